Context: an optimization exercise on an open-source flow, tuned for small area. The choices shown serve that exercise and are no tape-out recipe. Where RTL was checked, it was by simulation tests only, not by an equivalence proof against the original. Order is by start time. A run may have started before the one above it ended, and the first run may already hold edits. Not every run is shown, and edits may drop behaviour that the tests do not exercise. Function not checked in runs 10 to 13, 18, 19, 21 and 23 to 27: the RTL went through the layout flow alone. Power and IR drop assume default switching activity.

File: flow/config.mk
export PLATFORM = sky130hd
export DESIGN_NAME = eegFirFilter
export DESIGN_NICKNAME = eegFirFilter
export VERILOG_FILES = /design/flow/design.v
export SDC_FILE = /design/flow/constraint.sdc
export NUM_CORES = 4
export LEC_CHECK = 0
export CAP_MARGIN = 20
export CORE_MARGIN = 2
export CORE_UTILIZATION = 40
export PLACE_DENSITY = 0.6
export SLEW_MARGIN = 20
File: flow/constraint.sdc
create_clock -name core_clock -period 6.0 [get_ports {clk}]
set_input_delay 1.2000 -clock core_clock [delete_from_list [all_inputs] [get_ports {clk}]]
set_output_delay 1.2000 -clock core_clock [all_outputs]
set_load 0.01 [all_outputs]
File: flow/design.v
`default_nettype none
package eegFirPkg;
    localparam int SampleWidth = 12;
    localparam int WeightWidth = 12;
    localparam int ProductWidth = SampleWidth + WeightWidth;
    localparam int AccWidth = 29;
    localparam int NumTaps = 17;
    typedef logic signed [SampleWidth-1:0] sample_t;
    typedef logic signed [WeightWidth-1:0] weight_t;
    typedef logic signed [ProductWidth-1:0] product_t;
    typedef logic signed [AccWidth-1:0] acc_t;
    typedef weight_t [NumTaps-1:0] weightArray_t;
    localparam weightArray_t DefaultWeights = {
        weight_t'(-5),
        weight_t'(-30),
        weight_t'(-86),
        weight_t'(-151),
        weight_t'(-157),
        weight_t'(-41),
        weight_t'(45),
        weight_t'(404),
        weight_t'(249),
        weight_t'(404),
        weight_t'(45),
        weight_t'(-41),
        weight_t'(-157),
        weight_t'(-151),
        weight_t'(-86),
        weight_t'(-30),
        weight_t'(-5)
    };
    typedef struct packed {
        logic valid;
        sample_t sample;
    } sampleBeat_t;
    typedef struct packed {
        logic valid;
        logic settled;
        acc_t sum;
    } filterBeat_t;
endpackage
`default_nettype wire
`default_nettype none
`timescale 1ns/1ps
module firIngress (
    input logic clk,
    input logic reset,
    input eegFirPkg::sampleBeat_t sampleIn,
    output eegFirPkg::sample_t tapSample,
    output logic productStrobe,
    output logic sumStrobe
);
    always_ff @(posedge clk)
    begin
        if (reset)
        begin
            tapSample <= '0;
        end
        else if (sampleIn.valid)
        begin
            tapSample <= sampleIn.sample;
        end
    end
    always_ff @(posedge clk)
    begin
        if (reset)
        begin
            productStrobe <= 1'b0;
            sumStrobe <= 1'b0;
        end
        else
        begin
            productStrobe <= sampleIn.valid;
            sumStrobe <= productStrobe;
        end
    end
endmodule
`default_nettype wire
`default_nettype none
`timescale 1ns/1ps
module firTap #(
    parameter logic signed [eegFirPkg::WeightWidth-1:0] Weight = '0
) (
    input logic clk,
    input logic reset,
    input eegFirPkg::sample_t tapSample,
    input logic productStrobe,
    input logic sumStrobe,
    input eegFirPkg::acc_t partialIn,
    output eegFirPkg::acc_t partialOut
);
    eegFirPkg::product_t product;
    always_ff @(posedge clk)
    begin
        if (reset)
        begin
            product <= '0;
        end
        else if (productStrobe)
        begin
            product <= eegFirPkg::product_t'(tapSample) * eegFirPkg::product_t'(Weight);
        end
    end
    always_ff @(posedge clk)
    begin
        if (reset)
        begin
            partialOut <= '0;
        end
        else if (sumStrobe)
        begin
            partialOut <= eegFirPkg::acc_t'(product) + partialIn;
        end
    end
endmodule
`default_nettype wire
`default_nettype none
`timescale 1ns/1ps
module firEgress #(
    parameter int NumTaps = 17
) (
    input logic clk,
    input logic reset,
    input logic sumStrobe,
    input eegFirPkg::acc_t partialOut,
    output eegFirPkg::filterBeat_t filterOut
);
    localparam int CountWidth = $clog2(NumTaps + 1);
    logic [CountWidth-1:0] outCount;
    logic [CountWidth-1:0] countNext;
    logic sumDone;
    logic outValid;
    logic [$bits(partialOut)-1:0] outSum;
    always_comb
    begin
        if (sumDone && (outCount != CountWidth'(NumTaps)))
        begin
            countNext = outCount + 1'b1;
        end
        else
        begin
            countNext = outCount;
        end
    end
    always_ff @(posedge clk)
    begin
        if (reset)
        begin
            sumDone <= 1'b0;
            outCount <= '0;
            outValid <= 1'b0;
        end
        else
        begin
            sumDone <= sumStrobe;
            outCount <= countNext;
            outValid <= sumDone;
        end
    end
    always_ff @(posedge clk)
    begin
        if (sumDone)
        begin
            outSum <= partialOut;
        end
    end
    assign filterOut.valid = outValid;
    assign filterOut.settled = (outCount == CountWidth'(NumTaps));
    assign filterOut.sum = outSum;
endmodule
`default_nettype wire
`default_nettype none
`timescale 1ns/1ps
module eegFirFilter #(
    parameter logic [eegFirPkg::NumTaps*eegFirPkg::WeightWidth-1:0] Weights = eegFirPkg::DefaultWeights
) (
    input logic clk,
    input logic reset,
    input eegFirPkg::sampleBeat_t sampleIn,
    output eegFirPkg::filterBeat_t filterOut
);
    eegFirPkg::sample_t tapSample;
    logic productStrobe;
    logic sumStrobe;
    eegFirPkg::acc_t partialChain [0:eegFirPkg::NumTaps];
    firIngress uIngress (
        .clk(clk),
        .reset(reset),
        .sampleIn(sampleIn),
        .tapSample(tapSample),
        .productStrobe(productStrobe),
        .sumStrobe(sumStrobe)
    );
    assign partialChain[eegFirPkg::NumTaps] = '0;
    for (genvar k = 0; k < eegFirPkg::NumTaps; k++)
    begin : gTap
        firTap #(
            .Weight(Weights[k*eegFirPkg::WeightWidth +: eegFirPkg::WeightWidth])
        ) uTap (
            .clk(clk),
            .reset(reset),
            .tapSample(tapSample),
            .productStrobe(productStrobe),
            .sumStrobe(sumStrobe),
            .partialIn(partialChain[k+1]),
            .partialOut(partialChain[k])
        );
    end
    firEgress #(
        .NumTaps(eegFirPkg::NumTaps)
    ) uEgress (
        .clk(clk),
        .reset(reset),
        .sumStrobe(sumStrobe),
        .partialOut(partialChain[0]),
        .filterOut(filterOut)
    );
endmodule
`default_nettype wire
File: flow/run.sh
#!/bin/bash
# synth_recipe.tcl (not shown) runs the flow's synth.tcl, then flattens the netlist and writes it again
# the make line also repeats each setting of config.mk as NAME=value (left out here)
make -C /OpenROAD-flow-scripts/flow DESIGN_CONFIG=/design/flow/config.mk WORK_HOME=/design/flow/orfs CLKGATE_MAP_FILE= SYNTH_SCRIPT=/design/flow/synth_recipe.tcl finish
==> results_dict.tcl, run 1 <==
set metrics [dict create \
    required_ns 6.57 \
    tightestPinTransition_ns 1.14 \
    final-hold-violation-count 0 \
    floorplan.die_area_um2 140000 \
    drcViolationCount 0 \
    global_routing_usage_summed_across_all_routing_layers_pct 24.5 \
    postSynthNetCount 7300 \
    start_util_pct 40.4 \
    synthesis.yosys.warnings 14 \
    cts_hold_buf 0 \
    share_of_cells_above_drive_strength_1_pct 4.00 \
    route.antenna.remaining_nets 0 \
    cellInternalPower_mw 10.0 \
    cellPowerDensity_nw_per_um2 268 \
    slew_headroom_pct 24.1 \
    rsz_0062_raised_after_global_routing "false" \
    critPathMaxFanout 6 \
    synth-edff-count 29 \
    yosysUniqueCellTypes 81 \
    clock_power_share_pct 31.8 \
    final_cell_area_um2 60000 \
    worst_ep_arrival_time_ns 6.06 \
    syn_inst 6319 \
    switchingPower_mw 6.07 \
    final_max_slew_viol_count 0 \
    status "timing/DRC/antenna clean" \
    cts_max_level 3 \
    yosysSeqAreaShare_pct 25.1 \
    io-pin-count 46 \
    min_path_type "reg2reg" \
    placed_cells 7998 \
    worst_skew_pair.late_latency_ns 0.71 \
    setup.worst_path.end_class "flop" \
    timing.hold.worst_path_depth 0 \
    avg_inst_size_synth_um2 8.67 \
    master_cell_of_the_clock_root_buffer "clkbuf_16" \
    post-synth-top-area-fraction_pct 23.5 \
    cp.depth 20 \
    finalNetCount 7283 \
    placed_cell_area_um2 57200 \
    placement_rows 135 \
    crit_start "uIngress.tapSample[2]" \
    synthArstFlopShare_pct 0 \
    clock_skew_ns 0.0399 \
    setup.worst_path.start_class "flop" \
    grt_first_pass_wirelength_um 267000 \
    timing.critical_path.slowest_stage_cell "fa_1" \
    synth_top_cell_by_area "dfxtp_1" \
    ctsLongestPathBuffers 3 \
    grt_max_degree 166 \
    maximum_clock_frequency_mhz 182 \
    largest_delay_share_family_worst_path "adder cells" \
    floorplan_die_width_um 374 \
    final.period_utilization_pct 91.4 \
    cts_setup_buffers 0 \
    drt_first_pass_iters 6 \
    worst_hold_slack_ns 0.427 \
    finalWeightedCongestion 0.953 \
    tns_ns 0 \
    grt_remaining_overflow 0 \
    report.power.total_mw 16.1 \
    wl_um 175000 \
    max-cap-violations 0 \
    setup_viol 0 \
    clk_transition_reported_paths_ns 0.06 \
    cpPeakStageDelay_ns 0.53 \
    power.switching_fraction_pct 37.7 \
    cts_sinks 671 \
    criticalPathCategory "reg2reg" \
    min_from "gTap[0].uTap.partialOut[21]" \
    insertedDiodeCount 0 \
    initialDrtViolationCount 3191 \
    synthTopCellsByArea "dfxtp_1 23%, ha_1 17%, fa_1 7.5%" \
    rr_startpoint "uIngress.tapSample[2]" \
    vias_per_cell 5.59 \
    share_comb_of_total_power_pct 36.3 \
    timing.final.ws_setup_ns 0.516 \
    first_global_vias 44000 \
    ir_drop_mv 0.197 \
    critical_path_cell_by_cell "inv_1, ha_1, inv_1, ha_1, inv_1, fa_1, inv_1, fa_1, ha_1, ha_1, a21o_1, a21oi_1, o21bai_1, a31oi_1, o21ai_0, o41ai_1, o21ai_0, xor2_1, mux2i_1, nor2_1" \
    wire_per_inst_um 21.4 \
    route.vias.total 45500 \
    finalWorstPathRequiredPeriod_ns 5.48 \
    tritoncts.num_buffers 83 \
    yosys_register_bits 671 \
    critPathBufInv 4 \
    fp.coreArea_um2 136000 \
    antenna_violations_before_repair 2 \
    synth.cell_area_um2 54800 \
    sequentialPowerShare_pct 31.9 \
    dp_worst_setup_slack_ns 0.379 \
    timing.reg2reg.worst_path_depth 20 \
    cts_tree "built" \
    area.growth.synth_to_final_pct 9.57 \
    power.leakage_nw 28.1 \
    final_core_util_pct 44.2 \
    cts_resized 0 \
    io_buffers 45 \
    nFillCells 13400 \
    final-instance-count-excl-fill 8149 \
    dominantRegCellSynth "dfxtp_1" \
    hpwlAfterDp_um 138000 \
    die_h_um 374 \
]
[power groups by stage]
stage / registers, mW / logic [mW] / clock network, mW
floorplan: 5.05 / 4.15 / 0
finish: 5.13 / 5.84 / 5.11
global placement: 5.21 / 5.70 / 0
detailed placement: 5.22 / 5.73 / 0
CTS: 5.12 / 5.79 / 5.22
global route: 5.15 / 6.45 / 5.40
[layout by cell type (no fill, tap or decap), drive strengths merged, types with 68 or more instances in the layout]
cell	instances
dfxtp	642
o21a	68
a21o	272
nor3	85
a211oi	100
clkbuf	110
mux2i	307
nand2	373
nand3	86
o21ai	355
buf	74
a21oi	482
nor2b	74
fa	205
xnor2	314
nor2	731
inv	434
xor2	170
ha	761
[worst reg2reg max path: cells and delay by family (launching register included)]
kind	cells	cell delay, ns
compound gates	7	1.61
flops	1	0.49
fa+ha+maj	6	2.46
simple gates	1	0.05
buf+inv	4	0.44
xor+xnor	1	0.18
mux	1	0.14
[layer usage]
layer	routed length [µm]	track usage [%]
met5	27	0
met4	4240	6.65
met3	8980	3.18
met2	79000	40.1
met1	82500	33.9
[synthesized netlist by cell type, types with 18 or more instances]
library cell    n
nand4_1        44
nand2b_1       53
nor2b_1        74
xnor2_1       314
o31ai_1        25
nand2_1       373
buf_1          32
mux2i_1       307
edfxtp_1       29
fa_1          205
clkbuf_1      187
a21o_1        272
o21ai_0       342
nand3_1        86
a211oi_1      100
o21a_1         68
o21bai_1       56
a31oi_1        55
nor3_1         85
xor2_1        170
ha_1          761
dfxtp_1       642
or3_1          20
and3_1         40
nor2_1        731
a221o_1        18
a21oi_1       482
inv_1         427
and2_1         22
[kinds of logic after synthesis]
family / synth area share, %
AND/OR/NAND/NOR: 12.8
multiplexers: 5.65
adder cells (fa/ha/maj): 24.9
AO/OA/AOI/OAI: 19.4
flip-flops: 25.1
XOR/XNOR: 7.74
buffers and inverters: 4.45
[sequential cells by signal, indices dropped and copies added (netlist names)]
name,cells
uEgress.sumDone,1
gTap.uTap.product,151
uEgress.outSum,29
uEgress.outCount,5
uIngress.tapSample,12
uEgress.outValid,1
uIngress.productStrobe,1
uIngress.sumStrobe,1
gTap.uTap.partialOut,470
[cell type report]
type	instances	area (µm²)	area share (%)
multi-input cells	5000	38600	64.4
well taps	1781	2230	3.71
repair buffers	118	1050	1.76
clock inverters	41	390	0.651
clock buffers	110	2350	3.92
flip-flops and latches	671	13700	22.9
inverters	428	1610	2.69
[worst paths after layout]
path | endpoint | slack (ns)
setup / recovery | gTap[13].uTap.product[19] | 0.52
setup reg to reg | gTap[13].uTap.product[19] | 0.52
hold / removal | uEgress.outSum[21] | 0.43
hold reg to reg | uEgress.outSum[21] | 0.43
==> inputs of run 2 (changes only) <==
==> flow/design.v (replaced) <==
`default_nettype none
package eegFirPkg;
    localparam int SampleWidth = 12;
    localparam int WeightWidth = 12;
    localparam int ProductWidth = SampleWidth + WeightWidth;
    localparam int AccWidth = 29;
    localparam int NumTaps = 17;
    typedef logic signed [SampleWidth-1:0] sample_t;
    typedef logic signed [WeightWidth-1:0] weight_t;
    typedef logic signed [ProductWidth-1:0] product_t;
    typedef logic signed [AccWidth-1:0] acc_t;
    typedef weight_t [NumTaps-1:0] weightArray_t;
    localparam weightArray_t DefaultWeights = {
        weight_t'(-5),
        weight_t'(-30),
        weight_t'(-86),
        weight_t'(-151),
        weight_t'(-157),
        weight_t'(-41),
        weight_t'(45),
        weight_t'(404),
        weight_t'(249),
        weight_t'(404),
        weight_t'(45),
        weight_t'(-41),
        weight_t'(-157),
        weight_t'(-151),
        weight_t'(-86),
        weight_t'(-30),
        weight_t'(-5)
    };
    typedef struct packed {
        logic valid;
        sample_t sample;
    } sampleBeat_t;
    typedef struct packed {
        logic valid;
        logic settled;
        acc_t sum;
    } filterBeat_t;
endpackage
`default_nettype wire
`default_nettype none
`timescale 1ns/1ps
module firFa (
    input logic a,
    input logic b,
    input logic c,
    output logic s,
    output logic co
);
    assign s = a ^ b ^ c;
    assign co = (a & b) | (a & c) | (b & c);
endmodule
module firHa (
    input logic a,
    input logic b,
    output logic s,
    output logic co
);
    assign s = a ^ b;
    assign co = a & b;
endmodule
`default_nettype wire
`default_nettype none
`timescale 1ns/1ps
module eegFirFilter (
    input logic clk,
    input logic reset,
    input logic [12:0] sampleIn,
    output logic [30:0] filterOut
);
    logic v1, v2, v3, v4;
    logic [4:0] outCount;
    logic [11:0] d1, d2;
    logic [11:0] winIn;
    logic [11:0] w0;
    logic [11:0] w1;
    logic [11:0] w2;
    logic [11:0] w3;
    logic [11:0] w4;
    logic [11:0] w5;
    logic [11:0] w6;
    logic [11:0] w7;
    logic [11:0] w8;
    logic [11:0] w9;
    logic [11:0] w10;
    logic [11:0] w11;
    logic [11:0] w12;
    logic [11:0] w13;
    logic [11:0] w14;
    logic [11:0] w15;
    logic [11:0] w16;
    logic r2_0;
    logic r2_1;
    logic r2_2;
    logic r2_3;
    logic r2_4;
    logic r2_5;
    logic r2_6;
    logic r2_7;
    logic r2_8;
    logic r3_9;
    logic r2_10;
    logic r3_11;
    logic r2_12;
    logic r3_13;
    logic r2_14;
    logic r3_15;
    logic r2_16;
    logic r3_17;
    logic r2_18;
    logic r3_19;
    logic r2_20;
    logic r3_21;
    logic r2_22;
    logic r2_23;
    logic r3_24;
    logic r2_25;
    logic r2_26;
    logic r2_27;
    logic r3_28;
    logic r2_29;
    logic r2_30;
    logic r3_31;
    logic r2_32;
    logic r2_33;
    logic r2_34;
    logic r3_35;
    logic r2_36;
    logic r2_37;
    logic r3_38;
    logic r2_39;
    logic r2_40;
    logic r3_41;
    logic r2_42;
    logic r2_43;
    logic r3_44;
    logic r2_45;
    logic r2_46;
    logic r2_47;
    logic r3_48;
    logic r3_49;
    logic r2_50;
    logic r3_51;
    logic r3_52;
    logic r2_53;
    logic r3_54;
    logic r3_55;
    logic r3_56;
    logic r3_57;
    logic r3_58;
    logic r3_59;
    logic r3_60;
    logic r3_61;
    logic r3_62;
    logic r3_63;
    logic r3_64;
    logic r3_65;
    logic r3_66;
    always_ff @(posedge clk) begin
        v1 <= sampleIn[12] & ~reset;
        v2 <= v1 & ~reset;
        v3 <= v2 & ~reset;
        v4 <= v3 & ~reset;
    end
    always_ff @(posedge clk) begin
        d1[0] <= sampleIn[0];
        d1[1] <= sampleIn[1];
        d1[2] <= sampleIn[2];
        d1[3] <= sampleIn[3];
        d1[4] <= sampleIn[4];
        d1[5] <= sampleIn[5];
        d1[6] <= sampleIn[6];
        d1[7] <= sampleIn[7];
        d2[7] <= d1[7];
        d1[8] <= sampleIn[8];
        d2[8] <= d1[8];
        d1[9] <= sampleIn[9];
        d2[9] <= d1[9];
        d1[10] <= sampleIn[10];
        d2[10] <= d1[10];
        d1[11] <= sampleIn[11];
        d2[11] <= d1[11];
    end
    assign d2[0] = 1'b0;
    assign d2[1] = 1'b0;
    assign d2[2] = 1'b0;
    assign d2[3] = 1'b0;
    assign d2[4] = 1'b0;
    assign d2[5] = 1'b0;
    assign d2[6] = 1'b0;
    logic [2:0] shiftEn, holdEn;
    assign shiftEn[0] = sampleIn[12] & ~reset;
    assign shiftEn[1] = v1 & ~reset;
    assign shiftEn[2] = v2 & ~reset;
    assign holdEn = ~shiftEn & {3{~reset}};
    assign winIn[0] = d1[0];
    assign winIn[1] = d1[1];
    assign winIn[2] = d1[2];
    assign winIn[3] = d1[3];
    assign winIn[4] = d1[4];
    assign winIn[5] = d1[5];
    assign winIn[6] = d1[6];
    assign winIn[7] = d2[7];
    assign winIn[8] = d2[8];
    assign winIn[9] = d2[9];
    assign winIn[10] = d2[10];
    assign winIn[11] = d2[11];
    logic [11:0] sEn, hEn;
    assign sEn[0] = shiftEn[1];
    assign hEn[0] = holdEn[1];
    assign sEn[1] = shiftEn[1];
    assign hEn[1] = holdEn[1];
    assign sEn[2] = shiftEn[1];
    assign hEn[2] = holdEn[1];
    assign sEn[3] = shiftEn[1];
    assign hEn[3] = holdEn[1];
    assign sEn[4] = shiftEn[1];
    assign hEn[4] = holdEn[1];
    assign sEn[5] = shiftEn[1];
    assign hEn[5] = holdEn[1];
    assign sEn[6] = shiftEn[1];
    assign hEn[6] = holdEn[1];
    assign sEn[7] = shiftEn[2];
    assign hEn[7] = holdEn[2];
    assign sEn[8] = shiftEn[2];
    assign hEn[8] = holdEn[2];
    assign sEn[9] = shiftEn[2];
    assign hEn[9] = holdEn[2];
    assign sEn[10] = shiftEn[2];
    assign hEn[10] = holdEn[2];
    assign sEn[11] = shiftEn[2];
    assign hEn[11] = holdEn[2];
    always_ff @(posedge clk) begin
        w0 <= (winIn & sEn) | (w0 & hEn);
        w1 <= (w0 & sEn) | (w1 & hEn);
        w2 <= (w1 & sEn) | (w2 & hEn);
        w3 <= (w2 & sEn) | (w3 & hEn);
        w4 <= (w3 & sEn) | (w4 & hEn);
        w5 <= (w4 & sEn) | (w5 & hEn);
        w6 <= (w5 & sEn) | (w6 & hEn);
        w7 <= (w6 & sEn) | (w7 & hEn);
        w8 <= (w7 & sEn) | (w8 & hEn);
        w9 <= (w8 & sEn) | (w9 & hEn);
        w10 <= (w9 & sEn) | (w10 & hEn);
        w11 <= (w10 & sEn) | (w11 & hEn);
        w12 <= (w11 & sEn) | (w12 & hEn);
        w13 <= (w12 & sEn) | (w13 & hEn);
        w14 <= (w13 & sEn) | (w14 & hEn);
        w15 <= (w14 & sEn) | (w15 & hEn);
        w16 <= (w15 & sEn) | (w16 & hEn);
    end
    always_ff @(posedge clk) begin
        if (reset) outCount <= '0;
        else if (v3 && outCount != 5'd17) outCount <= outCount + 5'd1;
    end
    wire n1s, n1c;
    firHa u1 (.a(w0[0]), .b(w16[0]), .s(n1s), .co(n1c));
    wire n2s, n2c;
    firFa u2 (.a(w0[1]), .b(w16[1]), .c(n1c), .s(n2s), .co(n2c));
    wire n3s, n3c;
    firFa u3 (.a(w0[2]), .b(w16[2]), .c(n2c), .s(n3s), .co(n3c));
    wire n4s, n4c;
    firFa u4 (.a(w0[3]), .b(w16[3]), .c(n3c), .s(n4s), .co(n4c));
    wire n5s, n5c;
    firFa u5 (.a(w0[4]), .b(w16[4]), .c(n4c), .s(n5s), .co(n5c));
    wire n6s, n6c;
    firFa u6 (.a(w0[5]), .b(w16[5]), .c(n5c), .s(n6s), .co(n6c));
    wire n7s, n7c;
    firFa u7 (.a(w0[6]), .b(w16[6]), .c(n6c), .s(n7s), .co(n7c));
    wire n8s, n8c;
    firFa u8 (.a(w0[7]), .b(w16[7]), .c(r2_0), .s(n8s), .co(n8c));
    wire n9s, n9c;
    firFa u9 (.a(w0[8]), .b(w16[8]), .c(n8c), .s(n9s), .co(n9c));
    wire n10s, n10c;
    firFa u10 (.a(w0[9]), .b(w16[9]), .c(n9c), .s(n10s), .co(n10c));
    wire n11s, n11c;
    firFa u11 (.a(w0[10]), .b(w16[10]), .c(n10c), .s(n11s), .co(n11c));
    wire n12 = ~n11c;
    wire n13s, n13c;
    firFa u13 (.a(w0[11]), .b(w16[11]), .c(n12), .s(n13s), .co(n13c));
    wire n14s, n14c;
    firHa u14 (.a(w1[0]), .b(w15[0]), .s(n14s), .co(n14c));
    wire n15s, n15c;
    firFa u15 (.a(w1[1]), .b(w15[1]), .c(n14c), .s(n15s), .co(n15c));
    wire n16s, n16c;
    firFa u16 (.a(w1[2]), .b(w15[2]), .c(n15c), .s(n16s), .co(n16c));
    wire n17s, n17c;
    firFa u17 (.a(w1[3]), .b(w15[3]), .c(n16c), .s(n17s), .co(n17c));
    wire n18s, n18c;
    firFa u18 (.a(w1[4]), .b(w15[4]), .c(n17c), .s(n18s), .co(n18c));
    wire n19s, n19c;
    firFa u19 (.a(w1[5]), .b(w15[5]), .c(n18c), .s(n19s), .co(n19c));
    wire n20s, n20c;
    firFa u20 (.a(w1[6]), .b(w15[6]), .c(n19c), .s(n20s), .co(n20c));
    wire n21s, n21c;
    firFa u21 (.a(w1[7]), .b(w15[7]), .c(r2_1), .s(n21s), .co(n21c));
    wire n22s, n22c;
    firFa u22 (.a(w1[8]), .b(w15[8]), .c(n21c), .s(n22s), .co(n22c));
    wire n23s, n23c;
    firFa u23 (.a(w1[9]), .b(w15[9]), .c(n22c), .s(n23s), .co(n23c));
    wire n24s, n24c;
    firFa u24 (.a(w1[10]), .b(w15[10]), .c(n23c), .s(n24s), .co(n24c));
    wire n25 = ~n24c;
    wire n26s, n26c;
    firFa u26 (.a(w1[11]), .b(w15[11]), .c(n25), .s(n26s), .co(n26c));
    wire n27s, n27c;
    firHa u27 (.a(w2[0]), .b(w14[0]), .s(n27s), .co(n27c));
    wire n28s, n28c;
    firFa u28 (.a(w2[1]), .b(w14[1]), .c(n27c), .s(n28s), .co(n28c));
    wire n29s, n29c;
    firFa u29 (.a(w2[2]), .b(w14[2]), .c(n28c), .s(n29s), .co(n29c));
    wire n30s, n30c;
    firFa u30 (.a(w2[3]), .b(w14[3]), .c(n29c), .s(n30s), .co(n30c));
    wire n31s, n31c;
    firFa u31 (.a(w2[4]), .b(w14[4]), .c(n30c), .s(n31s), .co(n31c));
    wire n32s, n32c;
    firFa u32 (.a(w2[5]), .b(w14[5]), .c(n31c), .s(n32s), .co(n32c));
    wire n33s, n33c;
    firFa u33 (.a(w2[6]), .b(w14[6]), .c(n32c), .s(n33s), .co(n33c));
    wire n34s, n34c;
    firFa u34 (.a(w2[7]), .b(w14[7]), .c(r2_2), .s(n34s), .co(n34c));
    wire n35s, n35c;
    firFa u35 (.a(w2[8]), .b(w14[8]), .c(n34c), .s(n35s), .co(n35c));
    wire n36s, n36c;
    firFa u36 (.a(w2[9]), .b(w14[9]), .c(n35c), .s(n36s), .co(n36c));
    wire n37s, n37c;
    firFa u37 (.a(w2[10]), .b(w14[10]), .c(n36c), .s(n37s), .co(n37c));
    wire n38 = ~n37c;
    wire n39s, n39c;
    firFa u39 (.a(w2[11]), .b(w14[11]), .c(n38), .s(n39s), .co(n39c));
    wire n40s, n40c;
    firHa u40 (.a(w3[0]), .b(w13[0]), .s(n40s), .co(n40c));
    wire n41s, n41c;
    firFa u41 (.a(w3[1]), .b(w13[1]), .c(n40c), .s(n41s), .co(n41c));
    wire n42s, n42c;
    firFa u42 (.a(w3[2]), .b(w13[2]), .c(n41c), .s(n42s), .co(n42c));
    wire n43s, n43c;
    firFa u43 (.a(w3[3]), .b(w13[3]), .c(n42c), .s(n43s), .co(n43c));
    wire n44s, n44c;
    firFa u44 (.a(w3[4]), .b(w13[4]), .c(n43c), .s(n44s), .co(n44c));
    wire n45s, n45c;
    firFa u45 (.a(w3[5]), .b(w13[5]), .c(n44c), .s(n45s), .co(n45c));
    wire n46s, n46c;
    firFa u46 (.a(w3[6]), .b(w13[6]), .c(n45c), .s(n46s), .co(n46c));
    wire n47s, n47c;
    firFa u47 (.a(w3[7]), .b(w13[7]), .c(r2_3), .s(n47s), .co(n47c));
    wire n48s, n48c;
    firFa u48 (.a(w3[8]), .b(w13[8]), .c(n47c), .s(n48s), .co(n48c));
    wire n49s, n49c;
    firFa u49 (.a(w3[9]), .b(w13[9]), .c(n48c), .s(n49s), .co(n49c));
    wire n50s, n50c;
    firFa u50 (.a(w3[10]), .b(w13[10]), .c(n49c), .s(n50s), .co(n50c));
    wire n51 = ~n50c;
    wire n52s, n52c;
    firFa u52 (.a(w3[11]), .b(w13[11]), .c(n51), .s(n52s), .co(n52c));
    wire n53s, n53c;
    firHa u53 (.a(w4[0]), .b(w12[0]), .s(n53s), .co(n53c));
    wire n54s, n54c;
    firFa u54 (.a(w4[1]), .b(w12[1]), .c(n53c), .s(n54s), .co(n54c));
    wire n55s, n55c;
    firFa u55 (.a(w4[2]), .b(w12[2]), .c(n54c), .s(n55s), .co(n55c));
    wire n56s, n56c;
    firFa u56 (.a(w4[3]), .b(w12[3]), .c(n55c), .s(n56s), .co(n56c));
    wire n57s, n57c;
    firFa u57 (.a(w4[4]), .b(w12[4]), .c(n56c), .s(n57s), .co(n57c));
    wire n58s, n58c;
    firFa u58 (.a(w4[5]), .b(w12[5]), .c(n57c), .s(n58s), .co(n58c));
    wire n59s, n59c;
    firFa u59 (.a(w4[6]), .b(w12[6]), .c(n58c), .s(n59s), .co(n59c));
    wire n60s, n60c;
    firFa u60 (.a(w4[7]), .b(w12[7]), .c(r2_4), .s(n60s), .co(n60c));
    wire n61s, n61c;
    firFa u61 (.a(w4[8]), .b(w12[8]), .c(n60c), .s(n61s), .co(n61c));
    wire n62s, n62c;
    firFa u62 (.a(w4[9]), .b(w12[9]), .c(n61c), .s(n62s), .co(n62c));
    wire n63s, n63c;
    firFa u63 (.a(w4[10]), .b(w12[10]), .c(n62c), .s(n63s), .co(n63c));
    wire n64 = ~n63c;
    wire n65s, n65c;
    firFa u65 (.a(w4[11]), .b(w12[11]), .c(n64), .s(n65s), .co(n65c));
    wire n66s, n66c;
    firHa u66 (.a(w5[0]), .b(w11[0]), .s(n66s), .co(n66c));
    wire n67s, n67c;
    firFa u67 (.a(w5[1]), .b(w11[1]), .c(n66c), .s(n67s), .co(n67c));
    wire n68s, n68c;
    firFa u68 (.a(w5[2]), .b(w11[2]), .c(n67c), .s(n68s), .co(n68c));
    wire n69s, n69c;
    firFa u69 (.a(w5[3]), .b(w11[3]), .c(n68c), .s(n69s), .co(n69c));
    wire n70s, n70c;
    firFa u70 (.a(w5[4]), .b(w11[4]), .c(n69c), .s(n70s), .co(n70c));
    wire n71s, n71c;
    firFa u71 (.a(w5[5]), .b(w11[5]), .c(n70c), .s(n71s), .co(n71c));
    wire n72s, n72c;
    firFa u72 (.a(w5[6]), .b(w11[6]), .c(n71c), .s(n72s), .co(n72c));
    wire n73s, n73c;
    firFa u73 (.a(w5[7]), .b(w11[7]), .c(r2_5), .s(n73s), .co(n73c));
    wire n74s, n74c;
    firFa u74 (.a(w5[8]), .b(w11[8]), .c(n73c), .s(n74s), .co(n74c));
    wire n75s, n75c;
    firFa u75 (.a(w5[9]), .b(w11[9]), .c(n74c), .s(n75s), .co(n75c));
    wire n76s, n76c;
    firFa u76 (.a(w5[10]), .b(w11[10]), .c(n75c), .s(n76s), .co(n76c));
    wire n77 = ~n76c;
    wire n78s, n78c;
    firFa u78 (.a(w5[11]), .b(w11[11]), .c(n77), .s(n78s), .co(n78c));
    wire n79s, n79c;
    firHa u79 (.a(w6[0]), .b(w10[0]), .s(n79s), .co(n79c));
    wire n80s, n80c;
    firFa u80 (.a(w6[1]), .b(w10[1]), .c(n79c), .s(n80s), .co(n80c));
    wire n81s, n81c;
    firFa u81 (.a(w6[2]), .b(w10[2]), .c(n80c), .s(n81s), .co(n81c));
    wire n82s, n82c;
    firFa u82 (.a(w6[3]), .b(w10[3]), .c(n81c), .s(n82s), .co(n82c));
    wire n83s, n83c;
    firFa u83 (.a(w6[4]), .b(w10[4]), .c(n82c), .s(n83s), .co(n83c));
    wire n84s, n84c;
    firFa u84 (.a(w6[5]), .b(w10[5]), .c(n83c), .s(n84s), .co(n84c));
    wire n85s, n85c;
    firFa u85 (.a(w6[6]), .b(w10[6]), .c(n84c), .s(n85s), .co(n85c));
    wire n86s, n86c;
    firFa u86 (.a(w6[7]), .b(w10[7]), .c(r2_6), .s(n86s), .co(n86c));
    wire n87s, n87c;
    firFa u87 (.a(w6[8]), .b(w10[8]), .c(n86c), .s(n87s), .co(n87c));
    wire n88s, n88c;
    firFa u88 (.a(w6[9]), .b(w10[9]), .c(n87c), .s(n88s), .co(n88c));
    wire n89s, n89c;
    firFa u89 (.a(w6[10]), .b(w10[10]), .c(n88c), .s(n89s), .co(n89c));
    wire n90 = ~n89c;
    wire n91s, n91c;
    firFa u91 (.a(w6[11]), .b(w10[11]), .c(n90), .s(n91s), .co(n91c));
    wire n92s, n92c;
    firHa u92 (.a(w7[0]), .b(w9[0]), .s(n92s), .co(n92c));
    wire n93s, n93c;
    firFa u93 (.a(w7[1]), .b(w9[1]), .c(n92c), .s(n93s), .co(n93c));
    wire n94s, n94c;
    firFa u94 (.a(w7[2]), .b(w9[2]), .c(n93c), .s(n94s), .co(n94c));
    wire n95s, n95c;
    firFa u95 (.a(w7[3]), .b(w9[3]), .c(n94c), .s(n95s), .co(n95c));
    wire n96s, n96c;
    firFa u96 (.a(w7[4]), .b(w9[4]), .c(n95c), .s(n96s), .co(n96c));
    wire n97s, n97c;
    firFa u97 (.a(w7[5]), .b(w9[5]), .c(n96c), .s(n97s), .co(n97c));
    wire n98s, n98c;
    firFa u98 (.a(w7[6]), .b(w9[6]), .c(n97c), .s(n98s), .co(n98c));
    wire n99s, n99c;
    firFa u99 (.a(w7[7]), .b(w9[7]), .c(r2_7), .s(n99s), .co(n99c));
    wire n100s, n100c;
    firFa u100 (.a(w7[8]), .b(w9[8]), .c(n99c), .s(n100s), .co(n100c));
    wire n101s, n101c;
    firFa u101 (.a(w7[9]), .b(w9[9]), .c(n100c), .s(n101s), .co(n101c));
    wire n102s, n102c;
    firFa u102 (.a(w7[10]), .b(w9[10]), .c(n101c), .s(n102s), .co(n102c));
    wire n103 = ~n102c;
    wire n104s, n104c;
    firFa u104 (.a(w7[11]), .b(w9[11]), .c(n103), .s(n104s), .co(n104c));
    wire n105 = w8[0] ^ n40s;
    wire n106 = w8[0] | n40s;
    wire n107s, n107c;
    firFa u107 (.a(n1s), .b(n53s), .c(n66s), .s(n107s), .co(n107c));
    wire n108 = ~n79s;
    wire n109s, n109c;
    firFa u109 (.a(n108), .b(n105), .c(n107s), .s(n109s), .co(n109c));
    wire n110 = ~n27s;
    wire n111s, n111c;
    firFa u111 (.a(w8[1]), .b(n14s), .c(n110), .s(n111s), .co(n111c));
    wire n112 = ~n2s;
    wire n113s, n113c;
    firFa u113 (.a(n106), .b(n112), .c(n41s), .s(n113s), .co(n113c));
    wire n114s, n114c;
    firFa u114 (.a(n54s), .b(n67s), .c(n107c), .s(n114s), .co(n114c));
    wire n115 = ~n109c;
    wire n116s, n116c;
    firFa u116 (.a(n80s), .b(n111s), .c(n115), .s(n116s), .co(n116c));
    wire n117 = ~n114s;
    wire n118s, n118c;
    firFa u118 (.a(n117), .b(n113s), .c(n116s), .s(n118s), .co(n118c));
    wire n119 = w8[2] ^ n53s;
    wire n120 = w8[2] | n53s;
    wire n121 = ~n79s;
    wire n122s, n122c;
    firFa u122 (.a(n1s), .b(n27s), .c(n121), .s(n122s), .co(n122c));
    wire n123 = ~n119;
    wire n124s, n124c;
    firFa u124 (.a(n92s), .b(n123), .c(n15s), .s(n124s), .co(n124c));
    wire n125 = ~n111c;
    wire n126s, n126c;
    firFa u126 (.a(n28s), .b(n125), .c(n122s), .s(n126s), .co(n126c));
    wire n127s, n127c;
    firFa u127 (.a(n3s), .b(n55s), .c(n68s), .s(n127s), .co(n127c));
    wire n128s, n128c;
    firFa u128 (.a(n42s), .b(n81s), .c(n124s), .s(n128s), .co(n128c));
    wire n129 = ~n113c;
    wire n130s, n130c;
    firFa u130 (.a(n114c), .b(n129), .c(n126s), .s(n130s), .co(n130c));
    wire n131 = ~n127s;
    wire n132s, n132c;
    firFa u132 (.a(n131), .b(n128s), .c(n116c), .s(n132s), .co(n132c));
    wire n133 = ~n130s;
    wire n134s, n134c;
    firFa u134 (.a(n133), .b(n118c), .c(n132s), .s(n134s), .co(n134c));
    wire n135 = w8[3] ^ w8[0];
    wire n136 = w8[3] | ~w8[0];
    wire n137s, n137c;
    firFa u137 (.a(n135), .b(n40s), .c(n79s), .s(n137s), .co(n137c));
    wire n138s, n138c;
    firFa u138 (.a(n66s), .b(n2s), .c(n28s), .s(n138s), .co(n138c));
    wire n139s, n139c;
    firFa u139 (.a(n120), .b(n54s), .c(n80s), .s(n139s), .co(n139c));
    wire n140 = ~n122c;
    wire n141s, n141c;
    firFa u141 (.a(n93s), .b(n137s), .c(n140), .s(n141s), .co(n141c));
    wire n142 = ~n29s;
    wire n143s, n143c;
    firFa u143 (.a(n16s), .b(n142), .c(n124c), .s(n143s), .co(n143c));
    wire n144 = ~n139s;
    wire n145s, n145c;
    firFa u145 (.a(n138s), .b(n144), .c(n126c), .s(n145s), .co(n145c));
    wire n146 = ~n4s;
    wire n147s, n147c;
    firFa u147 (.a(n141s), .b(n146), .c(n43s), .s(n147s), .co(n147c));
    wire n148s, n148c;
    firFa u148 (.a(n56s), .b(n69s), .c(n127c), .s(n148s), .co(n148c));
    wire n149s, n149c;
    firFa u149 (.a(n82s), .b(n128c), .c(n143s), .s(n149s), .co(n149c));
    wire n150s, n150c;
    firFa u150 (.a(n130c), .b(n145s), .c(n148s), .s(n150s), .co(n150c));
    wire n151s, n151c;
    firFa u151 (.a(n147s), .b(n132c), .c(n149s), .s(n151s), .co(n151c));
    wire n152 = ~n150s;
    wire n153s, n153c;
    firFa u153 (.a(n152), .b(n134c), .c(n151s), .s(n153s), .co(n153c));
    wire n154 = ~w8[1];
    wire n155s, n155c;
    firFa u155 (.a(n154), .b(w8[4]), .c(n136), .s(n155s), .co(n155c));
    wire n156 = ~n27s;
    wire n157s, n157c;
    firFa u157 (.a(n156), .b(n92s), .c(n41s), .s(n157s), .co(n157c));
    wire n158s, n158c;
    firFa u158 (.a(n80s), .b(n155s), .c(n137c), .s(n158s), .co(n158c));
    wire n159s, n159c;
    firFa u159 (.a(n67s), .b(n3s), .c(n29s), .s(n159s), .co(n159c));
    wire n160s, n160c;
    firFa u160 (.a(n55s), .b(n81s), .c(n94s), .s(n160s), .co(n160c));
    wire n161s, n161c;
    firFa u161 (.a(n139c), .b(n157s), .c(n158s), .s(n161s), .co(n161c));
    wire n162 = ~n138c;
    wire n163s, n163c;
    firFa u163 (.a(n162), .b(n141c), .c(n17s), .s(n163s), .co(n163c));
    wire n164 = ~n160s;
    wire n165s, n165c;
    firFa u165 (.a(n30s), .b(n159s), .c(n164), .s(n165s), .co(n165c));
    wire n166 = ~n145c;
    wire n167s, n167c;
    firFa u167 (.a(n143c), .b(n161s), .c(n166), .s(n167s), .co(n167c));
    wire n168s, n168c;
    firFa u168 (.a(n5s), .b(n57s), .c(n70s), .s(n168s), .co(n168c));
    wire n169s, n169c;
    firFa u169 (.a(n44s), .b(n83s), .c(n163s), .s(n169s), .co(n169c));
    wire n170 = ~n148c;
    wire n171s, n171c;
    firFa u171 (.a(n170), .b(n147c), .c(n149c), .s(n171s), .co(n171c));
    wire n172s, n172c;
    firFa u172 (.a(n165s), .b(n150c), .c(n168s), .s(n172s), .co(n172c));
    wire n173s, n173c;
    firFa u173 (.a(n167s), .b(n169s), .c(n171s), .s(n173s), .co(n173c));
    wire n174s, n174c;
    firFa u174 (.a(n151c), .b(n173s), .c(n153c), .s(n174s), .co(n174c));
    wire n175 = n174s ^ n172s;
    wire n176 = n174s & ~n172s;
    wire n177 = w8[5] ^ w8[2];
    wire n178 = w8[5] | ~w8[2];
    wire n179s, n179c;
    firFa u179 (.a(n14s), .b(n40s), .c(n53s), .s(n179s), .co(n179c));
    wire n180 = ~n66s;
    wire n181s, n181c;
    firFa u181 (.a(n177), .b(n180), .c(n79s), .s(n181s), .co(n181c));
    wire n182 = ~n28s;
    wire n183s, n183c;
    firFa u183 (.a(n155c), .b(n182), .c(n93s), .s(n183s), .co(n183c));
    wire n184 = ~n179s;
    wire n185s, n185c;
    firFa u185 (.a(n184), .b(n181s), .c(n42s), .s(n185s), .co(n185c));
    wire n186s, n186c;
    firFa u186 (.a(n81s), .b(n157c), .c(n158c), .s(n186s), .co(n186c));
    wire n187s, n187c;
    firFa u187 (.a(n68s), .b(n4s), .c(n30s), .s(n187s), .co(n187c));
    wire n188s, n188c;
    firFa u188 (.a(n183s), .b(n56s), .c(n82s), .s(n188s), .co(n188c));
    wire n189s, n189c;
    firFa u189 (.a(n95s), .b(n160c), .c(n185s), .s(n189s), .co(n189c));
    wire n190 = ~n159c;
    wire n191s, n191c;
    firFa u191 (.a(n190), .b(n161c), .c(n186s), .s(n191s), .co(n191c));
    wire n192 = ~n31s;
    wire n193s, n193c;
    firFa u193 (.a(n18s), .b(n192), .c(n163c), .s(n193s), .co(n193c));
    wire n194 = ~n187s;
    wire n195s, n195c;
    firFa u195 (.a(n194), .b(n188s), .c(n189s), .s(n195s), .co(n195c));
    wire n196 = ~n165c;
    wire n197s, n197c;
    firFa u197 (.a(n196), .b(n191s), .c(n167c), .s(n197s), .co(n197c));
    wire n198s, n198c;
    firFa u198 (.a(n6s), .b(n58s), .c(n71s), .s(n198s), .co(n198c));
    wire n199s, n199c;
    firFa u199 (.a(n45s), .b(n84s), .c(n169c), .s(n199s), .co(n199c));
    wire n200s, n200c;
    firFa u200 (.a(n171c), .b(n193s), .c(n195s), .s(n200s), .co(n200c));
    wire n201s, n201c;
    firFa u201 (.a(n168c), .b(n198s), .c(n172c), .s(n201s), .co(n201c));
    wire n202s, n202c;
    firFa u202 (.a(n197s), .b(n199s), .c(n173c), .s(n202s), .co(n202c));
    wire n203s, n203c;
    firFa u203 (.a(n200s), .b(n202s), .c(n174c), .s(n203s), .co(n203c));
    wire n204 = ~n201s;
    wire n205s, n205c;
    firFa u205 (.a(n204), .b(n176), .c(n203s), .s(n205s), .co(n205c));
    wire n206 = w8[6] ^ w8[3];
    wire n207 = w8[6] | ~w8[3];
    wire n208 = ~n27s;
    wire n209s, n209c;
    firFa u209 (.a(n178), .b(n206), .c(n208), .s(n209s), .co(n209c));
    wire n210s, n210c;
    firFa u210 (.a(n15s), .b(n41s), .c(n54s), .s(n210s), .co(n210c));
    wire n211 = ~n80s;
    wire n212s, n212c;
    firFa u212 (.a(n67s), .b(n211), .c(n179c), .s(n212s), .co(n212c));
    wire n213s, n213c;
    firFa u213 (.a(n181c), .b(n209s), .c(n94s), .s(n213s), .co(n213c));
    wire n214s, n214c;
    firFa u214 (.a(n29s), .b(n210s), .c(n212s), .s(n214s), .co(n214c));
    wire n215s, n215c;
    firFa u215 (.a(n183c), .b(n43s), .c(n82s), .s(n215s), .co(n215c));
    wire n216s, n216c;
    firFa u216 (.a(n185c), .b(n186c), .c(n213s), .s(n216s), .co(n216c));
    wire n217s, n217c;
    firFa u217 (.a(n69s), .b(n214s), .c(n5s), .s(n217s), .co(n217c));
    wire n218s, n218c;
    firFa u218 (.a(n57s), .b(n83s), .c(n96s), .s(n218s), .co(n218c));
    wire n219 = ~n188c;
    wire n220s, n220c;
    firFa u220 (.a(n31s), .b(n187c), .c(n219), .s(n220s), .co(n220c));
    wire n221s, n221c;
    firFa u221 (.a(n189c), .b(n215s), .c(n191c), .s(n221s), .co(n221c));
    wire n222 = ~n32s;
    wire n223s, n223c;
    firFa u223 (.a(n216s), .b(n19s), .c(n222), .s(n223s), .co(n223c));
    wire n224s, n224c;
    firFa u224 (.a(n218s), .b(n193c), .c(n195c), .s(n224s), .co(n224c));
    wire n225 = ~n221s;
    wire n226s, n226c;
    firFa u226 (.a(n217s), .b(n220s), .c(n225), .s(n226s), .co(n226c));
    wire n227 = ~n7s;
    wire n228s, n228c;
    firFa u228 (.a(n197c), .b(n227), .c(n46s), .s(n228s), .co(n228c));
    wire n229s, n229c;
    firFa u229 (.a(n59s), .b(n72s), .c(n198c), .s(n229s), .co(n229c));
    wire n230s, n230c;
    firFa u230 (.a(n85s), .b(n199c), .c(n223s), .s(n230s), .co(n230c));
    wire n231 = ~n226s;
    wire n232s, n232c;
    firFa u232 (.a(n200c), .b(n224s), .c(n231), .s(n232s), .co(n232c));
    wire n233 = ~n228s;
    wire n234s, n234c;
    firFa u234 (.a(n229s), .b(n201c), .c(n233), .s(n234s), .co(n234c));
    wire n235s, n235c;
    firFa u235 (.a(n230s), .b(n202c), .c(n232s), .s(n235s), .co(n235c));
    wire n236 = ~n234s;
    wire n237s, n237c;
    firFa u237 (.a(n203c), .b(n236), .c(n235s), .s(n237s), .co(n237c));
    wire n238s, n238c;
    firHa u238 (.a(n205c), .b(n237s), .s(n238s), .co(n238c));
    wire n239s, n239c;
    firHa u239 (.a(w8[4]), .b(n40s), .s(n239s), .co(n239c));
    wire n240 = ~n53s;
    wire n241s, n241c;
    firFa u241 (.a(n207), .b(n240), .c(n92s), .s(n241s), .co(n241c));
    wire n242 = ~n209c;
    wire n243s, n243c;
    firFa u243 (.a(n239s), .b(n28s), .c(n242), .s(n243s), .co(n243c));
    wire n244s, n244c;
    firFa u244 (.a(n16s), .b(n42s), .c(n55s), .s(n244s), .co(n244c));
    wire n245 = ~n68s;
    wire n246s, n246c;
    firFa u246 (.a(n241s), .b(n245), .c(n81s), .s(n246s), .co(n246c));
    wire n247s, n247c;
    firFa u247 (.a(n210c), .b(n212c), .c(n243s), .s(n247s), .co(n247c));
    wire n248 = ~n30s;
    wire n249s, n249c;
    firFa u249 (.a(n248), .b(n95s), .c(n213c), .s(n249s), .co(n249c));
    wire n250 = ~n246s;
    wire n251s, n251c;
    firFa u251 (.a(n244s), .b(n214c), .c(n250), .s(n251s), .co(n251c));
    wire n252 = ~n44s;
    wire n253s, n253c;
    firFa u253 (.a(n247s), .b(n252), .c(n70s), .s(n253s), .co(n253c));
    wire n254s, n254c;
    firFa u254 (.a(n83s), .b(n215c), .c(n216c), .s(n254s), .co(n254c));
    wire n255s, n255c;
    firFa u255 (.a(n251s), .b(n6s), .c(n32s), .s(n255s), .co(n255c));
    wire n256s, n256c;
    firFa u256 (.a(n249s), .b(n58s), .c(n84s), .s(n256s), .co(n256c));
    wire n257 = ~n217c;
    wire n258s, n258c;
    firFa u258 (.a(n97s), .b(n257), .c(n218c), .s(n258s), .co(n258c));
    wire n259 = ~n220c;
    wire n260s, n260c;
    firFa u260 (.a(n259), .b(n221c), .c(n254s), .s(n260s), .co(n260c));
    wire n261s, n261c;
    firFa u261 (.a(n253s), .b(n33s), .c(n255s), .s(n261s), .co(n261c));
    wire n262s, n262c;
    firFa u262 (.a(n20s), .b(n256s), .c(n223c), .s(n262s), .co(n262c));
    wire n263s, n263c;
    firFa u263 (.a(n224c), .b(n258s), .c(n260s), .s(n263s), .co(n263c));
    wire n264s, n264c;
    firFa u264 (.a(n226c), .b(n229c), .c(n261s), .s(n264s), .co(n264c));
    wire n265s, n265c;
    firFa u265 (.a(n228c), .b(n230c), .c(n262s), .s(n265s), .co(n265c));
    wire n266s, n266c;
    firFa u266 (.a(n263s), .b(n232c), .c(n265s), .s(n266s), .co(n266c));
    wire n267 = ~n235c;
    wire n268s, n268c;
    firFa u268 (.a(n264s), .b(n234c), .c(n267), .s(n268s), .co(n268c));
    wire n269 = ~n268s;
    wire n270s, n270c;
    firFa u270 (.a(n266s), .b(n237c), .c(n269), .s(n270s), .co(n270c));
    wire n271s, n271c;
    firFa u271 (.a(r2_22), .b(r2_23), .c(w8[7]), .s(n271s), .co(n271c));
    wire n272s, n272c;
    firFa u272 (.a(n8s), .b(n60s), .c(n73s), .s(n272s), .co(n272c));
    wire n273s, n273c;
    firFa u273 (.a(n47s), .b(n86s), .c(n271s), .s(n273s), .co(n273c));
    wire n274 = n273s ^ n272s;
    wire n275 = n273s & ~n272s;
    wire n276 = w8[0] ^ w8[5];
    wire n277 = w8[0] | ~w8[5];
    wire n278 = ~n239c;
    wire n279s, n279c;
    firFa u279 (.a(n276), .b(n92s), .c(n278), .s(n279s), .co(n279c));
    wire n280 = ~n93s;
    wire n281s, n281c;
    firFa u281 (.a(n41s), .b(n54s), .c(n280), .s(n281s), .co(n281c));
    wire n282 = ~n29s;
    wire n283s, n283c;
    firFa u283 (.a(n241c), .b(n279s), .c(n282), .s(n283s), .co(n283c));
    wire n284s, n284c;
    firFa u284 (.a(n281s), .b(n243c), .c(n17s), .s(n284s), .co(n284c));
    wire n285s, n285c;
    firFa u285 (.a(n43s), .b(n56s), .c(n69s), .s(n285s), .co(n285c));
    wire n286s, n286c;
    firFa u286 (.a(n82s), .b(n246c), .c(n283s), .s(n286s), .co(n286c));
    wire n287s, n287c;
    firFa u287 (.a(n244c), .b(n247c), .c(n31s), .s(n287s), .co(n287c));
    wire n288 = ~n96s;
    wire n289s, n289c;
    firFa u289 (.a(n288), .b(n284s), .c(n285s), .s(n289s), .co(n289c));
    wire n290 = ~n251c;
    wire n291s, n291c;
    firFa u291 (.a(n249c), .b(n286s), .c(n290), .s(n291s), .co(n291c));
    wire n292s, n292c;
    firFa u292 (.a(n45s), .b(n84s), .c(n254c), .s(n292s), .co(n292c));
    wire n293s, n293c;
    firFa u293 (.a(n71s), .b(n287s), .c(n253c), .s(n293s), .co(n293c));
    wire n294s, n294c;
    firFa u294 (.a(n289s), .b(n7s), .c(n33s), .s(n294s), .co(n294c));
    wire n295s, n295c;
    firFa u295 (.a(n291s), .b(n59s), .c(n85s), .s(n295s), .co(n295c));
    wire n296s, n296c;
    firFa u296 (.a(n98s), .b(n256c), .c(n258c), .s(n296s), .co(n296c));
    wire n297 = ~n292s;
    wire n298s, n298c;
    firFa u298 (.a(n255c), .b(n297), .c(n293s), .s(n298s), .co(n298c));
    wire n299 = ~n260c;
    wire n300s, n300c;
    firFa u300 (.a(n299), .b(n261c), .c(n294s), .s(n300s), .co(n300c));
    wire n301s, n301c;
    firFa u301 (.a(n295s), .b(n262c), .c(n296s), .s(n301s), .co(n301c));
    wire n302s, n302c;
    firFa u302 (.a(n298s), .b(n264c), .c(n300s), .s(n302s), .co(n302c));
    wire n303s, n303c;
    firFa u303 (.a(n263c), .b(n265c), .c(n301s), .s(n303s), .co(n303c));
    wire n304 = ~n302s;
    wire n305s, n305c;
    firFa u305 (.a(n304), .b(n266c), .c(n303s), .s(n305s), .co(n305c));
    wire n306 = ~r2_25;
    wire n307s, n307c;
    firFa u307 (.a(n306), .b(r2_26), .c(r2_27), .s(n307s), .co(n307c));
    wire n308s, n308c;
    firFa u308 (.a(w8[8]), .b(n271c), .c(n21s), .s(n308s), .co(n308c));
    wire n309 = ~n307s;
    wire n310s, n310c;
    firFa u310 (.a(n34s), .b(n309), .c(n9s), .s(n310s), .co(n310c));
    wire n311 = ~n48s;
    wire n312s, n312c;
    firFa u312 (.a(n311), .b(n61s), .c(n74s), .s(n312s), .co(n312c));
    wire n313s, n313c;
    firFa u313 (.a(n87s), .b(n273c), .c(n308s), .s(n313s), .co(n313c));
    wire n314 = ~n275;
    wire n315s, n315c;
    firFa u315 (.a(n272c), .b(n314), .c(n310s), .s(n315s), .co(n315c));
    wire n316 = ~n313s;
    wire n317s, n317c;
    firFa u317 (.a(n316), .b(n312s), .c(n315s), .s(n317s), .co(n317c));
    wire n318 = ~w8[6];
    wire n319s, n319c;
    firFa u319 (.a(w8[1]), .b(n318), .c(n277), .s(n319s), .co(n319c));
    wire n320s, n320c;
    firFa u320 (.a(n93s), .b(n319s), .c(n279c), .s(n320s), .co(n320c));
    wire n321s, n321c;
    firFa u321 (.a(n42s), .b(n55s), .c(n281c), .s(n321s), .co(n321c));
    wire n322s, n322c;
    firFa u322 (.a(n94s), .b(n320s), .c(n283c), .s(n322s), .co(n322c));
    wire n323s, n323c;
    firFa u323 (.a(n30s), .b(n321s), .c(n18s), .s(n323s), .co(n323c));
    wire n324s, n324c;
    firFa u324 (.a(n44s), .b(n57s), .c(n70s), .s(n324s), .co(n324c));
    wire n325 = ~n83s;
    wire n326s, n326c;
    firFa u326 (.a(n325), .b(n284c), .c(n285c), .s(n326s), .co(n326c));
    wire n327s, n327c;
    firFa u327 (.a(n286c), .b(n322s), .c(n97s), .s(n327s), .co(n327c));
    wire n328s, n328c;
    firFa u328 (.a(n32s), .b(n287c), .c(n323s), .s(n328s), .co(n328c));
    wire n329s, n329c;
    firFa u329 (.a(n324s), .b(n289c), .c(n326s), .s(n329s), .co(n329c));
    wire n330s, n330c;
    firFa u330 (.a(n291c), .b(n46s), .c(n85s), .s(n330s), .co(n330c));
    wire n331 = ~n72s;
    wire n332s, n332c;
    firFa u332 (.a(n331), .b(n327s), .c(n292c), .s(n332s), .co(n332c));
    wire n333s, n333c;
    firFa u333 (.a(n293c), .b(n328s), .c(n329s), .s(n333s), .co(n333c));
    wire n334s, n334c;
    firFa u334 (.a(n295c), .b(n330s), .c(n296c), .s(n334s), .co(n334c));
    wire n335s, n335c;
    firFa u335 (.a(n294c), .b(n298c), .c(n333s), .s(n335s), .co(n335c));
    wire n336s, n336c;
    firFa u336 (.a(n332s), .b(n301c), .c(n334s), .s(n336s), .co(n336c));
    wire n337s, n337c;
    firFa u337 (.a(n300c), .b(n335s), .c(n302c), .s(n337s), .co(n337c));
    wire n338s, n338c;
    firFa u338 (.a(n303c), .b(n336s), .c(n305c), .s(n338s), .co(n338c));
    wire n339 = ~r2_29;
    wire n340s, n340c;
    firFa u340 (.a(n339), .b(r2_30), .c(w8[9]), .s(n340s), .co(n340c));
    wire n341 = ~n60s;
    wire n342s, n342c;
    firFa u342 (.a(n8s), .b(n34s), .c(n341), .s(n342s), .co(n342c));
    wire n343s, n343c;
    firFa u343 (.a(n86s), .b(n99s), .c(n307c), .s(n343s), .co(n343c));
    wire n344s, n344c;
    firFa u344 (.a(n340s), .b(n22s), .c(n308c), .s(n344s), .co(n344c));
    wire n345 = ~n343s;
    wire n346s, n346c;
    firFa u346 (.a(n35s), .b(n345), .c(n342s), .s(n346s), .co(n346c));
    wire n347s, n347c;
    firFa u347 (.a(n10s), .b(n62s), .c(n75s), .s(n347s), .co(n347c));
    wire n348s, n348c;
    firFa u348 (.a(n49s), .b(n88s), .c(n313c), .s(n348s), .co(n348c));
    wire n349 = ~n344s;
    wire n350s, n350c;
    firFa u350 (.a(n310c), .b(n349), .c(n312c), .s(n350s), .co(n350c));
    wire n351s, n351c;
    firFa u351 (.a(n346s), .b(n315c), .c(n347s), .s(n351s), .co(n351c));
    wire n352s, n352c;
    firFa u352 (.a(n350s), .b(n317c), .c(n351s), .s(n352s), .co(n352c));
    wire n353 = n348s ^ n352s;
    wire n354 = n348s & ~n352s;
    wire n355s, n355c;
    firFa u355 (.a(w8[2]), .b(n319c), .c(n94s), .s(n355s), .co(n355c));
    wire n356 = ~n320c;
    wire n357s, n357c;
    firFa u357 (.a(n356), .b(n43s), .c(n56s), .s(n357s), .co(n357c));
    wire n358 = ~n321c;
    wire n359s, n359c;
    firFa u359 (.a(n95s), .b(n355s), .c(n358), .s(n359s), .co(n359c));
    wire n360 = ~n322c;
    wire n361s, n361c;
    firFa u361 (.a(n31s), .b(n357s), .c(n360), .s(n361s), .co(n361c));
    wire n362s, n362c;
    firFa u362 (.a(n19s), .b(n45s), .c(n58s), .s(n362s), .co(n362c));
    wire n363 = ~n71s;
    wire n364s, n364c;
    firFa u364 (.a(n359s), .b(n363), .c(n84s), .s(n364s), .co(n364c));
    wire n365s, n365c;
    firFa u365 (.a(n323c), .b(n324c), .c(n326c), .s(n365s), .co(n365c));
    wire n366 = ~n98s;
    wire n367s, n367c;
    firFa u367 (.a(n361s), .b(n33s), .c(n366), .s(n367s), .co(n367c));
    wire n368 = ~n327c;
    wire n369s, n369c;
    firFa u369 (.a(n368), .b(n362s), .c(n328c), .s(n369s), .co(n369c));
    wire n370 = ~n364s;
    wire n371s, n371c;
    firFa u371 (.a(n370), .b(n329c), .c(n365s), .s(n371s), .co(n371c));
    wire n372 = ~n367s;
    wire n373s, n373c;
    firFa u373 (.a(n330c), .b(n332c), .c(n372), .s(n373s), .co(n373c));
    wire n374s, n374c;
    firFa u374 (.a(n369s), .b(n333c), .c(n371s), .s(n374s), .co(n374c));
    wire n375 = ~n335c;
    wire n376s, n376c;
    firFa u376 (.a(n334c), .b(n375), .c(n373s), .s(n376s), .co(n376c));
    wire n377 = ~n374s;
    wire n378s, n378c;
    firFa u378 (.a(n377), .b(n336c), .c(n376s), .s(n378s), .co(n378c));
    wire n379 = ~r2_32;
    wire n380s, n380c;
    firFa u380 (.a(n379), .b(r2_33), .c(r2_34), .s(n380s), .co(n380c));
    wire n381 = ~w8[7];
    wire n382s, n382c;
    firFa u382 (.a(n381), .b(w8[10]), .c(n47s), .s(n382s), .co(n382c));
    wire n383s, n383c;
    firFa u383 (.a(n86s), .b(n340c), .c(n380s), .s(n383s), .co(n383c));
    wire n384s, n384c;
    firFa u384 (.a(n73s), .b(n9s), .c(n35s), .s(n384s), .co(n384c));
    wire n385s, n385c;
    firFa u385 (.a(n61s), .b(n87s), .c(n100s), .s(n385s), .co(n385c));
    wire n386s, n386c;
    firFa u386 (.a(n343c), .b(n382s), .c(n383s), .s(n386s), .co(n386c));
    wire n387 = ~n23s;
    wire n388s, n388c;
    firFa u388 (.a(n342c), .b(n387), .c(n36s), .s(n388s), .co(n388c));
    wire n389 = ~n384s;
    wire n390s, n390c;
    firFa u390 (.a(n344c), .b(n389), .c(n385s), .s(n390s), .co(n390c));
    wire n391 = ~n386s;
    wire n392s, n392c;
    firFa u392 (.a(n346c), .b(n391), .c(n11s), .s(n392s), .co(n392c));
    wire n393 = ~n50s;
    wire n394s, n394c;
    firFa u394 (.a(n393), .b(n63s), .c(n76s), .s(n394s), .co(n394c));
    wire n395 = ~n347c;
    wire n396s, n396c;
    firFa u396 (.a(n89s), .b(n395), .c(n348c), .s(n396s), .co(n396c));
    wire n397 = ~n390s;
    wire n398s, n398c;
    firFa u398 (.a(n350c), .b(n388s), .c(n397), .s(n398s), .co(n398c));
    wire n399s, n399c;
    firFa u399 (.a(n351c), .b(n392s), .c(n394s), .s(n399s), .co(n399c));
    wire n400s, n400c;
    firFa u400 (.a(n398s), .b(n352c), .c(n399s), .s(n400s), .co(n400c));
    wire n401 = ~n400s;
    wire n402s, n402c;
    firFa u402 (.a(n396s), .b(n354), .c(n401), .s(n402s), .co(n402c));
    wire n403 = w8[3] ^ n95s;
    wire n404 = w8[3] | n95s;
    wire n405s, n405c;
    firFa u405 (.a(n403), .b(n44s), .c(n57s), .s(n405s), .co(n405c));
    wire n406 = ~n357c;
    wire n407s, n407c;
    firFa u407 (.a(n355c), .b(n96s), .c(n406), .s(n407s), .co(n407c));
    wire n408 = ~n359c;
    wire n409s, n409c;
    firFa u409 (.a(n408), .b(n32s), .c(n405s), .s(n409s), .co(n409c));
    wire n410s, n410c;
    firFa u410 (.a(n361c), .b(n20s), .c(n46s), .s(n410s), .co(n410c));
    wire n411 = ~n407s;
    wire n412s, n412c;
    firFa u412 (.a(n411), .b(n59s), .c(n72s), .s(n412s), .co(n412c));
    wire n413 = ~n362c;
    wire n414s, n414c;
    firFa u414 (.a(n85s), .b(n413), .c(n364c), .s(n414s), .co(n414c));
    wire n415s, n415c;
    firFa u415 (.a(n365c), .b(n409s), .c(n410s), .s(n415s), .co(n415c));
    wire n416s, n416c;
    firFa u416 (.a(n412s), .b(n367c), .c(n369c), .s(n416s), .co(n416c));
    wire n417s, n417c;
    firFa u417 (.a(n371c), .b(n415s), .c(n416s), .s(n417s), .co(n417c));
    wire n418 = ~n374c;
    wire n419s, n419c;
    firFa u419 (.a(n414s), .b(n373c), .c(n418), .s(n419s), .co(n419c));
    wire n420 = ~n417s;
    wire n421s, n421c;
    firFa u421 (.a(n420), .b(n376c), .c(n419s), .s(n421s), .co(n421c));
    wire n422 = ~w8[8];
    wire n423s, n423c;
    firFa u423 (.a(r2_36), .b(r2_37), .c(n422), .s(n423s), .co(n423c));
    wire n424 = ~n99s;
    wire n425s, n425c;
    firFa u425 (.a(w8[11]), .b(n34s), .c(n424), .s(n425s), .co(n425c));
    wire n426s, n426c;
    firFa u426 (.a(n380c), .b(n423s), .c(n48s), .s(n426s), .co(n426c));
    wire n427s, n427c;
    firFa u427 (.a(n87s), .b(n382c), .c(n383c), .s(n427s), .co(n427c));
    wire n428s, n428c;
    firFa u428 (.a(n74s), .b(n425s), .c(n10s), .s(n428s), .co(n428c));
    wire n429s, n429c;
    firFa u429 (.a(n62s), .b(n88s), .c(n101s), .s(n429s), .co(n429c));
    wire n430 = ~n385c;
    wire n431s, n431c;
    firFa u431 (.a(n36s), .b(n384c), .c(n430), .s(n431s), .co(n431c));
    wire n432s, n432c;
    firFa u432 (.a(n426s), .b(n386c), .c(n427s), .s(n432s), .co(n432c));
    wire n433 = ~n24s;
    wire n434s, n434c;
    firFa u434 (.a(n433), .b(n37s), .c(n428s), .s(n434s), .co(n434c));
    wire n435 = ~n388c;
    wire n436s, n436c;
    firFa u436 (.a(n429s), .b(n435), .c(n390c), .s(n436s), .co(n436c));
    wire n437 = ~n432s;
    wire n438s, n438c;
    firFa u438 (.a(n431s), .b(n437), .c(n392c), .s(n438s), .co(n438c));
    wire n439s, n439c;
    firFa u439 (.a(n13s), .b(n65s), .c(n78s), .s(n439s), .co(n439c));
    wire n440s, n440c;
    firFa u440 (.a(n52s), .b(n91s), .c(n394c), .s(n440s), .co(n440c));
    wire n441 = ~n434s;
    wire n442s, n442c;
    firFa u442 (.a(n396c), .b(n441), .c(n436s), .s(n442s), .co(n442c));
    wire n443s, n443c;
    firFa u443 (.a(n398c), .b(n438s), .c(n399c), .s(n443s), .co(n443c));
    wire n444 = ~n440s;
    wire n445s, n445c;
    firFa u445 (.a(n439s), .b(n444), .c(n442s), .s(n445s), .co(n445c));
    wire n446 = ~n445s;
    wire n447s, n447c;
    firFa u447 (.a(n400c), .b(n443s), .c(n446), .s(n447s), .co(n447c));
    wire n448 = n402c ^ n447s;
    wire n449 = n402c & ~n447s;
    wire n450s, n450c;
    firFa u450 (.a(w8[4]), .b(n404), .c(n96s), .s(n450s), .co(n450c));
    wire n451s, n451c;
    firFa u451 (.a(n45s), .b(n58s), .c(n405c), .s(n451s), .co(n451c));
    wire n452s, n452c;
    firFa u452 (.a(n97s), .b(n450s), .c(n407c), .s(n452s), .co(n452c));
    wire n453s, n453c;
    firFa u453 (.a(n33s), .b(n409c), .c(n451s), .s(n453s), .co(n453c));
    wire n454 = ~n452s;
    wire n455s, n455c;
    firFa u455 (.a(n454), .b(n410c), .c(n412c), .s(n455s), .co(n455c));
    wire n456s, n456c;
    firFa u456 (.a(n453s), .b(n415c), .c(n455s), .s(n456s), .co(n456c));
    wire n457s, n457c;
    firFa u457 (.a(n416c), .b(n456s), .c(n417c), .s(n457s), .co(n457c));
    wire n458 = ~n457s;
    wire n459s, n459c;
    firFa u459 (.a(n414c), .b(n419c), .c(n458), .s(n459s), .co(n459c));
    wire n460 = ~w8[9];
    wire n461s, n461c;
    firFa u461 (.a(r2_39), .b(r2_40), .c(n460), .s(n461s), .co(n461c));
    wire n462s, n462c;
    firFa u462 (.a(n21s), .b(n47s), .c(n60s), .s(n462s), .co(n462c));
    wire n463s, n463c;
    firFa u463 (.a(n86s), .b(n423c), .c(n461s), .s(n463s), .co(n463c));
    wire n464s, n464c;
    firFa u464 (.a(n73s), .b(n35s), .c(n462s), .s(n464s), .co(n464c));
    wire n465 = ~n425c;
    wire n466s, n466c;
    firFa u466 (.a(n100s), .b(n465), .c(n463s), .s(n466s), .co(n466c));
    wire n467s, n467c;
    firFa u467 (.a(n49s), .b(n88s), .c(n426c), .s(n467s), .co(n467c));
    wire n468 = ~n427c;
    wire n469s, n469c;
    firFa u469 (.a(n75s), .b(n468), .c(n464s), .s(n469s), .co(n469c));
    wire n470 = ~n466s;
    wire n471s, n471c;
    firFa u471 (.a(n470), .b(n11s), .c(n37s), .s(n471s), .co(n471c));
    wire n472s, n472c;
    firFa u472 (.a(n63s), .b(n89s), .c(n102s), .s(n472s), .co(n472c));
    wire n473 = ~n428c;
    wire n474s, n474c;
    firFa u474 (.a(n473), .b(n429c), .c(n467s), .s(n474s), .co(n474c));
    wire n475 = ~n432c;
    wire n476s, n476c;
    firFa u476 (.a(n431c), .b(n475), .c(n469s), .s(n476s), .co(n476c));
    wire n477s, n477c;
    firFa u477 (.a(n13c), .b(n65c), .c(n78c), .s(n477s), .co(n477c));
    wire n478s, n478c;
    firFa u478 (.a(n52c), .b(n91c), .c(n471s), .s(n478s), .co(n478c));
    wire n479 = ~n26s;
    wire n480s, n480c;
    firFa u480 (.a(n472s), .b(n479), .c(n39s), .s(n480s), .co(n480c));
    wire n481 = ~n434c;
    wire n482s, n482c;
    firFa u482 (.a(n481), .b(n474s), .c(n436c), .s(n482s), .co(n482c));
    wire n483s, n483c;
    firFa u483 (.a(n476s), .b(n438c), .c(n440c), .s(n483s), .co(n483c));
    wire n484s, n484c;
    firFa u484 (.a(n439c), .b(n477s), .c(n442c), .s(n484s), .co(n484c));
    wire n485 = ~n478s;
    wire n486s, n486c;
    firFa u486 (.a(n485), .b(n480s), .c(n482s), .s(n486s), .co(n486c));
    wire n487 = ~n445c;
    wire n488s, n488c;
    firFa u488 (.a(n443c), .b(n483s), .c(n487), .s(n488s), .co(n488c));
    wire n489 = ~n447c;
    wire n490s, n490c;
    firFa u490 (.a(n484s), .b(n486s), .c(n489), .s(n490s), .co(n490c));
    wire n491 = ~n488s;
    wire n492s, n492c;
    firFa u492 (.a(n491), .b(n449), .c(n490s), .s(n492s), .co(n492c));
    wire n493 = w8[5] ^ n97s;
    wire n494 = w8[5] | n97s;
    wire n495s, n495c;
    firFa u495 (.a(n493), .b(n46s), .c(n59s), .s(n495s), .co(n495c));
    wire n496s, n496c;
    firFa u496 (.a(n450c), .b(n98s), .c(n452c), .s(n496s), .co(n496c));
    wire n497s, n497c;
    firFa u497 (.a(n451c), .b(n495s), .c(n453c), .s(n497s), .co(n497c));
    wire n498 = ~n496s;
    wire n499s, n499c;
    firFa u499 (.a(n498), .b(n455c), .c(n497s), .s(n499s), .co(n499c));
    wire n500s, n500c;
    firFa u500 (.a(n456c), .b(n499s), .c(n457c), .s(n500s), .co(n500c));
    wire n501 = ~r2_43;
    wire n502s, n502c;
    firFa u502 (.a(r2_42), .b(n501), .c(w8[10]), .s(n502s), .co(n502c));
    wire n503 = ~n461c;
    wire n504s, n504c;
    firFa u504 (.a(n34s), .b(n503), .c(n502s), .s(n504s), .co(n504c));
    wire n505s, n505c;
    firFa u505 (.a(n22s), .b(n48s), .c(n61s), .s(n505s), .co(n505c));
    wire n506 = ~n87s;
    wire n507s, n507c;
    firFa u507 (.a(n74s), .b(n506), .c(n462c), .s(n507s), .co(n507c));
    wire n508 = ~n463c;
    wire n509s, n509c;
    firFa u509 (.a(n508), .b(n504s), .c(n36s), .s(n509s), .co(n509c));
    wire n510s, n510c;
    firFa u510 (.a(n464c), .b(n505s), .c(n507s), .s(n510s), .co(n510c));
    wire n511s, n511c;
    firFa u511 (.a(n101s), .b(n466c), .c(n50s), .s(n511s), .co(n511c));
    wire n512 = ~n76s;
    wire n513s, n513c;
    firFa u513 (.a(n512), .b(n89s), .c(n467c), .s(n513s), .co(n513c));
    wire n514s, n514c;
    firFa u514 (.a(n509s), .b(n469c), .c(n510s), .s(n514s), .co(n514c));
    wire n515 = ~n472c;
    wire n516s, n516c;
    firFa u516 (.a(n471c), .b(n515), .c(n26c), .s(n516s), .co(n516c));
    wire n517s, n517c;
    firFa u517 (.a(n39c), .b(n511s), .c(n13s), .s(n517s), .co(n517c));
    wire n518s, n518c;
    firFa u518 (.a(n65s), .b(n91s), .c(n104s), .s(n518s), .co(n518c));
    wire n519s, n519c;
    firFa u519 (.a(n39s), .b(n474c), .c(n513s), .s(n519s), .co(n519c));
    wire n520s, n520c;
    firFa u520 (.a(n476c), .b(n514s), .c(n478c), .s(n520s), .co(n520c));
    wire n521 = ~n516s;
    wire n522s, n522c;
    firFa u522 (.a(n477c), .b(n521), .c(n517s), .s(n522s), .co(n522c));
    wire n523s, n523c;
    firFa u523 (.a(n480c), .b(n482c), .c(n519s), .s(n523s), .co(n523c));
    wire n524s, n524c;
    firFa u524 (.a(n518s), .b(n483c), .c(n520s), .s(n524s), .co(n524c));
    wire n525s, n525c;
    firFa u525 (.a(n484c), .b(n486c), .c(n523s), .s(n525s), .co(n525c));
    wire n526 = ~n524s;
    wire n527s, n527c;
    firFa u527 (.a(n522s), .b(n526), .c(n525s), .s(n527s), .co(n527c));
    wire n528 = ~n488c;
    wire n529s, n529c;
    firFa u529 (.a(n528), .b(n527s), .c(n490c), .s(n529s), .co(n529c));
    wire n530s, n530c;
    firHa u530 (.a(n492c), .b(n529s), .s(n530s), .co(n530c));
    wire n531 = w8[6] ^ n494;
    wire n532 = w8[6] | n494;
    wire n533 = ~n98s;
    wire n534s, n534c;
    firFa u534 (.a(n533), .b(n531), .c(n495c), .s(n534s), .co(n534c));
    wire n535 = ~n496c;
    wire n536s, n536c;
    firFa u536 (.a(n535), .b(n534s), .c(n497c), .s(n536s), .co(n536c));
    wire n537s, n537c;
    firFa u537 (.a(r2_45), .b(r2_46), .c(r2_47), .s(n537s), .co(n537c));
    wire n538 = ~w8[11];
    wire n539s, n539c;
    firFa u539 (.a(n538), .b(n47s), .c(n60s), .s(n539s), .co(n539c));
    wire n540 = ~n99s;
    wire n541s, n541c;
    firFa u541 (.a(n540), .b(n537s), .c(n502c), .s(n541s), .co(n541c));
    wire n542s, n542c;
    firFa u542 (.a(n35s), .b(n539s), .c(n504c), .s(n542s), .co(n542c));
    wire n543s, n543c;
    firFa u543 (.a(n541s), .b(n23s), .c(n49s), .s(n543s), .co(n543c));
    wire n544s, n544c;
    firFa u544 (.a(n62s), .b(n75s), .c(n505c), .s(n544s), .co(n544c));
    wire n545 = ~n88s;
    wire n546s, n546c;
    firFa u546 (.a(n545), .b(n507c), .c(n542s), .s(n546s), .co(n546c));
    wire n547s, n547c;
    firFa u547 (.a(n37s), .b(n509c), .c(n543s), .s(n547s), .co(n547c));
    wire n548s, n548c;
    firFa u548 (.a(n544s), .b(n510c), .c(n546s), .s(n548s), .co(n548c));
    wire n549s, n549c;
    firFa u549 (.a(n102s), .b(n511c), .c(n13c), .s(n549s), .co(n549c));
    wire n550s, n550c;
    firFa u550 (.a(n65c), .b(n91c), .c(n104c), .s(n550s), .co(n550c));
    wire n551 = ~n52s;
    wire n552s, n552c;
    firFa u552 (.a(n39c), .b(n551), .c(n78s), .s(n552s), .co(n552c));
    wire n553s, n553c;
    firFa u553 (.a(n91s), .b(n547s), .c(n514c), .s(n553s), .co(n553c));
    wire n554 = ~n513c;
    wire n555s, n555c;
    firFa u555 (.a(n554), .b(n548s), .c(n516c), .s(n555s), .co(n555c));
    wire n556 = ~n518c;
    wire n557s, n557c;
    firFa u557 (.a(n517c), .b(n556), .c(n549s), .s(n557s), .co(n557c));
    wire n558 = ~n550s;
    wire n559s, n559c;
    firFa u559 (.a(n558), .b(n519c), .c(n552s), .s(n559s), .co(n559c));
    wire n560s, n560c;
    firFa u560 (.a(n553s), .b(n520c), .c(n555s), .s(n560s), .co(n560c));
    wire n561s, n561c;
    firFa u561 (.a(n523c), .b(n522c), .c(n557s), .s(n561s), .co(n561c));
    wire n562 = ~n559s;
    wire n563s, n563c;
    firFa u563 (.a(n562), .b(n524c), .c(n560s), .s(n563s), .co(n563c));
    wire n564s, n564c;
    firFa u564 (.a(n525c), .b(n561s), .c(n527c), .s(n564s), .co(n564c));
    wire n565 = ~n563s;
    wire n566s, n566c;
    firFa u566 (.a(n565), .b(n564s), .c(n529c), .s(n566s), .co(n566c));
    wire n567s, n567c;
    firHa u567 (.a(r3_48), .b(r3_49), .s(n567s), .co(n567c));
    wire n568 = ~n532;
    wire n569s, n569c;
    firFa u569 (.a(n568), .b(n534c), .c(n536c), .s(n569s), .co(n569c));
    wire n570 = ~w8[7];
    wire n571s, n571c;
    firFa u571 (.a(r2_50), .b(n570), .c(n537c), .s(n571s), .co(n571c));
    wire n572 = ~n99s;
    wire n573s, n573c;
    firFa u573 (.a(n572), .b(n48s), .c(n61s), .s(n573s), .co(n573c));
    wire n574s, n574c;
    firFa u574 (.a(n539c), .b(n571s), .c(n541c), .s(n574s), .co(n574c));
    wire n575s, n575c;
    firFa u575 (.a(n36s), .b(n573s), .c(n542c), .s(n575s), .co(n575c));
    wire n576s, n576c;
    firFa u576 (.a(n574s), .b(n24s), .c(n50s), .s(n576s), .co(n576c));
    wire n577 = ~n100s;
    wire n578s, n578c;
    firFa u578 (.a(n577), .b(n63s), .c(n76s), .s(n578s), .co(n578c));
    wire n579 = ~n89s;
    wire n580s, n580c;
    firFa u580 (.a(n579), .b(n543c), .c(n544c), .s(n580s), .co(n580c));
    wire n581s, n581c;
    firFa u581 (.a(n546c), .b(n575s), .c(n52c), .s(n581s), .co(n581c));
    wire n582s, n582c;
    firFa u582 (.a(n91c), .b(n547c), .c(n576s), .s(n582s), .co(n582c));
    wire n583 = ~n578s;
    wire n584s, n584c;
    firFa u584 (.a(n78c), .b(n583), .c(n39s), .s(n584s), .co(n584c));
    wire n585s, n585c;
    firFa u585 (.a(n104s), .b(n580s), .c(n548c), .s(n585s), .co(n585c));
    wire n586s, n586c;
    firFa u586 (.a(n550c), .b(n581s), .c(n582s), .s(n586s), .co(n586c));
    wire n587s, n587c;
    firFa u587 (.a(n549c), .b(n552c), .c(n584s), .s(n587s), .co(n587c));
    wire n588s, n588c;
    firFa u588 (.a(n553c), .b(n585s), .c(n555c), .s(n588s), .co(n588c));
    wire n589s, n589c;
    firFa u589 (.a(n557c), .b(n559c), .c(n587s), .s(n589s), .co(n589c));
    wire n590s, n590c;
    firFa u590 (.a(n586s), .b(n560c), .c(n588s), .s(n590s), .co(n590c));
    wire n591 = ~n563c;
    wire n592s, n592c;
    firFa u592 (.a(n561c), .b(n589s), .c(n591), .s(n592s), .co(n592c));
    wire n593 = ~n590s;
    wire n594s, n594c;
    firFa u594 (.a(n593), .b(n564c), .c(n592s), .s(n594s), .co(n594c));
    wire n595s, n595c;
    firFa u595 (.a(r3_51), .b(r3_52), .c(n567c), .s(n595s), .co(n595c));
    wire n596 = ~w8[8];
    wire n597s, n597c;
    firFa u597 (.a(r2_53), .b(n596), .c(n571c), .s(n597s), .co(n597c));
    wire n598 = ~n100s;
    wire n599s, n599c;
    firFa u599 (.a(n598), .b(n49s), .c(n62s), .s(n599s), .co(n599c));
    wire n600s, n600c;
    firFa u600 (.a(n573c), .b(n597s), .c(n574c), .s(n600s), .co(n600c));
    wire n601s, n601c;
    firFa u601 (.a(n37s), .b(n599s), .c(n575c), .s(n601s), .co(n601c));
    wire n602s, n602c;
    firFa u602 (.a(n600s), .b(n576c), .c(n578c), .s(n602s), .co(n602c));
    wire n603s, n603c;
    firFa u603 (.a(n101s), .b(n39c), .c(n26s), .s(n603s), .co(n603c));
    wire n604s, n604c;
    firFa u604 (.a(n52s), .b(n65s), .c(n78s), .s(n604s), .co(n604c));
    wire n605s, n605c;
    firFa u605 (.a(n104c), .b(n91s), .c(n580c), .s(n605s), .co(n605c));
    wire n606s, n606c;
    firFa u606 (.a(n601s), .b(n581c), .c(n582c), .s(n606s), .co(n606c));
    wire n607s, n607c;
    firFa u607 (.a(n584c), .b(n603s), .c(n604s), .s(n607s), .co(n607c));
    wire n608s, n608c;
    firFa u608 (.a(n602s), .b(n605s), .c(n585c), .s(n608s), .co(n608c));
    wire n609 = ~n587c;
    wire n610s, n610c;
    firFa u610 (.a(n586c), .b(n606s), .c(n609), .s(n610s), .co(n610c));
    wire n611 = ~n607s;
    wire n612s, n612c;
    firFa u612 (.a(n611), .b(n608s), .c(n588c), .s(n612s), .co(n612c));
    wire n613s, n613c;
    firFa u613 (.a(n610s), .b(n590c), .c(n612s), .s(n613s), .co(n613c));
    wire n614 = ~n613s;
    wire n615s, n615c;
    firFa u615 (.a(n589c), .b(n614), .c(n592c), .s(n615s), .co(n615c));
    wire n616s, n616c;
    firFa u616 (.a(r3_54), .b(r3_55), .c(n595c), .s(n616s), .co(n616c));
    wire n617 = ~n597c;
    wire n618s, n618c;
    firFa u618 (.a(w8[9]), .b(n617), .c(n101s), .s(n618s), .co(n618c));
    wire n619s, n619c;
    firFa u619 (.a(n50s), .b(n63s), .c(n599c), .s(n619s), .co(n619c));
    wire n620 = ~n600c;
    wire n621s, n621c;
    firFa u621 (.a(n102s), .b(n620), .c(n618s), .s(n621s), .co(n621c));
    wire n622s, n622c;
    firFa u622 (.a(n26c), .b(n52c), .c(n65c), .s(n622s), .co(n622c));
    wire n623 = ~n78c;
    wire n624s, n624c;
    firFa u624 (.a(n623), .b(n91c), .c(n619s), .s(n624s), .co(n624c));
    wire n625 = ~n601c;
    wire n626s, n626c;
    firFa u626 (.a(n39s), .b(n625), .c(n621s), .s(n626s), .co(n626c));
    wire n627 = ~n602c;
    wire n628s, n628c;
    firFa u628 (.a(n627), .b(n603c), .c(n604c), .s(n628s), .co(n628c));
    wire n629 = ~n622s;
    wire n630s, n630c;
    firFa u630 (.a(n605c), .b(n629), .c(n624s), .s(n630s), .co(n630c));
    wire n631s, n631c;
    firFa u631 (.a(n626s), .b(n607c), .c(n628s), .s(n631s), .co(n631c));
    wire n632s, n632c;
    firFa u632 (.a(n606c), .b(n608c), .c(n630s), .s(n632s), .co(n632c));
    wire n633 = ~n631s;
    wire n634s, n634c;
    firFa u634 (.a(n633), .b(n610c), .c(n632s), .s(n634s), .co(n634c));
    wire n635s, n635c;
    firFa u635 (.a(n612c), .b(n634s), .c(n613c), .s(n635s), .co(n635c));
    wire n636 = ~r3_56;
    wire n637s, n637c;
    firFa u637 (.a(n636), .b(r3_57), .c(n616c), .s(n637s), .co(n637c));
    wire n638 = w8[10] ^ n102s;
    wire n639 = w8[10] | n102s;
    wire n640 = ~n618c;
    wire n641s, n641c;
    firFa u641 (.a(n640), .b(n638), .c(n619c), .s(n641s), .co(n641c));
    wire n642s, n642c;
    firFa u642 (.a(n39c), .b(n52s), .c(n65s), .s(n642s), .co(n642c));
    wire n643 = ~n104s;
    wire n644s, n644c;
    firFa u644 (.a(n643), .b(n621c), .c(n622c), .s(n644s), .co(n644c));
    wire n645 = ~n642s;
    wire n646s, n646c;
    firFa u646 (.a(n641s), .b(n624c), .c(n645), .s(n646s), .co(n646c));
    wire n647s, n647c;
    firFa u647 (.a(n626c), .b(n628c), .c(n644s), .s(n647s), .co(n647c));
    wire n648 = ~n631c;
    wire n649s, n649c;
    firFa u649 (.a(n630c), .b(n646s), .c(n648), .s(n649s), .co(n649c));
    wire n650s, n650c;
    firFa u650 (.a(n632c), .b(n634c), .c(n649s), .s(n650s), .co(n650c));
    wire n651 = ~n647s;
    wire n652s, n652c;
    firFa u652 (.a(n651), .b(n650s), .c(n635c), .s(n652s), .co(n652c));
    wire n653 = n637c ^ r3_58;
    wire n654 = n637c & ~r3_58;
    wire n655 = n639 ^ w8[11];
    wire n656 = n639 | ~w8[11];
    wire n657 = ~n104c;
    wire n658s, n658c;
    firFa u658 (.a(n52c), .b(n65c), .c(n657), .s(n658s), .co(n658c));
    wire n659 = ~n655;
    wire n660s, n660c;
    firFa u660 (.a(n104s), .b(n659), .c(n641c), .s(n660s), .co(n660c));
    wire n661s, n661c;
    firFa u661 (.a(n642c), .b(n658s), .c(n644c), .s(n661s), .co(n661c));
    wire n662 = ~n647c;
    wire n663s, n663c;
    firFa u663 (.a(n660s), .b(n646c), .c(n662), .s(n663s), .co(n663c));
    wire n664 = ~n661s;
    wire n665s, n665c;
    firFa u665 (.a(n664), .b(n649c), .c(n663s), .s(n665s), .co(n665c));
    wire n666s, n666c;
    firFa u666 (.a(r3_59), .b(r3_60), .c(r3_61), .s(n666s), .co(n666c));
    wire n667 = n654 ^ n666s;
    wire n668 = n654 & ~n666s;
    wire n669 = n656 ^ n104c;
    wire n670 = n656 | ~n104c;
    wire n671 = ~n660c;
    wire n672s, n672c;
    firFa u672 (.a(n669), .b(n658c), .c(n671), .s(n672s), .co(n672c));
    wire n673 = ~n663c;
    wire n674s, n674c;
    firFa u674 (.a(n661c), .b(n672s), .c(n673), .s(n674s), .co(n674c));
    wire n675 = ~r3_63;
    wire n676s, n676c;
    firFa u676 (.a(r3_62), .b(n675), .c(n666c), .s(n676s), .co(n676c));
    wire n677 = n668 ^ n676s;
    wire n678 = n668 & ~n676s;
    wire n679 = n670 ^ n672c;
    wire n680 = n670 | n672c;
    wire n681 = ~r3_65;
    wire n682s, n682c;
    firFa u682 (.a(r3_64), .b(n681), .c(n676c), .s(n682s), .co(n682c));
    wire n683 = n678 ^ n682s;
    wire n684 = n678 & ~n682s;
    wire n685 = ~n682c;
    wire n686s, n686c;
    firFa u686 (.a(r3_66), .b(n685), .c(n684), .s(n686s), .co(n686c));
    always_ff @(posedge clk) begin
        r2_0 <= n7c;
        r2_1 <= n20c;
        r2_2 <= n33c;
        r2_3 <= n46c;
        r2_4 <= n59c;
        r2_5 <= n72c;
        r2_6 <= n85c;
        r2_7 <= n98c;
        r2_8 <= n109s;
        r3_9 <= r2_8;
        r2_10 <= n118s;
        r3_11 <= r2_10;
        r2_12 <= n134s;
        r3_13 <= r2_12;
        r2_14 <= n153s;
        r3_15 <= r2_14;
        r2_16 <= n175;
        r3_17 <= r2_16;
        r2_18 <= n205s;
        r3_19 <= r2_18;
        r2_20 <= n238s;
        r3_21 <= r2_20;
        r2_22 <= n238c;
        r2_23 <= n270s;
        r3_24 <= n274;
        r2_25 <= n268c;
        r2_26 <= n305s;
        r2_27 <= n270c;
        r3_28 <= n317s;
        r2_29 <= n337s;
        r2_30 <= n338s;
        r3_31 <= n353;
        r2_32 <= n337c;
        r2_33 <= n378s;
        r2_34 <= n338c;
        r3_35 <= n402s;
        r2_36 <= n378c;
        r2_37 <= n421s;
        r3_38 <= n448;
        r2_39 <= n421c;
        r2_40 <= n459s;
        r3_41 <= n492s;
        r2_42 <= n500s;
        r2_43 <= n459c;
        r3_44 <= n530s;
        r2_45 <= n499c;
        r2_46 <= n536s;
        r2_47 <= n500c;
        r3_48 <= n530c;
        r3_49 <= n566s;
        r2_50 <= n569s;
        r3_51 <= n594s;
        r3_52 <= n566c;
        r2_53 <= n569c;
        r3_54 <= n594c;
        r3_55 <= n615s;
        r3_56 <= n635s;
        r3_57 <= n615c;
        r3_58 <= n652s;
        r3_59 <= n650c;
        r3_60 <= n665s;
        r3_61 <= n652c;
        r3_62 <= n665c;
        r3_63 <= n674s;
        r3_64 <= n679;
        r3_65 <= n674c;
        r3_66 <= n680;
    end
    logic [23:0] sum;
    assign sum[0] = ~r3_9;
    assign sum[1] = r3_11;
    assign sum[2] = r3_13;
    assign sum[3] = r3_15;
    assign sum[4] = ~r3_17;
    assign sum[5] = r3_19;
    assign sum[6] = r3_21;
    assign sum[7] = ~r3_24;
    assign sum[8] = ~r3_28;
    assign sum[9] = ~r3_31;
    assign sum[10] = r3_35;
    assign sum[11] = ~r3_38;
    assign sum[12] = r3_41;
    assign sum[13] = r3_44;
    assign sum[14] = n567s;
    assign sum[15] = n595s;
    assign sum[16] = n616s;
    assign sum[17] = n637s;
    assign sum[18] = ~n653;
    assign sum[19] = ~n667;
    assign sum[20] = ~n677;
    assign sum[21] = ~n683;
    assign sum[22] = n686s;
    assign sum[23] = ~n686c;
    assign filterOut = {v4, outCount == 5'd17, {6{sum[23]}}, sum[22:0]};
endmodule
`default_nettype wire
--- a/flow/config.mk
+++ b/flow/config.mk
@@ -6,7 +6,10 @@
 export NUM_CORES = 4
 export LEC_CHECK = 0
+export ABC_AREA = 1
 export CAP_MARGIN = 20
 export CORE_MARGIN = 2
-export CORE_UTILIZATION = 40
-export PLACE_DENSITY = 0.6
+export CORE_UTILIZATION = 55
+export PLACE_DENSITY = 0.7
 export SLEW_MARGIN = 20
+export SYNTH_HIERARCHICAL = 1
+export SYNTH_MINIMUM_KEEP_SIZE = 0
==> results_dict.tcl, run 2 <==
set metrics [dict create \
    final_max_slew_viol_count 0 \
    initialDrtViolationCount 707 \
    max-cap-violations 0 \
    final_cell_mix "450 x fa_1, 403 x inv_1, 297 x dfxtp_1, 180 x o22ai_1, 45 x clkdlybuf4s50_1" \
    tritoncts.num_buffers 34 \
    worst_hold_slack_ns 0.323 \
    nFillCells 2613 \
    yosys_register_bits 297 \
    cts_sinks 297 \
    share_of_cells_above_drive_strength_1_pct 4.48 \
    critPathMaxFanout 4 \
    power.leakage_nw 8.63 \
    maximum_clock_frequency_mhz 173 \
    timing.reg2reg.worst_path_depth 13 \
    wl_um 36900 \
    floorplan_die_width_um 189 \
    synth_top_cells_by_count "451 x fa_1, 403 x inv_1, 297 x dfxtp_1" \
    floorplan.die_area_um2 35800 \
    finalWorstPathRequiredPeriod_ns 5.77 \
    synth-edff-count 0 \
    setup.worst_path.start_class "flop" \
    start_util_pct 56.1 \
    timing.critical_path.slowest_stage_cell "fa_1" \
    synthArstFlopShare_pct 0 \
    insertedDiodeCount 0 \
    synth_top_cell_by_area "fa_1" \
    dominantRegCellSynth "dfxtp_1" \
    timing.hold.worst_path_depth 0 \
    yosysSeqAreaShare_pct 31.5 \
    cts_hold_buf 0 \
    clock_skew_ns 0.0160 \
    final-hold-violation-count 0 \
    cpPeakStageDelay_ns 0.61 \
    post-synth-top-area-fraction_pct 47.9 \
    clk_transition_reported_paths_ns 0.06 \
    cts_max_level 2 \
    post-synth-top-count-cell "fa_1" \
    final_core_util_pct 61.4 \
    placement_rows 67 \
    ir_drop_mv 0.290 \
    route.antenna.remaining_nets 0 \
    tightestPinTransition_ns 1.01 \
    cts_tree "built" \
    placed_cells 1954 \
    io-pin-count 46 \
    min_path_type "reg2reg" \
    yosysUniqueCellTypes 19 \
    finalWeightedCongestion 0.892 \
    postSynthNetCount 2012 \
    route.vias.total 10500 \
    master_cell_of_the_clock_root_buffer "clkbuf_16" \
    worst_skew_pair.late_latency_ns 0.53 \
    layout_commonest_cell "fa_1" \
    synth.cell_area_um2 18900 \
    grt_remaining_overflow 0 \
    io_buffers 45 \
    required_ns 6.41 \
    drcViolationCount 0 \
    tns_ns 0 \
    fp.coreArea_um2 33600 \
    final.period_utilization_pct 96.2 \
    vias_per_cell 5.22 \
    global_routing_usage_summed_across_all_routing_layers_pct 22.3 \
    die_h_um 189 \
    hpwlAfterDp_um 30100 \
    drt_first_pass_iters 7 \
    wire_per_inst_um 18.4 \
    antenna_violations_before_repair 0 \
    critical_path_cell_by_cell "fa_1, fa_1, fa_1, fa_1, fa_1, inv_1, fa_1, fa_1, fa_1, inv_1, fa_1, fa_1, fa_1" \
    regToRegSetupSlack_ns 0.23 \
    first_global_vias 11700 \
    setup.worst_path.end_class "flop" \
    final-instance-count-excl-fill 2011 \
    ctsLongestPathBuffers 3 \
    grt_max_degree 113 \
    finalNetCount 2043 \
    criticalPathCategory "reg2reg" \
    synthTopCellsByArea "fa_1 48%, dfxtp_1 32%, inv_1 8.0%" \
    grt_first_pass_wirelength_um 60400 \
    report.power.total_mw 6.15 \
    rsz_0062_raised_after_global_routing "false" \
    worst_ep_arrival_time_ns 6.18 \
    cellPowerDensity_nw_per_um2 298 \
    syn_inst 1511 \
    slew_headroom_pct 33.0 \
    status "timing/DRC/antenna clean" \
    area.growth.synth_to_final_pct 9.46 \
    avg_inst_size_synth_um2 12.5 \
    cpMostUsedCell "fa_1" \
    synthesis.yosys.warnings 14 \
    setup_viol 0 \
]
run 2: cell types whose count changed after synthesis, sizes merged, moves of 331 or more:
cell and delta:
nand2 -345, nor2 -724, dfxtp -345, o21ai -331, a21oi -479, ha -726
run 2: final cells by class:
cell class,instances,area [µm²],area share [%]
Clock inverter,13,129,0.625
Timing Repair Buffer,56,533,2.58
Inverter,406,1530,7.40
Sequential cell,297,5950,28.8
Multi-Input combinational cell,747,11000,53.3
Tap cell,448,561,2.72
Clock buffer,44,950,4.60
run 2: per-module statistics from Yosys, one instance, submodules excluded:
module | flip-flops and latches | cell area, µm² | cells inside
eegFirFilter | 297 | 9670 | 1048
firFa | 0 | 20.0 | 1
firHa | 0 | 12.5 | 1
run 2: kinds of logic after synthesis:
logic type | count (synthesis) | synth area share [%]
compound gates | 207 | 6.69
xor+xnor | 1 | 0.0465
fa+ha+maj | 486 | 50.2
buf+inv | 467 | 10.3
flops | 297 | 31.5
simple gates | 53 | 1.23
run 2: per-stage QoR:
stage	worst slack [ns]	instance area, µm²
floorplan	0.445	18900
global placement	0.274	19500
detailed placement	0.169	19500
CTS	0.162	20600
global route	0.0380	20600
finish	0.230	20600
run 2: routing by layer:
layer | global-route usage, % | part of all wire (%) | vias to the layer above
met5 | 0 | 0 | -
met4 | 5.11 | 1.8 | 0
met3 | 7.15 | 9.3 | 42
met2 | 32.6 | 45 | 296
met1 | 32.8 | 44 | 5520
li1 | - | - | 4635
run 2: worst max-delay path: cells and delay by family, from the launching register on:
family | cells | cell delay (ns)
flops | 1 | 0.33
fa+ha+maj | 11 | 5.22
buf+inv | 2 | 0.12
run 2: timing repair:
item	in CTS	in global routing
setup endpoints to repair	0	1
hold endpoints to repair	0	0
gates resized for setup	0	1
setup buffers	0	0
run 2: where the power goes:
part           internal (mW)  switching, mW
combinational          0.981          0.974
sequential              2.15         0.0486
clock                   1.17          0.828
run 2: path summary, 6_finish.rpt:
check	to	from
setup / recovery	r3_58	w4[7]
setup reg to reg	r3_58	w4[7]
hold reg to reg	r3_17	r2_16
hold / removal	r3_17	r2_16
==> run 3: too many edits to list; what changed since run 2 <==
flow/design.v: 1503 -> 1378 lines; modules unchanged: 2
  firHold: new, 9 lines
  eegFirFilter: edited, 1436 -> 1302 lines, shown in part
==> module firHold as of run 3 <==
module firHold (
    input logic a,
    input logic b,
    input logic s,
    input logic h,
    output logic y
);
    assign y = (a & s) | (b & h);
endmodule
==> module eegFirFilter, changes in run 3, first 99 of 1996 lines <==
@@ -35,13 +35,13 @@
     logic r2_7;
     logic r2_8;
-    logic r3_9;
+    logic r2_9;
     logic r2_10;
-    logic r3_11;
+    logic r2_11;
     logic r2_12;
-    logic r3_13;
+    logic r2_13;
     logic r2_14;
-    logic r3_15;
+    logic r2_15;
     logic r2_16;
-    logic r3_17;
+    logic r2_17;
     logic r2_18;
     logic r3_19;
@@ -49,11 +49,11 @@
     logic r3_21;
     logic r2_22;
-    logic r2_23;
-    logic r3_24;
-    logic r2_25;
+    logic r3_23;
+    logic r2_24;
+    logic r3_25;
     logic r2_26;
-    logic r2_27;
-    logic r3_28;
-    logic r2_29;
+    logic r3_27;
+    logic r2_28;
+    logic r3_29;
     logic r2_30;
     logic r3_31;
@@ -64,33 +64,46 @@
     logic r2_36;
     logic r2_37;
-    logic r3_38;
+    logic r2_38;
     logic r2_39;
-    logic r2_40;
-    logic r3_41;
+    logic r3_40;
+    logic r2_41;
     logic r2_42;
-    logic r2_43;
-    logic r3_44;
+    logic r3_43;
+    logic r2_44;
     logic r2_45;
     logic r2_46;
-    logic r2_47;
-    logic r3_48;
-    logic r3_49;
-    logic r2_50;
-    logic r3_51;
-    logic r3_52;
+    logic r3_47;
+    logic r2_48;
+    logic r2_49;
+    logic r3_50;
+    logic r2_51;
+    logic r2_52;
     logic r2_53;
     logic r3_54;
-    logic r3_55;
-    logic r3_56;
+    logic r2_55;
+    logic r2_56;
     logic r3_57;
-    logic r3_58;
-    logic r3_59;
+    logic r2_58;
+    logic r2_59;
     logic r3_60;
     logic r3_61;
     logic r3_62;
-    logic r3_63;
+    logic r2_63;
     logic r3_64;
-    logic r3_65;
+    logic r2_65;
     logic r3_66;
+    logic r3_67;
+    logic r3_68;
+    logic r3_69;
+    logic r3_70;
+    logic r3_71;
+    logic r3_72;
+    logic r3_73;
+    logic r3_74;
+    logic r3_75;
+    logic r3_76;
+    logic r3_77;
+    logic r3_78;
+    logic r3_79;
removed: flow/run.sh
==> flow/flow/run.sh (new file) <==
#!/bin/bash
# Layout flow: the standard ORFS flow, with the port buffers made from the
# smallest buffer cell (every input and output port still gets its own buffer).
set -euo pipefail
bash standard.sh "BUFFER_PORTS_ARGS=-buffer_cell sky130_fd_sc_hd__buf_1" finish > standard_flow.log 2>&1
==> flow/standard.sh (new file) <==
#!/bin/bash
# synth_recipe.tcl (not shown) runs the flow's synth.tcl, then flattens the netlist and writes it again
# the make line also repeats each setting of config.mk as NAME=value (left out here)
make -C /OpenROAD-flow-scripts/flow DESIGN_CONFIG=/design/flow/config.mk WORK_HOME=/design/flow/orfs CLKGATE_MAP_FILE= SYNTH_SCRIPT=/design/flow/synth_recipe.tcl "${@:-finish}"
--- a/flow/config.mk
+++ b/flow/config.mk
@@ -6,9 +6,12 @@
 export NUM_CORES = 4
 export LEC_CHECK = 0
-export ABC_AREA = 1
+export ABC_AREA = 0
 export CAP_MARGIN = 20
 export CORE_MARGIN = 2
-export CORE_UTILIZATION = 55
-export PLACE_DENSITY = 0.7
+export CORE_UTILIZATION = 75
+export CTS_BUF_LIST = sky130_fd_sc_hd__clkbuf_8
+export CTS_CLUSTER_DIAMETER = 80
+export CTS_CLUSTER_SIZE = 16
+export PLACE_DENSITY = 0.85
 export SLEW_MARGIN = 20
 export SYNTH_HIERARCHICAL = 1
==> results_dict.tcl, run 3 <==
set metrics [dict create \
    route.antenna.remaining_nets 0 \
    fp.coreArea_um2 21800 \
    maximum_clock_frequency_mhz 168 \
    post-synth-top-count-cell "fa_1" \
    synth_top_cell_by_area "fa_1" \
    power.leakage_nw 7.72 \
    finalNetCount 1610 \
    rr_startpoint "w6[0]" \
    route.vias.total 9021 \
    area.growth.synth_to_final_pct 6.31 \
    grt_remaining_overflow 0 \
    floorplan_die_width_um 153 \
    setup.worst_path.start_class "flop" \
    setup_viol 0 \
    start_util_pct 76.3 \
    timing.final.ws_setup_ns 0.0565 \
    cts_max_level 1 \
    finalWeightedCongestion 0.917 \
    hpwlAfterDp_um 27100 \
    cts_hold_buf 0 \
    vias_per_cell 6.13 \
    crit_start "w6[0]" \
    wl_um 34300 \
    dp_worst_setup_slack_ns -0.0597 \
    yosysSeqAreaShare_pct 37.1 \
    master_cell_of_the_clock_root_buffer "clkbuf_8" \
    layout_commonest_cell "fa_1" \
    synth.cell_area_um2 16700 \
    clock_skew_ns 0.0208 \
    tritoncts.num_buffers 23 \
    grt_max_degree 97 \
    worst_ep_arrival_time_ns 6.39 \
    io-pin-count 46 \
    first_global_vias 9979 \
    rsz_0062_raised_after_global_routing "true" \
    ff_latch_area_um2 6200 \
    grt_first_pass_wirelength_um 54100 \
    postSynthNetCount 1541 \
    drt_first_pass_iters 6 \
    required_ns 6.45 \
    min_path_type "reg2reg" \
    m1_wl_um 14800 \
    top_layer_used "met4" \
    synthArstFlopShare_pct 0 \
    global_routing_usage_summed_across_all_routing_layers_pct 30.2 \
    dominantRegCellSynth "dfxtp_1" \
    synth_top_cells_by_count "363 x fa_1, 309 x dfxtp_1, 204 x a22o_1" \
    nFillCells 1147 \
    ir_drop_mv 0.227 \
    clk_transition_reported_paths_ns 0.10 \
    yosysUniqueCellTypes 20 \
    synthTopCellsByArea "fa_1 44%, dfxtp_1 37%, a22o_1 11%" \
    share_of_cells_above_drive_strength_1_pct 9.49 \
    detailed_routed_wire_length_on_met2_um 15900 \
    tightestPinTransition_ns 1.08 \
    min_from "r2_20" \
    slew_headroom_pct 27.6 \
    dr_wl_met3_um 2720 \
    synthesis.yosys.warnings 15 \
    wire_per_inst_um 23.3 \
    post-synth-top-area-fraction_pct 43.6 \
    report.power.total_mw 4.44 \
    multi_input_area_um2 9870 \
    worst_skew_pair.late_latency_ns 0.57 \
    final-hold-violation-count 0 \
    antenna_violations_before_repair 0 \
    synth-edff-count 0 \
    final_cell_mix "310 x fa_1, 302 x dfxtp_1, 204 x a22o_1, 158 x inv_1, 53 x fa_2" \
    final_max_slew_viol_count 0 \
    final_core_util_pct 81.1 \
    avg_inst_size_synth_um2 14.8 \
    final.period_utilization_pct 99.1 \
    syn_inst 1122 \
    yosys_register_bits 309 \
    cts_tree "built" \
    io_buffers 45 \
    placement_rows 54 \
    status "timing/DRC/antenna clean" \
    criticalPathCategory "reg2reg" \
    cts_sinks 309 \
    ctsLongestPathBuffers 3 \
    critPathMaxFanout 3 \
    drcViolationCount 0 \
    cellPowerDensity_nw_per_um2 251 \
    max-cap-violations 0 \
    floorplan.die_area_um2 23400 \
    setup.worst_path.end_class "flop" \
    initialDrtViolationCount 805 \
    die_h_um 153 \
    finalWorstPathRequiredPeriod_ns 5.94 \
]
-- run 3: cell count changes after synthesis, sizes merged, moves of 16 or more --
cell and change:
fa -88, a22o +204, nand3 -16, nand2 -26, buf -39, o22ai -180
o21ai -23, inv -246
-- run 3: final timing paths --
path | endpoint | slack (ns) | cells past startpoint
worst max-delay path | r2_42 | 0.06 | 14
worst min-delay path | r3_21 | 0.33 | 0
worst max register to register | r2_42 | 0.06 | 14
worst min register to register | r3_21 | 0.33 | 0
-- run 3: power by group --
group	leakage [nW]	switching [mW]	internal (mW)	total (mW)
Combinational	5.03	0.693	0.526	1.22
Sequential	2.51	0.0449	2.19	2.23
Clock	0.178	0.633	0.354	0.988
Total	7.72	1.37	3.07	4.44
-- run 3: what timing repair did --
action,in CTS,in global routing
setup endpoints to repair,4,17
setup buffers,2,6
pin swaps,1,19
cloned,0,0
resized for setup,9,53
-- run 3: cell type report --
type / count / area share (%)
Antenna cell: 1 / 0.0141
Clock buffer: 23 / 1.79
Clock inverter: 2 / 0.155
Inverter: 159 / 3.37
Multi-Input combinational cell: 631 / 55.7
Sequential cell: 309 / 35.0
Tap cell: 280 / 1.98
Timing Repair Buffer: 67 / 1.96
-- run 3: Yosys stat by module, one instance, submodules excluded --
module,cell area (µm²),cells,times used
eegFirFilter,7390,538,1
firHa,12.5,1,17
firHold,8.76,1,204
firFa,20.0,1,363
-- run 3: layer usage --
metal / up-vias / track usage, %
met5: - / 0
met4: 0 / 7.28
met3: 72 / 7.63
met2: 415 / 45.9
met1: 4720 / 45.4
li1: 3814 / -
-- run 3: cells by family after synthesis --
logic type               count (synthesis)  synth area share, %
AO/OA/AOI/OAI                          207                 10.9
adder cells (fa/ha/maj)                404                 46.7
buffers and inverters                  182                 4.58
XOR/XNOR                                 3                0.158
flip-flops                             309                 37.1
AND/OR/NAND/NOR                         17                0.541
-- run 3: metrics by stage --
step | TNS, ns | hold slack, ns | area (µm²) | instances
finish | 0 | 0.334 | 17700 | 1472
global route | -0.133 | 0.345 | 17700 | 1471
CTS | 0 | 0.336 | 17500 | 1465
detailed placement | -0.0642 | 0.312 | 17200 | 1438
global placement | 0 | 0.311 | 17200 | 1438
floorplan | 0 | 0.310 | 16700 | 1122
-- run 3: worst max-delay path, cell delays in order, from the launching register on --
cell,delay (ns)
dfxtp_1,0.37
ha_1,0.23
fa_2,0.35
fa_2,0.55
inv_1,0.08
fa_2,0.49
fa_1,0.46
fa_1,0.43
fa_2,0.37
fa_2,0.42
fa_2,0.63
fa_1,0.44
fa_1,0.50
inv_1,0.05
fa_1,0.43
==> inputs of run 4 (changes only) <==
--- a/flow/config.mk
+++ b/flow/config.mk
@@ -14,4 +14,5 @@
 export CTS_CLUSTER_SIZE = 16
 export PLACE_DENSITY = 0.85
+export SETUP_SLACK_MARGIN = 0.3
 export SLEW_MARGIN = 20
 export SYNTH_HIERARCHICAL = 1
==> results_dict.tcl, run 4 <==
set metrics [dict create \
    timing.final.ws_setup_ns 0.128 \
    first_global_vias 10400 \
    cellInternalPower_mw 3.11 \
    final_max_slew_viol_count 0 \
    status "timing/DRC/antenna clean" \
    cellPowerDensity_nw_per_um2 248 \
    required_ns 6.44 \
    cts_tree "built" \
    hpwlAfterDp_um 27100 \
    floorplan_die_width_um 153 \
    wire_per_inst_um 25.7 \
    antenna_violations_before_repair 0 \
    setup.worst_path.end_class "flop" \
    wl_um 38600 \
    finalWeightedCongestion 0.917 \
    post-synth-top-area-fraction_pct 43.6 \
    grt_remaining_overflow 0 \
    synth_top_cells_by_count "363 x fa_1, 309 x dfxtp_1, 204 x a22o_1" \
    tritoncts.num_buffers 23 \
    switchingPower_mw 1.43 \
    route.antenna.remaining_nets 0 \
    die_h_um 153 \
    rr_startpoint "w10[0]" \
    dp_worst_setup_slack_ns -0.0597 \
    share_of_cells_above_drive_strength_1_pct 22.7 \
    master_cell_of_the_clock_root_buffer "clkbuf_8" \
    io-pin-count 46 \
    synth_top_cell_by_area "fa_1" \
    cts_sinks 309 \
    synthTopCellsByArea "fa_1 44%, dfxtp_1 37%, a22o_1 11%" \
    power.leakage_nw 7.71 \
    clock_skew_ns 0.0232 \
    drt_first_pass_iters 5 \
    grt_first_pass_wirelength_um 58500 \
    fp.coreArea_um2 21800 \
    crit-reg2reg-capture "r2_42" \
    final_cell_mix "292 x dfxtp_1, 206 x fa_1, 204 x a22o_1, 157 x fa_2, 146 x inv_1" \
    avg_inst_size_synth_um2 14.8 \
    area.growth.synth_to_final_pct 9.84 \
    placed_cells 1438 \
    worst_skew_pair.late_latency_ns 0.57 \
    rsz_0062_raised_after_global_routing "true" \
    drcViolationCount 0 \
    tightestPinTransition_ns 1.07 \
    slew_headroom_pct 28.6 \
    layout_commonest_cell "dfxtp_1" \
    share_comb_of_total_power_pct 28.7 \
    synthesis.yosys.warnings 15 \
    vias_per_cell 6.32 \
    nFillCells 1006 \
    finalNetCount 1641 \
    min_from "d1[8]" \
    post-synth-top-count-cell "fa_1" \
    criticalPathCategory "reg2reg" \
    regToRegSetupSlack_ns 0.13 \
    final.period_utilization_pct 97.9 \
    max-cap-violations 0 \
    setup_viol 0 \
    timing.reg2reg.worst_path_depth 14 \
    worst_hold_slack_ns 0.334 \
    postSynthNetCount 1541 \
    critPathMaxFanout 3 \
    crit_start "w10[0]" \
    route.vias.total 9502 \
    cts_max_level 1 \
    yosys_register_bits 309 \
    global_routing_usage_summed_across_all_routing_layers_pct 33.1 \
    maximum_clock_frequency_mhz 170 \
    yosysUniqueCellTypes 20 \
    placement_rows 54 \
    setup.worst_path.end "r2_42" \
    power.switching_fraction_pct 31.5 \
    ctsLongestPathBuffers 3 \
    initialDrtViolationCount 850 \
    io_buffers 45 \
    synthArstFlopShare_pct 0 \
    min_path_type "reg2reg" \
    worst_ep_arrival_time_ns 6.31 \
    ir_drop_mv 0.231 \
    sequentialPowerShare_pct 49.2 \
    grt_max_degree 97 \
    syn_inst 1122 \
    final-instance-count-excl-fill 1503 \
    clk_transition_reported_paths_ns 0.10 \
    floorplan.die_area_um2 23400 \
    finalWorstPathRequiredPeriod_ns 5.87 \
    synth.cell_area_um2 16700 \
    dominantRegCellSynth "dfxtp_1" \
    final-hold-violation-count 0 \
    setup.worst_path.start_class "flop" \
    start_util_pct 76.3 \
    synth-edff-count 0 \
    yosysSeqAreaShare_pct 37.1 \
    clock_power_share_pct 22.1 \
]
## run 4: cell counts after synthesis
Identical to the previous run, type by type.
## run 4: how the worst min path moves through the flow
stage | end | slack, ns | depth (start not counted)
global placement | d2[11] | 0.31 | 0
CTS | d2[8] | 0.34 | 0
finish | d2[8] | 0.33 | 0
detailed placement | d2[8] | 0.31 | 0
global route | d2[8] | 0.34 | 0
floorplan | d2[10] | 0.31 | 0
## run 4: what timing repair did
item,in CTS,in global routing
pin swaps,77,66
hold buffers,0,0
setup buffers,25,14
endpoints found under the hold margin,0,0
resized for setup,145,58
setup endpoints to repair,24,24
## run 4: cells by family after synthesis
kind of cell | Yosys count | share of synthesized area (%)
XOR/XNOR | 3 | 0.158
AND/OR/NAND/NOR | 17 | 0.541
flip-flops | 309 | 37.1
buffers and inverters | 182 | 4.58
AO/OA/AOI/OAI | 207 | 10.9
adder cells (fa/ha/maj) | 404 | 46.7
## run 4: modules after synthesis, one instance, submodules excluded
module        times used  cells  area, µm²
eegFirFilter           1    538       7390
firFa                363      1       20.0
firHa                 17      1       12.5
firHold              204      1       8.76
## run 4: final cells by class
class                   instances  area [µm²]  area share (%)
diodes                          1        2.50          0.0137
clock buffers                  23         317            1.73
clock inverters                 2        27.5           0.150
inverters                     159         597            3.26
multi-input cells             631       10200            55.7
flip-flops and latches        309        6220            34.0
well taps                     280         350            1.92
repair buffers                 98         587            3.21
## run 4: metrics by stage
step	utilization [%]	power [mW]	cell area [µm²]	TNS, ns
floorplan	-	3.22	16700	0
global placement	78.6	3.40	17200	0
detailed placement	78.6	3.50	17200	-0.0642
CTS	82.6	4.50	18000	0
global route	83.8	4.81	18300	0
finish	83.8	4.54	18300	0
## run 4: power groups by stage
stage	sequential [mW]	combinational (mW)	clock (mW)
finish	2.23	1.30	1.00
global route	2.25	1.48	1.09
CTS	2.24	1.26	1.01
detailed placement	2.28	1.22	0
global placement	2.28	1.12	0
floorplan	2.27	0.952	0
## run 4: per-layer routing
metal	up-vias	track usage (%)	share of wire, %
met4	0	10.8	4.3
li1	3883	-	-
met5	-	0	0
met1	4923	47.4	40
met3	134	8.79	9.1
met2	562	50.9	47
## run 4: critical path, stage by stage (launching register included)
cell,delay (ns)
dfxtp_4,0.37
ha_4,0.16
fa_2,0.56
inv_1,0.06
fa_2,0.53
ha_1,0.31
fa_1,0.58
fa_1,0.46
fa_2,0.37
fa_1,0.42
fa_2,0.36
fa_1,0.51
fa_1,0.53
inv_1,0.07
fa_1,0.45
==> inputs of run 5 (changes only) <==
--- a/flow/design.v
+++ b/flow/design.v
@@ -144,25 +144,25 @@
     logic r2_41;
     logic r2_42;
-    logic r3_43;
+    logic r2_43;
     logic r2_44;
-    logic r2_45;
+    logic r3_45;
     logic r2_46;
-    logic r3_47;
-    logic r2_48;
+    logic r2_47;
+    logic r3_48;
     logic r2_49;
-    logic r3_50;
+    logic r2_50;
     logic r2_51;
     logic r2_52;
-    logic r2_53;
-    logic r3_54;
+    logic r3_53;
+    logic r2_54;
     logic r2_55;
-    logic r2_56;
-    logic r3_57;
+    logic r3_56;
+    logic r2_57;
     logic r2_58;
-    logic r2_59;
-    logic r3_60;
-    logic r3_61;
+    logic r3_59;
+    logic r2_60;
+    logic r2_61;
     logic r3_62;
-    logic r2_63;
+    logic r3_63;
     logic r3_64;
     logic r2_65;
@@ -170,5 +170,5 @@
     logic r3_67;
     logic r3_68;
-    logic r3_69;
+    logic r2_69;
     logic r3_70;
     logic r3_71;
@@ -181,4 +181,10 @@
     logic r3_78;
     logic r3_79;
+    logic r3_80;
+    logic r3_81;
+    logic r3_82;
+    logic r3_83;
+    logic r3_84;
+    logic r3_85;
     always_ff @(posedge clk) begin
         v1 <= sampleIn[12] & ~reset;
@@ -954,9 +960,9 @@
     wire n351s, n351c;
     firFa u351 (.a(n331c), .b(n348s), .c(n350s), .s(n351s), .co(n351c));
-    wire n352 = ~n351s;
+    wire n352 = ~r2_43;
     wire n353s, n353c;
-    firFa u353 (.a(n330c), .b(n332c), .c(n352), .s(n353s), .co(n353c));
+    firFa u353 (.a(r2_41), .b(r2_42), .c(n352), .s(n353s), .co(n353c));
     wire n354s, n354c;
-    firFa u354 (.a(r2_41), .b(r2_42), .c(n9s), .s(n354s), .co(n354c));
+    firFa u354 (.a(r2_44), .b(n9s), .c(n353s), .s(n354s), .co(n354c));
     wire n355 = ~n335c;
     wire n356s, n356c;
@@ -985,286 +991,287 @@
     wire n369s, n369c;
     firFa u369 (.a(n350c), .b(n367s), .c(n351c), .s(n369s), .co(n369c));
-    wire n370 = ~r2_46;
+    wire n370s, n370c;
+    firFa u370 (.a(r2_46), .b(r2_47), .c(n35s), .s(n370s), .co(n370c));
     wire n371s, n371c;
-    firFa u371 (.a(r2_44), .b(r2_45), .c(n370), .s(n371s), .co(n371c));
-    wire n372 = ~n87s;
+    firFa u371 (.a(n87s), .b(n353c), .c(n10s), .s(n371s), .co(n371c));
+    wire n372s, n372c;
+    firFa u372 (.a(n354c), .b(n371s), .c(n356c), .s(n372s), .co(n372c));
     wire n373s, n373c;
-    firFa u373 (.a(n35s), .b(n372), .c(n371s), .s(n373s), .co(n373c));
-    wire n374 = ~n373s;
-    wire n375s, n375c;
-    firFa u375 (.a(n10s), .b(n354c), .c(n374), .s(n375s), .co(n375c));
+    firFa u373 (.a(n163s), .b(n236s), .c(n357c), .s(n373s), .co(n373c));
+    wire n374s, n374c;
+    firFa u374 (.a(n372s), .b(n220s), .c(n358c), .s(n374s), .co(n374c));
+    wire n375 = ~n373s;
     wire n376s, n376c;
-    firFa u376 (.a(n356c), .b(n375s), .c(n163s), .s(n376s), .co(n376c));
-    wire n377s, n377c;
-    firFa u377 (.a(n236s), .b(n357c), .c(n220s), .s(n377s), .co(n377c));
-    wire n378 = ~n140s;
-    wire n379s, n379c;
-    firFa u379 (.a(n376s), .b(n378), .c(n358c), .s(n379s), .co(n379c));
-    wire n380s, n380c;
-    firFa u380 (.a(n377s), .b(n360c), .c(n379s), .s(n380s), .co(n380c));
-    wire n381 = w8[3] ^ n362c;
-    wire n382 = w8[3] | n362c;
+    firFa u376 (.a(n370s), .b(n140s), .c(n375), .s(n376s), .co(n376c));
+    wire n377 = ~n376s;
+    wire n378s, n378c;
+    firFa u378 (.a(n360c), .b(n374s), .c(n377), .s(n378s), .co(n378c));
+    wire n379 = w8[3] ^ n362c;
+    wire n380 = w8[3] | n362c;
+    wire n381s, n381c;
+    firFa u381 (.a(n57s), .b(n379), .c(n191s), .s(n381s), .co(n381c));
+    wire n382s, n382c;
+    firFa u382 (.a(n381s), .b(n364c), .c(n197s), .s(n382s), .co(n382c));
     wire n383s, n383c;
-    firFa u383 (.a(n57s), .b(n381), .c(n191s), .s(n383s), .co(n383c));
+    firFa u383 (.a(n365c), .b(n233s), .c(n136s), .s(n383s), .co(n383c));
     wire n384s, n384c;
-    firFa u384 (.a(n383s), .b(n364c), .c(n197s), .s(n384s), .co(n384c));
+    firFa u384 (.a(n366c), .b(n382s), .c(n383s), .s(n384s), .co(n384c));
     wire n385s, n385c;
-    firFa u385 (.a(n365c), .b(n233s), .c(n136s), .s(n385s), .co(n385c));
+    firFa u385 (.a(r2_49), .b(r2_50), .c(r2_51), .s(n385s), .co(n385c));
     wire n386s, n386c;
-    firFa u386 (.a(n366c), .b(n384s), .c(n385s), .s(n386s), .co(n386c));
+    firFa u386 (.a(r2_52), .b(n385s), .c(n36s), .s(n386s), .co(n386c));
     wire n387s, n387c;
-    firFa u387 (.a(n367c), .b(n368c), .c(n386s), .s(n387s), .co(n387c));
+    firFa u387 (.a(n88s), .b(n11s), .c(n371c), .s(n387s), .co(n387c));
     wire n388s, n388c;
-    firFa u388 (.a(r2_48), .b(r2_49), .c(n371c), .s(n388s), .co(n388c));
-    wire n389s, n389c;
-    firFa u389 (.a(n36s), .b(n373c), .c(n388s), .s(n389s), .co(n389c));
+    firFa u388 (.a(n370c), .b(n386s), .c(n218s), .s(n388s), .co(n388c));
+    wire n389 = ~n138s;
     wire n390s, n390c;
-    firFa u390 (.a(n218s), .b(n389s), .c(n138s), .s(n390s), .co(n390c));
+    firFa u390 (.a(n389), .b(n387s), .c(n372c), .s(n390s), .co(n390c));
     wire n391s, n391c;
-    firFa u391 (.a(n88s), .b(n11s), .c(n375c), .s(n391s), .co(n391c));
+    firFa u391 (.a(n237s), .b(n373c), .c(n390s), .s(n391s), .co(n391c));
     wire n392s, n392c;
-    firFa u392 (.a(n391s), .b(n376c), .c(n237s), .s(n392s), .co(n392c));
-    wire n393s, n393c;
-    firFa u393 (.a(n390s), .b(n165s), .c(n222s), .s(n393s), .co(n393c));
+    firFa u392 (.a(n388s), .b(n165s), .c(n222s), .s(n392s), .co(n392c));
+    wire n393 = ~n141s;
     wire n394s, n394c;
-    firFa u394 (.a(n377c), .b(n392s), .c(n379c), .s(n394s), .co(n394c));
-    wire n395 = ~n380c;
+    firFa u394 (.a(n393), .b(n374c), .c(n391s), .s(n394s), .co(n394c));
+    wire n395 = ~n394s;
     wire n396s, n396c;
-    firFa u396 (.a(n141s), .b(n393s), .c(n395), .s(n396s), .co(n396c));
-    wire n397 = n394s ^ n396s;
-    wire n398 = n394s & ~n396s;
+    firFa u396 (.a(n376c), .b(n392s), .c(n395), .s(n396s), .co(n396c));
+    wire n397 = n378c ^ n396s;
+    wire n398 = n378c & ~n396s;
     wire n399 = ~n58s;
     wire n400s, n400c;
-    firFa u400 (.a(w8[4]), .b(n382), .c(n399), .s(n400s), .co(n400c));
+    firFa u400 (.a(w8[4]), .b(n380), .c(n399), .s(n400s), .co(n400c));
     wire n401 = ~n400s;
     wire n402s, n402c;
-    firFa u402 (.a(n193s), .b(n383c), .c(n401), .s(n402s), .co(n402c));
+    firFa u402 (.a(n193s), .b(n381c), .c(n401), .s(n402s), .co(n402c));
     wire n403s, n403c;
-    firFa u403 (.a(n402s), .b(n384c), .c(n234s), .s(n403s), .co(n403c));
+    firFa u403 (.a(n402s), .b(n382c), .c(n234s), .s(n403s), .co(n403c));
     wire n404s, n404c;
-    firFa u404 (.a(n137s), .b(n385c), .c(n403s), .s(n404s), .co(n404c));
+    firFa u404 (.a(n137s), .b(n383c), .c(n403s), .s(n404s), .co(n404c));
     wire n405s, n405c;
-    firFa u405 (.a(r2_51), .b(r2_52), .c(r2_53), .s(n405s), .co(n405c));
+    firFa u405 (.a(r2_54), .b(r2_55), .c(n385c), .s(n405s), .co(n405c));
     wire n406s, n406c;
-    firFa u406 (.a(n405s), .b(n388c), .c(n199s), .s(n406s), .co(n406c));
+    firFa u406 (.a(n405s), .b(n199s), .c(n37s), .s(n406s), .co(n406c));
     wire n407s, n407c;
-    firFa u407 (.a(n37s), .b(n389c), .c(n406s), .s(n407s), .co(n407c));
+    firFa u407 (.a(n386c), .b(n406s), .c(n13s), .s(n407s), .co(n407c));
     wire n408s, n408c;
-    firFa u408 (.a(n13s), .b(n219s), .c(n407s), .s(n408s), .co(n408c));
-    wire n409 = ~n89s;
+    firFa u408 (.a(n219s), .b(n388c), .c(n139s), .s(n408s), .co(n408c));
+    wire n409s, n409c;
+    firFa u409 (.a(n89s), .b(n387c), .c(n390c), .s(n409s), .co(n409c));
     wire n410s, n410c;
-    firFa u410 (.a(n409), .b(n139s), .c(n390c), .s(n410s), .co(n410c));
-    wire n411 = ~n391c;
+    firFa u410 (.a(n407s), .b(n408s), .c(n166s), .s(n410s), .co(n410c));
+    wire n411s, n411c;
+    firFa u411 (.a(n391c), .b(n409s), .c(n223), .s(n411s), .co(n411c));
     wire n412s, n412c;
-    firFa u412 (.a(n411), .b(n408s), .c(n410s), .s(n412s), .co(n412c));
-    wire n413s, n413c;
-    firFa u413 (.a(n166s), .b(n239s), .c(n412s), .s(n413s), .co(n413c));
+    firFa u412 (.a(n239s), .b(n392c), .c(n410s), .s(n412s), .co(n412c));
+    wire n413 = ~n143s;
     wire n414s, n414c;
-    firFa u414 (.a(n392c), .b(n223), .c(n394c), .s(n414s), .co(n414c));
-    wire n415s, n415c;
-    firFa u415 (.a(n393c), .b(n143s), .c(n413s), .s(n415s), .co(n415c));
-    wire n416 = ~n414s;
-    wire n417s, n417c;
-    firFa u417 (.a(n416), .b(n396c), .c(n415s), .s(n417s), .co(n417c));
-    wire n418 = n398 ^ n417s;
-    wire n419 = n398 & ~n417s;
-    wire n420 = w8[5] ^ n400c;
-    wire n421 = w8[5] | n400c;
+    firFa u414 (.a(n413), .b(n394c), .c(n411s), .s(n414s), .co(n414c));
+    wire n415 = ~n414s;
+    wire n416s, n416c;
+    firFa u416 (.a(n412s), .b(n396c), .c(n415), .s(n416s), .co(n416c));
+    wire n417 = n398 ^ n416s;
+    wire n418 = n398 & ~n416s;
+    wire n419 = w8[5] ^ n400c;
+    wire n420 = w8[5] | n400c;
+    wire n421s, n421c;
+    firFa u421 (.a(n59s), .b(n419), .c(n195s), .s(n421s), .co(n421c));
     wire n422s, n422c;
-    firFa u422 (.a(n59s), .b(n420), .c(n195s), .s(n422s), .co(n422c));
+    firFa u422 (.a(n402c), .b(n421s), .c(n403c), .s(n422s), .co(n422c));
     wire n423s, n423c;
-    firFa u423 (.a(n402c), .b(n422s), .c(n403c), .s(n423s), .co(n423c));
+    firFa u423 (.a(r2_57), .b(r2_58), .c(n405c), .s(n423s), .co(n423c));
     wire n424s, n424c;
-    firFa u424 (.a(r2_55), .b(r2_56), .c(n405c), .s(n424s), .co(n424c));
+    firFa u424 (.a(n423s), .b(n201s), .c(n235s), .s(n424s), .co(n424c));
     wire n425s, n425c;
-    firFa u425 (.a(n424s), .b(n201s), .c(n406c), .s(n425s), .co(n425c));
-    wire n426s, n426c;
-    firFa u426 (.a(n235s), .b(n138s), .c(n13c), .s(n426s), .co(n426c));
+    firFa u425 (.a(n138s), .b(n406c), .c(n13c), .s(n425s), .co(n425c));
+    wire n426 = ~n39s;
     wire n427s, n427c;
-    firFa u427 (.a(n91s), .b(n407c), .c(n425s), .s(n427s), .co(n427c));
+    firFa u427 (.a(n426), .b(n91s), .c(n424s), .s(n427s), .co(n427c));
     wire n428s, n428c;
-    firFa u428 (.a(n426s), .b(n220s), .c(n408c), .s(n428s), .co(n428c));
+    firFa u428 (.a(n407c), .b(n425s), .c(n220s), .s(n428s), .co(n428c));
     wire n429s, n429c;
-    firFa u429 (.a(n427s), .b(n140s), .c(n410c), .s(n429s), .co(n429c));
+    firFa u429 (.a(n140s), .b(n408c), .c(n427s), .s(n429s), .co(n429c));
     wire n430s, n430c;
-    firFa u430 (.a(n428s), .b(n412c), .c(n429s), .s(n430s), .co(n430c));
-    wire n431s, n431c;
-    firFa u431 (.a(n167), .b(n240s), .c(n413c), .s(n431s), .co(n431c));
-    wire n432 = ~n430s;
-    wire n433s, n433c;
-    firFa u433 (.a(n39s), .b(n225), .c(n432), .s(n433s), .co(n433c));
+    firFa u430 (.a(n428s), .b(n429s), .c(n167), .s(n430s), .co(n430c));
+    wire n431 = ~n409c;
+    wire n432s, n432c;
+    firFa u432 (.a(n431), .b(n410c), .c(n240s), .s(n432s), .co(n432c));
+    wire n433 = ~n430s;
     wire n434s, n434c;
-    firFa u434 (.a(n145s), .b(n415c), .c(n431s), .s(n434s), .co(n434c));
-    wire n435 = ~n417c;
-    wire n436s, n436c;
-    firFa u436 (.a(n414c), .b(n433s), .c(n435), .s(n436s), .co(n436c));
-    wire n437 = ~n434s;
-    wire n438s, n438c;
-    firFa u438 (.a(n437), .b(n419), .c(n436s), .s(n438s), .co(n438c));
-    wire n439 = ~n60s;
-    wire n440s, n440c;
-    firFa u440 (.a(w8[6]), .b(n421), .c(n439), .s(n440s), .co(n440c));
-    wire n441 = ~n440s;
-    wire n442s, n442c;
-    firFa u442 (.a(n197s), .b(n422c), .c(n441), .s(n442s), .co(n442c));
+    firFa u434 (.a(n225), .b(n411c), .c(n433), .s(n434s), .co(n434c));
+    wire n435s, n435c;
+    firFa u435 (.a(n412c), .b(n432s), .c(n145s), .s(n435s), .co(n435c));
+    wire n436 = ~n435s;
+    wire n437s, n437c;
+    firFa u437 (.a(n414c), .b(n434s), .c(n436), .s(n437s), .co(n437c));
+    wire n438 = ~n416c;
+    wire n439s, n439c;
+    firFa u439 (.a(n438), .b(n418), .c(n437s), .s(n439s), .co(n439c));
+    wire n440 = ~n60s;
+    wire n441s, n441c;
+    firFa u441 (.a(w8[6]), .b(n420), .c(n440), .s(n441s), .co(n441c));
+    wire n442 = ~n441s;
     wire n443s, n443c;
-    firFa u443 (.a(r2_58), .b(r2_59), .c(n424c), .s(n443s), .co(n443c));
+    firFa u443 (.a(n197s), .b(n421c), .c(n442), .s(n443s), .co(n443c));
     wire n444s, n444c;
-    firFa u444 (.a(n443s), .b(n91c), .c(n203s), .s(n444s), .co(n444c));
+    firFa u444 (.a(r2_60), .b(r2_61), .c(n423c), .s(n444s), .co(n444c));
     wire n445s, n445c;
-    firFa u445 (.a(n425c), .b(n236s), .c(n139s), .s(n445s), .co(n445c));
+    firFa u445 (.a(n444s), .b(n91c), .c(n203s), .s(n445s), .co(n445c));
     wire n446s, n446c;
-    firFa u446 (.a(n426c), .b(n427c), .c(n444s), .s(n446s), .co(n446c));
+    firFa u446 (.a(n236s), .b(n424c), .c(n139s), .s(n446s), .co(n446c));
     wire n447s, n447c;
-    firFa u447 (.a(n445s), .b(n428c), .c(n446s), .s(n447s), .co(n447c));
-    wire n448 = ~n429c;
-    wire n449s, n449c;
-    firFa u449 (.a(n39c), .b(n222s), .c(n448), .s(n449s), .co(n449c));
+    firFa u447 (.a(n425c), .b(n445s), .c(n427c), .s(n447s), .co(n447c));
+    wire n448s, n448c;
+    firFa u448 (.a(n446s), .b(n428c), .c(n429c), .s(n448s), .co(n448c));
+    wire n449 = ~n447s;
     wire n450s, n450c;
-    firFa u450 (.a(n141s), .b(n226), .c(n447s), .s(n450s), .co(n450c));
+    firFa u450 (.a(n39c), .b(n222s), .c(n449), .s(n450s), .co(n450c));
     wire n451s, n451c;
-    firFa u451 (.a(n169s), .b(n449s), .c(n241), .s(n451s), .co(n451c));
+    firFa u451 (.a(n141s), .b(n226), .c(n448s), .s(n451s), .co(n451c));
     wire n452s, n452c;
-    firFa u452 (.a(n430c), .b(n145c), .c(n450s), .s(n452s), .co(n452c));
-    wire n453 = ~n431c;
-    wire n454s, n454c;
-    firFa u454 (.a(n453), .b(n433c), .c(n451s), .s(n454s), .co(n454c));
-    wire n455 = ~n454s;
-    wire n456s, n456c;
-    firFa u456 (.a(n452s), .b(n434c), .c(n455), .s(n456s), .co(n456c));
-    wire n457 = ~r3_61;
-    wire n458s, n458c;
-    firFa u458 (.a(r3_60), .b(n457), .c(r3_62), .s(n458s), .co(n458c));
-    wire n459 = ~n442c;
-    wire n460s, n460c;
-    firFa u460 (.a(w8[7]), .b(n440c), .c(n459), .s(n460s), .co(n460c));
-    wire n461 = ~r2_63;
-    wire n462s, n462c;
-    firFa u462 (.a(n461), .b(n61s), .c(n199s), .s(n462s), .co(n462c));
+    firFa u452 (.a(n169s), .b(n450s), .c(n241), .s(n452s), .co(n452c));
+    wire n453s, n453c;
+    firFa u453 (.a(n430c), .b(n432c), .c(n145c), .s(n453s), .co(n453c));
+    wire n454 = ~n451s;
+    wire n455s, n455c;
+    firFa u455 (.a(n454), .b(n452s), .c(n434c), .s(n455s), .co(n455c));
+    wire n456 = ~n455s;
+    wire n457s, n457c;
+    firFa u457 (.a(n435c), .b(n453s), .c(n456), .s(n457s), .co(n457c));
+    wire n458 = ~r3_63;
+    wire n459s, n459c;
+    firFa u459 (.a(r3_62), .b(n458), .c(r3_64), .s(n459s), .co(n459c));
+    wire n460 = ~n443c;
+    wire n461s, n461c;
+    firFa u461 (.a(w8[7]), .b(n441c), .c(n460), .s(n461s), .co(n461c));
+    wire n462 = ~r2_65;
     wire n463s, n463c;
-    firFa u463 (.a(n443c), .b(n462s), .c(n444c), .s(n463s), .co(n463c));
+    firFa u463 (.a(n462), .b(n61s), .c(n199s), .s(n463s), .co(n463c));
     wire n464s, n464c;
-    firFa u464 (.a(n237s), .b(n140s), .c(n445c), .s(n464s), .co(n464c));
+    firFa u464 (.a(n463s), .b(n444c), .c(n445c), .s(n464s), .co(n464c));
     wire n465s, n465c;
-    firFa u465 (.a(n446c), .b(n463s), .c(n464s), .s(n465s), .co(n465c));
+    firFa u465 (.a(n237s), .b(n140s), .c(n446c), .s(n465s), .co(n465c));
     wire n466s, n466c;
-    firFa u466 (.a(n205s), .b(n169c), .c(n449c), .s(n466s), .co(n466c));
+    firFa u466 (.a(n464s), .b(n447c), .c(n465s), .s(n466s), .co(n466c));
     wire n467s, n467c;
-    firFa u467 (.a(n223), .b(n447c), .c(n143s), .s(n467s), .co(n467c));
+    firFa u467 (.a(n223), .b(n448c), .c(n143s), .s(n467s), .co(n467c));
     wire n468s, n468c;
-    firFa u468 (.a(n465s), .b(n243), .c(n450c), .s(n468s), .co(n468c));
-    wire n469 = ~n467s;
-    wire n470s, n470c;
-    firFa u470 (.a(n466s), .b(n469), .c(n451c), .s(n470s), .co(n470c));
-    wire n471 = ~n454c;
-    wire n472s, n472c;
-    firFa u472 (.a(n452c), .b(n468s), .c(n471), .s(n472s), .co(n472c));
-    wire n473 = ~n470s;
-    wire n474s, n474c;
-    firFa u474 (.a(n473), .b(n456c), .c(n472s), .s(n474s), .co(n474c));
-    wire n475 = n458c ^ r3_64;
-    wire n476 = n458c & ~r3_64;
-    wire n477 = ~n62s;
-    wire n478s, n478c;
-    firFa u478 (.a(r2_65), .b(w8[8]), .c(n477), .s(n478s), .co(n478c));
-    wire n479 = ~n478s;
-    wire n480s, n480c;
-    firFa u480 (.a(n201s), .b(n462c), .c(n479), .s(n480s), .co(n480c));
+    firFa u468 (.a(n205s), .b(n169c), .c(n450c), .s(n468s), .co(n468c));
+    wire n469s, n469c;
+    firFa u469 (.a(n466s), .b(n243), .c(n451c), .s(n469s), .co(n469c));
+    wire n470 = ~n467s;
+    wire n471s, n471c;
+    firFa u471 (.a(n470), .b(n468s), .c(n452c), .s(n471s), .co(n471c));
+    wire n472 = ~n471s;
+    wire n473s, n473c;
+    firFa u473 (.a(n453c), .b(n469s), .c(n472), .s(n473s), .co(n473c));
+    wire n474 = ~r3_66;
+    wire n475s, n475c;
+    firFa u475 (.a(n474), .b(r3_67), .c(r3_68), .s(n475s), .co(n475c));
+    wire n476 = n459c ^ n475s;
+    wire n477 = n459c & ~n475s;
+    wire n478 = ~n62s;
+    wire n479s, n479c;
+    firFa u479 (.a(r2_69), .b(w8[8]), .c(n478), .s(n479s), .co(n479c));
+    wire n480 = ~n479s;
     wire n481s, n481c;
-    firFa u481 (.a(n480s), .b(n463c), .c(n464c), .s(n481s), .co(n481c));
-    wire n482 = ~n141s;
-    wire n483s, n483c;
-    firFa u483 (.a(n207s), .b(n239s), .c(n482), .s(n483s), .co(n483c));
+    firFa u481 (.a(n201s), .b(n463c), .c(n480), .s(n481s), .co(n481c));
+    wire n482s, n482c;
+    firFa u482 (.a(n481s), .b(n464c), .c(n465c), .s(n482s), .co(n482c));
+    wire n483 = ~n141s;
     wire n484s, n484c;
-    firFa u484 (.a(n225), .b(n465c), .c(n481s), .s(n484s), .co(n484c));
+    firFa u484 (.a(n207s), .b(n239s), .c(n483), .s(n484s), .co(n484c));
     wire n485s, n485c;
-    firFa u485 (.a(n145s), .b(n467c), .c(n484s), .s(n485s), .co(n485c));
+    firFa u485 (.a(n225), .b(n466c), .c(n482s), .s(n485s), .co(n485c));
     wire n486s, n486c;
-    firFa u486 (.a(n483s), .b(n466c), .c(n245s), .s(n486s), .co(n486c));
-    wire n487 = ~n470c;
-    wire n488s, n488c;
-    firFa u488 (.a(n468c), .b(n485s), .c(n487), .s(n488s), .co(n488c));
-    wire n489 = ~n486s;
-    wire n490s, n490c;
-    firFa u490 (.a(n489), .b(n472c), .c(n488s), .s(n490s), .co(n490c));
-    wire n491 = ~n476;
-    wire n492s, n492c;
-    firFa u492 (.a(r3_66), .b(r3_67), .c(n491), .s(n492s), .co(n492c));
-    wire n493 = ~n63s;
-    wire n494s, n494c;
-    firFa u494 (.a(w8[9]), .b(n493), .c(n478c), .s(n494s), .co(n494c));
-    wire n495 = ~n494s;
-    wire n496s, n496c;
-    firFa u496 (.a(n203s), .b(n495), .c(n480c), .s(n496s), .co(n496c));
+    firFa u486 (.a(n145s), .b(n467c), .c(n485s), .s(n486s), .co(n486c));
+    wire n487s, n487c;
+    firFa u487 (.a(n484s), .b(n468c), .c(n245s), .s(n487s), .co(n487c));
+    wire n488 = ~n471c;
+    wire n489s, n489c;
+    firFa u489 (.a(n469c), .b(n486s), .c(n488), .s(n489s), .co(n489c));
+    wire n490 = ~r3_70;
+    wire n491s, n491c;
+    firFa u491 (.a(n490), .b(r3_71), .c(r3_72), .s(n491s), .co(n491c));
+    wire n492 = ~n477;
+    wire n493s, n493c;
+    firFa u493 (.a(n475c), .b(n491s), .c(n492), .s(n493s), .co(n493c));
+    wire n494 = ~n63s;
+    wire n495s, n495c;
+    firFa u495 (.a(w8[9]), .b(n494), .c(n479c), .s(n495s), .co(n495c));
+    wire n496 = ~n495s;
     wire n497s, n497c;
-    firFa u497 (.a(n208), .b(n226), .c(n240s), .s(n497s), .co(n497c));
+    firFa u497 (.a(n203s), .b(n496), .c(n481c), .s(n497s), .co(n497c));
     wire n498s, n498c;
-    firFa u498 (.a(n496s), .b(n481c), .c(n143s), .s(n498s), .co(n498c));
+    firFa u498 (.a(n208), .b(n226), .c(n240s), .s(n498s), .co(n498c));
     wire n499s, n499c;
-    firFa u499 (.a(n145c), .b(n484c), .c(n498s), .s(n499s), .co(n499c));
+    firFa u499 (.a(n497s), .b(n482c), .c(n143s), .s(n499s), .co(n499c));
     wire n500s, n500c;
-    firFa u500 (.a(n483c), .b(n497s), .c(n245c), .s(n500s), .co(n500c));
-    wire n501 = ~n500s;
-    wire n502s, n502c;
-    firFa u502 (.a(n485c), .b(n499s), .c(n501), .s(n502s), .co(n502c));
-    wire n503 = ~n486c;
-    wire n504s, n504c;
-    firFa u504 (.a(n503), .b(n488c), .c(n502s), .s(n504s), .co(n504c));
+    firFa u500 (.a(n145c), .b(n485c), .c(n499s), .s(n500s), .co(n500c));
+    wire n501s, n501c;
+    firFa u501 (.a(n484c), .b(n498s), .c(n245c), .s(n501s), .co(n501c));
+    wire n502 = ~n501s;
+    wire n503s, n503c;
+    firFa u503 (.a(n486c), .b(n500s), .c(n502), .s(n503s), .co(n503c));
+    wire n504 = ~r3_73;
     wire n505s, n505c;
-    firFa u505 (.a(r3_68), .b(r3_69), .c(n492c), .s(n505s), .co(n505c));
+    firFa u505 (.a(n504), .b(r3_74), .c(r3_75), .s(n505s), .co(n505c));
     wire n506s, n506c;
-    firFa u506 (.a(w8[10]), .b(n65s), .c(n494c), .s(n506s), .co(n506c));
-    wire n507 = ~n496c;
-    wire n508s, n508c;
-    firFa u508 (.a(n205s), .b(n506s), .c(n507), .s(n508s), .co(n508c));
-    wire n509 = ~n508s;
-    wire n510s, n510c;
-    firFa u510 (.a(n209), .b(n509), .c(n241), .s(n510s), .co(n510c));
+    firFa u506 (.a(n491c), .b(n505s), .c(n493c), .s(n506s), .co(n506c));
+    wire n507s, n507c;
+    firFa u507 (.a(w8[10]), .b(n65s), .c(n495c), .s(n507s), .co(n507c));
+    wire n508 = ~n497c;
+    wire n509s, n509c;
+    firFa u509 (.a(n205s), .b(n507s), .c(n508), .s(n509s), .co(n509c));
+    wire n510 = ~n509s;
     wire n511s, n511c;
-    firFa u511 (.a(n145s), .b(n498c), .c(n510s), .s(n511s), .co(n511c));
-    wire n512 = ~n499c;
-    wire n513s, n513c;
-    firFa u513 (.a(n497c), .b(n512), .c(n500c), .s(n513s), .co(n513c));
-    wire n514 = ~n513s;
-    wire n515s, n515c;
-    firFa u515 (.a(n511s), .b(n514), .c(n502c), .s(n515s), .co(n515c));
+    firFa u511 (.a(n209), .b(n510), .c(n241), .s(n511s), .co(n511c));
+    wire n512s, n512c;
+    firFa u512 (.a(n145s), .b(n499c), .c(n511s), .s(n512s), .co(n512c));
+    wire n513 = ~n500c;
+    wire n514s, n514c;
+    firFa u514 (.a(n498c), .b(n513), .c(n501c), .s(n514s), .co(n514c));
+    wire n515 = ~r3_77;
     wire n516s, n516c;
-    firFa u516 (.a(r3_70), .b(r3_71), .c(n505c), .s(n516s), .co(n516c));
-    wire n517 = ~w8[11];
-    wire n518s, n518c;
-    firFa u518 (.a(n517), .b(n65c), .c(n506c), .s(n518s), .co(n518c));
+    firFa u516 (.a(r3_76), .b(n515), .c(r3_78), .s(n516s), .co(n516c));
+    wire n517s, n517c;
+    firFa u517 (.a(n505c), .b(n516s), .c(n506c), .s(n517s), .co(n517c));
+    wire n518 = ~w8[11];
     wire n519s, n519c;
-    firFa u519 (.a(n207s), .b(n518s), .c(n508c), .s(n519s), .co(n519c));
-    wire n520 = ~n145c;
-    wire n521s, n521c;
-    firFa u521 (.a(n519s), .b(n520), .c(n243), .s(n521s), .co(n521c));
-    wire n522 = ~n521s;
-    wire n523s, n523c;
-    firFa u523 (.a(n510c), .b(n522), .c(n511c), .s(n523s), .co(n523c));
-    wire n524 = ~r3_72;
-    wire n525s, n525c;
-    firFa u525 (.a(n524), .b(r3_73), .c(r3_74), .s(n525s), .co(n525c));
-    wire n526 = n525s ^ n516c;
-    wire n527 = n525s | n516c;
-    wire n528s, n528c;
-    firFa u528 (.a(n518c), .b(n208), .c(n519c), .s(n528s), .co(n528c));
-    wire n529 = ~n245s;
-    wire n530s, n530c;
-    firFa u530 (.a(n528s), .b(n529), .c(n521c), .s(n530s), .co(n530c));
-    wire n531 = ~r3_75;
-    wire n532s, n532c;
-    firFa u532 (.a(n531), .b(r3_76), .c(n525c), .s(n532s), .co(n532c));
-    wire n533 = n532s ^ n527;
-    wire n534 = n532s | n527;
-    wire n535 = ~n528c;
-    wire n536s, n536c;
-    firFa u536 (.a(n209), .b(n535), .c(n245c), .s(n536s), .co(n536c));
-    wire n537 = ~r3_78;
-    wire n538s, n538c;
-    firFa u538 (.a(r3_77), .b(n537), .c(n532c), .s(n538s), .co(n538c));
-    wire n539 = n538s ^ n534;
-    wire n540 = n538s | n534;
-    wire n541s, n541c;
-    firFa u541 (.a(r3_79), .b(n538c), .c(n540), .s(n541s), .co(n541c));
+    firFa u519 (.a(n518), .b(n65c), .c(n507c), .s(n519s), .co(n519c));
+    wire n520s, n520c;
+    firFa u520 (.a(n207s), .b(n519s), .c(n509c), .s(n520s), .co(n520c));
+    wire n521 = ~n145c;
+    wire n522s, n522c;
+    firFa u522 (.a(n520s), .b(n521), .c(n243), .s(n522s), .co(n522c));
+    wire n523 = ~n522s;
+    wire n524s, n524c;
+    firFa u524 (.a(n511c), .b(n523), .c(n512c), .s(n524s), .co(n524c));
+    wire n525 = ~r3_79;
+    wire n526s, n526c;
+    firFa u526 (.a(n525), .b(r3_80), .c(n516c), .s(n526s), .co(n526c));
+    wire n527 = n526s ^ n517c;
+    wire n528 = n526s | n517c;
+    wire n529s, n529c;
+    firFa u529 (.a(n519c), .b(n208), .c(n520c), .s(n529s), .co(n529c));
+    wire n530 = ~n245s;
+    wire n531s, n531c;
+    firFa u531 (.a(n529s), .b(n530), .c(n522c), .s(n531s), .co(n531c));
+    wire n532 = ~r3_81;
+    wire n533s, n533c;
+    firFa u533 (.a(n532), .b(r3_82), .c(n526c), .s(n533s), .co(n533c));
+    wire n534 = n533s ^ n528;
+    wire n535 = n533s | n528;
+    wire n536 = ~n529c;
+    wire n537s, n537c;
+    firFa u537 (.a(n209), .b(n536), .c(n245c), .s(n537s), .co(n537c));
+    wire n538 = ~r3_84;
+    wire n539s, n539c;
+    firFa u539 (.a(r3_83), .b(n538), .c(n533c), .s(n539s), .co(n539c));
+    wire n540 = n539s ^ n535;
+    wire n541 = n539s | n535;
+    wire n542s, n542c;
+    firFa u542 (.a(r3_85), .b(n539c), .c(n541), .s(n542s), .co(n542c));
     always_ff @(posedge clk) begin
         r2_0 <= n8c;
@@ -1309,43 +1316,49 @@
         r2_39 <= n333s;
         r3_40 <= n339;
-        r2_41 <= n333c;
-        r2_42 <= n353s;
-        r3_43 <= n360s;
-        r2_44 <= n368s;
-        r2_45 <= n369s;
-        r2_46 <= n353c;
-        r3_47 <= n380s;
-        r2_48 <= n369c;
-        r2_49 <= n387s;
-        r3_50 <= n397;
-        r2_51 <= n386c;
-        r2_52 <= n404s;
-        r2_53 <= n387c;
-        r3_54 <= n418;
-        r2_55 <= n404c;
-        r2_56 <= n423s;
-        r3_57 <= n438s;
-        r2_58 <= n442s;
-        r2_59 <= n423c;
-        r3_60 <= n436c;
-        r3_61 <= n456s;
-        r3_62 <= n438c;
-        r2_63 <= n460s;
-        r3_64 <= n474s;
-        r2_65 <= n460c;
-        r3_66 <= n474c;
-        r3_67 <= n490s;
-        r3_68 <= n490c;
-        r3_69 <= n504s;
-        r3_70 <= n504c;
-        r3_71 <= n515s;
-        r3_72 <= n513c;
-        r3_73 <= n523s;
-        r3_74 <= n515c;
-        r3_75 <= n530s;
-        r3_76 <= n523c;
-        r3_77 <= n536s;
-        r3_78 <= n530c;
-        r3_79 <= n536c;
+        r2_41 <= n330c;
+        r2_42 <= n332c;
+        r2_43 <= n351s;
+        r2_44 <= n333c;
+        r3_45 <= n360s;
+        r2_46 <= n368s;
+        r2_47 <= n369s;
+        r3_48 <= n378s;
+        r2_49 <= n367c;
+        r2_50 <= n368c;
+        r2_51 <= n384s;
+        r2_52 <= n369c;
+        r3_53 <= n397;
+        r2_54 <= n384c;
+        r2_55 <= n404s;
+        r3_56 <= n417;
+        r2_57 <= n404c;
+        r2_58 <= n422s;
+        r3_59 <= n439s;
+        r2_60 <= n443s;
+        r2_61 <= n422c;
+        r3_62 <= n437c;
+        r3_63 <= n457s;
+        r3_64 <= n439c;
+        r2_65 <= n461s;
+        r3_66 <= n455c;
+        r3_67 <= n473s;
+        r3_68 <= n457c;
+        r2_69 <= n461c;
+        r3_70 <= n487s;
+        r3_71 <= n473c;
+        r3_72 <= n489s;
+        r3_73 <= n487c;
+        r3_74 <= n489c;
+        r3_75 <= n503s;
+        r3_76 <= n512s;
+        r3_77 <= n514s;
+        r3_78 <= n503c;
+        r3_79 <= n514c;
+        r3_80 <= n524s;
+        r3_81 <= n531s;
+        r3_82 <= n524c;
+        r3_83 <= n537s;
+        r3_84 <= n531c;
+        r3_85 <= n537c;
     end
     logic [23:0] sum;
@@ -1359,19 +1372,19 @@
     assign sum[7] = r3_35;
     assign sum[8] = ~r3_40;
-    assign sum[9] = r3_43;
-    assign sum[10] = r3_47;
-    assign sum[11] = ~r3_50;
-    assign sum[12] = ~r3_54;
-    assign sum[13] = r3_57;
-    assign sum[14] = n458s;
-    assign sum[15] = ~n475;
-    assign sum[16] = ~n492s;
-    assign sum[17] = ~n505s;
-    assign sum[18] = ~n516s;
-    assign sum[19] = n526;
-    assign sum[20] = n533;
-    assign sum[21] = n539;
-    assign sum[22] = ~n541s;
-    assign sum[23] = n541c;
+    assign sum[9] = r3_45;
+    assign sum[10] = r3_48;
+    assign sum[11] = ~r3_53;
+    assign sum[12] = ~r3_56;
+    assign sum[13] = r3_59;
+    assign sum[14] = n459s;
+    assign sum[15] = ~n476;
+    assign sum[16] = ~n493s;
+    assign sum[17] = ~n506s;
+    assign sum[18] = ~n517s;
+    assign sum[19] = n527;
+    assign sum[20] = n534;
+    assign sum[21] = n540;
+    assign sum[22] = ~n542s;
+    assign sum[23] = n542c;
     assign filterOut = {v4, outCount == 5'd17, {6{sum[23]}}, sum[22:0]};
 endmodule
--- a/flow/config.mk
+++ b/flow/config.mk
@@ -10,9 +10,9 @@
 export CORE_MARGIN = 2
 export CORE_UTILIZATION = 75
-export CTS_BUF_LIST = sky130_fd_sc_hd__clkbuf_8
+export CTS_BUF_LIST = sky130_fd_sc_hd__clkbuf_16
 export CTS_CLUSTER_DIAMETER = 80
-export CTS_CLUSTER_SIZE = 16
+export CTS_CLUSTER_SIZE = 20
 export PLACE_DENSITY = 0.85
-export SETUP_SLACK_MARGIN = 0.3
+export SETUP_SLACK_MARGIN = 0.15
 export SLEW_MARGIN = 20
 export SYNTH_HIERARCHICAL = 1
==> results_dict.tcl, run 5 <==
set metrics [dict create \
    cpPeakStageDelay_ns 0.61 \
    cts_max_level 1 \
    share_of_cells_above_drive_strength_1_pct 11.6 \
    cpMostUsedCell "fa_1" \
    required_ns 6.39 \
    vias_per_cell 6.35 \
    avg_inst_size_synth_um2 14.9 \
    synthArstFlopShare_pct 0 \
    postSynthNetCount 1547 \
    placed_cells 1437 \
    route.antenna.remaining_nets 0 \
    floorplan_die_width_um 154 \
    final.period_utilization_pct 97.7 \
    timing.critical_path.slowest_stage_cell "fa_1" \
    initialDrtViolationCount 918 \
    yosys_register_bits 315 \
    worst_hold_slack_ns 0.330 \
    cellPowerDensity_nw_per_um2 250 \
    tritoncts.num_buffers 19 \
    setup.worst_path.end_class "flop" \
    fp.coreArea_um2 21900 \
    final_cell_mix "306 x dfxtp_1, 286 x fa_1, 204 x a22o_1, 154 x inv_1, 77 x fa_2" \
    placed_cell_area_um2 17200 \
    synth_top_cells_by_count "363 x fa_1, 315 x dfxtp_1, 204 x a22o_1" \
    syn_inst 1128 \
    io_buffers 45 \
    post-synth-top-area-fraction_pct 43.3 \
    cts_hold_buf 0 \
    power.switching_fraction_pct 28.6 \
    grt_remaining_overflow 0 \
    hpwlAfterDp_um 27500 \
    tightestPinTransition_ns 0.931 \
    final_cell_area_um2 18100 \
    route.vias.total 9342 \
    setup_viol 0 \
    critPathMaxFanout 3 \
    grt_first_pass_wirelength_um 58900 \
    die_h_um 154 \
    floorplan.die_area_um2 23600 \
    synthTopCellsByArea "fa_1 43%, dfxtp_1 38%, a22o_1 11%" \
    criticalPathCategory "reg2reg" \
    post-synth-top-count-cell "fa_1" \
    clock_skew_ns 0.0145 \
    synth_top_cell_by_area "fa_1" \
    wl_um 38400 \
    finalWeightedCongestion 0.907 \
    final-instance-count-excl-fill 1472 \
    ir_drop_mv 0.249 \
    synthesis.yosys.warnings 15 \
    critical_path_cell_by_cell "ha_1, fa_1, fa_1, fa_2, inv_1, fa_1, fa_1, fa_1, fa_2, fa_1, fa_1, fa_2, fa_1" \
    grt_max_degree 137 \
    synth-edff-count 0 \
    power.leakage_nw 7.84 \
    setup.worst_path.start_class "flop" \
    synth.cell_area_um2 16800 \
    antenna_violations_before_repair 0 \
    maximum_clock_frequency_mhz 171 \
    global_routing_usage_summed_across_all_routing_layers_pct 33.1 \
    io-pin-count 46 \
    cts_sinks 315 \
    ctsLongestPathBuffers 3 \
    clock_power_share_pct 28.7 \
    wire_per_inst_um 26.1 \
    yosysUniqueCellTypes 20 \
    drt_first_pass_iters 5 \
    insertedDiodeCount 0 \
    status "timing/DRC/antenna clean" \
    dominantRegCellSynth "dfxtp_1" \
    worst_skew_pair.late_latency_ns 0.52 \
    yosysSeqAreaShare_pct 37.6 \
    master_cell_of_the_clock_root_buffer "clkbuf_16" \
    placement_rows 54 \
    slew_headroom_pct 37.1 \
    cts_tree "built" \
    final_max_slew_viol_count 0 \
    rsz_0062_raised_after_global_routing "true" \
    cellInternalPower_mw 3.22 \
    max-cap-violations 0 \
    finalWorstPathRequiredPeriod_ns 5.86 \
    final_core_util_pct 82.5 \
    final-hold-violation-count 0 \
    sequentialPowerShare_pct 50.0 \
    finalNetCount 1610 \
    switchingPower_mw 1.29 \
    area.growth.synth_to_final_pct 7.63 \
    share_comb_of_total_power_pct 21.3 \
    first_global_vias 10300 \
    layout_commonest_cell "dfxtp_1" \
    start_util_pct 76.6 \
    worst_ep_arrival_time_ns 6.25 \
    drcViolationCount 0 \
    clk_transition_reported_paths_ns 0.08 \
    min_path_type "reg2reg" \
]
## run 5: cell types whose count changed in the layout (fill, tap and decap cells not counted), sizes merged
cell    before  now
diode        1    0
clkbuf      23   19
clkinv       1    0
bufinv       0    1
buf         98   65
inv        160  161
dfxtp      309  315
## run 5: stage by stage
| stage | TNS, ns | total power, mW | setup slack (ns) |
|---|---|---|---|
| floorplan | 0 | 3.06 | 0.423 |
| global placement | 0 | 3.19 | 0.108 |
| detailed placement | -0.0101 | 3.26 | -0.0101 |
| CTS | 0 | 4.54 | 0.143 |
| global route | 0 | 4.74 | 0.0452 |
| finish | 0 | 4.51 | 0.140 |
## run 5: kinds of logic (layout without fill, tap and decap cells)
group           count (synthesis)  count (layout)  synth area share, %
fa+ha+maj                     404             404                 46.4
compound gates                207             207                 10.8
flops                         315             315                 37.6
simple gates                   17              17                0.537
buf+inv                       182             246                 4.55
xor+xnor                        3               3                0.157
## run 5: per-module statistics from Yosys (local to each module, per instance)
| module | flops+latches | cells |
|---|---|---|
| eegFirFilter | 315 | 544 |
| firHold | 0 | 1 |
| firFa | 0 | 1 |
| firHa | 0 | 1 |
## run 5: power by group through the flow
stage | sequential, mW | clock, mW | combinational (mW)
final | 2.25 | 1.29 | 0.962
after global placement | 2.30 | 0 | 0.885
after detailed placement | 2.30 | 0 | 0.960
after CTS | 2.26 | 1.31 | 0.973
after floorplan | 2.29 | 0 | 0.768
after global routing | 2.27 | 1.37 | 1.10
## run 5: layout make-up
| type | count | area [µm²] |
|---|---|---|
| Clock buffer | 19 | 475 |
| Clock inverter | 3 | 42.5 |
| Fill cell | 1065 | 3840 |
| Inverter | 159 | 597 |
| Multi-Input combinational cell | 631 | 9930 |
| Sequential cell | 315 | 6320 |
| Tap cell | 280 | 350 |
| Timing Repair Buffer | 65 | 344 |
## run 5: critical path: cells and delay by family (launching register included)
kind / cells / cell delay (ns)
adder cells (fa/ha/maj): 12 / 5.29
flip-flops: 1 / 0.36
buffers and inverters: 1 / 0.07
## run 5: routing by layer
metal,part of all wire [%],vias up,routed length (µm),GRT usage [%]
met5,0,-,0,0
met4,4.5,0,1720,10.6
met3,8.3,134,3170,7.19
met2,48,529,18200,52.2
met1,40,4862,15300,47.4
li1,-,3817,-,-
## run 5: what timing repair did
action / in CTS / in global routing
setup endpoints to repair: 10 / 13
pin swaps: 11 / 30
gates resized for setup: 33 / 59
setup buffers: 3 / 10
## run 5: final timing paths
path | startpoint | endpoint | slack [ns] | cells past startpoint
worst max-delay path | w6[0] | r2_47 | 0.14 | 13
worst min-delay path | r2_22 | r3_23 | 0.33 | 0
worst max register to register | w6[0] | r2_47 | 0.14 | 13
worst min register to register | r2_22 | r3_23 | 0.33 | 0
==> inputs of run 6 (changes only) <==
--- a/flow/config.mk
+++ b/flow/config.mk
@@ -10,7 +10,7 @@
 export CORE_MARGIN = 2
 export CORE_UTILIZATION = 75
-export CTS_BUF_LIST = sky130_fd_sc_hd__clkbuf_16
-export CTS_CLUSTER_DIAMETER = 80
-export CTS_CLUSTER_SIZE = 20
+export CTS_BUF_LIST = sky130_fd_sc_hd__clkbuf_8
+export CTS_CLUSTER_DIAMETER = 60
+export CTS_CLUSTER_SIZE = 14
 export PLACE_DENSITY = 0.85
 export SETUP_SLACK_MARGIN = 0.15
==> results_dict.tcl, run 6 <==
set metrics [dict create \
    clock_skew_ns 0.0311 \
    final-instance-count-excl-fill 1487 \
    final.period_utilization_pct 97.5 \
    final-hold-violation-count 0 \
    first_global_vias 10200 \
    route.antenna.remaining_nets 0 \
    status "timing/DRC/antenna clean" \
    cts_max_level 1 \
    area.growth.synth_to_final_pct 7.52 \
    timing.reg2reg.worst_path_depth 13 \
    placement_rows 54 \
    ir_drop_mv 0.208 \
    timing.final.ws_setup_ns 0.148 \
    crit-reg2reg-capture "r2_47" \
    cts_sinks 315 \
    dp_worst_setup_slack_ns -0.0101 \
    cpPeakStageDelay_ns 0.60 \
    syn_inst 1128 \
    share_of_cells_above_drive_strength_1_pct 12.5 \
    ctsLongestPathBuffers 3 \
    criticalPathCategory "reg2reg" \
    vias_per_cell 6.42 \
    synth.cell_area_um2 16800 \
    crit_start "w6[0]" \
    yosysSeqAreaShare_pct 37.6 \
    drcViolationCount 0 \
    synthTopCellsByArea "fa_1 43%, dfxtp_1 38%, a22o_1 11%" \
    yosys_register_bits 315 \
    rsz_0062_raised_after_global_routing "true" \
    wl_um 38900 \
    post-synth-top-area-fraction_pct 43.3 \
    antenna_violations_before_repair 0 \
    share_comb_of_total_power_pct 21.8 \
    critical_path_cell_by_cell "ha_1, fa_1, fa_1, fa_2, inv_1, fa_1, fa_2, fa_1, fa_1, fa_2, fa_1, fa_2, fa_1" \
    cellInternalPower_mw 3.10 \
    drt_first_pass_iters 5 \
    critPathMaxFanout 3 \
    setup_viol 0 \
    floorplan.die_area_um2 23600 \
    required_ns 6.48 \
    finalWeightedCongestion 0.907 \
    insertedDiodeCount 0 \
    postSynthNetCount 1547 \
    power.leakage_nw 7.83 \
    cts_tree "built" \
    worst_skew_pair.late_latency_ns 0.62 \
    route.vias.total 9546 \
    max-cap-violations 0 \
    power.switching_fraction_pct 29.7 \
    maximum_clock_frequency_mhz 171 \
    final_max_slew_viol_count 0 \
    yosysUniqueCellTypes 20 \
    die_h_um 154 \
    floorplan_die_width_um 154 \
    synthArstFlopShare_pct 0 \
    nFillCells 1090 \
    fp.coreArea_um2 21900 \
    placed_cells 1437 \
    io-pin-count 46 \
    grt_first_pass_wirelength_um 57900 \
    clk_transition_reported_paths_ns 0.09 \
    rr_startpoint "w6[0]" \
    start_util_pct 76.6 \
    switchingPower_mw 1.31 \
    synth-edff-count 0 \
    placed_cell_area_um2 17200 \
    finalNetCount 1620 \
    avg_inst_size_synth_um2 14.9 \
    sequentialPowerShare_pct 51.1 \
    cpMostUsedCell "fa_1" \
    grt_max_degree 137 \
    wire_per_inst_um 26.1 \
    master_cell_of_the_clock_root_buffer "clkbuf_8" \
    io_buffers 45 \
    dominantRegCellSynth "dfxtp_1" \
    tritoncts.num_buffers 28 \
    slew_headroom_pct 34.7 \
    final_cell_area_um2 18000 \
    min_path_type "reg2reg" \
    synthesis.yosys.warnings 15 \
    cellPowerDensity_nw_per_um2 245 \
    worst_ep_arrival_time_ns 6.33 \
    grt_remaining_overflow 0 \
    layout_commonest_cell "dfxtp_1" \
    regToRegSetupSlack_ns 0.15 \
    hpwlAfterDp_um 27500 \
    finalWorstPathRequiredPeriod_ns 5.85 \
    report.power.total_mw 4.41 \
    post-synth-top-count-cell "fa_1" \
    initialDrtViolationCount 961 \
    global_routing_usage_summed_across_all_routing_layers_pct 32.5 \
    synth_top_cell_by_area "fa_1" \
    final_cell_mix "306 x dfxtp_1, 285 x fa_1, 204 x a22o_1, 157 x inv_1, 78 x fa_2" \
    tightestPinTransition_ns 0.966 \
    timing.critical_path.slowest_stage_cell "fa_2" \
    setup.worst_path.end "r2_47" \
    setup.worst_path.end_class "flop" \
    synth_top_cells_by_count "363 x fa_1, 315 x dfxtp_1, 204 x a22o_1" \
    setup.worst_path.start_class "flop" \
    clock_power_share_pct 27.1 \
]
## run 6: cell count changes in the layout (fill, tap and decap cells not counted), moves of 2 or more
cell,before,now
clkinv_8,0,2
clkbuf_8,0,29
inv_1,154,157
clkbuf_16,19,0
inv_2,6,4
## run 6: what timing repair did
action | CTS | global route
hold buffers | 0 | 0
pin swaps | 10 | 39
setup buffers | 2 | 12
endpoints found under the hold margin | 0 | 0
gates resized for setup | 25 | 66
endpoints found under the setup margin | 10 | 13
## run 6: through the flow
stage               hold WS, ns  TNS, ns  utilization [%]
global placement          0.310        0             78.7
CTS                       0.331        0             81.3
floorplan                 0.310        0                -
detailed placement        0.312  -0.0101             78.7
global route              0.333        0             82.4
finish                    0.329        0             82.4
## run 6: metal layers
metal | up-vias | share of wire (%) | GRT usage, %
met2 | 676 | 48 | 50.0
met4 | 0 | 4.7 | 11.5
met3 | 176 | 9.9 | 9.44
li1 | 3834 | - | -
met1 | 4860 | 38 | 45.5
met5 | - | 0 | 0
## run 6: critical path, delay by kind of cell, from the launching register on
kind       cells  cell delay [ns]
fa+ha+maj     12             5.32
buf+inv        1             0.07
flops          1             0.35
## run 6: cell families after synthesis
logic type               Yosys count  synth area share, %
AO/OA/AOI/OAI                    207                 10.8
buffers and inverters            182                 4.55
flip-flops                       315                 37.6
AND/OR/NAND/NOR                   17                0.537
XOR/XNOR                           3                0.157
adder cells (fa/ha/maj)          404                 46.4
## run 6: power by group through the flow
| stage | sequential (mW) | clock, mW | combinational (mW) |
|---|---|---|---|
| after floorplan | 2.29 | 0 | 0.768 |
| after global placement | 2.30 | 0 | 0.885 |
| after detailed placement | 2.30 | 0 | 0.960 |
| after CTS | 2.25 | 1.22 | 0.964 |
| after global routing | 2.27 | 1.29 | 1.09 |
| final | 2.26 | 1.20 | 0.961 |
## run 6: worst min path at each step
stage	to	cells past startpoint	from	slack [ns]
floorplan	d2[10]	0	d1[10]	0.31
global placement	r3_23	0	r2_22	0.31
detailed placement	r3_23	0	r2_22	0.31
CTS	d2[10]	0	d1[10]	0.33
global route	d2[10]	0	d1[10]	0.33
finish	d2[10]	0	d1[10]	0.33
## run 6: modules after synthesis (local to each module, per instance)
| module | cells | times used |
|---|---|---|
| eegFirFilter | 544 | 1 |
| firFa | 1 | 363 |
| firHa | 1 | 17 |
| firHold | 1 | 204 |
## run 6: area by class of cell
| type | instances | area (µm²) | share of cell area, % |
|---|---|---|---|
| Sequential cell | 315 | 6320 | 35.0 |
| Timing Repair Buffer | 66 | 352 | 1.95 |
| Inverter | 159 | 597 | 3.31 |
| Multi-Input combinational cell | 631 | 9930 | 55.1 |
| Tap cell | 280 | 350 | 1.94 |
| Clock inverter | 7 | 90.1 | 0.499 |
| Clock buffer | 29 | 399 | 2.21 |
## Run 7: large edit since run 6, in outline
flow/design.v: 1391 -> 1386 lines; modules unchanged: 3
  eegFirFilter: edited, 1315 -> 1310 lines, shown in part
==> module eegFirFilter, changes in run 7, first 93 of 1492 lines <==
@@ -45,27 +45,27 @@
     logic r2_17;
     logic r2_18;
-    logic r3_19;
+    logic r2_19;
     logic r2_20;
-    logic r3_21;
-    logic r2_22;
-    logic r3_23;
-    logic r2_24;
-    logic r3_25;
-    logic r2_26;
-    logic r3_27;
-    logic r2_28;
-    logic r3_29;
-    logic r2_30;
-    logic r3_31;
-    logic r2_32;
+    logic r2_21;
+    logic r3_22;
+    logic r2_23;
+    logic r3_24;
+    logic r2_25;
+    logic r3_26;
+    logic r2_27;
+    logic r3_28;
+    logic r2_29;
+    logic r3_30;
+    logic r2_31;
+    logic r3_32;
     logic r2_33;
     logic r2_34;
-    logic r3_35;
-    logic r2_36;
+    logic r2_35;
+    logic r3_36;
     logic r2_37;
     logic r2_38;
     logic r2_39;
-    logic r3_40;
-    logic r2_41;
+    logic r2_40;
+    logic r3_41;
     logic r2_42;
     logic r2_43;
@@ -74,26 +74,26 @@
     logic r2_46;
     logic r2_47;
-    logic r3_48;
-    logic r2_49;
+    logic r2_48;
+    logic r3_49;
     logic r2_50;
     logic r2_51;
-    logic r2_52;
-    logic r3_53;
+    logic r3_52;
+    logic r2_53;
     logic r2_54;
     logic r2_55;
-    logic r3_56;
+    logic r2_56;
     logic r2_57;
-    logic r2_58;
-    logic r3_59;
+    logic r3_58;
+    logic r2_59;
     logic r2_60;
-    logic r2_61;
-    logic r3_62;
-    logic r3_63;
-    logic r3_64;
-    logic r2_65;
+    logic r3_61;
+    logic r2_62;
+    logic r2_63;
+    logic r2_64;
+    logic r3_65;
     logic r3_66;
     logic r3_67;
     logic r3_68;
-    logic r2_69;
+    logic r3_69;
     logic r3_70;
     logic r3_71;
@@ -112,4 +112,5 @@
     logic r3_84;
     logic r3_85;
+    logic r3_86;
     always_ff @(posedge clk) begin
         v1 <= sampleIn[12] & ~reset;
@@ -515,688 +516,681 @@
     wire n130s, n130c;
==> results_dict.tcl, run 7 <==
set metrics [dict create \
    worst_skew_pair.late_latency_ns 0.58 \
    timing.reg2reg.worst_path_depth 14 \
    floorplan_die_width_um 153 \
    switchingPower_mw 1.33 \
    master_cell_of_the_clock_root_buffer "clkbuf_8" \
    cts_hold_buf 0 \
    yosys_register_bits 316 \
    clock_power_share_pct 24.0 \
    synthArstFlopShare_pct 0 \
    crit_start "w0[0]" \
    setup.worst_path.end_class "flop" \
    max-cap-violations 0 \
    post-synth-top-area-fraction_pct 43.1 \
    wire_per_inst_um 22.8 \
    synth_comb_area_leader "adder cells" \
    die_h_um 153 \
    dominantRegCellSynth "dfxtp_1" \
    global_routing_usage_summed_across_all_routing_layers_pct 29.9 \
    min_path_type "reg2reg" \
    setup.worst_path.end "r2_51" \
    placement_rows 54 \
    final_core_util_pct 81.0 \
    worst_ep_arrival_time_ns 6.25 \
    nFillCells 1159 \
    route.antenna.remaining_nets 0 \
    area.growth.synth_to_final_pct 5.69 \
    tns_ns 0 \
    grt_max_degree 84 \
    rsz_0062_raised_after_global_routing "false" \
    multiplexer_share_of_the_synthesized_area_pct 0 \
    finalWeightedCongestion 0.973 \
    xor_xnor_share_of_the_synthesized_area_pct 0.209 \
    cts_tree "built" \
    maximum_clock_frequency_mhz 173 \
    synth_top_cell_by_area "fa_1" \
    rr_startpoint "w0[0]" \
    ir_drop_mv 0.224 \
    initialDrtViolationCount 740 \
    share_comb_of_total_power_pct 24.4 \
    cts_sinks 316 \
    yosysUniqueCellTypes 20 \
    floorplan.die_area_um2 23500 \
    setup.worst_path.start_class "flop" \
    yosysSeqAreaShare_pct 37.8 \
    synthTopCellsByArea "fa_1 43%, dfxtp_1 38%, a22o_1 11%" \
    power.switching_fraction_pct 30.0 \
    sequentialPowerShare_pct 51.6 \
    synth.cell_area_um2 16700 \
    syn_inst 1129 \
    synthesis.yosys.warnings 15 \
    ctsLongestPathBuffers 3 \
    share_of_cells_above_drive_strength_1_pct 6.01 \
    critPathMaxFanout 3 \
    power.leakage_nw 7.83 \
    setup_viol 0 \
    first_global_vias 9677 \
    io-pin-count 46 \
    synth-compound-area-share_pct 10.8 \
    insertedDiodeCount 0 \
    layout_commonest_cell "fa_1" \
    crit-reg2reg-capture "r2_51" \
    antenna_violations_before_repair 0 \
    regToRegSetupSlack_ns 0.21 \
    start_util_pct 76.6 \
    synth_top_cells_by_count "360 x fa_1, 316 x dfxtp_1, 204 x a22o_1" \
    route.vias.total 8965 \
    final.period_utilization_pct 96.4 \
    grt_first_pass_wirelength_um 53400 \
    synthAdderAreaFrac_pct 46.0 \
    avg_inst_size_synth_um2 14.8 \
    synthSimpleGateAreaFrac_pct 0.539 \
    criticalPathCategory "reg2reg" \
    hpwlAfterDp_um 26900 \
    drt_first_pass_iters 5 \
    fp.coreArea_um2 21800 \
    clk_transition_reported_paths_ns 0.09 \
    postSynthNetCount 1543 \
    cellInternalPower_mw 3.10 \
    slew_headroom_pct 41.5 \
    tritoncts.num_buffers 27 \
    synth-edff-count 0 \
    final-hold-violation-count 0 \
    finalWorstPathRequiredPeriod_ns 5.79 \
    clock_skew_ns 0.0307 \
    final_cell_mix "335 x fa_1, 316 x dfxtp_1, 204 x a22o_1, 168 x inv_1, 45 x buf_1" \
    grt_remaining_overflow 0 \
    wl_um 33700 \
    post-synth-top-count-cell "fa_1" \
    finalNetCount 1607 \
    cts_max_level 1 \
    required_ns 6.46 \
    final_max_slew_viol_count 0 \
    vias_per_cell 6.07 \
    tightestPinTransition_ns 0.865 \
    drcViolationCount 0 \
    io_buffers 45 \
    cellPowerDensity_nw_per_um2 251 \
    status "timing/DRC/antenna clean" \
    worst_hold_slack_ns 0.313 \
]
run 7: per-layer routing:
| layer | wire length [µm] | part of all wire (%) | vias up | track usage, % |
|---|---|---|---|---|
| li1 | - | - | 3818 | - |
| met1 | 14300 | 43 | 4743 | 44.9 |
| met2 | 15600 | 46 | 350 | 44.8 |
| met3 | 3130 | 9.3 | 54 | 9.30 |
| met4 | 643 | 1.9 | 0 | 5.90 |
| met5 | 0 | 0 | - | 0 |
run 7: how the worst min path moves through the flow:
| stage | start | endpoint | slack [ns] | depth (start not counted) |
|---|---|---|---|---|
| 2_1_floorplan | d1[10] | d2[10] | 0.31 | 0 |
| 3_3_place_gp | r2_23 | r3_24 | 0.31 | 0 |
| 3_5_place_dp | d1[8] | d2[8] | 0.31 | 0 |
| 4_1_cts | r2_27 | r3_28 | 0.31 | 0 |
| 5_1_grt | r2_27 | r3_28 | 0.33 | 0 |
| 6_report | r2_27 | r3_28 | 0.31 | 0 |
run 7: cell families (layout without fill, tap and decap cells):
group	after synthesis	in the layout
adder cells (fa/ha/maj)	399	399
AO/OA/AOI/OAI	207	207
flip-flops	316	316
AND/OR/NAND/NOR	17	17
buffers and inverters	186	255
XOR/XNOR	4	4
run 7: worst max-delay path: stages, from the launching register on:
cell and delay, ns:
dfxtp_1 0.34, ha_1 0.22, fa_1 0.55, fa_1 0.51
fa_1 0.44, fa_1 0.39, fa_1 0.39, fa_1 0.40
fa_1 0.58, fa_1 0.45, fa_1 0.49, inv_1 0.05
fa_1 0.37, inv_1 0.09, fa_1 0.40
run 7: area by class of cell:
class	instances	area [µm²]	area share, %
flip-flops and latches	316	6330	35.8
inverters	165	619	3.50
repair buffers	56	251	1.42
clock buffers	27	372	2.10
well taps	280	350	1.98
clock inverters	7	37.5	0.212
multi-input cells	627	9720	55.0
run 7: repair_timing:
item                                    in CTS  in global routing
endpoints found under the setup margin       6                  7
setup buffers                                1                  4
pin swaps                                    1                  7
resized for setup                            5                 20
run 7: per-module statistics from Yosys, one instance, submodules excluded:
module / cell area, µm² / cells inside / flip-flops and latches / times used
firFa: 20.0 / 1 / 0 / 360
eegFirFilter: 7490 / 546 / 316 / 1
firHa: 12.5 / 1 / 0 / 19
firHold: 8.76 / 1 / 0 / 204
run 7: power by group through the flow:
| stage | Clock (mW) | Combinational (mW) | Sequential (mW) |
|---|---|---|---|
| detailed placement | 0 | 1.10 | 2.34 |
| finish | 1.06 | 1.08 | 2.29 |
| floorplan | 0 | 0.880 | 2.32 |
| global route | 1.16 | 1.25 | 2.30 |
| CTS | 1.10 | 1.10 | 2.29 |
| global placement | 0 | 1.02 | 2.33 |
run 7: per-stage QoR:
step / instances / total power, mW / setup slack, ns / cell area, µm²
2_1_floorplan: 1129 / 3.20 / 0.562 / 16700
3_3_place_gp: 1439 / 3.35 / 0.0315 / 17200
3_5_place_dp: 1439 / 3.44 / 0.000290 / 17200
4_1_cts: 1474 / 4.49 / 0.165 / 17600
5_1_grt: 1478 / 4.71 / 0.124 / 17700
6_report: 1478 / 4.43 / 0.213 / 17700
==> inputs of run 8 (changes only) <==
--- a/flow/config.mk
+++ b/flow/config.mk
@@ -14,5 +14,5 @@
 export CTS_CLUSTER_SIZE = 14
 export PLACE_DENSITY = 0.85
-export SETUP_SLACK_MARGIN = 0.15
+export SETUP_SLACK_MARGIN = 0.05
 export SLEW_MARGIN = 20
 export SYNTH_HIERARCHICAL = 1
==> results_dict.tcl, run 8 <==
set metrics [dict create \
    status "timing/DRC/antenna clean" \
    required_ns 6.44 \
    grt_remaining_overflow 0 \
    wl_um 33100 \
    postSynthNetCount 1543 \
    share_of_cells_above_drive_strength_1_pct 4.10 \
    synthSimpleGateAreaFrac_pct 0.539 \
    drt_first_pass_iters 5 \
    floorplan_die_width_um 153 \
    synthAdderAreaFrac_pct 46.0 \
    power.leakage_nw 7.85 \
    finalWorstPathRequiredPeriod_ns 5.82 \
    cts_max_level 1 \
    clk_transition_reported_paths_ns 0.09 \
    cts_tree "built" \
    wire_per_inst_um 22.5 \
    worst_ep_arrival_time_ns 6.26 \
    rsz_0062_raised_after_global_routing "true" \
    yosys_register_bits 316 \
    multiplexer_share_of_the_synthesized_area_pct 0 \
    worst_hold_slack_ns 0.310 \
    grt_first_pass_wirelength_um 53300 \
    yosysSeqAreaShare_pct 37.8 \
    avg_inst_size_synth_um2 14.8 \
    crit_start "w7[0]" \
    vias_per_cell 6.07 \
    timing.final.ws_setup_ns 0.181 \
    layout_commonest_cell "fa_1" \
    cellPowerDensity_nw_per_um2 252 \
    setup_viol 0 \
    tightestPinTransition_ns 0.873 \
    first_global_vias 9680 \
    slew_headroom_pct 41.0 \
    final-instance-count-excl-fill 1474 \
    worst_skew_pair.late_latency_ns 0.58 \
    grt_max_degree 84 \
    tritoncts.num_buffers 27 \
    final.period_utilization_pct 97.0 \
    post-synth-top-count-cell "fa_1" \
    start_util_pct 76.6 \
    antenna_violations_before_repair 0 \
    maximum_clock_frequency_mhz 172 \
    placement_rows 54 \
    setup.worst_path.start_class "flop" \
    placed_cells 1439 \
    cellInternalPower_mw 3.10 \
    rr_startpoint "w7[0]" \
    sequentialPowerShare_pct 51.6 \
    synth-edff-count 0 \
    share_comb_of_total_power_pct 24.3 \
    synth_comb_area_leader "adder cells" \
    tns_ns 0 \
    finalNetCount 1603 \
    synthesis.yosys.warnings 15 \
    die_h_um 153 \
    route.vias.total 8947 \
    final-hold-violation-count 0 \
    global_routing_usage_summed_across_all_routing_layers_pct 29.9 \
    final_cell_mix "354 x fa_1, 316 x dfxtp_1, 204 x a22o_1, 168 x inv_1, 45 x buf_1" \
    final_core_util_pct 80.7 \
    clock_power_share_pct 24.1 \
    clock_skew_ns 0.0338 \
    io_buffers 45 \
    switchingPower_mw 1.33 \
    cts_hold_buf 0 \
    io-pin-count 46 \
    initialDrtViolationCount 704 \
    final_cell_area_um2 17600 \
    critPathMaxFanout 3 \
    synthArstFlopShare_pct 0 \
    dominantRegCellSynth "dfxtp_1" \
    crit-reg2reg-capture "r2_35" \
    insertedDiodeCount 0 \
    yosysUniqueCellTypes 20 \
    post-synth-top-area-fraction_pct 43.1 \
    setup.worst_path.end "r2_35" \
    ir_drop_mv 0.224 \
    floorplan.die_area_um2 23500 \
    master_cell_of_the_clock_root_buffer "clkbuf_8" \
    cts_sinks 316 \
    area.growth.synth_to_final_pct 5.23 \
    synth_top_cells_by_count "360 x fa_1, 316 x dfxtp_1, 204 x a22o_1" \
    syn_inst 1129 \
    timing.reg2reg.worst_path_depth 14 \
    xor_xnor_share_of_the_synthesized_area_pct 0.209 \
    fp.coreArea_um2 21800 \
    power.switching_fraction_pct 30.0 \
    final_max_slew_viol_count 0 \
    max-cap-violations 0 \
    route.antenna.remaining_nets 0 \
    synth.cell_area_um2 16700 \
    criticalPathCategory "reg2reg" \
    synthTopCellsByArea "fa_1 43%, dfxtp_1 38%, a22o_1 11%" \
    dp_worst_setup_slack_ns 0.000290 \
    hpwlAfterDp_um 26900 \
    min_path_type "reg2reg" \
    report.power.total_mw 4.43 \
    ctsLongestPathBuffers 3 \
    finalWeightedCongestion 0.973 \
    drcViolationCount 0 \
    regToRegSetupSlack_ns 0.18 \
    placed_cell_area_um2 17200 \
    synth-compound-area-share_pct 10.8 \
    setup.worst_path.end_class "flop" \
    nFillCells 1185 \
    synth_top_cell_by_area "fa_1" \
]
-- run 8: final cells by class --
type / count / area (µm²) / area share, %
clock inverters: 7 / 37.5 / 0.213
clock buffers: 27 / 372 / 2.11
well taps: 280 / 350 / 1.99
repair buffers: 52 / 221 / 1.26
multi-input cells: 627 / 9670 / 55.0
inverters: 165 / 619 / 3.52
flip-flops and latches: 316 / 6330 / 35.9
-- run 8: how the worst min path moves through the flow --
stage,startpoint,endpoint,slack [ns],depth (start not counted)
2_1_floorplan,d1[10],d2[10],0.31,0
3_3_place_gp,r2_23,r3_24,0.31,0
3_5_place_dp,d1[8],d2[8],0.31,0
4_1_cts,r2_27,r3_28,0.31,0
5_1_grt,r2_27,r3_28,0.33,0
6_report,r2_27,r3_28,0.31,0
-- run 8: routing by layer --
layer	routed length (µm)	part of all wire (%)	track usage (%)	vias to the layer above
met5	0	0	0	-
met4	563	1.7	5.90	0
met3	3050	9.2	9.21	46
met2	15200	46	44.7	320
met1	14300	43	44.8	4763
li1	-	-	-	3818
-- run 8: kinds of logic (layout without fill, tap and decap cells) --
group	Yosys count	in the layout
adders and majority gates	399	399
AOI/OAI and AO/OA	207	207
xor gates and xnor gates	4	4
DFF	316	316
and+or+nand+nor	17	17
buffers and inverters	186	251
-- run 8: power by group through the flow --
stage               combinational [mW]  clock (mW)  sequential (mW)
floorplan                        0.880           0             2.32
global placement                  1.02           0             2.33
detailed placement                1.10           0             2.34
CTS                               1.10        1.10             2.29
global route                      1.24        1.16             2.30
finish                            1.08        1.07             2.29
-- run 8: worst max-delay path, stage by stage, from the launching register on --
cell and delay [ns]:
dfxtp_1 0.34, ha_1 0.21, fa_1 0.42, fa_2 0.40, fa_2 0.64, inv_1 0.07
fa_1 0.54, fa_2 0.49, fa_1 0.48, inv_1 0.12, fa_2 0.51, fa_1 0.52
inv_1 0.05, fa_1 0.42, fa_1 0.49
-- run 8: repair_timing --
| item | in CTS | in global routing |
|---|---|---|
| pin swaps | 0 | 2 |
| gates resized for setup | 2 | 4 |
| endpoints found under the setup margin | 1 | 5 |
| hold endpoints to repair | 0 | 0 |
| setup buffers | 0 | 1 |
-- run 8: Yosys stat by module, one instance, submodules excluded --
module | cells | area [µm²] | flops+latches
eegFirFilter | 546 | 7490 | 316
firFa | 1 | 20.0 | 0
firHa | 1 | 12.5 | 0
firHold | 1 | 8.76 | 0
==> inputs of run 9 (changes only) <==
--- a/flow/config.mk
+++ b/flow/config.mk
@@ -14,5 +14,4 @@
 export CTS_CLUSTER_SIZE = 14
 export PLACE_DENSITY = 0.85
-export SETUP_SLACK_MARGIN = 0.05
 export SLEW_MARGIN = 20
 export SYNTH_HIERARCHICAL = 1
==> results_dict.tcl, run 9 <==
set metrics [dict create \
    status "timing/DRC/antenna clean" \
    maximum_clock_frequency_mhz 171 \
    drt_first_pass_iters 5 \
    cts_max_level 1 \
    io_buffers 45 \
    final.period_utilization_pct 97.5 \
    dominantRegCellSynth "dfxtp_1" \
    final_cell_mix "355 x fa_1, 316 x dfxtp_1, 204 x a22o_1, 168 x inv_1, 45 x buf_1" \
    cellPowerDensity_nw_per_um2 252 \
    critPathMaxFanout 3 \
    worst_skew_pair.late_latency_ns 0.58 \
    grt_max_degree 84 \
    floorplan.die_area_um2 23500 \
    power.leakage_nw 7.85 \
    hpwlAfterDp_um 26900 \
    required_ns 6.44 \
    sequentialPowerShare_pct 51.6 \
    final_cell_area_um2 17600 \
    cpMostUsedCell "fa_1" \
    synth.cell_area_um2 16700 \
    start_util_pct 76.6 \
    min_from "r2_27" \
    setup.worst_path.start_class "flop" \
    wl_um 33000 \
    grt_first_pass_wirelength_um 53300 \
    switchingPower_mw 1.33 \
    tritoncts.num_buffers 27 \
    power.switching_fraction_pct 29.9 \
    yosysSeqAreaShare_pct 37.8 \
    synth_top_cells_by_count "360 x fa_1, 316 x dfxtp_1, 204 x a22o_1" \
    cpPeakStageDelay_ns 0.64 \
    fp.coreArea_um2 21800 \
    clock_power_share_pct 24.1 \
    route.antenna.remaining_nets 0 \
    setup.worst_path.end_class "flop" \
    final-hold-violation-count 0 \
    finalWorstPathRequiredPeriod_ns 5.85 \
    yosys_register_bits 316 \
    critPathBufInv 3 \
    critical_path_cell_by_cell "ha_1, fa_1, fa_2, fa_2, inv_1, fa_1, fa_2, fa_1, inv_1, fa_2, fa_1, inv_1, fa_1, fa_1" \
    drcViolationCount 0 \
    rr_startpoint "w7[0]" \
    floorplan_die_width_um 153 \
    nFillCells 1184 \
    clk_transition_reported_paths_ns 0.09 \
    synthArstFlopShare_pct 0 \
    ir_drop_mv 0.224 \
    ctsLongestPathBuffers 3 \
    postSynthNetCount 1543 \
    slew_headroom_pct 41.5 \
    grt_remaining_overflow 0 \
    min_path_type "reg2reg" \
    vias_per_cell 6.05 \
    final_max_slew_viol_count 0 \
    layout_commonest_cell "fa_1" \
    synth_top_cell_by_area "fa_1" \
    max-cap-violations 0 \
    cts_hold_buf 0 \
    finalNetCount 1603 \
    io-pin-count 46 \
    placed_cells 1439 \
    synthesis.yosys.warnings 15 \
    timing.critical_path.slowest_stage_cell "fa_2" \
    share_of_cells_above_drive_strength_1_pct 4.02 \
    worst_ep_arrival_time_ns 6.29 \
    criticalPathCategory "reg2reg" \
    cts_tree "built" \
    tns_ns 0 \
    global_routing_usage_summed_across_all_routing_layers_pct 29.9 \
    share_comb_of_total_power_pct 24.3 \
    route.vias.total 8913 \
    first_global_vias 9680 \
    ff_latch_area_um2 6330 \
    rsz_0062_raised_after_global_routing "false" \
    finalWeightedCongestion 0.973 \
    master_cell_of_the_clock_root_buffer "clkbuf_8" \
    cts_sinks 316 \
    placed_cell_area_um2 17200 \
    yosysUniqueCellTypes 20 \
    syn_inst 1129 \
    setup_viol 0 \
    initialDrtViolationCount 694 \
    cellInternalPower_mw 3.10 \
    post-synth-top-count-cell "fa_1" \
    crit_start "w7[0]" \
    multi_input_area_um2 9670 \
    tightestPinTransition_ns 0.865 \
    area.growth.synth_to_final_pct 5.21 \
    avg_inst_size_synth_um2 14.8 \
    synthTopCellsByArea "fa_1 43%, dfxtp_1 38%, a22o_1 11%" \
    die_h_um 153 \
    clock_skew_ns 0.0319 \
    insertedDiodeCount 0 \
    antenna_violations_before_repair 0 \
    wire_per_inst_um 22.4 \
    synth-edff-count 0 \
    post-synth-top-area-fraction_pct 43.1 \
    final-instance-count-excl-fill 1474 \
    placement_rows 54 \
    largest_delay_share_family_worst_path "adder cells" \
]
-- run 9: cell counts after synthesis --
No cell type changed its count.
-- run 9: worst paths after layout --
path	end	slack, ns	cells past startpoint
max	r2_35	0.15	14
min	r3_28	0.31	0
max reg2reg	r2_35	0.15	14
min reg2reg	r3_28	0.31	0
-- run 9: routing by layer --
metal | vias to the layer above | share of wire, % | GRT usage, %
li1 | 3822 | - | -
met1 | 4738 | 43 | 44.8
met5 | - | 0 | 0
met2 | 305 | 46 | 44.7
met4 | 0 | 1.8 | 5.90
met3 | 48 | 9.3 | 9.21
-- run 9: cell families (layout without fill, tap and decap cells) --
family	Yosys count	after routing	synth area share, %
AND/OR/NAND/NOR	17	17	0.539
AO/OA/AOI/OAI	207	207	10.8
XOR/XNOR	4	4	0.209
flip-flops	316	316	37.8
adder cells (fa/ha/maj)	399	399	46.0
buffers and inverters	186	251	4.61
-- run 9: power by group through the flow --
stage	logic (mW)	clock network, mW	registers, mW
floorplan	0.880	0	2.32
global placement	1.02	0	2.33
detailed placement	1.10	0	2.34
CTS	1.10	1.10	2.29
global route	1.24	1.16	2.30
finish	1.08	1.07	2.29
-- run 9: what timing repair did --
action	in CTS	in global routing
setup endpoints to repair	1	4
pin swaps	0	1
gates resized for setup	1	4
setup buffers	0	1
-- run 9: worst register-to-register path: stages (launching register included) --
cell     delay, ns
dfxtp_1       0.34
ha_1          0.21
fa_1          0.42
fa_2          0.40
fa_2          0.64
inv_1         0.07
fa_1          0.54
fa_2          0.49
fa_1          0.55
inv_1         0.08
fa_2          0.52
fa_1          0.52
inv_1         0.05
fa_1          0.42
fa_1          0.49
-- run 9: area by class of cell --
| class | count | area share [%] |
|---|---|---|
| clock inverter | 7 | 0.213 |
| tap | 280 | 1.99 |
| sequential | 316 | 35.9 |
| inverter | 165 | 3.52 |
| clock buffer | 27 | 2.11 |
| timing repair buffer | 52 | 1.26 |
| multi-input combinational | 627 | 55.0 |
-- run 9: per-stage QoR --
step	power [mW]	worst slack [ns]	hold slack, ns	utilization (%)
2_1_floorplan	3.20	0.562	0.310	-
3_3_place_gp	3.35	0.0315	0.310	78.7
3_5_place_dp	3.44	0.000290	0.314	78.7
4_1_cts	4.49	0.0142	0.312	80.6
5_1_grt	4.71	0.0309	0.325	80.6
6_report	4.43	0.151	0.311	80.6
-- run 9: per-module statistics from Yosys (local to each module, per instance) --
module / area, µm² / copies in the design / cells
firHold: 8.76 / 204 / 1
firHa: 12.5 / 19 / 1
eegFirFilter: 7490 / 1 / 546
firFa: 20.0 / 360 / 1
==> run 10: too many edits to list; what changed since run 9 <==
flow/design.v: 1386 -> 1379 lines; modules unchanged: 3
  eegFirFilter: edited, 1310 -> 1303 lines, shown in part
==> module eegFirFilter, changes in run 10, first 89 of 1081 lines <==
@@ -47,26 +47,26 @@
     logic r2_19;
     logic r2_20;
-    logic r2_21;
+    logic r3_21;
     logic r3_22;
-    logic r2_23;
-    logic r3_24;
-    logic r2_25;
-    logic r3_26;
-    logic r2_27;
-    logic r3_28;
-    logic r2_29;
-    logic r3_30;
-    logic r2_31;
-    logic r3_32;
-    logic r2_33;
+    logic r3_23;
+    logic r2_24;
+    logic r3_25;
+    logic r2_26;
+    logic r3_27;
+    logic r2_28;
+    logic r3_29;
+    logic r2_30;
+    logic r3_31;
+    logic r2_32;
+    logic r3_33;
     logic r2_34;
-    logic r2_35;
-    logic r3_36;
+    logic r3_35;
+    logic r2_36;
     logic r2_37;
     logic r2_38;
-    logic r2_39;
+    logic r3_39;
     logic r2_40;
-    logic r3_41;
-    logic r2_42;
+    logic r2_41;
+    logic r3_42;
     logic r2_43;
     logic r2_44;
@@ -81,14 +81,14 @@
     logic r2_53;
     logic r2_54;
-    logic r2_55;
+    logic r3_55;
     logic r2_56;
     logic r2_57;
     logic r3_58;
     logic r2_59;
-    logic r2_60;
+    logic r3_60;
     logic r3_61;
-    logic r2_62;
-    logic r2_63;
-    logic r2_64;
+    logic r3_62;
+    logic r3_63;
+    logic r3_64;
     logic r3_65;
     logic r3_66;
@@ -106,11 +106,4 @@
     logic r3_78;
     logic r3_79;
-    logic r3_80;
-    logic r3_81;
-    logic r3_82;
-    logic r3_83;
-    logic r3_84;
-    logic r3_85;
-    logic r3_86;
     always_ff @(posedge clk) begin
         v1 <= sampleIn[12] & ~reset;
@@ -128,4 +121,5 @@
         d1[6] <= sampleIn[6];
         d1[7] <= sampleIn[7];
+        d2[7] <= d1[7];
         d1[8] <= sampleIn[8];
         d2[8] <= d1[8];
@@ -144,5 +138,4 @@
     assign d2[5] = 1'b0;
     assign d2[6] = 1'b0;
-    assign d2[7] = 1'b0;
     logic [2:0] shiftEn, holdEn;
     assign shiftEn[0] = sampleIn[12] & ~reset;
@@ -157,5 +150,5 @@
==> results_dict.tcl, run 10 <==
set metrics [dict create \
    sequentialPowerShare_pct 51.4 \
    cts_max_level 1 \
    critPathMaxFanout 2 \
    clock_power_share_pct 26.0 \
    route.vias.total 9063 \
    layout_commonest_cell "fa_1" \
    route.antenna.remaining_nets 0 \
    placed_cells 1440 \
    final_cell_mix "348 x fa_1, 309 x dfxtp_1, 204 x a22o_1, 174 x inv_1, 45 x buf_1" \
    yosysUniqueCellTypes 19 \
    maximum_clock_frequency_mhz 169 \
    insertedDiodeCount 0 \
    grt_first_pass_wirelength_um 53900 \
    cellInternalPower_mw 3.04 \
    worst_ep_arrival_time_ns 6.38 \
    synth-edff-count 0 \
    cpPeakStageDelay_ns 0.61 \
    wire_per_inst_um 23.1 \
    timing.critical_path.slowest_stage_cell "fa_2" \
    dominantRegCellSynth "dfxtp_1" \
    floorplan.die_area_um2 23400 \
    drcViolationCount 0 \
    yosys_register_bits 310 \
    cpMostUsedCell "fa_1" \
    grt_remaining_overflow 0 \
    final_max_slew_viol_count 0 \
    final.period_utilization_pct 98.7 \
    die_h_um 153 \
    power.leakage_nw 7.89 \
    start_util_pct 76.2 \
    cts_tree "built" \
    post-synth-top-count-cell "fa_1" \
    placed_cell_area_um2 17100 \
    io-pin-count 46 \
    floorplan_die_width_um 153 \
    final-hold-violation-count 0 \
    required_ns 6.46 \
    cts_hold_buf 0 \
    worst_hold_slack_ns 0.322 \
    fp.coreArea_um2 21800 \
    finalNetCount 1608 \
    antenna_violations_before_repair 0 \
    synthesis.yosys.warnings 14 \
    syn_inst 1131 \
    post-synth-top-area-fraction_pct 43.3 \
    avg_inst_size_synth_um2 14.7 \
    crit-reg2reg-capture "r3_69" \
    hpwlAfterDp_um 27000 \
    synth_top_cells_by_count "360 x fa_1, 310 x dfxtp_1, 204 x a22o_1" \
    critical_path_cell_by_cell "fa_1, fa_2, inv_1, fa_2, fa_2, fa_2, fa_1, fa_2, fa_1, fa_1, fa_1, inv_1, fa_1" \
    nFillCells 1172 \
    wl_um 34200 \
    slew_headroom_pct 26.2 \
    timing.reg2reg.worst_path_depth 13 \
    finalWorstPathRequiredPeriod_ns 5.92 \
    setup.worst_path.end_class "flop" \
    master_cell_of_the_clock_root_buffer "clkbuf_8" \
    setup_viol 0 \
    worst_skew_pair.late_latency_ns 0.57 \
    switchingPower_mw 1.30 \
    tightestPinTransition_ns 1.11 \
    cts_sinks 310 \
    first_global_vias 9976 \
    min_from "d1[9]" \
    setup.worst_path.start_class "flop" \
    tritoncts.num_buffers 28 \
    ir_drop_mv 0.203 \
    synth.cell_area_um2 16600 \
    synthArstFlopShare_pct 0 \
    clock_skew_ns 0.0177 \
    synthTopCellsByArea "fa_1 43%, dfxtp_1 37%, a22o_1 11%" \
    power.switching_fraction_pct 29.9 \
    finalWeightedCongestion 1.03 \
    io_buffers 45 \
    share_of_cells_above_drive_strength_1_pct 5.17 \
    ctsLongestPathBuffers 3 \
    rr_startpoint "r2_6" \
    yosysSeqAreaShare_pct 37.3 \
    timing.hold.worst_path_depth 0 \
    status "timing/DRC/antenna clean" \
    max-cap-violations 0 \
    drt_first_pass_iters 7 \
    grt_max_degree 106 \
    share_comb_of_total_power_pct 22.7 \
    criticalPathCategory "reg2reg" \
    postSynthNetCount 1545 \
    min_path_type "reg2reg" \
    cellPowerDensity_nw_per_um2 246 \
    synth_top_cell_by_area "fa_1" \
    area.growth.synth_to_final_pct 5.76 \
    initialDrtViolationCount 668 \
    vias_per_cell 6.12 \
    final-instance-count-excl-fill 1480 \
    placement_rows 54 \
    regToRegSetupSlack_ns 0.08 \
    global_routing_usage_summed_across_all_routing_layers_pct 30.2 \
    final_cell_area_um2 17600 \
    clk_transition_reported_paths_ns 0.09 \
    endpoint_worst_hold "d2[9]" \
]
-- run 10: routing by layer --
layer / GRT usage (%) / up-vias / share of wire, % / wire length (µm)
met2: 46.0 / 427 / 47 / 16200
met1: 43.4 / 4743 / 40 / 13800
met3: 9.33 / 71 / 9.9 / 3390
met4: 8.07 / 0 / 2.6 / 879
li1: - / 3822 / - / -
met5: 0 / - / 0 / 0
-- run 10: cell families after synthesis --
kind of cell	count (synthesis)	share of synthesized area [%]
AO/OA/AOI/OAI	208	10.9
XOR/XNOR	3	0.158
adder cells (fa/ha/maj)	399	46.3
buffers and inverters	193	4.78
flip-flops	310	37.3
AND/OR/NAND/NOR	18	0.602
-- run 10: worst max path at each step --
stage	from	endpoint
floorplan	reset	w0[0]
global placement	w6[7]	r3_69
detailed placement	w6[7]	r3_69
CTS	w7[7]	r3_64
global route	r2_6	r3_69
finish	r2_6	r3_69
-- run 10: repair_timing --
item / 4_1_cts / 5_1_grt
setup buffers: 0 / 3
gates resized for setup: 2 / 11
pin swaps: 0 / 5
endpoints found under the setup margin: 2 / 5
-- run 10: final cells by class --
type                            count  area [µm²]  area share (%)
Clock buffer                       29         399            2.27
Clock inverter                      7        52.6           0.299
Inverter                          173         649            3.69
Multi-Input combinational cell    628        9690            55.1
Sequential cell                   310        6210            35.3
Tap cell                          280         350            1.99
Timing Repair Buffer               53         241            1.37
-- run 10: modules after synthesis (local to each module, per instance) --
| module | times used | cells |
|---|---|---|
| firFa | 360 | 1 |
| eegFirFilter | 1 | 548 |
| firHold | 204 | 1 |
| firHa | 19 | 1 |
-- run 10: worst max-delay path, delay by kind of cell (launching register included) --
kind,cells,cell delay [ns]
buffers and inverters,2,0.14
adders and majority gates,11,5.33
DFF,1,0.34
-- run 10: metrics by stage --
| stage | total power [mW] | setup TNS, ns | util [%] | worst slack, ns |
|---|---|---|---|---|
| finish | 4.33 | 0 | 80.6 | 0.0795 |
| CTS | 4.38 | 0 | 80.3 | 0.00240 |
| detailed placement | 3.28 | 0 | 78.2 | 0.0379 |
| global route | 4.60 | -0.0152 | 80.6 | -0.0152 |
| floorplan | 3.05 | 0 | - | 0.231 |
| global placement | 3.19 | 0 | 78.2 | 0.123 |
-- run 10: power by group through the flow --
stage / Combinational (mW) / Clock [mW] / Sequential, mW
global placement: 0.918 / 0 / 2.27
floorplan: 0.787 / 0 / 2.26
finish: 0.982 / 1.13 / 2.23
detailed placement: 1.00 / 0 / 2.28
CTS: 1.00 / 1.15 / 2.23
global route: 1.14 / 1.22 / 2.24
==> inputs of run 11 (changes only) <==
--- a/flow/design.v
+++ b/flow/design.v
@@ -124,41 +124,41 @@
     logic r3_21;
     logic r3_22;
-    logic r3_23;
-    logic r2_24;
-    logic r3_25;
-    logic r2_26;
-    logic r3_27;
-    logic r2_28;
-    logic r3_29;
-    logic r2_30;
-    logic r3_31;
-    logic r2_32;
-    logic r3_33;
-    logic r2_34;
-    logic r3_35;
+    logic r2_23;
+    logic r3_24;
+    logic r2_25;
+    logic r3_26;
+    logic r2_27;
+    logic r3_28;
+    logic r2_29;
+    logic r3_30;
+    logic r2_31;
+    logic r3_32;
+    logic r2_33;
+    logic r3_34;
+    logic r2_35;
     logic r2_36;
     logic r2_37;
-    logic r2_38;
-    logic r3_39;
+    logic r3_38;
+    logic r2_39;
     logic r2_40;
-    logic r2_41;
-    logic r3_42;
+    logic r3_41;
+    logic r2_42;
     logic r2_43;
-    logic r2_44;
-    logic r3_45;
-    logic r2_46;
+    logic r3_44;
+    logic r2_45;
+    logic r3_46;
     logic r2_47;
     logic r2_48;
-    logic r3_49;
-    logic r2_50;
+    logic r2_49;
+    logic r3_50;
     logic r2_51;
-    logic r3_52;
-    logic r2_53;
+    logic r2_52;
+    logic r3_53;
     logic r2_54;
-    logic r3_55;
-    logic r2_56;
+    logic r2_55;
+    logic r3_56;
     logic r2_57;
     logic r3_58;
-    logic r2_59;
+    logic r3_59;
     logic r3_60;
     logic r3_61;
@@ -180,5 +180,4 @@
     logic r3_77;
     logic r3_78;
-    logic r3_79;
     always_ff @(posedge clk) begin
         v1 <= sampleIn[12] & ~reset;
@@ -815,8 +814,8 @@
     wire n271 = n270 ^ n241s;
     wire n272 = n270 & ~n241s;
-    wire n273 = r3_22 ^ r3_21;
-    wire n274 = r3_22 & ~r3_21;
-    wire n275 = n274 ^ r3_23;
-    wire n276 = n274 & ~r3_23;
+    wire n273 = n272 ^ n242s;
+    wire n274 = n272 & ~n242s;
+    wire n275 = r3_22 ^ r3_21;
+    wire n276 = r3_22 & ~r3_21;
     wire n277 = ~w8[0];
     wire n278s, n278c;
@@ -933,7 +932,7 @@
     wire n344s, n344c;
     firFa u344 (.a(n179s), .b(n341s), .c(n331c), .s(n344s), .co(n344c));
-    wire n345 = ~r2_36;
+    wire n345 = ~r2_35;
     wire n346s, n346c;
-    firFa u346 (.a(n345), .b(r2_37), .c(r2_38), .s(n346s), .co(n346c));
+    firFa u346 (.a(n345), .b(r2_36), .c(r2_37), .s(n346s), .co(n346c));
     wire n347s, n347c;
     firHa u347 (.a(n16s), .b(n334c), .s(n347s), .co(n347c));
@@ -958,7 +957,7 @@
     wire n358s, n358c;
     firFa u358 (.a(n357), .b(n356s), .c(n343c), .s(n358s), .co(n358c));
-    wire n359 = ~r2_40;
+    wire n359 = ~r2_39;
     wire n360s, n360c;
-    firFa u360 (.a(n359), .b(r2_41), .c(w8[7]), .s(n360s), .co(n360c));
+    firFa u360 (.a(n359), .b(r2_40), .c(w8[7]), .s(n360s), .co(n360c));
     wire n361 = ~n60s;
     wire n362s, n362c;
@@ -987,5 +986,5 @@
     wire n375 = ~w8[8];
     wire n376s, n376c;
-    firFa u376 (.a(r2_43), .b(r2_44), .c(n375), .s(n376s), .co(n376c));
+    firFa u376 (.a(r2_42), .b(r2_43), .c(n375), .s(n376s), .co(n376c));
     wire n377s, n377c;
     firFa u377 (.a(n8s), .b(n21s), .c(n360c), .s(n377s), .co(n377c));
@@ -1012,14 +1011,14 @@
     wire n390s, n390c;
     firFa u390 (.a(n369c), .b(n388s), .c(n372c), .s(n390s), .co(n390c));
-    wire n391 = ~r2_47;
+    wire n391 = ~n390s;
     wire n392s, n392c;
-    firFa u392 (.a(r2_46), .b(n391), .c(r2_48), .s(n392s), .co(n392c));
-    wire n393 = ~n376c;
+    firFa u392 (.a(n389s), .b(n391), .c(n374c), .s(n392s), .co(n392c));
+    wire n393 = ~r2_45;
     wire n394s, n394c;
-    firFa u394 (.a(w8[9]), .b(n86s), .c(n393), .s(n394s), .co(n394c));
+    firFa u394 (.a(n393), .b(w8[9]), .c(n86s), .s(n394s), .co(n394c));
     wire n395s, n395c;
     firFa u395 (.a(n9s), .b(n22s), .c(n377c), .s(n395s), .co(n395c));
     wire n396s, n396c;
-    firFa u396 (.a(n392s), .b(n62s), .c(n379c), .s(n396s), .co(n396c));
+    firFa u396 (.a(n376c), .b(n62s), .c(n379c), .s(n396s), .co(n396c));
     wire n397s, n397c;
     firFa u397 (.a(n394s), .b(n395s), .c(n182s), .s(n397s), .co(n397c));
@@ -1040,13 +1039,13 @@
     wire n407s, n407c;
     firFa u407 (.a(n406), .b(n389c), .c(n405s), .s(n407s), .co(n407c));
-    wire n408 = ~r2_51;
+    wire n408 = ~r2_47;
     wire n409s, n409c;
-    firFa u409 (.a(r2_50), .b(n408), .c(w8[10]), .s(n409s), .co(n409c));
-    wire n410 = ~n409s;
+    firFa u409 (.a(n408), .b(r2_48), .c(r2_49), .s(n409s), .co(n409c));
+    wire n410 = ~w8[10];
     wire n411s, n411c;
-    firFa u411 (.a(n34s), .b(n392c), .c(n410), .s(n411s), .co(n411c));
+    firFa u411 (.a(n410), .b(n34s), .c(n409s), .s(n411s), .co(n411c));
     wire n412 = ~n180s;
     wire n413s, n413c;
-    firFa u413 (.a(n87s), .b(n412), .c(n394c), .s(n413s), .co(n413c));
+    firFa u413 (.a(n87s), .b(n394c), .c(n412), .s(n413s), .co(n413c));
     wire n414s, n414c;
     firFa u414 (.a(n10s), .b(n23s), .c(n395c), .s(n414s), .co(n414c));
@@ -1072,200 +1071,201 @@
     firFa u426 (.a(n425), .b(n405c), .c(n424s), .s(n426s), .co(n426c));
     wire n427s, n427c;
-    firFa u427 (.a(r2_53), .b(r2_54), .c(w8[11]), .s(n427s), .co(n427c));
+    firFa u427 (.a(r2_51), .b(r2_52), .c(w8[11]), .s(n427s), .co(n427c));
     wire n428s, n428c;
-    firFa u428 (.a(n427s), .b(n35s), .c(n163s), .s(n428s), .co(n428c));
+    firFa u428 (.a(n427s), .b(n409c), .c(n35s), .s(n428s), .co(n428c));
     wire n429s, n429c;
-    firFa u429 (.a(n411c), .b(n181s), .c(n428s), .s(n429s), .co(n429c));
-    wire n430s, n430c;
-    firFa u430 (.a(n409c), .b(n88s), .c(n413c), .s(n430s), .co(n430c));
+    firFa u429 (.a(n163s), .b(n411c), .c(n181s), .s(n429s), .co(n429c));
+    wire n430 = ~n428s;
     wire n431s, n431c;
-    firFa u431 (.a(n11s), .b(n24s), .c(n414c), .s(n431s), .co(n431c));
+    firFa u431 (.a(n88s), .b(n430), .c(n413c), .s(n431s), .co(n431c));
     wire n432s, n432c;
-    firFa u432 (.a(n429s), .b(n194s), .c(n416c), .s(n432s), .co(n432c));
+    firFa u432 (.a(n11s), .b(n24s), .c(n414c), .s(n432s), .co(n432c));
     wire n433s, n433c;
-    firFa u433 (.a(n430s), .b(n65s), .c(n431s), .s(n433s), .co(n433c));
+    firFa u433 (.a(n429s), .b(n194s), .c(n416c), .s(n433s), .co(n433c));
     wire n434s, n434c;
-    firFa u434 (.a(n417c), .b(n432s), .c(n185s), .s(n434s), .co(n434c));
+    firFa u434 (.a(n431s), .b(n65s), .c(n432s), .s(n434s), .co(n434c));
     wire n435s, n435c;
-    firFa u435 (.a(n418c), .b(n433s), .c(n420c), .s(n435s), .co(n435c));
-    wire n436 = ~n422c;
-    wire n437s, n437c;
-    firFa u437 (.a(n434s), .b(n264s), .c(n436), .s(n437s), .co(n437c));
-    wire n438 = n435s ^ n437s;
-    wire n439 = n435s & ~n437s;
-    wire n440s, n440c;
-    firFa u440 (.a(n423c), .b(n192s), .c(n424c), .s(n440s), .co(n440c));
+    firFa u435 (.a(n417c), .b(n433s), .c(n185s), .s(n435s), .co(n435c));
+    wire n436s, n436c;
+    firFa u436 (.a(n418c), .b(n434s), .c(n420c), .s(n436s), .co(n436c));
+    wire n437 = ~n422c;
+    wire n438s, n438c;
+    firFa u438 (.a(n435s), .b(n264s), .c(n437), .s(n438s), .co(n438c));
+    wire n439 = n436s ^ n438s;
+    wire n440 = n436s & ~n438s;
     wire n441s, n441c;
-    firFa u441 (.a(r2_56), .b(r2_57), .c(n427c), .s(n441s), .co(n441c));
+    firFa u441 (.a(n423c), .b(n192s), .c(n424c), .s(n441s), .co(n441c));
     wire n442s, n442c;
-    firFa u442 (.a(n21s), .b(n441s), .c(n36s), .s(n442s), .co(n442c));
-    wire n443 = ~n256s;
-    wire n444s, n444c;
-    firFa u444 (.a(n428c), .b(n164s), .c(n443), .s(n444s), .co(n444c));
+    firFa u442 (.a(r2_54), .b(r2_55), .c(n427c), .s(n442s), .co(n442c));
+    wire n443s, n443c;
+    firFa u443 (.a(n21s), .b(n442s), .c(n36s), .s(n443s), .co(n443c));
+    wire n444 = ~n256s;
     wire n445s, n445c;
-    firFa u445 (.a(n182s), .b(n442s), .c(n429c), .s(n445s), .co(n445c));
+    firFa u445 (.a(n428c), .b(n164s), .c(n444), .s(n445s), .co(n445c));
     wire n446s, n446c;
-    firFa u446 (.a(n89s), .b(n430c), .c(n65c), .s(n446s), .co(n446c));
+    firFa u446 (.a(n182s), .b(n429c), .c(n443s), .s(n446s), .co(n446c));
     wire n447s, n447c;
-    firFa u447 (.a(n444s), .b(n13s), .c(n26s), .s(n447s), .co(n447c));
+    firFa u447 (.a(n89s), .b(n431c), .c(n65c), .s(n447s), .co(n447c));
     wire n448s, n448c;
-    firFa u448 (.a(n445s), .b(n195s), .c(n432c), .s(n448s), .co(n448c));
+    firFa u448 (.a(n445s), .b(n13s), .c(n26s), .s(n448s), .co(n448c));
     wire n449s, n449c;
-    firFa u449 (.a(n431c), .b(n433c), .c(n446s), .s(n449s), .co(n449c));
+    firFa u449 (.a(n446s), .b(n195s), .c(n433c), .s(n449s), .co(n449c));
     wire n450s, n450c;
-    firFa u450 (.a(n447s), .b(n448s), .c(n186s), .s(n450s), .co(n450c));
-    wire n451 = ~n434c;
-    wire n452s, n452c;
-    firFa u452 (.a(n451), .b(n449s), .c(n435c), .s(n452s), .co(n452c));
+    firFa u450 (.a(n432c), .b(n434c), .c(n447s), .s(n450s), .co(n450c));
+    wire n451s, n451c;
+    firFa u451 (.a(n448s), .b(n449s), .c(n186s), .s(n451s), .co(n451c));
+    wire n452 = ~n435c;
     wire n453s, n453c;
-    firFa u453 (.a(n450s), .b(n266s), .c(n437c), .s(n453s), .co(n453c));
-    wire n454 = ~n453s;
-    wire n455s, n455c;
-    firFa u455 (.a(n452s), .b(n439), .c(n454), .s(n455s), .co(n455c));
+    firFa u453 (.a(n452), .b(n450s), .c(n436c), .s(n453s), .co(n453c));
+    wire n454s, n454c;
+    firFa u454 (.a(n451s), .b(n266s), .c(n438c), .s(n454s), .co(n454c));
+    wire n455 = ~n454s;
     wire n456s, n456c;
-    firFa u456 (.a(r2_59), .b(n441c), .c(n22s), .s(n456s), .co(n456c));
+    firFa u456 (.a(n453s), .b(n440), .c(n455), .s(n456s), .co(n456c));
     wire n457s, n457c;
-    firFa u457 (.a(n456s), .b(n193s), .c(n37s), .s(n457s), .co(n457c));
+    firFa u457 (.a(r2_57), .b(n442c), .c(n22s), .s(n457s), .co(n457c));
     wire n458s, n458c;
-    firFa u458 (.a(n442c), .b(n165s), .c(n444c), .s(n458s), .co(n458c));
+    firFa u458 (.a(n457s), .b(n193s), .c(n37s), .s(n458s), .co(n458c));
     wire n459s, n459c;
-    firFa u459 (.a(n13c), .b(n26c), .c(n183s), .s(n459s), .co(n459c));
+    firFa u459 (.a(n443c), .b(n165s), .c(n445c), .s(n459s), .co(n459c));
     wire n460s, n460c;
-    firFa u460 (.a(n457s), .b(n91s), .c(n445c), .s(n460s), .co(n460c));
+    firFa u460 (.a(n13c), .b(n26c), .c(n183s), .s(n460s), .co(n460c));
     wire n461s, n461c;
-    firFa u461 (.a(n458s), .b(n447c), .c(n459s), .s(n461s), .co(n461c));
+    firFa u461 (.a(n446c), .b(n458s), .c(n91s), .s(n461s), .co(n461c));
     wire n462s, n462c;
-    firFa u462 (.a(n460s), .b(n196s), .c(n448c), .s(n462s), .co(n462c));
+    firFa u462 (.a(n459s), .b(n448c), .c(n460s), .s(n462s), .co(n462c));
     wire n463s, n463c;
-    firFa u463 (.a(n258s), .b(n446c), .c(n449c), .s(n463s), .co(n463c));
+    firFa u463 (.a(n461s), .b(n196s), .c(n449c), .s(n463s), .co(n463c));
     wire n464s, n464c;
-    firFa u464 (.a(n186c), .b(n461s), .c(n462s), .s(n464s), .co(n464c));
-    wire n465 = ~n463s;
-    wire n466s, n466c;
-    firFa u466 (.a(n450c), .b(n465), .c(n464s), .s(n466s), .co(n466c));
-    wire n467 = ~n452c;
-    wire n468s, n468c;
-    firFa u468 (.a(n467), .b(n466s), .c(n268s), .s(n468s), .co(n468c));
-    wire n469 = ~r3_62;
-    wire n470s, n470c;
-    firFa u470 (.a(r3_60), .b(r3_61), .c(n469), .s(n470s), .co(n470c));
+    firFa u464 (.a(n258s), .b(n447c), .c(n450c), .s(n464s), .co(n464c));
+    wire n465s, n465c;
+    firFa u465 (.a(n186c), .b(n462s), .c(n463s), .s(n465s), .co(n465c));
+    wire n466 = ~n464s;
+    wire n467s, n467c;
+    firFa u467 (.a(n451c), .b(n466), .c(n465s), .s(n467s), .co(n467c));
+    wire n468 = ~n453c;
+    wire n469s, n469c;
+    firFa u469 (.a(n468), .b(n467s), .c(n268s), .s(n469s), .co(n469c));
+    wire n470 = ~r3_60;
     wire n471s, n471c;
-    firFa u471 (.a(n23s), .b(n456c), .c(n194s), .s(n471s), .co(n471c));
+    firFa u471 (.a(r3_58), .b(r3_59), .c(n470), .s(n471s), .co(n471c));
     wire n472s, n472c;
-    firFa u472 (.a(n457c), .b(n91c), .c(n166s), .s(n472s), .co(n472c));
-    wire n473 = ~n39s;
-    wire n474s, n474c;
-    firFa u474 (.a(n473), .b(n471s), .c(n458c), .s(n474s), .co(n474c));
+    firFa u472 (.a(n23s), .b(n457c), .c(n194s), .s(n472s), .co(n472c));
+    wire n473s, n473c;
+    firFa u473 (.a(n458c), .b(n91c), .c(n166s), .s(n473s), .co(n473c));
+    wire n474 = ~n39s;
     wire n475s, n475c;
-    firFa u475 (.a(n459c), .b(n460c), .c(n472s), .s(n475s), .co(n475c));
-    wire n476 = ~n474s;
-    wire n477s, n477c;
-    firFa u477 (.a(n260s), .b(n185s), .c(n476), .s(n477s), .co(n477c));
+    firFa u475 (.a(n474), .b(n472s), .c(n459c), .s(n475s), .co(n475c));
+    wire n476s, n476c;
+    firFa u476 (.a(n460c), .b(n461c), .c(n473s), .s(n476s), .co(n476c));
+    wire n477 = ~n475s;
     wire n478s, n478c;
-    firFa u478 (.a(n461c), .b(n197s), .c(n462c), .s(n478s), .co(n478c));
-    wire n479 = ~n475s;
-    wire n480s, n480c;
-    firFa u480 (.a(n479), .b(n477s), .c(n463c), .s(n480s), .co(n480c));
-    wire n481 = ~n480s;
-    wire n482s, n482c;
-    firFa u482 (.a(n464c), .b(n478s), .c(n481), .s(n482s), .co(n482c));
+    firFa u478 (.a(n260s), .b(n185s), .c(n477), .s(n478s), .co(n478c));
+    wire n479s, n479c;
+    firFa u479 (.a(n462c), .b(n197s), .c(n463c), .s(n479s), .co(n479c));
+    wire n480 = ~n476s;
+    wire n481s, n481c;
+    firFa u481 (.a(n480), .b(n478s), .c(n464c), .s(n481s), .co(n481c));
+    wire n482 = ~n481s;
     wire n483s, n483c;
-    firFa u483 (.a(n466c), .b(n482s), .c(n468c), .s(n483s), .co(n483c));
-    wire n484 = ~r3_63;
-    wire n485s, n485c;
-    firFa u485 (.a(n484), .b(r3_64), .c(n470c), .s(n485s), .co(n485c));
+    firFa u483 (.a(n465c), .b(n479s), .c(n482), .s(n483s), .co(n483c));
+    wire n484s, n484c;
+    firFa u484 (.a(n467c), .b(n483s), .c(n469c), .s(n484s), .co(n484c));
+    wire n485 = ~r3_61;
     wire n486s, n486c;
-    firFa u486 (.a(n24s), .b(n195s), .c(n471c), .s(n486s), .co(n486c));
+    firFa u486 (.a(n485), .b(r3_62), .c(n471c), .s(n486s), .co(n486c));
     wire n487s, n487c;
-    firFa u487 (.a(n472c), .b(n168s), .c(n486s), .s(n487s), .co(n487c));
+    firFa u487 (.a(n24s), .b(n195s), .c(n472c), .s(n487s), .co(n487c));
     wire n488s, n488c;
-    firFa u488 (.a(n39c), .b(n262s), .c(n186s), .s(n488s), .co(n488c));
+    firFa u488 (.a(n473c), .b(n168s), .c(n487s), .s(n488s), .co(n488c));
     wire n489s, n489c;
-    firFa u489 (.a(n474c), .b(n475c), .c(n487s), .s(n489s), .co(n489c));
+    firFa u489 (.a(n39c), .b(n262s), .c(n186s), .s(n489s), .co(n489c));
     wire n490s, n490c;
-    firFa u490 (.a(n199s), .b(n478c), .c(n489s), .s(n490s), .co(n490c));
+    firFa u490 (.a(n475c), .b(n476c), .c(n488s), .s(n490s), .co(n490c));
     wire n491s, n491c;
-    firFa u491 (.a(n477c), .b(n488s), .c(n480c), .s(n491s), .co(n491c));
-    wire n492 = ~n491s;
-    wire n493s, n493c;
-    firFa u493 (.a(n490s), .b(n492), .c(n482c), .s(n493s), .co(n493c));
-    wire n494 = ~r3_65;
-    wire n495s, n495c;
-    firFa u495 (.a(n494), .b(r3_66), .c(r3_67), .s(n495s), .co(n495c));
-    wire n496 = n495s ^ n485c;
-    wire n497 = n495s | n485c;
-    wire n498s, n498c;
-    firHa u498 (.a(n196s), .b(n486c), .s(n498s), .co(n498c));
+    firFa u491 (.a(n199s), .b(n479c), .c(n490s), .s(n491s), .co(n491c));
+    wire n492s, n492c;
+    firFa u492 (.a(n478c), .b(n489s), .c(n481c), .s(n492s), .co(n492c));
+    wire n493 = ~n492s;
+    wire n494s, n494c;
+    firFa u494 (.a(n491s), .b(n493), .c(n483c), .s(n494s), .co(n494c));
+    wire n495 = ~r3_63;
+    wire n496s, n496c;
+    firFa u496 (.a(n495), .b(r3_64), .c(r3_65), .s(n496s), .co(n496c));
+    wire n497 = n496s ^ n486c;
+    wire n498 = n496s | n486c;
     wire n499s, n499c;
-    firFa u499 (.a(n498s), .b(n487c), .c(n170s), .s(n499s), .co(n499c));
+    firHa u499 (.a(n196s), .b(n487c), .s(n499s), .co(n499c));
     wire n500s, n500c;
-    firFa u500 (.a(n26s), .b(n186c), .c(n264s), .s(n500s), .co(n500c));
-    wire n501 = ~n488c;
-    wire n502s, n502c;
-    firFa u502 (.a(n501), .b(n489c), .c(n499s), .s(n502s), .co(n502c));
+    firFa u500 (.a(n499s), .b(n488c), .c(n170s), .s(n500s), .co(n500c));
+    wire n501s, n501c;
+    firFa u501 (.a(n26s), .b(n186c), .c(n264s), .s(n501s), .co(n501c));
+    wire n502 = ~n489c;
     wire n503s, n503c;
-    firFa u503 (.a(n201s), .b(n490c), .c(n502s), .s(n503s), .co(n503c));
-    wire n504 = ~n503s;
-    wire n505s, n505c;
-    firFa u505 (.a(n500s), .b(n491c), .c(n504), .s(n505s), .co(n505c));
-    wire n506 = ~r3_68;
-    wire n507s, n507c;
-    firFa u507 (.a(n506), .b(r3_69), .c(n273), .s(n507s), .co(n507c));
-    wire n508 = ~n507s;
-    wire n509s, n509c;
-    firFa u509 (.a(n495c), .b(n508), .c(n497), .s(n509s), .co(n509c));
-    wire n510 = ~n26c;
-    wire n511s, n511c;
-    firFa u511 (.a(n510), .b(n498c), .c(n197s), .s(n511s), .co(n511c));
+    firFa u503 (.a(n502), .b(n490c), .c(n500s), .s(n503s), .co(n503c));
+    wire n504s, n504c;
+    firFa u504 (.a(n201s), .b(n491c), .c(n503s), .s(n504s), .co(n504c));
+    wire n505 = ~n504s;
+    wire n506s, n506c;
+    firFa u506 (.a(n501s), .b(n492c), .c(n505), .s(n506s), .co(n506c));
+    wire n507 = ~r3_66;
+    wire n508s, n508c;
+    firFa u508 (.a(n507), .b(r3_67), .c(r3_68), .s(n508s), .co(n508c));
+    wire n509 = ~n508s;
+    wire n510s, n510c;
+    firFa u510 (.a(n496c), .b(n509), .c(n498), .s(n510s), .co(n510c));
+    wire n511 = ~n26c;
     wire n512s, n512c;
-    firFa u512 (.a(n171s), .b(n499c), .c(n511s), .s(n512s), .co(n512c));
+    firFa u512 (.a(n511), .b(n499c), .c(n197s), .s(n512s), .co(n512c));
     wire n513s, n513c;
-    firFa u513 (.a(n201c), .b(n502c), .c(n512s), .s(n513s), .co(n513c));
-    wire n514 = ~n503c;
-    wire n515s, n515c;
-    firFa u515 (.a(n500c), .b(n266s), .c(n514), .s(n515s), .co(n515c));
-    wire n516 = ~r3_70;
-    wire n517s, n517c;
-    firFa u517 (.a(n516), .b(r3_71), .c(r3_72), .s(n517s), .co(n517c));
+    firFa u513 (.a(n171s), .b(n500c), .c(n512s), .s(n513s), .co(n513c));
+    wire n514s, n514c;
+    firFa u514 (.a(n201c), .b(n503c), .c(n513s), .s(n514s), .co(n514c));
+    wire n515 = ~n504c;
+    wire n516s, n516c;
+    firFa u516 (.a(n501c), .b(n266s), .c(n515), .s(n516s), .co(n516c));
+    wire n517 = ~r3_69;
     wire n518s, n518c;
-    firFa u518 (.a(n275), .b(n517s), .c(n507c), .s(n518s), .co(n518c));
-    wire n519 = n518s ^ n509c;
-    wire n520 = n518s & ~n509c;
-    wire n521s, n521c;
-    firFa u521 (.a(n199s), .b(n511c), .c(n172s), .s(n521s), .co(n521c));
-    wire n522 = ~n268s;
-    wire n523s, n523c;
-    firFa u523 (.a(n512c), .b(n521s), .c(n522), .s(n523s), .co(n523c));
-    wire n524 = ~r3_75;
-    wire n525s, n525c;
-    firFa u525 (.a(r3_73), .b(r3_74), .c(n524), .s(n525s), .co(n525c));
-    wire n526 = ~n517c;
-    wire n527s, n527c;
-    firFa u527 (.a(n276), .b(n526), .c(n525s), .s(n527s), .co(n527c));
-    wire n528 = ~n527s;
-    wire n529s, n529c;
-    firFa u529 (.a(n528), .b(n518c), .c(n520), .s(n529s), .co(n529c));
+    firFa u518 (.a(n517), .b(r3_70), .c(r3_71), .s(n518s), .co(n518c));
+    wire n519s, n519c;
+    firFa u519 (.a(n275), .b(n508c), .c(n518s), .s(n519s), .co(n519c));
+    wire n520 = n519s ^ n510c;
+    wire n521 = n519s & ~n510c;
+    wire n522s, n522c;
+    firFa u522 (.a(n199s), .b(n512c), .c(n172s), .s(n522s), .co(n522c));
+    wire n523 = ~n268s;
+    wire n524s, n524c;
+    firFa u524 (.a(n513c), .b(n522s), .c(n523), .s(n524s), .co(n524c));
+    wire n525 = ~r3_74;
+    wire n526s, n526c;
+    firFa u526 (.a(r3_72), .b(r3_73), .c(n525), .s(n526s), .co(n526c));
+    wire n527 = ~n518c;
+    wire n528s, n528c;
+    firFa u528 (.a(n276), .b(n527), .c(n526s), .s(n528s), .co(n528c));
+    wire n529 = ~n528s;
     wire n530s, n530c;
-    firFa u530 (.a(n172c), .b(n201s), .c(n521c), .s(n530s), .co(n530c));
+    firFa u530 (.a(n519c), .b(n529), .c(n521), .s(n530s), .co(n530c));
     wire n531s, n531c;
-    firFa u531 (.a(r3_63), .b(r3_76), .c(r3_77), .s(n531s), .co(n531c));
+    firFa u531 (.a(n172c), .b(n201s), .c(n522c), .s(n531s), .co(n531c));
     wire n532s, n532c;
-    firFa u532 (.a(n531s), .b(n525c), .c(n527c), .s(n532s), .co(n532c));
-    wire n533 = n529c ^ n532s;
-    wire n534 = n529c & ~n532s;
-    wire n535s, n535c;
-    firHa u535 (.a(n201c), .b(n530c), .s(n535s), .co(n535c));
+    firFa u532 (.a(n269), .b(n531s), .c(n524c), .s(n532s), .co(n532c));
+    wire n533s, n533c;
+    firFa u533 (.a(r3_75), .b(n526c), .c(n528c), .s(n533s), .co(n533c));
+    wire n534 = n530c ^ n533s;
+    wire n535 = n530c & ~n533s;
     wire n536s, n536c;
-    firFa u536 (.a(r3_65), .b(r3_78), .c(n531c), .s(n536s), .co(n536c));
-    wire n537 = ~n534;
-    wire n538s, n538c;
-    firFa u538 (.a(n536s), .b(n532c), .c(n537), .s(n538s), .co(n538c));
+    firHa u536 (.a(n201c), .b(n531c), .s(n536s), .co(n536c));
+    wire n537s, n537c;
+    firFa u537 (.a(r3_63), .b(r3_76), .c(r3_77), .s(n537s), .co(n537c));
+    wire n538 = ~n535;
     wire n539s, n539c;
-    firFa u539 (.a(r3_79), .b(n273), .c(n536c), .s(n539s), .co(n539c));
-    wire n540 = n539s ^ n538c;
-    wire n541 = n539s | n538c;
-    wire n542s, n542c;
-    firFa u542 (.a(n275), .b(n539c), .c(n541), .s(n542s), .co(n542c));
-    wire n543 = n276 ^ n542c;
+    firFa u539 (.a(n537s), .b(n533c), .c(n538), .s(n539s), .co(n539c));
+    wire n540s, n540c;
+    firFa u540 (.a(r3_78), .b(r3_68), .c(n537c), .s(n540s), .co(n540c));
+    wire n541 = n540s ^ n539c;
+    wire n542 = n540s | n539c;
+    wire n543s, n543c;
+    firFa u543 (.a(n275), .b(n540c), .c(n542), .s(n543s), .co(n543c));
+    wire n544 = n276 ^ n543c;
     always_ff @(posedge clk) begin
         r2_0 <= n7c;
@@ -1290,89 +1290,88 @@
         r2_19 <= n226s;
         r2_20 <= n254c;
-        r3_21 <= n242s;
-        r3_22 <= n272;
-        r3_23 <= n242c;
-        r2_24 <= n279;
-        r3_25 <= r2_24;
-        r2_26 <= n288s;
-        r3_27 <= r2_26;
-        r2_28 <= n294s;
-        r3_29 <= r2_28;
-        r2_30 <= n304;
-        r3_31 <= r2_30;
-        r2_32 <= n317s;
-        r3_33 <= r2_32;
-        r2_34 <= n332s;
-        r3_35 <= r2_34;
-        r2_36 <= n343s;
-        r2_37 <= n332c;
-        r2_38 <= n344s;
-        r3_39 <= n346s;
-        r2_40 <= n358s;
-        r2_41 <= n344c;
-        r3_42 <= n364s;
-        r2_43 <= n374s;
-        r2_44 <= n358c;
-        r3_45 <= n383s;
-        r2_46 <= n389s;
-        r2_47 <= n390s;
-        r2_48 <= n374c;
-        r3_49 <= n401s;
-        r2_50 <= n390c;
-        r2_51 <= n407s;
-        r3_52 <= n422s;
-        r2_53 <= n407c;
-        r2_54 <= n426s;
-        r3_55 <= n438;
-        r2_56 <= n426c;
-        r2_57 <= n440s;
-        r3_58 <= n455s;
-        r2_59 <= n440c;
-        r3_60 <= n453c;
-        r3_61 <= n468s;
-        r3_62 <= n455c;
-        r3_63 <= n269;
-        r3_64 <= n483s;
-        r3_65 <= n271;
-        r3_66 <= n493s;
-        r3_67 <= n483c;
-        r3_68 <= n493c;
-        r3_69 <= n505s;
-        r3_70 <= n513s;
-        r3_71 <= n505c;
-        r3_72 <= n515s;
-        r3_73 <= n513c;
-        r3_74 <= n523s;
-        r3_75 <= n515c;
-        r3_76 <= n530s;
-        r3_77 <= n523c;
-        r3_78 <= n535s;
-        r3_79 <= n535c;
+        r3_21 <= n242c;
+        r3_22 <= n274;
+        r2_23 <= n279;
+        r3_24 <= r2_23;
+        r2_25 <= n288s;
+        r3_26 <= r2_25;
+        r2_27 <= n294s;
+        r3_28 <= r2_27;
+        r2_29 <= n304;
+        r3_30 <= r2_29;
+        r2_31 <= n317s;
+        r3_32 <= r2_31;
+        r2_33 <= n332s;
+        r3_34 <= r2_33;
+        r2_35 <= n343s;
+        r2_36 <= n332c;
+        r2_37 <= n344s;
+        r3_38 <= n346s;
+        r2_39 <= n358s;
+        r2_40 <= n344c;
+        r3_41 <= n364s;
+        r2_42 <= n374s;
+        r2_43 <= n358c;
+        r3_44 <= n383s;
+        r2_45 <= n392s;
+        r3_46 <= n401s;
+        r2_47 <= n390c;
+        r2_48 <= n407s;
+        r2_49 <= n392c;
+        r3_50 <= n422s;
+        r2_51 <= n407c;
+        r2_52 <= n426s;
+        r3_53 <= n439;
+        r2_54 <= n426c;
+        r2_55 <= n441s;
+        r3_56 <= n456s;
+        r2_57 <= n441c;
+        r3_58 <= n454c;
+        r3_59 <= n469s;
+        r3_60 <= n456c;
+        r3_61 <= n269;
+        r3_62 <= n484s;
+        r3_63 <= n271;
+        r3_64 <= n494s;
+        r3_65 <= n484c;
+        r3_66 <= n494c;
+        r3_67 <= n506s;
+        r3_68 <= n273;
+        r3_69 <= n514s;
+        r3_70 <= n506c;
+        r3_71 <= n516s;
+        r3_72 <= n514c;
+        r3_73 <= n524s;
+        r3_74 <= n516c;
+        r3_75 <= n532s;
+        r3_76 <= n536s;
+        r3_77 <= n532c;
+        r3_78 <= n536c;
     end
     logic [23:0] sum;
-    assign sum[0] = ~r3_25;
-    assign sum[1] = ~r3_27;
-    assign sum[2] = r3_29;
-    assign sum[3] = ~r3_31;
-    assign sum[4] = r3_33;
-    assign sum[5] = r3_35;
-    assign sum[6] = r3_39;
-    assign sum[7] = r3_42;
-    assign sum[8] = r3_45;
-    assign sum[9] = r3_49;
-    assign sum[10] = r3_52;
-    assign sum[11] = ~r3_55;
-    assign sum[12] = r3_58;
-    assign sum[13] = ~n470s;
-    assign sum[14] = ~n485s;
-    assign sum[15] = n496;
-    assign sum[16] = ~n509s;
-    assign sum[17] = ~n519;
-    assign sum[18] = n529s;
-    assign sum[19] = ~n533;
-    assign sum[20] = ~n538s;
-    assign sum[21] = n540;
-    assign sum[22] = ~n542s;
-    assign sum[23] = n543;
+    assign sum[0] = ~r3_24;
+    assign sum[1] = ~r3_26;
+    assign sum[2] = r3_28;
+    assign sum[3] = ~r3_30;
+    assign sum[4] = r3_32;
+    assign sum[5] = r3_34;
+    assign sum[6] = r3_38;
+    assign sum[7] = r3_41;
+    assign sum[8] = r3_44;
+    assign sum[9] = r3_46;
+    assign sum[10] = r3_50;
+    assign sum[11] = ~r3_53;
+    assign sum[12] = r3_56;
+    assign sum[13] = ~n471s;
+    assign sum[14] = ~n486s;
+    assign sum[15] = n497;
+    assign sum[16] = ~n510s;
+    assign sum[17] = ~n520;
+    assign sum[18] = n530s;
+    assign sum[19] = ~n534;
+    assign sum[20] = ~n539s;
+    assign sum[21] = n541;
+    assign sum[22] = ~n543s;
+    assign sum[23] = n544;
     assign filterOut = {v4, outCount == 5'd17, {6{sum[23]}}, sum[22:0]};
 endmodule
==> results_dict.tcl, run 11 <==
set metrics [dict create \
    status "timing/DRC/antenna clean" \
    cts_max_level 1 \
    required_ns 6.46 \
    share_of_cells_above_drive_strength_1_pct 5.26 \
    cellPowerDensity_nw_per_um2 246 \
    tritoncts.num_buffers 27 \
    placed_cells 1443 \
    synth-edff-count 0 \
    area.growth.synth_to_final_pct 5.71 \
    yosys_register_bits 309 \
    post-synth-top-area-fraction_pct 43.4 \
    hpwlAfterDp_um 26700 \
    cts_tree "built" \
    fp.coreArea_um2 21800 \
    grt_remaining_overflow 0 \
    die_h_um 153 \
    drt_first_pass_iters 5 \
    share_comb_of_total_power_pct 22.6 \
    finalWeightedCongestion 0.968 \
    master_cell_of_the_clock_root_buffer "clkbuf_8" \
    route.vias.total 8871 \
    maximum_clock_frequency_mhz 170 \
    synthArstFlopShare_pct 0 \
    switchingPower_mw 1.27 \
    report.power.total_mw 4.31 \
    final.period_utilization_pct 98.1 \
    initialDrtViolationCount 726 \
    global_routing_usage_summed_across_all_routing_layers_pct 29.2 \
    multi_input_area_um2 9710 \
    synth_top_cell_by_area "fa_1" \
    synthesis.yosys.warnings 14 \
    max-cap-violations 0 \
    power.leakage_nw 7.85 \
    yosysUniqueCellTypes 19 \
    drcViolationCount 0 \
    io-pin-count 46 \
    setup.worst_path.start_class "flop" \
    final_cell_mix "343 x fa_1, 309 x dfxtp_1, 204 x a22o_1, 175 x inv_1, 45 x buf_1" \
    final-hold-violation-count 0 \
    setup.worst_path.end_class "flop" \
    placement_rows 54 \
    wire_per_inst_um 21.8 \
    timing.critical_path.slowest_stage_cell "fa_2" \
    ir_drop_mv 0.216 \
    worst_skew_pair.late_latency_ns 0.58 \
    syn_inst 1131 \
    clock_power_share_pct 25.9 \
    critical_path_cell_by_cell "fa_1, fa_1, inv_1, fa_2, fa_1, fa_2, fa_1, fa_1, fa_1, fa_1, fa_1, inv_1, fa_1" \
    wl_um 32200 \
    tns_ns 0 \
    min_path_type "reg2reg" \
    critPathMaxFanout 3 \
    rsz_0062_raised_after_global_routing "true" \
    floorplan.die_area_um2 23400 \
    final_core_util_pct 80.8 \
    yosysSeqAreaShare_pct 37.2 \
    grt_first_pass_wirelength_um 52300 \
    cts_sinks 309 \
    synth_top_cells_by_count "360 x fa_1, 309 x dfxtp_1, 204 x a22o_1" \
    antenna_violations_before_repair 0 \
    ff_latch_area_um2 6190 \
    cellInternalPower_mw 3.05 \
    nFillCells 1222 \
    clock_skew_ns 0.0146 \
    layout_commonest_cell "fa_1" \
    sequentialPowerShare_pct 51.5 \
    slew_headroom_pct 44.0 \
    cpPeakStageDelay_ns 0.60 \
    worst_ep_arrival_time_ns 6.34 \
    cts_hold_buf 0 \
    finalWorstPathRequiredPeriod_ns 5.88 \
    tightestPinTransition_ns 0.840 \
    avg_inst_size_synth_um2 14.7 \
    postSynthNetCount 1545 \
    ctsLongestPathBuffers 3 \
    floorplan_die_width_um 153 \
    power.switching_fraction_pct 29.4 \
    synth.cell_area_um2 16600 \
    post-synth-top-count-cell "fa_1" \
    first_global_vias 9747 \
    worst_hold_slack_ns 0.329 \
    clk_transition_reported_paths_ns 0.08 \
    finalNetCount 1607 \
    start_util_pct 76.4 \
    dominantRegCellSynth "dfxtp_1" \
    setup_viol 0 \
    grt_max_degree 86 \
    insertedDiodeCount 0 \
    io_buffers 45 \
    synthTopCellsByArea "fa_1 43%, dfxtp_1 37%, a22o_1 11%" \
    route.antenna.remaining_nets 0 \
    vias_per_cell 6.01 \
    criticalPathCategory "reg2reg" \
    final_max_slew_viol_count 0 \
    cpMostUsedCell "fa_1" \
    final-instance-count-excl-fill 1477 \
]
## run 11: cell types whose count changed after synthesis
| cell | previous run | this run |
|---|---|---|
| inv_1 | 173 | 174 |
| dfxtp_1 | 310 | 309 |
## run 11: stage by stage
step | instance area [µm²] | setup WS (ns)
final | 17600 | 0.117
after global placement | 17100 | 0.168
after CTS | 17500 | 0.0628
after detailed placement | 17100 | 0.0797
after global routing | 17600 | -0.00689
after floorplan | 16600 | 0.231
## run 11: worst paths after layout
check         from     to  slack [ns]  depth (start not counted)
max          w6[7]  r3_67        0.12                         13
min          d1[7]  d2[7]        0.33                          0
max reg2reg  w6[7]  r3_67        0.12                         13
min reg2reg  d1[7]  d2[7]        0.33                          0
## run 11: metal layers
metal,GRT usage (%),wire length (µm),up-vias
li1,-,-,3819
met1,45.3,14300,4686
met2,43.3,14700,312
met3,7.57,2620,54
met4,5.91,623,0
met5,0,0,-
## run 11: logic make-up (layout without fill, tap and decap cells)
family                   after synthesis  after routing  share of synthesized area (%)
buffers and inverters                194            260                           4.81
AND/OR/NAND/NOR                       18             18                          0.602
adder cells (fa/ha/maj)              399            399                           46.3
XOR/XNOR                               3              3                          0.158
flip-flops                           309            309                           37.2
AO/OA/AOI/OAI                        208            208                           10.9
## run 11: what timing repair did
item / in CTS / in global routing
setup endpoints to repair: 0 / 7
setup buffers: 0 / 1
gates resized for setup: 0 / 17
## run 11: critical path, delay by kind of cell, from the launching register on
kind	cells	cell delay, ns
buffers and inverters	2	0.13
DFF	1	0.35
adders and majority gates	11	5.28
## run 11: layout make-up
type,count,share of cell area (%)
tap,280,1.99
timing repair buffer,53,1.30
inverter,174,3.72
multi-input combinational,628,55.2
clock inverter,6,0.413
sequential,309,35.2
clock buffer,27,2.12
## run 11: Yosys stat by module (local to each module, per instance)
module / cells inside / copies in the design
firFa: 1 / 360
firHold: 1 / 204
firHa: 1 / 19
eegFirFilter: 548 / 1
## run 11: power groups by stage
stage	combinational (mW)	sequential, mW	clock (mW)
final	0.974	2.22	1.12
after global routing	1.14	2.24	1.22
after CTS	0.997	2.23	1.15
after detailed placement	0.995	2.27	0
after global placement	0.931	2.27	0
after floorplan	0.815	2.26	0
--- run 12: outline of the changes from run 11 ---
flow/design.v: 1378 -> 1379 lines; modules unchanged: 3
  eegFirFilter: edited, 1302 -> 1303 lines, shown in part
==> module eegFirFilter, changes in run 12, first 85 of 1058 lines <==
@@ -47,5 +47,5 @@
     logic r2_19;
     logic r2_20;
-    logic r3_21;
+    logic r2_21;
     logic r3_22;
     logic r2_23;
@@ -60,9 +60,9 @@
     logic r3_32;
     logic r2_33;
-    logic r3_34;
+    logic r2_34;
     logic r2_35;
-    logic r2_36;
+    logic r3_36;
     logic r2_37;
-    logic r3_38;
+    logic r2_38;
     logic r2_39;
     logic r2_40;
@@ -70,23 +70,23 @@
     logic r2_42;
     logic r2_43;
-    logic r3_44;
-    logic r2_45;
-    logic r3_46;
-    logic r2_47;
+    logic r2_44;
+    logic r3_45;
+    logic r2_46;
+    logic r3_47;
     logic r2_48;
     logic r2_49;
-    logic r3_50;
-    logic r2_51;
+    logic r2_50;
+    logic r3_51;
     logic r2_52;
-    logic r3_53;
+    logic r2_53;
     logic r2_54;
-    logic r2_55;
-    logic r3_56;
+    logic r3_55;
+    logic r2_56;
     logic r2_57;
-    logic r3_58;
+    logic r2_58;
     logic r3_59;
-    logic r3_60;
-    logic r3_61;
-    logic r3_62;
+    logic r2_60;
+    logic r2_61;
+    logic r2_62;
     logic r3_63;
     logic r3_64;
@@ -105,4 +105,7 @@
     logic r3_77;
     logic r3_78;
+    logic r3_79;
+    logic r3_80;
+    logic r3_81;
     always_ff @(posedge clk) begin
         v1 <= sampleIn[12] & ~reset;
@@ -120,5 +123,4 @@
         d1[6] <= sampleIn[6];
         d1[7] <= sampleIn[7];
-        d2[7] <= d1[7];
         d1[8] <= sampleIn[8];
         d2[8] <= d1[8];
@@ -137,4 +139,5 @@
     assign d2[5] = 1'b0;
     assign d2[6] = 1'b0;
+    assign d2[7] = 1'b0;
     logic [2:0] shiftEn, holdEn;
     assign shiftEn[0] = sampleIn[12] & ~reset;
@@ -149,5 +152,5 @@
     assign winIn[5] = d1[5];
     assign winIn[6] = d1[6];
-    assign winIn[7] = d2[7];
+    assign winIn[7] = d1[7];
     assign winIn[8] = d2[8];
     assign winIn[9] = d2[9];
@@ -169,6 +172,6 @@
==> results_dict.tcl, run 12 <==
set metrics [dict create \
    post-synth-top-area-fraction_pct 43.3 \
    cts_max_level 1 \
    rsz_0062_raised_after_global_routing "true" \
    synth-edff-count 0 \
    dominantRegCellSynth "dfxtp_1" \
    yosysSeqAreaShare_pct 37.4 \
    setup.worst_path.end_class "flop" \
    share_comb_of_total_power_pct 22.9 \
    syn_inst 1126 \
    worst_ep_arrival_time_ns 6.41 \
    report.power.total_mw 4.39 \
    nFillCells 1172 \
    ir_drop_mv 0.194 \
    finalNetCount 1608 \
    yosys_register_bits 311 \
    wire_per_inst_um 22.9 \
    ctsLongestPathBuffers 3 \
    vias_per_cell 6.13 \
    placed_cell_area_um2 17100 \
    cpMostUsedCell "fa_1" \
    tritoncts.num_buffers 28 \
    io_buffers 45 \
    route.antenna.remaining_nets 0 \
    worst_skew_pair.late_latency_ns 0.62 \
    cellInternalPower_mw 3.06 \
    post-synth-top-count-cell "fa_1" \
    drcViolationCount 0 \
    power.switching_fraction_pct 30.3 \
    initialDrtViolationCount 821 \
    drt_first_pass_iters 5 \
    synthTopCellsByArea "fa_1 43%, dfxtp_1 37%, a22o_1 11%" \
    sequentialPowerShare_pct 51.3 \
    final_max_slew_viol_count 0 \
    cpPeakStageDelay_ns 0.60 \
    grt_remaining_overflow 0 \
    final_cell_area_um2 17700 \
    power.leakage_nw 7.88 \
    hpwlAfterDp_um 27700 \
    placed_cells 1438 \
    clk_transition_reported_paths_ns 0.09 \
    finalWeightedCongestion 0.983 \
    cellPowerDensity_nw_per_um2 249 \
    antenna_violations_before_repair 1 \
    slew_headroom_pct 37.1 \
    synthArstFlopShare_pct 0 \
    die_h_um 153 \
    largest_delay_share_family_worst_path "adder cells" \
    avg_inst_size_synth_um2 14.8 \
    global_routing_usage_summed_across_all_routing_layers_pct 30.2 \
    area.growth.synth_to_final_pct 6.24 \
    critical_path_cell_by_cell "fa_2, inv_1, fa_1, fa_1, fa_1, fa_1, fa_1, fa_2, fa_1, fa_1, fa_1, inv_1, ha_1, inv_1, fa_1" \
    wl_um 33900 \
    cts_hold_buf 0 \
    floorplan_die_width_um 153 \
    layout_commonest_cell "fa_1" \
    maximum_clock_frequency_mhz 169 \
    io-pin-count 46 \
    critPathMaxFanout 2 \
    final_cell_mix "335 x fa_1, 309 x dfxtp_1, 204 x a22o_1, 167 x inv_1, 45 x buf_1" \
    synth.cell_area_um2 16600 \
    first_global_vias 9946 \
    final-instance-count-excl-fill 1480 \
    tightestPinTransition_ns 0.931 \
    fp.coreArea_um2 21800 \
    criticalPathCategory "reg2reg" \
    status "timing/DRC/antenna clean" \
    grt_first_pass_wirelength_um 53500 \
    start_util_pct 76.2 \
    setup_viol 0 \
    yosysUniqueCellTypes 20 \
    timing.critical_path.slowest_stage_cell "fa_2" \
    route.vias.total 9071 \
    finalWorstPathRequiredPeriod_ns 5.93 \
    critPathBufInv 3 \
    grt_max_degree 76 \
    required_ns 6.47 \
    clock_skew_ns 0.0272 \
    postSynthNetCount 1540 \
    cts_tree "built" \
    final.period_utilization_pct 98.9 \
    synth_top_cells_by_count "360 x fa_1, 311 x dfxtp_1, 204 x a22o_1" \
    share_of_cells_above_drive_strength_1_pct 6.84 \
    synth_top_cell_by_area "fa_1" \
    clock_power_share_pct 25.8 \
    cts_sinks 311 \
    placement_rows 54 \
    final-hold-violation-count 0 \
    min_path_type "reg2reg" \
    final_core_util_pct 81.0 \
    floorplan.die_area_um2 23400 \
    master_cell_of_the_clock_root_buffer "clkbuf_8" \
    synthesis.yosys.warnings 15 \
    switchingPower_mw 1.33 \
    setup.worst_path.start_class "flop" \
    max-cap-violations 0 \
]
-- run 12: cell count changes in the layout (fill, tap and decap cells not counted), sizes merged, moves of 2 or more --
cell / change
clkinv: +2
nor3: +2
dfxtp: +2
buf: +6
inv: -6
-- run 12: layer usage --
metal | global-route usage (%) | up-vias | part of all wire, %
met1 | 44.0 | 4824 | 42
li1 | - | 3831 | -
met5 | 0 | - | 0
met2 | 45.8 | 343 | 47
met3 | 9.07 | 73 | 8.5
met4 | 8.11 | 0 | 2.6
-- run 12: layout make-up --
cell class                      instances  area (µm²)  share of cell area (%)
Clock buffer                           28         385                    2.18
Multi-Input combinational cell        627        9730                    55.1
Antenna cell                            1        2.50                  0.0142
Inverter                              167         627                    3.55
Tap cell                              280         350                    1.98
Timing Repair Buffer                   59         274                    1.55
Sequential cell                       311        6230                    35.2
Clock inverter                          7        68.8                   0.389
-- run 12: power by group through the flow --
stage / Clock, mW / Sequential, mW / Combinational [mW]
floorplan: 0 / 2.29 / 0.802
global placement: 0 / 2.30 / 0.952
detailed placement: 0 / 2.30 / 1.02
CTS: 1.15 / 2.25 / 1.02
global route: 1.23 / 2.27 / 1.15
finish: 1.13 / 2.25 / 1.01
-- run 12: worst reg2reg max path, cell delays in order (launching register included) --
cell	delay, ns
dfxtp_2	0.35
fa_2	0.60
inv_1	0.06
fa_1	0.41
fa_1	0.40
fa_1	0.39
fa_1	0.47
fa_1	0.53
fa_2	0.41
fa_1	0.39
fa_1	0.40
fa_1	0.49
inv_1	0.05
ha_1	0.32
inv_1	0.10
fa_1	0.41
-- run 12: logic make-up after synthesis --
group,after synthesis,share of synthesized area (%)
AO/OA/AOI/OAI,207,10.9
buffers and inverters,188,4.68
XOR/XNOR,4,0.211
AND/OR/NAND/NOR,17,0.542
adder cells (fa/ha/maj),399,46.3
flip-flops,311,37.4
-- run 12: path summary, 6_finish.rpt --
kind,endpoint,cells past startpoint,slack (ns),start
setup / recovery,r3_69,15,0.07,r2_7
hold / removal,d2[11],0,0.32,d1[11]
setup reg to reg,r3_69,15,0.07,r2_7
hold reg to reg,d2[11],0,0.32,d1[11]
-- run 12: repair_timing --
item	4_1_cts	5_1_grt
pin swaps	3	7
resized for setup	4	25
endpoints found under the setup margin	2	12
setup buffers	2	4
-- run 12: per-stage QoR --
step                      hold WS [ns]  setup slack [ns]  TNS [ns]
after detailed placement         0.316          -0.00978  -0.00978
after global routing             0.335           -0.0356   -0.0817
after global placement           0.311            0.0910         0
after CTS                        0.327          -0.00569  -0.00569
after floorplan                  0.310             0.283         0
final                            0.322            0.0670         0
-- run 12: Yosys stat by module, one instance, submodules excluded --
module	flops+latches	area, µm²	times used
firHa	0	12.5	19
firFa	0	20.0	360
firHold	0	8.76	204
eegFirFilter	311	7400	1
--- run 13: outline of the changes from run 12 ---
flow/design.v: 1379 -> 1367 lines; modules unchanged: 3
  eegFirFilter: edited, 1303 -> 1291 lines, shown in part
==> module eegFirFilter, changes in run 13, first 61 of 933 lines <==
@@ -58,6 +58,6 @@
     logic r3_30;
     logic r2_31;
-    logic r3_32;
-    logic r2_33;
+    logic r2_32;
+    logic r3_33;
     logic r2_34;
     logic r2_35;
@@ -81,13 +81,13 @@
     logic r2_53;
     logic r2_54;
-    logic r3_55;
+    logic r2_55;
     logic r2_56;
-    logic r2_57;
+    logic r3_57;
     logic r2_58;
-    logic r3_59;
-    logic r2_60;
+    logic r2_59;
+    logic r3_60;
     logic r2_61;
     logic r2_62;
-    logic r3_63;
+    logic r2_63;
     logic r3_64;
     logic r3_65;
@@ -108,4 +108,8 @@
     logic r3_80;
     logic r3_81;
+    logic r3_82;
+    logic r3_83;
+    logic r3_84;
+    logic r3_85;
     always_ff @(posedge clk) begin
         v1 <= sampleIn[12] & ~reset;
@@ -753,442 +757,422 @@
     wire n281 = w8[1] ^ n1s;
     wire n282 = w8[1] | n1s;
-    wire n283 = ~n14s;
+    wire n283s, n283c;
+    firFa u283 (.a(n281), .b(n54s), .c(n278c), .s(n283s), .co(n283c));
     wire n284s, n284c;
-    firFa u284 (.a(n283), .b(n281), .c(n54s), .s(n284s), .co(n284c));
-    wire n285 = ~n174s;
+    firFa u284 (.a(n14s), .b(n174s), .c(n280), .s(n284s), .co(n284c));
+    wire n285 = ~n284s;
     wire n286s, n286c;
-    firFa u286 (.a(n278c), .b(n285), .c(n284s), .s(n286s), .co(n286c));
-    wire n287 = ~n280;
+    firFa u286 (.a(n283s), .b(n243), .c(n285), .s(n286s), .co(n286c));
+    wire n287s, n287c;
+    firFa u287 (.a(w8[2]), .b(n79s), .c(n282), .s(n287s), .co(n287c));
     wire n288s, n288c;
-    firFa u288 (.a(n287), .b(n243), .c(n286s), .s(n288s), .co(n288c));
+    firFa u288 (.a(n2s), .b(n15s), .c(n287s), .s(n288s), .co(n288c));
     wire n289s, n289c;
-    firFa u289 (.a(w8[2]), .b(n79s), .c(n282), .s(n289s), .co(n289c));
+    firFa u289 (.a(n288s), .b(n175s), .c(n284c), .s(n289s), .co(n289c));
     wire n290s, n290c;
==> results_dict.tcl, run 13 <==
set metrics [dict create \
    final.period_utilization_pct 98.0 \
    antenna_violations_before_repair 0 \
    finalWeightedCongestion 0.972 \
    setup_viol 0 \
    worst_ep_arrival_time_ns 6.33 \
    clock_skew_ns 0.0702 \
    ctsLongestPathBuffers 3 \
    dp_worst_setup_slack_ns 0.0665 \
    final_cell_area_um2 17600 \
    post-synth-top-count-cell "fa_1" \
    synthArstFlopShare_pct 0 \
    multi_input_area_um2 9680 \
    wire_per_inst_um 23.6 \
    drt_first_pass_iters 5 \
    power.leakage_nw 8.02 \
    ir_drop_mv 0.225 \
    finalWorstPathRequiredPeriod_ns 5.88 \
    finalNetCount 1588 \
    cts_setup_buffers 0 \
    wl_um 34500 \
    placed_cell_area_um2 17100 \
    io_buffers 45 \
    grt_remaining_overflow 0 \
    dominantRegCellSynth "dfxtp_1" \
    nFillCells 1170 \
    final_core_util_pct 80.5 \
    report.power.total_mw 4.13 \
    max-cap-violations 0 \
    timing.hold.worst_path_depth 0 \
    worst_skew_pair.late_latency_ns 0.63 \
    final-hold-violation-count 0 \
    clk_transition_reported_paths_ns 0.09 \
    ff_latch_area_um2 6310 \
    critPathMaxFanout 3 \
    grt_first_pass_wirelength_um 54300 \
    drcViolationCount 0 \
    fp.coreArea_um2 21800 \
    setup.worst_path.end_class "flop" \
    synth_top_cell_by_area "fa_1" \
    io-pin-count 46 \
    yosys_register_bits 315 \
    final-instance-count-excl-fill 1459 \
    syn_inst 1111 \
    start_util_pct 76.2 \
    yosysUniqueCellTypes 19 \
    die_h_um 153 \
    cts_resized 0 \
    placed_cells 1424 \
    criticalPathCategory "reg2reg" \
    share_of_cells_above_drive_strength_1_pct 4.58 \
    cts_sinks 315 \
    status "timing/DRC/antenna clean" \
    synthTopCellsByArea "fa_1 43%, dfxtp_1 38%, a22o_1 11%" \
    cts_hold_buf 0 \
    floorplan.die_area_um2 23400 \
    required_ns 6.45 \
    area.growth.synth_to_final_pct 5.65 \
    min_path_type "reg2reg" \
    synth-edff-count 0 \
    timing.final.ws_setup_ns 0.120 \
    synth_top_cells_by_count "360 x fa_1, 315 x dfxtp_1, 204 x a22o_1" \
    postSynthNetCount 1525 \
    timing.reg2reg.worst_path_depth 13 \
    first_global_vias 10100 \
    yosysSeqAreaShare_pct 37.9 \
    cellPowerDensity_nw_per_um2 235 \
    tns_ns 0 \
    placement_rows 54 \
    synth.cell_area_um2 16600 \
    synthesis.yosys.warnings 15 \
    tightestPinTransition_ns 0.809 \
    master_cell_of_the_clock_root_buffer "clkbuf_8" \
    final_cell_mix "353 x fa_1, 315 x dfxtp_1, 204 x a22o_1, 150 x inv_1, 45 x buf_1" \
    grt_max_degree 70 \
    layout_commonest_cell "fa_1" \
    rsz_0062_raised_after_global_routing "false" \
    slew_headroom_pct 45.9 \
    route.vias.total 8985 \
    vias_per_cell 6.16 \
    tritoncts.num_buffers 28 \
    global_routing_usage_summed_across_all_routing_layers_pct 30.5 \
    initialDrtViolationCount 878 \
    cts_max_level 1 \
    route.antenna.remaining_nets 0 \
    setup.worst_path.start_class "flop" \
    final_max_slew_viol_count 0 \
    cts_tree "built" \
    post-synth-top-area-fraction_pct 43.3 \
    maximum_clock_frequency_mhz 170 \
    insertedDiodeCount 0 \
    hpwlAfterDp_um 27800 \
    avg_inst_size_synth_um2 15.0 \
    worst_hold_slack_ns 0.318 \
    floorplan_die_width_um 153 \
]
==> run 13: modules after synthesis (local to each module, per instance) <==
module        copies in the design  cells inside
firHold                        204             1
firHa                           20             1
eegFirFilter                     1           527
firFa                          360             1
==> run 13: logic make-up after synthesis <==
group	synth area share (%)
AOI/OAI and AO/OA	10.9
buffers and inverters	4.17
DFF	37.9
adders and majority gates	46.3
and+or+nand+nor	0.602
xor gates and xnor gates	0.158
==> run 13: final timing paths <==
path / startpoint / end / slack (ns)
worst max-delay path: w3[0] / r2_46 / 0.12
worst min-delay path: d1[11] / d2[11] / 0.32
worst max register to register: w3[0] / r2_46 / 0.12
worst min register to register: d1[11] / d2[11] / 0.32
==> run 13: power by group <==
part / internal [mW] / total, mW / switching, mW
Combinational: 0.295 / 0.743 / 0.448
Sequential: 2.20 / 2.24 / 0.0399
Clock: 0.453 / 1.14 / 0.688
Total: 2.95 / 4.13 / 1.18
==> run 13: worst max-delay path, cell delays in order (launching register included) <==
cell     delay [ns]
dfxtp_1        0.35
ha_1           0.23
fa_1           0.42
fa_1           0.45
fa_2           0.36
fa_1           0.39
fa_1           0.66
fa_1           0.53
fa_1           0.55
fa_1           0.43
fa_1           0.42
fa_1           0.51
inv_1          0.05
fa_1           0.42
==> run 13: area by class of cell <==
class                   count  share of cell area (%)
clock buffers              29                    2.27
clock inverters             6                   0.342
inverters                 150                    3.20
multi-input cells         628                    55.1
flip-flops and latches    315                    35.9
well taps                 280                    1.99
repair buffers             51                    1.22
==> run 13: metal layers <==
layer / vias to the layer above / part of all wire [%] / track usage [%] / routed length (µm)
met1: 4711 / 40 / 44.0 / 13900
met3: 88 / 9.0 / 7.51 / 3090
li1: 3788 / - / - / -
met4: 0 / 3.1 / 9.35 / 1070
met5: - / 0 / 0 / 0
met2: 398 / 48 / 47.3 / 16500
==> inputs of run 14 (changes only) <==
==> flow/design.v: back to that of run 7 <==
--- a/flow/config.mk
+++ b/flow/config.mk
@@ -11,7 +11,7 @@
 export CORE_UTILIZATION = 75
 export CTS_BUF_LIST = sky130_fd_sc_hd__clkbuf_8
-export CTS_CLUSTER_DIAMETER = 60
-export CTS_CLUSTER_SIZE = 14
-export PLACE_DENSITY = 0.85
+export CTS_CLUSTER_DIAMETER = 70
+export CTS_CLUSTER_SIZE = 16
+export PLACE_DENSITY = 0.75
 export SLEW_MARGIN = 20
 export SYNTH_HIERARCHICAL = 1
==> results_dict.tcl, run 14 <==
set metrics [dict create \
    status "timing/DRC/antenna clean" \
    top_layer_used "met4" \
    floorplan.die_area_um2 23500 \
    clock_skew_ns 0.0191 \
    hpwlAfterDp_um 26600 \
    final.period_utilization_pct 97.8 \
    worst_skew_pair.late_latency_ns 0.59 \
    route.vias.total 8604 \
    final_max_slew_viol_count 0 \
    synthAdderAreaFrac_pct 46.0 \
    m1_wl_um 14600 \
    synth_top_cells_by_count "360 x fa_1, 316 x dfxtp_1, 204 x a22o_1" \
    setup.worst_path.start_class "flop" \
    die_h_um 153 \
    io-pin-count 46 \
    cts_max_level 1 \
    initialDrtViolationCount 648 \
    wire_per_inst_um 22.0 \
    critPathBufInv 2 \
    cts_tree "built" \
    final_core_util_pct 80.4 \
    share_of_cells_above_drive_strength_1_pct 3.45 \
    report.power.total_mw 4.42 \
    timing.critical_path.slowest_stage_cell "fa_1" \
    synth_comb_area_leader "adder cells" \
    tritoncts.num_buffers 24 \
    final-hold-violation-count 0 \
    maximum_clock_frequency_mhz 170 \
    xor_xnor_share_of_the_synthesized_area_pct 0.209 \
    cpPeakStageDelay_ns 0.69 \
    rsz_0062_raised_after_global_routing "false" \
    yosysSeqAreaShare_pct 37.8 \
    antenna_violations_before_repair 0 \
    cellPowerDensity_nw_per_um2 252 \
    drcViolationCount 0 \
    layout_commonest_cell "fa_1" \
    cts_setup_buffers 0 \
    clk_transition_reported_paths_ns 0.10 \
    ir_drop_mv 0.273 \
    worst_ep_arrival_time_ns 6.34 \
    placement_rows 54 \
    worst_hold_slack_ns 0.332 \
    dr_wl_met3_um 2600 \
    finalNetCount 1599 \
    max-cap-violations 0 \
    nFillCells 1216 \
    finalWorstPathRequiredPeriod_ns 5.87 \
    master_cell_of_the_clock_root_buffer "clkbuf_8" \
    ctsLongestPathBuffers 3 \
    postSynthNetCount 1543 \
    synth-edff-count 0 \
    wl_um 32200 \
    grt_remaining_overflow 0 \
    insertedDiodeCount 0 \
    slew_headroom_pct 33.8 \
    syn_inst 1129 \
    synthTopCellsByArea "fa_1 43%, dfxtp_1 38%, a22o_1 11%" \
    detailed_routed_wire_length_on_met2_um 14500 \
    largest_delay_share_family_worst_path "adder cells" \
    tightestPinTransition_ns 0.992 \
    drt_first_pass_iters 5 \
    vias_per_cell 5.86 \
    critical_path_cell_by_cell "ha_1, fa_1, fa_1, fa_1, fa_1, fa_1, fa_1, fa_1, fa_1, fa_1, inv_1, fa_1, inv_1, fa_1" \
    setup.worst_path.end_class "flop" \
    setup_viol 0 \
    final_cell_mix "358 x fa_1, 316 x dfxtp_1, 204 x a22o_1, 166 x inv_1, 45 x buf_1" \
    global_routing_usage_summed_across_all_routing_layers_pct 29.0 \
    yosysUniqueCellTypes 20 \
    cpMostUsedCell "fa_1" \
    power.leakage_nw 7.83 \
    start_util_pct 76.6 \
    post-synth-top-area-fraction_pct 43.1 \
    synthSimpleGateAreaFrac_pct 0.539 \
    floorplan_die_width_um 153 \
    multiplexer_share_of_the_synthesized_area_pct 0 \
    tns_ns 0 \
    first_global_vias 9280 \
    cts_resized 0 \
    cts_hold_buf 0 \
    route.antenna.remaining_nets 0 \
    fp.coreArea_um2 21800 \
    grt_first_pass_wirelength_um 51800 \
    dominantRegCellSynth "dfxtp_1" \
    required_ns 6.47 \
    critPathMaxFanout 3 \
    cts_sinks 316 \
    min_path_type "reg2reg" \
    grt_max_degree 70 \
    synthesis.yosys.warnings 15 \
    post-synth-top-count-cell "fa_1" \
    avg_inst_size_synth_um2 14.8 \
    criticalPathCategory "reg2reg" \
    synthArstFlopShare_pct 0 \
    yosys_register_bits 316 \
    area.growth.synth_to_final_pct 4.93 \
    synth-compound-area-share_pct 10.8 \
    synth_top_cell_by_area "fa_1" \
    finalWeightedCongestion 0.933 \
    synth.cell_area_um2 16700 \
    io_buffers 45 \
]
==> run 14: changes by cell type in the layout (fill, tap and decap cells not counted), sizes merged <==
cell,delta
and4bb,-1
clkinv,+3
clkbuf,-5
dfxtp,+1
nor4bb,+1
clkinvlp,-1
xor2,+1
a21oi,-1
or3,-1
nand2,-1
inv,+12
nor3,+2
nor2,-1
==> run 14: path summary, 6_finish.rpt <==
| kind | startpoint | end | slack (ns) | depth (start not counted) |
|---|---|---|---|---|
| worst max-delay path | w0[0] | r2_51 | 0.13 | 14 |
| worst min-delay path | r2_21 | r3_22 | 0.33 | 0 |
| worst min register to register | r2_21 | r3_22 | 0.33 | 0 |
| worst max register to register | w0[0] | r2_51 | 0.13 | 14 |
==> run 14: cell families (layout without fill, tap and decap cells) <==
family	Yosys count	after routing
AO/OA/AOI/OAI	207	207
XOR/XNOR	4	4
flip-flops	316	316
AND/OR/NAND/NOR	17	17
buffers and inverters	186	245
adder cells (fa/ha/maj)	399	399
==> run 14: metal layers <==
metal  track usage, %  up-vias
met2             42.3      288
met5                0        -
li1                 -     3792
met4             5.29        0
met1             45.0     4485
met3             8.56       39
==> run 14: area by class of cell <==
| type | instances | area (µm²) | share of cell area [%] |
|---|---|---|---|
| Timing Repair Buffer | 51 | 214 | 1.22 |
| Clock inverter | 5 | 46.3 | 0.264 |
| Sequential cell | 316 | 6330 | 36.0 |
| Tap cell | 280 | 350 | 2.00 |
| Clock buffer | 24 | 330 | 1.88 |
| Inverter | 165 | 619 | 3.53 |
| Multi-Input combinational cell | 627 | 9660 | 55.1 |
==> run 14: power breakdown <==
group	total (mW)	internal, mW	switching (mW)
logic	1.10	0.466	0.632
registers	2.29	2.24	0.0466
clock network	1.04	0.372	0.665
==> run 14: modules after synthesis, one instance, submodules excluded <==
module,times used,cells,cell area [µm²],flip-flops and latches
firHold,204,1,8.76,0
eegFirFilter,1,546,7490,316
firFa,360,1,20.0,0
firHa,19,1,12.5,0
==> run 14: through the flow <==
stage | worst slack (ns) | instance area, µm² | instances
after floorplan | 0.562 | 16700 | 1129
after global placement | 0.184 | 17200 | 1439
after detailed placement | 0.152 | 17200 | 1439
after CTS | 0.0658 | 17500 | 1468
after global routing | 0.0181 | 17600 | 1468
final | 0.131 | 17600 | 1468
==> inputs of run 15 (changes only) <==
--- a/flow/config.mk
+++ b/flow/config.mk
@@ -9,9 +9,9 @@
 export CAP_MARGIN = 20
 export CORE_MARGIN = 2
-export CORE_UTILIZATION = 75
+export CORE_UTILIZATION = 85
 export CTS_BUF_LIST = sky130_fd_sc_hd__clkbuf_8
 export CTS_CLUSTER_DIAMETER = 70
 export CTS_CLUSTER_SIZE = 16
-export PLACE_DENSITY = 0.75
+export PLACE_DENSITY = 0.92
 export SLEW_MARGIN = 20
 export SYNTH_HIERARCHICAL = 1
==> results_dict.tcl, run 15 <==
set metrics [dict create \
    status "timing/DRC/antenna clean" \
    cts_sinks 316 \
    ctsLongestPathBuffers 3 \
    final_max_slew_viol_count 0 \
    slew_headroom_pct 30.5 \
    sequentialPowerShare_pct 50.3 \
    clk_transition_reported_paths_ns 0.09 \
    syn_inst 1129 \
    post-synth-top-count-cell "fa_1" \
    final_core_util_pct 90.7 \
    first_global_vias 11200 \
    finalNetCount 1599 \
    insertedDiodeCount 0 \
    power.switching_fraction_pct 31.4 \
    placement_rows 51 \
    share_of_cells_above_drive_strength_1_pct 5.13 \
    global_routing_usage_summed_across_all_routing_layers_pct 44.0 \
    max-cap-violations 0 \
    synthesis.yosys.warnings 15 \
    cts_tree "built" \
    die_h_um 144 \
    route.antenna.remaining_nets 0 \
    setup_viol 0 \
    cellInternalPower_mw 3.12 \
    ff_latch_area_um2 6330 \
    maximum_clock_frequency_mhz 168 \
    synth-edff-count 0 \
    nFillCells 690 \
    yosysUniqueCellTypes 20 \
    clock_power_share_pct 24.0 \
    setup.worst_path.start_class "flop" \
    critPathMaxFanout 3 \
    start_util_pct 86.2 \
    tritoncts.num_buffers 24 \
    grt_first_pass_wirelength_um 64800 \
    grt_remaining_overflow 0 \
    drt_first_pass_iters 6 \
    dp_worst_setup_slack_ns 0.0380 \
    cts_hold_buf 0 \
    multi_input_area_um2 9710 \
    vias_per_cell 6.84 \
    required_ns 6.46 \
    postSynthNetCount 1543 \
    ir_drop_mv 0.271 \
    initialDrtViolationCount 1099 \
    cts_max_level 1 \
    fp.coreArea_um2 19400 \
    master_cell_of_the_clock_root_buffer "clkbuf_8" \
    timing.hold.worst_path_depth 0 \
    floorplan_die_width_um 144 \
    timing.final.ws_setup_ns 0.0375 \
    drcViolationCount 0 \
    min_path_type "reg2reg" \
    route.vias.total 9935 \
    tightestPinTransition_ns 1.03 \
    yosysSeqAreaShare_pct 37.8 \
    placed_cells 1424 \
    area.growth.synth_to_final_pct 5.21 \
    final_cell_mix "339 x fa_1, 316 x dfxtp_1, 204 x a22o_1, 165 x inv_1, 45 x buf_1" \
    final-instance-count-excl-fill 1453 \
    timing.reg2reg.worst_path_depth 13 \
    hpwlAfterDp_um 30800 \
    grt_max_degree 86 \
    final-hold-violation-count 0 \
    synthArstFlopShare_pct 0 \
    switchingPower_mw 1.43 \
    finalWorstPathRequiredPeriod_ns 5.96 \
    synth_top_cells_by_count "360 x fa_1, 316 x dfxtp_1, 204 x a22o_1" \
    synth_top_cell_by_area "fa_1" \
    power.leakage_nw 7.79 \
    io-pin-count 46 \
    criticalPathCategory "reg2reg" \
    final.period_utilization_pct 99.4 \
    io_buffers 45 \
    finalWeightedCongestion 0.976 \
    worst_skew_pair.late_latency_ns 0.62 \
    cellPowerDensity_nw_per_um2 258 \
    wire_per_inst_um 29.6 \
    setup.worst_path.end_class "flop" \
    floorplan.die_area_um2 20800 \
    dominantRegCellSynth "dfxtp_1" \
    antenna_violations_before_repair 0 \
    synth.cell_area_um2 16700 \
    worst_ep_arrival_time_ns 6.42 \
    post-synth-top-area-fraction_pct 43.1 \
    layout_commonest_cell "fa_1" \
    synthTopCellsByArea "fa_1 43%, dfxtp_1 38%, a22o_1 11%" \
    yosys_register_bits 316 \
    share_comb_of_total_power_pct 25.6 \
    wl_um 43000 \
    clock_skew_ns 0.0454 \
    avg_inst_size_synth_um2 14.8 \
]
[run 15: cell counts after synthesis]
No cell type changed its count.
[run 15: logic make-up (layout without fill, tap and decap cells)]
family | after synthesis | in the layout | share of synthesized area, %
flip-flops | 316 | 316 | 37.8
AO/OA/AOI/OAI | 207 | 207 | 10.8
AND/OR/NAND/NOR | 17 | 17 | 0.539
buffers and inverters | 186 | 245 | 4.61
XOR/XNOR | 4 | 4 | 0.209
adder cells (fa/ha/maj) | 399 | 399 | 46.0
[run 15: layer usage]
metal	track usage (%)	vias up	wire, µm	part of all wire [%]
met4	19.3	0	2530	5.9
met1	56.6	5105	14700	34
met5	0	-	0	0
met3	14.0	228	5020	12
met2	70.5	807	20800	48
li1	-	3795	-	-
[run 15: timing repair]
action                                 in CTS  in global routing
endpoints found under the hold margin       0                  0
pin swaps                                   0                  1
cloned                                      0                  0
gates resized for setup                     1                 20
setup endpoints to repair                   1                  8
setup buffers                               0                  0
[run 15: layout make-up]
cell class	instances	area share, %
clock inverter	3	0.213
multi-input combinational	627	55.2
timing repair buffer	51	1.22
inverter	165	3.52
sequential	316	35.9
clock buffer	26	2.03
tap	265	1.88
[run 15: path summary, 6_finish.rpt]
kind / slack, ns / from / end
worst min register to register: 0.33 / d1[9] / d2[9]
worst max register to register: 0.04 / w7[8] / r3_80
worst max-delay path: 0.04 / w7[8] / r3_80
worst min-delay path: 0.33 / d1[9] / d2[9]
[run 15: critical path, cell delays in order, from the launching register on]
cell	delay [ns]
dfxtp_1	0.36
fa_1	0.60
inv_1	0.07
fa_1	0.51
fa_1	0.60
fa_1	0.55
fa_1	0.57
inv_1	0.08
fa_1	0.45
fa_1	0.40
fa_1	0.59
inv_1	0.08
fa_1	0.51
fa_1	0.42
[run 15: through the flow]
stage / total power, mW / TNS (ns) / cell area [µm²] / hold slack [ns]
6_report: 4.55 / 0 / 17600 / 0.335
5_1_grt: 4.82 / -0.103 / 17600 / 0.331
4_1_cts: 4.56 / 0 / 17500 / 0.336
3_5_place_dp: 3.49 / 0 / 17200 / 0.312
3_3_place_gp: 3.36 / 0 / 17200 / 0.310
2_1_floorplan: 3.20 / 0 / 16700 / 0.310
[run 15: power by group through the flow]
stage | Sequential [mW] | Combinational [mW] | Clock, mW
finish | 2.29 | 1.17 | 1.09
global route | 2.30 | 1.36 | 1.16
global placement | 2.33 | 1.03 | 0
floorplan | 2.32 | 0.880 | 0
detailed placement | 2.34 | 1.15 | 0
CTS | 2.29 | 1.18 | 1.09
[run 15: modules after synthesis (local to each module, per instance)]
module | copies in the design | cells inside | area (µm²)
eegFirFilter | 1 | 546 | 7490
firFa | 360 | 1 | 20.0
firHa | 19 | 1 | 12.5
firHold | 204 | 1 | 8.76
==> inputs of run 16 (changes only) <==
--- a/flow/config.mk
+++ b/flow/config.mk
@@ -9,9 +9,10 @@
 export CAP_MARGIN = 20
 export CORE_MARGIN = 2
-export CORE_UTILIZATION = 85
+export CORE_UTILIZATION = 75
 export CTS_BUF_LIST = sky130_fd_sc_hd__clkbuf_8
 export CTS_CLUSTER_DIAMETER = 70
 export CTS_CLUSTER_SIZE = 16
-export PLACE_DENSITY = 0.92
+export GPL_TIMING_DRIVEN = 0
+export PLACE_DENSITY = 0.85
 export SLEW_MARGIN = 20
 export SYNTH_HIERARCHICAL = 1
==> results_dict.tcl, run 16 <==
set metrics [dict create \
    status "timing/DRC/antenna clean" \
    cellInternalPower_mw 3.19 \
    synthArstFlopShare_pct 0 \
    report.power.total_mw 4.55 \
    die_h_um 153 \
    ff_latch_area_um2 6330 \
    grt_remaining_overflow 0 \
    cts_sinks 316 \
    final_cell_mix "353 x fa_1, 316 x dfxtp_1, 204 x a22o_1, 166 x inv_1, 45 x buf_1" \
    fp.coreArea_um2 21800 \
    clk_transition_reported_paths_ns 0.10 \
    critPathMaxFanout 3 \
    yosys_register_bits 316 \
    power.leakage_nw 8.02 \
    syn_inst 1129 \
    setup_viol 0 \
    tightestPinTransition_ns 0.697 \
    maximum_clock_frequency_mhz 170 \
    yosysSeqAreaShare_pct 37.8 \
    cellPowerDensity_nw_per_um2 253 \
    first_global_vias 10000 \
    clock_power_share_pct 22.9 \
    ctsLongestPathBuffers 3 \
    cts_max_level 1 \
    min_path_type "reg2reg" \
    final-hold-violation-count 0 \
    hpwlAfterDp_um 27900 \
    required_ns 6.46 \
    worst_skew_pair.late_latency_ns 0.59 \
    multi_input_area_um2 9680 \
    start_util_pct 76.6 \
    worst_ep_arrival_time_ns 6.36 \
    postSynthNetCount 1543 \
    worst_hold_slack_ns 0.334 \
    nFillCells 1155 \
    crit_start "w3[0]" \
    cpPeakStageDelay_ns 0.60 \
    floorplan.die_area_um2 23500 \
    vias_per_cell 6.11 \
    setup.worst_path.end "r2_51" \
    initialDrtViolationCount 765 \
    sequentialPowerShare_pct 50.3 \
    layout_commonest_cell "fa_1" \
    clock_skew_ns 0.0214 \
    antenna_violations_before_repair 0 \
    tritoncts.num_buffers 24 \
    cpMostUsedCell "fa_1" \
    master_cell_of_the_clock_root_buffer "clkbuf_8" \
    post-synth-top-area-fraction_pct 43.1 \
    grt_first_pass_wirelength_um 54600 \
    route.antenna.remaining_nets 0 \
    post-synth-top-count-cell "fa_1" \
    final.period_utilization_pct 98.3 \
    finalWorstPathRequiredPeriod_ns 5.90 \
    share_of_cells_above_drive_strength_1_pct 5.85 \
    ir_drop_mv 0.255 \
    synth_top_cell_by_area "fa_1" \
    final_cell_area_um2 18000 \
    synth_top_cells_by_count "360 x fa_1, 316 x dfxtp_1, 204 x a22o_1" \
    route.vias.total 9133 \
    cts_tree "built" \
    setup.worst_path.end_class "flop" \
    placed_cell_area_um2 17600 \
    global_routing_usage_summed_across_all_routing_layers_pct 30.6 \
    critical_path_cell_by_cell "ha_1, fa_1, fa_1, fa_1, fa_1, fa_1, fa_1, fa_2, fa_1, fa_1, inv_1, fa_1, inv_1, fa_1" \
    wire_per_inst_um 22.9 \
    slew_headroom_pct 53.5 \
    drt_first_pass_iters 5 \
    yosysUniqueCellTypes 20 \
    max-cap-violations 0 \
    dp_worst_setup_slack_ns 0.0901 \
    synth.cell_area_um2 16700 \
    avg_inst_size_synth_um2 14.8 \
    final_max_slew_viol_count 0 \
    grt_max_degree 36 \
    drcViolationCount 0 \
    floorplan_die_width_um 153 \
    timing.final.ws_setup_ns 0.101 \
    timing.critical_path.slowest_stage_cell "fa_2" \
    rr_startpoint "w3[0]" \
    synthTopCellsByArea "fa_1 43%, dfxtp_1 38%, a22o_1 11%" \
    placement_rows 54 \
    dominantRegCellSynth "dfxtp_1" \
    area.growth.synth_to_final_pct 7.47 \
    power.switching_fraction_pct 29.9 \
    crit-reg2reg-capture "r2_51" \
    share_comb_of_total_power_pct 26.9 \
    synthesis.yosys.warnings 15 \
    switchingPower_mw 1.36 \
    finalWeightedCongestion 0.955 \
    io_buffers 45 \
    setup.worst_path.start_class "flop" \
    finalNetCount 1626 \
    insertedDiodeCount 0 \
    wl_um 34200 \
    criticalPathCategory "reg2reg" \
    regToRegSetupSlack_ns 0.10 \
    timing.reg2reg.worst_path_depth 14 \
    io-pin-count 46 \
    synth-edff-count 0 \
]
run 16: cell counts after synthesis:
Identical to the previous run, type by type.
run 16: metal layers:
metal  routed length, µm  vias to the layer above  GRT usage [%]
met5                   0                        -              0
met1               14300                     4855           45.3
met3                2830                       60           7.88
met4                 807                        0           7.12
li1                    -                     3862              -
met2               16200                      356           47.0
run 16: timing repair:
item / in CTS / in global routing
endpoints found under the setup margin: 0 / 2
resized for setup: 0 / 7
setup buffers: 0 / 0
hold buffers: 0 / 0
run 16: modules after synthesis (local to each module, per instance):
module        cell area, µm²  copies in the design
eegFirFilter            7490                     1
firFa                   20.0                   360
firHold                 8.76                   204
firHa                   12.5                    19
run 16: layout make-up:
cell class	instances	share of cell area [%]
multi-input combinational	627	53.8
sequential	316	35.2
inverter	165	3.45
timing repair buffer	57	2.65
tap	280	1.95
clock buffer	24	1.84
buffer	21	0.842
clock inverter	4	0.251
run 16: per-stage QoR:
stage / cells / utilization (%) / setup TNS, ns
2_1_floorplan: 1129 / - / 0
3_3_place_gp: 1454 / 79.0 / 0
3_5_place_dp: 1466 / 80.6 / 0
4_1_cts: 1494 / 82.3 / 0
5_1_grt: 1494 / 82.4 / -0.0326
6_report: 1494 / 82.4 / 0
run 16: power groups by stage:
stage / combinational [mW] / clock, mW / sequential, mW
2_1_floorplan: 0.880 / 0 / 2.32
5_1_grt: 1.40 / 1.13 / 2.30
4_1_cts: 1.25 / 1.06 / 2.29
3_5_place_dp: 1.25 / 0 / 2.34
3_3_place_gp: 1.13 / 0 / 2.33
6_report: 1.22 / 1.04 / 2.29
run 16: logic make-up after synthesis:
family	Yosys count	share of synthesized area, %
AOI/OAI and AO/OA	207	10.8
xor gates and xnor gates	4	0.209
adders and majority gates	399	46.0
buffers and inverters	186	4.61
DFF	316	37.8
and+or+nand+nor	17	0.539
run 16: worst max-delay path, delay by kind of cell, from the launching register on:
family	cells	cell delay (ns)
adders and majority gates	12	5.30
buffers and inverters	2	0.13
DFF	1	0.34
run 16: worst min path at each step:
stage / cells after the start / end / from / slack, ns
after floorplan: 0 / d2[10] / d1[10] / 0.31
after global placement: 0 / d2[11] / d1[11] / 0.31
after detailed placement: 0 / r3_26 / r2_25 / 0.31
after CTS: 0 / r3_26 / r2_25 / 0.33
after global routing: 0 / d2[11] / d1[11] / 0.34
final: 0 / r3_26 / r2_25 / 0.33
==> inputs of run 17 (changes only) <==
--- a/flow/config.mk
+++ b/flow/config.mk
@@ -7,5 +7,5 @@
 export LEC_CHECK = 0
 export ABC_AREA = 0
-export CAP_MARGIN = 20
+export CAP_MARGIN = 10
 export CORE_MARGIN = 2
 export CORE_UTILIZATION = 75
@@ -13,7 +13,6 @@
 export CTS_CLUSTER_DIAMETER = 70
 export CTS_CLUSTER_SIZE = 16
-export GPL_TIMING_DRIVEN = 0
 export PLACE_DENSITY = 0.85
-export SLEW_MARGIN = 20
+export SLEW_MARGIN = 10
 export SYNTH_HIERARCHICAL = 1
 export SYNTH_MINIMUM_KEEP_SIZE = 0
==> results_dict.tcl, run 17 <==
set metrics [dict create \
    synth_top_cell_by_area "fa_1" \
    critical_path_cell_by_cell "ha_1, fa_1, fa_2, fa_2, inv_1, fa_1, fa_2, fa_1, inv_1, fa_2, fa_1, inv_1, fa_1, fa_1" \
    hpwlAfterDp_um 26900 \
    cts_tree "built" \
    first_global_vias 9566 \
    avg_inst_size_synth_um2 14.8 \
    wl_um 32700 \
    placement_rows 54 \
    syn_inst 1129 \
    ctsLongestPathBuffers 3 \
    worst_skew_pair.late_latency_ns 0.59 \
    floorplan_die_width_um 153 \
    placed_cell_area_um2 17200 \
    criticalPathCategory "reg2reg" \
    timing.critical_path.slowest_stage_cell "fa_2" \
    nFillCells 1200 \
    share_of_cells_above_drive_strength_1_pct 3.62 \
    synthTopCellsByArea "fa_1 43%, dfxtp_1 38%, a22o_1 11%" \
    final_cell_area_um2 17600 \
    global_routing_usage_summed_across_all_routing_layers_pct 29.5 \
    wire_per_inst_um 22.3 \
    cts_setup_buffers 0 \
    max-cap-violations 0 \
    cts_max_level 1 \
    drt_first_pass_iters 5 \
    route.vias.total 8929 \
    largest_delay_share_family_worst_path "adder cells" \
    clk_transition_reported_paths_ns 0.09 \
    yosysUniqueCellTypes 20 \
    io_buffers 45 \
    cts_sinks 316 \
    vias_per_cell 6.08 \
    ir_drop_mv 0.230 \
    worst_ep_arrival_time_ns 6.29 \
    insertedDiodeCount 0 \
    yosys_register_bits 316 \
    power.leakage_nw 7.82 \
    setup.worst_path.start_class "flop" \
    drcViolationCount 0 \
    cellPowerDensity_nw_per_um2 250 \
    post-synth-top-count-cell "fa_1" \
    synth-edff-count 0 \
    floorplan.die_area_um2 23500 \
    final.period_utilization_pct 97.6 \
    required_ns 6.43 \
    setup.worst_path.end_class "flop" \
    grt_first_pass_wirelength_um 52800 \
    synth.cell_area_um2 16700 \
    dominantRegCellSynth "dfxtp_1" \
    postSynthNetCount 1543 \
    finalWeightedCongestion 0.973 \
    synthesis.yosys.warnings 15 \
    timing.final.ws_setup_ns 0.142 \
    critPathMaxFanout 3 \
    min_path_type "reg2reg" \
    die_h_um 153 \
    slew_headroom_pct 40.9 \
    finalNetCount 1599 \
    final_cell_mix "355 x fa_1, 316 x dfxtp_1, 204 x a22o_1, 167 x inv_1, 45 x buf_1" \
    finalWorstPathRequiredPeriod_ns 5.86 \
    dp_worst_setup_slack_ns 0.000290 \
    cpMostUsedCell "fa_1" \
    area.growth.synth_to_final_pct 4.96 \
    antenna_violations_before_repair 0 \
    grt_max_degree 84 \
    maximum_clock_frequency_mhz 171 \
    synthArstFlopShare_pct 0 \
    synth_top_cells_by_count "360 x fa_1, 316 x dfxtp_1, 204 x a22o_1" \
    final_max_slew_viol_count 0 \
    yosysSeqAreaShare_pct 37.8 \
    grt_remaining_overflow 0 \
    io-pin-count 46 \
    report.power.total_mw 4.39 \
    layout_commonest_cell "fa_1" \
    cts_hold_buf 0 \
    clock_skew_ns 0.0344 \
    fp.coreArea_um2 21800 \
    route.antenna.remaining_nets 0 \
    master_cell_of_the_clock_root_buffer "clkbuf_8" \
    critPathBufInv 3 \
    final-hold-violation-count 0 \
    setup_viol 0 \
    status "timing/DRC/antenna clean" \
    tns_ns 0 \
    cpPeakStageDelay_ns 0.62 \
    initialDrtViolationCount 769 \
    rsz_0062_raised_after_global_routing "false" \
    tritoncts.num_buffers 24 \
    post-synth-top-area-fraction_pct 43.1 \
    start_util_pct 76.6 \
    tightestPinTransition_ns 0.874 \
]
run 17: worst paths after layout:
check / start / endpoint / slack, ns / cells past startpoint
setup / recovery: w7[0] / r2_35 / 0.14 / 14
setup reg to reg: w7[0] / r2_35 / 0.14 / 14
hold / removal: r2_27 / r3_28 / 0.33 / 0
hold reg to reg: r2_27 / r3_28 / 0.33 / 0
run 17: Yosys stat by module (local to each module, per instance):
module / times used / flops+latches / area, µm² / cells
firFa: 360 / 0 / 20.0 / 1
eegFirFilter: 1 / 316 / 7490 / 546
firHa: 19 / 0 / 12.5 / 1
firHold: 204 / 0 / 8.76 / 1
run 17: cell families after synthesis:
group	after synthesis	share of synthesized area [%]
buffers and inverters	186	4.61
adders and majority gates	399	46.0
DFF	316	37.8
and+or+nand+nor	17	0.539
AOI/OAI and AO/OA	207	10.8
xor gates and xnor gates	4	0.209
run 17: per-stage QoR:
step           util, %  hold slack, ns  instances
2_1_floorplan        -           0.310       1129
3_3_place_gp      78.7           0.310       1439
3_5_place_dp      78.7           0.314       1439
4_1_cts           80.4           0.329       1468
5_1_grt           80.4           0.337       1468
6_report          80.4           0.329       1468
run 17: repair_timing:
action	4_1_cts	5_1_grt
endpoints found under the setup margin	1	1
gates cloned	0	0
resized for setup	2	3
run 17: layout make-up:
class / instances / area (µm²) / area share [%]
inverters: 165 / 619 / 3.53
repair buffers: 51 / 214 / 1.22
clock buffers: 24 / 330 / 1.88
well taps: 280 / 350 / 2.00
multi-input cells: 627 / 9670 / 55.1
clock inverters: 5 / 43.8 / 0.249
flip-flops and latches: 316 / 6330 / 36.0
run 17: power breakdown:
part	total, mW	internal [mW]	switching, mW
clock	1.03	0.374	0.655
sequential	2.29	2.24	0.0474
combinational	1.08	0.452	0.623
total	4.39	3.06	1.33
run 17: layer usage:
| layer | routed length [µm] | share of wire (%) | vias to the layer above | track usage (%) |
|---|---|---|---|---|
| met2 | 15000 | 46 | 309 | 44.0 |
| met5 | 0 | 0 | - | 0 |
| met4 | 488 | 1.5 | 0 | 4.63 |
| met3 | 2860 | 8.7 | 36 | 8.25 |
| met1 | 14300 | 44 | 4775 | 45.5 |
| li1 | - | - | 3809 | - |
==> run 18: too many edits to list; what changed since run 17 <==
flow/design.v: 1386 -> 1386 lines; modules unchanged: 3
  eegFirFilter: edited, 1310 -> 1310 lines, shown in part
==> module eegFirFilter, changes in run 18, first 91 of 1565 lines <==
@@ -48,5 +48,5 @@
     logic r2_20;
     logic r2_21;
-    logic r3_22;
+    logic r2_22;
     logic r2_23;
     logic r3_24;
@@ -60,9 +60,9 @@
     logic r3_32;
     logic r2_33;
-    logic r2_34;
+    logic r3_34;
     logic r2_35;
-    logic r3_36;
+    logic r2_36;
     logic r2_37;
-    logic r2_38;
+    logic r3_38;
     logic r2_39;
     logic r2_40;
@@ -70,6 +70,6 @@
     logic r2_42;
     logic r2_43;
-    logic r2_44;
-    logic r3_45;
+    logic r3_44;
+    logic r2_45;
     logic r2_46;
     logic r2_47;
@@ -78,24 +78,24 @@
     logic r2_50;
     logic r2_51;
-    logic r3_52;
-    logic r2_53;
+    logic r2_52;
+    logic r3_53;
     logic r2_54;
     logic r2_55;
-    logic r2_56;
+    logic r3_56;
     logic r2_57;
-    logic r3_58;
+    logic r2_58;
     logic r2_59;
-    logic r2_60;
-    logic r3_61;
+    logic r3_60;
+    logic r2_61;
     logic r2_62;
     logic r2_63;
-    logic r2_64;
+    logic r3_64;
     logic r3_65;
-    logic r3_66;
-    logic r3_67;
+    logic r2_66;
+    logic r2_67;
     logic r3_68;
     logic r3_69;
     logic r3_70;
-    logic r3_71;
+    logic r2_71;
     logic r3_72;
     logic r3_73;
@@ -113,4 +113,10 @@
     logic r3_85;
     logic r3_86;
+    logic r3_87;
+    logic r3_88;
+    logic r3_89;
+    logic r3_90;
+    logic r3_91;
+    logic r3_92;
     always_ff @(posedge clk) begin
         v1 <= sampleIn[12] & ~reset;
@@ -187,23 +193,4 @@
     assign sEn[11] = shiftEn[2];
     assign hEn[11] = holdEn[2];
-    always_ff @(posedge clk) begin
-        w0 <= w0Next;
-        w1 <= w1Next;
-        w2 <= w2Next;
-        w3 <= w3Next;
-        w4 <= w4Next;
-        w5 <= w5Next;
-        w6 <= w6Next;
-        w7 <= w7Next;
-        w8 <= w8Next;
-        w9 <= w9Next;
-        w10 <= w10Next;
-        w11 <= w11Next;
--- a/flow/config.mk
+++ b/flow/config.mk
@@ -7,5 +7,5 @@
 export LEC_CHECK = 0
 export ABC_AREA = 0
-export CAP_MARGIN = 10
+export CAP_MARGIN = 20
 export CORE_MARGIN = 2
 export CORE_UTILIZATION = 75
@@ -14,5 +14,5 @@
 export CTS_CLUSTER_SIZE = 16
 export PLACE_DENSITY = 0.85
-export SLEW_MARGIN = 10
+export SLEW_MARGIN = 20
 export SYNTH_HIERARCHICAL = 1
 export SYNTH_MINIMUM_KEEP_SIZE = 0
==> results_dict.tcl, run 18 <==
set metrics [dict create \
    hpwlAfterDp_um 26900 \
    clock_skew_ns 0.0397 \
    setup.worst_path.end_class "flop" \
    insertedDiodeCount 0 \
    setup_viol 0 \
    grt_first_pass_wirelength_um 53400 \
    first_global_vias 9932 \
    placed_cell_area_um2 17100 \
    min_from "d1[9]" \
    initialDrtViolationCount 742 \
    drcViolationCount 0 \
    drt_first_pass_iters 5 \
    post-synth-top-area-fraction_pct 41.9 \
    rr_startpoint "w6[0]" \
    max-cap-violations 0 \
    switchingPower_mw 1.20 \
    final_core_util_pct 80.5 \
    grt_max_degree 137 \
    nFillCells 1186 \
    worst_hold_slack_ns 0.335 \
    cts_tree "built" \
    cts_hold_buf 0 \
    status "timing/DRC/antenna clean" \
    worst_skew_pair.late_latency_ns 0.60 \
    setup.worst_path.start_class "flop" \
    placement_rows 54 \
    criticalPathCategory "reg2reg" \
    dominantRegCellSynth "dfxtp_1" \
    final-instance-count-excl-fill 1460 \
    regToRegSetupSlack_ns 0.07 \
    maximum_clock_frequency_mhz 169 \
    start_util_pct 76.3 \
    cellPowerDensity_nw_per_um2 246 \
    worst_ep_arrival_time_ns 6.38 \
    sequentialPowerShare_pct 53.2 \
    syn_inst 1122 \
    synth.cell_area_um2 16600 \
    clk_transition_reported_paths_ns 0.10 \
    master_cell_of_the_clock_root_buffer "clkbuf_8" \
    synthesis.yosys.warnings 15 \
    crit-reg2reg-capture "r2_40" \
    timing.reg2reg.worst_path_depth 13 \
    cellInternalPower_mw 3.11 \
    clock_power_share_pct 27.0 \
    crit_start "w6[0]" \
    finalWorstPathRequiredPeriod_ns 5.93 \
    timing.hold.worst_path_depth 0 \
    final_cell_mix "333 x fa_1, 322 x dfxtp_1, 204 x a22o_1, 161 x inv_1, 45 x buf_1" \
    yosysSeqAreaShare_pct 38.7 \
    cts_sinks 322 \
    endpoint_worst_hold "d2[9]" \
    post-synth-top-count-cell "fa_1" \
    wire_per_inst_um 22.9 \
    postSynthNetCount 1529 \
    required_ns 6.45 \
    antenna_violations_before_repair 0 \
    critPathMaxFanout 3 \
    synthTopCellsByArea "fa_1 42%, dfxtp_1 39%, a22o_1 11%" \
    finalWeightedCongestion 0.909 \
    avg_inst_size_synth_um2 14.8 \
    io-pin-count 46 \
    fp.coreArea_um2 21800 \
    synthArstFlopShare_pct 0 \
    floorplan_die_width_um 153 \
    wl_um 33400 \
    power.leakage_nw 7.99 \
    tightestPinTransition_ns 0.860 \
    final_cell_area_um2 17600 \
    route.antenna.remaining_nets 0 \
    ir_drop_mv 0.222 \
    share_of_cells_above_drive_strength_1_pct 4.49 \
    synth-edff-count 0 \
    min_path_type "reg2reg" \
    grt_remaining_overflow 0 \
    power.switching_fraction_pct 27.8 \
    floorplan.die_area_um2 23400 \
    yosysUniqueCellTypes 20 \
    synth_top_cells_by_count "348 x fa_1, 322 x dfxtp_1, 204 x a22o_1" \
    io_buffers 45 \
    slew_headroom_pct 41.9 \
    ctsLongestPathBuffers 3 \
    report.power.total_mw 4.31 \
    placed_cells 1430 \
    die_h_um 153 \
    area.growth.synth_to_final_pct 5.54 \
    final.period_utilization_pct 98.8 \
    layout_commonest_cell "fa_1" \
    yosys_register_bits 322 \
    tritoncts.num_buffers 24 \
    share_comb_of_total_power_pct 19.8 \
    global_routing_usage_summed_across_all_routing_layers_pct 29.9 \
    vias_per_cell 6.12 \
    synth_top_cell_by_area "fa_1" \
    finalNetCount 1583 \
    route.vias.total 8938 \
    cts_max_level 1 \
    final-hold-violation-count 0 \
    final_max_slew_viol_count 0 \
]
==> run 18: cell count changes after synthesis, sizes merged <==
cell   change
fa        -12
dfxtp      +6
inv        -6
ha         +5
buf        +1
xor2       -1
==> run 18: through the flow <==
| step | worst slack, ns | setup TNS [ns] |
|---|---|---|
| 6_report | 0.0720 | 0 |
| 5_1_grt | -0.0200 | -0.0204 |
| 4_1_cts | 0.00221 | 0 |
| 3_5_place_dp | 0.0552 | 0 |
| 3_3_place_gp | 0.241 | 0 |
| 2_1_floorplan | 0.451 | 0 |
==> run 18: cells by family (layout without fill, tap and decap cells) <==
family	Yosys count	count (layout)	synth area share (%)
fa+ha+maj	392	392	45.2
flops	322	322	38.7
compound gates	207	207	10.9
buf+inv	181	239	4.54
simple gates	17	17	0.541
xor+xnor	3	3	0.158
==> run 18: critical path, cell delays in order (launching register included) <==
cell	delay, ns
dfxtp_1	0.35
ha_1	0.22
fa_1	0.41
fa_1	0.39
fa_1	0.41
fa_1	0.41
fa_1	0.58
fa_1	0.48
fa_1	0.46
fa_1	0.49
fa_2	0.63
inv_1	0.08
fa_1	0.43
fa_1	0.47
==> run 18: layout make-up <==
class	count	area, µm²	area share, %
clock inverter	6	114	0.648
inverter	159	597	3.40
multi-input combinational	619	9510	54.1
tap	280	350	1.99
clock buffer	24	330	1.88
timing repair buffer	50	219	1.25
sequential	322	6450	36.7
==> run 18: per-module statistics from Yosys, one instance, submodules excluded <==
module,cells,times used,area (µm²)
eegFirFilter,548,1,7620
firHa,1,23,12.5
firHold,1,204,8.76
firFa,1,347,20.0
==> run 18: timing repair <==
item,4_1_cts,5_1_grt
setup buffers,0,0
resized for setup,1,14
cloned,0,0
endpoints found under the hold margin,0,0
endpoints found under the setup margin,1,6
==> run 18: power by group through the flow <==
stage | registers, mW | clock network [mW] | logic [mW]
finish | 2.29 | 1.17 | 0.854
global route | 2.31 | 1.26 | 0.995
floorplan | 2.33 | 0 | 0.713
global placement | 2.34 | 0 | 0.788
CTS | 2.30 | 1.19 | 0.880
detailed placement | 2.35 | 0 | 0.876
==> run 18: worst max path at each step <==
stage	end	slack (ns)
after CTS	r2_40	0.002
after global placement	r3_65	0.24
final	r2_40	0.07
after floorplan	r2_40	0.45
after global routing	r2_55	-0.02
after detailed placement	r3_65	0.06
==> run 18: metal layers <==
metal | global-route usage [%] | vias up | wire, µm
met5 | 0 | - | 0
met4 | 6.83 | 0 | 849
met3 | 8.96 | 78 | 2920
met2 | 45.9 | 378 | 15700
met1 | 43.4 | 4685 | 14000
li1 | - | 3797 | -
==> inputs of run 19 (changes only) <==
--- a/flow/design.v
+++ b/flow/design.v
@@ -137,15 +137,15 @@
     logic r3_34;
     logic r2_35;
-    logic r2_36;
+    logic r3_36;
     logic r2_37;
-    logic r3_38;
+    logic r2_38;
     logic r2_39;
-    logic r2_40;
-    logic r3_41;
+    logic r3_40;
+    logic r2_41;
     logic r2_42;
-    logic r2_43;
-    logic r3_44;
+    logic r3_43;
+    logic r2_44;
     logic r2_45;
-    logic r2_46;
+    logic r3_46;
     logic r2_47;
     logic r2_48;
@@ -157,20 +157,20 @@
     logic r2_54;
     logic r2_55;
-    logic r3_56;
-    logic r2_57;
+    logic r2_56;
+    logic r3_57;
     logic r2_58;
     logic r2_59;
-    logic r3_60;
-    logic r2_61;
-    logic r2_62;
+    logic r2_60;
+    logic r3_61;
+    logic r3_62;
     logic r2_63;
-    logic r3_64;
+    logic r2_64;
     logic r3_65;
-    logic r2_66;
-    logic r2_67;
-    logic r3_68;
+    logic r3_66;
+    logic r3_67;
+    logic r2_68;
     logic r3_69;
     logic r3_70;
-    logic r2_71;
+    logic r3_71;
     logic r3_72;
     logic r3_73;
@@ -189,9 +189,4 @@
     logic r3_86;
     logic r3_87;
-    logic r3_88;
-    logic r3_89;
-    logic r3_90;
-    logic r3_91;
-    logic r3_92;
     always_ff @(posedge clk) begin
         v1 <= sampleIn[12] & ~reset;
@@ -931,7 +926,7 @@
     wire n339s, n339c;
     firFa u339 (.a(n337s), .b(n338), .c(n254s), .s(n339s), .co(n339c));
-    wire n340 = ~r2_37;
+    wire n340 = ~n339s;
     wire n341s, n341c;
-    firFa u341 (.a(r2_35), .b(r2_36), .c(n340), .s(n341s), .co(n341c));
+    firFa u341 (.a(n325c), .b(n327c), .c(n340), .s(n341s), .co(n341c));
     wire n342 = ~w8[7];
     wire n343s, n343c;
@@ -957,7 +952,7 @@
     wire n354s, n354c;
     firFa u354 (.a(n353s), .b(n256s), .c(n339c), .s(n354s), .co(n354c));
-    wire n355 = ~r2_40;
+    wire n355 = ~r2_38;
     wire n356s, n356c;
-    firFa u356 (.a(r2_39), .b(n355), .c(n341c), .s(n356s), .co(n356c));
+    firFa u356 (.a(r2_37), .b(n355), .c(r2_39), .s(n356s), .co(n356c));
     wire n357s, n357c;
     firHa u357 (.a(n343c), .b(n169), .s(n357s), .co(n357c));
@@ -982,8 +977,8 @@
     wire n368 = ~w8[8];
     wire n369s, n369c;
-    firFa u369 (.a(r2_42), .b(r2_43), .c(n368), .s(n369s), .co(n369c));
+    firFa u369 (.a(r2_41), .b(r2_42), .c(n368), .s(n369s), .co(n369c));
     wire n370 = ~n356c;
     wire n371s, n371c;
-    firFa u371 (.a(n9s), .b(n369s), .c(n370), .s(n371s), .co(n371c));
+    firFa u371 (.a(n9s), .b(n370), .c(n369s), .s(n371s), .co(n371c));
     wire n372 = ~n206s;
     wire n373s, n373c;
@@ -1003,263 +998,267 @@
     wire n380s, n380c;
     firFa u380 (.a(n378s), .b(n363c), .c(n379s), .s(n380s), .co(n380c));
-    wire n381 = ~r2_47;
+    wire n381 = ~n380s;
     wire n382s, n382c;
-    firFa u382 (.a(r2_45), .b(r2_46), .c(n381), .s(n382s), .co(n382c));
-    wire n383 = ~w8[9];
+    firFa u382 (.a(n182s), .b(n365c), .c(n381), .s(n382s), .co(n382c));
+    wire n383 = ~r2_44;
     wire n384s, n384c;
-    firFa u384 (.a(r2_48), .b(n383), .c(n369c), .s(n384s), .co(n384c));
-    wire n385 = ~n382s;
+    firFa u384 (.a(n383), .b(r2_45), .c(w8[9]), .s(n384s), .co(n384c));
+    wire n385s, n385c;
+    firFa u385 (.a(n369c), .b(n10s), .c(n371c), .s(n385s), .co(n385c));
     wire n386s, n386c;
-    firFa u386 (.a(n385), .b(n10s), .c(n384s), .s(n386s), .co(n386c));
-    wire n387s, n387c;
-    firFa u387 (.a(n371c), .b(n386s), .c(n260s), .s(n387s), .co(n387c));
-    wire n388 = ~n208s;
+    firFa u386 (.a(n385s), .b(n260s), .c(n373c), .s(n386s), .co(n386c));
+    wire n387 = ~n386s;
+    wire n388s, n388c;
+    firFa u388 (.a(n384s), .b(n208s), .c(n387), .s(n388s), .co(n388c));
     wire n389s, n389c;
-    firFa u389 (.a(n388), .b(n373c), .c(n387s), .s(n389s), .co(n389c));
+    firFa u389 (.a(n174s), .b(n224s), .c(n374c), .s(n389s), .co(n389c));
     wire n390s, n390c;
-    firFa u390 (.a(n174s), .b(n224s), .c(n374c), .s(n390s), .co(n390c));
+    firFa u390 (.a(n389s), .b(n375c), .c(n111s), .s(n390s), .co(n390c));
     wire n391s, n391c;
-    firFa u391 (.a(n390s), .b(n375c), .c(n111s), .s(n391s), .co(n391c));
+    firFa u391 (.a(n232s), .b(n376c), .c(n252s), .s(n391s), .co(n391c));
     wire n392s, n392c;
-    firFa u392 (.a(n232s), .b(n376c), .c(n252s), .s(n392s), .co(n392c));
+    firFa u392 (.a(n377c), .b(n378c), .c(n390s), .s(n392s), .co(n392c));
     wire n393s, n393c;
-    firFa u393 (.a(n377c), .b(n378c), .c(n391s), .s(n393s), .co(n393c));
+    firFa u393 (.a(n202s), .b(n379c), .c(n391s), .s(n393s), .co(n393c));
     wire n394s, n394c;
-    firFa u394 (.a(n202s), .b(n379c), .c(n392s), .s(n394s), .co(n394c));
-    wire n395s, n395c;
-    firFa u395 (.a(r2_50), .b(r2_51), .c(r2_52), .s(n395s), .co(n395c));
+    firFa u394 (.a(n392s), .b(n380c), .c(n393s), .s(n394s), .co(n394c));
+    wire n395 = ~r2_47;
     wire n396s, n396c;
-    firFa u396 (.a(n9s), .b(n35s), .c(n395s), .s(n396s), .co(n396c));
-    wire n397s, n397c;
-    firFa u397 (.a(w8[10]), .b(n382c), .c(n184s), .s(n397s), .co(n397c));
+    firFa u396 (.a(n395), .b(r2_48), .c(w8[10]), .s(n396s), .co(n396c));
+    wire n397 = ~n384c;
     wire n398s, n398c;
-    firFa u398 (.a(n384c), .b(n396s), .c(n11s), .s(n398s), .co(n398c));
-    wire n399 = ~n397s;
+    firFa u398 (.a(n9s), .b(n35s), .c(n397), .s(n398s), .co(n398c));
+    wire n399 = ~n398s;
     wire n400s, n400c;
-    firFa u400 (.a(n386c), .b(n399), .c(n398s), .s(n400s), .co(n400c));
-    wire n401s, n401c;
-    firFa u401 (.a(n400s), .b(n262s), .c(n387c), .s(n401s), .co(n401c));
-    wire n402 = ~n210s;
+    firFa u400 (.a(n396s), .b(n184s), .c(n399), .s(n400s), .co(n400c));
+    wire n401 = ~n400s;
+    wire n402s, n402c;
+    firFa u402 (.a(n11s), .b(n385c), .c(n401), .s(n402s), .co(n402c));
     wire n403s, n403c;
-    firFa u403 (.a(n402), .b(n389c), .c(n401s), .s(n403s), .co(n403c));
-    wire n404s, n404c;
-    firHa u404 (.a(n176s), .b(n226s), .s(n404s), .co(n404c));
+    firFa u403 (.a(n402s), .b(n262s), .c(n386c), .s(n403s), .co(n403c));
+    wire n404 = ~n403s;
     wire n405s, n405c;
-    firFa u405 (.a(n390c), .b(n404s), .c(n391c), .s(n405s), .co(n405c));
+    firFa u405 (.a(n210s), .b(n404), .c(n388c), .s(n405s), .co(n405c));
     wire n406s, n406c;
-    firFa u406 (.a(n254s), .b(n392c), .c(n393c), .s(n406s), .co(n406c));
+    firHa u406 (.a(n176s), .b(n226s), .s(n406s), .co(n406c));
     wire n407s, n407c;
-    firFa u407 (.a(n405s), .b(n204s), .c(n394c), .s(n407s), .co(n407c));
+    firFa u407 (.a(n389c), .b(n406s), .c(n390c), .s(n407s), .co(n407c));
     wire n408s, n408c;
-    firFa u408 (.a(r2_54), .b(r2_55), .c(w8[11]), .s(n408s), .co(n408c));
+    firFa u408 (.a(n254s), .b(n391c), .c(n392c), .s(n408s), .co(n408c));
     wire n409s, n409c;
-    firFa u409 (.a(n395c), .b(n408s), .c(n10s), .s(n409s), .co(n409c));
+    firFa u409 (.a(n407s), .b(n204s), .c(n393c), .s(n409s), .co(n409c));
     wire n410s, n410c;
-    firFa u410 (.a(n36s), .b(n396c), .c(n112s), .s(n410s), .co(n410c));
-    wire n411s, n411c;
-    firFa u411 (.a(n234s), .b(n409s), .c(n410s), .s(n411s), .co(n411c));
+    firFa u410 (.a(r2_50), .b(r2_51), .c(r2_52), .s(n410s), .co(n410c));
+    wire n411 = ~n396c;
     wire n412s, n412c;
-    firFa u412 (.a(n186s), .b(n397c), .c(n13s), .s(n412s), .co(n412c));
+    firFa u412 (.a(w8[11]), .b(n410s), .c(n411), .s(n412s), .co(n412c));
     wire n413s, n413c;
-    firFa u413 (.a(n398c), .b(n411s), .c(n400c), .s(n413s), .co(n413c));
+    firFa u413 (.a(n10s), .b(n36s), .c(n112s), .s(n413s), .co(n413c));
     wire n414s, n414c;
-    firFa u414 (.a(n413s), .b(n401c), .c(n264s), .s(n414s), .co(n414c));
-    wire n415 = ~n403c;
+    firFa u414 (.a(n234s), .b(n398c), .c(n412s), .s(n414s), .co(n414c));
+    wire n415 = ~n186s;
     wire n416s, n416c;
-    firFa u416 (.a(n412s), .b(n212s), .c(n415), .s(n416s), .co(n416c));
-    wire n417 = n416s ^ n414s;
-    wire n418 = n416s & ~n414s;
+    firFa u416 (.a(n415), .b(n413s), .c(n414s), .s(n416s), .co(n416c));
+    wire n417 = ~n416s;
+    wire n418s, n418c;
+    firFa u418 (.a(n400c), .b(n13s), .c(n417), .s(n418s), .co(n418c));
     wire n419s, n419c;
-    firFa u419 (.a(n404c), .b(n178s), .c(n228s), .s(n419s), .co(n419c));
+    firFa u419 (.a(n402c), .b(n403c), .c(n264s), .s(n419s), .co(n419c));
     wire n420s, n420c;
-    firFa u420 (.a(n419s), .b(n405c), .c(n256s), .s(n420s), .co(n420c));
-    wire n421s, n421c;
-    firFa u421 (.a(r2_57), .b(r2_58), .c(r2_59), .s(n421s), .co(n421c));
-    wire n422s, n422c;
-    firFa u422 (.a(n408c), .b(n421s), .c(n11s), .s(n422s), .co(n422c));
+    firFa u420 (.a(n418s), .b(n212s), .c(n405c), .s(n420s), .co(n420c));
+    wire n421 = n420s ^ n419s;
+    wire n422 = n420s & ~n419s;
     wire n423s, n423c;
-    firFa u423 (.a(n37s), .b(n409c), .c(n113s), .s(n423s), .co(n423c));
+    firFa u423 (.a(n406c), .b(n178s), .c(n228s), .s(n423s), .co(n423c));
     wire n424s, n424c;
-    firFa u424 (.a(n236s), .b(n410c), .c(n422s), .s(n424s), .co(n424c));
+    firFa u424 (.a(n423s), .b(n407c), .c(n256s), .s(n424s), .co(n424c));
     wire n425s, n425c;
-    firFa u425 (.a(n411c), .b(n423s), .c(n206s), .s(n425s), .co(n425c));
+    firFa u425 (.a(r2_54), .b(r2_55), .c(r2_56), .s(n425s), .co(n425c));
     wire n426s, n426c;
-    firFa u426 (.a(n13c), .b(n188s), .c(n412c), .s(n426s), .co(n426c));
+    firFa u426 (.a(n410c), .b(n425s), .c(n412c), .s(n426s), .co(n426c));
     wire n427s, n427c;
-    firFa u427 (.a(n424s), .b(n425s), .c(n413c), .s(n427s), .co(n427c));
+    firFa u427 (.a(n11s), .b(n37s), .c(n113s), .s(n427s), .co(n427c));
     wire n428s, n428c;
-    firFa u428 (.a(n427s), .b(n414c), .c(n214s), .s(n428s), .co(n428c));
+    firFa u428 (.a(n236s), .b(n413c), .c(n414c), .s(n428s), .co(n428c));
     wire n429s, n429c;
-    firFa u429 (.a(n426s), .b(n266s), .c(n416c), .s(n429s), .co(n429c));
-    wire n430 = ~n428s;
+    firFa u429 (.a(n426s), .b(n427s), .c(n206s), .s(n429s), .co(n429c));
+    wire n430 = ~n416c;
     wire n431s, n431c;
-    firFa u431 (.a(n430), .b(n418), .c(n429s), .s(n431s), .co(n431c));
-    wire n432s, n432c;
-    firHa u432 (.a(n180s), .b(n230s), .s(n432s), .co(n432c));
+    firFa u431 (.a(n13c), .b(n188s), .c(n430), .s(n431s), .co(n431c));
+    wire n432 = ~n418c;
     wire n433s, n433c;
-    firFa u433 (.a(r2_61), .b(r2_62), .c(r2_63), .s(n433s), .co(n433c));
+    firFa u433 (.a(n428s), .b(n429s), .c(n432), .s(n433s), .co(n433c));
     wire n434s, n434c;
-    firFa u434 (.a(n421c), .b(n433s), .c(n422c), .s(n434s), .co(n434c));
+    firFa u434 (.a(n433s), .b(n419c), .c(n214s), .s(n434s), .co(n434c));
     wire n435s, n435c;
-    firFa u435 (.a(n114s), .b(n238s), .c(n423c), .s(n435s), .co(n435c));
-    wire n436 = ~n258s;
+    firFa u435 (.a(n431s), .b(n266s), .c(n420c), .s(n435s), .co(n435c));
+    wire n436 = ~n434s;
     wire n437s, n437c;
-    firFa u437 (.a(n13s), .b(n39s), .c(n436), .s(n437s), .co(n437c));
+    firFa u437 (.a(n436), .b(n422), .c(n435s), .s(n437s), .co(n437c));
     wire n438s, n438c;
-    firFa u438 (.a(n424c), .b(n434s), .c(n435s), .s(n438s), .co(n438c));
+    firHa u438 (.a(n180s), .b(n230s), .s(n438s), .co(n438c));
     wire n439s, n439c;
-    firFa u439 (.a(n190s), .b(n208s), .c(n425c), .s(n439s), .co(n439c));
-    wire n440 = ~n438s;
+    firFa u439 (.a(r2_58), .b(r2_59), .c(r2_60), .s(n439s), .co(n439c));
+    wire n440s, n440c;
+    firFa u440 (.a(n425c), .b(n439s), .c(n426c), .s(n440s), .co(n440c));
     wire n441s, n441c;
-    firFa u441 (.a(n437s), .b(n426c), .c(n440), .s(n441s), .co(n441c));
-    wire n442 = ~n441s;
+    firFa u441 (.a(n114s), .b(n238s), .c(n427c), .s(n441s), .co(n441c));
+    wire n442s, n442c;
+    firFa u442 (.a(n428c), .b(n440s), .c(n258s), .s(n442s), .co(n442c));
     wire n443s, n443c;
-    firFa u443 (.a(n439s), .b(n427c), .c(n442), .s(n443s), .co(n443c));
+    firFa u443 (.a(n441s), .b(n190s), .c(n208s), .s(n443s), .co(n443c));
     wire n444s, n444c;
-    firFa u444 (.a(n443s), .b(n216s), .c(n428c), .s(n444s), .co(n444c));
-    wire n445 = ~n444s;
-    wire n446s, n446c;
-    firFa u446 (.a(n268s), .b(n429c), .c(n445), .s(n446s), .co(n446c));
+    firFa u444 (.a(n13s), .b(n39s), .c(n431c), .s(n444s), .co(n444c));
+    wire n445s, n445c;
+    firFa u445 (.a(n429c), .b(n442s), .c(n443s), .s(n445s), .co(n445c));
+    wire n446 = ~n444s;
     wire n447s, n447c;
-    firHa u447 (.a(r3_64), .b(r3_65), .s(n447s), .co(n447c));
+    firFa u447 (.a(n446), .b(n433c), .c(n445s), .s(n447s), .co(n447c));
     wire n448s, n448c;
-    firHa u448 (.a(n432c), .b(n182s), .s(n448s), .co(n448c));
-    wire n449s, n449c;
-    firFa u449 (.a(r2_66), .b(r2_67), .c(n433c), .s(n449s), .co(n449c));
-    wire n450 = ~n449s;
+    firFa u448 (.a(n447s), .b(n216s), .c(n434c), .s(n448s), .co(n448c));
+    wire n449 = ~n448s;
+    wire n450s, n450c;
+    firFa u450 (.a(n268s), .b(n435c), .c(n449), .s(n450s), .co(n450c));
     wire n451s, n451c;
-    firFa u451 (.a(n450), .b(n13c), .c(n39c), .s(n451s), .co(n451c));
+    firHa u451 (.a(r3_61), .b(r3_62), .s(n451s), .co(n451c));
     wire n452s, n452c;
-    firFa u452 (.a(n434c), .b(n435c), .c(n260s), .s(n452s), .co(n452c));
+    firHa u452 (.a(n438c), .b(n182s), .s(n452s), .co(n452c));
     wire n453s, n453c;
-    firFa u453 (.a(n451s), .b(n240s), .c(n437c), .s(n453s), .co(n453c));
-    wire n454s, n454c;
-    firFa u454 (.a(n116s), .b(n438c), .c(n192s), .s(n454s), .co(n454c));
+    firFa u453 (.a(r2_63), .b(r2_64), .c(n439c), .s(n453s), .co(n453c));
+    wire n454 = ~n453s;
     wire n455s, n455c;
-    firFa u455 (.a(n210s), .b(n439c), .c(n452s), .s(n455s), .co(n455c));
-    wire n456 = ~n454s;
-    wire n457s, n457c;
-    firFa u457 (.a(n453s), .b(n456), .c(n441c), .s(n457s), .co(n457c));
-    wire n458 = ~n457s;
+    firFa u455 (.a(n454), .b(n13c), .c(n39c), .s(n455s), .co(n455c));
+    wire n456s, n456c;
+    firFa u456 (.a(n440c), .b(n441c), .c(n260s), .s(n456s), .co(n456c));
+    wire n457 = ~n442c;
+    wire n458s, n458c;
+    firFa u458 (.a(n455s), .b(n240s), .c(n457), .s(n458s), .co(n458c));
     wire n459s, n459c;
-    firFa u459 (.a(n455s), .b(n458), .c(n443c), .s(n459s), .co(n459c));
-    wire n460s, n460c;
-    firFa u460 (.a(n459s), .b(n218s), .c(n444c), .s(n460s), .co(n460c));
-    wire n461 = ~r3_69;
+    firFa u459 (.a(n116s), .b(n192s), .c(n210s), .s(n459s), .co(n459c));
+    wire n460 = ~n444c;
+    wire n461s, n461c;
+    firFa u461 (.a(n443c), .b(n456s), .c(n460), .s(n461s), .co(n461c));
     wire n462s, n462c;
-    firFa u462 (.a(r3_68), .b(n461), .c(r3_70), .s(n462s), .co(n462c));
-    wire n463s, n463c;
-    firHa u463 (.a(n447c), .b(n462s), .s(n463s), .co(n463c));
+    firFa u462 (.a(n445c), .b(n459s), .c(n461s), .s(n462s), .co(n462c));
+    wire n463 = ~n458s;
     wire n464s, n464c;
-    firHa u464 (.a(r2_71), .b(n449c), .s(n464s), .co(n464c));
+    firFa u464 (.a(n463), .b(n447c), .c(n462s), .s(n464s), .co(n464c));
     wire n465s, n465c;
-    firFa u465 (.a(n184s), .b(n234s), .c(n464s), .s(n465s), .co(n465c));
-    wire n466s, n466c;
-    firFa u466 (.a(n465s), .b(n192c), .c(n262s), .s(n466s), .co(n466c));
+    firFa u465 (.a(n464s), .b(n218s), .c(n448c), .s(n465s), .co(n465c));
+    wire n466 = ~r3_66;
     wire n467s, n467c;
-    firFa u467 (.a(n451c), .b(n242s), .c(n453c), .s(n467s), .co(n467c));
+    firFa u467 (.a(r3_65), .b(n466), .c(r3_67), .s(n467s), .co(n467c));
     wire n468s, n468c;
-    firFa u468 (.a(n452c), .b(n454c), .c(n455c), .s(n468s), .co(n468c));
-    wire n469 = ~n466s;
+    firHa u468 (.a(n451c), .b(n467s), .s(n468s), .co(n468c));
+    wire n469s, n469c;
+    firHa u469 (.a(r2_68), .b(n453c), .s(n469s), .co(n469c));
     wire n470s, n470c;
-    firFa u470 (.a(n118s), .b(n469), .c(n467s), .s(n470s), .co(n470c));
-    wire n471 = ~n457c;
+    firFa u470 (.a(n184s), .b(n234s), .c(n469s), .s(n470s), .co(n470c));
+    wire n471s, n471c;
+    firFa u471 (.a(n470s), .b(n192c), .c(n262s), .s(n471s), .co(n471c));
     wire n472s, n472c;
-    firFa u472 (.a(n212s), .b(n471), .c(n468s), .s(n472s), .co(n472c));
-    wire n473 = ~n470s;
-    wire n474s, n474c;
-    firFa u474 (.a(n473), .b(n459c), .c(n472s), .s(n474s), .co(n474c));
-    wire n475 = ~r3_74;
+    firFa u472 (.a(n455c), .b(n242s), .c(n458c), .s(n472s), .co(n472c));
+    wire n473s, n473c;
+    firFa u473 (.a(n456c), .b(n459c), .c(n471s), .s(n473s), .co(n473c));
+    wire n474 = ~n212s;
+    wire n475s, n475c;
+    firFa u475 (.a(n118s), .b(n472s), .c(n474), .s(n475s), .co(n475c));
     wire n476s, n476c;
-    firFa u476 (.a(r3_72), .b(r3_73), .c(n475), .s(n476s), .co(n476c));
-    wire n477 = ~n462c;
+    firFa u476 (.a(n461c), .b(n473s), .c(n462c), .s(n476s), .co(n476c));
+    wire n477 = ~n475s;
     wire n478s, n478c;
-    firFa u478 (.a(r3_75), .b(n477), .c(n476s), .s(n478s), .co(n478c));
-    wire n479 = n463c ^ n478s;
-    wire n480 = n463c & ~n478s;
-    wire n481s, n481c;
-    firHa u481 (.a(n464c), .b(n186s), .s(n481s), .co(n481c));
+    firFa u478 (.a(n477), .b(n464c), .c(n476s), .s(n478s), .co(n478c));
+    wire n479 = ~r3_71;
+    wire n480s, n480c;
+    firFa u480 (.a(r3_69), .b(r3_70), .c(n479), .s(n480s), .co(n480c));
+    wire n481 = ~n467c;
     wire n482s, n482c;
-    firFa u482 (.a(n236s), .b(n465c), .c(n481s), .s(n482s), .co(n482c));
-    wire n483s, n483c;
-    firFa u483 (.a(n482s), .b(n119), .c(n466c), .s(n483s), .co(n483c));
-    wire n484 = ~n264s;
+    firFa u482 (.a(r3_72), .b(n481), .c(n480s), .s(n482s), .co(n482c));
+    wire n483 = n468c ^ n482s;
+    wire n484 = n468c & ~n482s;
     wire n485s, n485c;
-    firFa u485 (.a(n243), .b(n467c), .c(n484), .s(n485s), .co(n485c));
+    firHa u485 (.a(n469c), .b(n186s), .s(n485s), .co(n485c));
     wire n486s, n486c;
-    firFa u486 (.a(n470c), .b(n214s), .c(n485s), .s(n486s), .co(n486c));
+    firFa u486 (.a(n236s), .b(n470c), .c(n485s), .s(n486s), .co(n486c));
     wire n487s, n487c;
-    firFa u487 (.a(n468c), .b(n483s), .c(n472c), .s(n487s), .co(n487c));
-    wire n488s, n488c;
-    firFa u488 (.a(r3_76), .b(r3_77), .c(r3_78), .s(n488s), .co(n488c));
-    wire n489 = ~r3_79;
+    firFa u487 (.a(n486s), .b(n119), .c(n471c), .s(n487s), .co(n487c));
+    wire n488 = ~n264s;
+    wire n489s, n489c;
+    firFa u489 (.a(n243), .b(n472c), .c(n488), .s(n489s), .co(n489c));
     wire n490s, n490c;
-    firFa u490 (.a(n489), .b(n488s), .c(n476c), .s(n490s), .co(n490c));
-    wire n491 = ~n480;
+    firFa u490 (.a(n475c), .b(n214s), .c(n489s), .s(n490s), .co(n490c));
+    wire n491s, n491c;
+    firFa u491 (.a(n473c), .b(n487s), .c(n476c), .s(n491s), .co(n491c));
     wire n492s, n492c;
-    firFa u492 (.a(n490s), .b(n478c), .c(n491), .s(n492s), .co(n492c));
-    wire n493s, n493c;
-    firHa u493 (.a(n481c), .b(n188s), .s(n493s), .co(n493c));
+    firFa u492 (.a(n478c), .b(n491s), .c(n272), .s(n492s), .co(n492c));
+    wire n493 = ~r3_73;
     wire n494s, n494c;
-    firFa u494 (.a(n238s), .b(n482c), .c(n493s), .s(n494s), .co(n494c));
-    wire n495 = ~n120;
+    firFa u494 (.a(n493), .b(r3_74), .c(n480c), .s(n494s), .co(n494c));
+    wire n495 = ~n484;
     wire n496s, n496c;
-    firFa u496 (.a(n494s), .b(n244), .c(n495), .s(n496s), .co(n496c));
-    wire n497 = ~n485c;
+    firFa u496 (.a(n494s), .b(n482c), .c(n495), .s(n496s), .co(n496c));
+    wire n497s, n497c;
+    firHa u497 (.a(n485c), .b(n188s), .s(n497s), .co(n497c));
     wire n498s, n498c;
-    firFa u498 (.a(n483c), .b(n496s), .c(n497), .s(n498s), .co(n498c));
-    wire n499s, n499c;
-    firFa u499 (.a(n266s), .b(n216s), .c(n486c), .s(n499s), .co(n499c));
-    wire n500 = ~r3_82;
-    wire n501s, n501c;
-    firFa u501 (.a(r3_80), .b(r3_81), .c(n500), .s(n501s), .co(n501c));
+    firFa u498 (.a(n238s), .b(n486c), .c(n497s), .s(n498s), .co(n498c));
+    wire n499 = ~n120;
+    wire n500s, n500c;
+    firFa u500 (.a(n498s), .b(n244), .c(n499), .s(n500s), .co(n500c));
+    wire n501 = ~n489c;
     wire n502s, n502c;
-    firFa u502 (.a(n488c), .b(n501s), .c(n490c), .s(n502s), .co(n502c));
-    wire n503 = n502s ^ n492c;
-    wire n504 = n502s | n492c;
-    wire n505 = n190s ^ n240s;
-    wire n506 = n190s | n240s;
-    wire n507s, n507c;
-    firFa u507 (.a(n493c), .b(n494c), .c(n505), .s(n507s), .co(n507c));
-    wire n508s, n508c;
-    firFa u508 (.a(n507s), .b(n496c), .c(n498c), .s(n508s), .co(n508c));
-    wire n509s, n509c;
-    firFa u509 (.a(n268s), .b(n218s), .c(n499c), .s(n509s), .co(n509c));
-    wire n510 = ~r3_84;
+    firFa u502 (.a(n487c), .b(n500s), .c(n501), .s(n502s), .co(n502c));
+    wire n503s, n503c;
+    firFa u503 (.a(n266s), .b(n216s), .c(n490c), .s(n503s), .co(n503c));
+    wire n504 = ~n503s;
+    wire n505s, n505c;
+    firFa u505 (.a(n502s), .b(n491c), .c(n504), .s(n505s), .co(n505c));
+    wire n506s, n506c;
+    firFa u506 (.a(r3_75), .b(r3_76), .c(n494c), .s(n506s), .co(n506c));
+    wire n507 = n506s ^ n496c;
+    wire n508 = n506s | n496c;
+    wire n509 = n190s ^ n240s;
+    wire n510 = n190s | n240s;
     wire n511s, n511c;
-    firFa u511 (.a(r3_83), .b(n510), .c(n501c), .s(n511s), .co(n511c));
+    firFa u511 (.a(n497c), .b(n498c), .c(n509), .s(n511s), .co(n511c));
     wire n512s, n512c;
-    firFa u512 (.a(n511s), .b(n502c), .c(n504), .s(n512s), .co(n512c));
+    firFa u512 (.a(n511s), .b(n500c), .c(n502c), .s(n512s), .co(n512c));
     wire n513s, n513c;
-    firFa u513 (.a(n506), .b(n192s), .c(n242s), .s(n513s), .co(n513c));
-    wire n514s, n514c;
-    firFa u514 (.a(n513s), .b(n218c), .c(n270s), .s(n514s), .co(n514c));
-    wire n515 = ~r3_87;
+    firFa u513 (.a(n268s), .b(n218s), .c(n503c), .s(n513s), .co(n513c));
+    wire n514 = ~r3_78;
+    wire n515s, n515c;
+    firFa u515 (.a(r3_77), .b(n514), .c(r3_79), .s(n515s), .co(n515c));
     wire n516s, n516c;
-    firFa u516 (.a(r3_85), .b(r3_86), .c(n515), .s(n516s), .co(n516c));
-    wire n517 = ~r3_88;
+    firFa u516 (.a(n515s), .b(n506c), .c(n508), .s(n516s), .co(n516c));
+    wire n517s, n517c;
+    firFa u517 (.a(n510), .b(n192s), .c(n242s), .s(n517s), .co(n517c));
     wire n518s, n518c;
-    firFa u518 (.a(n517), .b(n516s), .c(n511c), .s(n518s), .co(n518c));
-    wire n519 = n518s ^ n512c;
-    wire n520 = n518s | n512c;
-    wire n521s, n521c;
-    firFa u521 (.a(n192c), .b(n243), .c(n513c), .s(n521s), .co(n521c));
+    firFa u518 (.a(n517s), .b(n218c), .c(n270s), .s(n518s), .co(n518c));
+    wire n519 = ~r3_82;
+    wire n520s, n520c;
+    firFa u520 (.a(r3_80), .b(r3_81), .c(n519), .s(n520s), .co(n520c));
+    wire n521 = ~r3_83;
     wire n522s, n522c;
-    firFa u522 (.a(r3_89), .b(r3_74), .c(r3_90), .s(n522s), .co(n522c));
-    wire n523 = ~n522s;
-    wire n524s, n524c;
-    firFa u524 (.a(n523), .b(n516c), .c(n518c), .s(n524s), .co(n524c));
-    wire n525 = n524s ^ n520;
-    wire n526 = n524s | n520;
-    wire n527 = ~r3_92;
+    firFa u522 (.a(n521), .b(n515c), .c(n520s), .s(n522s), .co(n522c));
+    wire n523 = n522s ^ n516c;
+    wire n524 = n522s | n516c;
+    wire n525s, n525c;
+    firFa u525 (.a(n192c), .b(n243), .c(n517c), .s(n525s), .co(n525c));
+    wire n526s, n526c;
+    firFa u526 (.a(r3_84), .b(r3_71), .c(r3_85), .s(n526s), .co(n526c));
+    wire n527 = ~n526s;
     wire n528s, n528c;
-    firFa u528 (.a(r3_91), .b(n527), .c(r3_78), .s(n528s), .co(n528c));
-    wire n529 = ~n522c;
-    wire n530s, n530c;
-    firFa u530 (.a(n529), .b(n528s), .c(n524c), .s(n530s), .co(n530c));
-    wire n531 = n530s ^ n526;
-    wire n532 = n530s | n526;
-    wire n533s, n533c;
-    firFa u533 (.a(n528c), .b(n530c), .c(n532), .s(n533s), .co(n533c));
+    firFa u528 (.a(n527), .b(n520c), .c(n522c), .s(n528s), .co(n528c));
+    wire n529 = n528s ^ n524;
+    wire n530 = n528s | n524;
+    wire n531 = ~n525c;
+    wire n532s, n532c;
+    firFa u532 (.a(n244), .b(n531), .c(n272), .s(n532s), .co(n532c));
+    wire n533 = ~n526c;
+    wire n534s, n534c;
+    firFa u534 (.a(r3_86), .b(n533), .c(n528c), .s(n534s), .co(n534c));
+    wire n535 = n534s ^ n530;
+    wire n536 = n534s | n530;
+    wire n537s, n537c;
+    firFa u537 (.a(r3_87), .b(n534c), .c(n536), .s(n537s), .co(n537c));
     always_ff @(posedge clk) begin
         r2_0 <= n8c;
@@ -1298,62 +1297,57 @@
         r2_33 <= n327s;
         r3_34 <= r2_33;
-        r2_35 <= n325c;
-        r2_36 <= n327c;
-        r2_37 <= n339s;
-        r3_38 <= n341s;
-        r2_39 <= n204s;
-        r2_40 <= n354s;
-        r3_41 <= n356s;
-        r2_42 <= n367s;
-        r2_43 <= n354c;
-        r3_44 <= n373s;
-        r2_45 <= n182s;
-        r2_46 <= n365c;
-        r2_47 <= n380s;
-        r2_48 <= n367c;
-        r3_49 <= n389s;
-        r2_50 <= n393s;
-        r2_51 <= n380c;
-        r2_52 <= n394s;
-        r3_53 <= n403s;
-        r2_54 <= n406s;
-        r2_55 <= n407s;
-        r3_56 <= n417;
-        r2_57 <= n406c;
-        r2_58 <= n407c;
-        r2_59 <= n420s;
-        r3_60 <= n431s;
-        r2_61 <= n419c;
-        r2_62 <= n432s;
-        r2_63 <= n420c;
-        r3_64 <= n431c;
-        r3_65 <= n446s;
-        r2_66 <= n232s;
-        r2_67 <= n448s;
-        r3_68 <= n270s;
-        r3_69 <= n460s;
-        r3_70 <= n446c;
-        r2_71 <= n448c;
-        r3_72 <= n218c;
-        r3_73 <= n474s;
-        r3_74 <= n271;
-        r3_75 <= n460c;
-        r3_76 <= n474c;
-        r3_77 <= n487s;
-        r3_78 <= n272;
-        r3_79 <= n486s;
-        r3_80 <= n498s;
-        r3_81 <= n487c;
-        r3_82 <= n499s;
-        r3_83 <= n508s;
-        r3_84 <= n509s;
-        r3_85 <= n507c;
-        r3_86 <= n508c;
-        r3_87 <= n509c;
-        r3_88 <= n514s;
-        r3_89 <= n521s;
-        r3_90 <= n514c;
-        r3_91 <= n244;
-        r3_92 <= n521c;
+        r2_35 <= n341s;
+        r3_36 <= r2_35;
+        r2_37 <= n204s;
+        r2_38 <= n354s;
+        r2_39 <= n341c;
+        r3_40 <= n356s;
+        r2_41 <= n367s;
+        r2_42 <= n354c;
+        r3_43 <= n373s;
+        r2_44 <= n367c;
+        r2_45 <= n382s;
+        r3_46 <= n388s;
+        r2_47 <= n394s;
+        r2_48 <= n382c;
+        r3_49 <= n405s;
+        r2_50 <= n408s;
+        r2_51 <= n394c;
+        r2_52 <= n409s;
+        r3_53 <= n421;
+        r2_54 <= n408c;
+        r2_55 <= n409c;
+        r2_56 <= n424s;
+        r3_57 <= n437s;
+        r2_58 <= n423c;
+        r2_59 <= n438s;
+        r2_60 <= n424c;
+        r3_61 <= n437c;
+        r3_62 <= n450s;
+        r2_63 <= n232s;
+        r2_64 <= n452s;
+        r3_65 <= n270s;
+        r3_66 <= n465s;
+        r3_67 <= n450c;
+        r2_68 <= n452c;
+        r3_69 <= n218c;
+        r3_70 <= n478s;
+        r3_71 <= n271;
+        r3_72 <= n465c;
+        r3_73 <= n490s;
+        r3_74 <= n492s;
+        r3_75 <= n492c;
+        r3_76 <= n505s;
+        r3_77 <= n512s;
+        r3_78 <= n513s;
+        r3_79 <= n505c;
+        r3_80 <= n511c;
+        r3_81 <= n512c;
+        r3_82 <= n513c;
+        r3_83 <= n518s;
+        r3_84 <= n525s;
+        r3_85 <= n518c;
+        r3_86 <= n532s;
+        r3_87 <= n532c;
     end
     logic [23:0] sum;
@@ -1364,22 +1358,22 @@
     assign sum[4] = r3_32;
     assign sum[5] = r3_34;
-    assign sum[6] = r3_38;
-    assign sum[7] = r3_41;
-    assign sum[8] = ~r3_44;
-    assign sum[9] = ~r3_49;
-    assign sum[10] = ~r3_53;
-    assign sum[11] = ~r3_56;
-    assign sum[12] = r3_60;
-    assign sum[13] = n447s;
-    assign sum[14] = n463s;
-    assign sum[15] = ~n479;
-    assign sum[16] = ~n492s;
-    assign sum[17] = n503;
-    assign sum[18] = ~n512s;
-    assign sum[19] = n519;
-    assign sum[20] = n525;
-    assign sum[21] = n531;
-    assign sum[22] = ~n533s;
-    assign sum[23] = n533c;
+    assign sum[6] = r3_36;
+    assign sum[7] = r3_40;
+    assign sum[8] = ~r3_43;
+    assign sum[9] = r3_46;
+    assign sum[10] = r3_49;
+    assign sum[11] = ~r3_53;
+    assign sum[12] = r3_57;
+    assign sum[13] = n451s;
+    assign sum[14] = n468s;
+    assign sum[15] = ~n483;
+    assign sum[16] = ~n496s;
+    assign sum[17] = n507;
+    assign sum[18] = ~n516s;
+    assign sum[19] = n523;
+    assign sum[20] = n529;
+    assign sum[21] = n535;
+    assign sum[22] = ~n537s;
+    assign sum[23] = n537c;
     assign filterOut = {v4, outCount == 5'd17, {6{sum[23]}}, sum[22:0]};
 endmodule
==> results_dict.tcl, run 19 <==
set metrics [dict create \
    timing.critical_path.slowest_stage_cell "fa_2" \
    final_cell_mix "310 x dfxtp_1, 305 x fa_1, 204 x a22o_1, 162 x inv_1, 45 x buf_1" \
    power.switching_fraction_pct 28.8 \
    synth_top_cell_by_area "fa_1" \
    hpwlAfterDp_um 26900 \
    die_h_um 153 \
    final.period_utilization_pct 99.1 \
    area.growth.synth_to_final_pct 6.07 \
    wl_um 34000 \
    tightestPinTransition_ns 0.942 \
    post-synth-top-area-fraction_pct 42.0 \
    dominantRegCellSynth "dfxtp_1" \
    master_cell_of_the_clock_root_buffer "clkbuf_8" \
    min_from "r2_27" \
    min_path_type "reg2reg" \
    grt_remaining_overflow 0 \
    antenna_violations_before_repair 0 \
    crit-reg2reg-capture "r2_45" \
    timing.final.ws_setup_ns 0.0561 \
    tritoncts.num_buffers 24 \
    initialDrtViolationCount 757 \
    ir_drop_mv 0.219 \
    setup.worst_path.start_class "flop" \
    finalWorstPathRequiredPeriod_ns 5.94 \
    floorplan_die_width_um 153 \
    drcViolationCount 0 \
    synthesis.yosys.warnings 15 \
    insertedDiodeCount 0 \
    start_util_pct 76.2 \
    first_global_vias 10000 \
    report.power.total_mw 4.14 \
    synth-edff-count 0 \
    clock_skew_ns 0.0219 \
    synth_top_cells_by_count "348 x fa_1, 317 x dfxtp_1, 204 x a22o_1" \
    finalWeightedCongestion 0.913 \
    largest_delay_share_family_worst_path "adder cells" \
    synthArstFlopShare_pct 0 \
    route.vias.total 9055 \
    cts_sinks 317 \
    criticalPathCategory "reg2reg" \
    cellPowerDensity_nw_per_um2 236 \
    cpMostUsedCell "fa_1" \
    dp_worst_setup_slack_ns -0.110 \
    rsz_0062_raised_after_global_routing "true" \
    required_ns 6.46 \
    final-hold-violation-count 0 \
    critPathMaxFanout 3 \
    wire_per_inst_um 23.1 \
    regToRegSetupSlack_ns 0.06 \
    io-pin-count 46 \
    setup.worst_path.end "r2_45" \
    grt_max_degree 69 \
    route.antenna.remaining_nets 0 \
    post-synth-top-count-cell "fa_1" \
    clock_power_share_pct 24.9 \
    final_max_slew_viol_count 0 \
    cpPeakStageDelay_ns 0.64 \
    synthTopCellsByArea "fa_1 42%, dfxtp_1 38%, a22o_1 11%" \
    cts_max_level 1 \
    slew_headroom_pct 37.1 \
    worst_skew_pair.late_latency_ns 0.58 \
    status "timing/DRC/antenna clean" \
    critical_path_cell_by_cell "ha_1, fa_1, fa_1, fa_1, fa_2, fa_1, fa_1, fa_1, fa_1, fa_1, fa_1, inv_1, fa_1" \
    io_buffers 45 \
    share_of_cells_above_drive_strength_1_pct 8.58 \
    clk_transition_reported_paths_ns 0.10 \
    share_comb_of_total_power_pct 20.7 \
    yosysUniqueCellTypes 19 \
    grt_first_pass_wirelength_um 53700 \
    cp.depth 13 \
    finalNetCount 1595 \
    placement_rows 54 \
    max-cap-violations 0 \
    cts_tree "built" \
    avg_inst_size_synth_um2 14.8 \
    cellInternalPower_mw 2.95 \
    floorplan.die_area_um2 23300 \
    crit_start "w5[0]" \
    syn_inst 1122 \
    critPathBufInv 1 \
    yosysSeqAreaShare_pct 38.3 \
    cts_hold_buf 0 \
    timing.reg2reg.worst_path_depth 13 \
    worst_ep_arrival_time_ns 6.40 \
    yosys_register_bits 317 \
    rr_startpoint "w5[0]" \
    power.leakage_nw 7.92 \
    setup_viol 0 \
    maximum_clock_frequency_mhz 168 \
    setup.worst_path.end_class "flop" \
    synth.cell_area_um2 16600 \
    final_core_util_pct 80.8 \
    drt_first_pass_iters 6 \
    fp.coreArea_um2 21800 \
    ctsLongestPathBuffers 3 \
    layout_commonest_cell "dfxtp_1" \
    vias_per_cell 6.16 \
    postSynthNetCount 1529 \
    sequentialPowerShare_pct 54.5 \
    global_routing_usage_summed_across_all_routing_layers_pct 30.1 \
    switchingPower_mw 1.19 \
]
[run 19: through the flow]
step	setup TNS, ns	std cells	hold slack [ns]	cell area [µm²]
floorplan	0	1122	0.310	16600
global placement	0	1431	0.310	17000
detailed placement	-0.311	1431	0.313	17000
CTS	0	1460	0.335	17400
global route	-0.0275	1469	0.343	17600
finish	0	1469	0.333	17600
[run 19: power by group through the flow]
stage	Combinational, mW	Clock (mW)	Sequential, mW
final	0.857	1.03	2.26
after global routing	1.01	1.12	2.27
after CTS	0.879	1.06	2.26
after detailed placement	0.875	0	2.31
after global placement	0.814	0	2.31
after floorplan	0.732	0	2.30
[run 19: how the worst min path moves through the flow]
stage / slack, ns / cells after the start / endpoint
after CTS: 0.34 / 0 / r3_28
after floorplan: 0.31 / 0 / d2[10]
after global routing: 0.34 / 0 / r3_28
after detailed placement: 0.31 / 0 / r3_34
final: 0.33 / 0 / r3_28
after global placement: 0.31 / 0 / d2[11]
[run 19: kinds of logic (layout without fill, tap and decap cells)]
kind of cell / Yosys count / after routing / synth area share, %
buffers and inverters: 185 / 252 / 4.69
adder cells (fa/ha/maj): 392 / 392 / 45.4
XOR/XNOR: 2 / 2 / 0.106
AND/OR/NAND/NOR: 18 / 18 / 0.604
AO/OA/AOI/OAI: 208 / 208 / 10.9
flip-flops: 317 / 317 / 38.3
[run 19: layout make-up]
| type | instances | area, µm² |
|---|---|---|
| fill | 1163 | 4180 |
| clock inverter | 3 | 41.3 |
| timing repair buffer | 63 | 304 |
| inverter | 162 | 608 |
| sequential | 317 | 6350 |
| multi-input combinational | 620 | 9590 |
| clock buffer | 24 | 330 |
| tap | 280 | 350 |
[run 19: per-module statistics from Yosys (local to each module, per instance)]
module	flip-flops and latches	times used	area (µm²)
eegFirFilter	317	1	7550
firHa	0	23	12.5
firFa	0	347	20.0
firHold	0	204	8.76
[run 19: repair_timing]
| item | in CTS | in global routing |
|---|---|---|
| setup buffers | 2 | 9 |
| endpoints found under the setup margin | 10 | 13 |
| resized for setup | 18 | 33 |
| pin swaps | 5 | 26 |
[run 19: per-layer routing]
layer	vias up	global-route usage, %	wire length (µm)
met5	-	0	0
met4	0	8.55	1020
met3	76	7.85	3080
met2	427	46.0	15900
met1	4744	44.3	14000
li1	3808	-	-
==> inputs of run 20 (changes only) <==
==> flow/design.v: back to that of run 7 <==
==> results_dict.tcl, run 20 <==
set metrics [dict create \
    grt_max_degree 84 \
    antenna_violations_before_repair 0 \
    post-synth-top-count-cell "fa_1" \
    crit_start "w7[0]" \
    tritoncts.num_buffers 24 \
    synth-edff-count 0 \
    final-hold-violation-count 0 \
    master_cell_of_the_clock_root_buffer "clkbuf_8" \
    synth_top_cells_by_count "360 x fa_1, 316 x dfxtp_1, 204 x a22o_1" \
    dp_worst_setup_slack_ns 0.000290 \
    clock_skew_ns 0.0344 \
    maximum_clock_frequency_mhz 171 \
    worst_skew_pair.late_latency_ns 0.59 \
    synthesis.yosys.warnings 15 \
    sequentialPowerShare_pct 52.1 \
    cellInternalPower_mw 3.06 \
    slew_headroom_pct 40.9 \
    setup.worst_path.end "r2_35" \
    status "timing/DRC/antenna clean" \
    floorplan.die_area_um2 23500 \
    area.growth.synth_to_final_pct 4.96 \
    io-pin-count 46 \
    clock_power_share_pct 23.4 \
    power.leakage_nw 7.82 \
    post-synth-top-area-fraction_pct 43.1 \
    wl_um 32700 \
    drt_first_pass_iters 5 \
    ctsLongestPathBuffers 3 \
    share_comb_of_total_power_pct 24.5 \
    finalWeightedCongestion 0.973 \
    synth_top_cell_by_area "fa_1" \
    initialDrtViolationCount 769 \
    cts_sinks 316 \
    route.vias.total 8929 \
    cellPowerDensity_nw_per_um2 250 \
    start_util_pct 76.6 \
    dominantRegCellSynth "dfxtp_1" \
    fp.coreArea_um2 21800 \
    critPathMaxFanout 3 \
    worst_ep_arrival_time_ns 6.29 \
    detailed_routed_wire_length_on_met2_um 15000 \
    synthTopCellsByArea "fa_1 43%, dfxtp_1 38%, a22o_1 11%" \
    cts_max_level 1 \
    yosysSeqAreaShare_pct 37.8 \
    max-cap-violations 0 \
    regToRegSetupSlack_ns 0.14 \
    insertedDiodeCount 0 \
    synth.cell_area_um2 16700 \
    yosysUniqueCellTypes 20 \
    die_h_um 153 \
    finalWorstPathRequiredPeriod_ns 5.86 \
    layout_commonest_cell "fa_1" \
    ir_drop_mv 0.230 \
    grt_remaining_overflow 0 \
    wire_per_inst_um 22.3 \
    tightestPinTransition_ns 0.874 \
    multi_input_area_um2 9670 \
    final_cell_area_um2 17600 \
    share_of_cells_above_drive_strength_1_pct 3.62 \
    setup_viol 0 \
    tns_ns 0 \
    final.period_utilization_pct 97.6 \
    switchingPower_mw 1.33 \
    rr_startpoint "w7[0]" \
    nFillCells 1200 \
    placement_rows 54 \
    top_layer_used "met4" \
    power.switching_fraction_pct 30.2 \
    io_buffers 45 \
    final-instance-count-excl-fill 1468 \
    route.antenna.remaining_nets 0 \
    cts_hold_buf 0 \
    clk_transition_reported_paths_ns 0.09 \
    global_routing_usage_summed_across_all_routing_layers_pct 29.5 \
    final_max_slew_viol_count 0 \
    floorplan_die_width_um 153 \
    grt_first_pass_wirelength_um 52800 \
    syn_inst 1129 \
    rsz_0062_raised_after_global_routing "false" \
    cts_tree "built" \
    m1_wl_um 14300 \
    ff_latch_area_um2 6330 \
    postSynthNetCount 1543 \
    avg_inst_size_synth_um2 14.8 \
    synthArstFlopShare_pct 0 \
    timing.reg2reg.worst_path_depth 14 \
    first_global_vias 9566 \
    hpwlAfterDp_um 26900 \
    required_ns 6.43 \
    drcViolationCount 0 \
    timing.final.ws_setup_ns 0.142 \
    yosys_register_bits 316 \
    placed_cells 1439 \
    cts_setup_buffers 0 \
    criticalPathCategory "reg2reg" \
    final_cell_mix "355 x fa_1, 316 x dfxtp_1, 204 x a22o_1, 167 x inv_1, 45 x buf_1" \
    setup.worst_path.start_class "flop" \
    min_path_type "reg2reg" \
    placed_cell_area_um2 17200 \
    vias_per_cell 6.08 \
    crit-reg2reg-capture "r2_35" \
    dr_wl_met3_um 2860 \
    finalNetCount 1599 \
    setup.worst_path.end_class "flop" \
]
-- run 20: changes by cell type after synthesis, moves of 2 or more --
cell | before | now
ha_1 | 44 | 39
nor3_1 | 0 | 2
xor2_1 | 2 | 4
inv_1 | 162 | 165
fa_1 | 348 | 360
buf_4 | 22 | 19
-- run 20: repair_timing --
item                       4_1_cts  5_1_grt
pin swaps                        0        0
resized for setup                2        3
setup endpoints to repair        1        1
-- run 20: how the worst min path moves through the flow --
stage                start  endpoint  slack, ns  cells past startpoint
finish               r2_27     r3_28       0.33                      0
floorplan           d1[10]    d2[10]       0.31                      0
global placement     r2_23     r3_24       0.31                      0
CTS                  r2_27     r3_28       0.33                      0
detailed placement   d1[8]     d2[8]       0.31                      0
global route         r2_27     r3_28       0.34                      0
-- run 20: area by class of cell --
type,count,share of cell area (%)
clock buffers,24,1.88
clock inverters,5,0.249
inverters,165,3.53
multi-input cells,627,55.1
flip-flops and latches,316,36.0
well taps,280,2.00
repair buffers,51,1.22
-- run 20: metrics by stage --
stage | power (mW) | hold slack (ns) | util, %
after detailed placement | 3.44 | 0.314 | 78.7
after global routing | 4.66 | 0.337 | 80.4
final | 4.39 | 0.329 | 80.4
after CTS | 4.45 | 0.329 | 80.4
after global placement | 3.35 | 0.310 | 78.7
after floorplan | 3.20 | 0.310 | -
-- run 20: critical path, cell delays in order (launching register included) --
cell	delay [ns]
dfxtp_1	0.34
ha_1	0.21
fa_1	0.42
fa_2	0.41
fa_2	0.62
inv_1	0.08
fa_1	0.54
fa_2	0.49
fa_1	0.55
inv_1	0.08
fa_2	0.51
fa_1	0.52
inv_1	0.05
fa_1	0.42
fa_1	0.49
-- run 20: metal layers --
metal | vias up | global-route usage, %
met1 | 4775 | 45.5
met2 | 309 | 44.0
met4 | 0 | 4.63
met3 | 36 | 8.25
met5 | - | 0
li1 | 3809 | -
-- run 20: cells by family (layout without fill, tap and decap cells) --
group / count (synthesis) / after routing / synth area share, %
xor gates and xnor gates: 4 / 4 / 0.209
buffers and inverters: 186 / 245 / 4.61
adders and majority gates: 399 / 399 / 46.0
DFF: 316 / 316 / 37.8
AOI/OAI and AO/OA: 207 / 207 / 10.8
and+or+nand+nor: 17 / 17 / 0.539
-- run 20: power by group through the flow --
stage	combinational, mW	clock [mW]	sequential, mW
floorplan	0.880	0	2.32
global placement	1.02	0	2.33
detailed placement	1.10	0	2.34
CTS	1.10	1.05	2.29
global route	1.25	1.12	2.30
finish	1.08	1.03	2.29
-- run 20: Yosys stat by module, one instance, submodules excluded --
| module | times used | flip-flops and latches | cell area [µm²] | cells |
|---|---|---|---|---|
| firHa | 19 | 0 | 12.5 | 1 |
| firFa | 360 | 0 | 20.0 | 1 |
| firHold | 204 | 0 | 8.76 | 1 |
| eegFirFilter | 1 | 316 | 7490 | 546 |
--- run 21: outline of the changes from run 20 ---
flow/design.v: 1386 -> 1379 lines; modules unchanged: 3
  eegFirFilter: edited, 1310 -> 1303 lines, shown in part
==> module eegFirFilter, changes in run 21, first 89 of 1129 lines <==
@@ -47,26 +47,26 @@
     logic r2_19;
     logic r2_20;
-    logic r2_21;
+    logic r3_21;
     logic r3_22;
-    logic r2_23;
-    logic r3_24;
-    logic r2_25;
-    logic r3_26;
-    logic r2_27;
-    logic r3_28;
-    logic r2_29;
-    logic r3_30;
-    logic r2_31;
-    logic r3_32;
-    logic r2_33;
+    logic r3_23;
+    logic r2_24;
+    logic r3_25;
+    logic r2_26;
+    logic r3_27;
+    logic r2_28;
+    logic r3_29;
+    logic r2_30;
+    logic r3_31;
+    logic r2_32;
+    logic r3_33;
     logic r2_34;
-    logic r2_35;
-    logic r3_36;
+    logic r3_35;
+    logic r2_36;
     logic r2_37;
     logic r2_38;
-    logic r2_39;
+    logic r3_39;
     logic r2_40;
-    logic r3_41;
-    logic r2_42;
+    logic r2_41;
+    logic r3_42;
     logic r2_43;
     logic r2_44;
@@ -81,14 +81,14 @@
     logic r2_53;
     logic r2_54;
-    logic r2_55;
+    logic r3_55;
     logic r2_56;
     logic r2_57;
     logic r3_58;
     logic r2_59;
-    logic r2_60;
+    logic r3_60;
     logic r3_61;
-    logic r2_62;
-    logic r2_63;
-    logic r2_64;
+    logic r3_62;
+    logic r3_63;
+    logic r3_64;
     logic r3_65;
     logic r3_66;
@@ -106,11 +106,4 @@
     logic r3_78;
     logic r3_79;
-    logic r3_80;
-    logic r3_81;
-    logic r3_82;
-    logic r3_83;
-    logic r3_84;
-    logic r3_85;
-    logic r3_86;
     always_ff @(posedge clk) begin
         v1 <= sampleIn[12] & ~reset;
@@ -128,4 +121,5 @@
         d1[6] <= sampleIn[6];
         d1[7] <= sampleIn[7];
+        d2[7] <= d1[7];
         d1[8] <= sampleIn[8];
         d2[8] <= d1[8];
@@ -144,5 +138,4 @@
     assign d2[5] = 1'b0;
     assign d2[6] = 1'b0;
-    assign d2[7] = 1'b0;
     logic [2:0] shiftEn, holdEn;
     assign shiftEn[0] = sampleIn[12] & ~reset;
@@ -157,5 +150,5 @@
==> results_dict.tcl, run 21 <==
set metrics [dict create \
    status "timing/DRC/antenna clean" \
    gr-max-usage-layer "met2" \
    final_max_slew_viol_count 0 \
    share_of_cells_above_drive_strength_1_pct 4.28 \
    yosysUniqueCellTypes 19 \
    synth_top_cell_by_area "fa_1" \
    finalNetCount 1603 \
    share_comb_of_total_power_pct 23.3 \
    switchingPower_mw 1.26 \
    synthTopCellsByArea "fa_1 43%, dfxtp_1 37%, a22o_1 11%" \
    global_route.usage.met2_pct 45.1 \
    avg_inst_size_synth_um2 14.7 \
    synth_top_cells_by_count "360 x fa_1, 310 x dfxtp_1, 204 x a22o_1" \
    critPathMaxFanout 3 \
    post-synth-top-area-fraction_pct 43.3 \
    start_util_pct 76.2 \
    layout_commonest_cell "fa_1" \
    max-cap-violations 0 \
    rr_startpoint "w7[7]" \
    finalWeightedCongestion 1.03 \
    min_path_type "reg2reg" \
    tightestPinTransition_ns 1.08 \
    grt_first_pass_wirelength_um 53500 \
    crit_start "w7[7]" \
    finalWorstPathRequiredPeriod_ns 5.89 \
    regToRegSetupSlack_ns 0.11 \
    route.vias.total 8847 \
    crit-reg2reg-capture "r3_64" \
    clock_skew_ns 0.0169 \
    timing.critical_path.slowest_stage_cell "fa_2" \
    slew_headroom_pct 27.8 \
    wire_per_inst_um 22.6 \
    power.leakage_nw 7.84 \
    io-pin-count 46 \
    floorplan_die_width_um 153 \
    timing.hold.worst_path_depth 0 \
    worst_skew_pair.late_latency_ns 0.59 \
    sequentialPowerShare_pct 52.8 \
    cpPeakStageDelay_ns 0.60 \
    timing.reg2reg.worst_path_depth 13 \
    drt_first_pass_iters 7 \
    grt_use_met3_pct 9.33 \
    nFillCells 1190 \
    synthArstFlopShare_pct 0 \
    master_cell_of_the_clock_root_buffer "clkbuf_8" \
    critPathBufInv 2 \
    setup.worst_path.end "r3_64" \
    cpMostUsedCell "fa_1" \
    hpwlAfterDp_um 27000 \
    required_ns 6.47 \
    postSynthNetCount 1545 \
    setup_viol 0 \
    ir_drop_mv 0.212 \
    multi_input_area_um2 9690 \
    fp.coreArea_um2 21800 \
    io_buffers 45 \
    cts_sinks 310 \
    tritoncts.num_buffers 23 \
    report.power.total_mw 4.22 \
    syn_inst 1131 \
    grt_max_degree 106 \
    floorplan.die_area_um2 23400 \
    die_h_um 153 \
    yosysSeqAreaShare_pct 37.3 \
    dominantRegCellSynth "dfxtp_1" \
    yosys_register_bits 310 \
    insertedDiodeCount 0 \
    ctsLongestPathBuffers 3 \
    placement_rows 54 \
    route.antenna.remaining_nets 0 \
    cts_tree "built" \
    ff_latch_area_um2 6210 \
    first_global_vias 9857 \
    final_cell_mix "350 x fa_1, 309 x dfxtp_1, 204 x a22o_1, 174 x inv_1, 45 x buf_1" \
    cp.depth 13 \
    clk_transition_reported_paths_ns 0.09 \
    post-synth-top-count-cell "fa_1" \
    setup.worst_path.start_class "flop" \
    wl_um 33200 \
    critical_path_cell_by_cell "fa_2, inv_1, fa_1, fa_1, fa_1, inv_1, fa_1, fa_1, fa_1, fa_1, fa_1, fa_1, fa_1" \
    area.growth.synth_to_final_pct 5.19 \
    largest_delay_share_family_worst_path "adder cells" \
    worst_ep_arrival_time_ns 6.36 \
    global_routing_usage_summed_across_all_routing_layers_pct 29.8 \
    drcViolationCount 0 \
    cellPowerDensity_nw_per_um2 241 \
    vias_per_cell 6.01 \
    cts_hold_buf 0 \
    clock_power_share_pct 23.9 \
    synthesis.yosys.warnings 14 \
    cts_max_level 1 \
    grtUsageMet1_pct 43.6 \
    final.period_utilization_pct 98.2 \
    grt_remaining_overflow 0 \
    criticalPathCategory "reg2reg" \
    cellInternalPower_mw 2.96 \
    rsz_0062_raised_after_global_routing "false" \
    setup.worst_path.end_class "flop" \
    synth.cell_area_um2 16600 \
    power.switching_fraction_pct 29.9 \
    final-hold-violation-count 0 \
    antenna_violations_before_repair 0 \
    initialDrtViolationCount 734 \
    synth-edff-count 0 \
    tns_ns 0 \
    maximum_clock_frequency_mhz 170 \
]
==> run 21: cells by family after synthesis <==
| family | synth area share [%] |
|---|---|
| AO/OA/AOI/OAI | 10.9 |
| AND/OR/NAND/NOR | 0.602 |
| buffers and inverters | 4.78 |
| flip-flops | 37.3 |
| adder cells (fa/ha/maj) | 46.3 |
| XOR/XNOR | 0.158 |
==> run 21: modules after synthesis, one instance, submodules excluded <==
module | copies in the design | area, µm² | cells inside | flops+latches
firHa | 19 | 12.5 | 1 | 0
eegFirFilter | 1 | 7400 | 548 | 310
firFa | 360 | 20.0 | 1 | 0
firHold | 204 | 8.76 | 1 | 0
==> run 21: layer usage <==
metal	part of all wire (%)	wire length (µm)	vias up
met3	9.1	3020	64
li1	-	-	3811
met4	2.7	909	0
met5	0	0	-
met1	42	14000	4632
met2	46	15200	340
==> run 21: worst min path at each step <==
stage | from | endpoint | slack [ns]
6_report | r2_28 | r3_29 | 0.33
5_1_grt | r2_28 | r3_29 | 0.34
4_1_cts | r2_28 | r3_29 | 0.33
3_5_place_dp | r2_28 | r3_29 | 0.31
3_3_place_gp | r2_32 | r3_33 | 0.31
2_1_floorplan | d1[10] | d2[10] | 0.31
==> run 21: power groups by stage <==
stage	sequential, mW	clock, mW	combinational [mW]
floorplan	2.26	0	0.787
global placement	2.27	0	0.918
detailed placement	2.28	0	1.00
CTS	2.23	1.04	1.00
global route	2.24	1.10	1.14
finish	2.23	1.01	0.981
==> run 21: layout make-up <==
cell class,instances,area share [%]
clock buffers,24,1.89
inverters,173,3.71
well taps,280,2.00
clock inverters,3,0.136
repair buffers,53,1.42
multi-input cells,628,55.4
flip-flops and latches,310,35.5
==> run 21: timing repair <==
item / CTS / global route
setup buffers: 0 / 3
endpoints found under the setup margin: 0 / 5
resized for setup: 0 / 11
==> run 21: through the flow <==
step | util (%) | setup slack (ns) | instances | instance area [µm²] | hold slack, ns
2_1_floorplan | - | 0.231 | 1131 | 16600 | 0.310
3_3_place_gp | 78.2 | 0.123 | 1440 | 17100 | 0.310
3_5_place_dp | 78.2 | 0.0379 | 1440 | 17100 | 0.312
4_1_cts | 79.8 | 0.00812 | 1467 | 17400 | 0.334
5_1_grt | 80.2 | 0.000977 | 1471 | 17500 | 0.337
6_report | 80.2 | 0.106 | 1471 | 17500 | 0.333
==> run 21: worst register-to-register path: cells and delay by family (launching register included) <==
kind	cells	cell delay, ns
buffers and inverters	2	0.13
DFF	1	0.36
adders and majority gates	11	5.28
## Run 22: large edit since run 21, in outline
flow/design.v: 1379 -> 1380 lines; modules unchanged: 3
  eegFirFilter: edited, 1303 -> 1304 lines, shown in part
==> module eegFirFilter, changes in run 22, first 91 of 1527 lines <==
@@ -47,30 +47,30 @@
     logic r2_19;
     logic r2_20;
-    logic r3_21;
-    logic r3_22;
+    logic r2_21;
+    logic r2_22;
     logic r3_23;
-    logic r2_24;
-    logic r3_25;
-    logic r2_26;
-    logic r3_27;
-    logic r2_28;
-    logic r3_29;
-    logic r2_30;
-    logic r3_31;
-    logic r2_32;
-    logic r3_33;
-    logic r2_34;
-    logic r3_35;
-    logic r2_36;
+    logic r3_24;
+    logic r2_25;
+    logic r3_26;
+    logic r2_27;
+    logic r3_28;
+    logic r2_29;
+    logic r3_30;
+    logic r2_31;
+    logic r3_32;
+    logic r2_33;
+    logic r3_34;
+    logic r2_35;
+    logic r3_36;
     logic r2_37;
     logic r2_38;
-    logic r3_39;
-    logic r2_40;
+    logic r2_39;
+    logic r3_40;
     logic r2_41;
-    logic r3_42;
-    logic r2_43;
+    logic r2_42;
+    logic r3_43;
     logic r2_44;
-    logic r3_45;
-    logic r2_46;
+    logic r2_45;
+    logic r3_46;
     logic r2_47;
     logic r2_48;
@@ -84,14 +84,14 @@
     logic r2_56;
     logic r2_57;
-    logic r3_58;
-    logic r2_59;
+    logic r2_58;
+    logic r3_59;
     logic r3_60;
     logic r3_61;
-    logic r3_62;
-    logic r3_63;
+    logic r2_62;
+    logic r2_63;
     logic r3_64;
     logic r3_65;
     logic r3_66;
-    logic r3_67;
+    logic r2_67;
     logic r3_68;
     logic r3_69;
@@ -106,4 +106,13 @@
     logic r3_78;
     logic r3_79;
+    logic r3_80;
+    logic r3_81;
+    logic r3_82;
+    logic r3_83;
+    logic r3_84;
+    logic r3_85;
+    logic r3_86;
+    logic r3_87;
+    logic r3_88;
     always_ff @(posedge clk) begin
         v1 <= sampleIn[12] & ~reset;
@@ -471,726 +480,709 @@
     wire n104s, n104c;
     firFa u104 (.a(w7[11]), .b(w9[11]), .c(n103), .s(n104s), .co(n104c));
-    wire n105 = n66s ^ n79s;
-    wire n106 = n66s | ~n79s;
==> results_dict.tcl, run 22 <==
set metrics [dict create \
    status "timing/DRC/antenna clean" \
    cellPowerDensity_nw_per_um2 237 \
    cellInternalPower_mw 2.94 \
    route.vias.total 8793 \
    finalWorstPathRequiredPeriod_ns 5.95 \
    finalNetCount 1576 \
    vias_per_cell 6.06 \
    synth.cell_area_um2 16600 \
    synthTopCellsByArea "fa_1 42%, dfxtp_1 39%, a22o_1 11%" \
    timing.reg2reg.worst_path_depth 12 \
    grt_first_pass_wirelength_um 52800 \
    synthArstFlopShare_pct 0 \
    worst_hold_slack_ns 0.336 \
    required_ns 6.46 \
    placed_cells 1422 \
    drt_first_pass_iters 5 \
    critPathMaxFanout 2 \
    yosysSeqAreaShare_pct 38.5 \
    hpwlAfterDp_um 25400 \
    antenna_violations_before_repair 0 \
    endpoint_worst_hold "d2[9]" \
    synth-edff-count 0 \
    grt_remaining_overflow 0 \
    crit-reg2reg-capture "r3_72" \
    wire_per_inst_um 22.3 \
    cts_sinks 319 \
    first_global_vias 9897 \
    placement_rows 54 \
    floorplan.die_area_um2 23300 \
    insertedDiodeCount 0 \
    clock_skew_ns 0.0417 \
    tns_ns 0 \
    timing.final.ws_setup_ns 0.0522 \
    initialDrtViolationCount 724 \
    wl_um 32400 \
    share_comb_of_total_power_pct 20.2 \
    dominantRegCellSynth "dfxtp_1" \
    master_cell_of_the_clock_root_buffer "clkbuf_8" \
    clk_transition_reported_paths_ns 0.10 \
    max-cap-violations 0 \
    floorplan_die_width_um 153 \
    synth_top_cells_by_count "348 x fa_1, 319 x dfxtp_1, 204 x a22o_1" \
    global_routing_usage_summed_across_all_routing_layers_pct 29.5 \
    min_path_type "reg2reg" \
    rr_startpoint "r2_5" \
    final_cell_mix "333 x fa_1, 314 x dfxtp_1, 204 x a22o_1, 152 x inv_1" \
    syn_inst 1114 \
    area.growth.synth_to_final_pct 5.10 \
    io_buffers 45 \
    synth_top_cell_by_area "fa_1" \
    criticalPathCategory "reg2reg" \
    setup.worst_path.end_class "flop" \
    yosys_register_bits 319 \
    cts_tree "built" \
    fp.coreArea_um2 21800 \
    regToRegSetupSlack_ns 0.05 \
    clock_power_share_pct 25.0 \
    avg_inst_size_synth_um2 14.9 \
    share_of_cells_above_drive_strength_1_pct 5.29 \
    final_max_slew_viol_count 0 \
    postSynthNetCount 1521 \
    slew_headroom_pct 28.7 \
    die_h_um 153 \
    io-pin-count 46 \
    ctsLongestPathBuffers 3 \
    worst_skew_pair.late_latency_ns 0.60 \
    post-synth-top-count-cell "fa_1" \
    rsz_0062_raised_after_global_routing "true" \
    power.leakage_nw 7.92 \
    tritoncts.num_buffers 24 \
    layout_commonest_cell "fa_1" \
    finalWeightedCongestion 0.956 \
    yosysUniqueCellTypes 19 \
    setup.worst_path.start_class "flop" \
    power.switching_fraction_pct 28.7 \
    tightestPinTransition_ns 1.07 \
    synthesis.yosys.warnings 14 \
    min_from "d1[9]" \
    setup_viol 0 \
    timing.hold.worst_path_depth 0 \
    final-hold-violation-count 0 \
    final-instance-count-excl-fill 1451 \
    cts_hold_buf 0 \
    route.antenna.remaining_nets 0 \
    grt_max_degree 103 \
    worst_ep_arrival_time_ns 6.41 \
    final.period_utilization_pct 99.1 \
    post-synth-top-area-fraction_pct 42.0 \
    ir_drop_mv 0.218 \
    sequentialPowerShare_pct 54.8 \
    drcViolationCount 0 \
    start_util_pct 76.2 \
    maximum_clock_frequency_mhz 168 \
    cts_max_level 1 \
    dp_worst_setup_slack_ns 0.0232 \
    switchingPower_mw 1.18 \
]
run 22: how the worst max path moves through the flow:
| stage | from | slack, ns | endpoint | cells after the start |
|---|---|---|---|---|
| final | r2_5 | 0.05 | r3_72 | 12 |
| after CTS | w13[7] | 0.0007 | r3_72 | 12 |
| after floorplan | reset | 0.23 | w0[0] | 3 |
| after detailed placement | w5[7] | 0.02 | r3_72 | 12 |
| after global routing | r2_5 | -0.03 | r3_72 | 12 |
| after global placement | w5[7] | 0.11 | r3_72 | 12 |
run 22: cell families (layout without fill, tap and decap cells):
kind of cell / Yosys count / in the layout / share of synthesized area (%)
AO/OA/AOI/OAI: 208 / 208 / 10.9
adder cells (fa/ha/maj): 392 / 392 / 45.4
flip-flops: 319 / 319 / 38.5
XOR/XNOR: 2 / 2 / 0.106
buffers and inverters: 175 / 232 / 4.46
AND/OR/NAND/NOR: 18 / 18 / 0.604
run 22: modules after synthesis, one instance, submodules excluded:
module / times used / cells
firFa: 347 / 1
eegFirFilter: 1 / 538
firHold: 204 / 1
firHa: 25 / 1
run 22: area by class of cell:
class                           instances  area, µm²
Timing Repair Buffer                   52        223
Clock buffer                           24        330
Multi-Input combinational cell        620       9520
Fill cell                            1200       4340
Tap cell                              280        350
Clock inverter                          4       37.5
Sequential cell                       319       6390
Inverter                              152        571
run 22: repair_timing:
| item | 4_1_cts | 5_1_grt |
|---|---|---|
| pin swaps | 3 | 7 |
| endpoints found under the setup margin | 3 | 10 |
| resized for setup | 7 | 15 |
| setup buffers | 0 | 1 |
| endpoints found under the hold margin | 0 | 0 |
run 22: worst max-delay path, cell delays in order (launching register included):
cell and delay [ns]:
dfxtp_1 0.34, fa_1 0.44, fa_1 0.40, fa_1 0.52, fa_2 0.65, fa_1 0.47, fa_2 0.63, fa_1 0.47
fa_1 0.48, fa_1 0.40, fa_1 0.51, inv_1 0.05, fa_1 0.44
run 22: per-layer routing:
| metal | up-vias | GRT usage, % | wire [µm] |
|---|---|---|---|
| met2 | 313 | 45.1 | 15100 |
| met4 | 0 | 6.83 | 719 |
| met5 | - | 0 | 0 |
| met3 | 53 | 8.22 | 2590 |
| met1 | 4666 | 43.5 | 14000 |
| li1 | 3761 | - | - |
run 22: power by group through the flow:
stage               Clock (mW)  Sequential, mW  Combinational [mW]
floorplan                    0            2.30               0.729
global placement             0            2.31               0.794
detailed placement           0            2.31               0.842
CTS                       1.05            2.26               0.855
global route              1.13            2.27               0.981
finish                    1.03            2.26               0.833
run 22: through the flow:
stage / power [mW] / utilization (%) / area (µm²)
detailed placement: 3.15 / 78.1 / 17000
global placement: 3.10 / 78.1 / 17000
finish: 4.12 / 80.1 / 17400
CTS: 4.17 / 79.9 / 17400
floorplan: 3.03 / - / 16600
global route: 4.38 / 80.1 / 17400
==> run 23: too many edits to list; what changed since run 22 <==
flow/design.v: 1380 -> 1379 lines; modules unchanged: 3
  eegFirFilter: edited, 1304 -> 1303 lines, shown in part
==> module eegFirFilter, changes in run 23, first 95 of 1136 lines <==
@@ -45,53 +45,53 @@
     logic r2_17;
     logic r2_18;
-    logic r2_19;
-    logic r2_20;
-    logic r2_21;
+    logic r3_19;
+    logic r3_20;
+    logic r3_21;
     logic r2_22;
-    logic r3_23;
-    logic r3_24;
+    logic r2_23;
+    logic r2_24;
     logic r2_25;
     logic r3_26;
-    logic r2_27;
+    logic r3_27;
     logic r3_28;
-    logic r2_29;
-    logic r3_30;
-    logic r2_31;
-    logic r3_32;
-    logic r2_33;
-    logic r3_34;
-    logic r2_35;
-    logic r3_36;
-    logic r2_37;
+    logic r3_29;
+    logic r2_30;
+    logic r3_31;
+    logic r2_32;
+    logic r3_33;
+    logic r2_34;
+    logic r3_35;
+    logic r2_36;
+    logic r3_37;
     logic r2_38;
-    logic r2_39;
-    logic r3_40;
-    logic r2_41;
+    logic r3_39;
+    logic r2_40;
+    logic r3_41;
     logic r2_42;
     logic r3_43;
     logic r2_44;
     logic r2_45;
-    logic r3_46;
-    logic r2_47;
+    logic r2_46;
+    logic r3_47;
     logic r2_48;
-    logic r3_49;
-    logic r2_50;
+    logic r2_49;
+    logic r3_50;
     logic r2_51;
-    logic r3_52;
-    logic r2_53;
+    logic r2_52;
+    logic r3_53;
     logic r2_54;
     logic r3_55;
     logic r2_56;
     logic r2_57;
-    logic r2_58;
+    logic r3_58;
     logic r3_59;
-    logic r3_60;
-    logic r3_61;
-    logic r2_62;
-    logic r2_63;
+    logic r2_60;
+    logic r2_61;
+    logic r3_62;
+    logic r3_63;
     logic r3_64;
     logic r3_65;
-    logic r3_66;
-    logic r2_67;
+    logic r2_66;
+    logic r3_67;
     logic r3_68;
     logic r3_69;
@@ -115,4 +115,5 @@
     logic r3_87;
     logic r3_88;
+    logic r3_89;
     always_ff @(posedge clk) begin
         v1 <= sampleIn[12] & ~reset;
@@ -129,4 +130,5 @@
         d1[5] <= sampleIn[5];
         d1[6] <= sampleIn[6];
+        d2[6] <= d1[6];
==> results_dict.tcl, run 23 <==
set metrics [dict create \
    io-pin-count 46 \
    power.leakage_nw 7.97 \
    finalWorstPathRequiredPeriod_ns 6.16 \
    placement_rows 54 \
    synth_top_cell_by_area "fa_1" \
    cellPowerDensity_nw_per_um2 246 \
    required_ns 4.80 \
    hpwlAfterDp_um 25800 \
    avg_inst_size_synth_um2 14.9 \
    worst_skew_pair.late_latency_ns 0.59 \
    status "complete, but fails checks" \
    start_util_pct 76.2 \
    final.period_utilization_pct 103 \
    wl_um 34400 \
    tritoncts.num_buffers 24 \
    route.antenna.remaining_nets 0 \
    share_of_cells_above_drive_strength_1_pct 9.55 \
    cts_tree "built" \
    post-synth-top-area-fraction_pct 42.0 \
    vias_per_cell 6.21 \
    slew_headroom_pct 48.3 \
    worst_ep_arrival_time_ns 4.96 \
    failed_layout_checks "setup timing" \
    tightestPinTransition_ns 0.776 \
    syn_inst 1111 \
    setup.worst_path.start_class "flop" \
    yosysSeqAreaShare_pct 38.8 \
    master_cell_of_the_clock_root_buffer "clkbuf_8" \
    postSynthNetCount 1518 \
    first_global_vias 9936 \
    fp.coreArea_um2 21800 \
    finalNetCount 1587 \
    timing.final.ws_setup_ns -0.163 \
    cts_max_level 1 \
    grt_first_pass_wirelength_um 54400 \
    min_path_type "reg2reg" \
    ir_drop_mv 0.237 \
    clock_skew_ns 0.0277 \
    finalWeightedCongestion 0.901 \
    area.growth.synth_to_final_pct 7.15 \
    route.vias.total 9086 \
    max-cap-violations 0 \
    cts_sinks 321 \
    criticalPathCategory "reg2out" \
    final_cell_mix "313 x dfxtp_1, 309 x fa_1, 204 x a22o_1, 149 x inv_1" \
    initialDrtViolationCount 774 \
    maximum_clock_frequency_mhz 162 \
    setup_viol 7 \
    synth.cell_area_um2 16600 \
    report.power.total_mw 4.37 \
    dominantRegCellSynth "dfxtp_1" \
    synth_top_cells_by_count "348 x fa_1, 321 x dfxtp_1, 204 x a22o_1" \
    io_buffers 45 \
    grt_remaining_overflow 0 \
    final-hold-violation-count 0 \
    clk_transition_reported_paths_ns 0.10 \
    post-synth-top-count-cell "fa_1" \
    rsz_0062_raised_after_global_routing "true" \
    global_routing_usage_summed_across_all_routing_layers_pct 30.6 \
    critPathMaxFanout 2 \
    layout_commonest_cell "dfxtp_1" \
    insertedDiodeCount 0 \
    ctsLongestPathBuffers 3 \
    synthTopCellsByArea "fa_1 42%, dfxtp_1 39%, a22o_1 11%" \
    final_max_slew_viol_count 0 \
    wire_per_inst_um 23.5 \
    grt_max_degree 54 \
    dp_worst_setup_slack_ns -0.0780 \
    floorplan.die_area_um2 23300 \
    synthArstFlopShare_pct 0 \
    drcViolationCount 0 \
    nFillCells 1126 \
    yosys_register_bits 321 \
    die_h_um 153 \
    yosysUniqueCellTypes 19 \
    floorplan_die_width_um 153 \
    antenna_violations_before_repair 0 \
    synthesis.yosys.warnings 13 \
    drt_first_pass_iters 5 \
    setup.worst_path.end_class "output pin" \
    synth-edff-count 0 \
    cts_hold_buf 0 \
]
==> run 23: cell types whose count changed in the layout (fill, tap and decap cells not counted), sizes merged <==
cell	change
buf	+10
inv	-1
clkinv	+1
dfxtp	+2
==> run 23: cells by family (layout without fill, tap and decap cells) <==
kind of cell    count (synthesis)  after routing  synth area share, %
compound gates                208            208                 10.9
xor+xnor                        2              2                0.106
fa+ha+maj                     392            392                 45.4
buf+inv                       170            242                 4.23
flops                         321            321                 38.8
simple gates                   18             18                0.604
==> run 23: worst max-delay path, stage by stage, from the launching register on <==
cell and delay (ns):
dfxtp_2 0.33, inv_2 0.05, fa_2 0.46, fa_1 0.53, inv_2 0.04, fa_2 0.33, inv_2 0.06, fa_1 0.41
ha_2 0.19, fa_2 0.35, ha_4 0.17, fa_2 0.35, ha_4 0.18, ha_4 0.16, ha_4 0.15, inv_2 0.05
fa_2 0.42, inv_2 0.06, buf_6 0.09
==> run 23: repair_timing <==
action / CTS / global route
setup buffers: 3 / 3
setup endpoints to repair: 11 / 11
pin swaps: 9 / 13
cloned: 0 / 0
gates resized for setup: 50 / 25
==> run 23: Yosys stat by module (local to each module, per instance) <==
module	copies in the design	flip-flops and latches	area, µm²
firHold	204	0	8.76
firHa	23	0	12.5
firFa	347	0	20.0
eegFirFilter	1	321	7550
==> run 23: per-layer routing <==
metal	vias to the layer above	global-route usage, %	wire length [µm]
li1	3803	-	-
met1	4784	45.1	14300
met2	424	46.4	15900
met3	75	8.73	3290
met4	0	7.41	834
met5	-	0	0
==> run 23: through the flow <==
stage / setup TNS, ns / instance area (µm²) / util (%) / cells / hold slack, ns
floorplan: 0 / 16600 / - / 1111 / 0.310
global placement: 0 / 17000 / 78.3 / 1424 / 0.310
detailed placement: -0.0863 / 17000 / 78.3 / 1424 / 0.312
CTS: -0.273 / 17600 / 80.9 / 1456 / 0.335
global route: -1.17 / 17800 / 81.6 / 1463 / 0.342
finish: -0.289 / 17800 / 81.6 / 1463 / 0.333
==> run 23: layout make-up <==
class	instances	area (µm²)	area share, %
multi-input combinational	620	9630	54.2
inverter	152	571	3.21
clock buffer	25	344	1.94
timing repair buffer	61	392	2.21
sequential	321	6440	36.2
tap	280	350	1.97
clock inverter	4	40.0	0.225
==> run 23: worst paths after layout <==
path	startpoint	endpoint	slack, ns	cells after the start
setup / recovery	r3_27	filterOut[22]	-0.16	18
hold reg to reg	d1[10]	d2[10]	0.33	0
hold / removal	d1[10]	d2[10]	0.33	0
setup reg to reg	w11[6]	r3_71	0.06	12
==> run 23: power breakdown <==
part	switching, mW	total [mW]	internal [mW]	leakage, nW
Combinational	0.565	1.05	0.482	5.16
Clock	0.671	1.06	0.385	0.204
Sequential	0.0352	2.27	2.23	2.61
## Run 24: large edit since run 23, in outline
flow/design.v: 1379 -> 1378 lines; modules unchanged: 3
  eegFirFilter: edited, 1303 -> 1302 lines, shown in part
==> module eegFirFilter, changes in run 24, first 94 of 1130 lines <==
@@ -45,48 +45,48 @@
     logic r2_17;
     logic r2_18;
-    logic r3_19;
-    logic r3_20;
-    logic r3_21;
+    logic r2_19;
+    logic r2_20;
+    logic r2_21;
     logic r2_22;
-    logic r2_23;
-    logic r2_24;
+    logic r3_23;
+    logic r3_24;
     logic r2_25;
     logic r3_26;
-    logic r3_27;
+    logic r2_27;
     logic r3_28;
-    logic r3_29;
-    logic r2_30;
-    logic r3_31;
-    logic r2_32;
-    logic r3_33;
-    logic r2_34;
-    logic r3_35;
-    logic r2_36;
-    logic r3_37;
-    logic r2_38;
-    logic r3_39;
+    logic r2_29;
+    logic r3_30;
+    logic r2_31;
+    logic r3_32;
+    logic r2_33;
+    logic r3_34;
+    logic r2_35;
+    logic r3_36;
+    logic r2_37;
+    logic r3_38;
+    logic r2_39;
     logic r2_40;
-    logic r3_41;
-    logic r2_42;
-    logic r3_43;
+    logic r2_41;
+    logic r3_42;
+    logic r2_43;
     logic r2_44;
-    logic r2_45;
+    logic r3_45;
     logic r2_46;
-    logic r3_47;
-    logic r2_48;
+    logic r2_47;
+    logic r3_48;
     logic r2_49;
-    logic r3_50;
-    logic r2_51;
+    logic r2_50;
+    logic r3_51;
     logic r2_52;
-    logic r3_53;
-    logic r2_54;
-    logic r3_55;
+    logic r2_53;
+    logic r3_54;
+    logic r2_55;
     logic r2_56;
     logic r2_57;
     logic r3_58;
     logic r3_59;
-    logic r2_60;
+    logic r3_60;
     logic r2_61;
-    logic r3_62;
+    logic r2_62;
     logic r3_63;
     logic r3_64;
@@ -114,6 +114,4 @@
     logic r3_86;
     logic r3_87;
-    logic r3_88;
-    logic r3_89;
     always_ff @(posedge clk) begin
         v1 <= sampleIn[12] & ~reset;
@@ -130,5 +128,4 @@
         d1[5] <= sampleIn[5];
         d1[6] <= sampleIn[6];
-        d2[6] <= d1[6];
         d1[7] <= sampleIn[7];
         d2[7] <= d1[7];
@@ -148,4 +145,5 @@
     assign d2[4] = 1'b0;
==> results_dict.tcl, run 24 <==
set metrics [dict create \
    status "timing/DRC/antenna clean" \
    critPathMaxFanout 3 \
    critPathBufInv 2 \
    synthesis.yosys.warnings 14 \
    setup.worst_path.end_class "flop" \
    cpPeakStageDelay_ns 0.60 \
    rsz_0062_raised_after_global_routing "true" \
    grt_max_degree 103 \
    dp_worst_setup_slack_ns -0.0721 \
    finalNetCount 1585 \
    final_max_slew_viol_count 0 \
    min_path_type "reg2reg" \
    synth.cell_area_um2 16600 \
    initialDrtViolationCount 789 \
    power.leakage_nw 7.94 \
    insertedDiodeCount 0 \
    vias_per_cell 6.10 \
    worst_ep_arrival_time_ns 6.36 \
    cts_sinks 318 \
    route.antenna.remaining_nets 0 \
    report.power.total_mw 4.17 \
    fp.coreArea_um2 21800 \
    required_ns 6.46 \
    final_cell_mix "318 x fa_1, 310 x dfxtp_1, 204 x a22o_1, 154 x inv_1, 44 x buf_1" \
    floorplan.die_area_um2 23300 \
    yosysSeqAreaShare_pct 38.5 \
    clk_transition_reported_paths_ns 0.10 \
    ctsLongestPathBuffers 3 \
    area.growth.synth_to_final_pct 6.03 \
    criticalPathCategory "reg2reg" \
    wl_um 32600 \
    grt_remaining_overflow 0 \
    drt_first_pass_iters 5 \
    syn_inst 1113 \
    master_cell_of_the_clock_root_buffer "clkbuf_8" \
    post-synth-top-area-fraction_pct 42.1 \
    final.period_utilization_pct 98.4 \
    die_h_um 153 \
    synth-edff-count 0 \
    io_buffers 45 \
    final-instance-count-excl-fill 1462 \
    drcViolationCount 0 \
    layout_commonest_cell "fa_1" \
    wire_per_inst_um 22.3 \
    synth_top_cells_by_count "348 x fa_1, 318 x dfxtp_1, 204 x a22o_1" \
    dominantRegCellSynth "dfxtp_1" \
    antenna_violations_before_repair 0 \
    timing.final.ws_setup_ns 0.0985 \
    yosysUniqueCellTypes 19 \
    yosys_register_bits 318 \
    max-cap-violations 0 \
    global_routing_usage_summed_across_all_routing_layers_pct 29.3 \
    maximum_clock_frequency_mhz 169 \
    nFillCells 1196 \
    hpwlAfterDp_um 26100 \
    tritoncts.num_buffers 24 \
    grt_first_pass_wirelength_um 52300 \
    post-synth-top-count-cell "fa_1" \
    critical_path_cell_by_cell "ha_1, fa_2, fa_2, fa_2, fa_2, fa_1, fa_1, fa_1, fa_1, fa_1, inv_1, fa_1, inv_1, fa_1" \
    floorplan_die_width_um 153 \
    share_of_cells_above_drive_strength_1_pct 7.70 \
    postSynthNetCount 1520 \
    finalWeightedCongestion 0.930 \
    finalWorstPathRequiredPeriod_ns 5.90 \
    worst_skew_pair.late_latency_ns 0.61 \
    timing.critical_path.slowest_stage_cell "fa_1" \
    synth_top_cell_by_area "fa_1" \
    largest_delay_share_family_worst_path "adder cells" \
    placed_cells 1422 \
    final-hold-violation-count 0 \
    cts_hold_buf 0 \
    cts_tree "built" \
    cts_max_level 1 \
    start_util_pct 76.1 \
    synthArstFlopShare_pct 0 \
    first_global_vias 9737 \
    placed_cell_area_um2 17000 \
    clock_skew_ns 0.0382 \
    setup.worst_path.start_class "flop" \
    setup_viol 0 \
    io-pin-count 46 \
    cellPowerDensity_nw_per_um2 238 \
    worst_hold_slack_ns 0.334 \
    slew_headroom_pct 33.1 \
    final_cell_area_um2 17600 \
    avg_inst_size_synth_um2 14.9 \
    synthTopCellsByArea "fa_1 42%, dfxtp_1 38%, a22o_1 11%" \
    ir_drop_mv 0.211 \
    tightestPinTransition_ns 1.00 \
    cpMostUsedCell "fa_1" \
    route.vias.total 8924 \
    placement_rows 54 \
]
[run 24: cell count changes in the layout (fill, tap and decap cells not counted), moves of 4 or more]
cell   delta
fa_2      -9
ha_1      +4
buf_1     +6
buf_4     +4
fa_1      +9
inv_2     -4
inv_1     +5
buf_6     -7
[run 24: modules after synthesis (local to each module, per instance)]
| module | cells | area [µm²] |
|---|---|---|
| eegFirFilter | 537 | 7510 |
| firFa | 1 | 20.0 |
| firHold | 1 | 8.76 |
| firHa | 1 | 12.5 |
[run 24: worst paths after layout]
| kind | slack, ns | to | cells after the start | start |
|---|---|---|---|---|
| setup / recovery | 0.1 | r2_37 | 14 | w3[0] |
| hold / removal | 0.33 | r3_30 | 0 | r2_29 |
| setup reg to reg | 0.1 | r2_37 | 14 | w3[0] |
| hold reg to reg | 0.33 | r3_30 | 0 | r2_29 |
[run 24: layer usage]
layer	vias up	global-route usage, %	part of all wire [%]
li1	3793	-	-
met1	4726	45.2	44
met2	354	43.8	46
met3	51	7.05	8.4
met4	0	6.48	2.0
met5	-	0	0
[run 24: kinds of logic (layout without fill, tap and decap cells)]
| kind of cell | count (synthesis) | in the layout | share of synthesized area, % |
|---|---|---|---|
| fa+ha+maj | 392 | 392 | 45.4 |
| flops | 318 | 318 | 38.5 |
| xor+xnor | 2 | 2 | 0.106 |
| buf+inv | 175 | 244 | 4.47 |
| simple gates | 18 | 18 | 0.605 |
| compound gates | 208 | 208 | 11.0 |
[run 24: power by group]
group	internal (mW)	total (mW)	switching, mW
Sequential	2.22	2.26	0.0343
Clock	0.373	1.04	0.671
Combinational	0.369	0.874	0.506
Total	2.96	4.17	1.21
[run 24: area by class of cell]
class / count / area (µm²) / share of cell area [%]
tap: 280 / 350 / 2.00
sequential: 318 / 6380 / 36.3
inverter: 152 / 571 / 3.25
timing repair buffer: 62 / 310 / 1.77
clock inverter: 6 / 46.3 / 0.264
clock buffer: 24 / 330 / 1.88
multi-input combinational: 620 / 9570 / 54.5
[run 24: stage by stage]
step           TNS, ns  util (%)
3_3_place_gp         0      78.1
5_1_grt        -0.0708      80.7
3_5_place_dp   -0.0926      78.1
2_1_floorplan        0         -
6_report             0      80.7
4_1_cts              0      79.9
[run 24: repair_timing]
| action | CTS | global route |
|---|---|---|
| setup buffers | 0 | 9 |
| resized for setup | 12 | 30 |
| pin swaps | 2 | 15 |
| setup endpoints to repair | 3 | 7 |
==> inputs of run 25 (changes only) <==
--- a/flow/design.v
+++ b/flow/design.v
@@ -139,34 +139,34 @@
     logic r3_36;
     logic r2_37;
-    logic r3_38;
+    logic r2_38;
     logic r2_39;
-    logic r2_40;
+    logic r3_40;
     logic r2_41;
-    logic r3_42;
-    logic r2_43;
+    logic r2_42;
+    logic r3_43;
     logic r2_44;
-    logic r3_45;
-    logic r2_46;
+    logic r2_45;
+    logic r3_46;
     logic r2_47;
-    logic r3_48;
-    logic r2_49;
+    logic r2_48;
+    logic r3_49;
     logic r2_50;
-    logic r3_51;
-    logic r2_52;
+    logic r2_51;
+    logic r3_52;
     logic r2_53;
-    logic r3_54;
-    logic r2_55;
+    logic r2_54;
+    logic r3_55;
     logic r2_56;
     logic r2_57;
-    logic r3_58;
+    logic r2_58;
     logic r3_59;
     logic r3_60;
-    logic r2_61;
+    logic r3_61;
     logic r2_62;
-    logic r3_63;
+    logic r2_63;
     logic r3_64;
     logic r3_65;
-    logic r2_66;
-    logic r3_67;
+    logic r3_66;
+    logic r2_67;
     logic r3_68;
     logic r3_69;
@@ -926,7 +926,7 @@
     wire n339s, n339c;
     firFa u339 (.a(n337s), .b(n338), .c(n254s), .s(n339s), .co(n339c));
-    wire n340 = ~n339s;
+    wire n340 = ~r2_39;
     wire n341s, n341c;
-    firFa u341 (.a(n325c), .b(n327c), .c(n340), .s(n341s), .co(n341c));
+    firFa u341 (.a(r2_37), .b(r2_38), .c(n340), .s(n341s), .co(n341c));
     wire n342s, n342c;
     firFa u342 (.a(n53s), .b(n40s), .c(n328c), .s(n342s), .co(n342c));
@@ -939,18 +939,18 @@
     wire n346s, n346c;
     firFa u346 (.a(n343s), .b(n344s), .c(n196s), .s(n346s), .co(n346c));
-    wire n347s, n347c;
-    firFa u347 (.a(n333c), .b(n345s), .c(n346s), .s(n347s), .co(n347c));
-    wire n348 = ~n335c;
+    wire n347 = ~n333c;
+    wire n348s, n348c;
+    firFa u348 (.a(n178s), .b(n332c), .c(n347), .s(n348s), .co(n348c));
     wire n349s, n349c;
-    firFa u349 (.a(n178s), .b(n332c), .c(n348), .s(n349s), .co(n349c));
-    wire n350 = ~n349s;
+    firFa u349 (.a(n345s), .b(n346s), .c(n335c), .s(n349s), .co(n349c));
+    wire n350 = ~n348s;
     wire n351s, n351c;
-    firFa u351 (.a(n347s), .b(n337c), .c(n350), .s(n351s), .co(n351c));
-    wire n352 = ~r2_41;
+    firFa u351 (.a(n350), .b(n337c), .c(n349s), .s(n351s), .co(n351c));
+    wire n352 = ~w8[7];
     wire n353s, n353c;
-    firFa u353 (.a(r2_39), .b(r2_40), .c(n352), .s(n353s), .co(n353c));
-    wire n354 = ~w8[7];
+    firFa u353 (.a(r2_41), .b(r2_42), .c(n352), .s(n353s), .co(n353c));
+    wire n354 = ~n341c;
     wire n355s, n355c;
-    firFa u355 (.a(n354), .b(n8s), .c(n353s), .s(n355s), .co(n355c));
+    firFa u355 (.a(n8s), .b(n354), .c(n353s), .s(n355s), .co(n355c));
     wire n356 = ~n204s;
     wire n357s, n357c;
@@ -969,11 +969,11 @@
     firFa u363 (.a(n198s), .b(n346c), .c(n361s), .s(n363s), .co(n363c));
     wire n364s, n364c;
-    firFa u364 (.a(n362s), .b(n347c), .c(n363s), .s(n364s), .co(n364c));
-    wire n365 = ~n364s;
+    firFa u364 (.a(n362s), .b(n349c), .c(n363s), .s(n364s), .co(n364c));
+    wire n365 = ~n351c;
     wire n366s, n366c;
-    firFa u366 (.a(n180s), .b(n349c), .c(n365), .s(n366s), .co(n366c));
-    wire n367 = ~r2_43;
+    firFa u366 (.a(n180s), .b(n348c), .c(n365), .s(n366s), .co(n366c));
+    wire n367 = ~r2_44;
     wire n368s, n368c;
-    firFa u368 (.a(n367), .b(r2_44), .c(w8[8]), .s(n368s), .co(n368c));
+    firFa u368 (.a(n367), .b(r2_45), .c(w8[8]), .s(n368s), .co(n368c));
     wire n369s, n369c;
     firFa u369 (.a(n353c), .b(n9s), .c(n355c), .s(n369s), .co(n369c));
@@ -995,7 +995,7 @@
     wire n378s, n378c;
     firFa u378 (.a(n376s), .b(n364c), .c(n377s), .s(n378s), .co(n378c));
-    wire n379 = ~r2_46;
+    wire n379 = ~r2_47;
     wire n380s, n380c;
-    firFa u380 (.a(n379), .b(r2_47), .c(w8[9]), .s(n380s), .co(n380c));
+    firFa u380 (.a(n379), .b(r2_48), .c(w8[9]), .s(n380s), .co(n380c));
     wire n381 = ~n368c;
     wire n382s, n382c;
@@ -1022,241 +1022,243 @@
     wire n394 = ~w8[10];
     wire n395s, n395c;
-    firFa u395 (.a(r2_49), .b(r2_50), .c(n394), .s(n395s), .co(n395c));
+    firFa u395 (.a(r2_50), .b(r2_51), .c(n394), .s(n395s), .co(n395c));
     wire n396s, n396c;
     firFa u396 (.a(n395s), .b(n9s), .c(n35s), .s(n396s), .co(n396c));
     wire n397s, n397c;
     firFa u397 (.a(n111s), .b(n232s), .c(n382c), .s(n397s), .co(n397c));
-    wire n398s, n398c;
-    firFa u398 (.a(n380c), .b(n184s), .c(n384c), .s(n398s), .co(n398c));
+    wire n398 = ~n396s;
     wire n399s, n399c;
-    firFa u399 (.a(n396s), .b(n397s), .c(n11s), .s(n399s), .co(n399c));
-    wire n400 = ~n398s;
+    firFa u399 (.a(n380c), .b(n184s), .c(n398), .s(n399s), .co(n399c));
+    wire n400 = ~n384c;
     wire n401s, n401c;
-    firFa u401 (.a(n400), .b(n386c), .c(n399s), .s(n401s), .co(n401c));
-    wire n402s, n402c;
-    firFa u402 (.a(n401s), .b(n262s), .c(n387c), .s(n402s), .co(n402c));
-    wire n403 = ~n402s;
+    firFa u401 (.a(n397s), .b(n400), .c(n11s), .s(n401s), .co(n401c));
+    wire n402 = ~n399s;
+    wire n403s, n403c;
+    firFa u403 (.a(n402), .b(n386c), .c(n401s), .s(n403s), .co(n403c));
     wire n404s, n404c;
-    firFa u404 (.a(n210s), .b(n403), .c(n389c), .s(n404s), .co(n404c));
-    wire n405s, n405c;
-    firHa u405 (.a(n176s), .b(n226s), .s(n405s), .co(n405c));
+    firFa u404 (.a(n403s), .b(n262s), .c(n387c), .s(n404s), .co(n404c));
+    wire n405 = ~n404s;
     wire n406s, n406c;
-    firFa u406 (.a(n390c), .b(n405s), .c(n254s), .s(n406s), .co(n406c));
+    firFa u406 (.a(n210s), .b(n405), .c(n389c), .s(n406s), .co(n406c));
     wire n407s, n407c;
-    firFa u407 (.a(n391c), .b(n392c), .c(n406s), .s(n407s), .co(n407c));
+    firHa u407 (.a(n176s), .b(n226s), .s(n407s), .co(n407c));
     wire n408s, n408c;
-    firFa u408 (.a(r2_52), .b(r2_53), .c(w8[11]), .s(n408s), .co(n408c));
+    firFa u408 (.a(n390c), .b(n407s), .c(n254s), .s(n408s), .co(n408c));
     wire n409s, n409c;
-    firFa u409 (.a(n408s), .b(n395c), .c(n10s), .s(n409s), .co(n409c));
+    firFa u409 (.a(n391c), .b(n392c), .c(n408s), .s(n409s), .co(n409c));
     wire n410s, n410c;
-    firFa u410 (.a(n36s), .b(n396c), .c(n112s), .s(n410s), .co(n410c));
+    firFa u410 (.a(r2_53), .b(r2_54), .c(w8[11]), .s(n410s), .co(n410c));
     wire n411s, n411c;
-    firFa u411 (.a(n234s), .b(n397c), .c(n409s), .s(n411s), .co(n411c));
-    wire n412 = ~n186s;
+    firFa u411 (.a(n410s), .b(n395c), .c(n10s), .s(n411s), .co(n411c));
+    wire n412s, n412c;
+    firFa u412 (.a(n36s), .b(n396c), .c(n112s), .s(n412s), .co(n412c));
     wire n413s, n413c;
-    firFa u413 (.a(n412), .b(n410s), .c(n204s), .s(n413s), .co(n413c));
-    wire n414s, n414c;
-    firFa u414 (.a(n399c), .b(n411s), .c(n413s), .s(n414s), .co(n414c));
-    wire n415 = ~n401c;
+    firFa u413 (.a(n234s), .b(n397c), .c(n411s), .s(n413s), .co(n413c));
+    wire n414 = ~n412s;
+    wire n415s, n415c;
+    firFa u415 (.a(n186s), .b(n414), .c(n399c), .s(n415s), .co(n415c));
     wire n416s, n416c;
-    firFa u416 (.a(n398c), .b(n13s), .c(n415), .s(n416s), .co(n416c));
-    wire n417s, n417c;
-    firFa u417 (.a(n414s), .b(n402c), .c(n264s), .s(n417s), .co(n417c));
+    firFa u416 (.a(n204s), .b(n401c), .c(n413s), .s(n416s), .co(n416c));
+    wire n417 = ~n403c;
     wire n418s, n418c;
-    firFa u418 (.a(n416s), .b(n212s), .c(n404c), .s(n418s), .co(n418c));
-    wire n419 = n418s ^ n417s;
-    wire n420 = n418s & ~n417s;
-    wire n421s, n421c;
-    firFa u421 (.a(n405c), .b(n178s), .c(n228s), .s(n421s), .co(n421c));
-    wire n422s, n422c;
-    firFa u422 (.a(r2_55), .b(r2_56), .c(r2_57), .s(n422s), .co(n422c));
+    firFa u418 (.a(n13s), .b(n415s), .c(n417), .s(n418s), .co(n418c));
+    wire n419s, n419c;
+    firFa u419 (.a(n416s), .b(n404c), .c(n264s), .s(n419s), .co(n419c));
+    wire n420s, n420c;
+    firFa u420 (.a(n418s), .b(n212s), .c(n406c), .s(n420s), .co(n420c));
+    wire n421 = n420s ^ n419s;
+    wire n422 = n420s & ~n419s;
     wire n423s, n423c;
-    firFa u423 (.a(n408c), .b(n422s), .c(n11s), .s(n423s), .co(n423c));
+    firFa u423 (.a(n407c), .b(n178s), .c(n228s), .s(n423s), .co(n423c));
     wire n424s, n424c;
-    firFa u424 (.a(n37s), .b(n409c), .c(n113s), .s(n424s), .co(n424c));
+    firFa u424 (.a(r2_56), .b(r2_57), .c(r2_58), .s(n424s), .co(n424c));
     wire n425s, n425c;
-    firFa u425 (.a(n236s), .b(n410c), .c(n256s), .s(n425s), .co(n425c));
+    firFa u425 (.a(n410c), .b(n424s), .c(n11s), .s(n425s), .co(n425c));
     wire n426s, n426c;
-    firFa u426 (.a(n411c), .b(n423s), .c(n424s), .s(n426s), .co(n426c));
+    firFa u426 (.a(n37s), .b(n411c), .c(n113s), .s(n426s), .co(n426c));
     wire n427s, n427c;
-    firFa u427 (.a(n206s), .b(n413c), .c(n425s), .s(n427s), .co(n427c));
+    firFa u427 (.a(n236s), .b(n412c), .c(n256s), .s(n427s), .co(n427c));
     wire n428s, n428c;
-    firFa u428 (.a(n426s), .b(n414c), .c(n427s), .s(n428s), .co(n428c));
+    firFa u428 (.a(n413c), .b(n425s), .c(n426s), .s(n428s), .co(n428c));
     wire n429s, n429c;
-    firFa u429 (.a(n13c), .b(n188s), .c(n416c), .s(n429s), .co(n429c));
+    firFa u429 (.a(n13c), .b(n188s), .c(n415c), .s(n429s), .co(n429c));
     wire n430s, n430c;
-    firFa u430 (.a(n428s), .b(n417c), .c(n214s), .s(n430s), .co(n430c));
-    wire n431s, n431c;
-    firFa u431 (.a(n429s), .b(n266s), .c(n418c), .s(n431s), .co(n431c));
-    wire n432 = ~r3_58;
+    firFa u430 (.a(n206s), .b(n427s), .c(n416c), .s(n430s), .co(n430c));
+    wire n431 = ~n428s;
+    wire n432s, n432c;
+    firFa u432 (.a(n431), .b(n429s), .c(n418c), .s(n432s), .co(n432c));
     wire n433s, n433c;
-    firFa u433 (.a(n432), .b(r3_59), .c(r3_60), .s(n433s), .co(n433c));
+    firFa u433 (.a(n430s), .b(n419c), .c(n214s), .s(n433s), .co(n433c));
     wire n434s, n434c;
-    firHa u434 (.a(n180s), .b(n230s), .s(n434s), .co(n434c));
-    wire n435s, n435c;
-    firFa u435 (.a(r2_61), .b(r2_62), .c(n422c), .s(n435s), .co(n435c));
+    firFa u434 (.a(n432s), .b(n266s), .c(n420c), .s(n434s), .co(n434c));
+    wire n435 = ~r3_59;
     wire n436s, n436c;
-    firFa u436 (.a(n435s), .b(n423c), .c(n114s), .s(n436s), .co(n436c));
+    firFa u436 (.a(n435), .b(r3_60), .c(r3_61), .s(n436s), .co(n436c));
     wire n437s, n437c;
-    firFa u437 (.a(n238s), .b(n424c), .c(n258s), .s(n437s), .co(n437c));
-    wire n438 = ~n425c;
+    firHa u437 (.a(n180s), .b(n230s), .s(n437s), .co(n437c));
+    wire n438s, n438c;
+    firFa u438 (.a(r2_62), .b(r2_63), .c(n424c), .s(n438s), .co(n438c));
     wire n439s, n439c;
-    firFa u439 (.a(n13s), .b(n39s), .c(n438), .s(n439s), .co(n439c));
+    firFa u439 (.a(n438s), .b(n425c), .c(n114s), .s(n439s), .co(n439c));
     wire n440s, n440c;
-    firFa u440 (.a(n426c), .b(n436s), .c(n190s), .s(n440s), .co(n440c));
-    wire n441s, n441c;
-    firFa u441 (.a(n208s), .b(n427c), .c(n437s), .s(n441s), .co(n441c));
+    firFa u440 (.a(n238s), .b(n426c), .c(n258s), .s(n440s), .co(n440c));
+    wire n441 = ~n427c;
     wire n442s, n442c;
-    firFa u442 (.a(n440s), .b(n428c), .c(n441s), .s(n442s), .co(n442c));
-    wire n443 = ~n442s;
-    wire n444s, n444c;
-    firFa u444 (.a(n439s), .b(n429c), .c(n443), .s(n444s), .co(n444c));
-    wire n445 = ~n430c;
-    wire n446s, n446c;
-    firFa u446 (.a(n444s), .b(n268s), .c(n445), .s(n446s), .co(n446c));
-    wire n447 = ~r3_63;
-    wire n448s, n448c;
-    firFa u448 (.a(n447), .b(r3_64), .c(r3_65), .s(n448s), .co(n448c));
+    firFa u442 (.a(n13s), .b(n39s), .c(n441), .s(n442s), .co(n442c));
+    wire n443s, n443c;
+    firFa u443 (.a(n428c), .b(n439s), .c(n190s), .s(n443s), .co(n443c));
+    wire n444 = ~n429c;
+    wire n445s, n445c;
+    firFa u445 (.a(n208s), .b(n444), .c(n440s), .s(n445s), .co(n445c));
+    wire n446 = ~n442s;
+    wire n447s, n447c;
+    firFa u447 (.a(n446), .b(n430c), .c(n443s), .s(n447s), .co(n447c));
+    wire n448 = ~n432c;
     wire n449s, n449c;
-    firHa u449 (.a(n433c), .b(n448s), .s(n449s), .co(n449c));
+    firFa u449 (.a(n445s), .b(n448), .c(n447s), .s(n449s), .co(n449c));
     wire n450s, n450c;
-    firHa u450 (.a(r2_66), .b(n435c), .s(n450s), .co(n450c));
-    wire n451s, n451c;
-    firFa u451 (.a(n182s), .b(n232s), .c(n450s), .s(n451s), .co(n451c));
-    wire n452 = ~n451s;
+    firFa u450 (.a(n449s), .b(n433c), .c(n216s), .s(n450s), .co(n450c));
+    wire n451 = ~r3_66;
+    wire n452s, n452c;
+    firFa u452 (.a(r3_64), .b(r3_65), .c(n451), .s(n452s), .co(n452c));
     wire n453s, n453c;
-    firFa u453 (.a(n452), .b(n13c), .c(n39c), .s(n453s), .co(n453c));
+    firHa u453 (.a(n436c), .b(n452s), .s(n453s), .co(n453c));
     wire n454s, n454c;
-    firFa u454 (.a(n436c), .b(n260s), .c(n437c), .s(n454s), .co(n454c));
+    firHa u454 (.a(r2_67), .b(n438c), .s(n454s), .co(n454c));
     wire n455s, n455c;
-    firFa u455 (.a(n453s), .b(n240s), .c(n439c), .s(n455s), .co(n455c));
-    wire n456s, n456c;
-    firFa u456 (.a(n116s), .b(n192s), .c(n440c), .s(n456s), .co(n456c));
+    firFa u455 (.a(n182s), .b(n232s), .c(n454s), .s(n455s), .co(n455c));
+    wire n456 = ~n455s;
     wire n457s, n457c;
-    firFa u457 (.a(n210s), .b(n441c), .c(n454s), .s(n457s), .co(n457c));
+    firFa u457 (.a(n456), .b(n13c), .c(n39c), .s(n457s), .co(n457c));
     wire n458s, n458c;
-    firFa u458 (.a(n456s), .b(n442c), .c(n457s), .s(n458s), .co(n458c));
-    wire n459 = ~n458s;
+    firFa u458 (.a(n439c), .b(n260s), .c(n440c), .s(n458s), .co(n458c));
+    wire n459s, n459c;
+    firFa u459 (.a(n457s), .b(n240s), .c(n442c), .s(n459s), .co(n459c));
     wire n460s, n460c;
-    firFa u460 (.a(n455s), .b(n459), .c(n444c), .s(n460s), .co(n460c));
+    firFa u460 (.a(n116s), .b(n192s), .c(n443c), .s(n460s), .co(n460c));
     wire n461s, n461c;
-    firFa u461 (.a(r3_67), .b(r3_68), .c(r3_69), .s(n461s), .co(n461c));
-    wire n462 = ~r3_70;
+    firFa u461 (.a(n210s), .b(n458s), .c(n445c), .s(n461s), .co(n461c));
+    wire n462 = ~n459s;
     wire n463s, n463c;
-    firFa u463 (.a(n462), .b(n461s), .c(n448c), .s(n463s), .co(n463c));
+    firFa u463 (.a(n462), .b(n447c), .c(n460s), .s(n463s), .co(n463c));
     wire n464s, n464c;
-    firHa u464 (.a(n449c), .b(n463s), .s(n464s), .co(n464c));
+    firFa u464 (.a(n461s), .b(n449c), .c(n463s), .s(n464s), .co(n464c));
     wire n465s, n465c;
-    firHa u465 (.a(n450c), .b(n184s), .s(n465s), .co(n465c));
-    wire n466s, n466c;
-    firFa u466 (.a(n234s), .b(n451c), .c(n465s), .s(n466s), .co(n466c));
+    firFa u465 (.a(r3_68), .b(r3_69), .c(r3_70), .s(n465s), .co(n465c));
+    wire n466 = ~n465s;
     wire n467s, n467c;
-    firFa u467 (.a(n466s), .b(n192c), .c(n262s), .s(n467s), .co(n467c));
+    firFa u467 (.a(r3_71), .b(n466), .c(n452c), .s(n467s), .co(n467c));
     wire n468s, n468c;
-    firFa u468 (.a(n453c), .b(n242s), .c(n455c), .s(n468s), .co(n468c));
+    firHa u468 (.a(n453c), .b(n467s), .s(n468s), .co(n468c));
     wire n469s, n469c;
-    firFa u469 (.a(n454c), .b(n456c), .c(n457c), .s(n469s), .co(n469c));
-    wire n470 = ~n467s;
+    firHa u469 (.a(n454c), .b(n184s), .s(n469s), .co(n469c));
+    wire n470s, n470c;
+    firFa u470 (.a(n234s), .b(n455c), .c(n469s), .s(n470s), .co(n470c));
     wire n471s, n471c;
-    firFa u471 (.a(n118s), .b(n470), .c(n468s), .s(n471s), .co(n471c));
+    firFa u471 (.a(n470s), .b(n192c), .c(n262s), .s(n471s), .co(n471c));
     wire n472s, n472c;
-    firFa u472 (.a(n212s), .b(n458c), .c(n469s), .s(n472s), .co(n472c));
-    wire n473 = ~n472s;
-    wire n474s, n474c;
-    firFa u474 (.a(n471s), .b(n473), .c(n460c), .s(n474s), .co(n474c));
+    firFa u472 (.a(n457c), .b(n242s), .c(n459c), .s(n472s), .co(n472c));
+    wire n473s, n473c;
+    firFa u473 (.a(n458c), .b(n460c), .c(n471s), .s(n473s), .co(n473c));
+    wire n474 = ~n461c;
     wire n475s, n475c;
-    firFa u475 (.a(r3_71), .b(n271), .c(n461c), .s(n475s), .co(n475c));
-    wire n476 = ~r3_72;
-    wire n477s, n477c;
-    firFa u477 (.a(n476), .b(n475s), .c(n463c), .s(n477s), .co(n477c));
+    firFa u475 (.a(n118s), .b(n474), .c(n472s), .s(n475s), .co(n475c));
+    wire n476s, n476c;
+    firFa u476 (.a(n212s), .b(n463c), .c(n473s), .s(n476s), .co(n476c));
+    wire n477 = ~n475s;
     wire n478s, n478c;
-    firHa u478 (.a(n464c), .b(n477s), .s(n478s), .co(n478c));
-    wire n479s, n479c;
-    firHa u479 (.a(n465c), .b(n186s), .s(n479s), .co(n479c));
+    firFa u478 (.a(n477), .b(n464c), .c(n476s), .s(n478s), .co(n478c));
+    wire n479 = ~n271;
     wire n480s, n480c;
-    firFa u480 (.a(n236s), .b(n466c), .c(n479s), .s(n480s), .co(n480c));
-    wire n481s, n481c;
-    firFa u481 (.a(n480s), .b(n119), .c(n467c), .s(n481s), .co(n481c));
-    wire n482 = ~n264s;
-    wire n483s, n483c;
-    firFa u483 (.a(n243), .b(n468c), .c(n482), .s(n483s), .co(n483c));
-    wire n484s, n484c;
-    firFa u484 (.a(n471c), .b(n214s), .c(n483s), .s(n484s), .co(n484c));
+    firFa u480 (.a(r3_72), .b(r3_73), .c(n479), .s(n480s), .co(n480c));
+    wire n481 = ~n467c;
+    wire n482s, n482c;
+    firFa u482 (.a(n465c), .b(n480s), .c(n481), .s(n482s), .co(n482c));
+    wire n483 = n468c ^ n482s;
+    wire n484 = n468c & ~n482s;
     wire n485s, n485c;
-    firFa u485 (.a(n469c), .b(n481s), .c(n472c), .s(n485s), .co(n485c));
-    wire n486 = ~r3_74;
+    firHa u485 (.a(n469c), .b(n186s), .s(n485s), .co(n485c));
+    wire n486s, n486c;
+    firFa u486 (.a(n236s), .b(n470c), .c(n485s), .s(n486s), .co(n486c));
     wire n487s, n487c;
-    firFa u487 (.a(r3_73), .b(n486), .c(r3_75), .s(n487s), .co(n487c));
-    wire n488 = ~n272;
+    firFa u487 (.a(n486s), .b(n119), .c(n471c), .s(n487s), .co(n487c));
+    wire n488 = ~n264s;
     wire n489s, n489c;
-    firFa u489 (.a(n488), .b(n487s), .c(n475c), .s(n489s), .co(n489c));
+    firFa u489 (.a(n243), .b(n472c), .c(n488), .s(n489s), .co(n489c));
     wire n490s, n490c;
-    firFa u490 (.a(n489s), .b(n477c), .c(n478c), .s(n490s), .co(n490c));
+    firFa u490 (.a(n475c), .b(n214s), .c(n489s), .s(n490s), .co(n490c));
     wire n491s, n491c;
-    firHa u491 (.a(n479c), .b(n188s), .s(n491s), .co(n491c));
-    wire n492s, n492c;
-    firFa u492 (.a(n238s), .b(n480c), .c(n491s), .s(n492s), .co(n492c));
-    wire n493 = ~n120;
+    firFa u491 (.a(n473c), .b(n487s), .c(n476c), .s(n491s), .co(n491c));
+    wire n492 = ~r3_74;
+    wire n493s, n493c;
+    firFa u493 (.a(n492), .b(r3_75), .c(r3_76), .s(n493s), .co(n493c));
     wire n494s, n494c;
-    firFa u494 (.a(n492s), .b(n244), .c(n493), .s(n494s), .co(n494c));
-    wire n495 = ~n483c;
+    firFa u494 (.a(n272), .b(n493s), .c(n480c), .s(n494s), .co(n494c));
+    wire n495 = ~n484;
     wire n496s, n496c;
-    firFa u496 (.a(n481c), .b(n494s), .c(n495), .s(n496s), .co(n496c));
+    firFa u496 (.a(n494s), .b(n482c), .c(n495), .s(n496s), .co(n496c));
     wire n497s, n497c;
-    firFa u497 (.a(n266s), .b(n216s), .c(n484c), .s(n497s), .co(n497c));
-    wire n498 = ~r3_78;
-    wire n499s, n499c;
-    firFa u499 (.a(r3_76), .b(r3_77), .c(n498), .s(n499s), .co(n499c));
-    wire n500 = ~n499s;
-    wire n501s, n501c;
-    firFa u501 (.a(n487c), .b(n500), .c(n489c), .s(n501s), .co(n501c));
+    firHa u497 (.a(n485c), .b(n188s), .s(n497s), .co(n497c));
+    wire n498s, n498c;
+    firFa u498 (.a(n238s), .b(n486c), .c(n497s), .s(n498s), .co(n498c));
+    wire n499 = ~n120;
+    wire n500s, n500c;
+    firFa u500 (.a(n498s), .b(n244), .c(n499), .s(n500s), .co(n500c));
+    wire n501 = ~n489c;
     wire n502s, n502c;
-    firHa u502 (.a(n501s), .b(n490c), .s(n502s), .co(n502c));
-    wire n503 = n190s ^ n240s;
-    wire n504 = n190s | n240s;
+    firFa u502 (.a(n487c), .b(n500s), .c(n501), .s(n502s), .co(n502c));
+    wire n503s, n503c;
+    firFa u503 (.a(n266s), .b(n216s), .c(n490c), .s(n503s), .co(n503c));
+    wire n504 = ~r3_79;
     wire n505s, n505c;
-    firFa u505 (.a(n491c), .b(n492c), .c(n503), .s(n505s), .co(n505c));
+    firFa u505 (.a(r3_77), .b(r3_78), .c(n504), .s(n505s), .co(n505c));
     wire n506s, n506c;
-    firFa u506 (.a(n505s), .b(n494c), .c(n496c), .s(n506s), .co(n506c));
-    wire n507s, n507c;
-    firFa u507 (.a(r3_79), .b(r3_70), .c(r3_80), .s(n507s), .co(n507c));
-    wire n508 = ~n507s;
-    wire n509s, n509c;
-    firFa u509 (.a(r3_81), .b(n508), .c(n499c), .s(n509s), .co(n509c));
-    wire n510 = ~n509s;
+    firFa u506 (.a(n493c), .b(n505s), .c(n494c), .s(n506s), .co(n506c));
+    wire n507 = n506s ^ n496c;
+    wire n508 = n506s | n496c;
+    wire n509 = n190s ^ n240s;
+    wire n510 = n190s | n240s;
     wire n511s, n511c;
-    firFa u511 (.a(n510), .b(n501c), .c(n502c), .s(n511s), .co(n511c));
+    firFa u511 (.a(n497c), .b(n498c), .c(n509), .s(n511s), .co(n511c));
     wire n512s, n512c;
-    firFa u512 (.a(n504), .b(n192s), .c(n242s), .s(n512s), .co(n512c));
+    firFa u512 (.a(n511s), .b(n500c), .c(n502c), .s(n512s), .co(n512c));
     wire n513s, n513c;
-    firFa u513 (.a(r3_82), .b(r3_72), .c(r3_68), .s(n513s), .co(n513c));
-    wire n514 = ~n507c;
+    firFa u513 (.a(r3_64), .b(r3_69), .c(r3_80), .s(n513s), .co(n513c));
+    wire n514 = ~n513s;
     wire n515s, n515c;
-    firFa u515 (.a(r3_83), .b(r3_84), .c(n514), .s(n515s), .co(n515c));
-    wire n516 = ~n513s;
+    firFa u515 (.a(r3_81), .b(n514), .c(n505c), .s(n515s), .co(n515c));
+    wire n516s, n516c;
+    firFa u516 (.a(n515s), .b(n506c), .c(n508), .s(n516s), .co(n516c));
     wire n517s, n517c;
-    firFa u517 (.a(n516), .b(n509c), .c(n515s), .s(n517s), .co(n517c));
-    wire n518 = n511c ^ n517s;
-    wire n519 = n511c & ~n517s;
+    firFa u517 (.a(n510), .b(n192s), .c(n242s), .s(n517s), .co(n517c));
+    wire n518s, n518c;
+    firFa u518 (.a(r3_82), .b(r3_72), .c(r3_71), .s(n518s), .co(n518c));
+    wire n519 = ~n513c;
     wire n520s, n520c;
-    firFa u520 (.a(n192c), .b(n243), .c(n512c), .s(n520s), .co(n520c));
-    wire n521s, n521c;
-    firFa u521 (.a(r3_85), .b(n271), .c(n513c), .s(n521s), .co(n521c));
-    wire n522 = ~n521s;
-    wire n523s, n523c;
-    firFa u523 (.a(n522), .b(n515c), .c(n517c), .s(n523s), .co(n523c));
-    wire n524 = n519 ^ n523s;
-    wire n525 = n519 & ~n523s;
-    wire n526 = ~r3_87;
-    wire n527s, n527c;
-    firFa u527 (.a(r3_86), .b(n526), .c(n272), .s(n527s), .co(n527c));
-    wire n528 = ~n521c;
-    wire n529s, n529c;
-    firFa u529 (.a(n527s), .b(n528), .c(n523c), .s(n529s), .co(n529c));
-    wire n530 = n525 ^ n529s;
-    wire n531 = n525 & ~n529s;
-    wire n532 = ~n531;
-    wire n533s, n533c;
-    firFa u533 (.a(n527c), .b(n529c), .c(n532), .s(n533s), .co(n533c));
+    firFa u520 (.a(r3_83), .b(r3_84), .c(n519), .s(n520s), .co(n520c));
+    wire n521 = ~n518s;
+    wire n522s, n522c;
+    firFa u522 (.a(n521), .b(n515c), .c(n520s), .s(n522s), .co(n522c));
+    wire n523 = n522s ^ n516c;
+    wire n524 = n522s | n516c;
+    wire n525s, n525c;
+    firFa u525 (.a(n192c), .b(n243), .c(n517c), .s(n525s), .co(n525c));
+    wire n526s, n526c;
+    firFa u526 (.a(r3_85), .b(n271), .c(n518c), .s(n526s), .co(n526c));
+    wire n527 = ~n526s;
+    wire n528s, n528c;
+    firFa u528 (.a(n527), .b(n520c), .c(n522c), .s(n528s), .co(n528c));
+    wire n529 = n528s ^ n524;
+    wire n530 = n528s | n524;
+    wire n531 = ~r3_87;
+    wire n532s, n532c;
+    firFa u532 (.a(r3_86), .b(n531), .c(n272), .s(n532s), .co(n532c));
+    wire n533 = ~n526c;
+    wire n534s, n534c;
+    firFa u534 (.a(n532s), .b(n533), .c(n528c), .s(n534s), .co(n534c));
+    wire n535 = n534s ^ n530;
+    wire n536 = n534s | n530;
+    wire n537s, n537c;
+    firFa u537 (.a(n532c), .b(n534c), .c(n536), .s(n537s), .co(n537c));
     always_ff @(posedge clk) begin
         r2_0 <= n7c;
@@ -1297,55 +1299,55 @@
         r2_35 <= n327s;
         r3_36 <= r2_35;
-        r2_37 <= n341s;
-        r3_38 <= r2_37;
-        r2_39 <= n351s;
-        r2_40 <= n339c;
-        r2_41 <= n341c;
-        r3_42 <= n357s;
-        r2_43 <= n351c;
-        r2_44 <= n366s;
-        r3_45 <= n372s;
-        r2_46 <= n378s;
-        r2_47 <= n366c;
-        r3_48 <= n389s;
-        r2_49 <= n378c;
-        r2_50 <= n393s;
-        r3_51 <= n404s;
-        r2_52 <= n393c;
-        r2_53 <= n407s;
-        r3_54 <= n419;
-        r2_55 <= n421s;
-        r2_56 <= n406c;
-        r2_57 <= n407c;
-        r3_58 <= n430s;
-        r3_59 <= n420;
-        r3_60 <= n431s;
-        r2_61 <= n421c;
-        r2_62 <= n434s;
-        r3_63 <= n216s;
-        r3_64 <= n431c;
-        r3_65 <= n446s;
-        r2_66 <= n434c;
-        r3_67 <= n460s;
-        r3_68 <= n270s;
-        r3_69 <= n446c;
-        r3_70 <= n218s;
-        r3_71 <= n474s;
+        r2_37 <= n325c;
+        r2_38 <= n327c;
+        r2_39 <= n339s;
+        r3_40 <= n341s;
+        r2_41 <= n351s;
+        r2_42 <= n339c;
+        r3_43 <= n357s;
+        r2_44 <= n364s;
+        r2_45 <= n366s;
+        r3_46 <= n372s;
+        r2_47 <= n378s;
+        r2_48 <= n366c;
+        r3_49 <= n389s;
+        r2_50 <= n378c;
+        r2_51 <= n393s;
+        r3_52 <= n406s;
+        r2_53 <= n393c;
+        r2_54 <= n409s;
+        r3_55 <= n421;
+        r2_56 <= n423s;
+        r2_57 <= n408c;
+        r2_58 <= n409c;
+        r3_59 <= n433s;
+        r3_60 <= n422;
+        r3_61 <= n434s;
+        r2_62 <= n423c;
+        r2_63 <= n437s;
+        r3_64 <= n268s;
+        r3_65 <= n434c;
+        r3_66 <= n450s;
+        r2_67 <= n437c;
+        r3_68 <= n464s;
+        r3_69 <= n218s;
+        r3_70 <= n450c;
+        r3_71 <= n270s;
         r3_72 <= n218c;
-        r3_73 <= n484s;
-        r3_74 <= n485s;
-        r3_75 <= n474c;
-        r3_76 <= n496s;
-        r3_77 <= n485c;
-        r3_78 <= n497s;
-        r3_79 <= n268s;
-        r3_80 <= n497c;
-        r3_81 <= n506s;
-        r3_82 <= n512s;
-        r3_83 <= n505c;
-        r3_84 <= n506c;
-        r3_85 <= n520s;
+        r3_73 <= n478s;
+        r3_74 <= n490s;
+        r3_75 <= n478c;
+        r3_76 <= n491s;
+        r3_77 <= n502s;
+        r3_78 <= n491c;
+        r3_79 <= n503s;
+        r3_80 <= n503c;
+        r3_81 <= n512s;
+        r3_82 <= n517s;
+        r3_83 <= n511c;
+        r3_84 <= n512c;
+        r3_85 <= n525s;
         r3_86 <= n244;
-        r3_87 <= n520c;
+        r3_87 <= n525c;
     end
     logic [23:0] sum;
@@ -1356,22 +1358,22 @@
     assign sum[4] = r3_34;
     assign sum[5] = r3_36;
-    assign sum[6] = r3_38;
-    assign sum[7] = ~r3_42;
-    assign sum[8] = r3_45;
-    assign sum[9] = r3_48;
-    assign sum[10] = r3_51;
-    assign sum[11] = ~r3_54;
-    assign sum[12] = n433s;
-    assign sum[13] = n449s;
-    assign sum[14] = n464s;
-    assign sum[15] = n478s;
-    assign sum[16] = n490s;
-    assign sum[17] = n502s;
-    assign sum[18] = n511s;
-    assign sum[19] = ~n518;
-    assign sum[20] = ~n524;
-    assign sum[21] = ~n530;
-    assign sum[22] = ~n533s;
-    assign sum[23] = n533c;
+    assign sum[6] = r3_40;
+    assign sum[7] = ~r3_43;
+    assign sum[8] = r3_46;
+    assign sum[9] = r3_49;
+    assign sum[10] = r3_52;
+    assign sum[11] = ~r3_55;
+    assign sum[12] = n436s;
+    assign sum[13] = n453s;
+    assign sum[14] = n468s;
+    assign sum[15] = ~n483;
+    assign sum[16] = ~n496s;
+    assign sum[17] = n507;
+    assign sum[18] = ~n516s;
+    assign sum[19] = n523;
+    assign sum[20] = n529;
+    assign sum[21] = n535;
+    assign sum[22] = ~n537s;
+    assign sum[23] = n537c;
     assign filterOut = {v4, outCount == 5'd17, {6{sum[23]}}, sum[22:0]};
 endmodule
==> results_dict.tcl, run 25 <==
set metrics [dict create \
    multiplexer_share_of_the_synthesized_area_pct 0 \
    layout_commonest_cell "fa_1" \
    min_from "d1[11]" \
    post-synth-top-area-fraction_pct 42.0 \
    yosysSeqAreaShare_pct 38.4 \
    endpoint_worst_hold "d2[11]" \
    power.leakage_nw 7.97 \
    final.period_utilization_pct 98.4 \
    synth_top_cells_by_count "348 x fa_1, 318 x dfxtp_1, 204 x a22o_1" \
    setup.worst_path.end_class "flop" \
    timing.final.ws_setup_ns 0.0961 \
    worst_ep_arrival_time_ns 6.36 \
    start_util_pct 76.2 \
    dominantRegCellSynth "dfxtp_1" \
    tightestPinTransition_ns 1.01 \
    grt_first_pass_wirelength_um 52900 \
    grt_max_degree 86 \
    status "timing/DRC/antenna clean" \
    required_ns 6.46 \
    critical_path_cell_by_cell "fa_1, fa_1, fa_1, fa_1, fa_1, fa_1, fa_2, fa_1, fa_1, fa_1, fa_1" \
    rr_startpoint "w5[7]" \
    die_h_um 153 \
    placed_cells 1429 \
    power.switching_fraction_pct 29.0 \
    setup.worst_path.start_class "flop" \
    synth_comb_area_leader "adder cells" \
    floorplan.die_area_um2 23300 \
    io-pin-count 46 \
    final-instance-count-excl-fill 1459 \
    dp_worst_setup_slack_ns 0.0622 \
    final_core_util_pct 80.3 \
    final_max_slew_viol_count 0 \
    share_comb_of_total_power_pct 20.6 \
    sequentialPowerShare_pct 53.4 \
    antenna_violations_before_repair 0 \
    synth-compound-area-share_pct 10.9 \
    drt_first_pass_iters 5 \
    syn_inst 1122 \
    master_cell_of_the_clock_root_buffer "clkbuf_8" \
    final_cell_mix "336 x fa_1, 316 x dfxtp_1, 204 x a22o_1, 160 x inv_1" \
    cts_tree "built" \
    fp.coreArea_um2 21800 \
    floorplan_die_width_um 153 \
    post-synth-top-count-cell "fa_1" \
    synthAdderAreaFrac_pct 45.3 \
    synth-edff-count 0 \
    switchingPower_mw 1.22 \
    setup_viol 0 \
    yosysUniqueCellTypes 20 \
    criticalPathCategory "reg2reg" \
    largest_delay_share_family_worst_path "adder cells" \
    synthArstFlopShare_pct 0 \
    final_cell_area_um2 17500 \
    grt_remaining_overflow 0 \
    placement_rows 54 \
    route.vias.total 9033 \
    share_of_cells_above_drive_strength_1_pct 4.83 \
    route.antenna.remaining_nets 0 \
    ir_drop_mv 0.201 \
    finalWorstPathRequiredPeriod_ns 5.90 \
    initialDrtViolationCount 874 \
    critPathMaxFanout 3 \
    tritoncts.num_buffers 24 \
    cellInternalPower_mw 2.99 \
    clk_transition_reported_paths_ns 0.10 \
    min_path_type "reg2reg" \
    crit-reg2reg-capture "r3_73" \
    cpMostUsedCell "fa_1" \
    cts_sinks 318 \
    timing.critical_path.slowest_stage_cell "fa_1" \
    xor_xnor_share_of_the_synthesized_area_pct 0.158 \
    cellPowerDensity_nw_per_um2 241 \
    slew_headroom_pct 32.7 \
    final-hold-violation-count 0 \
    wl_um 33100 \
    synthTopCellsByArea "fa_1 42%, dfxtp_1 38%, a22o_1 11%" \
    cts_max_level 1 \
    yosys_register_bits 318 \
    cpPeakStageDelay_ns 0.66 \
    placed_cell_area_um2 17000 \
    finalWeightedCongestion 0.943 \
    timing.hold.worst_path_depth 0 \
    timing.reg2reg.worst_path_depth 11 \
    worst_skew_pair.late_latency_ns 0.60 \
    drcViolationCount 0 \
    max-cap-violations 0 \
    synthSimpleGateAreaFrac_pct 0.543 \
    hpwlAfterDp_um 26500 \
    synth.cell_area_um2 16600 \
    clock_skew_ns 0.0424 \
    rsz_0062_raised_after_global_routing "true" \
    io_buffers 45 \
    critPathBufInv 0 \
    area.growth.synth_to_final_pct 5.29 \
    global_routing_usage_summed_across_all_routing_layers_pct 29.6 \
    maximum_clock_frequency_mhz 169 \
    first_global_vias 9881 \
    vias_per_cell 6.19 \
    avg_inst_size_synth_um2 14.8 \
    finalNetCount 1584 \
    insertedDiodeCount 0 \
    clock_power_share_pct 26.0 \
    wire_per_inst_um 22.7 \
    synth_top_cell_by_area "fa_1" \
    synthesis.yosys.warnings 14 \
    ctsLongestPathBuffers 3 \
    postSynthNetCount 1529 \
    cts_hold_buf 0 \
    regToRegSetupSlack_ns 0.1 \
]
run 25: logic make-up (layout without fill, tap and decap cells):
group           after synthesis  in the layout
fa+ha+maj                   392            392
flops                       318            318
compound gates              207            207
buf+inv                     185            242
simple gates                 17             17
xor+xnor                      3              3
run 25: modules after synthesis (local to each module, per instance):
module | flip-flops and latches | cell area, µm² | copies in the design
firHold | 0 | 8.76 | 204
firFa | 0 | 20.0 | 347
firHa | 0 | 12.5 | 23
eegFirFilter | 318 | 7570 | 1
run 25: how the worst max path moves through the flow:
stage	startpoint	end	slack (ns)	depth (start not counted)
detailed placement	w5[0]	r2_54	0.06	12
floorplan	reset	w0[0]	0.23	3
CTS	r3_69	filterOut[22]	0.04	21
finish	w5[7]	r3_73	0.1	11
global placement	w5[0]	r2_54	0.14	12
global route	r3_68	filterOut[22]	-0.02	21
run 25: power groups by stage:
stage	logic [mW]	clock network [mW]	registers (mW)
2_1_floorplan	0.759	0	2.29
3_3_place_gp	0.802	0	2.30
3_5_place_dp	0.874	0	2.30
4_1_cts	0.884	1.12	2.25
5_1_grt	1.01	1.18	2.26
6_report	0.868	1.09	2.25
run 25: what timing repair did:
action / 4_1_cts / 5_1_grt
setup buffers: 0 / 1
setup endpoints to repair: 0 / 12
resized for setup: 0 / 16
run 25: cell type report:
| cell class | instances | area (µm²) |
|---|---|---|
| Clock inverter | 4 | 65.1 |
| Timing Repair Buffer | 53 | 243 |
| Multi-Input combinational cell | 619 | 9500 |
| Tap cell | 280 | 350 |
| Sequential cell | 318 | 6370 |
| Inverter | 161 | 604 |
| Clock buffer | 24 | 330 |
| Fill cell | 1151 | 4290 |
run 25: per-layer routing:
layer  global-route usage [%]  part of all wire [%]
met1                     43.8                    41
met2                     45.5                    48
met3                     7.31                   8.8
met4                     7.32                   2.2
met5                        0                     0
run 25: per-stage QoR:
stage	hold slack (ns)	TNS (ns)	power, mW
final	0.333	0	4.22
after global routing	0.343	-0.0809	4.46
after CTS	0.335	0	4.26
after detailed placement	0.314	0	3.18
after global placement	0.310	0	3.10
after floorplan	0.310	0	3.05
--- run 26: outline of the changes from run 25 ---
flow/design.v: 1380 -> 1384 lines; modules unchanged: 3
  eegFirFilter: edited, 1304 -> 1308 lines, shown in part
==> module eegFirFilter, changes in run 26, first 58 of 967 lines <==
@@ -66,12 +66,12 @@
     logic r2_38;
     logic r2_39;
-    logic r3_40;
-    logic r2_41;
+    logic r2_40;
+    logic r3_41;
     logic r2_42;
     logic r3_43;
     logic r2_44;
     logic r2_45;
-    logic r3_46;
-    logic r2_47;
+    logic r2_46;
+    logic r3_47;
     logic r2_48;
     logic r3_49;
@@ -114,4 +114,6 @@
     logic r3_86;
     logic r3_87;
+    logic r3_88;
+    logic r3_89;
     always_ff @(posedge clk) begin
         v1 <= sampleIn[12] & ~reset;
@@ -744,446 +746,446 @@
     wire n271 = r3_23 ^ r3_24;
     wire n272 = r3_23 & ~r3_24;
-    wire n273 = ~n1s;
-    wire n274s, n274c;
-    firFa u274 (.a(w8[0]), .b(n273), .c(n121s), .s(n274s), .co(n274c));
-    wire n275 = n274s ^ n150s;
-    wire n276 = n274s & ~n150s;
-    wire n277 = w8[1] ^ n2s;
-    wire n278 = w8[1] | ~n2s;
+    wire n273 = n1s ^ w8[0];
+    wire n274 = n1s | ~w8[0];
+    wire n275 = ~n121s;
+    wire n276s, n276c;
+    firFa u276 (.a(n273), .b(n275), .c(n150s), .s(n276s), .co(n276c));
+    wire n277 = ~w8[1];
+    wire n278s, n278c;
+    firFa u278 (.a(n277), .b(n274), .c(n2s), .s(n278s), .co(n278c));
     wire n279s, n279c;
-    firFa u279 (.a(n277), .b(n274c), .c(n276), .s(n279s), .co(n279c));
-    wire n280 = ~n151s;
-    wire n281s, n281c;
-    firFa u281 (.a(n135s), .b(n280), .c(n279s), .s(n281s), .co(n281c));
-    wire n282 = ~w8[2];
-    wire n283s, n283c;
-    firFa u283 (.a(n282), .b(n1s), .c(n27s), .s(n283s), .co(n283c));
-    wire n284 = ~n283s;
+    firFa u279 (.a(n276c), .b(n278s), .c(n151s), .s(n279s), .co(n279c));
+    wire n280 = n279s ^ n135s;
+    wire n281 = n279s & ~n135s;
+    wire n282s, n282c;
+    firHa u282 (.a(w8[2]), .b(n53s), .s(n282s), .co(n282c));
+    wire n283 = ~n282s;
+    wire n284s, n284c;
==> results_dict.tcl, run 26 <==
set metrics [dict create \
    status "complete, but fails checks" \
    failed_layout_checks "setup timing" \
    required_ns 4.80 \
    route.antenna.remaining_nets 0 \
    final_core_util_pct 81.3 \
    share_comb_of_total_power_pct 28.7 \
    io-pin-count 46 \
    gr-max-usage-layer "met2" \
    tritoncts.num_buffers 24 \
    vias_per_cell 6.11 \
    tns_ns -1.78 \
    min_from "r2_33" \
    cpMostUsedCell "fa_2" \
    drt_first_pass_iters 5 \
    finalWorstPathRequiredPeriod_ns 6.37 \
    layout_commonest_cell "fa_1" \
    synthArstFlopShare_pct 0 \
    drcViolationCount 0 \
    setup_viol 8 \
    area.growth.synth_to_final_pct 6.33 \
    clock_power_share_pct 22.8 \
    first_global_vias 10100 \
    route.vias.total 9094 \
    criticalPathCategory "reg2out" \
    grt_first_pass_wirelength_um 53700 \
    nFillCells 1163 \
    grtUsageMet1_pct 43.5 \
    maximum_clock_frequency_mhz 157 \
    cts_hold_buf 0 \
    rr_startpoint "w3[0]" \
    grt_use_met3_pct 7.83 \
    finalNetCount 1613 \
    worst_skew_pair.late_latency_ns 0.59 \
    crit-reg2reg-capture "r2_51" \
    wire_per_inst_um 22.3 \
    io_buffers 45 \
    fp.coreArea_um2 21800 \
    post-synth-top-area-fraction_pct 41.7 \
    synth.cell_area_um2 16700 \
    final-instance-count-excl-fill 1488 \
    syn_inst 1142 \
    worst_ep_arrival_time_ns 5.17 \
    final.period_utilization_pct 106 \
    post-synth-top-count-cell "fa_1" \
    cts_tree "built" \
    placed_cells 1455 \
    clk_transition_reported_paths_ns 0.09 \
    sequentialPowerShare_pct 48.5 \
    dp_worst_setup_slack_ns -0.138 \
    yosys_register_bits 320 \
    share_of_cells_above_drive_strength_1_pct 8.11 \
    global_routing_usage_summed_across_all_routing_layers_pct 29.9 \
    yosysSeqAreaShare_pct 38.4 \
    synthTopCellsByArea "fa_1 42%, dfxtp_1 38%, a22o_1 11%" \
    dominantRegCellSynth "dfxtp_1" \
    wl_um 33200 \
    setup.worst_path.end_class "output pin" \
    avg_inst_size_synth_um2 14.6 \
    final-hold-violation-count 0 \
    critPathBufInv 5 \
    critical_path_cell_by_cell "fa_2, fa_2, fa_2, fa_2, fa_2, fa_1, inv_1, ha_2, inv_2, fa_2, fa_2, fa_2, inv_2, fa_2, inv_2, buf_6" \
    postSynthNetCount 1549 \
    final_max_slew_viol_count 0 \
    floorplan_die_width_um 153 \
    global_route.usage.met2_pct 45.7 \
    floorplan.die_area_um2 23500 \
    grt_remaining_overflow 0 \
    master_cell_of_the_clock_root_buffer "clkbuf_8" \
    setup.worst_path.start_class "flop" \
    synth_top_cell_by_area "fa_1" \
    hpwlAfterDp_um 26000 \
    max-cap-violations 0 \
    final_cell_mix "321 x fa_1, 313 x dfxtp_1, 204 x a22o_1, 176 x inv_1, 41 x ha_1" \
    initialDrtViolationCount 777 \
    timing.critical_path.slowest_stage_cell "fa_2" \
    timing.final.ws_setup_ns -0.375 \
    die_h_um 153 \
    synth-edff-count 0 \
    critPathMaxFanout 2 \
    insertedDiodeCount 0 \
    ctsLongestPathBuffers 3 \
    min_path_type "reg2reg" \
    timing.reg2reg.worst_path_depth 12 \
    endpoint_worst_hold "r3_34" \
    start_util_pct 76.5 \
    cellInternalPower_mw 3.29 \
    grt_max_degree 86 \
    slew_headroom_pct 43.0 \
    finalWeightedCongestion 0.919 \
    antenna_violations_before_repair 0 \
    largest_delay_share_family_worst_path "adder cells" \
    power.leakage_nw 7.95 \
    regToRegSetupSlack_ns 0.08 \
    yosysUniqueCellTypes 19 \
    clock_skew_ns 0.0356 \
    report.power.total_mw 4.73 \
    power.switching_fraction_pct 30.3 \
    cts_sinks 320 \
    cts_max_level 1 \
    rsz_0062_raised_after_global_routing "true" \
    timing.hold.worst_path_depth 0 \
    tightestPinTransition_ns 0.855 \
    ir_drop_mv 0.234 \
    placement_rows 54 \
    cpPeakStageDelay_ns 0.45 \
    synthesis.yosys.warnings 14 \
    synth_top_cells_by_count "348 x fa_1, 320 x dfxtp_1, 204 x a22o_1" \
    switchingPower_mw 1.43 \
    cellPowerDensity_nw_per_um2 266 \
]
## run 26: cell count changes in the layout (fill, tap and decap cells not counted), moves of 7 or more
cell / delta
inv_1: +16
fa_1: -15
fa_2: +15
buf_4: +8
buf_6: +8
buf_1: -7
## run 26: modules after synthesis (local to each module, per instance)
module	copies in the design	flops+latches	cells inside	cell area, µm²
firHa	15	0	1	12.5
firFa	347	0	1	20.0
eegFirFilter	1	320	576	7770
firHold	204	0	1	8.76
## run 26: area by class of cell
cell class	instances	area (µm²)	share of cell area [%]
Clock inverter	4	62.6	0.352
Timing Repair Buffer	60	342	1.92
Tap cell	280	350	1.97
Sequential cell	320	6410	36.1
Multi-Input combinational cell	620	9570	53.9
Inverter	180	676	3.81
Clock buffer	24	330	1.86
## run 26: worst max-delay path by stage
| stage | from | to | depth (start not counted) |
|---|---|---|---|
| 6_report | r3_69 | filterOut[22] | 16 |
| 5_1_grt | r3_69 | filterOut[22] | 16 |
| 3_3_place_gp | r3_68 | filterOut[22] | 16 |
| 4_1_cts | r3_68 | filterOut[22] | 16 |
| 2_1_floorplan | r3_69 | filterOut[22] | 15 |
| 3_5_place_dp | r3_68 | filterOut[22] | 16 |
## run 26: through the flow
step           instance area, µm²  hold WS [ns]
6_report                    17700         0.330
5_1_grt                     17700         0.341
4_1_cts                     17700         0.330
3_5_place_dp                17200         0.315
3_3_place_gp                17200         0.311
2_1_floorplan               16700         0.310
## run 26: repair_timing
item                       CTS  global route
setup buffers                2             3
hold endpoints to repair     0             0
setup endpoints to repair   12            18
resized for setup           35            22
pin swaps                    6             6
## run 26: cells by family after synthesis
kind of cell               synth area share (%)
DFF                                        38.4
and+or+nand+nor                           0.600
xor gates and xnor gates                  0.105
AOI/OAI and AO/OA                          10.9
adders and majority gates                  45.0
buffers and inverters                      5.01
## run 26: power groups by stage
stage,clock network (mW),logic [mW],registers [mW]
2_1_floorplan,0,1.08,2.33
4_1_cts,1.11,1.34,2.29
5_1_grt,1.17,1.58,2.30
3_5_place_dp,0,1.25,2.34
3_3_place_gp,0,1.16,2.34
6_report,1.08,1.36,2.29
## run 26: metal layers
metal	routed length [µm]	up-vias
li1	-	3839
met3	2820	82
met1	13600	4788
met5	0	-
met2	15800	385
met4	1020	0
## Run 27: large edit since run 26, in outline
flow/design.v: 1384 -> 1393 lines; modules unchanged: 3
  eegFirFilter: edited, 1308 -> 1317 lines, shown in part
==> module eegFirFilter, changes in run 27, first 78 of 1020 lines <==
@@ -64,34 +64,34 @@
     logic r3_36;
     logic r2_37;
-    logic r2_38;
+    logic r3_38;
     logic r2_39;
     logic r2_40;
-    logic r3_41;
-    logic r2_42;
-    logic r3_43;
+    logic r2_41;
+    logic r3_42;
+    logic r2_43;
     logic r2_44;
-    logic r2_45;
+    logic r3_45;
     logic r2_46;
-    logic r3_47;
-    logic r2_48;
-    logic r3_49;
+    logic r2_47;
+    logic r3_48;
+    logic r2_49;
     logic r2_50;
-    logic r2_51;
-    logic r3_52;
+    logic r3_51;
+    logic r2_52;
     logic r2_53;
-    logic r2_54;
-    logic r3_55;
+    logic r3_54;
+    logic r2_55;
     logic r2_56;
     logic r2_57;
-    logic r2_58;
+    logic r3_58;
     logic r3_59;
     logic r3_60;
-    logic r3_61;
+    logic r2_61;
     logic r2_62;
-    logic r2_63;
+    logic r3_63;
     logic r3_64;
     logic r3_65;
-    logic r3_66;
-    logic r2_67;
+    logic r2_66;
+    logic r3_67;
     logic r3_68;
     logic r3_69;
@@ -114,6 +114,4 @@
     logic r3_86;
     logic r3_87;
-    logic r3_88;
-    logic r3_89;
     always_ff @(posedge clk) begin
         v1 <= sampleIn[12] & ~reset;
@@ -746,446 +744,459 @@
     wire n271 = r3_23 ^ r3_24;
     wire n272 = r3_23 & ~r3_24;
-    wire n273 = n1s ^ w8[0];
-    wire n274 = n1s | ~w8[0];
-    wire n275 = ~n121s;
-    wire n276s, n276c;
-    firFa u276 (.a(n273), .b(n275), .c(n150s), .s(n276s), .co(n276c));
-    wire n277 = ~w8[1];
-    wire n278s, n278c;
-    firFa u278 (.a(n277), .b(n274), .c(n2s), .s(n278s), .co(n278c));
+    wire n273 = ~n1s;
+    wire n274s, n274c;
+    firFa u274 (.a(w8[0]), .b(n273), .c(n121s), .s(n274s), .co(n274c));
+    wire n275 = n274s ^ n150s;
+    wire n276 = n274s & ~n150s;
+    wire n277 = w8[1] ^ n2s;
+    wire n278 = w8[1] | ~n2s;
     wire n279s, n279c;
==> results_dict.tcl, run 27 <==
set metrics [dict create \
    grt_max_degree 86 \
    start_util_pct 76.3 \
    synth-edff-count 0 \
    cpPeakStageDelay_ns 0.63 \
    clk_transition_reported_paths_ns 0.10 \
    setup_viol 0 \
    slew_headroom_pct 43.2 \
    timing.reg2reg.worst_path_depth 12 \
    yosysUniqueCellTypes 19 \
    timing.final.ws_setup_ns 0.0801 \
    worst_hold_slack_ns 0.333 \
    final-instance-count-excl-fill 1468 \
    final_cell_area_um2 17500 \
    worst_ep_arrival_time_ns 6.38 \
    min_path_type "reg2reg" \
    yosys_register_bits 318 \
    first_global_vias 9839 \
    grt_remaining_overflow 0 \
    endpoint_worst_hold "r3_36" \
    critical_path_cell_by_cell "ha_1, fa_1, fa_1, fa_1, fa_1, fa_1, fa_1, fa_1, fa_1, fa_1, fa_1, fa_1" \
    synthTopCellsByArea "fa_1 42%, dfxtp_1 38%, a22o_1 11%" \
    clock_skew_ns 0.0289 \
    master_cell_of_the_clock_root_buffer "clkbuf_8" \
    rr_startpoint "w5[0]" \
    drt_first_pass_iters 5 \
    setup.worst_path.start_class "flop" \
    critPathMaxFanout 3 \
    max-cap-violations 0 \
    floorplan_die_width_um 153 \
    dr_wl_met3_um 2940 \
    tns_ns 0 \
    crit-reg2reg-capture "r2_53" \
    worst_skew_pair.late_latency_ns 0.60 \
    cts_sinks 318 \
    placed_cell_area_um2 17000 \
    tightestPinTransition_ns 0.852 \
    fp.coreArea_um2 21800 \
    cts_setup_buffers 0 \
    largest_delay_share_family_worst_path "adder cells" \
    final_core_util_pct 80.3 \
    cts_max_level 1 \
    setup.worst_path.end_class "flop" \
    share_of_cells_above_drive_strength_1_pct 4.71 \
    status "timing/DRC/antenna clean" \
    cellPowerDensity_nw_per_um2 241 \
    cts_hold_buf 0 \
    critPathBufInv 0 \
    ir_drop_mv 0.200 \
    final_max_slew_viol_count 0 \
    synth.cell_area_um2 16600 \
    die_h_um 153 \
    grt_first_pass_wirelength_um 52400 \
    drcViolationCount 0 \
    avg_inst_size_synth_um2 14.7 \
    route.vias.total 8985 \
    placement_rows 54 \
    wl_um 33800 \
    postSynthNetCount 1536 \
    insertedDiodeCount 0 \
    ctsLongestPathBuffers 3 \
    layout_commonest_cell "fa_1" \
    final.period_utilization_pct 98.7 \
    io-pin-count 46 \
    antenna_violations_before_repair 1 \
    floorplan.die_area_um2 23300 \
    post-synth-top-area-fraction_pct 42.0 \
    vias_per_cell 6.12 \
    m1_wl_um 14000 \
    yosysSeqAreaShare_pct 38.3 \
    area.growth.synth_to_final_pct 5.18 \
    wire_per_inst_um 23.0 \
    placed_cells 1439 \
    min_from "r2_35" \
    tritoncts.num_buffers 24 \
    required_ns 6.46 \
    synthArstFlopShare_pct 0 \
    final_cell_mix "337 x fa_1, 315 x dfxtp_1, 204 x a22o_1, 171 x inv_1, 44 x buf_1" \
    timing.hold.worst_path_depth 0 \
    power.leakage_nw 7.89 \
    maximum_clock_frequency_mhz 169 \
    criticalPathCategory "reg2reg" \
    global_routing_usage_summed_across_all_routing_layers_pct 29.4 \
    initialDrtViolationCount 754 \
    synth_top_cells_by_count "348 x fa_1, 318 x dfxtp_1, 204 x a22o_1" \
    regToRegSetupSlack_ns 0.08 \
    cpMostUsedCell "fa_1" \
    finalNetCount 1592 \
    finalWorstPathRequiredPeriod_ns 5.92 \
    post-synth-top-count-cell "fa_1" \
    report.power.total_mw 4.20 \
    route.antenna.remaining_nets 0 \
    finalWeightedCongestion 0.923 \
    cts_tree "built" \
    syn_inst 1129 \
    synthesis.yosys.warnings 14 \
    timing.critical_path.slowest_stage_cell "fa_1" \
    dominantRegCellSynth "dfxtp_1" \
    detailed_routed_wire_length_on_met2_um 15900 \
    synth_top_cell_by_area "fa_1" \
    io_buffers 45 \
    final-hold-violation-count 0 \
    hpwlAfterDp_um 26800 \
    top_layer_used "met5" \
    dp_worst_setup_slack_ns 0.0532 \
]
-- run 27: layout make-up --
type	count	area [µm²]
clock buffers	24	330
fillers	1177	4290
repair buffers	51	215
flip-flops and latches	318	6370
multi-input cells	620	9520
clock inverters	5	43.8
inverters	170	638
well taps	280	350
-- run 27: timing repair --
action                                 4_1_cts  5_1_grt
resized for setup                            0       16
endpoints found under the hold margin        0        0
setup endpoints to repair                    0        9
-- run 27: power breakdown --
part           leakage (nW)  internal, mW  switching (mW)
Clock                 0.195         0.373           0.667
Combinational          5.11         0.388           0.520
Sequential             2.58          2.22          0.0346
-- run 27: how the worst max path moves through the flow --
stage,startpoint,endpoint,slack [ns],depth (start not counted)
after floorplan,reset,w0[0],0.23,3
after global placement,w3[0],r2_37,0.18,12
after detailed placement,w3[0],r2_37,0.05,12
after CTS,w3[0],r2_37,0.03,12
after global routing,w5[0],r2_53,-0.06,12
final,w5[0],r2_53,0.08,12
-- run 27: Yosys stat by module, one instance, submodules excluded --
module        cells inside  times used
firHa                    1          23
firHold                  1         204
firFa                    1         347
eegFirFilter           555           1
-- run 27: cell families after synthesis --
kind of cell	count (synthesis)	share of synthesized area (%)
simple gates	18	0.603
fa+ha+maj	392	45.3
flops	318	38.3
compound gates	208	10.9
buf+inv	191	4.77
xor+xnor	2	0.106
-- run 27: routing by layer --
| metal | vias up | global-route usage, % |
|---|---|---|
| met5 | - | 0 |
| met4 | 2 | 7.14 |
| met3 | 72 | 8.13 |
| met2 | 357 | 44.9 |
| met1 | 4750 | 43.2 |
| li1 | 3804 | - |

re-timing with driven ports:
No port has a modelled driver above. Below, the same layouts with a new extraction and two added sets of constraints.
Step 1 (the two cells are an assumption about what drives the block):
set clk [get_ports {clk}]
set_driving_cell -lib_cell sky130_fd_sc_hd__clkbuf_16 $clk
set_driving_cell -lib_cell sky130_fd_sc_hd__buf_2 [delete_from_list [all_inputs] $clk]
Step 2 also shifts input and output timing later by t, the mid clock arrival at the registers, as if the neighbouring blocks saw the same clock.
a / b / c = no drivers / after step 1 / after step 2; a / b = the first two.
run	t, ns	slack for setup (ns)	worst hold slack (ns)	pins driven straight from the clock port
run 1	0.764	0.516 / 0.516 / 0.516	0.427 / 0.427 / 0.427	1
run 2	0.575	0.230 / 0.230 / 0.230	0.323 / 0.323 / 0.323	1
run 3	0.602	0.056 / 0.056 / 0.056	0.334 / 0.334 / 0.334	1
run 4	0.603	0.128 / 0.128 / 0.128	0.334 / 0.334 / 0.334	1
run 5	0.560	0.140 / 0.140 / 0.140	0.330 / 0.330 / 0.330	1
run 6	0.637	0.148 / 0.148 / 0.148	0.329 / 0.329 / 0.329	1
run 7	0.611	0.213 / 0.213 / 0.213	0.313 / 0.313 / 0.313	1
run 8	0.614	0.181 / 0.181 / 0.181	0.310 / 0.310 / 0.310	1
run 9	0.614	0.151 / 0.151 / 0.151	0.311 / 0.311 / 0.311	1
run 10	0.612	0.080 / 0.080 / 0.080	0.322 / 0.322 / 0.322	1
run 11	0.619	0.117 / 0.117 / 0.117	0.329 / 0.329 / 0.329	1
run 12	0.655	0.067 / 0.067 / 0.067	0.322 / 0.322 / 0.322	1
run 13	0.637	0.120 / 0.120 / 0.120	0.318 / 0.318 / 0.318	1
run 14	0.627	0.131 / 0.131 / 0.131	0.332 / 0.332 / 0.332	1
run 15	0.645	0.037 / 0.037 / 0.037	0.335 / 0.335 / 0.335	1
run 16	0.623	0.101 / 0.101 / 0.101	0.334 / 0.334 / 0.334	1
run 17	0.617	0.142 / 0.142 / 0.142	0.329 / 0.329 / 0.329	1
run 18	0.631	0.072 / 0.072 / 0.072	0.335 / 0.335 / 0.335	1
run 19	0.615	0.056 / 0.056 / 0.056	0.333 / 0.333 / 0.333	1
run 20	0.617	0.142 / 0.142 / 0.142	0.329 / 0.329 / 0.329	1
run 21	0.633	0.106 / 0.106 / 0.106	0.333 / 0.333 / 0.333	1
run 22	0.626	0.052 / 0.052 / 0.052	0.336 / 0.336 / 0.336	1
run 23	0.620	-0.163 / -0.206 / 0.056	0.333 / 0.333 / 0.333	1
run 24	0.630	0.099 / 0.099 / 0.099	0.334 / 0.334 / 0.334	1
run 25	0.622	0.096 / 0.096 / 0.096	0.333 / 0.333 / 0.333	1
run 26	0.616	-0.375 / -0.417 / 0.078	0.330 / 0.330 / 0.330	1
run 27	0.623	0.080 / 0.080 / 0.080	0.333 / 0.333 / 0.333	1
